Source: an optimization exercise on an open RTL-to-GDS flow (aim: small area, a short achievable clock period and few clock cycles per item). Production flows keep margins and buffers that such runs may drop. RTL that was checked went through simulation tests only; none was proved equivalent to the original. Order is by start time. A run may have started before the one above it ended, and the first run may already hold edits. Not every run is shown, and edits may drop behaviour that the tests do not exercise. Function not checked in runs 3 to 8, 10, 14, 15, 19, 26, 37 and 40: the RTL went through the layout flow alone.

==> design/flow/design.v <==
`default_nettype none
package esc_pkg;
  localparam int unsigned SecondsW = 6;
  localparam int unsigned MinutesW = 6;
  localparam int unsigned HoursW   = 5;
  localparam int unsigned WeekdayW = 3;
  localparam int unsigned YearW    = 8;
  localparam int unsigned MonthW   = 4;
  localparam int unsigned DayW     = 5;
  localparam int unsigned EpochW   = 32;
  localparam int unsigned DaysW    = 16;
  localparam logic [5:0] SecsPerMin   = 6'd60;
  localparam logic [5:0] MinsPerHour  = 6'd60;
  localparam logic [5:0] HoursPerDay  = 6'd24;
  localparam logic [5:0] DaysPerWeek  = 6'd7;
  localparam logic [YearW-1:0] CenturySkipOff = 8'd130;
  localparam logic [MonthW-1:0] LastMonthIdx  = 4'd11;
  localparam logic [MonthW-1:0] FebIdx        = 4'd1;
  function automatic logic is_leap(input logic [YearW-1:0] year_off);
    is_leap = (year_off[1:0] == 2'd2) && (year_off != CenturySkipOff);
  endfunction
  function automatic logic [8:0] year_len(input logic [YearW-1:0] year_off);
    year_len = is_leap(year_off) ? 9'd366 : 9'd365;
  endfunction
  function automatic logic [4:0] month_len(input logic [MonthW-1:0] idx,
                                           input logic leap);
    logic [4:0] len;
    case (idx)
      4'd0:    len = 5'd31;
      4'd1:    len = leap ? 5'd29 : 5'd28;
      4'd2:    len = 5'd31;
      4'd3:    len = 5'd30;
      4'd4:    len = 5'd31;
      4'd5:    len = 5'd30;
      4'd6:    len = 5'd31;
      4'd7:    len = 5'd31;
      4'd8:    len = 5'd30;
      4'd9:    len = 5'd31;
      4'd10:   len = 5'd30;
      default: len = 5'd31;
    endcase
    month_len = len;
  endfunction
  function automatic logic [WeekdayW-1:0] weekday_of(input logic [2:0] r);
    logic [WeekdayW-1:0] wd;
    case (r)
      3'd0:    wd = 3'd5;
      3'd1:    wd = 3'd6;
      3'd2:    wd = 3'd7;
      3'd3:    wd = 3'd1;
      3'd4:    wd = 3'd2;
      3'd5:    wd = 3'd3;
      3'd6:    wd = 3'd4;
      default: wd = 3'd1;
    endcase
    weekday_of = wd;
  endfunction
endpackage
`default_nettype wire
`default_nettype none
module epoch_seconds_to_calendar_top (
  input  wire logic                          clk,
  input  wire logic                          rst,
  input  wire logic                          din_valid,
  output wire logic                          din_ready,
  input  wire logic [esc_pkg::EpochW-1:0]    din_epoch_seconds,
  output wire logic                          dout_valid,
  input  wire logic                          dout_ready,
  output wire logic [esc_pkg::SecondsW-1:0]  dout_second_of_minute,
  output wire logic [esc_pkg::MinutesW-1:0]  dout_minute_of_hour,
  output wire logic [esc_pkg::HoursW-1:0]    dout_hour_of_day,
  output wire logic [esc_pkg::WeekdayW-1:0]  dout_weekday,
  output wire logic [esc_pkg::YearW-1:0]     dout_year_offset,
  output wire logic [esc_pkg::MonthW-1:0]    dout_month_number,
  output wire logic [esc_pkg::DayW-1:0]      dout_day_of_month
);
  typedef enum logic [2:0] {
    S_IDLE, S_MULQ, S_MULR, S_REM, S_YEAR, S_MONTH, S_DONE
  } state_t;
  typedef enum logic [1:0] {
    P_SEC, P_MIN, P_HOUR, P_WDAY
  } pass_t;
  localparam logic [esc_pkg::EpochW-1:0] RecipBy60 = 32'h8888_8889;   
  localparam logic [esc_pkg::EpochW-1:0] RecipBy24 = 32'hAAAA_AAAB;   
  localparam logic [esc_pkg::EpochW-1:0] RecipBy7  = 32'h2492_4925;   
  state_t                        state;
  pass_t                         pass;
  logic [esc_pkg::EpochW-1:0]    opnd;
  logic [esc_pkg::EpochW-1:0]    quo;
  logic [2*esc_pkg::EpochW-1:0]  prod;
  logic [esc_pkg::DaysW-1:0]     days;
  logic [esc_pkg::YearW-1:0]     year;
  logic [esc_pkg::MonthW-1:0]    month;
  logic [esc_pkg::SecondsW-1:0]  sec;
  logic [esc_pkg::MinutesW-1:0]  min;
  logic [esc_pkg::HoursW-1:0]    hour;
  logic [esc_pkg::WeekdayW-1:0]  wday;
  logic [esc_pkg::EpochW-1:0]    mul_a;
  logic [esc_pkg::EpochW-1:0]    mul_b;
  logic [2*esc_pkg::EpochW-1:0]  mul_p;
  logic [esc_pkg::EpochW-1:0]    quot;
  logic [esc_pkg::EpochW-1:0]    recip;
  logic [5:0]                    divisor;
  logic [esc_pkg::DaysW-1:0]     sub_a;
  logic [esc_pkg::DaysW-1:0]     sub_b;
  logic [esc_pkg::DaysW:0]       diff;
  logic                          ge;
  logic                          leap;
  assign leap = esc_pkg::is_leap(year);
  always_comb begin
    quot    = prod[63:32];
    recip   = RecipBy7;
    divisor = esc_pkg::DaysPerWeek;
    case (pass)
      P_SEC: begin
        quot    = {5'd0, prod[63:37]};
        recip   = RecipBy60;
        divisor = esc_pkg::SecsPerMin;
      end
      P_MIN: begin
        quot    = {5'd0, prod[63:37]};
        recip   = RecipBy60;
        divisor = esc_pkg::MinsPerHour;
      end
      P_HOUR: begin
        quot    = {4'd0, prod[63:36]};
        recip   = RecipBy24;
        divisor = esc_pkg::HoursPerDay;
      end
      default: ;
    endcase
  end
  assign mul_a = (state == S_MULR) ? quot : opnd;
  assign mul_b = (state == S_MULR) ? {26'd0, divisor} : recip;
  assign mul_p = {{esc_pkg::EpochW{1'b0}}, mul_a} * {{esc_pkg::EpochW{1'b0}}, mul_b};
  always_comb begin
    sub_a = opnd[esc_pkg::DaysW-1:0];
    sub_b = prod[esc_pkg::DaysW-1:0];
    case (state)
      S_YEAR: begin
        sub_a = days;
        sub_b = {7'd0, esc_pkg::year_len(year)};
      end
      S_MONTH: begin
        sub_a = days;
        sub_b = {11'd0, esc_pkg::month_len(month, leap)};
      end
      default: ;
    endcase
  end
  assign diff = {1'b0, sub_a} - {1'b0, sub_b};
  assign ge   = !diff[esc_pkg::DaysW];
  always_ff @(posedge clk) begin
    if (rst) begin
      state <= S_IDLE;
    end else begin
      case (state)
        S_IDLE: begin
          if (din_valid) begin
            opnd  <= din_epoch_seconds;
            pass  <= P_SEC;
            state <= S_MULQ;
          end
        end
        S_MULQ: begin
          prod  <= mul_p;
          state <= S_MULR;
        end
        S_MULR: begin
          quo   <= quot;
          prod  <= mul_p;
          state <= S_REM;
        end
        S_REM: begin
          case (pass)
            P_SEC: begin
              sec   <= diff[esc_pkg::SecondsW-1:0];
              opnd  <= quo;
              pass  <= P_MIN;
              state <= S_MULQ;
            end
            P_MIN: begin
              min   <= diff[esc_pkg::MinutesW-1:0];
              opnd  <= quo;
              pass  <= P_HOUR;
              state <= S_MULQ;
            end
            P_HOUR: begin
              hour  <= diff[esc_pkg::HoursW-1:0];
              days  <= quo[esc_pkg::DaysW-1:0];
              opnd  <= quo;
              pass  <= P_WDAY;
              state <= S_MULQ;
            end
            default: begin
              wday  <= esc_pkg::weekday_of(diff[2:0]);
              year  <= '0;
              state <= S_YEAR;
            end
          endcase
        end
        S_YEAR: begin
          if (ge) begin
            days <= diff[esc_pkg::DaysW-1:0];
            year <= year + 8'd1;
          end else begin
            month <= '0;
            state <= S_MONTH;
          end
        end
        S_MONTH: begin
          if (ge && month != esc_pkg::LastMonthIdx) begin
            days  <= diff[esc_pkg::DaysW-1:0];
            month <= month + 4'd1;
          end else begin
            state <= S_DONE;
          end
        end
        S_DONE: begin
          if (dout_ready) begin
            state <= S_IDLE;
          end
        end
        default: state <= S_IDLE;
      endcase
    end
  end
  assign din_ready              = (state == S_IDLE);
  assign dout_valid             = (state == S_DONE);
  assign dout_second_of_minute  = sec;
  assign dout_minute_of_hour    = min;
  assign dout_hour_of_day       = hour;
  assign dout_weekday           = wday;
  assign dout_year_offset       = year;
  assign dout_month_number      = month + 4'd1;
  assign dout_day_of_month      = days[esc_pkg::DayW-1:0] + 5'd1;
endmodule
`default_nettype wire
==> design/flow/run.sh <==
#!/bin/bash
# synth_recipe.tcl (not shown) runs the flow's synth.tcl, then flattens the netlist and writes it again
# the make line also repeats each setting of config.mk as NAME=value (left out here)
make -C /OpenROAD-flow-scripts/flow DESIGN_CONFIG=/design/flow/config.mk WORK_HOME=/design/flow/orfs CLKGATE_MAP_FILE= SYNTH_SCRIPT=/design/flow/synth_recipe.tcl finish
==> design/flow/config.mk <==
export PLATFORM = sky130hd
export DESIGN_NAME = epoch_seconds_to_calendar_top
export DESIGN_NICKNAME = epoch_seconds_to_calendar_top
export VERILOG_FILES = /design/flow/design.v
export SDC_FILE = /design/flow/constraint.sdc
export NUM_CORES = 4
export LEC_CHECK = 0
export CAP_MARGIN = 20
export CORE_MARGIN = 2
export CORE_UTILIZATION = 40
export SLEW_MARGIN = 20
==> design/flow/constraint.sdc <==
create_clock -name core_clock -period 11.0 [get_ports {clk}]
set_input_delay 2.2000 -clock core_clock [delete_from_list [all_inputs] [get_ports {clk}]]
set_output_delay 2.2000 -clock core_clock [all_outputs]
set_load 0.01 [all_outputs]
==> flow_summary.json, run 1 <==
{
  "pre_cts_slack_ns": 0.966,
  "rsz0062_at_grt": "no",
  "setup_ws_ns": 0.783,
  "die-area_um2": 85100,
  "synth_top_area_cell": "fa_1",
  "hold_path.class": "reg -> reg",
  "avgViaCountPerCell": 5.35,
  "synth_edf_count": 162,
  "ioPinCount": 75,
  "period_needed_ns": 10.22,
  "wirelength_um": 106000,
  "clk_latency_ns": 0.51,
  "fmax_mhz": 97.9,
  "ant_nets": 0,
  "fin_crit_sh_pct": 92.9,
  "row_count": 105,
  "tightest_slew_ns": 1.16,
  "max_slew_margin_pct": 22.4,
  "start_kind": "flop",
  "yosys.area_share.simple_pct": 12.2,
  "gp_congestion": 0.992,
  "cp_max_fo": 28,
  "synth_top_cell_area_share_pct": 34.5,
  "setup_viol": 0,
  "yosysWarnings": 1,
  "numCtsBuffers": 17,
  "die_y_um": 292,
  "path_class": "reg -> reg",
  "die_w_um": 292,
  "antenna_found_initial": 1,
  "synth.area.top_cells": "fa_1 (34%), ha_1 (17%), edfxtp_1 (15%)",
  "synth_flop_cell": "edfxtp_1",
  "drt_iter0_markers": 1796,
  "syn_inst": 3386,
  "layout-drive-gt1-share_pct": 5.05,
  "grt_pass1_vias": 24959,
  "cp.arrival_ns": 10.46,
  "coreArea_um2": 82000,
  "yosys-mux-area-fraction_pct": 1.04,
  "num-fill-cells": 7985,
  "wl_per_cell_um": 23.5,
  "hpwl_um": 92600,
  "synth.most_common_cell": "inv_1",
  "syn_to_final_growth_pct": 8.05,
  "async_flop_share_pct": 0,
  "cts_tree": "built",
  "postCtsSetupBuffers": 0,
  "finalHoldViolCount": 0,
  "gr-total-overflow": 0,
  "cts_resized": 0,
  "htree_levels": 4,
  "root_buffer": "clkbuf_16",
  "skew_ns": 0.0180,
  "synth.distinct_cells": 74,
  "synth_commonest_cells": "inv_1 (733), fa_1 (570), ha_1 (451)",
  "cp.required_ns": 11.24,
  "clkTransAtPathRegs_ns": 0.08,
  "vias": 24059,
  "ys_seq_area_share_pct": 14.9,
  "nets": 4470,
  "synth-seq-cells": 165,
  "synth_area_per_cell_um2": 9.78,
  "grt_max_degree": 97,
  "worstSetupEndpointType": "flop",
  "cts_sinks": 165,
  "slew_viol_final": 0,
  "drc_errors": 0,
  "synth_area_um2": 33100,
  "start_util_pct": 40.4,
  "grt_pass1_wl_um": 160000,
  "hold_buffers": 0,
  "synth-compound-area-share_pct": 7.87,
  "io_buffers": 74,
  "cts_buffer_depth": 2,
  "drtPass1Iterations": 7,
  "grt_usage_pct": 25.5,
  "outcome": "complete, no violations",
  "synth_comb_area_leader": "adder cells",
  "synth-xor-area-share_pct": 2.99,
  "synthAdderAreaFrac_pct": 51.5,
  "tns_ns": 0,
  "drv_cap": 0
}
## cells by family after synthesis
kind of cell	Yosys count
adders and majority gates	1021
DFF	165
xor gates and xnor gates	113
muxes	31
buffers and inverters	835
other	2
and+or+nand+nor	825
AOI/OAI and AO/OA	394
## critical path, stage by stage, from the launching register on
cell and delay (ns):
edfxtp_1 0.51, inv_1 0.11, ha_1 0.22, or2_2 0.58, a21oi_2 1.02, buf_4 0.42
nor2_1 0.09, ha_1 0.35, fa_1 0.49, fa_1 0.56, inv_1 0.07, fa_1 0.51
inv_1 0.07, fa_1 0.48, fa_1 0.58, fa_1 0.44, fa_1 0.46, ha_1 0.37
a21oi_1 0.22, o21a_1 0.18, o22ai_1 0.11, nor4b_1 0.58, nand4b_1 0.30, a31oi_1 0.49
o31ai_2 0.17, a2111oi_0 0.45, nor2_1 0.09
## final timing paths
path	from	slack, ns	end	cells past startpoint
setup reg to reg	pass[1]$_SDFFCE_PN0P_	0.78	prod[61]$_DFFE_PP_	26
hold reg to reg	quo[30]$_DFFE_PP_	0.51	opnd[30]$_DFFE_PP_	2
setup / recovery	pass[1]$_SDFFCE_PN0P_	0.78	prod[61]$_DFFE_PP_	26
hold / removal	quo[30]$_DFFE_PP_	0.51	opnd[30]$_DFFE_PP_	2
## placed cells by master (no fill, tap or decap), types with 13 or more instances in the layout
cell             instances
and3_1                  75
conb_1                  14
o21ai_0                 44
o21bai_1                14
clkdlybuf4s50_1         74
nor3_1                  13
nor2_1                 173
a21oi_1                131
nand2_1                278
o21a_1                  16
inv_1                  733
or2_2                   51
and2_1                 121
nand3_1                 16
clkbuf_16               17
a21o_1                  56
nand4_1                 14
ha_1                   449
xnor2_1                 45
a22o_1                  26
edfxtp_1               162
buf_4                   23
a31o_2                  17
xor2_1                  68
mux2_2                  26
nor2b_1                 22
fa_1                   570
## flip-flops by register name (all words and copies together) (netlist names)
register and cells:
year 8, opnd 32, state 3, min 6
pass 2, wday 3, days 16, hour 5
prod 48, sec 6, month 4, quo 32
## through the flow
stage | std cells | util (%) | hold slack, ns | cell area (um^2)
3_5_place_dp | 4464 | 42.8 | 0.498 | 35100
4_1_cts | 4496 | 43.6 | 0.514 | 35800
3_3_place_gp | 4464 | 42.8 | 0.491 | 35100
2_1_floorplan | 3398 | - | 0.484 | 33200
5_1_grt | 4496 | 43.6 | 0.523 | 35800
6_report | 4497 | 43.6 | 0.512 | 35800
## layout make-up
type | count | area (um^2) | area share [%]
multi-input combinational | 2398 | 25200 | 70.4
timing repair buffer | 98 | 933 | 2.61
antenna | 1 | 2.50 | 0.00700
clock inverter | 15 | 218 | 0.609
inverter | 733 | 2750 | 7.69
tap | 1070 | 1340 | 3.74
sequential | 165 | 4920 | 13.8
clock buffer | 17 | 425 | 1.19
## routing by layer
metal	part of all wire [%]	up-vias	global-route usage [%]
met5	0	-	0
met4	5.8	0	12.7
met1	41	12126	33.3
met3	6.6	215	3.74
met2	47	907	41.5
li1	-	10811	-
Testbench counts, summed over its fixed seeds: cycles 709,674, items 8,000.
Power of run 1 is not shown: default switching activity piles up to over one toggle a cycle in this logic, so the estimate is an artifact.
==> run 2: changes to the inputs <==
==> design/flow/design.v (replaced) <==
`default_nettype none
package esc_pkg;
  localparam int unsigned SecondsW = 6;
  localparam int unsigned MinutesW = 6;
  localparam int unsigned HoursW   = 5;
  localparam int unsigned WeekdayW = 3;
  localparam int unsigned YearW    = 8;
  localparam int unsigned MonthW   = 4;
  localparam int unsigned DayW     = 5;
  localparam int unsigned EpochW   = 32;
  localparam int unsigned DaysW    = 16;
  localparam logic [5:0] SecsPerMin   = 6'd60;
  localparam logic [5:0] MinsPerHour  = 6'd60;
  localparam logic [5:0] HoursPerDay  = 6'd24;
  localparam logic [5:0] DaysPerWeek  = 6'd7;
  localparam logic [YearW-1:0] CenturySkipOff = 8'd130;
  localparam logic [MonthW-1:0] LastMonthIdx  = 4'd11;
  localparam logic [MonthW-1:0] FebIdx        = 4'd1;
  function automatic logic is_leap(input logic [YearW-1:0] year_off);
    is_leap = (year_off[1:0] == 2'd2) && (year_off != CenturySkipOff);
  endfunction
  function automatic logic [8:0] year_len(input logic [YearW-1:0] year_off);
    year_len = is_leap(year_off) ? 9'd366 : 9'd365;
  endfunction
  function automatic logic [4:0] month_len(input logic [MonthW-1:0] idx,
                                           input logic leap);
    logic [4:0] len;
    case (idx)
      4'd0:    len = 5'd31;
      4'd1:    len = leap ? 5'd29 : 5'd28;
      4'd2:    len = 5'd31;
      4'd3:    len = 5'd30;
      4'd4:    len = 5'd31;
      4'd5:    len = 5'd30;
      4'd6:    len = 5'd31;
      4'd7:    len = 5'd31;
      4'd8:    len = 5'd30;
      4'd9:    len = 5'd31;
      4'd10:   len = 5'd30;
      default: len = 5'd31;
    endcase
    month_len = len;
  endfunction
  function automatic logic [WeekdayW-1:0] weekday_of(input logic [2:0] r);
    logic [WeekdayW-1:0] wd;
    case (r)
      3'd0:    wd = 3'd5;
      3'd1:    wd = 3'd6;
      3'd2:    wd = 3'd7;
      3'd3:    wd = 3'd1;
      3'd4:    wd = 3'd2;
      3'd5:    wd = 3'd3;
      3'd6:    wd = 3'd4;
      default: wd = 3'd1;
    endcase
    weekday_of = wd;
  endfunction
endpackage
`default_nettype wire
`default_nettype none
module epoch_seconds_to_calendar_top (
  input  wire logic        clk,
  input  wire logic        rst,
  input  wire logic        din_valid,
  output wire logic        din_ready,
  input  wire logic [31:0] din_epoch_seconds,
  output wire logic        dout_valid,
  input  wire logic        dout_ready,
  output wire logic [5:0]  dout_second_of_minute,
  output wire logic [5:0]  dout_minute_of_hour,
  output wire logic [4:0]  dout_hour_of_day,
  output wire logic [2:0]  dout_weekday,
  output wire logic [7:0]  dout_year_offset,
  output wire logic [3:0]  dout_month_number,
  output wire logic [4:0]  dout_day_of_month
);
  logic adv;
  logic v1, v2, v3;
  assign adv       = !v3 || dout_ready;
  assign din_ready = adv;
  logic [24:0] x0;
  logic [40:0] p0;
  assign x0 = din_epoch_seconds[31:7];
  assign p0 = {x0, 15'd0} - {x0, 13'd0} + {x0, 8'd0} + {x0, 5'd0} - {x0, 3'd0} - {16'd0, x0};
  logic [15:0] r1_qe;
  logic [17:0] r1_lo;      
  logic [10:0] s2_r;       
  logic        s2_c;
  logic [9:0]  s2_rem;
  logic [15:0] s2_days;
  logic        s2_g;       
  logic [5:0]  s2_q4e;     
  logic [16:0] s2_t;
  logic [15:0] s2_qp;
  assign s2_r   = r1_lo[17:7] - ({r1_qe[1:0], 9'd0} + {r1_qe[3:0], 7'd0} + {r1_qe[5:0], 5'd0}
                                 + {r1_qe[8:0], 2'd0} - r1_qe[10:0]);
  assign s2_c   = (s2_r >= 11'd675);
  assign s2_rem = s2_c ? 10'(s2_r - 11'd675) : s2_r[9:0];
  assign s2_days = r1_qe + {15'd0, s2_c};
  assign s2_g   = (r1_qe >= 16'd47541) || ((r1_qe == 16'd47540) && s2_c);
  assign s2_qp  = r1_qe + 16'd672;
  assign s2_q4e = 6'(({2'd0, s2_qp, 3'd0} + {3'd0, s2_qp, 1'd0} + {4'd0, s2_qp}) >> 14);
  logic [15:0] r2_days;
  logic        r2_g;
  logic [5:0]  r2_q4e;
  logic [16:0] r2_sod;
  logic [11:0] s3_d2;
  logic [11:0] s3_r;       
  logic        s3_c2;
  logic [10:0] s3_rc;      
  logic [1:0]  s3_yoe;
  logic [8:0]  s3_doy;
  logic [2:0]  s3_wd;
  assign s3_d2 = r2_days[11:0] + 12'd671 + {11'd0, r2_g};
  assign s3_r  = s3_d2 - ({r2_q4e[1:0], 10'd0} + {r2_q4e[3:0], 8'd0} + {r2_q4e[4:0], 7'd0}
                          + {1'b0, r2_q4e, 5'd0} + {2'b0, r2_q4e, 4'd0} + {4'd0, r2_q4e, 2'd0}
                          + {6'd0, r2_q4e});
  assign s3_c2 = (s3_r >= 12'd1461);
  assign s3_rc = s3_c2 ? 11'(s3_r - 12'd1461) : s3_r[10:0];
  assign s3_yoe = (s3_rc >= 11'd1095) ? 2'd3 : (s3_rc >= 11'd730) ? 2'd2 :
                  (s3_rc >= 11'd365) ? 2'd1 : 2'd0;
  always_comb begin
    case (s3_yoe)
      2'd0:    s3_doy = s3_rc[8:0];
      2'd1:    s3_doy = 9'(s3_rc - 11'd365);
      2'd2:    s3_doy = 9'(s3_rc - 11'd730);
      default: s3_doy = 9'(s3_rc - 11'd1095);
    endcase
  end
  logic [5:0] s3_m1;
  logic [3:0] s3_m2;
  logic [2:0] s3_m3;
  assign s3_m1 = 6'd4 + {3'd0, r2_days[2:0]} + {3'd0, r2_days[5:3]} + {3'd0, r2_days[8:6]}
               + {3'd0, r2_days[11:9]} + {3'd0, r2_days[14:12]} + {5'd0, r2_days[15]};
  assign s3_m2 = {1'b0, s3_m1[5:3]} + {1'b0, s3_m1[2:0]};
  assign s3_m3 = (s3_m2 >= 4'd14) ? 3'(s3_m2 - 4'd14) : (s3_m2 >= 4'd7) ? 3'(s3_m2 - 4'd7) : s3_m2[2:0];
  always_comb begin
    case (s3_m3)
      3'd0:    s3_wd = 3'd1;
      3'd1:    s3_wd = 3'd2;
      3'd2:    s3_wd = 3'd3;
      3'd3:    s3_wd = 3'd4;
      3'd4:    s3_wd = 3'd5;
      3'd5:    s3_wd = 3'd6;
      default: s3_wd = 3'd7;
    endcase
  end
  logic [12:0] s3_y;
  logic [4:0]  s3_he;
  logic [8:0]  s3_hr;      
  logic        s3_hc;
  logic [4:0]  s3_h;
  logic [7:0]  s3_hrem;
  logic [9:0]  s3_z;       
  logic [5:0]  s3_me;
  logic [4:0]  s3_mr;      
  assign s3_y   = r2_sod[16:4];
  assign s3_he  = 5'(({s3_y, 3'd0} + {3'd0, s3_y}) >> 11);
  assign s3_hr  = 9'(s3_y[8:0] - ({s3_he[0], 8'd0} - {s3_he, 5'd0} + {4'd0, s3_he}));
  assign s3_hc  = (s3_hr >= 9'd225);
  assign s3_h   = s3_he + {4'd0, s3_hc};
  assign s3_hrem = s3_hc ? 8'(s3_hr - 9'd225) : s3_hr[7:0];
  assign s3_z   = {s3_hrem, r2_sod[3:2]};
  assign s3_me  = 6'(({s3_z, 4'd0} + {4'd0, s3_z}) >> 8);
  assign s3_mr  = 5'(s3_z[4:0] - ({s3_me[0], 4'd0} - {5'd0, s3_me[4:0]}));
  logic [8:0]  r3_doy;
  logic [5:0]  r3_q4;
  logic [1:0]  r3_yoe;
  logic [2:0]  r3_wd;
  logic [4:0]  r3_h;
  logic [5:0]  r3_me;
  logic [4:0]  r3_mr;
  logic [1:0]  r3_s;
  logic [3:0] o_mp;
  logic [4:0] o_cum;
  logic       o_mc;
  assign o_mp = 4'({3'd0, r3_doy >= 9'd31} + {3'd0, r3_doy >= 9'd61} + {3'd0, r3_doy >= 9'd92} + {3'd0, r3_doy >= 9'd122}
              + {3'd0, r3_doy >= 9'd153} + {3'd0, r3_doy >= 9'd184} + {3'd0, r3_doy >= 9'd214} + {3'd0, r3_doy >= 9'd245}
              + {3'd0, r3_doy >= 9'd275} + {3'd0, r3_doy >= 9'd306} + {3'd0, r3_doy >= 9'd337});
  always_comb begin
    case (o_mp)    
      4'd0:    o_cum = 5'(0 - 1);
      4'd1:    o_cum = 5'(31 - 1);
      4'd2:    o_cum = 5'(61 - 1);
      4'd3:    o_cum = 5'(92 - 1);
      4'd4:    o_cum = 5'(122 - 1);
      4'd5:    o_cum = 5'(153 - 1);
      4'd6:    o_cum = 5'(184 - 1);
      4'd7:    o_cum = 5'(214 - 1);
      4'd8:    o_cum = 5'(245 - 1);
      4'd9:    o_cum = 5'(275 - 1);
      4'd10:   o_cum = 5'(306 - 1);
      default: o_cum = 5'(337 - 1);
    endcase
  end
  assign o_mc = (o_mp >= 4'd10);
  logic o_mr_c;
  assign o_mr_c = (r3_mr >= 5'd15);
  assign dout_valid            = v3;
  assign dout_day_of_month     = r3_doy[4:0] - o_cum;
  assign dout_month_number     = o_mc ? o_mp - 4'd9 : o_mp + 4'd3;
  assign dout_year_offset      = {r3_q4, 2'd0} + {6'd0, r3_yoe} + {7'd0, o_mc} - 8'd2;
  assign dout_weekday          = r3_wd;
  assign dout_hour_of_day      = r3_h;
  assign dout_minute_of_hour   = r3_me + {5'd0, o_mr_c};
  assign dout_second_of_minute = {(o_mr_c ? 4'(r3_mr - 5'd15) : r3_mr[3:0]), r3_s};
  always_ff @(posedge clk) begin
    if (rst) begin
      v1 <= 1'b0;
      v2 <= 1'b0;
      v3 <= 1'b0;
    end else if (adv) begin
      v1 <= din_valid;
      v2 <= v1;
      v3 <= v2;
    end
  end
  always_ff @(posedge clk) begin
    if (adv) begin
      r1_qe   <= p0[39:24];
      r1_lo   <= din_epoch_seconds[17:0];
      r2_days <= s2_days;
      r2_g    <= s2_g;
      r2_q4e  <= s2_q4e;
      r2_sod  <= {s2_rem, r1_lo[6:0]};
      r3_doy  <= s3_doy;
      r3_q4   <= r2_q4e + {5'd0, s3_c2};
      r3_yoe  <= s3_yoe;
      r3_wd   <= s3_wd;
      r3_h    <= s3_h;
      r3_me   <= s3_me;
      r3_mr   <= s3_mr;
      r3_s    <= r2_sod[1:0];
    end
  end
endmodule
`default_nettype wire
==> run 2 against run 1 <==
Compared with the run above:
- clock skew is 0.0036 ns lower
- utilization grew 1.7 points
- non-clock buffer count down 22
- global-route usage is 8.7 points lower
- sequential share of layout area is 5.8 points higher
- register-to-register slack improved by 1.5 ns
- worst hold slack lost 0.092 ns
- critical endpoint is now dout_day_of_month[4]
- highest routed layer unchanged
==> flow_summary.json, run 2 <==
{
  "clk_latency_ns": 0.44,
  "multi_input_area_um2": 11000,
  "die_y_um": 202,
  "hold_buffers": 0,
  "numCtsBuffers": 17,
  "antenna_found_initial": 0,
  "yosys.area_share.simple_pct": 9.37,
  "cp_max_fo": 10,
  "finalHoldViolCount": 0,
  "die-area_um2": 40800,
  "cts_tree": "built",
  "ant_nets": 0,
  "synth_commonest_cells": "inv_1 (311), ha_1 (233), fa_1 (147)",
  "synth_flop_cell": "edfxtp_1",
  "synth_comb_area_leader": "adder cells",
  "synth_area_um2": 15700,
  "crit_path_frequent_cell": "fa_1",
  "num-fill-cells": 3639,
  "clkTransAtPathRegs_ns": 0.06,
  "synth-xor-area-share_pct": 9.45,
  "grt_max_degree": 50,
  "grt_pass1_vias": 11640,
  "top_register": "r1_lo",
  "cts_resized": 0,
  "critPathTopFamily": "adder cells",
  "tns_ns": 0,
  "worst-path-buf-inv": 4,
  "fmax_mhz": 107,
  "synth_top_cell_area_share_pct": 21.5,
  "synth-seq-cells": 115,
  "slew_viol_final": 0,
  "ioPinCount": 75,
  "hpwl_um": 26300,
  "synthAdderAreaFrac_pct": 37.4,
  "nets": 2080,
  "cp.required_ns": 8.80,
  "io_buffers": 74,
  "cts_sinks": 115,
  "tightest_slew_ns": 0.866,
  "drc_errors": 0,
  "yosysWarnings": 1,
  "synth-compound-area-share_pct": 12.9,
  "slowest_delay_ns": 0.71,
  "synth.area.top_cells": "edfxtp_1 (21%), fa_1 (19%), ha_1 (19%)",
  "die_w_um": 202,
  "crit_slowest_cell": "fa_1",
  "row_count": 72,
  "fin_crit_sh_pct": 85.0,
  "crit_chain": "or2_2, o31ai_1, a21oi_1, o21a_1, fa_1, fa_1, fa_1, inv_1, fa_1, fa_1, inv_1, ha_1, o21ai_0, mux4_2, ha_1, inv_1, fa_1, a21o_1, a21oi_1, xnor2_1, clkdlybuf4s50_1",
  "fin_util_pct": 45.3,
  "synth.most_common_cell": "inv_1",
  "drtPass1Iterations": 5,
  "hold_path.class": "reg -> reg",
  "root_buffer": "clkbuf_16",
  "wl_per_cell_um": 14.5,
  "cp.arrival_ns": 7.15,
  "synth_edf_count": 112,
  "grt_usage_pct": 16.8,
  "num_antenna_cells": 0,
  "setup_viol": 0,
  "most-common-layout-cells": "inv_1 (310), ha_1 (233), fa_1 (147)",
  "vias": 11105,
  "final_area_um2": 17500,
  "async_flop_share_pct": 0,
  "regArea_um2": 3420,
  "path_class": "reg -> out",
  "start_kind": "flop",
  "drt_iter0_markers": 433,
  "layout_commonest_cell": "inv_1",
  "grt_pass1_wl_um": 55700,
  "largest_reg_flops": 18,
  "dpl-instance-area_um2": 17000,
  "max_slew_margin_pct": 41.9,
  "wirelength_um": 31800,
  "synth.distinct_cells": 93,
  "ys_seq_area_share_pct": 21.8,
  "worstSetupEndpointType": "primary output",
  "cts_buffer_depth": 2,
  "gr-total-overflow": 0,
  "gp_congestion": 0.872,
  "pre_cts_slack_ns": 2.05,
  "layout-drive-gt1-share_pct": 4.65,
  "synth_top_area_cell": "edfxtp_1",
  "synth_area_per_cell_um2": 9.85,
  "top_regs": "r1_lo x18, r2_sod x17",
  "postCtsSetupBuffers": 0,
  "avgViaCountPerCell": 5.06,
  "outcome": "complete, no violations",
  "drv_cap": 0,
  "htree_levels": 4,
  "coreArea_um2": 38600,
  "yosys-mux-area-fraction_pct": 0.886,
  "setup_ws_ns": 1.65,
  "start_util_pct": 40.6,
  "period_needed_ns": 9.35,
  "skew_ns": 0.0143,
  "rsz0062_at_grt": "no",
  "syn_inst": 1591,
  "syn_to_final_growth_pct": 11.7
}
[run 2: changes by cell type after synthesis, moves of 63 or more]
cell	previous run	this run
nor2_1	176	79
nand2_1	278	69
ha_1	451	233
inv_1	733	311
and3_1	75	11
and2_1	121	6
fa_1	570	147
clkbuf_1	94	18
a21oi_1	134	71
[run 2: logic make-up after synthesis]
family | after synthesis
adder cells (fa/ha/maj) | 380
buffers and inverters | 334
AND/OR/NAND/NOR | 298
AO/OA/AOI/OAI | 289
XOR/XNOR | 164
flip-flops | 115
multiplexers | 11
[run 2: worst paths after layout]
check	slack, ns	start	cells after the start	endpoint
worst max-delay path	1.65	r3_doy[1]$_DFFE_PP_	21	dout_day_of_month[4]
worst min-delay path	0.42	r1_lo[4]$_DFFE_PP_	0	r2_sod[4]$_DFFE_PP_
worst max register to register	2.26	r2_sod[14]$_DFFE_PP_	38	r3_mr[4]$_DFFE_PP_
worst min register to register	0.42	r1_lo[4]$_DFFE_PP_	0	r2_sod[4]$_DFFE_PP_
[run 2: through the flow]
step | std cells | hold slack, ns
after detailed placement | 2163 | 0.407
after CTS | 2195 | 0.421
after floorplan | 1591 | 0.400
after global placement | 2163 | 0.403
final | 2195 | 0.421
after global routing | 2195 | 0.428
[run 2: cell type report]
| cell class | count | area share (%) |
|---|---|---|
| repair buffers | 76 | 4.32 |
| clock buffers | 17 | 2.43 |
| inverters | 312 | 6.72 |
| well taps | 518 | 3.70 |
| multi-input cells | 1142 | 62.7 |
| clock inverters | 15 | 0.615 |
| flip-flops and latches | 115 | 19.5 |
[run 2: routing by layer]
layer / part of all wire, % / global-route usage, %
met1: 46 / 21.1
met2: 50 / 30.1
met3: 3.2 / 2.81
met4: 1.3 / 3.99
met5: 0 / 0
Testbench counts for the RTL of run 2, summed over its fixed seeds: cycles 8,024, items 8,000.
Power of run 2 is left out for the same reason.
==> run 3: changes to the inputs <==
==> design/flow/design.v (replaced) <==
`default_nettype none
package esc_pkg;
  localparam int unsigned SecondsW = 6;
  localparam int unsigned MinutesW = 6;
  localparam int unsigned HoursW   = 5;
  localparam int unsigned WeekdayW = 3;
  localparam int unsigned YearW    = 8;
  localparam int unsigned MonthW   = 4;
  localparam int unsigned DayW     = 5;
  localparam int unsigned EpochW   = 32;
  localparam int unsigned DaysW    = 16;
  localparam logic [5:0] SecsPerMin   = 6'd60;
  localparam logic [5:0] MinsPerHour  = 6'd60;
  localparam logic [5:0] HoursPerDay  = 6'd24;
  localparam logic [5:0] DaysPerWeek  = 6'd7;
  localparam logic [YearW-1:0] CenturySkipOff = 8'd130;
  localparam logic [MonthW-1:0] LastMonthIdx  = 4'd11;
  localparam logic [MonthW-1:0] FebIdx        = 4'd1;
  function automatic logic is_leap(input logic [YearW-1:0] year_off);
    is_leap = (year_off[1:0] == 2'd2) && (year_off != CenturySkipOff);
  endfunction
  function automatic logic [8:0] year_len(input logic [YearW-1:0] year_off);
    year_len = is_leap(year_off) ? 9'd366 : 9'd365;
  endfunction
  function automatic logic [4:0] month_len(input logic [MonthW-1:0] idx,
                                           input logic leap);
    logic [4:0] len;
    case (idx)
      4'd0:    len = 5'd31;
      4'd1:    len = leap ? 5'd29 : 5'd28;
      4'd2:    len = 5'd31;
      4'd3:    len = 5'd30;
      4'd4:    len = 5'd31;
      4'd5:    len = 5'd30;
      4'd6:    len = 5'd31;
      4'd7:    len = 5'd31;
      4'd8:    len = 5'd30;
      4'd9:    len = 5'd31;
      4'd10:   len = 5'd30;
      default: len = 5'd31;
    endcase
    month_len = len;
  endfunction
  function automatic logic [WeekdayW-1:0] weekday_of(input logic [2:0] r);
    logic [WeekdayW-1:0] wd;
    case (r)
      3'd0:    wd = 3'd5;
      3'd1:    wd = 3'd6;
      3'd2:    wd = 3'd7;
      3'd3:    wd = 3'd1;
      3'd4:    wd = 3'd2;
      3'd5:    wd = 3'd3;
      3'd6:    wd = 3'd4;
      default: wd = 3'd1;
    endcase
    weekday_of = wd;
  endfunction
endpackage
`default_nettype wire
`default_nettype none
module epoch_seconds_to_calendar_top (
  input  wire logic        clk,
  input  wire logic        rst,
  input  wire logic        din_valid,
  output wire logic        din_ready,
  input  wire logic [31:0] din_epoch_seconds,
  output wire logic        dout_valid,
  input  wire logic        dout_ready,
  output wire logic [5:0]  dout_second_of_minute,
  output wire logic [5:0]  dout_minute_of_hour,
  output wire logic [4:0]  dout_hour_of_day,
  output wire logic [2:0]  dout_weekday,
  output wire logic [7:0]  dout_year_offset,
  output wire logic [3:0]  dout_month_number,
  output wire logic [4:0]  dout_day_of_month
);
  logic adv;
  logic v1, v2, v3, v4;
  assign adv       = !v4 || dout_ready;
  assign din_ready = adv;
  logic [24:0] x0;
  logic [18:0] p0;
  assign x0 = din_epoch_seconds[31:7];
  assign p0 = {15'd0, x0[24:21]} + {14'd0, x0[24:20]} + {13'd0, x0[24:19]} + {11'd0, x0[24:17]}
            + {7'd0, x0[24:13]} + {2'd0, x0[24:8]} + {1'd0, x0[24:7]};
  logic [15:0] r1_qe;
  logic [17:0] r1_lo;      
  logic [10:0] s2_r;       
  logic        s2_c;
  logic [9:0]  s2_rem;
  logic [15:0] s2_days;
  logic        s2_g;       
  logic [19:0] s2_t;
  logic [5:0]  s2_q4e;     
  logic [11:0] s2_m;       
  assign s2_r    = r1_lo[17:7] - ({r1_qe[1:0], 9'd0} + {r1_qe[3:0], 7'd0} + {r1_qe[5:0], 5'd0}
                                  + {r1_qe[9:0], 1'd0} + r1_qe[10:0]);
  assign s2_c    = (s2_r >= 11'd675);
  assign s2_rem  = s2_c ? 10'(s2_r - 11'd675) : s2_r[9:0];
  assign s2_days = r1_qe + {15'd0, s2_c};
  assign s2_g    = (r1_qe >= 16'd47541) || ((r1_qe == 16'd47540) && s2_c);
  assign s2_t    = {1'd0, r1_qe, 3'd0} + {3'd0, r1_qe, 1'd0} + {4'd0, r1_qe} + 20'd7392;
  assign s2_q4e  = s2_t[19:14];
  assign s2_m    = {s2_q4e[1:0], 10'd0} + {s2_q4e[3:0], 8'd0} + {s2_q4e[4:0], 7'd0}
                 + {1'b0, s2_q4e, 5'd0} + {2'b0, s2_q4e, 4'd0} + {4'd0, s2_q4e, 2'd0}
                 + {6'd0, s2_q4e};
  logic [15:0] r2_days;
  logic        r2_g;
  logic [5:0]  r2_q4e;
  logic [11:0] r2_m;
  logic [16:0] r2_sod;
  logic [11:0] s3_r;       
  logic        s3_c2;
  logic [10:0] s3_rc;      
  logic [1:0]  s3_yoe;
  logic [8:0]  s3_doy;
  logic [7:0]  s3_ya;      
  assign s3_r   = r2_days[11:0] + 12'd671 + {11'd0, r2_g} - r2_m;
  assign s3_c2  = (s3_r >= 12'd1461);
  assign s3_rc  = s3_c2 ? 11'(s3_r - 12'd1461) : s3_r[10:0];
  assign s3_yoe = (s3_rc >= 11'd1095) ? 2'd3 : (s3_rc >= 11'd730) ? 2'd2 :
                  (s3_rc >= 11'd365) ? 2'd1 : 2'd0;
  always_comb begin
    case (s3_yoe)
      2'd0:    s3_doy = s3_rc[8:0];
      2'd1:    s3_doy = 9'(s3_rc - 11'd365);
      2'd2:    s3_doy = 9'(s3_rc - 11'd730);
      default: s3_doy = 9'(s3_rc - 11'd1095);
    endcase
  end
  assign s3_ya = {r2_q4e, s3_yoe} + {5'd0, s3_c2, 2'd0} - 8'd2;
  logic [5:0] s3_w1;
  logic [3:0] s3_w2;
  logic [2:0] s3_w3;
  logic [2:0] s3_wd;
  assign s3_w1 = 6'd4 + {3'd0, r2_days[2:0]} + {3'd0, r2_days[5:3]} + {3'd0, r2_days[8:6]}
               + {3'd0, r2_days[11:9]} + {3'd0, r2_days[14:12]} + {5'd0, r2_days[15]};
  assign s3_w2 = {1'b0, s3_w1[5:3]} + {1'b0, s3_w1[2:0]};
  assign s3_w3 = (s3_w2 >= 4'd7) ? 3'(s3_w2 - 4'd7) : s3_w2[2:0];
  assign s3_wd = s3_w3 + 3'd1;
  logic [12:0] s3_y;
  logic [15:0] s3_y9;
  logic [4:0]  s3_he;
  logic [8:0]  s3_hr;      
  logic        s3_hc;
  logic [4:0]  s3_h;
  logic [7:0]  s3_hrem;
  assign s3_y    = r2_sod[16:4];
  assign s3_y9   = {s3_y, 3'd0} + {3'd0, s3_y};
  assign s3_he   = s3_y9[15:11];
  assign s3_hr   = s3_y[8:0] - ({s3_he[0], 8'd0} - {s3_he[3:0], 5'd0} + {4'd0, s3_he});
  assign s3_hc   = (s3_hr >= 9'd225);
  assign s3_h    = s3_he + {4'd0, s3_hc};
  assign s3_hrem = s3_hc ? 8'(s3_hr - 9'd225) : s3_hr[7:0];
  logic [8:0]  r3_doy;
  logic [7:0]  r3_ya;
  logic [2:0]  r3_wd;
  logic [4:0]  r3_h;
  logic [9:0]  r3_z;       
  logic [1:0]  r3_s;
  logic [11:1] t;
  logic [3:0]  s4_mp;
  logic [4:0]  s4_cum;     
  logic [3:0]  s4_month;
  assign t[1]  = (r3_doy >= 9'd31);
  assign t[2]  = (r3_doy >= 9'd61);
  assign t[3]  = (r3_doy >= 9'd92);
  assign t[4]  = (r3_doy >= 9'd122);
  assign t[5]  = (r3_doy >= 9'd153);
  assign t[6]  = (r3_doy >= 9'd184);
  assign t[7]  = (r3_doy >= 9'd214);
  assign t[8]  = (r3_doy >= 9'd245);
  assign t[9]  = (r3_doy >= 9'd275);
  assign t[10] = (r3_doy >= 9'd306);
  assign t[11] = (r3_doy >= 9'd337);
  always_comb begin
    s4_mp = 4'd0;
    for (int i = 1; i <= 11; i++) if (t[i]) s4_mp = 4'(i);
  end
  always_comb begin
    case (s4_mp)
      4'd0:    begin s4_cum = 5'(0 - 1);   s4_month = 4'd3;  end
      4'd1:    begin s4_cum = 5'(31 - 1);  s4_month = 4'd4;  end
      4'd2:    begin s4_cum = 5'(61 - 1);  s4_month = 4'd5;  end
      4'd3:    begin s4_cum = 5'(92 - 1);  s4_month = 4'd6;  end
      4'd4:    begin s4_cum = 5'(122 - 1); s4_month = 4'd7;  end
      4'd5:    begin s4_cum = 5'(153 - 1); s4_month = 4'd8;  end
      4'd6:    begin s4_cum = 5'(184 - 1); s4_month = 4'd9;  end
      4'd7:    begin s4_cum = 5'(214 - 1); s4_month = 4'd10; end
      4'd8:    begin s4_cum = 5'(245 - 1); s4_month = 4'd11; end
      4'd9:    begin s4_cum = 5'(275 - 1); s4_month = 4'd12; end
      4'd10:   begin s4_cum = 5'(306 - 1); s4_month = 4'd1;  end
      default: begin s4_cum = 5'(337 - 1); s4_month = 4'd2;  end
    endcase
  end
  logic [13:0] s4_z17;
  logic [5:0]  s4_me;
  logic [4:0]  s4_mr;      
  logic        s4_mc;
  assign s4_z17 = {r3_z, 4'd0} + {4'd0, r3_z};
  assign s4_me  = s4_z17[13:8];
  assign s4_mr  = r3_z[4:0] - ({s4_me[0], 4'd0} - s4_me[4:0]);
  assign s4_mc  = (s4_mr >= 5'd15);
  logic [5:0]  r4_sec;
  logic [5:0]  r4_min;
  logic [4:0]  r4_hour;
  logic [2:0]  r4_wd;
  logic [7:0]  r4_year;
  logic [3:0]  r4_month;
  logic [4:0]  r4_day;
  assign dout_valid            = v4;
  assign dout_second_of_minute = r4_sec;
  assign dout_minute_of_hour   = r4_min;
  assign dout_hour_of_day      = r4_hour;
  assign dout_weekday          = r4_wd;
  assign dout_year_offset      = r4_year;
  assign dout_month_number     = r4_month;
  assign dout_day_of_month     = r4_day;
  always_ff @(posedge clk) begin
    if (rst) begin
      v1 <= 1'b0;
      v2 <= 1'b0;
      v3 <= 1'b0;
      v4 <= 1'b0;
    end else if (adv) begin
      v1 <= din_valid;
      v2 <= v1;
      v3 <= v2;
      v4 <= v3;
    end
  end
  always_ff @(posedge clk) begin
    if (adv) begin
      r1_qe    <= p0[18:3];
      r1_lo    <= din_epoch_seconds[17:0];
      r2_days  <= s2_days;
      r2_g     <= s2_g;
      r2_q4e   <= s2_q4e;
      r2_m     <= s2_m;
      r2_sod   <= {s2_rem, r1_lo[6:0]};
      r3_doy   <= s3_doy;
      r3_ya    <= s3_ya;
      r3_wd    <= s3_wd;
      r3_h     <= s3_h;
      r3_z     <= {s3_hrem, r2_sod[3:2]};
      r3_s     <= r2_sod[1:0];
      r4_sec   <= {(s4_mc ? 4'(s4_mr - 5'd15) : s4_mr[3:0]), r3_s};
      r4_min   <= s4_me + {5'd0, s4_mc};
      r4_hour  <= r3_h;
      r4_wd    <= r3_wd;
      r4_year  <= r3_ya + {7'd0, t[10]};
      r4_month <= s4_month;
      r4_day   <= r3_doy[4:0] - s4_cum;
    end
  end
endmodule
`default_nettype wire
--- a/design/flow/config.mk
+++ b/design/flow/config.mk
@@ -5,7 +5,9 @@
 export SDC_FILE = /design/flow/constraint.sdc
 export NUM_CORES = 4
 export LEC_CHECK = 0
+export ABC_CLOCK_PERIOD_IN_PS = 5000
 export CAP_MARGIN = 20
 export CORE_MARGIN = 2
 export CORE_UTILIZATION = 40
+export SETUP_SLACK_MARGIN = 5
 export SLEW_MARGIN = 20
==> run 3 against run 2 <==
Compared with the run above:
- die area decreased by 5.9%
- setup slack improved by 2.9 ns
- routed wire length down 8.4%
- final cell count fell by 8.7%
- synthesized cell count is 15% lower
- clock skew decreased by 0.0054 ns
- critical path depth up 2
- non-clock buffer count up 85
- sequential share of layout area rose by 7.7 points
- via count is 8.8% lower
- global-route usage is 1.1 points lower
- register-to-register slack gained 3.0 ns
==> flow_summary.json, run 3 <==
{
  "synth_top_area_cell": "edfxtp_1",
  "synth_flop_cell": "edfxtp_1",
  "gp_congestion": 0.851,
  "root_buffer": "clkbuf_16",
  "wirelength_um": 29100,
  "avgViaCountPerCell": 5.06,
  "layout-drive-gt1-share_pct": 15.9,
  "top_register": "r1_lo",
  "gr-total-overflow": 0,
  "antenna_found_initial": 1,
  "wl_per_cell_um": 14.5,
  "synth_area_per_cell_um2": 10.9,
  "ys_seq_area_share_pct": 32.7,
  "cts_buffer_depth": 2,
  "nets": 1875,
  "fin_crit_sh_pct": 59.0,
  "setup_viol": 0,
  "cp_max_fo": 3,
  "htree_levels": 4,
  "grt_pass1_wl_um": 48400,
  "fmax_mhz": 154,
  "max_slew_margin_pct": 42.7,
  "period_needed_ns": 6.49,
  "synth_edf_count": 158,
  "cts_sinks": 162,
  "synth_commonest_cells": "ha_1 (228), inv_1 (199), edfxtp_1 (158)",
  "hold_path.class": "reg -> reg",
  "clk_latency_ns": 0.44,
  "most-common-layout-cells": "ha_1 (224), inv_1 (188), edfxtp_1 (158)",
  "whs_path_depth": 0,
  "async_flop_share_pct": 0,
  "clkTransAtPathRegs_ns": 0.07,
  "num-fill-cells": 3293,
  "hold_buffers": 0,
  "yosys-mux-area-fraction_pct": 1.32,
  "outcome": "complete, no violations",
  "synth.most_common_cell": "ha_1",
  "synth_comb_area_leader": "adder cells",
  "synth_area_um2": 14700,
  "cp.required_ns": 11.20,
  "ff2ff_path_depth": 25,
  "ant_nets": 0,
  "path_class": "in -> reg",
  "ioPinCount": 75,
  "numCtsBuffers": 17,
  "layout_commonest_cell": "ha_1",
  "synth-seq-cells": 162,
  "die_y_um": 196,
  "fin_cells": 2003,
  "syn_to_final_growth_pct": 20.3,
  "synth-compound-area-share_pct": 11.3,
  "yosys.area_share.simple_pct": 8.63,
  "whs_ns": 0.419,
  "dp.cells": 1885,
  "grt_usage_pct": 15.7,
  "top_regs": "r1_lo x18, r2_sod x17",
  "worstSetupEndpointType": "flop",
  "cp.arrival_ns": 6.69,
  "synthAdderAreaFrac_pct": 31.6,
  "synth-xor-area-share_pct": 8.70,
  "grt_max_degree": 71,
  "io_buffers": 74,
  "synth_top_cell_area_share_pct": 32.2,
  "rsz0062_at_grt": "yes",
  "hpwl_um": 21700,
  "cts_tree": "built",
  "fin_util_pct": 48.6,
  "coreArea_um2": 36400,
  "skew_ns": 0.00893,
  "drt_iter0_markers": 303,
  "grt_pass1_vias": 10255,
  "synth.distinct_cells": 81,
  "tightest_slew_ns": 0.860,
  "tns_ns": 0,
  "start_kind": "primary input",
  "num_antenna_cells": 0,
  "vias": 10133,
  "yosysWarnings": 1,
  "slew_viol_final": 0,
  "row_count": 70,
  "die-area_um2": 38400,
  "syn_inst": 1355,
  "largest_reg_flops": 18,
  "drtPass1Iterations": 5,
  "drc_errors": 0,
  "finalHoldViolCount": 0,
  "start_util_pct": 40.4,
  "synth.area.top_cells": "edfxtp_1 (32%), ha_1 (19%), fa_1 (12%)",
  "die_w_um": 196,
  "drv_cap": 0
}
[run 3: cell types whose count changed after synthesis, moves of 12 or more]
cell	change
nand2_1	-12
edfxtp_1	+46
xor2_1	-23
a21oi_1	-12
o21ai_0	-24
inv_1	-112
fa_1	-58
[run 3: cells by family after synthesis]
kind of cell | Yosys count
and+or+nand+nor | 263
DFF | 162
buffers and inverters | 215
AOI/OAI and AO/OA | 235
xor gates and xnor gates | 143
muxes | 18
adders and majority gates | 319
[run 3: worst paths after layout]
kind	to	start	slack (ns)
worst max-delay path	r1_qe[15]$_DFFE_PP_	din_epoch_seconds[25]	4.51
worst min register to register	r2_sod[1]$_DFFE_PP_	r1_lo[1]$_DFFE_PP_	0.42
worst min-delay path	r2_sod[1]$_DFFE_PP_	r1_lo[1]$_DFFE_PP_	0.42
worst max register to register	r3_doy[8]$_DFFE_PP_	r2_days[1]$_DFFE_PP_	5.23
[run 3: critical path: stages]
cell,delay [ns]
buf_8,0.08
inv_4,0.03
fa_1,0.52
inv_1,0.05
fa_1,0.52
inv_2,0.04
fa_2,0.35
inv_2,0.06
fa_1,0.41
ha_1,0.29
a41oi_2,0.17
o21ba_4,0.18
o21bai_4,0.07
a21o_1,0.21
a21oi_2,0.17
nor2b_2,0.06
o21a_1,0.20
o2111ai_2,0.22
a311oi_2,0.16
buf_4,0.17
a211o_1,0.29
a21oi_2,0.16
xnor2_1,0.08
[run 3: area by class of cell]
cell class                      instances  area, um^2  share of cell area [%]
Multi-Input combinational cell        980        9510                    53.6
Inverter                              200         756                    4.26
Clock inverter                         15         180                    1.02
Tap cell                              468         586                    3.30
Timing Repair Buffer                  161        1450                    8.15
Sequential cell                       162        4820                    27.2
Clock buffer                           17         425                    2.40
[run 3: metrics by stage]
step / area, um^2 / setup slack, ns
floorplan: 14800 / 4.35
global placement: 16000 / 3.34
detailed placement: 16000 / 3.27
CTS: 17200 / 4.46
global route: 17700 / 4.32
finish: 17700 / 4.51
[run 3: repair_timing]
item / 4_1_cts / 5_1_grt
cloned: 2 / 0
pin swaps: 34 / 56
endpoints found under the setup margin: 27 / 22
setup buffers: 44 / 40
resized for setup: 118 / 63
[run 3: metal layers]
layer  wire length, um  global-route usage, %
met5                 0                      0
met4               553                   4.99
met3              1010                   3.11
met2             14800                   28.7
met1             12700                   18.5
Power of run 3 is left out for the same reason.
==> run 4: changes to the inputs <==
--- a/design/flow/config.mk
+++ b/design/flow/config.mk
@@ -5,9 +5,7 @@
 export SDC_FILE = /design/flow/constraint.sdc
 export NUM_CORES = 4
 export LEC_CHECK = 0
-export ABC_CLOCK_PERIOD_IN_PS = 5000
 export CAP_MARGIN = 20
 export CORE_MARGIN = 2
 export CORE_UTILIZATION = 40
-export SETUP_SLACK_MARGIN = 5
 export SLEW_MARGIN = 20
==> run 4 against run 3 <==
Compared with the run above:
- count of clock-buffer cells in the layout up 1
- setup slack got worse by 0.94 ns
- register-to-register slack got worse by 1.5 ns
- worst hold slack got worse by 0.0036 ns
- maximum frequency shrank 13%
- critical path depth decreased by 1
- via count is 4.3% lower
- critical path type unchanged
- area after synthesis is the same
- utilization shrank 3.1 points
- still clean
- critical endpoint unchanged
- synthesized cell count unchanged
==> flow_summary.json, run 4 <==
{
  "synth.most_common_cell": "ha_1",
  "worst-path-buf-inv": 5,
  "ant_nets": 0,
  "drv_cap": 0,
  "start_util_pct": 40.4,
  "hpwl_um": 21600,
  "synth.distinct_cells": 81,
  "yosysWarnings": 1,
  "slew_viol_final": 0,
  "async_flop_share_pct": 0,
  "tns_ns": 0,
  "critPathTopFamily": "compound AO/OA/AOI/OAI gates",
  "synth_area_um2": 14700,
  "layout-drive-gt1-share_pct": 5.38,
  "die-area_um2": 38400,
  "ioPinCount": 75,
  "tightest_slew_ns": 0.977,
  "path_class": "in -> reg",
  "die_w_um": 196,
  "dpl-instance-area_um2": 16000,
  "drc_errors": 0,
  "grt_usage_pct": 15.0,
  "setup_viol": 0,
  "numCtsBuffers": 17,
  "htree_levels": 4,
  "slowest_delay_ns": 0.73,
  "period_needed_ns": 7.42,
  "syn_inst": 1355,
  "vias": 9700,
  "gr-total-overflow": 0,
  "synth_top_area_cell": "edfxtp_1",
  "start_kind": "primary input",
  "rsz0062_at_grt": "no",
  "cp.required_ns": 11.19,
  "avgViaCountPerCell": 5.06,
  "root_buffer": "clkbuf_16",
  "final_area_um2": 16600,
  "synth.area.top_cells": "edfxtp_1 (32%), ha_1 (19%), fa_1 (12%)",
  "synth_flop_cell": "edfxtp_1",
  "outcome": "complete, no violations",
  "syn_to_final_growth_pct": 12.6,
  "postCtsSetupBuffers": 0,
  "synth_top_cell_area_share_pct": 32.2,
  "coreArea_um2": 36400,
  "grt_max_degree": 80,
  "synth_commonest_cells": "ha_1 (228), inv_1 (199), edfxtp_1 (158)",
  "synth-seq-cells": 162,
  "synth_area_per_cell_um2": 10.9,
  "grt_pass1_vias": 9952,
  "hold_buffers": 0,
  "cts_resized": 0,
  "layout_commonest_cell": "ha_1",
  "cp_max_fo": 7,
  "drtPass1Iterations": 6,
  "largest_reg_flops": 18,
  "top_register": "r1_lo",
  "finalHoldViolCount": 0,
  "skew_ns": 0.0101,
  "cts_sinks": 162,
  "wl_per_cell_um": 14.0,
  "wirelength_um": 26800,
  "top_regs": "r1_lo x18, r2_sod x17",
  "cp.arrival_ns": 7.61,
  "cts_buffer_depth": 2,
  "most-common-layout-cells": "ha_1 (228), inv_1 (199), edfxtp_1 (158)",
  "grt_pass1_wl_um": 47000,
  "synth_edf_count": 158,
  "fin_crit_sh_pct": 67.5,
  "fmax_mhz": 135,
  "gp_congestion": 0.830,
  "clkTransAtPathRegs_ns": 0.06,
  "nets": 1789,
  "ys_seq_area_share_pct": 32.7,
  "drt_iter0_markers": 374,
  "worstSetupEndpointType": "flop",
  "crit_chain": "clkdlybuf4s50_1, inv_1, fa_1, inv_1, fa_1, inv_1, fa_1, inv_1, fa_1, ha_1, a41oi_1, o21ba_2, o21bai_1, a21o_1, a21oi_1, nor2b_1, o21a_1, o2111ai_1, a311oi_1, a211o_1, a21oi_1, xnor2_1",
  "die_y_um": 196,
  "num_antenna_cells": 0,
  "antenna_found_initial": 0,
  "hold_path.class": "reg -> reg",
  "crit_slowest_cell": "clkdlybuf4s50_1",
  "row_count": 70,
  "clk_latency_ns": 0.44,
  "io_buffers": 74,
  "max_slew_margin_pct": 34.8,
  "cts_tree": "built"
}
run 4: worst paths after layout:
check / start / endpoint / slack [ns] / cells after the start
setup / recovery: din_epoch_seconds[28] / r1_qe[15]$_DFFE_PP_ / 3.58 / 22
hold / removal: r3_s[0]$_DFFE_PP_ / r4_sec[0]$_DFFE_PP_ / 0.42 / 0
setup reg to reg: r2_days[1]$_DFFE_PP_ / r3_doy[8]$_DFFE_PP_ / 3.75 / 24
hold reg to reg: r3_s[0]$_DFFE_PP_ / r4_sec[0]$_DFFE_PP_ / 0.42 / 0
run 4: kinds of logic after synthesis:
| family | Yosys count | synth area share [%] |
|---|---|---|
| flip-flops | 162 | 32.7 |
| adder cells (fa/ha/maj) | 319 | 31.6 |
| XOR/XNOR | 143 | 8.70 |
| buffers and inverters | 215 | 5.68 |
| AND/OR/NAND/NOR | 263 | 8.63 |
| AO/OA/AOI/OAI | 235 | 11.3 |
| multiplexers | 18 | 1.32 |
run 4: worst reg2reg max path, delay by kind of cell, from the launching register on:
family	cells	cell delay [ns]
fa+ha+maj	5	1.79
compound gates	11	3.09
simple gates	4	0.58
flops	1	0.48
mux	1	0.43
buf+inv	2	0.33
xor+xnor	1	0.30
run 4: layout make-up:
cell class / count / area, um^2
Fill cell: 3368 / 19800
Multi-Input combinational cell: 978 / 9080
Sequential cell: 162 / 4820
Timing Repair Buffer: 77 / 763
Inverter: 200 / 751
Tap cell: 468 / 586
Clock buffer: 18 / 429
Clock inverter: 14 / 154
run 4: per-stage QoR:
step	utilization (%)	cells	hold slack (ns)	setup WS [ns]
after detailed placement	43.9	1885	0.405	3.08
final	45.5	1917	0.415	3.58
after global placement	43.9	1885	0.402	3.15
after global routing	45.5	1917	0.426	3.19
after floorplan	-	1355	0.400	2.00
after CTS	45.5	1917	0.421	3.58
run 4: routing by layer:
layer  vias to the layer above  part of all wire, %  GRT usage (%)
li1                       4913                    -              -
met2                       149                   51           26.7
met1                      4617                   45           18.6
met4                         0                  1.1           4.26
met3                        21                  2.9           2.73
met5                         -                    0              0
Power of run 4 is left out for the same reason.
==> run 5: changes to the inputs <==
==> design/flow/design.v (replaced) <==
`default_nettype none
package esc_pkg;
  localparam int unsigned SecondsW = 6;
  localparam int unsigned MinutesW = 6;
  localparam int unsigned HoursW   = 5;
  localparam int unsigned WeekdayW = 3;
  localparam int unsigned YearW    = 8;
  localparam int unsigned MonthW   = 4;
  localparam int unsigned DayW     = 5;
  localparam int unsigned EpochW   = 32;
  localparam int unsigned DaysW    = 16;
  localparam logic [5:0] SecsPerMin   = 6'd60;
  localparam logic [5:0] MinsPerHour  = 6'd60;
  localparam logic [5:0] HoursPerDay  = 6'd24;
  localparam logic [5:0] DaysPerWeek  = 6'd7;
  localparam logic [YearW-1:0] CenturySkipOff = 8'd130;
  localparam logic [MonthW-1:0] LastMonthIdx  = 4'd11;
  localparam logic [MonthW-1:0] FebIdx        = 4'd1;
  function automatic logic is_leap(input logic [YearW-1:0] year_off);
    is_leap = (year_off[1:0] == 2'd2) && (year_off != CenturySkipOff);
  endfunction
  function automatic logic [8:0] year_len(input logic [YearW-1:0] year_off);
    year_len = is_leap(year_off) ? 9'd366 : 9'd365;
  endfunction
  function automatic logic [4:0] month_len(input logic [MonthW-1:0] idx,
                                           input logic leap);
    logic [4:0] len;
    case (idx)
      4'd0:    len = 5'd31;
      4'd1:    len = leap ? 5'd29 : 5'd28;
      4'd2:    len = 5'd31;
      4'd3:    len = 5'd30;
      4'd4:    len = 5'd31;
      4'd5:    len = 5'd30;
      4'd6:    len = 5'd31;
      4'd7:    len = 5'd31;
      4'd8:    len = 5'd30;
      4'd9:    len = 5'd31;
      4'd10:   len = 5'd30;
      default: len = 5'd31;
    endcase
    month_len = len;
  endfunction
  function automatic logic [WeekdayW-1:0] weekday_of(input logic [2:0] r);
    logic [WeekdayW-1:0] wd;
    case (r)
      3'd0:    wd = 3'd5;
      3'd1:    wd = 3'd6;
      3'd2:    wd = 3'd7;
      3'd3:    wd = 3'd1;
      3'd4:    wd = 3'd2;
      3'd5:    wd = 3'd3;
      3'd6:    wd = 3'd4;
      default: wd = 3'd1;
    endcase
    weekday_of = wd;
  endfunction
endpackage
`default_nettype wire
`default_nettype none
module epoch_seconds_to_calendar_top (
  input  wire logic        clk,
  input  wire logic        rst,
  input  wire logic        din_valid,
  output wire logic        din_ready,
  input  wire logic [31:0] din_epoch_seconds,
  output wire logic        dout_valid,
  input  wire logic        dout_ready,
  output wire logic [5:0]  dout_second_of_minute,
  output wire logic [5:0]  dout_minute_of_hour,
  output wire logic [4:0]  dout_hour_of_day,
  output wire logic [2:0]  dout_weekday,
  output wire logic [7:0]  dout_year_offset,
  output wire logic [3:0]  dout_month_number,
  output wire logic [4:0]  dout_day_of_month
);
  logic adv;
  logic v1, v2, v3, v4;
  assign adv       = !v4 || dout_ready;
  assign din_ready = adv;
  logic [24:0] x0;
  logic [18:0] a0, a1, a2, a3, a4, a5, a6;
  logic [18:0] s1, c1, s2, c2, s3, c3, s4, c4, s5, c5;
  assign x0 = din_epoch_seconds[31:7];
  assign a0 = 19'(x0[24:7]);
  assign a1 = 19'(x0[24:8]);
  assign a2 = 19'(x0[24:13]);
  assign a3 = 19'(x0[24:17]);
  assign a4 = 19'(x0[24:19]);
  assign a5 = 19'(x0[24:20]);
  assign a6 = 19'(x0[24:21]);
  assign s1 = a0 ^ a1 ^ a2;
  assign c1 = ((a0 & a1) | (a0 & a2) | (a1 & a2)) << 1;
  assign s2 = a3 ^ a4 ^ a5;
  assign c2 = ((a3 & a4) | (a3 & a5) | (a4 & a5)) << 1;
  assign s3 = s1 ^ c1 ^ s2;
  assign c3 = ((s1 & c1) | (s1 & s2) | (c1 & s2)) << 1;
  assign s4 = s3 ^ c3 ^ c2;
  assign c4 = ((s3 & c3) | (s3 & c2) | (c3 & c2)) << 1;
  assign s5 = s4 ^ c4 ^ a6;
  assign c5 = ((s4 & c4) | (s4 & a6) | (c4 & a6)) << 1;
  logic [3:0] lo0;
  assign lo0 = {1'b0, s5[2:0]} + {1'b0, c5[2:0]};
  logic [15:0] r1_s, r1_c;
  logic        r1_ci;
  logic [17:0] r1_lo;      
  logic [15:0] s2_qe;
  logic [10:0] s2_r;       
  logic        s2_c;
  logic [9:0]  s2_rem;
  logic        s2_g;       
  logic [5:0]  r1_qb;
  logic [5:0]  s2_q4e;
  logic [11:0] s2_l;
  logic [11:0] s2_rp;
  assign s2_qe  = r1_s + r1_c + {15'd0, r1_ci};
  assign s2_r   = r1_lo[17:7] - ({s2_qe[1:0], 9'd0} + {s2_qe[3:0], 7'd0} + {s2_qe[5:0], 5'd0}
                                 + {s2_qe[9:0], 1'd0} + s2_qe[10:0]);
  assign s2_c   = (s2_r >= 11'd675);
  assign s2_rem = s2_c ? 10'(s2_r - 11'd675) : s2_r[9:0];
  assign s2_g   = (s2_qe >= 16'd47541) || ((s2_qe == 16'd47540) && s2_c);
  assign r1_qb  = s2_qe[15:10];
  assign s2_q4e[0] = 64'h6da4b6d24b6d24b6 >> r1_qb & 1'b1;
  assign s2_q4e[1] = 64'h71c738e38c71c738 >> r1_qb & 1'b1;
  assign s2_q4e[2] = 64'h81f83f03f07e07c0 >> r1_qb & 1'b1;
  assign s2_q4e[3] = 64'hfe003ffc007ff800 >> r1_qb & 1'b1;
  assign s2_q4e[4] = 64'h00003fffff800000 >> r1_qb & 1'b1;
  assign s2_q4e[5] = 64'hffffc00000000000 >> r1_qb & 1'b1;
  assign s2_l[0] = 64'h925b492db492db49 >> r1_qb & 1'b1;
  assign s2_l[1] = 64'h8e38c71c738e38c7 >> r1_qb & 1'b1;
  assign s2_l[2] = 64'h13a3762e44ecdc89 >> r1_qb & 1'b1;
  assign s2_l[3] = 64'h7198cee2339dc447 >> r1_qb & 1'b1;
  assign s2_l[4] = 64'h62237733bb111889 >> r1_qb & 1'b1;
  assign s2_l[5] = 64'h7c3c783c3c1e1f0e >> r1_qb & 1'b1;
  assign s2_l[6] = 64'h1264c912748d3b46 >> r1_qb & 1'b1;
  assign s2_l[7] = 64'h9c4771dc4711dc77 >> r1_qb & 1'b1;
  assign s2_l[8] = 64'he0787e1f87e1e078 >> r1_qb & 1'b1;
  assign s2_l[9] = 64'h9224c9324c9324c9 >> r1_qb & 1'b1;
  assign s2_l[10] = 64'he3b88e2388e2388e >> r1_qb & 1'b1;
  assign s2_l[11] = 64'h6e6446ee446ee446 >> r1_qb & 1'b1;
  assign s2_rp  = s2_qe[11:0] + s2_l;
  logic [5:0] s2_w1;
  logic [3:0] s2_w2;
  logic [2:0] s2_wq;
  assign s2_w1 = 6'd4 + {3'd0, s2_qe[2:0]} + {3'd0, s2_qe[5:3]} + {3'd0, s2_qe[8:6]}
               + {3'd0, s2_qe[11:9]} + {3'd0, s2_qe[14:12]} + {5'd0, s2_qe[15]};
  assign s2_w2 = {1'b0, s2_w1[5:3]} + {1'b0, s2_w1[2:0]};
  assign s2_wq = (s2_w2 >= 4'd7) ? 3'(s2_w2 - 4'd7) : s2_w2[2:0];
  logic [11:0] r2_rp;
  logic        r2_c;
  logic        r2_g;
  logic [5:0]  r2_q4e;
  logic [16:0] r2_sod;
  logic [2:0]  r2_wq;
  logic [11:0] s3_r;       
  logic [6:0]  s3_n;
  logic [2:0]  s3_nn;      
  logic [8:0]  s3_off;
  logic [8:0]  s3_doy;
  logic [7:0]  s3_ya;      
  assign s3_r = r2_rp + {10'd0, r2_c & r2_g, r2_c ^ r2_g};
  assign s3_n[0] = (s3_r >= 12'd365);
  assign s3_n[1] = (s3_r >= 12'd730);
  assign s3_n[2] = (s3_r >= 12'd1095);
  assign s3_n[3] = (s3_r >= 12'd1461);
  assign s3_n[4] = (s3_r >= 12'd1826);
  assign s3_n[5] = (s3_r >= 12'd2191);
  assign s3_n[6] = (s3_r >= 12'd2556);
  always_comb begin
    s3_nn = 3'd0;
    for (int i = 0; i < 7; i++) if (s3_n[i]) s3_nn = 3'(i + 1);
  end
  always_comb begin
    case (s3_nn)
      3'd0: s3_off = 9'd0;
      3'd1: s3_off = 9'd365;
      3'd2: s3_off = 9'd218;
      3'd3: s3_off = 9'd71;
      3'd4: s3_off = 9'd437;
      3'd5: s3_off = 9'd290;
      3'd6: s3_off = 9'd143;
      3'd7: s3_off = 9'd508;
      default: s3_off = 9'd0;
    endcase
  end
  assign s3_doy = s3_r[8:0] - s3_off;
  assign s3_ya  = {r2_q4e, 2'd0} + {5'd0, s3_nn} - 8'd2;
  logic [2:0] s3_w4;
  logic [2:0] s3_wd;
  assign s3_w4 = r2_wq + {2'd0, r2_c};
  assign s3_wd = (s3_w4 == 3'd7) ? 3'd1 : s3_w4 + 3'd1;
  logic [5:0]  s3_ha;
  logic [4:0]  s3_he;
  logic [8:0]  s3_l2;
  logic [8:0]  s3_hr;      
  logic        s3_hc;
  logic [7:0]  s3_hrem;
  assign s3_ha = r2_sod[16:11];
  assign s3_he[0] = 64'hc99b366cd9b366cc >> s3_ha & 1'b1;
  assign s3_he[1] = 64'hf1e3c78f1e3c78f0 >> s3_ha & 1'b1;
  assign s3_he[2] = 64'h01fc07f01fc07f00 >> s3_ha & 1'b1;
  assign s3_he[3] = 64'h01fff8001fff8000 >> s3_ha & 1'b1;
  assign s3_he[4] = 64'h01ffffffe0000000 >> s3_ha & 1'b1;
  assign s3_l2[0] = 64'hc99b366cd9b366cc >> s3_ha & 1'b1;
  assign s3_l2[1] = 64'h3878f1e3c78f1e3c >> s3_ha & 1'b1;
  assign s3_l2[2] = 64'hf807f01fc07f01fc >> s3_ha & 1'b1;
  assign s3_l2[3] = 64'hf8000fffc000fffc >> s3_ha & 1'b1;
  assign s3_l2[4] = 64'hf80000003ffffffc >> s3_ha & 1'b1;
  assign s3_l2[5] = 64'hce64c993264c9930 >> s3_ha & 1'b1;
  assign s3_l2[6] = 64'h0f870e1c3870e1c0 >> s3_ha & 1'b1;
  assign s3_l2[7] = 64'h0ff80fe03f80fe00 >> s3_ha & 1'b1;
  assign s3_l2[8] = 64'hc664c66ce64c66cc >> s3_ha & 1'b1;
  assign s3_hr   = r2_sod[12:4] + s3_l2;
  assign s3_hc   = (s3_hr >= 9'd225);
  assign s3_hrem = s3_hc ? 8'(s3_hr - 9'd225) : s3_hr[7:0];
  logic [8:0]  r3_doy;
  logic [7:0]  r3_ya;
  logic [2:0]  r3_wd;
  logic [4:0]  r3_h;
  logic [9:0]  r3_z;       
  logic [1:0]  r3_s;
  logic [11:1] t;
  logic [3:0]  s4_mp;
  logic [4:0]  s4_cum;     
  logic [3:0]  s4_month;
  assign t[1] = (r3_doy >= 9'd31);
  assign t[2] = (r3_doy >= 9'd61);
  assign t[3] = (r3_doy >= 9'd92);
  assign t[4] = (r3_doy >= 9'd122);
  assign t[5] = (r3_doy >= 9'd153);
  assign t[6] = (r3_doy >= 9'd184);
  assign t[7] = (r3_doy >= 9'd214);
  assign t[8] = (r3_doy >= 9'd245);
  assign t[9] = (r3_doy >= 9'd275);
  assign t[10] = (r3_doy >= 9'd306);
  assign t[11] = (r3_doy >= 9'd337);
  always_comb begin
    s4_mp = 4'd0;
    for (int i = 1; i <= 11; i++) if (t[i]) s4_mp = 4'(i);
  end
  always_comb begin
    case (s4_mp)
      4'd0: begin s4_cum = 5'd31; s4_month = 4'd3; end
      4'd1: begin s4_cum = 5'd30; s4_month = 4'd4; end
      4'd2: begin s4_cum = 5'd28; s4_month = 4'd5; end
      4'd3: begin s4_cum = 5'd27; s4_month = 4'd6; end
      4'd4: begin s4_cum = 5'd25; s4_month = 4'd7; end
      4'd5: begin s4_cum = 5'd24; s4_month = 4'd8; end
      4'd6: begin s4_cum = 5'd23; s4_month = 4'd9; end
      4'd7: begin s4_cum = 5'd21; s4_month = 4'd10; end
      4'd8: begin s4_cum = 5'd20; s4_month = 4'd11; end
      4'd9: begin s4_cum = 5'd18; s4_month = 4'd12; end
      4'd10: begin s4_cum = 5'd17; s4_month = 4'd1; end
      4'd11: begin s4_cum = 5'd16; s4_month = 4'd2; end
      default: begin s4_cum = 5'd0; s4_month = 4'd0; end
    endcase
  end
  logic [6:0]  s4_ma;
  logic [5:0]  s4_me;
  logic [4:0]  s4_l3;
  logic [4:0]  s4_mr;      
  logic        s4_mc;
  assign s4_ma = r3_z[9:3];
  assign s4_me[0] = 128'hcc999933326664ccc999933326664ccc >> s4_ma & 1'b1;
  assign s4_me[1] = 128'hf0e1e1c3c387870f0e1e1c3c387870f0 >> s4_ma & 1'b1;
  assign s4_me[2] = 128'h00fe01fc03f807f00fe01fc03f807f00 >> s4_ma & 1'b1;
  assign s4_me[3] = 128'h00fffe0003fff8000fffe0003fff8000 >> s4_ma & 1'b1;
  assign s4_me[4] = 128'h00fffffffc0000000fffffffc0000000 >> s4_ma & 1'b1;
  assign s4_me[5] = 128'h00fffffffffffffff000000000000000 >> s4_ma & 1'b1;
  assign s4_l3[0] = 128'hcc999933326664ccc999933326664ccc >> s4_ma & 1'b1;
  assign s4_l3[1] = 128'hf0e1e1c3c387870f0e1e1c3c387870f0 >> s4_ma & 1'b1;
  assign s4_l3[2] = 128'h00fe01fc03f807f00fe01fc03f807f00 >> s4_ma & 1'b1;
  assign s4_l3[3] = 128'h00fffe0003fff8000fffe0003fff8000 >> s4_ma & 1'b1;
  assign s4_l3[4] = 128'hcc6666ccce6664ccc6666ccce6664ccc >> s4_ma & 1'b1;
  assign s4_mr = r3_z[4:0] + s4_l3;
  assign s4_mc = (s4_mr >= 5'd15);
  logic [5:0]  r4_sec;
  logic [5:0]  r4_min;
  logic [4:0]  r4_hour;
  logic [2:0]  r4_wd;
  logic [7:0]  r4_year;
  logic [3:0]  r4_month;
  logic [4:0]  r4_day;
  assign dout_valid            = v4;
  assign dout_second_of_minute = r4_sec;
  assign dout_minute_of_hour   = r4_min;
  assign dout_hour_of_day      = r4_hour;
  assign dout_weekday          = r4_wd;
  assign dout_year_offset      = r4_year;
  assign dout_month_number     = r4_month;
  assign dout_day_of_month     = r4_day;
  always_ff @(posedge clk) begin
    if (rst) begin
      v1 <= 1'b0;
      v2 <= 1'b0;
      v3 <= 1'b0;
      v4 <= 1'b0;
    end else if (adv) begin
      v1 <= din_valid;
      v2 <= v1;
      v3 <= v2;
      v4 <= v3;
    end
  end
  always_ff @(posedge clk) begin
    if (adv) begin
      r1_s     <= s5[18:3];
      r1_c     <= c5[18:3];
      r1_ci    <= lo0[3];
      r1_lo    <= din_epoch_seconds[17:0];
      r2_rp    <= s2_rp;
      r2_c     <= s2_c;
      r2_g     <= s2_g;
      r2_q4e   <= s2_q4e;
      r2_sod   <= {s2_rem, r1_lo[6:0]};
      r2_wq    <= s2_wq;
      r3_doy   <= s3_doy;
      r3_ya    <= s3_ya;
      r3_wd    <= s3_wd;
      r3_h     <= s3_he + {4'd0, s3_hc};
      r3_z     <= {s3_hrem, r2_sod[3:2]};
      r3_s     <= r2_sod[1:0];
      r4_sec   <= {(s4_mc ? 4'(s4_mr - 5'd15) : s4_mr[3:0]), r3_s};
      r4_min   <= s4_me + {5'd0, s4_mc};
      r4_hour  <= r3_h;
      r4_wd    <= r3_wd;
      r4_year  <= r3_ya + {7'd0, t[10]};
      r4_month <= s4_month;
      r4_day   <= r3_doy[4:0] - s4_cum;
    end
  end
endmodule
`default_nettype wire
--- a/design/flow/config.mk
+++ b/design/flow/config.mk
@@ -5,7 +5,9 @@
 export SDC_FILE = /design/flow/constraint.sdc
 export NUM_CORES = 4
 export LEC_CHECK = 0
+export ABC_CLOCK_PERIOD_IN_PS = 5000
 export CAP_MARGIN = 20
 export CORE_MARGIN = 2
 export CORE_UTILIZATION = 40
+export SETUP_SLACK_MARGIN = 5
 export SLEW_MARGIN = 20
==> run 5 against run 4 <==
Compared with the run above:
- area after synthesis rose by 7.6%
- synthesized cell count is 20% higher
- sequential cell count up 7
- global-route usage rose by 1.6 points
- first-iteration DRC count grew to 2.7 times the previous value
- worst hold slack gained 0.0073 ns
- via count rose by 22%
- routed wire length up 28%
- critical path type is now reg -> reg
- largest cell class unchanged
- highest routed layer unchanged
==> flow_summary.json, run 5 <==
{
  "drtPass1Iterations": 8,
  "root_buffer": "clkbuf_16",
  "die_w_um": 203,
  "drc_errors": 0,
  "numCtsBuffers": 17,
  "outcome": "complete, no violations",
  "gr-total-overflow": 0,
  "top_register": "r1_lo",
  "rsz0062_at_grt": "yes",
  "reg2reg_slack_ns": 4.81,
  "period_needed_ns": 6.19,
  "grt_pass1_wl_um": 56000,
  "cts_buffer_depth": 2,
  "grt_max_degree": 91,
  "drv_cap": 0,
  "synth.most_common_cell": "ha_1",
  "setup_viol": 0,
  "hold_buffers": 0,
  "skew_ns": 0.0153,
  "die_y_um": 203,
  "cts_tree": "built",
  "synth.area.top_cells": "edfxtp_1 (31%), ha_1 (16%), fa_1 (8.6%)",
  "synth_edf_count": 165,
  "tightest_slew_ns": 1.09,
  "synth-seq-cells": 169,
  "cts_sinks": 169,
  "nets": 1997,
  "hold_path.class": "reg -> reg",
  "wl_per_cell_um": 15.5,
  "finalHoldViolCount": 0,
  "hpwl_um": 24300,
  "synth.distinct_cells": 78,
  "start_kind": "flop",
  "coreArea_um2": 38900,
  "synth_area_um2": 15800,
  "cp_max_fo": 3,
  "slew_viol_final": 0,
  "cp.arrival_ns": 6.40,
  "cp.required_ns": 11.20,
  "ioPinCount": 75,
  "htree_levels": 4,
  "fmax_mhz": 161,
  "syn_inst": 1622,
  "antenna_found_initial": 0,
  "synth_flop_cell": "edfxtp_1",
  "ant_nets": 0,
  "clk_latency_ns": 0.45,
  "yosysWarnings": 1,
  "synth_commonest_cells": "ha_1 (208), inv_1 (183), edfxtp_1 (165)",
  "synth_top_area_cell": "edfxtp_1",
  "layout-drive-gt1-share_pct": 8.60,
  "avgViaCountPerCell": 5.36,
  "synth_area_per_cell_um2": 9.77,
  "syn_to_final_growth_pct": 15.3,
  "die-area_um2": 41200,
  "row_count": 72,
  "worstSetupEndpointType": "flop",
  "synth_top_cell_area_share_pct": 31.3,
  "vias": 11879,
  "top_regs": "r1_lo x18, r2_sod x17",
  "layout_commonest_cell": "ha_1",
  "ys_seq_area_share_pct": 31.8,
  "grt_usage_pct": 16.6,
  "drt_iter0_markers": 1021,
  "async_flop_share_pct": 0,
  "clkTransAtPathRegs_ns": 0.07,
  "gp_congestion": 0.867,
  "wirelength_um": 34300,
  "io_buffers": 74,
  "path_class": "reg -> reg",
  "grt_pass1_vias": 11402,
  "start_util_pct": 40.7,
  "most-common-layout-cells": "ha_1 (200), inv_1 (175), edfxtp_1 (165)",
  "tns_ns": 0,
  "num_antenna_cells": 0,
  "largest_reg_flops": 18,
  "max_slew_margin_pct": 27.1,
  "fin_crit_sh_pct": 56.3
}
run 5: cell count changes after synthesis, moves of 15 or more:
cell and change:
clkbuf_1 +39, o21ai_0 +78, mux2i_1 +15, xnor2_1 -39
fa_1 -21, a211oi_1 +16, ha_1 -20, nor2_1 +32
o211ai_1 +15, xor2_1 +20, nand2_1 +37, a21oi_1 +61
inv_1 -16
run 5: worst paths after layout:
path	depth (start not counted)	end	startpoint
setup / recovery	25	r2_wq[1]$_DFFE_PP_	r1_s[0]$_DFFE_PP_
hold reg to reg	0	r4_sec[1]$_DFFE_PP_	r3_s[1]$_DFFE_PP_
hold / removal	0	r4_sec[1]$_DFFE_PP_	r3_s[1]$_DFFE_PP_
setup reg to reg	25	r2_wq[1]$_DFFE_PP_	r1_s[0]$_DFFE_PP_
run 5: metal layers:
layer,vias to the layer above,track usage (%),part of all wire (%)
li1,5917,-,-
met4,0,5.66,2.2
met1,5611,21.4,45
met2,303,28.3,48
met3,48,2.83,4.7
met5,-,0,0
run 5: worst max-delay path, stage by stage (launching register included):
cell	delay, ns
edfxtp_1	0.41
fa_2	0.42
inv_2	0.06
fa_2	0.22
nor2b_4	0.05
o31a_1	0.29
o31ai_4	0.22
a211o_1	0.23
mux2i_4	0.29
nand2_4	0.12
clkinv_8	0.09
fa_1	0.43
fa_1	0.52
inv_2	0.04
fa_1	0.48
ha_2	0.18
inv_2	0.04
fa_1	0.42
inv_1	0.06
ha_2	0.18
inv_2	0.04
fa_1	0.49
inv_2	0.05
ha_4	0.16
a21oi_4	0.13
mux2_4	0.30
run 5: metrics by stage:
step	hold slack (ns)	worst slack [ns]	cell area (um^2)	instances	utilization, %
detailed placement	0.405	3.94	17100	2154	43.9
CTS	0.423	4.81	17900	2200	46.1
global placement	0.402	4.05	17100	2154	43.9
floorplan	0.400	4.47	15900	1622	-
finish	0.423	4.81	18300	2216	46.9
global route	0.425	4.66	18300	2216	46.9
run 5: area by class of cell:
type | instances | area [um^2]
fillers | 3675 | 20600
multi-input cells | 1201 | 10200
flip-flops and latches | 169 | 5030
repair buffers | 109 | 1090
inverters | 186 | 726
well taps | 518 | 648
clock buffers | 17 | 425
clock inverters | 15 | 185
repair inverters | 1 | 5.00
run 5: repair_timing:
action / CTS / global route
setup buffers: 11 / 13
endpoints found under the setup margin: 16 / 23
pin swaps: 11 / 9
gates cloned: 3 / 2
resized for setup: 32 / 40
run 5: cells by family (layout without fill, tap and decap cells):
kind of cell               after synthesis  in the layout  synth area share (%)
AOI/OAI and AO/OA                      416            418                  16.6
muxes                                   37             37                  2.86
and+or+nand+nor                        345            346                  10.2
DFF                                    169            169                  31.8
xor gates and xnor gates               124            124                  7.30
buffers and inverters                  255            328                  6.18
adders and majority gates              276            276                  25.0
Power of run 5 is left out for the same reason.
==> run 6: changes to the inputs <==
--- a/design/flow/config.mk
+++ b/design/flow/config.mk
@@ -5,7 +5,6 @@
 export SDC_FILE = /design/flow/constraint.sdc
 export NUM_CORES = 4
 export LEC_CHECK = 0
-export ABC_CLOCK_PERIOD_IN_PS = 5000
 export CAP_MARGIN = 20
 export CORE_MARGIN = 2
 export CORE_UTILIZATION = 40
==> run 6 against run 5 <==
Compared with the run above:
- sequential share of layout area unchanged
- sequential cell count is the same
- critical endpoint unchanged
- count of clock-buffer cells in the layout is the same
- final cell count unchanged
- register-to-register slack about the same
- global-route usage is the same
- still clean
- worst hold slack stayed put
- area after synthesis unchanged
- design area unchanged
- setup slack unchanged
==> flow_summary.json, run 6 <==
{
  "grt_pass1_vias": 11402,
  "ff2ff_path_depth": 25,
  "synth.area.top_cells": "edfxtp_1 (31%), ha_1 (16%), fa_1 (8.6%)",
  "synth_top_area_cell": "edfxtp_1",
  "cts_sinks": 169,
  "numCtsBuffers": 17,
  "synth_top_cell_area_share_pct": 31.3,
  "multi_input_area_um2": 10200,
  "synth_area_um2": 15800,
  "cp.arrival_ns": 6.40,
  "syn_inst": 1622,
  "grt_usage_pct": 16.6,
  "grt_pass1_wl_um": 56000,
  "cp.depth": 25,
  "num_antenna_cells": 0,
  "coreArea_um2": 38900,
  "yosysWarnings": 1,
  "met2WireLength_um": 16400,
  "syn_to_final_growth_pct": 15.3,
  "wl_met3_um": 1630,
  "setup_viol": 0,
  "largest_reg_flops": 18,
  "regArea_um2": 5030,
  "rsz0062_at_grt": "yes",
  "worst-path-buf-inv": 7,
  "synth.distinct_cells": 78,
  "io_buffers": 74,
  "die-area_um2": 41200,
  "async_flop_share_pct": 0,
  "vias": 11879,
  "nets": 1997,
  "skew_ns": 0.0153,
  "tightest_slew_ns": 1.09,
  "ioPinCount": 75,
  "die_y_um": 203,
  "gp_congestion": 0.867,
  "max_slew_margin_pct": 27.1,
  "grt_max_degree": 91,
  "top_regs": "r1_lo x18, r2_sod x17",
  "gr-total-overflow": 0,
  "path_class": "reg -> reg",
  "cp_max_fo": 3,
  "drc_errors": 0,
  "die_w_um": 203,
  "start_kind": "flop",
  "layout_commonest_cell": "ha_1",
  "period_needed_ns": 6.19,
  "wirelength_um": 34300,
  "whs_path_depth": 0,
  "slew_viol_final": 0,
  "crit_slowest_cell": "fa_1",
  "clkTransAtPathRegs_ns": 0.07,
  "avgViaCountPerCell": 5.36,
  "finalHoldViolCount": 0,
  "highest_layer": "met4",
  "antenna_found_initial": 0,
  "drv_cap": 0,
  "synth-seq-cells": 169,
  "synth.most_common_cell": "ha_1",
  "most-common-layout-cells": "ha_1 (200), inv_1 (175), edfxtp_1 (165)",
  "layout-drive-gt1-share_pct": 8.60,
  "cts_tree": "built",
  "clk_latency_ns": 0.45,
  "hpwl_um": 24300,
  "hold_path.class": "reg -> reg",
  "ant_nets": 0,
  "top_register": "r1_lo",
  "fmax_mhz": 161,
  "synth_flop_cell": "edfxtp_1",
  "cts_buffer_depth": 2,
  "root_buffer": "clkbuf_16",
  "drt_iter0_markers": 1021,
  "fin_util_pct": 46.9,
  "cp.required_ns": 11.20,
  "start_util_pct": 40.7,
  "outcome": "complete, no violations",
  "row_count": 72,
  "worstSetupEndpointType": "flop",
  "fin_crit_sh_pct": 56.3,
  "slowest_delay_ns": 0.52,
  "synth_area_per_cell_um2": 9.77,
  "tns_ns": 0,
  "wl_met1_um": 15600,
  "synth_commonest_cells": "ha_1 (208), inv_1 (183), edfxtp_1 (165)",
  "wl_per_cell_um": 15.5,
  "num-fill-cells": 3675,
  "htree_levels": 4,
  "ys_seq_area_share_pct": 31.8,
  "critPathTopFamily": "adder cells",
  "drtPass1Iterations": 8,
  "synth_edf_count": 165
}
[run 6: cell counts after synthesis]
No cell type changed its count.
[run 6: worst reg2reg max path, stage by stage (launching register included)]
cell	delay, ns
edfxtp_1	0.41
fa_2	0.42
inv_2	0.06
fa_2	0.22
nor2b_4	0.05
o31a_1	0.29
o31ai_4	0.23
a211o_1	0.23
mux2i_4	0.29
nand2_4	0.12
clkinv_8	0.10
fa_1	0.44
fa_1	0.52
inv_2	0.04
fa_1	0.48
ha_2	0.18
inv_2	0.04
fa_1	0.42
inv_1	0.06
ha_2	0.18
inv_2	0.04
fa_1	0.49
inv_2	0.06
ha_4	0.17
a21oi_4	0.13
mux2_4	0.31
[run 6: metrics by stage]
stage / area [um^2] / setup slack [ns] / hold WS (ns) / instances
global route: 18300 / 4.66 / 0.425 / 2216
CTS: 17900 / 4.81 / 0.423 / 2200
global placement: 17100 / 4.05 / 0.402 / 2154
finish: 18300 / 4.81 / 0.423 / 2216
detailed placement: 17100 / 3.94 / 0.405 / 2154
floorplan: 15900 / 4.47 / 0.400 / 1622
[run 6: cell families after synthesis]
family / synth area share, %
AO/OA/AOI/OAI: 16.6
multiplexers: 2.86
buffers and inverters: 6.18
XOR/XNOR: 7.30
adder cells (fa/ha/maj): 25.0
AND/OR/NAND/NOR: 10.2
flip-flops: 31.8
[run 6: routing by layer]
metal / up-vias / GRT usage, %
li1: 5917 / -
met1: 5611 / 21.4
met2: 303 / 28.3
met3: 48 / 2.83
met4: 0 / 5.66
met5: - / 0
[run 6: final timing paths]
path | slack, ns | endpoint | from
worst max register to register | 4.81 | r2_wq[1]$_DFFE_PP_ | r1_s[0]$_DFFE_PP_
worst min register to register | 0.42 | r4_sec[1]$_DFFE_PP_ | r3_s[1]$_DFFE_PP_
worst max-delay path | 4.81 | r2_wq[1]$_DFFE_PP_ | r1_s[0]$_DFFE_PP_
worst min-delay path | 0.42 | r4_sec[1]$_DFFE_PP_ | r3_s[1]$_DFFE_PP_
[run 6: cell type report]
cell class / instances / area share, %
Tap cell: 518 / 3.55
Clock buffer: 17 / 2.33
Multi-Input combinational cell: 1201 / 55.6
Clock inverter: 15 / 1.01
Sequential cell: 169 / 27.6
Timing Repair inverter: 1 / 0.0274
Inverter: 186 / 3.97
Timing Repair Buffer: 109 / 5.94
[run 6: what timing repair did]
action,in CTS,in global routing
resized for setup,32,40
hold buffers,0,0
pin swaps,11,9
setup buffers,11,13
cloned,3,2
endpoints found under the setup margin,16,23
Power of run 6 is left out for the same reason.
==> run 7: changes to the inputs <==
--- a/design/flow/design.v
+++ b/design/flow/design.v
@@ -75,8 +75,8 @@
   output wire logic [4:0]  dout_day_of_month
 );
   logic adv;
-  logic v1, v2, v3, v4;
-  assign adv       = !v4 || dout_ready;
+  logic v1, v2, v3;
+  assign adv       = !v3 || dout_ready;
   assign din_ready = adv;
   logic [24:0] x0;
   logic [18:0] a0, a1, a2, a3, a4, a5, a6;
@@ -139,13 +139,19 @@
   assign s2_l[10] = 64'he3b88e2388e2388e >> r1_qb & 1'b1;
   assign s2_l[11] = 64'h6e6446ee446ee446 >> r1_qb & 1'b1;
   assign s2_rp  = s2_qe[11:0] + s2_l;
-  logic [5:0] s2_w1;
-  logic [3:0] s2_w2;
-  logic [2:0] s2_wq;
-  assign s2_w1 = 6'd4 + {3'd0, s2_qe[2:0]} + {3'd0, s2_qe[5:3]} + {3'd0, s2_qe[8:6]}
-               + {3'd0, s2_qe[11:9]} + {3'd0, s2_qe[14:12]} + {5'd0, s2_qe[15]};
-  assign s2_w2 = {1'b0, s2_w1[5:3]} + {1'b0, s2_w1[2:0]};
-  assign s2_wq = (s2_w2 >= 4'd7) ? 3'(s2_w2 - 4'd7) : s2_w2[2:0];
+  function automatic logic [2:0] add7(input logic [2:0] a, input logic [2:0] b);
+    logic [3:0] t;
+    t = {1'b0, a} + {1'b0, b};
+    add7 = t[2:0] + {2'd0, t[3]};
+  endfunction
+  logic [2:0] s2_wa, s2_wb, s2_wc, s2_wd, s2_we, s2_wf, s2_wq;
+  assign s2_wa = add7(add7(r1_s[2:0], r1_s[5:3]), add7(r1_s[8:6], r1_s[11:9]));
+  assign s2_wb = add7(add7(r1_c[2:0], r1_c[5:3]), add7(r1_c[8:6], r1_c[11:9]));
+  assign s2_wc = add7(r1_s[14:12], r1_c[14:12]);
+  assign s2_wd = 3'd4 + {2'd0, r1_ci} + {2'd0, r1_s[15]} + {2'd0, r1_c[15]};
+  assign s2_we = add7(s2_wa, s2_wb);
+  assign s2_wf = add7(s2_wc, s2_wd);
+  assign s2_wq = add7(s2_we, s2_wf);
   logic [11:0] r2_rp;
   logic        r2_c;
   logic        r2_g;
@@ -187,7 +193,7 @@
   assign s3_ya  = {r2_q4e, 2'd0} + {5'd0, s3_nn} - 8'd2;
   logic [2:0] s3_w4;
   logic [2:0] s3_wd;
-  assign s3_w4 = r2_wq + {2'd0, r2_c};
+  assign s3_w4 = add7(r2_wq, {2'd0, r2_c});
   assign s3_wd = (s3_w4 == 3'd7) ? 3'd1 : s3_w4 + 3'd1;
   logic [5:0]  s3_ha;
   logic [4:0]  s3_he;
@@ -274,32 +280,23 @@
   assign s4_l3[4] = 128'hcc6666ccce6664ccc6666ccce6664ccc >> s4_ma & 1'b1;
   assign s4_mr = r3_z[4:0] + s4_l3;
   assign s4_mc = (s4_mr >= 5'd15);
-  logic [5:0]  r4_sec;
-  logic [5:0]  r4_min;
-  logic [4:0]  r4_hour;
-  logic [2:0]  r4_wd;
-  logic [7:0]  r4_year;
-  logic [3:0]  r4_month;
-  logic [4:0]  r4_day;
-  assign dout_valid            = v4;
-  assign dout_second_of_minute = r4_sec;
-  assign dout_minute_of_hour   = r4_min;
-  assign dout_hour_of_day      = r4_hour;
-  assign dout_weekday          = r4_wd;
-  assign dout_year_offset      = r4_year;
-  assign dout_month_number     = r4_month;
-  assign dout_day_of_month     = r4_day;
+  assign dout_valid            = v3;
+  assign dout_second_of_minute = {(s4_mc ? 4'(s4_mr - 5'd15) : s4_mr[3:0]), r3_s};
+  assign dout_minute_of_hour   = s4_me + {5'd0, s4_mc};
+  assign dout_hour_of_day      = r3_h;
+  assign dout_weekday          = r3_wd;
+  assign dout_year_offset      = r3_ya + {7'd0, t[10]};
+  assign dout_month_number     = s4_month;
+  assign dout_day_of_month     = r3_doy[4:0] - s4_cum;
   always_ff @(posedge clk) begin
     if (rst) begin
       v1 <= 1'b0;
       v2 <= 1'b0;
       v3 <= 1'b0;
-      v4 <= 1'b0;
     end else if (adv) begin
       v1 <= din_valid;
       v2 <= v1;
       v3 <= v2;
-      v4 <= v3;
     end
   end
   always_ff @(posedge clk) begin
@@ -320,13 +317,6 @@
       r3_h     <= s3_he + {4'd0, s3_hc};
       r3_z     <= {s3_hrem, r2_sod[3:2]};
       r3_s     <= r2_sod[1:0];
-      r4_sec   <= {(s4_mc ? 4'(s4_mr - 5'd15) : s4_mr[3:0]), r3_s};
-      r4_min   <= s4_me + {5'd0, s4_mc};
-      r4_hour  <= r3_h;
-      r4_wd    <= r3_wd;
-      r4_year  <= r3_ya + {7'd0, t[10]};
-      r4_month <= s4_month;
-      r4_day   <= r3_doy[4:0] - s4_cum;
     end
   end
 endmodule
==> run 7 against run 6 <==
Compared with the run above:
- critical path depth decreased by 6
- count of clock-buffer cells in the layout is the same
- clock skew down 0.0037 ns
- first-iteration DRC count shrank 4.2%
==> flow_summary.json, run 7 <==
{
  "outcome": "complete, no violations",
  "worstSetupEndpointType": "primary output",
  "synth_area_per_cell_um2": 9.45,
  "die-area_um2": 40200,
  "ioPinCount": 75,
  "hpwl_um": 26000,
  "drc_errors": 0,
  "dpl-instance-area_um2": 16700,
  "path_class": "reg -> out",
  "crit_end": "dout_minute_of_hour[5]",
  "cts_buffer_depth": 2,
  "clk_latency_ns": 0.44,
  "yosys.area_share.simple_pct": 12.3,
  "crit_chain": "inv_4, ha_4, inv_4, ha_4, mux4_2, mux4_2, inv_2, fa_2, inv_2, ha_4, o21ai_1, nor2_1, nor2_2, inv_2, ha_4, nand3_4, nor3b_2, xnor2_1, buf_2",
  "cts_tree": "built",
  "grt_max_degree": 65,
  "syn_inst": 1633,
  "synth_top_area_cell": "edfxtp_1",
  "synth-seq-cells": 131,
  "synth_top_cell_area_share_pct": 24.9,
  "tightest_slew_ns": 0.949,
  "row_count": 71,
  "async_flop_share_pct": 0,
  "grt_usage_pct": 18.0,
  "synth_comb_area_leader": "adder cells",
  "grt_pass1_vias": 12262,
  "syn_to_final_growth_pct": 18.6,
  "cp.depth": 19,
  "hold_path.class": "reg -> reg",
  "fmax_mhz": 153,
  "fin_util_pct": 48.4,
  "finalHoldViolCount": 0,
  "drv_cap": 0,
  "num_antenna_cells": 0,
  "synth-compound-area-share_pct": 17.2,
  "reg2reg_slack_ns": 5.12,
  "avgViaCountPerCell": 5.53,
  "coreArea_um2": 37800,
  "worst-path-buf-inv": 6,
  "layout_commonest_cell": "ha_1",
  "grt_pass1_wl_um": 59900,
  "die_y_um": 200,
  "tns_ns": 0,
  "yosys-mux-area-fraction_pct": 2.59,
  "synth_commonest_cells": "ha_1 (246), inv_1 (160), edfxtp_1 (128)",
  "synth_area_um2": 15400,
  "final_area_um2": 18300,
  "start_util_pct": 40.8,
  "top_register": "r1_lo",
  "synth_flop_cell": "edfxtp_1",
  "ff2ff_path_depth": 27,
  "setup_viol": 0,
  "io_buffers": 74,
  "yosysWarnings": 1,
  "timing.rr.start": "r1_ci$_DFFE_PP_",
  "numCtsBuffers": 17,
  "vias": 12548,
  "period_needed_ns": 6.55,
  "hold_buffers": 0,
  "rsz0062_at_grt": "yes",
  "antenna_found_initial": 0,
  "ys_seq_area_share_pct": 25.3,
  "synthAdderAreaFrac_pct": 28.7,
  "slowest_delay_ns": 0.53,
  "synth_edf_count": 128,
  "drt_iter0_markers": 978,
  "slew_viol_final": 0,
  "whs_path_depth": 0,
  "cts_sinks": 131,
  "gp_congestion": 0.881,
  "ant_nets": 0,
  "die_w_um": 200,
  "clkTransAtPathRegs_ns": 0.06,
  "root_buffer": "clkbuf_16",
  "critPathTopFamily": "adder cells",
  "crit_start": "r3_z[4]$_DFFE_PP_",
  "htree_levels": 4,
  "most-common-layout-cells": "ha_1 (227), inv_1 (146), edfxtp_1 (128)",
  "cp.arrival_ns": 4.35,
  "nets": 2095,
  "synth-xor-area-share_pct": 8.06,
  "synth.area.top_cells": "edfxtp_1 (25%), ha_1 (20%), fa_1 (8.7%)",
  "gr-total-overflow": 0,
  "wl_per_cell_um": 16.2,
  "cp_max_fo": 4,
  "crit_slowest_cell": "mux4_2",
  "layout-drive-gt1-share_pct": 15.2,
  "skew_ns": 0.0116,
  "top_regs": "r1_lo x18, r2_sod x17",
  "start_kind": "flop",
  "max_slew_margin_pct": 36.7,
  "rr_endpoint": "r2_rp[10]$_DFFE_PP_",
  "cp.required_ns": 8.80,
  "synth.distinct_cells": 92,
  "synth.most_common_cell": "ha_1",
  "drtPass1Iterations": 6,
  "largest_reg_flops": 18,
  "crit_path_frequent_cell": "ha_4",
  "fin_crit_sh_pct": 59.5,
  "wirelength_um": 36700
}
[run 7: worst min path at each step]
stage | from | to | slack (ns)
2_1_floorplan | r1_lo[0]$_DFFE_PP_ | r2_sod[0]$_DFFE_PP_ | 0.40
3_3_place_gp | r1_lo[5]$_DFFE_PP_ | r2_sod[5]$_DFFE_PP_ | 0.40
3_5_place_dp | r1_lo[6]$_DFFE_PP_ | r2_sod[6]$_DFFE_PP_ | 0.41
4_1_cts | r2_sod[2]$_DFFE_PP_ | r3_z[0]$_DFFE_PP_ | 0.42
5_1_grt | r1_lo[6]$_DFFE_PP_ | r2_sod[6]$_DFFE_PP_ | 0.42
6_report | r2_sod[2]$_DFFE_PP_ | r3_z[0]$_DFFE_PP_ | 0.42
[run 7: worst reg2reg max path, delay by kind of cell, from the launching register on]
kind,cells,cell delay (ns)
AOI/OAI and AO/OA,13,2.37
xor gates and xnor gates,2,0.35
adders and majority gates,4,1.18
DFF,1,0.49
and+or+nand+nor,5,0.90
buffers and inverters,3,0.37
[run 7: logic make-up after synthesis]
group,count (synthesis)
simple gates,389
compound gates,409
fa+ha+maj,314
buf+inv,228
flops,131
mux,26
xor+xnor,136
[run 7: final cells by class]
type                       instances  area, um^2
clock buffer                      17         425
fill                            3533       19500
tap                              511         639
sequential                       131        3900
clock inverter                    15         170
timing repair buffer             154        1320
multi-input combinational       1277       11200
inverter                         165         646
[run 7: repair_timing]
| item | CTS | global route |
|---|---|---|
| gates cloned | 3 | 0 |
| endpoints found under the setup margin | 25 | 31 |
| hold endpoints to repair | 0 | 0 |
| gates resized for setup | 114 | 72 |
| setup buffers | 41 | 30 |
| pin swaps | 19 | 43 |
[run 7: per-stage QoR]
stage | instances | hold WS, ns | worst slack [ns]
after global placement | 2164 | 0.402 | 3.75
final | 2270 | 0.419 | 4.45
after CTS | 2240 | 0.421 | 4.61
after floorplan | 1633 | 0.400 | 4.96
after detailed placement | 2164 | 0.405 | 3.52
after global routing | 2270 | 0.424 | 4.30
[run 7: metal layers]
metal	global-route usage [%]	part of all wire [%]	vias up
met1	22.8	43	5959
met2	31.1	49	403
met4	6.11	2.6	0
met5	0	0	-
li1	-	-	6103
met3	3.30	5.3	83
Power of run 7 is left out for the same reason.
==> run 8: changes to the inputs <==
--- a/design/flow/design.v
+++ b/design/flow/design.v
@@ -99,12 +99,10 @@
   assign c4 = ((s3 & c3) | (s3 & c2) | (c3 & c2)) << 1;
   assign s5 = s4 ^ c4 ^ a6;
   assign c5 = ((s4 & c4) | (s4 & a6) | (c4 & a6)) << 1;
-  logic [3:0] lo0;
-  assign lo0 = {1'b0, s5[2:0]} + {1'b0, c5[2:0]};
-  logic [15:0] r1_s, r1_c;
-  logic        r1_ci;
+  logic [18:0] p0;
+  assign p0 = s5 + c5;
+  logic [15:0] r1_qe;
   logic [17:0] r1_lo;      
-  logic [15:0] s2_qe;
   logic [10:0] s2_r;       
   logic        s2_c;
   logic [9:0]  s2_rem;
@@ -113,7 +111,8 @@
   logic [5:0]  s2_q4e;
   logic [11:0] s2_l;
   logic [11:0] s2_rp;
-  assign s2_qe  = r1_s + r1_c + {15'd0, r1_ci};
+  logic [15:0] s2_qe;
+  assign s2_qe  = r1_qe;
   assign s2_r   = r1_lo[17:7] - ({s2_qe[1:0], 9'd0} + {s2_qe[3:0], 7'd0} + {s2_qe[5:0], 5'd0}
                                  + {s2_qe[9:0], 1'd0} + s2_qe[10:0]);
   assign s2_c   = (s2_r >= 11'd675);
@@ -144,14 +143,10 @@
     t = {1'b0, a} + {1'b0, b};
     add7 = t[2:0] + {2'd0, t[3]};
   endfunction
-  logic [2:0] s2_wa, s2_wb, s2_wc, s2_wd, s2_we, s2_wf, s2_wq;
-  assign s2_wa = add7(add7(r1_s[2:0], r1_s[5:3]), add7(r1_s[8:6], r1_s[11:9]));
-  assign s2_wb = add7(add7(r1_c[2:0], r1_c[5:3]), add7(r1_c[8:6], r1_c[11:9]));
-  assign s2_wc = add7(r1_s[14:12], r1_c[14:12]);
-  assign s2_wd = 3'd4 + {2'd0, r1_ci} + {2'd0, r1_s[15]} + {2'd0, r1_c[15]};
-  assign s2_we = add7(s2_wa, s2_wb);
-  assign s2_wf = add7(s2_wc, s2_wd);
-  assign s2_wq = add7(s2_we, s2_wf);
+  logic [2:0] s2_wa, s2_wb, s2_wq;
+  assign s2_wa = add7(add7(s2_qe[2:0], s2_qe[5:3]), s2_qe[8:6]);
+  assign s2_wb = add7(add7(s2_qe[11:9], s2_qe[14:12]), 3'd4 + {2'd0, s2_qe[15]});
+  assign s2_wq = add7(s2_wa, s2_wb);
   logic [11:0] r2_rp;
   logic        r2_c;
   logic        r2_g;
@@ -191,6 +186,23 @@
   end
   assign s3_doy = s3_r[8:0] - s3_off;
   assign s3_ya  = {r2_q4e, 2'd0} + {5'd0, s3_nn} - 8'd2;
+  logic [11:1] t;
+  logic [3:0]  s3_mp;
+    assign t[1] = (s3_doy >= 9'd31);
+  assign t[2] = (s3_doy >= 9'd61);
+  assign t[3] = (s3_doy >= 9'd92);
+  assign t[4] = (s3_doy >= 9'd122);
+  assign t[5] = (s3_doy >= 9'd153);
+  assign t[6] = (s3_doy >= 9'd184);
+  assign t[7] = (s3_doy >= 9'd214);
+  assign t[8] = (s3_doy >= 9'd245);
+  assign t[9] = (s3_doy >= 9'd275);
+  assign t[10] = (s3_doy >= 9'd306);
+  assign t[11] = (s3_doy >= 9'd337);
+  always_comb begin
+    s3_mp = 4'd0;
+    for (int i = 1; i <= 11; i++) if (t[i]) s3_mp = 4'(i);
+  end
   logic [2:0] s3_w4;
   logic [2:0] s3_wd;
   assign s3_w4 = add7(r2_wq, {2'd0, r2_c});
@@ -219,33 +231,37 @@
   assign s3_hr   = r2_sod[12:4] + s3_l2;
   assign s3_hc   = (s3_hr >= 9'd225);
   assign s3_hrem = s3_hc ? 8'(s3_hr - 9'd225) : s3_hr[7:0];
-  logic [8:0]  r3_doy;
+  logic [9:0]  s3_z;       
+  assign s3_z = {s3_hrem, r2_sod[3:2]};
+  logic [6:0]  s3_ma;
+  logic [5:0]  s3_me;
+  logic [4:0]  s3_l3;
+  logic [4:0]  s3_mr;      
+  assign s3_ma = s3_z[9:3];
+  assign s3_me[0] = 128'hcc999933326664ccc999933326664ccc >> s3_ma & 1'b1;
+  assign s3_me[1] = 128'hf0e1e1c3c387870f0e1e1c3c387870f0 >> s3_ma & 1'b1;
+  assign s3_me[2] = 128'h00fe01fc03f807f00fe01fc03f807f00 >> s3_ma & 1'b1;
+  assign s3_me[3] = 128'h00fffe0003fff8000fffe0003fff8000 >> s3_ma & 1'b1;
+  assign s3_me[4] = 128'h00fffffffc0000000fffffffc0000000 >> s3_ma & 1'b1;
+  assign s3_me[5] = 128'h00fffffffffffffff000000000000000 >> s3_ma & 1'b1;
+  assign s3_l3[0] = 128'hcc999933326664ccc999933326664ccc >> s3_ma & 1'b1;
+  assign s3_l3[1] = 128'hf0e1e1c3c387870f0e1e1c3c387870f0 >> s3_ma & 1'b1;
+  assign s3_l3[2] = 128'h00fe01fc03f807f00fe01fc03f807f00 >> s3_ma & 1'b1;
+  assign s3_l3[3] = 128'h00fffe0003fff8000fffe0003fff8000 >> s3_ma & 1'b1;
+  assign s3_l3[4] = 128'hcc6666ccce6664ccc6666ccce6664ccc >> s3_ma & 1'b1;
+  assign s3_mr = s3_z[4:0] + s3_l3;
+  logic [4:0]  r3_dl;      
+  logic [3:0]  r3_mp;
   logic [7:0]  r3_ya;
   logic [2:0]  r3_wd;
   logic [4:0]  r3_h;
-  logic [9:0]  r3_z;       
+  logic [5:0]  r3_me;
+  logic [4:0]  r3_mr;
   logic [1:0]  r3_s;
-  logic [11:1] t;
-  logic [3:0]  s4_mp;
   logic [4:0]  s4_cum;     
   logic [3:0]  s4_month;
-  assign t[1] = (r3_doy >= 9'd31);
-  assign t[2] = (r3_doy >= 9'd61);
-  assign t[3] = (r3_doy >= 9'd92);
-  assign t[4] = (r3_doy >= 9'd122);
-  assign t[5] = (r3_doy >= 9'd153);
-  assign t[6] = (r3_doy >= 9'd184);
-  assign t[7] = (r3_doy >= 9'd214);
-  assign t[8] = (r3_doy >= 9'd245);
-  assign t[9] = (r3_doy >= 9'd275);
-  assign t[10] = (r3_doy >= 9'd306);
-  assign t[11] = (r3_doy >= 9'd337);
-  always_comb begin
-    s4_mp = 4'd0;
-    for (int i = 1; i <= 11; i++) if (t[i]) s4_mp = 4'(i);
-  end
   always_comb begin
-    case (s4_mp)
+    case (r3_mp)
       4'd0: begin s4_cum = 5'd31; s4_month = 4'd3; end
       4'd1: begin s4_cum = 5'd30; s4_month = 4'd4; end
       4'd2: begin s4_cum = 5'd28; s4_month = 4'd5; end
@@ -261,33 +277,16 @@
       default: begin s4_cum = 5'd0; s4_month = 4'd0; end
     endcase
   end
-  logic [6:0]  s4_ma;
-  logic [5:0]  s4_me;
-  logic [4:0]  s4_l3;
-  logic [4:0]  s4_mr;      
   logic        s4_mc;
-  assign s4_ma = r3_z[9:3];
-  assign s4_me[0] = 128'hcc999933326664ccc999933326664ccc >> s4_ma & 1'b1;
-  assign s4_me[1] = 128'hf0e1e1c3c387870f0e1e1c3c387870f0 >> s4_ma & 1'b1;
-  assign s4_me[2] = 128'h00fe01fc03f807f00fe01fc03f807f00 >> s4_ma & 1'b1;
-  assign s4_me[3] = 128'h00fffe0003fff8000fffe0003fff8000 >> s4_ma & 1'b1;
-  assign s4_me[4] = 128'h00fffffffc0000000fffffffc0000000 >> s4_ma & 1'b1;
-  assign s4_me[5] = 128'h00fffffffffffffff000000000000000 >> s4_ma & 1'b1;
-  assign s4_l3[0] = 128'hcc999933326664ccc999933326664ccc >> s4_ma & 1'b1;
-  assign s4_l3[1] = 128'hf0e1e1c3c387870f0e1e1c3c387870f0 >> s4_ma & 1'b1;
-  assign s4_l3[2] = 128'h00fe01fc03f807f00fe01fc03f807f00 >> s4_ma & 1'b1;
-  assign s4_l3[3] = 128'h00fffe0003fff8000fffe0003fff8000 >> s4_ma & 1'b1;
-  assign s4_l3[4] = 128'hcc6666ccce6664ccc6666ccce6664ccc >> s4_ma & 1'b1;
-  assign s4_mr = r3_z[4:0] + s4_l3;
-  assign s4_mc = (s4_mr >= 5'd15);
+  assign s4_mc = (r3_mr >= 5'd15);
   assign dout_valid            = v3;
-  assign dout_second_of_minute = {(s4_mc ? 4'(s4_mr - 5'd15) : s4_mr[3:0]), r3_s};
-  assign dout_minute_of_hour   = s4_me + {5'd0, s4_mc};
+  assign dout_second_of_minute = {(s4_mc ? 4'(r3_mr - 5'd15) : r3_mr[3:0]), r3_s};
+  assign dout_minute_of_hour   = r3_me + {5'd0, s4_mc};
   assign dout_hour_of_day      = r3_h;
   assign dout_weekday          = r3_wd;
-  assign dout_year_offset      = r3_ya + {7'd0, t[10]};
+  assign dout_year_offset      = r3_ya + {7'd0, r3_mp >= 4'd10};
   assign dout_month_number     = s4_month;
-  assign dout_day_of_month     = r3_doy[4:0] - s4_cum;
+  assign dout_day_of_month     = r3_dl - s4_cum;
   always_ff @(posedge clk) begin
     if (rst) begin
       v1 <= 1'b0;
@@ -301,9 +300,7 @@
   end
   always_ff @(posedge clk) begin
     if (adv) begin
-      r1_s     <= s5[18:3];
-      r1_c     <= c5[18:3];
-      r1_ci    <= lo0[3];
+      r1_qe    <= p0[18:3];
       r1_lo    <= din_epoch_seconds[17:0];
       r2_rp    <= s2_rp;
       r2_c     <= s2_c;
@@ -311,11 +308,13 @@
       r2_q4e   <= s2_q4e;
       r2_sod   <= {s2_rem, r1_lo[6:0]};
       r2_wq    <= s2_wq;
-      r3_doy   <= s3_doy;
+      r3_dl    <= s3_doy[4:0];
+      r3_mp    <= s3_mp;
       r3_ya    <= s3_ya;
       r3_wd    <= s3_wd;
       r3_h     <= s3_he + {4'd0, s3_hc};
-      r3_z     <= {s3_hrem, r2_sod[3:2]};
+      r3_me    <= s3_me;
+      r3_mr    <= s3_mr;
       r3_s     <= r2_sod[1:0];
     end
   end
==> run 8 against run 7 <==
Compared with the run above:
- still clean
- count of clock-buffer cells in the layout grew 2
- synthesized cell count shrank 6.0%
- first-iteration DRC count shrank 33%
- final cell count shrank 4.6%
==> flow_summary.json, run 8 <==
{
  "hold_path.class": "reg -> reg",
  "largest_reg_flops": 18,
  "syn_inst": 1535,
  "timing.rr.start": "r2_sod[12]$_DFFE_PP_",
  "synth_top_area_cell": "edfxtp_1",
  "layout-drive-gt1-share_pct": 19.4,
  "outcome": "complete, no violations",
  "die_y_um": 193,
  "start_kind": "primary input",
  "synth-seq-cells": 115,
  "num_antenna_cells": 0,
  "gp_congestion": 0.867,
  "hold_end": "r2_sod[1]$_DFFE_PP_",
  "hpwl_um": 23500,
  "cp_max_fo": 3,
  "cts_tree": "built",
  "yosysWarnings": 1,
  "finalHoldViolCount": 0,
  "whs_path_depth": 0,
  "skew_ns": 0.00829,
  "row_count": 69,
  "synth_area_per_cell_um2": 9.33,
  "rsz0062_at_grt": "yes",
  "setup_viol": 0,
  "tightest_slew_ns": 0.845,
  "synth.area.top_cells": "edfxtp_1 (23%), ha_1 (19%), fa_1 (8.2%)",
  "nets": 2006,
  "rr_endpoint": "r3_mr[4]$_DFFE_PP_",
  "hold_buffers": 0,
  "vias": 11755,
  "numCtsBuffers": 17,
  "grt_usage_pct": 17.4,
  "fmax_mhz": 155,
  "layout_commonest_cell": "ha_1",
  "slew_viol_final": 0,
  "die_w_um": 193,
  "cp.required_ns": 11.18,
  "ys_seq_area_share_pct": 23.9,
  "wirelength_um": 33400,
  "drtPass1Iterations": 5,
  "tns_ns": 0,
  "antenna_found_initial": 0,
  "path_class": "in -> reg",
  "htree_levels": 4,
  "fin_crit_sh_pct": 58.7,
  "cts_sinks": 115,
  "root_buffer": "clkbuf_16",
  "io_buffers": 74,
  "num-fill-cells": 3293,
  "synth_commonest_cells": "ha_1 (220), inv_1 (155), a21oi_1 (121)",
  "synth_area_um2": 14300,
  "synth.most_common_cell": "ha_1",
  "drt_iter0_markers": 653,
  "synth_top_cell_area_share_pct": 23.5,
  "wl_per_cell_um": 15.4,
  "ff2ff_path_depth": 28,
  "reg2reg_slack_ns": 4.62,
  "gr-total-overflow": 0,
  "grt_pass1_wl_um": 54600,
  "clkTransAtPathRegs_ns": 0.06,
  "whs_ns": 0.417,
  "most-common-layout-cells": "ha_1 (200), inv_1 (144), edfxtp_1 (112)",
  "syn_to_final_growth_pct": 23.5,
  "synth_flop_cell": "edfxtp_1",
  "cp.arrival_ns": 6.63,
  "cts_buffer_depth": 2,
  "die-area_um2": 37400,
  "drv_cap": 0,
  "coreArea_um2": 35400,
  "min-delay-start": "r1_lo[1]$_DFFE_PP_",
  "period_needed_ns": 6.45,
  "clk_latency_ns": 0.43,
  "avgViaCountPerCell": 5.43,
  "drc_errors": 0,
  "async_flop_share_pct": 0,
  "grt_max_degree": 84,
  "worstSetupEndpointType": "flop",
  "max_slew_margin_pct": 42.6,
  "ioPinCount": 75,
  "synth_edf_count": 112,
  "top_regs": "r1_lo x18, r2_sod x17, r1_qe x16",
  "grt_pass1_vias": 11466,
  "synth.distinct_cells": 101,
  "ant_nets": 0,
  "top_register": "r1_lo",
  "start_util_pct": 40.5
}
==> run 8: what timing repair did <==
action,CTS,global route
gates cloned,2,3
pin swaps,62,59
gates resized for setup,139,69
hold endpoints to repair,0,0
endpoints found under the setup margin,25,17
setup buffers,61,41
==> run 8: area by class of cell <==
class | instances | area (um^2) | area share, %
Clock inverter | 13 | 160 | 0.905
Inverter | 161 | 642 | 3.63
Clock buffer | 19 | 433 | 2.45
Sequential cell | 115 | 3420 | 19.3
Tap cell | 461 | 577 | 3.26
Multi-Input combinational cell | 1207 | 10800 | 61.0
Timing Repair Buffer | 189 | 1660 | 9.39
==> run 8: cells by family after synthesis <==
kind of cell             synth area share [%]
AO/OA/AOI/OAI                            18.8
AND/OR/NAND/NOR                          11.8
adder cells (fa/ha/maj)                  27.5
buffers and inverters                    6.13
XOR/XNOR                                 8.55
flip-flops                               23.9
multiplexers                             3.30
==> run 8: layer usage <==
layer / global-route usage [%] / routed length (um)
met1: 22.1 / 14900
met2: 30.6 / 16600
met3: 2.34 / 1200
met4: 5.74 / 692
met5: 0 / 0
==> run 8: worst max path at each step <==
stage / start / endpoint / slack, ns
5_1_grt: r2_sod[12]$_DFFE_PP_ / r3_mr[4]$_DFFE_PP_ / 4.32
6_report: din_epoch_seconds[18] / r1_qe[15]$_DFFE_PP_ / 4.55
3_3_place_gp: din_epoch_seconds[28] / r1_qe[15]$_DFFE_PP_ / 3.28
2_1_floorplan: din_epoch_seconds[26] / r1_qe[15]$_DFFE_PP_ / 4.21
3_5_place_dp: din_epoch_seconds[28] / r1_qe[15]$_DFFE_PP_ / 3.20
4_1_cts: din_epoch_seconds[28] / r1_qe[15]$_DFFE_PP_ / 4.50
==> run 8: through the flow <==
step | cells | setup slack [ns] | util [%] | cell area, um^2
after CTS | 2121 | 4.50 | 48.0 | 17000
final | 2165 | 4.55 | 50.0 | 17700
after detailed placement | 2026 | 3.20 | 44.1 | 15600
after global placement | 2026 | 3.28 | 44.1 | 15600
after global routing | 2165 | 4.32 | 50.0 | 17700
after floorplan | 1535 | 4.21 | - | 14500
==> run 8: worst max-delay path, cell delays in order <==
cell	delay, ns
dlygate4sd2_1	0.27
fa_1	0.51
inv_1	0.05
fa_1	0.52
inv_1	0.05
fa_1	0.53
fa_1	0.46
ha_4	0.30
a21oi_2	0.06
o21bai_2	0.17
a21oi_2	0.10
o21bai_4	0.18
a2111oi_4	0.10
o31ai_2	0.24
nand2_1	0.13
a21boi_2	0.17
o21ai_2	0.09
nor4b_1	0.15
or3_1	0.34
Power of run 8 is left out for the same reason.
==> run 9: changes to the inputs <==
--- a/design/flow/design.v
+++ b/design/flow/design.v
@@ -186,23 +186,6 @@
   end
   assign s3_doy = s3_r[8:0] - s3_off;
   assign s3_ya  = {r2_q4e, 2'd0} + {5'd0, s3_nn} - 8'd2;
-  logic [11:1] t;
-  logic [3:0]  s3_mp;
-    assign t[1] = (s3_doy >= 9'd31);
-  assign t[2] = (s3_doy >= 9'd61);
-  assign t[3] = (s3_doy >= 9'd92);
-  assign t[4] = (s3_doy >= 9'd122);
-  assign t[5] = (s3_doy >= 9'd153);
-  assign t[6] = (s3_doy >= 9'd184);
-  assign t[7] = (s3_doy >= 9'd214);
-  assign t[8] = (s3_doy >= 9'd245);
-  assign t[9] = (s3_doy >= 9'd275);
-  assign t[10] = (s3_doy >= 9'd306);
-  assign t[11] = (s3_doy >= 9'd337);
-  always_comb begin
-    s3_mp = 4'd0;
-    for (int i = 1; i <= 11; i++) if (t[i]) s3_mp = 4'(i);
-  end
   logic [2:0] s3_w4;
   logic [2:0] s3_wd;
   assign s3_w4 = add7(r2_wq, {2'd0, r2_c});
@@ -231,37 +214,33 @@
   assign s3_hr   = r2_sod[12:4] + s3_l2;
   assign s3_hc   = (s3_hr >= 9'd225);
   assign s3_hrem = s3_hc ? 8'(s3_hr - 9'd225) : s3_hr[7:0];
-  logic [9:0]  s3_z;       
-  assign s3_z = {s3_hrem, r2_sod[3:2]};
-  logic [6:0]  s3_ma;
-  logic [5:0]  s3_me;
-  logic [4:0]  s3_l3;
-  logic [4:0]  s3_mr;      
-  assign s3_ma = s3_z[9:3];
-  assign s3_me[0] = 128'hcc999933326664ccc999933326664ccc >> s3_ma & 1'b1;
-  assign s3_me[1] = 128'hf0e1e1c3c387870f0e1e1c3c387870f0 >> s3_ma & 1'b1;
-  assign s3_me[2] = 128'h00fe01fc03f807f00fe01fc03f807f00 >> s3_ma & 1'b1;
-  assign s3_me[3] = 128'h00fffe0003fff8000fffe0003fff8000 >> s3_ma & 1'b1;
-  assign s3_me[4] = 128'h00fffffffc0000000fffffffc0000000 >> s3_ma & 1'b1;
-  assign s3_me[5] = 128'h00fffffffffffffff000000000000000 >> s3_ma & 1'b1;
-  assign s3_l3[0] = 128'hcc999933326664ccc999933326664ccc >> s3_ma & 1'b1;
-  assign s3_l3[1] = 128'hf0e1e1c3c387870f0e1e1c3c387870f0 >> s3_ma & 1'b1;
-  assign s3_l3[2] = 128'h00fe01fc03f807f00fe01fc03f807f00 >> s3_ma & 1'b1;
-  assign s3_l3[3] = 128'h00fffe0003fff8000fffe0003fff8000 >> s3_ma & 1'b1;
-  assign s3_l3[4] = 128'hcc6666ccce6664ccc6666ccce6664ccc >> s3_ma & 1'b1;
-  assign s3_mr = s3_z[4:0] + s3_l3;
-  logic [4:0]  r3_dl;      
-  logic [3:0]  r3_mp;
+  logic [8:0]  r3_doy;
   logic [7:0]  r3_ya;
   logic [2:0]  r3_wd;
   logic [4:0]  r3_h;
-  logic [5:0]  r3_me;
-  logic [4:0]  r3_mr;
+  logic [9:0]  r3_z;       
   logic [1:0]  r3_s;
+  logic [11:1] t;
+  logic [3:0]  s4_mp;
   logic [4:0]  s4_cum;     
   logic [3:0]  s4_month;
+  assign t[1] = (r3_doy >= 9'd31);
+  assign t[2] = (r3_doy >= 9'd61);
+  assign t[3] = (r3_doy >= 9'd92);
+  assign t[4] = (r3_doy >= 9'd122);
+  assign t[5] = (r3_doy >= 9'd153);
+  assign t[6] = (r3_doy >= 9'd184);
+  assign t[7] = (r3_doy >= 9'd214);
+  assign t[8] = (r3_doy >= 9'd245);
+  assign t[9] = (r3_doy >= 9'd275);
+  assign t[10] = (r3_doy >= 9'd306);
+  assign t[11] = (r3_doy >= 9'd337);
+  always_comb begin
+    s4_mp = 4'd0;
+    for (int i = 1; i <= 11; i++) if (t[i]) s4_mp = 4'(i);
+  end
   always_comb begin
-    case (r3_mp)
+    case (s4_mp)
       4'd0: begin s4_cum = 5'd31; s4_month = 4'd3; end
       4'd1: begin s4_cum = 5'd30; s4_month = 4'd4; end
       4'd2: begin s4_cum = 5'd28; s4_month = 4'd5; end
@@ -277,16 +256,33 @@
       default: begin s4_cum = 5'd0; s4_month = 4'd0; end
     endcase
   end
+  logic [6:0]  s4_ma;
+  logic [5:0]  s4_me;
+  logic [4:0]  s4_l3;
+  logic [4:0]  s4_mr;      
   logic        s4_mc;
-  assign s4_mc = (r3_mr >= 5'd15);
+  assign s4_ma = r3_z[9:3];
+  assign s4_me[0] = 128'hcc999933326664ccc999933326664ccc >> s4_ma & 1'b1;
+  assign s4_me[1] = 128'hf0e1e1c3c387870f0e1e1c3c387870f0 >> s4_ma & 1'b1;
+  assign s4_me[2] = 128'h00fe01fc03f807f00fe01fc03f807f00 >> s4_ma & 1'b1;
+  assign s4_me[3] = 128'h00fffe0003fff8000fffe0003fff8000 >> s4_ma & 1'b1;
+  assign s4_me[4] = 128'h00fffffffc0000000fffffffc0000000 >> s4_ma & 1'b1;
+  assign s4_me[5] = 128'h00fffffffffffffff000000000000000 >> s4_ma & 1'b1;
+  assign s4_l3[0] = 128'hcc999933326664ccc999933326664ccc >> s4_ma & 1'b1;
+  assign s4_l3[1] = 128'hf0e1e1c3c387870f0e1e1c3c387870f0 >> s4_ma & 1'b1;
+  assign s4_l3[2] = 128'h00fe01fc03f807f00fe01fc03f807f00 >> s4_ma & 1'b1;
+  assign s4_l3[3] = 128'h00fffe0003fff8000fffe0003fff8000 >> s4_ma & 1'b1;
+  assign s4_l3[4] = 128'hcc6666ccce6664ccc6666ccce6664ccc >> s4_ma & 1'b1;
+  assign s4_mr = r3_z[4:0] + s4_l3;
+  assign s4_mc = (s4_mr >= 5'd15);
   assign dout_valid            = v3;
-  assign dout_second_of_minute = {(s4_mc ? 4'(r3_mr - 5'd15) : r3_mr[3:0]), r3_s};
-  assign dout_minute_of_hour   = r3_me + {5'd0, s4_mc};
+  assign dout_second_of_minute = {(s4_mc ? 4'(s4_mr - 5'd15) : s4_mr[3:0]), r3_s};
+  assign dout_minute_of_hour   = s4_me + {5'd0, s4_mc};
   assign dout_hour_of_day      = r3_h;
   assign dout_weekday          = r3_wd;
-  assign dout_year_offset      = r3_ya + {7'd0, r3_mp >= 4'd10};
+  assign dout_year_offset      = r3_ya + {7'd0, t[10]};
   assign dout_month_number     = s4_month;
-  assign dout_day_of_month     = r3_dl - s4_cum;
+  assign dout_day_of_month     = r3_doy[4:0] - s4_cum;
   always_ff @(posedge clk) begin
     if (rst) begin
       v1 <= 1'b0;
@@ -308,13 +304,11 @@
       r2_q4e   <= s2_q4e;
       r2_sod   <= {s2_rem, r1_lo[6:0]};
       r2_wq    <= s2_wq;
-      r3_dl    <= s3_doy[4:0];
-      r3_mp    <= s3_mp;
+      r3_doy   <= s3_doy;
       r3_ya    <= s3_ya;
       r3_wd    <= s3_wd;
       r3_h     <= s3_he + {4'd0, s3_hc};
-      r3_me    <= s3_me;
-      r3_mr    <= s3_mr;
+      r3_z     <= {s3_hrem, r2_sod[3:2]};
       r3_s     <= r2_sod[1:0];
     end
   end
==> run 9 against run 8 <==
Compared with the run above:
- non-clock buffer count down 27
- routed wire length shrank 4.5%
- worst hold slack hardly changed
- critical path depth is the same
- highest routed layer unchanged
- first-iteration DRC count decreased by 15%
- area after synthesis fell by 1.9%
- utilization decreased by 1.6 points
- still clean on timing, DRC and antenna
- sequential share of layout area rose by 0.94 points
==> flow_summary.json, run 9 <==
{
  "outcome": "complete, no violations",
  "antenna_found_initial": 0,
  "tns_ns": 0,
  "drc_errors": 0,
  "period_needed_ns": 6.51,
  "grt_usage_pct": 17.8,
  "drt_iter0_markers": 557,
  "io_buffers": 74,
  "synth_top_cell_area_share_pct": 23.7,
  "wirelength_um": 31900,
  "syn_inst": 1525,
  "rsz0062_at_grt": "yes",
  "layout-drive-gt1-share_pct": 16.7,
  "clkTransAtPathRegs_ns": 0.05,
  "cts_buffer_depth": 2,
  "path_class": "reg -> out",
  "numCtsBuffers": 17,
  "clk_latency_ns": 0.44,
  "reg2reg_slack_ns": 5.58,
  "die-area_um2": 36700,
  "setup_viol": 0,
  "tightest_slew_ns": 0.857,
  "async_flop_share_pct": 0,
  "row_count": 68,
  "slew_viol_final": 0,
  "synth_commonest_cells": "ha_1 (219), inv_1 (161), edfxtp_1 (111)",
  "synth.most_common_cell": "ha_1",
  "syn_to_final_growth_pct": 19.0,
  "drtPass1Iterations": 5,
  "fmax_mhz": 154,
  "synth_top_area_cell": "edfxtp_1",
  "coreArea_um2": 34500,
  "die_w_um": 191,
  "layout_commonest_cell": "ha_1",
  "root_buffer": "clkbuf_16",
  "grt_pass1_wl_um": 53100,
  "synth.distinct_cells": 96,
  "synth_flop_cell": "edfxtp_1",
  "vias": 11311,
  "synth_area_per_cell_um2": 9.22,
  "avgViaCountPerCell": 5.36,
  "gr-total-overflow": 0,
  "fin_crit_sh_pct": 59.1,
  "top_regs": "r1_lo x18, r2_sod x17, r1_qe x16",
  "gp_congestion": 0.855,
  "hpwl_um": 22700,
  "max_slew_margin_pct": 42.9,
  "nets": 1956,
  "grt_pass1_vias": 11004,
  "synth_area_um2": 14100,
  "finalHoldViolCount": 0,
  "grt_max_degree": 65,
  "die_y_um": 191,
  "cp.arrival_ns": 4.31,
  "skew_ns": 0.0141,
  "ioPinCount": 75,
  "fin_util_pct": 48.4,
  "ant_nets": 0,
  "hold_path.class": "reg -> reg",
  "cts_tree": "built",
  "worstSetupEndpointType": "primary output",
  "wl_per_cell_um": 15.1,
  "num-fill-cells": 3188,
  "drv_cap": 0,
  "start_util_pct": 40.7,
  "cts_sinks": 114,
  "synth_edf_count": 111,
  "largest_reg_flops": 18,
  "cp.required_ns": 8.80,
  "yosysWarnings": 1,
  "synth.area.top_cells": "edfxtp_1 (24%), ha_1 (19%), fa_1 (8.4%)",
  "top_register": "r1_lo",
  "most-common-layout-cells": "ha_1 (200), inv_1 (148), edfxtp_1 (111)",
  "htree_levels": 4,
  "cp_max_fo": 5,
  "num_antenna_cells": 0,
  "start_kind": "flop",
  "ys_seq_area_share_pct": 24.1,
  "hold_buffers": 0,
  "synth-seq-cells": 114
}
[run 9: area by class of cell]
cell class	count	area, um^2	share of cell area, %
Clock buffer	21	440	2.63
Tap cell	455	569	3.40
Clock inverter	11	138	0.822
Timing Repair Buffer	162	1340	7.98
Inverter	165	628	3.75
Multi-Input combinational cell	1182	10200	61.1
Sequential cell	114	3390	20.3
[run 9: through the flow]
step           area [um^2]  setup slack (ns)  cells  hold slack [ns]
6_report             16700              4.49   2110            0.417
5_1_grt              16700              4.32   2110            0.420
4_1_cts              16400              4.66   2086            0.420
3_5_place_dp         15300              3.96   2001            0.408
3_3_place_gp         15300              4.03   2001            0.403
2_1_floorplan        14200              4.91   1525            0.400
[run 9: repair_timing]
action,4_1_cts,5_1_grt
gates resized for setup,160,85
endpoints found under the setup margin,25,26
setup buffers,53,24
pin swaps,30,52
hold endpoints to repair,0,0
[run 9: path summary, 6_finish.rpt]
kind / endpoint / startpoint / depth (start not counted)
worst min-delay path: r3_s[1]$_DFFE_PP_ / r2_sod[1]$_DFFE_PP_ / 0
worst max register to register: r3_doy[8]$_DFFE_PP_ / r2_c$_DFFE_PP_ / 22
worst min register to register: r3_s[1]$_DFFE_PP_ / r2_sod[1]$_DFFE_PP_ / 0
worst max-delay path: dout_minute_of_hour[5] / r3_z[4]$_DFFE_PP_ / 19
[run 9: routing by layer]
metal | global-route usage, % | up-vias | wire length (um)
met5 | 0 | - | 0
met4 | 5.98 | 0 | 604
met3 | 2.37 | 36 | 1210
met2 | 30.0 | 256 | 15200
met1 | 23.5 | 5332 | 14900
li1 | - | 5687 | -
[run 9: kinds of logic (layout without fill, tap and decap cells)]
| group | after synthesis | in the layout | share of synthesized area, % |
|---|---|---|---|
| compound gates | 417 | 417 | 19.7 |
| mux | 31 | 31 | 2.85 |
| xor+xnor | 123 | 123 | 7.96 |
| flops | 114 | 114 | 24.1 |
| simple gates | 332 | 332 | 11.1 |
| fa+ha+maj | 279 | 279 | 28.0 |
| buf+inv | 229 | 359 | 6.30 |
[run 9: critical path, stage by stage, from the launching register on]
cell	delay (ns)
edfxtp_1	0.51
inv_4	0.07
ha_4	0.18
buf_6	0.12
xnor2_2	0.12
mux4_2	0.46
mux4_2	0.53
inv_2	0.08
fa_2	0.47
inv_2	0.09
ha_4	0.13
o21ai_2	0.06
nor2_2	0.16
nor2_2	0.06
inv_2	0.08
ha_4	0.16
nand3_4	0.08
nor3b_4	0.20
xnor2_1	0.13
buf_2	0.15
Testbench counts for the RTL of run 9, summed over its fixed seeds: cycles 8,024, items 8,000.
Power of run 9 is left out for the same reason.
==> run 10: changes to the inputs <==
--- a/design/flow/design.v
+++ b/design/flow/design.v
@@ -79,33 +79,36 @@
   assign adv       = !v3 || dout_ready;
   assign din_ready = adv;
   logic [24:0] x0;
-  logic [18:0] a0, a1, a2, a3, a4, a5, a6;
-  logic [18:0] s1, c1, s2, c2, s3, c3, s4, c4, s5, c5;
+  logic [18:0] a0, a1, a2, a3, a4;
+  logic [18:0] s1, c1, s2, c2, s3, c3;
+  logic [5:0]  r1_xa;
+  logic [6:0]  s1_g;       
   assign x0 = din_epoch_seconds[31:7];
+  assign r1_xa = x0[24:19];
+  assign s1_g[0] = 64'h9696969696969696 >> r1_xa & 1'b1;
+  assign s1_g[1] = 64'h2bd42bd42bd42bd4 >> r1_xa & 1'b1;
+  assign s1_g[2] = 64'hcce73318cce73318 >> r1_xa & 1'b1;
+  assign s1_g[3] = 64'hf0f83c1f0f07c3e0 >> r1_xa & 1'b1;
+  assign s1_g[4] = 64'h00ffc01ff007fc00 >> r1_xa & 1'b1;
+  assign s1_g[5] = 64'hff00001ffff80000 >> r1_xa & 1'b1;
+  assign s1_g[6] = 64'hffffffe000000000 >> r1_xa & 1'b1;
   assign a0 = 19'(x0[24:7]);
   assign a1 = 19'(x0[24:8]);
   assign a2 = 19'(x0[24:13]);
   assign a3 = 19'(x0[24:17]);
-  assign a4 = 19'(x0[24:19]);
-  assign a5 = 19'(x0[24:20]);
-  assign a6 = 19'(x0[24:21]);
+  assign a4 = 19'(s1_g);
   assign s1 = a0 ^ a1 ^ a2;
   assign c1 = ((a0 & a1) | (a0 & a2) | (a1 & a2)) << 1;
-  assign s2 = a3 ^ a4 ^ a5;
-  assign c2 = ((a3 & a4) | (a3 & a5) | (a4 & a5)) << 1;
-  assign s3 = s1 ^ c1 ^ s2;
-  assign c3 = ((s1 & c1) | (s1 & s2) | (c1 & s2)) << 1;
-  assign s4 = s3 ^ c3 ^ c2;
-  assign c4 = ((s3 & c3) | (s3 & c2) | (c3 & c2)) << 1;
-  assign s5 = s4 ^ c4 ^ a6;
-  assign c5 = ((s4 & c4) | (s4 & a6) | (c4 & a6)) << 1;
+  assign s2 = s1 ^ c1 ^ a3;
+  assign c2 = ((s1 & c1) | (s1 & a3) | (c1 & a3)) << 1;
+  assign s3 = s2 ^ c2 ^ a4;
+  assign c3 = ((s2 & c2) | (s2 & a4) | (c2 & a4)) << 1;
   logic [18:0] p0;
-  assign p0 = s5 + c5;
+  assign p0 = s3 + c3;
   logic [15:0] r1_qe;
   logic [17:0] r1_lo;      
   logic [10:0] s2_r;       
-  logic        s2_c;
-  logic [9:0]  s2_rem;
+  logic        s2_c;       
   logic        s2_g;       
   logic [5:0]  r1_qb;
   logic [5:0]  s2_q4e;
@@ -116,7 +119,6 @@
   assign s2_r   = r1_lo[17:7] - ({s2_qe[1:0], 9'd0} + {s2_qe[3:0], 7'd0} + {s2_qe[5:0], 5'd0}
                                  + {s2_qe[9:0], 1'd0} + s2_qe[10:0]);
   assign s2_c   = (s2_r >= 11'd675);
-  assign s2_rem = s2_c ? 10'(s2_r - 11'd675) : s2_r[9:0];
   assign s2_g   = (s2_qe >= 16'd47541) || ((s2_qe == 16'd47540) && s2_c);
   assign r1_qb  = s2_qe[15:10];
   assign s2_q4e[0] = 64'h6da4b6d24b6d24b6 >> r1_qb & 1'b1;
@@ -137,7 +139,7 @@
   assign s2_l[9] = 64'h9224c9324c9324c9 >> r1_qb & 1'b1;
   assign s2_l[10] = 64'he3b88e2388e2388e >> r1_qb & 1'b1;
   assign s2_l[11] = 64'h6e6446ee446ee446 >> r1_qb & 1'b1;
-  assign s2_rp  = s2_qe[11:0] + s2_l;
+  assign s2_rp  = s2_qe[11:0] + s2_l + {11'd0, s2_g} + {11'd0, s2_c};
   function automatic logic [2:0] add7(input logic [2:0] a, input logic [2:0] b);
     logic [3:0] t;
     t = {1'b0, a} + {1'b0, b};
@@ -149,9 +151,9 @@
   assign s2_wq = add7(s2_wa, s2_wb);
   logic [11:0] r2_rp;
   logic        r2_c;
-  logic        r2_g;
   logic [5:0]  r2_q4e;
-  logic [16:0] r2_sod;
+  logic [10:0] r2_r;       
+  logic [6:0]  r2_e;
   logic [2:0]  r2_wq;
   logic [11:0] s3_r;       
   logic [6:0]  s3_n;
@@ -159,7 +161,7 @@
   logic [8:0]  s3_off;
   logic [8:0]  s3_doy;
   logic [7:0]  s3_ya;      
-  assign s3_r = r2_rp + {10'd0, r2_c & r2_g, r2_c ^ r2_g};
+  assign s3_r = r2_rp;
   assign s3_n[0] = (s3_r >= 12'd365);
   assign s3_n[1] = (s3_r >= 12'd730);
   assign s3_n[2] = (s3_r >= 12'd1095);
@@ -186,61 +188,85 @@
   end
   assign s3_doy = s3_r[8:0] - s3_off;
   assign s3_ya  = {r2_q4e, 2'd0} + {5'd0, s3_nn} - 8'd2;
+  logic [11:1] t;
+  logic [3:0]  s3_mp;
+    assign t[1] = (s3_doy >= 9'd31);
+  assign t[2] = (s3_doy >= 9'd61);
+  assign t[3] = (s3_doy >= 9'd92);
+  assign t[4] = (s3_doy >= 9'd122);
+  assign t[5] = (s3_doy >= 9'd153);
+  assign t[6] = (s3_doy >= 9'd184);
+  assign t[7] = (s3_doy >= 9'd214);
+  assign t[8] = (s3_doy >= 9'd245);
+  assign t[9] = (s3_doy >= 9'd275);
+  assign t[10] = (s3_doy >= 9'd306);
+  assign t[11] = (s3_doy >= 9'd337);
+  always_comb begin
+    s3_mp = 4'd0;
+    for (int i = 1; i <= 11; i++) if (t[i]) s3_mp = 4'(i);
+  end
   logic [2:0] s3_w4;
   logic [2:0] s3_wd;
   assign s3_w4 = add7(r2_wq, {2'd0, r2_c});
   assign s3_wd = (s3_w4 == 3'd7) ? 3'd1 : s3_w4 + 3'd1;
-  logic [5:0]  s3_ha;
-  logic [4:0]  s3_he;
+  logic [6:0]  s3_ha;
+  logic [5:0]  s3_he;
   logic [8:0]  s3_l2;
   logic [8:0]  s3_hr;      
   logic        s3_hc;
   logic [7:0]  s3_hrem;
-  assign s3_ha = r2_sod[16:11];
-  assign s3_he[0] = 64'hc99b366cd9b366cc >> s3_ha & 1'b1;
-  assign s3_he[1] = 64'hf1e3c78f1e3c78f0 >> s3_ha & 1'b1;
-  assign s3_he[2] = 64'h01fc07f01fc07f00 >> s3_ha & 1'b1;
-  assign s3_he[3] = 64'h01fff8001fff8000 >> s3_ha & 1'b1;
-  assign s3_he[4] = 64'h01ffffffe0000000 >> s3_ha & 1'b1;
-  assign s3_l2[0] = 64'hc99b366cd9b366cc >> s3_ha & 1'b1;
-  assign s3_l2[1] = 64'h3878f1e3c78f1e3c >> s3_ha & 1'b1;
-  assign s3_l2[2] = 64'hf807f01fc07f01fc >> s3_ha & 1'b1;
-  assign s3_l2[3] = 64'hf8000fffc000fffc >> s3_ha & 1'b1;
-  assign s3_l2[4] = 64'hf80000003ffffffc >> s3_ha & 1'b1;
-  assign s3_l2[5] = 64'hce64c993264c9930 >> s3_ha & 1'b1;
-  assign s3_l2[6] = 64'h0f870e1c3870e1c0 >> s3_ha & 1'b1;
-  assign s3_l2[7] = 64'h0ff80fe03f80fe00 >> s3_ha & 1'b1;
-  assign s3_l2[8] = 64'hc664c66ce64c66cc >> s3_ha & 1'b1;
-  assign s3_hr   = r2_sod[12:4] + s3_l2;
+  logic [5:0]  s3_h1;
+  assign s3_ha = r2_r[10:4];
+  assign s3_he[0] = 128'h6cd993264c993264c99b366cd9b366cc >> s3_ha & 1'b1;
+  assign s3_he[1] = 128'h70e1e3c78f1e3c78f1e3c78f1e3c78f0 >> s3_ha & 1'b1;
+  assign s3_he[2] = 128'h7f01fc07f01fc07f01fc07f01fc07f00 >> s3_ha & 1'b1;
+  assign s3_he[3] = 128'h8001fff8001fff8001fff8001fff8000 >> s3_ha & 1'b1;
+  assign s3_he[4] = 128'h0001ffffffe0000001ffffffe0000000 >> s3_ha & 1'b1;
+  assign s3_he[5] = 128'h0001fffffffffffffe00000000000000 >> s3_ha & 1'b1;
+  assign s3_l2[0] = 128'h6cd993264c993264c99b366cd9b366cc >> s3_ha & 1'b1;
+  assign s3_l2[1] = 128'h1c3870e1c3870e1c3878f1e3c78f1e3c >> s3_ha & 1'b1;
+  assign s3_l2[2] = 128'h03f80fe03f80fe03f807f01fc07f01fc >> s3_ha & 1'b1;
+  assign s3_l2[3] = 128'hfff8001fff8001fff8000fffc000fffc >> s3_ha & 1'b1;
+  assign s3_l2[4] = 128'hfff80000007ffffff80000003ffffffc >> s3_ha & 1'b1;
+  assign s3_l2[5] = 128'h932193264c993264ce64c993264c9930 >> s3_ha & 1'b1;
+  assign s3_l2[6] = 128'h1c3e1c3870e1c3870f870e1c3870e1c0 >> s3_ha & 1'b1;
+  assign s3_l2[7] = 128'he03fe03f80fe03f80ff80fe03f80fe00 >> s3_ha & 1'b1;
+  assign s3_l2[8] = 128'h6ce66ce64c66ce64c664c66ce64c66cc >> s3_ha & 1'b1;
+  assign s3_hr   = {r2_r[5:0], r2_e[6:4]} + s3_l2;
   assign s3_hc   = (s3_hr >= 9'd225);
   assign s3_hrem = s3_hc ? 8'(s3_hr - 9'd225) : s3_hr[7:0];
-  logic [8:0]  r3_doy;
+  assign s3_h1   = s3_he + {5'd0, s3_hc};
+  logic [9:0]  s3_z;       
+  assign s3_z = {s3_hrem, r2_e[3:2]};
+  logic [6:0]  s3_ma;
+  logic [5:0]  s3_me;
+  logic [4:0]  s3_l3;
+  logic [4:0]  s3_mr;      
+  assign s3_ma = s3_z[9:3];
+  assign s3_me[0] = 128'hcc999933326664ccc999933326664ccc >> s3_ma & 1'b1;
+  assign s3_me[1] = 128'hf0e1e1c3c387870f0e1e1c3c387870f0 >> s3_ma & 1'b1;
+  assign s3_me[2] = 128'h00fe01fc03f807f00fe01fc03f807f00 >> s3_ma & 1'b1;
+  assign s3_me[3] = 128'h00fffe0003fff8000fffe0003fff8000 >> s3_ma & 1'b1;
+  assign s3_me[4] = 128'h00fffffffc0000000fffffffc0000000 >> s3_ma & 1'b1;
+  assign s3_me[5] = 128'h00fffffffffffffff000000000000000 >> s3_ma & 1'b1;
+  assign s3_l3[0] = 128'hcc999933326664ccc999933326664ccc >> s3_ma & 1'b1;
+  assign s3_l3[1] = 128'hf0e1e1c3c387870f0e1e1c3c387870f0 >> s3_ma & 1'b1;
+  assign s3_l3[2] = 128'h00fe01fc03f807f00fe01fc03f807f00 >> s3_ma & 1'b1;
+  assign s3_l3[3] = 128'h00fffe0003fff8000fffe0003fff8000 >> s3_ma & 1'b1;
+  assign s3_l3[4] = 128'hcc6666ccce6664ccc6666ccce6664ccc >> s3_ma & 1'b1;
+  assign s3_mr = s3_z[4:0] + s3_l3;
+  logic [4:0]  r3_dl;      
+  logic [3:0]  r3_mp;
   logic [7:0]  r3_ya;
   logic [2:0]  r3_wd;
   logic [4:0]  r3_h;
-  logic [9:0]  r3_z;       
+  logic [5:0]  r3_me;
+  logic [4:0]  r3_mr;
   logic [1:0]  r3_s;
-  logic [11:1] t;
-  logic [3:0]  s4_mp;
   logic [4:0]  s4_cum;     
   logic [3:0]  s4_month;
-  assign t[1] = (r3_doy >= 9'd31);
-  assign t[2] = (r3_doy >= 9'd61);
-  assign t[3] = (r3_doy >= 9'd92);
-  assign t[4] = (r3_doy >= 9'd122);
-  assign t[5] = (r3_doy >= 9'd153);
-  assign t[6] = (r3_doy >= 9'd184);
-  assign t[7] = (r3_doy >= 9'd214);
-  assign t[8] = (r3_doy >= 9'd245);
-  assign t[9] = (r3_doy >= 9'd275);
-  assign t[10] = (r3_doy >= 9'd306);
-  assign t[11] = (r3_doy >= 9'd337);
-  always_comb begin
-    s4_mp = 4'd0;
-    for (int i = 1; i <= 11; i++) if (t[i]) s4_mp = 4'(i);
-  end
   always_comb begin
-    case (s4_mp)
+    case (r3_mp)
       4'd0: begin s4_cum = 5'd31; s4_month = 4'd3; end
       4'd1: begin s4_cum = 5'd30; s4_month = 4'd4; end
       4'd2: begin s4_cum = 5'd28; s4_month = 4'd5; end
@@ -256,33 +282,16 @@
       default: begin s4_cum = 5'd0; s4_month = 4'd0; end
     endcase
   end
-  logic [6:0]  s4_ma;
-  logic [5:0]  s4_me;
-  logic [4:0]  s4_l3;
-  logic [4:0]  s4_mr;      
   logic        s4_mc;
-  assign s4_ma = r3_z[9:3];
-  assign s4_me[0] = 128'hcc999933326664ccc999933326664ccc >> s4_ma & 1'b1;
-  assign s4_me[1] = 128'hf0e1e1c3c387870f0e1e1c3c387870f0 >> s4_ma & 1'b1;
-  assign s4_me[2] = 128'h00fe01fc03f807f00fe01fc03f807f00 >> s4_ma & 1'b1;
-  assign s4_me[3] = 128'h00fffe0003fff8000fffe0003fff8000 >> s4_ma & 1'b1;
-  assign s4_me[4] = 128'h00fffffffc0000000fffffffc0000000 >> s4_ma & 1'b1;
-  assign s4_me[5] = 128'h00fffffffffffffff000000000000000 >> s4_ma & 1'b1;
-  assign s4_l3[0] = 128'hcc999933326664ccc999933326664ccc >> s4_ma & 1'b1;
-  assign s4_l3[1] = 128'hf0e1e1c3c387870f0e1e1c3c387870f0 >> s4_ma & 1'b1;
-  assign s4_l3[2] = 128'h00fe01fc03f807f00fe01fc03f807f00 >> s4_ma & 1'b1;
-  assign s4_l3[3] = 128'h00fffe0003fff8000fffe0003fff8000 >> s4_ma & 1'b1;
-  assign s4_l3[4] = 128'hcc6666ccce6664ccc6666ccce6664ccc >> s4_ma & 1'b1;
-  assign s4_mr = r3_z[4:0] + s4_l3;
-  assign s4_mc = (s4_mr >= 5'd15);
+  assign s4_mc = (r3_mr >= 5'd15);
   assign dout_valid            = v3;
-  assign dout_second_of_minute = {(s4_mc ? 4'(s4_mr - 5'd15) : s4_mr[3:0]), r3_s};
-  assign dout_minute_of_hour   = s4_me + {5'd0, s4_mc};
+  assign dout_second_of_minute = {(s4_mc ? 4'(r3_mr - 5'd15) : r3_mr[3:0]), r3_s};
+  assign dout_minute_of_hour   = r3_me + {5'd0, s4_mc};
   assign dout_hour_of_day      = r3_h;
   assign dout_weekday          = r3_wd;
-  assign dout_year_offset      = r3_ya + {7'd0, t[10]};
+  assign dout_year_offset      = r3_ya + {7'd0, r3_mp >= 4'd10};
   assign dout_month_number     = s4_month;
-  assign dout_day_of_month     = r3_doy[4:0] - s4_cum;
+  assign dout_day_of_month     = r3_dl - s4_cum;
   always_ff @(posedge clk) begin
     if (rst) begin
       v1 <= 1'b0;
@@ -300,16 +309,18 @@
       r1_lo    <= din_epoch_seconds[17:0];
       r2_rp    <= s2_rp;
       r2_c     <= s2_c;
-      r2_g     <= s2_g;
       r2_q4e   <= s2_q4e;
-      r2_sod   <= {s2_rem, r1_lo[6:0]};
+      r2_r     <= s2_r;
+      r2_e     <= r1_lo[6:0];
       r2_wq    <= s2_wq;
-      r3_doy   <= s3_doy;
+      r3_dl    <= s3_doy[4:0];
+      r3_mp    <= s3_mp;
       r3_ya    <= s3_ya;
       r3_wd    <= s3_wd;
-      r3_h     <= s3_he + {4'd0, s3_hc};
-      r3_z     <= {s3_hrem, r2_sod[3:2]};
-      r3_s     <= r2_sod[1:0];
+      r3_h     <= (s3_h1 >= 6'd24) ? 5'(s3_h1 - 6'd24) : s3_h1[4:0];
+      r3_me    <= s3_me;
+      r3_mr    <= s3_mr;
+      r3_s     <= r2_e[1:0];
     end
   end
 endmodule
==> run 10 against run 9 <==
Compared with the run above:
- count of clock-buffer cells in the layout shrank 4
- non-clock buffer count grew 27
- global-route usage grew 1.4 points
- first-iteration DRC count grew 89%
- final cell count grew 7.2%
- die area grew 3.8%
- routed wire length grew 15%
- setup slack lost 0.10 ns
- sequential share of layout area shrank 1.2 points
- worst hold slack gained 0.0037 ns
- sequential cell count grew 1
- critical endpoint is now r3_mr[4]$_DFFE_PP_
==> flow_summary.json, run 10 <==
{
  "outcome": "complete, no violations",
  "die_y_um": 195,
  "synth_commonest_cells": "ha_1 (214), inv_1 (149), a21oi_1 (133)",
  "max_slew_margin_pct": 35.4,
  "hpwl_um": 25400,
  "fin_crit_sh_pct": 60.1,
  "layout-drive-gt1-share_pct": 18.4,
  "drc_errors": 0,
  "synth-seq-cells": 115,
  "synth_area_per_cell_um2": 8.84,
  "die-area_um2": 38000,
  "antenna_found_initial": 0,
  "cp_max_fo": 70,
  "synth.most_common_cell": "ha_1",
  "synth_top_area_cell": "edfxtp_1",
  "clk_latency_ns": 0.44,
  "grtUsageMet3_pct": 2.83,
  "htree_levels": 4,
  "skew_ns": 0.0162,
  "most-common-layout-cells": "ha_1 (189), inv_1 (132), nand2_1 (128)",
  "clkTransAtPathRegs_ns": 0.07,
  "tns_ns": 0,
  "drtPass1Iterations": 6,
  "reg2reg_slack_ns": 4.39,
  "wl_per_cell_um": 16.2,
  "synth_area_um2": 14600,
  "ant_nets": 0,
  "coreArea_um2": 35700,
  "cp.arrival_ns": 6.90,
  "cts_buffer_depth": 2,
  "grt_pass1_wl_um": 60000,
  "slew_viol_final": 0,
  "gr-total-overflow": 0,
  "cp.required_ns": 11.30,
  "drv_cap": 0,
  "io_buffers": 74,
  "async_flop_share_pct": 0,
  "grt_usage_pct": 19.2,
  "grt_pass1_vias": 12181,
  "numCtsBuffers": 17,
  "rsz0062_at_grt": "yes",
  "whs_ns": 0.421,
  "worstSetupEndpointType": "flop",
  "path_class": "reg -> reg",
  "cts_sinks": 115,
  "die_w_um": 195,
  "drt_iter0_markers": 1050,
  "vias": 12629,
  "start_kind": "flop",
  "syn_to_final_growth_pct": 23.0,
  "crit_slowest_cell": "or4_1",
  "cts_tree": "built",
  "finalHoldViolCount": 0,
  "met2_usage_pct": 32.7,
  "period_needed_ns": 6.61,
  "nets": 2091,
  "gr-usage-met1_pct": 24.7,
  "yosysWarnings": 1,
  "crit_path_frequent_cell": "ha_4",
  "setup_viol": 0,
  "ioPinCount": 75,
  "root_buffer": "clkbuf_16",
  "synth_top_cell_area_share_pct": 23.0,
  "synth_flop_cell": "edfxtp_1",
  "start_util_pct": 40.8,
  "gp_congestion": 0.848,
  "final_area_um2": 18000,
  "syn_inst": 1651,
  "synth.distinct_cells": 94,
  "num_antenna_cells": 0,
  "dpl-instance-area_um2": 15900,
  "row_count": 69,
  "tightest_slew_ns": 0.963,
  "wirelength_um": 36700,
  "ys_seq_area_share_pct": 23.4,
  "grt.busiest_layer": "met2",
  "largest_reg_flops": 18,
  "synth.area.top_cells": "edfxtp_1 (23%), ha_1 (18%), fa_1 (7.1%)",
  "hold_path.class": "reg -> reg",
  "grt_max_degree": 76,
  "slowest_delay_ns": 0.43,
  "fmax_mhz": 151,
  "synth_edf_count": 112,
  "top_register": "r1_lo",
  "layout_commonest_cell": "ha_1",
  "avgViaCountPerCell": 5.58,
  "top_regs": "r1_lo x18, r1_qe x16, r2_rp x12"
}
[run 10: logic make-up after synthesis]
family	Yosys count	synth area share, %
and+or+nand+nor	408	13.1
adders and majority gates	269	25.7
buffers and inverters	227	5.96
muxes	31	2.43
xor gates and xnor gates	115	7.29
DFF	115	23.4
AOI/OAI and AO/OA	486	22.1
[run 10: repair_timing]
action,CTS,global route
setup endpoints to repair,30,17
pin swaps,30,59
cloned,4,1
resized for setup,104,112
setup buffers,49,53
hold buffers,0,0
[run 10: path summary, 6_finish.rpt]
check | cells after the start | startpoint | endpoint
setup reg to reg | 31 | r2_r[7]$_DFFE_PP_ | r3_mr[4]$_DFFE_PP_
hold / removal | 0 | r1_lo[1]$_DFFE_PP_ | r2_e[1]$_DFFE_PP_
hold reg to reg | 0 | r1_lo[1]$_DFFE_PP_ | r2_e[1]$_DFFE_PP_
setup / recovery | 31 | r2_r[7]$_DFFE_PP_ | r3_mr[4]$_DFFE_PP_
[run 10: area by class of cell]
type	instances	area, um^2
clock buffers	17	425
clock inverters	14	176
fillers	3284	17800
inverters	153	611
multi-input cells	1309	11100
flip-flops and latches	115	3420
well taps	461	577
repair buffers	189	1670
repair inverters	4	22.5
[run 10: metrics by stage]
step | utilization, % | setup WS, ns | instances
floorplan | - | 4.26 | 1651
global placement | 44.5 | 2.95 | 2124
detailed placement | 44.5 | 2.76 | 2124
CTS | 48.2 | 4.37 | 2208
global route | 50.2 | 4.06 | 2262
finish | 50.2 | 4.39 | 2262
[run 10: worst max-delay path, delay by kind of cell (launching register included)]
family / cells / cell delay, ns
simple gates: 6 / 1.10
fa+ha+maj: 4 / 0.95
flops: 1 / 0.38
mux: 1 / 0.29
xor+xnor: 2 / 0.28
buf+inv: 7 / 1.20
compound gates: 11 / 2.25
[run 10: per-layer routing]
layer	vias up	wire length (um)
met5	-	0
met4	0	1010
met3	68	1450
met2	318	17900
met1	5984	16400
li1	6259	-
Power of run 10 is left out for the same reason.
==> run 11: changes to the inputs <==
==> design/flow/design.v: back to that of run 9 <==
--- a/design/flow/config.mk
+++ b/design/flow/config.mk
@@ -7,6 +7,6 @@
 export LEC_CHECK = 0
 export CAP_MARGIN = 20
 export CORE_MARGIN = 2
-export CORE_UTILIZATION = 40
+export CORE_UTILIZATION = 60
 export SETUP_SLACK_MARGIN = 5
 export SLEW_MARGIN = 20
==> run 11 against run 10 <==
Compared with the run above:
- sequential cell count fell by 1
- sequential share of layout area rose by 1.3 points
- final cell count is 12% lower
- via count fell by 9.9%
- synthesized cell count down 7.6%
- worst hold slack worse by 0.0049 ns
- largest cell class unchanged
- area after synthesis decreased by 3.7%
- count of clock-buffer cells in the layout up 5
==> flow_summary.json, run 11 <==
{
  "most-common-layout-cells": "ha_1 (198), inv_1 (149), edfxtp_1 (111)",
  "worstSetupEndpointType": "primary output",
  "fin_cells": 1981,
  "hpwl_um": 21700,
  "cp_max_fo": 7,
  "cts_tree": "built",
  "syn_to_final_growth_pct": 18.6,
  "path_class": "reg -> out",
  "coreArea_um2": 23300,
  "slowest_delay_ns": 0.50,
  "layout_commonest_cell": "ha_1",
  "drc_errors": 0,
  "synth_area_um2": 14100,
  "outcome": "complete, no violations",
  "period_needed_ns": 6.45,
  "start_kind": "flop",
  "cts_buffer_depth": 2,
  "fmax_mhz": 155,
  "crit_path_frequent_cell": "buf_4",
  "synth-seq-cells": 114,
  "drv_cap": 0,
  "rsz0062_at_grt": "yes",
  "io_buffers": 74,
  "gr-total-overflow": 0,
  "dp.cells": 1866,
  "crit_slowest_cell": "edfxtp_1",
  "start_util_pct": 60.4,
  "die_y_um": 157,
  "skew_ns": 0.0111,
  "num_antenna_cells": 0,
  "clkTransAtPathRegs_ns": 0.05,
  "tightest_slew_ns": 1.00,
  "grt_pass1_vias": 10861,
  "cp.arrival_ns": 4.25,
  "synth.distinct_cells": 96,
  "min-delay-start": "r2_sod[0]$_DFFE_PP_",
  "synth_area_per_cell_um2": 9.22,
  "synth_edf_count": 111,
  "top_register": "r1_lo",
  "synth_top_cell_area_share_pct": 23.7,
  "avgViaCountPerCell": 5.75,
  "whs_ns": 0.416,
  "cts_sinks": 114,
  "timing.rr.start": "r2_c$_DFFE_PP_",
  "grt_usage_pct": 25.8,
  "fin_crit_sh_pct": 58.7,
  "grt_max_degree": 78,
  "synth.most_common_cell": "ha_1",
  "cp.required_ns": 8.80,
  "top_regs": "r1_lo x18, r2_sod x17, r1_qe x16",
  "htree_levels": 4,
  "reg2reg_slack_ns": 5.47,
  "ioPinCount": 75,
  "crit_chain": "inv_4, ha_4, mux4_2, and2_1, a211oi_2, a21oi_2, buf_4, buf_4, buf_4, buf_4, buf_4, buf_4, buf_4, buf_4, buf_4, buf_4, buf_4, ha_4, ha_4, nand3_2, xor2_2, buf_2",
  "rr_endpoint": "r3_doy[8]$_DFFE_PP_",
  "nets": 1963,
  "drt_iter0_markers": 677,
  "setup_viol": 0,
  "vias": 11385,
  "clk_latency_ns": 0.42,
  "layout-drive-gt1-share_pct": 17.8,
  "numCtsBuffers": 17,
  "gp_congestion": 0.901,
  "row_count": 56,
  "whs_path_depth": 0,
  "yosysWarnings": 1,
  "synth_flop_cell": "edfxtp_1",
  "drtPass1Iterations": 5,
  "tns_ns": 0,
  "hold_end": "r3_s[0]$_DFFE_PP_",
  "wirelength_um": 31600,
  "root_buffer": "clkbuf_16",
  "async_flop_share_pct": 0,
  "die_w_um": 157,
  "synth_commonest_cells": "ha_1 (219), inv_1 (161), edfxtp_1 (111)",
  "grt_pass1_wl_um": 51700,
  "slew_viol_final": 0,
  "ys_seq_area_share_pct": 24.1,
  "max_slew_margin_pct": 32.8,
  "crit_start": "r3_z[4]$_DFFE_PP_",
  "hold_path.class": "reg -> reg",
  "syn_inst": 1525,
  "finalHoldViolCount": 0,
  "wl_per_cell_um": 16.0,
  "synth_top_area_cell": "edfxtp_1",
  "hold_buffers": 0,
  "die-area_um2": 24700,
  "synth.area.top_cells": "edfxtp_1 (24%), ha_1 (19%), fa_1 (8.4%)",
  "ant_nets": 0,
  "ff2ff_path_depth": 20,
  "largest_reg_flops": 18,
  "antenna_found_initial": 0
}
run 11: cell types whose count changed after synthesis, sizes merged, moves of 9 or more:
| cell | before | now |
|---|---|---|
| inv | 153 | 163 |
| nand3 | 36 | 25 |
| nor3 | 37 | 20 |
| a211oi | 37 | 21 |
| nand2b | 21 | 10 |
| o311ai | 11 | 2 |
| nor2 | 111 | 90 |
| nand2 | 132 | 105 |
| a21oi | 137 | 113 |
run 11: worst max-delay path: cells and delay by family (launching register included):
family / cells / cell delay, ns
AOI/OAI and AO/OA: 2 / 0.27
xor gates and xnor gates: 1 / 0.12
adders and majority gates: 3 / 0.55
buffers and inverters: 13 / 1.65
DFF: 1 / 0.50
muxes: 1 / 0.48
and+or+nand+nor: 2 / 0.25
run 11: layout make-up:
class / instances / area [um^2]
Multi-Input combinational cell: 1182 / 10300
Fill cell: 1803 / 6590
Sequential cell: 114 / 3390
Timing Repair Buffer: 168 / 1380
Inverter: 165 / 628
Clock buffer: 22 / 464
Tap cell: 319 / 399
Clock inverter: 10 / 134
Timing Repair inverter: 1 / 5.00
run 11: cell families after synthesis:
group           Yosys count  share of synthesized area, %
buf+inv                 229                          6.30
compound gates          417                          19.7
mux                      31                          2.85
fa+ha+maj               279                          28.0
flops                   114                          24.1
simple gates            332                          11.1
xor+xnor                123                          7.96
run 11: how the worst max path moves through the flow:
stage / to / slack, ns / cells after the start
after CTS: dout_minute_of_hour[4] / 4.67 / 23
after global routing: dout_minute_of_hour[5] / 4.41 / 20
final: dout_minute_of_hour[4] / 4.55 / 22
after global placement: r1_qe[15]$_DFFE_PP_ / 4.02 / 16
after detailed placement: r1_qe[15]$_DFFE_PP_ / 3.95 / 16
after floorplan: r1_qe[15]$_DFFE_PP_ / 4.91 / 15
run 11: per-layer routing:
layer / vias to the layer above / GRT usage (%) / part of all wire (%)
li1: 5679 / - / -
met1: 5400 / 33.8 / 45
met2: 259 / 44.7 / 49
met3: 47 / 3.61 / 3.8
met4: 0 / 7.49 / 2.0
met5: - / 0 / 0
run 11: through the flow:
stage	area, um^2	util, %	setup WS [ns]
floorplan	14200	-	4.91
global placement	15100	65.0	4.02
detailed placement	15100	65.0	3.95
CTS	16300	70.0	4.67
global route	16700	71.7	4.41
finish	16700	71.7	4.55
run 11: timing repair:
item	4_1_cts	5_1_grt
endpoints found under the setup margin	27	28
setup buffers	59	23
pin swaps	42	50
resized for setup	176	72
cloned	1	0
Testbench counts for the RTL of run 11, summed over its fixed seeds: cycles 8,024, items 8,000.
Power of run 11 is left out for the same reason.
==> run 12: changes to the inputs <==
--- a/design/flow/design.v
+++ b/design/flow/design.v
@@ -79,34 +79,36 @@
   assign adv       = !v3 || dout_ready;
   assign din_ready = adv;
   logic [24:0] x0;
-  logic [18:0] a0, a1, a2, a3, a4, a5, a6;
-  logic [18:0] s1, c1, s2, c2, s3, c3, s4, c4, s5, c5;
+  logic [18:0] a0, a1, a2, a3, a4;
+  logic [18:0] s1, c1, s2, c2, s3, c3;
+  logic [5:0]  r1_xa;
+  logic [6:0]  s1_g;       
   assign x0 = din_epoch_seconds[31:7];
+  assign r1_xa = x0[24:19];
+  assign s1_g[0] = 64'h9696969696969696 >> r1_xa & 1'b1;
+  assign s1_g[1] = 64'h2bd42bd42bd42bd4 >> r1_xa & 1'b1;
+  assign s1_g[2] = 64'hcce73318cce73318 >> r1_xa & 1'b1;
+  assign s1_g[3] = 64'hf0f83c1f0f07c3e0 >> r1_xa & 1'b1;
+  assign s1_g[4] = 64'h00ffc01ff007fc00 >> r1_xa & 1'b1;
+  assign s1_g[5] = 64'hff00001ffff80000 >> r1_xa & 1'b1;
+  assign s1_g[6] = 64'hffffffe000000000 >> r1_xa & 1'b1;
   assign a0 = 19'(x0[24:7]);
   assign a1 = 19'(x0[24:8]);
   assign a2 = 19'(x0[24:13]);
   assign a3 = 19'(x0[24:17]);
-  assign a4 = 19'(x0[24:19]);
-  assign a5 = 19'(x0[24:20]);
-  assign a6 = 19'(x0[24:21]);
+  assign a4 = 19'(s1_g);
   assign s1 = a0 ^ a1 ^ a2;
   assign c1 = ((a0 & a1) | (a0 & a2) | (a1 & a2)) << 1;
-  assign s2 = a3 ^ a4 ^ a5;
-  assign c2 = ((a3 & a4) | (a3 & a5) | (a4 & a5)) << 1;
-  assign s3 = s1 ^ c1 ^ s2;
-  assign c3 = ((s1 & c1) | (s1 & s2) | (c1 & s2)) << 1;
-  assign s4 = s3 ^ c3 ^ c2;
-  assign c4 = ((s3 & c3) | (s3 & c2) | (c3 & c2)) << 1;
-  assign s5 = s4 ^ c4 ^ a6;
-  assign c5 = ((s4 & c4) | (s4 & a6) | (c4 & a6)) << 1;
+  assign s2 = s1 ^ c1 ^ a3;
+  assign c2 = ((s1 & c1) | (s1 & a3) | (c1 & a3)) << 1;
+  assign s3 = s2 ^ c2 ^ a4;
+  assign c3 = ((s2 & c2) | (s2 & a4) | (c2 & a4)) << 1;
   logic [18:0] p0;
-  assign p0 = s5 + c5;
+  assign p0 = s3 + c3;
   logic [15:0] r1_qe;
   logic [17:0] r1_lo;      
   logic [10:0] s2_r;       
-  logic        s2_c;
-  logic [9:0]  s2_rem;
-  logic        s2_g;       
+  logic        s2_c;       
   logic [5:0]  r1_qb;
   logic [5:0]  s2_q4e;
   logic [11:0] s2_l;
@@ -116,8 +118,9 @@
   assign s2_r   = r1_lo[17:7] - ({s2_qe[1:0], 9'd0} + {s2_qe[3:0], 7'd0} + {s2_qe[5:0], 5'd0}
                                  + {s2_qe[9:0], 1'd0} + s2_qe[10:0]);
   assign s2_c   = (s2_r >= 11'd675);
-  assign s2_rem = s2_c ? 10'(s2_r - 11'd675) : s2_r[9:0];
-  assign s2_g   = (s2_qe >= 16'd47541) || ((s2_qe == 16'd47540) && s2_c);
+  logic        s2_ga, s2_gb;
+  assign s2_ga  = (s2_qe >= 16'd47541);
+  assign s2_gb  = (s2_qe >= 16'd47540);
   assign r1_qb  = s2_qe[15:10];
   assign s2_q4e[0] = 64'h6da4b6d24b6d24b6 >> r1_qb & 1'b1;
   assign s2_q4e[1] = 64'h71c738e38c71c738 >> r1_qb & 1'b1;
@@ -137,7 +140,31 @@
   assign s2_l[9] = 64'h9224c9324c9324c9 >> r1_qb & 1'b1;
   assign s2_l[10] = 64'he3b88e2388e2388e >> r1_qb & 1'b1;
   assign s2_l[11] = 64'h6e6446ee446ee446 >> r1_qb & 1'b1;
-  assign s2_rp  = s2_qe[11:0] + s2_l;
+  logic [11:0] s2_rpa, s2_rpb;
+  assign s2_rpa = s2_qe[11:0] + s2_l + {11'd0, s2_ga};
+  assign s2_rpb = s2_qe[11:0] + s2_l + {10'd0, s2_gb, !s2_gb};
+  assign s2_rp  = s2_c ? s2_rpb : s2_rpa;
+  logic [6:0]  s2_ha;
+  logic [5:0]  s2_he;
+  logic [8:0]  s2_l2;
+  logic [8:0]  s2_hr;      
+  assign s2_ha = s2_r[10:4];
+  assign s2_he[0] = 128'h6cd993264c993264c99b366cd9b366cc >> s2_ha & 1'b1;
+  assign s2_he[1] = 128'h70e1e3c78f1e3c78f1e3c78f1e3c78f0 >> s2_ha & 1'b1;
+  assign s2_he[2] = 128'h7f01fc07f01fc07f01fc07f01fc07f00 >> s2_ha & 1'b1;
+  assign s2_he[3] = 128'h8001fff8001fff8001fff8001fff8000 >> s2_ha & 1'b1;
+  assign s2_he[4] = 128'h0001ffffffe0000001ffffffe0000000 >> s2_ha & 1'b1;
+  assign s2_he[5] = 128'h0001fffffffffffffe00000000000000 >> s2_ha & 1'b1;
+  assign s2_l2[0] = 128'h6cd993264c993264c99b366cd9b366cc >> s2_ha & 1'b1;
+  assign s2_l2[1] = 128'h1c3870e1c3870e1c3878f1e3c78f1e3c >> s2_ha & 1'b1;
+  assign s2_l2[2] = 128'h03f80fe03f80fe03f807f01fc07f01fc >> s2_ha & 1'b1;
+  assign s2_l2[3] = 128'hfff8001fff8001fff8000fffc000fffc >> s2_ha & 1'b1;
+  assign s2_l2[4] = 128'hfff80000007ffffff80000003ffffffc >> s2_ha & 1'b1;
+  assign s2_l2[5] = 128'h932193264c993264ce64c993264c9930 >> s2_ha & 1'b1;
+  assign s2_l2[6] = 128'h1c3e1c3870e1c3870f870e1c3870e1c0 >> s2_ha & 1'b1;
+  assign s2_l2[7] = 128'he03fe03f80fe03f80ff80fe03f80fe00 >> s2_ha & 1'b1;
+  assign s2_l2[8] = 128'h6ce66ce64c66ce64c664c66ce64c66cc >> s2_ha & 1'b1;
+  assign s2_hr = {s2_r[5:0], r1_lo[6:4]} + s2_l2;
   function automatic logic [2:0] add7(input logic [2:0] a, input logic [2:0] b);
     logic [3:0] t;
     t = {1'b0, a} + {1'b0, b};
@@ -149,9 +176,10 @@
   assign s2_wq = add7(s2_wa, s2_wb);
   logic [11:0] r2_rp;
   logic        r2_c;
-  logic        r2_g;
   logic [5:0]  r2_q4e;
-  logic [16:0] r2_sod;
+  logic [5:0]  r2_he;
+  logic [8:0]  r2_hr;
+  logic [3:0]  r2_e;       
   logic [2:0]  r2_wq;
   logic [11:0] s3_r;       
   logic [6:0]  s3_n;
@@ -159,7 +187,7 @@
   logic [8:0]  s3_off;
   logic [8:0]  s3_doy;
   logic [7:0]  s3_ya;      
-  assign s3_r = r2_rp + {10'd0, r2_c & r2_g, r2_c ^ r2_g};
+  assign s3_r = r2_rp;
   assign s3_n[0] = (s3_r >= 12'd365);
   assign s3_n[1] = (s3_r >= 12'd730);
   assign s3_n[2] = (s3_r >= 12'd1095);
@@ -186,61 +214,64 @@
   end
   assign s3_doy = s3_r[8:0] - s3_off;
   assign s3_ya  = {r2_q4e, 2'd0} + {5'd0, s3_nn} - 8'd2;
+  logic [11:1] t;
+  logic [3:0]  s3_mp;
+    assign t[1] = (s3_doy >= 9'd31);
+  assign t[2] = (s3_doy >= 9'd61);
+  assign t[3] = (s3_doy >= 9'd92);
+  assign t[4] = (s3_doy >= 9'd122);
+  assign t[5] = (s3_doy >= 9'd153);
+  assign t[6] = (s3_doy >= 9'd184);
+  assign t[7] = (s3_doy >= 9'd214);
+  assign t[8] = (s3_doy >= 9'd245);
+  assign t[9] = (s3_doy >= 9'd275);
+  assign t[10] = (s3_doy >= 9'd306);
+  assign t[11] = (s3_doy >= 9'd337);
+  always_comb begin
+    s3_mp = 4'd0;
+    for (int i = 1; i <= 11; i++) if (t[i]) s3_mp = 4'(i);
+  end
   logic [2:0] s3_w4;
   logic [2:0] s3_wd;
   assign s3_w4 = add7(r2_wq, {2'd0, r2_c});
   assign s3_wd = (s3_w4 == 3'd7) ? 3'd1 : s3_w4 + 3'd1;
-  logic [5:0]  s3_ha;
-  logic [4:0]  s3_he;
-  logic [8:0]  s3_l2;
-  logic [8:0]  s3_hr;      
   logic        s3_hc;
   logic [7:0]  s3_hrem;
-  assign s3_ha = r2_sod[16:11];
-  assign s3_he[0] = 64'hc99b366cd9b366cc >> s3_ha & 1'b1;
-  assign s3_he[1] = 64'hf1e3c78f1e3c78f0 >> s3_ha & 1'b1;
-  assign s3_he[2] = 64'h01fc07f01fc07f00 >> s3_ha & 1'b1;
-  assign s3_he[3] = 64'h01fff8001fff8000 >> s3_ha & 1'b1;
-  assign s3_he[4] = 64'h01ffffffe0000000 >> s3_ha & 1'b1;
-  assign s3_l2[0] = 64'hc99b366cd9b366cc >> s3_ha & 1'b1;
-  assign s3_l2[1] = 64'h3878f1e3c78f1e3c >> s3_ha & 1'b1;
-  assign s3_l2[2] = 64'hf807f01fc07f01fc >> s3_ha & 1'b1;
-  assign s3_l2[3] = 64'hf8000fffc000fffc >> s3_ha & 1'b1;
-  assign s3_l2[4] = 64'hf80000003ffffffc >> s3_ha & 1'b1;
-  assign s3_l2[5] = 64'hce64c993264c9930 >> s3_ha & 1'b1;
-  assign s3_l2[6] = 64'h0f870e1c3870e1c0 >> s3_ha & 1'b1;
-  assign s3_l2[7] = 64'h0ff80fe03f80fe00 >> s3_ha & 1'b1;
-  assign s3_l2[8] = 64'hc664c66ce64c66cc >> s3_ha & 1'b1;
-  assign s3_hr   = r2_sod[12:4] + s3_l2;
-  assign s3_hc   = (s3_hr >= 9'd225);
-  assign s3_hrem = s3_hc ? 8'(s3_hr - 9'd225) : s3_hr[7:0];
-  logic [8:0]  r3_doy;
+  logic [5:0]  s3_h1;
+  assign s3_hc   = (r2_hr >= 9'd225);
+  assign s3_hrem = s3_hc ? 8'(r2_hr - 9'd225) : r2_hr[7:0];
+  assign s3_h1   = r2_he + {5'd0, s3_hc};
+  logic [9:0]  s3_z;       
+  assign s3_z = {s3_hrem, r2_e[3:2]};
+  logic [6:0]  s3_ma;
+  logic [5:0]  s3_me;
+  logic [4:0]  s3_l3;
+  logic [4:0]  s3_mr;      
+  assign s3_ma = s3_z[9:3];
+  assign s3_me[0] = 128'hcc999933326664ccc999933326664ccc >> s3_ma & 1'b1;
+  assign s3_me[1] = 128'hf0e1e1c3c387870f0e1e1c3c387870f0 >> s3_ma & 1'b1;
+  assign s3_me[2] = 128'h00fe01fc03f807f00fe01fc03f807f00 >> s3_ma & 1'b1;
+  assign s3_me[3] = 128'h00fffe0003fff8000fffe0003fff8000 >> s3_ma & 1'b1;
+  assign s3_me[4] = 128'h00fffffffc0000000fffffffc0000000 >> s3_ma & 1'b1;
+  assign s3_me[5] = 128'h00fffffffffffffff000000000000000 >> s3_ma & 1'b1;
+  assign s3_l3[0] = 128'hcc999933326664ccc999933326664ccc >> s3_ma & 1'b1;
+  assign s3_l3[1] = 128'hf0e1e1c3c387870f0e1e1c3c387870f0 >> s3_ma & 1'b1;
+  assign s3_l3[2] = 128'h00fe01fc03f807f00fe01fc03f807f00 >> s3_ma & 1'b1;
+  assign s3_l3[3] = 128'h00fffe0003fff8000fffe0003fff8000 >> s3_ma & 1'b1;
+  assign s3_l3[4] = 128'hcc6666ccce6664ccc6666ccce6664ccc >> s3_ma & 1'b1;
+  assign s3_mr = s3_z[4:0] + s3_l3;
+  logic [4:0]  r3_dl;      
+  logic [3:0]  r3_mp;
   logic [7:0]  r3_ya;
   logic [2:0]  r3_wd;
   logic [4:0]  r3_h;
-  logic [9:0]  r3_z;       
+  logic [5:0]  r3_me;
+  logic [4:0]  r3_mr;
   logic [1:0]  r3_s;
-  logic [11:1] t;
-  logic [3:0]  s4_mp;
   logic [4:0]  s4_cum;     
   logic [3:0]  s4_month;
-  assign t[1] = (r3_doy >= 9'd31);
-  assign t[2] = (r3_doy >= 9'd61);
-  assign t[3] = (r3_doy >= 9'd92);
-  assign t[4] = (r3_doy >= 9'd122);
-  assign t[5] = (r3_doy >= 9'd153);
-  assign t[6] = (r3_doy >= 9'd184);
-  assign t[7] = (r3_doy >= 9'd214);
-  assign t[8] = (r3_doy >= 9'd245);
-  assign t[9] = (r3_doy >= 9'd275);
-  assign t[10] = (r3_doy >= 9'd306);
-  assign t[11] = (r3_doy >= 9'd337);
-  always_comb begin
-    s4_mp = 4'd0;
-    for (int i = 1; i <= 11; i++) if (t[i]) s4_mp = 4'(i);
-  end
   always_comb begin
-    case (s4_mp)
+    case (r3_mp)
       4'd0: begin s4_cum = 5'd31; s4_month = 4'd3; end
       4'd1: begin s4_cum = 5'd30; s4_month = 4'd4; end
       4'd2: begin s4_cum = 5'd28; s4_month = 4'd5; end
@@ -256,33 +287,16 @@
       default: begin s4_cum = 5'd0; s4_month = 4'd0; end
     endcase
   end
-  logic [6:0]  s4_ma;
-  logic [5:0]  s4_me;
-  logic [4:0]  s4_l3;
-  logic [4:0]  s4_mr;      
   logic        s4_mc;
-  assign s4_ma = r3_z[9:3];
-  assign s4_me[0] = 128'hcc999933326664ccc999933326664ccc >> s4_ma & 1'b1;
-  assign s4_me[1] = 128'hf0e1e1c3c387870f0e1e1c3c387870f0 >> s4_ma & 1'b1;
-  assign s4_me[2] = 128'h00fe01fc03f807f00fe01fc03f807f00 >> s4_ma & 1'b1;
-  assign s4_me[3] = 128'h00fffe0003fff8000fffe0003fff8000 >> s4_ma & 1'b1;
-  assign s4_me[4] = 128'h00fffffffc0000000fffffffc0000000 >> s4_ma & 1'b1;
-  assign s4_me[5] = 128'h00fffffffffffffff000000000000000 >> s4_ma & 1'b1;
-  assign s4_l3[0] = 128'hcc999933326664ccc999933326664ccc >> s4_ma & 1'b1;
-  assign s4_l3[1] = 128'hf0e1e1c3c387870f0e1e1c3c387870f0 >> s4_ma & 1'b1;
-  assign s4_l3[2] = 128'h00fe01fc03f807f00fe01fc03f807f00 >> s4_ma & 1'b1;
-  assign s4_l3[3] = 128'h00fffe0003fff8000fffe0003fff8000 >> s4_ma & 1'b1;
-  assign s4_l3[4] = 128'hcc6666ccce6664ccc6666ccce6664ccc >> s4_ma & 1'b1;
-  assign s4_mr = r3_z[4:0] + s4_l3;
-  assign s4_mc = (s4_mr >= 5'd15);
+  assign s4_mc = (r3_mr >= 5'd15);
   assign dout_valid            = v3;
-  assign dout_second_of_minute = {(s4_mc ? 4'(s4_mr - 5'd15) : s4_mr[3:0]), r3_s};
-  assign dout_minute_of_hour   = s4_me + {5'd0, s4_mc};
+  assign dout_second_of_minute = {(s4_mc ? 4'(r3_mr - 5'd15) : r3_mr[3:0]), r3_s};
+  assign dout_minute_of_hour   = r3_me + {5'd0, s4_mc};
   assign dout_hour_of_day      = r3_h;
   assign dout_weekday          = r3_wd;
-  assign dout_year_offset      = r3_ya + {7'd0, t[10]};
+  assign dout_year_offset      = r3_ya + {7'd0, r3_mp >= 4'd10};
   assign dout_month_number     = s4_month;
-  assign dout_day_of_month     = r3_doy[4:0] - s4_cum;
+  assign dout_day_of_month     = r3_dl - s4_cum;
   always_ff @(posedge clk) begin
     if (rst) begin
       v1 <= 1'b0;
@@ -300,16 +314,19 @@
       r1_lo    <= din_epoch_seconds[17:0];
       r2_rp    <= s2_rp;
       r2_c     <= s2_c;
-      r2_g     <= s2_g;
       r2_q4e   <= s2_q4e;
-      r2_sod   <= {s2_rem, r1_lo[6:0]};
+      r2_he    <= s2_he;
+      r2_hr    <= s2_hr;
+      r2_e     <= r1_lo[3:0];
       r2_wq    <= s2_wq;
-      r3_doy   <= s3_doy;
+      r3_dl    <= s3_doy[4:0];
+      r3_mp    <= s3_mp;
       r3_ya    <= s3_ya;
       r3_wd    <= s3_wd;
-      r3_h     <= s3_he + {4'd0, s3_hc};
-      r3_z     <= {s3_hrem, r2_sod[3:2]};
-      r3_s     <= r2_sod[1:0];
+      r3_h     <= (s3_h1 >= 6'd24) ? 5'(s3_h1 - 6'd24) : s3_h1[4:0];
+      r3_me    <= s3_me;
+      r3_mr    <= s3_mr;
+      r3_s     <= r2_e[1:0];
     end
   end
 endmodule
==> design/flow/flow/run.sh (new file) <==
#!/bin/bash
set -euo pipefail
bash standard.sh SETUP_SLACK_MARGIN=6.0 finish > standard_finish.log 2>&1
==> design/flow/standard.sh (new file) <==
#!/bin/bash
# synth_recipe.tcl (not shown) runs the flow's synth.tcl, then flattens the netlist and writes it again
# the make line also repeats each setting of config.mk as NAME=value (left out here)
make -C /OpenROAD-flow-scripts/flow DESIGN_CONFIG=/design/flow/config.mk WORK_HOME=/design/flow/orfs CLKGATE_MAP_FILE= SYNTH_SCRIPT=/design/flow/synth_recipe.tcl "${@:-finish}"
--- a/design/flow/config.mk
+++ b/design/flow/config.mk
@@ -7,6 +7,5 @@
 export LEC_CHECK = 0
 export CAP_MARGIN = 20
 export CORE_MARGIN = 2
-export CORE_UTILIZATION = 60
-export SETUP_SLACK_MARGIN = 5
+export CORE_UTILIZATION = 40
 export SLEW_MARGIN = 20
removed: design/flow/run.sh
==> run 12 against run 11 <==
Compared with the run above:
- design area up 9.9%
- die area up 53%
- routed wire length up 21%
- synthesized cell count up 8.4%
- register-to-register slack worse by 0.57 ns
- critical path type is now reg -> reg
- first-iteration DRC count up 23%
- still clean on timing, DRC and antenna
==> flow_summary.json, run 12 <==
{
  "outcome": "complete, no violations",
  "cp.arrival_ns": 6.28,
  "ant_nets": 0,
  "synth_area_per_cell_um2": 8.76,
  "skew_ns": 0.0129,
  "rsz0062_at_grt": "yes",
  "hold_path.class": "reg -> reg",
  "highest_layer": "met5",
  "layout_commonest_cell": "ha_1",
  "crit_path_frequent_cell": "inv_2",
  "coreArea_um2": 35600,
  "syn_inst": 1653,
  "num_antenna_cells": 0,
  "synth_top_cell_area_share_pct": 23.4,
  "synth-seq-cells": 116,
  "start_util_pct": 40.7,
  "finalHoldViolCount": 0,
  "cts_buffer_depth": 2,
  "drc_errors": 0,
  "top_register": "r1_lo",
  "die-area_um2": 37700,
  "tns_ns": 0,
  "synth_commonest_cells": "ha_1 (206), nand2_1 (144), inv_1 (142)",
  "syn_to_final_growth_pct": 26.6,
  "vias": 12800,
  "tightest_slew_ns": 0.969,
  "synth_top_area_cell": "edfxtp_1",
  "wl_met1_um": 17100,
  "yosysWarnings": 1,
  "gr-total-overflow": 0,
  "ys_seq_area_share_pct": 23.9,
  "drt_iter0_markers": 831,
  "cp_max_fo": 8,
  "clkTransAtPathRegs_ns": 0.06,
  "slowest_delay_ns": 0.52,
  "avgViaCountPerCell": 5.59,
  "drv_cap": 0,
  "io_buffers": 74,
  "cp.required_ns": 11.18,
  "fmax_mhz": 164,
  "path_class": "reg -> reg",
  "die_w_um": 194,
  "clk_latency_ns": 0.44,
  "synth_edf_count": 113,
  "slew_viol_final": 0,
  "top_regs": "r1_lo x18, r1_qe x16, r2_rp x12",
  "cts_sinks": 116,
  "synth_area_um2": 14500,
  "synth.distinct_cells": 89,
  "antenna_found_initial": 1,
  "synth.area.top_cells": "edfxtp_1 (23%), ha_1 (18%), fa_1 (7.2%)",
  "start_kind": "flop",
  "grt_pass1_wl_um": 61700,
  "setup_viol": 0,
  "hpwl_um": 24900,
  "grt_usage_pct": 19.9,
  "root_buffer": "clkbuf_16",
  "cts_tree": "built",
  "gp_congestion": 0.887,
  "die_y_um": 194,
  "row_count": 69,
  "crit_slowest_cell": "fa_1",
  "fin_crit_sh_pct": 55.4,
  "max_slew_margin_pct": 34.9,
  "async_flop_share_pct": 0,
  "wl_per_cell_um": 16.7,
  "nets": 2111,
  "grt_pass1_vias": 12291,
  "wl_met3_um": 2060,
  "layout-drive-gt1-share_pct": 19.4,
  "drtPass1Iterations": 7,
  "largest_reg_flops": 18,
  "ioPinCount": 75,
  "wirelength_um": 38200,
  "met2WireLength_um": 18000,
  "worstSetupEndpointType": "flop",
  "grt_max_degree": 90,
  "synth.most_common_cell": "ha_1",
  "numCtsBuffers": 17,
  "period_needed_ns": 6.10,
  "most-common-layout-cells": "ha_1 (180), nand2_1 (143), inv_1 (123)",
  "synth_flop_cell": "edfxtp_1",
  "htree_levels": 4
}
run 12: metal layers:
layer / GRT usage (%) / up-vias
li1: - / 6290
met1: 25.7 / 6056
met2: 33.0 / 368
met3: 3.97 / 84
met4: 6.90 / 2
met5: 0 / -
run 12: kinds of logic after synthesis:
family | count (synthesis) | share of synthesized area, %
xor gates and xnor gates | 132 | 8.37
adders and majority gates | 258 | 25.0
AOI/OAI and AO/OA | 490 | 21.9
and+or+nand+nor | 397 | 12.4
DFF | 116 | 23.9
muxes | 31 | 2.37
buffers and inverters | 229 | 6.16
run 12: area by class of cell:
class                      instances  area (um^2)
clock buffer                      18          429
clock inverter                    13         87.6
fill                            3265        17200
inverter                         146          573
multi-input combinational       1308        11000
sequential                       116         3450
tap                              461          577
timing repair buffer             227         2250
timing repair inverter             1         7.51
run 12: what timing repair did:
action | 4_1_cts | 5_1_grt
setup endpoints to repair | 49 | 43
gates cloned | 11 | 0
pin swaps | 59 | 57
hold buffers | 0 | 0
setup buffers | 76 | 50
resized for setup | 150 | 91
run 12: per-stage QoR:
step           worst slack [ns]  hold slack, ns  cell area [um^2]  util (%)  instances
5_1_grt                    4.60           0.433             18300      51.5       2290
6_report                   4.90           0.419             18300      51.5       2290
3_5_place_dp               3.96           0.407             15900      44.6       2122
3_3_place_gp               4.09           0.401             15900      44.6       2122
2_1_floorplan              4.84           0.400             14900         -       1653
4_1_cts                    4.92           0.421             17600      49.6       2240
run 12: critical path, delay by kind of cell, from the launching register on:
kind            cells  cell delay, ns
fa+ha+maj           6            1.95
compound gates     11            1.93
simple gates        3            0.64
flops               1            0.45
buf+inv             5            0.44
xor+xnor            3            0.42
run 12: worst paths after layout:
check | startpoint | endpoint | slack, ns | cells after the start
worst max register to register | r1_qe[4]$_DFFE_PP_ | r2_hr[8]$_DFFE_PP_ | 4.90 | 28
worst min register to register | r1_lo[0]$_DFFE_PP_ | r2_e[0]$_DFFE_PP_ | 0.42 | 0
worst min-delay path | r1_lo[0]$_DFFE_PP_ | r2_e[0]$_DFFE_PP_ | 0.42 | 0
worst max-delay path | r1_qe[4]$_DFFE_PP_ | r2_hr[8]$_DFFE_PP_ | 4.90 | 28
Testbench counts for the RTL of run 12, summed over its fixed seeds: cycles 8,024, items 8,000.
Power of run 12 is left out for the same reason.
==> run 13: changes to the inputs <==
==> design/flow/flow/run.sh (replaced) <==
#!/bin/bash
set -euo pipefail
bash standard.sh SETUP_SLACK_MARGIN=5.5 finish > standard_finish.log 2>&1
==> run 13 against run 12 <==
Compared with the run above:
- maximum frequency is 0.21% higher
- register-to-register slack about the same
- sequential share of layout area is 0.083 points higher
- routed wire length rose by 0.18%
- design area shrank 0.44%
- still clean
==> flow_summary.json, run 13 <==
{
  "synth.most_common_cell": "ha_1",
  "synth_area_per_cell_um2": 8.76,
  "cp_max_fo": 6,
  "crit_end": "r2_hr[8]$_DFFE_PP_",
  "wirelength_um": 38200,
  "rsz0062_at_grt": "yes",
  "htree_levels": 4,
  "most-common-layout-cells": "ha_1 (183), nand2_1 (144), inv_1 (124), a21oi_1 (124), edfxtp_1 (113)",
  "ys_seq_area_share_pct": 23.9,
  "timing.rr.start": "r1_qe[4]$_DFFE_PP_",
  "tns_ns": 0,
  "die_w_um": 194,
  "gr-total-overflow": 0,
  "setup_viol": 0,
  "cp.arrival_ns": 6.27,
  "antenna_found_initial": 0,
  "drv_cap": 0,
  "ant_nets": 0,
  "layout_commonest_cell": "ha_1",
  "fin_util_pct": 51.3,
  "num-fill-cells": 3205,
  "row_count": 69,
  "grt_pass1_vias": 12423,
  "start_kind": "flop",
  "syn_to_final_growth_pct": 26.1,
  "clkTransAtPathRegs_ns": 0.06,
  "num_antenna_cells": 0,
  "wl_per_cell_um": 16.7,
  "async_flop_share_pct": 0,
  "nets": 2105,
  "ff2ff_path_depth": 28,
  "synth_area_um2": 14500,
  "worstSetupEndpointType": "flop",
  "drc_errors": 0,
  "fin_crit_sh_pct": 55.3,
  "synth_top_area_cell": "edfxtp_1",
  "crit_path_frequent_cell": "o21bai_1",
  "hold_path.class": "reg -> reg",
  "whs_ns": 0.420,
  "largest_reg_flops": 18,
  "period_needed_ns": 6.08,
  "top_regs": "r1_lo x18, r1_qe x16, r2_rp x12",
  "layout-drive-gt1-share_pct": 17.6,
  "outcome": "complete, no violations",
  "cts_buffer_depth": 2,
  "synth-seq-cells": 116,
  "synth.distinct_cells": 89,
  "coreArea_um2": 35600,
  "die-area_um2": 37700,
  "grt_usage_pct": 20.2,
  "rr_endpoint": "r2_hr[8]$_DFFE_PP_",
  "vias": 12825,
  "gp_congestion": 0.866,
  "path_class": "reg -> reg",
  "finalHoldViolCount": 0,
  "yosysWarnings": 1,
  "clk_latency_ns": 0.45,
  "synth.area.top_cells": "edfxtp_1 (23%), ha_1 (18%), fa_1 (7.2%)",
  "drtPass1Iterations": 6,
  "synth_commonest_cells": "ha_1 (206), nand2_1 (144), inv_1 (142)",
  "die_y_um": 194,
  "crit_start": "r1_qe[4]$_DFFE_PP_",
  "hpwl_um": 24100,
  "synth_edf_count": 113,
  "cp.required_ns": 11.18,
  "pre_cts_slack_ns": 4.04,
  "grt_max_degree": 90,
  "slowest_delay_ns": 0.52,
  "top_register": "r1_lo",
  "tightest_slew_ns": 0.932,
  "ioPinCount": 75,
  "root_buffer": "clkbuf_16",
  "syn_inst": 1653,
  "avgViaCountPerCell": 5.62,
  "skew_ns": 0.0158,
  "reg2reg_slack_ns": 4.92,
  "setup_ws_ns": 4.92,
  "start_util_pct": 40.7,
  "cts_tree": "built",
  "slew_viol_final": 0,
  "max_slew_margin_pct": 37.4,
  "drt_iter0_markers": 1037,
  "grt_pass1_wl_um": 62500,
  "crit_slowest_cell": "fa_1",
  "numCtsBuffers": 17,
  "synth_flop_cell": "edfxtp_1",
  "synth_top_cell_area_share_pct": 23.4,
  "cts_sinks": 116,
  "fmax_mhz": 164,
  "io_buffers": 74
}
==> run 13: cell counts after synthesis <==
No cell type changed its count.
==> run 13: area by class of cell <==
type,count,area [um^2],area share [%]
repair inverters,1,7.51,0.0411
clock buffers,17,425,2.33
clock inverters,14,176,0.967
inverters,146,569,3.12
repair buffers,221,2310,12.7
flip-flops and latches,116,3450,18.9
multi-input cells,1308,10700,58.8
well taps,461,577,3.16
==> run 13: kinds of logic (layout without fill, tap and decap cells) <==
family          count (synthesis)  in the layout  share of synthesized area (%)
xor+xnor                      132            132                           8.37
flops                         116            116                           23.9
compound gates                490            490                           21.9
mux                            31             31                           2.37
simple gates                  397            397                           12.4
fa+ha+maj                     258            258                           25.0
buf+inv                       229            399                           6.16
==> run 13: worst min path at each step <==
| stage | start | endpoint | cells after the start |
|---|---|---|---|
| after floorplan | r1_lo[0]$_DFFE_PP_ | r2_e[0]$_DFFE_PP_ | 0 |
| after global placement | r1_lo[1]$_DFFE_PP_ | r2_e[1]$_DFFE_PP_ | 0 |
| after detailed placement | r2_e[1]$_DFFE_PP_ | r3_s[1]$_DFFE_PP_ | 0 |
| after CTS | r2_e[1]$_DFFE_PP_ | r3_s[1]$_DFFE_PP_ | 0 |
| after global routing | r2_e[1]$_DFFE_PP_ | r3_s[1]$_DFFE_PP_ | 0 |
| final | r1_lo[0]$_DFFE_PP_ | r2_e[0]$_DFFE_PP_ | 0 |
==> run 13: stage by stage <==
stage	cell area, um^2	std cells
detailed placement	15700	2122
finish	18300	2284
CTS	18100	2269
global route	18300	2284
global placement	15700	2122
floorplan	14700	1653
==> run 13: metal layers <==
layer  track usage (%)  share of wire, %
met4              6.57               2.3
met5                 0                 0
met3              3.55               6.6
met1              26.3                44
met2              33.8                47
==> run 13: timing repair <==
| action | 4_1_cts | 5_1_grt |
|---|---|---|
| gates resized for setup | 170 | 49 |
| pin swaps | 53 | 32 |
| hold buffers | 0 | 0 |
| setup buffers | 101 | 15 |
| cloned | 15 | 0 |
| endpoints found under the setup margin | 33 | 24 |
==> run 13: critical path, delay by kind of cell, from the launching register on <==
kind,cells,cell delay (ns)
adder cells (fa/ha/maj),6,1.92
AO/OA/AOI/OAI,11,1.88
AND/OR/NAND/NOR,2,0.65
buffers and inverters,6,0.56
flip-flops,1,0.47
XOR/XNOR,3,0.35
Power of run 13 is left out for the same reason.
==> run 14: changes to the inputs <==
--- a/design/flow/design.v
+++ b/design/flow/design.v
@@ -75,8 +75,8 @@
   output wire logic [4:0]  dout_day_of_month
 );
   logic adv;
-  logic v1, v2, v3;
-  assign adv       = !v3 || dout_ready;
+  logic v1, v2, v3, v4;
+  assign adv       = !v4 || dout_ready;
   assign din_ready = adv;
   logic [24:0] x0;
   logic [18:0] a0, a1, a2, a3, a4;
@@ -103,18 +103,18 @@
   assign c2 = ((s1 & c1) | (s1 & a3) | (c1 & a3)) << 1;
   assign s3 = s2 ^ c2 ^ a4;
   assign c3 = ((s2 & c2) | (s2 & a4) | (c2 & a4)) << 1;
-  logic [18:0] p0;
-  assign p0 = s3 + c3;
-  logic [15:0] r1_qe;
+  logic [3:0] lo0;
+  assign lo0 = {1'b0, s3[2:0]} + {1'b0, c3[2:0]};
+  logic [15:0] r1_s, r1_c;
+  logic        r1_ci;
   logic [17:0] r1_lo;      
   logic [10:0] s2_r;       
   logic        s2_c;       
   logic [5:0]  r1_qb;
   logic [5:0]  s2_q4e;
   logic [11:0] s2_l;
-  logic [11:0] s2_rp;
   logic [15:0] s2_qe;
-  assign s2_qe  = r1_qe;
+  assign s2_qe  = r1_s + r1_c + {15'd0, r1_ci};
   assign s2_r   = r1_lo[17:7] - ({s2_qe[1:0], 9'd0} + {s2_qe[3:0], 7'd0} + {s2_qe[5:0], 5'd0}
                                  + {s2_qe[9:0], 1'd0} + s2_qe[10:0]);
   assign s2_c   = (s2_r >= 11'd675);
@@ -143,28 +143,6 @@
   logic [11:0] s2_rpa, s2_rpb;
   assign s2_rpa = s2_qe[11:0] + s2_l + {11'd0, s2_ga};
   assign s2_rpb = s2_qe[11:0] + s2_l + {10'd0, s2_gb, !s2_gb};
-  assign s2_rp  = s2_c ? s2_rpb : s2_rpa;
-  logic [6:0]  s2_ha;
-  logic [5:0]  s2_he;
-  logic [8:0]  s2_l2;
-  logic [8:0]  s2_hr;      
-  assign s2_ha = s2_r[10:4];
-  assign s2_he[0] = 128'h6cd993264c993264c99b366cd9b366cc >> s2_ha & 1'b1;
-  assign s2_he[1] = 128'h70e1e3c78f1e3c78f1e3c78f1e3c78f0 >> s2_ha & 1'b1;
-  assign s2_he[2] = 128'h7f01fc07f01fc07f01fc07f01fc07f00 >> s2_ha & 1'b1;
-  assign s2_he[3] = 128'h8001fff8001fff8001fff8001fff8000 >> s2_ha & 1'b1;
-  assign s2_he[4] = 128'h0001ffffffe0000001ffffffe0000000 >> s2_ha & 1'b1;
-  assign s2_he[5] = 128'h0001fffffffffffffe00000000000000 >> s2_ha & 1'b1;
-  assign s2_l2[0] = 128'h6cd993264c993264c99b366cd9b366cc >> s2_ha & 1'b1;
-  assign s2_l2[1] = 128'h1c3870e1c3870e1c3878f1e3c78f1e3c >> s2_ha & 1'b1;
-  assign s2_l2[2] = 128'h03f80fe03f80fe03f807f01fc07f01fc >> s2_ha & 1'b1;
-  assign s2_l2[3] = 128'hfff8001fff8001fff8000fffc000fffc >> s2_ha & 1'b1;
-  assign s2_l2[4] = 128'hfff80000007ffffff80000003ffffffc >> s2_ha & 1'b1;
-  assign s2_l2[5] = 128'h932193264c993264ce64c993264c9930 >> s2_ha & 1'b1;
-  assign s2_l2[6] = 128'h1c3e1c3870e1c3870f870e1c3870e1c0 >> s2_ha & 1'b1;
-  assign s2_l2[7] = 128'he03fe03f80fe03f80ff80fe03f80fe00 >> s2_ha & 1'b1;
-  assign s2_l2[8] = 128'h6ce66ce64c66ce64c664c66ce64c66cc >> s2_ha & 1'b1;
-  assign s2_hr = {s2_r[5:0], r1_lo[6:4]} + s2_l2;
   function automatic logic [2:0] add7(input logic [2:0] a, input logic [2:0] b);
     logic [3:0] t;
     t = {1'b0, a} + {1'b0, b};
@@ -174,12 +152,11 @@
   assign s2_wa = add7(add7(s2_qe[2:0], s2_qe[5:3]), s2_qe[8:6]);
   assign s2_wb = add7(add7(s2_qe[11:9], s2_qe[14:12]), 3'd4 + {2'd0, s2_qe[15]});
   assign s2_wq = add7(s2_wa, s2_wb);
-  logic [11:0] r2_rp;
+  logic [11:0] r2_rpa, r2_rpb;
   logic        r2_c;
   logic [5:0]  r2_q4e;
-  logic [5:0]  r2_he;
-  logic [8:0]  r2_hr;
-  logic [3:0]  r2_e;       
+  logic [10:0] r2_r;       
+  logic [6:0]  r2_e;
   logic [2:0]  r2_wq;
   logic [11:0] s3_r;       
   logic [6:0]  s3_n;
@@ -187,7 +164,7 @@
   logic [8:0]  s3_off;
   logic [8:0]  s3_doy;
   logic [7:0]  s3_ya;      
-  assign s3_r = r2_rp;
+  assign s3_r = r2_c ? r2_rpb : r2_rpa;
   assign s3_n[0] = (s3_r >= 12'd365);
   assign s3_n[1] = (s3_r >= 12'd730);
   assign s3_n[2] = (s3_r >= 12'd1095);
@@ -235,38 +212,39 @@
   logic [2:0] s3_wd;
   assign s3_w4 = add7(r2_wq, {2'd0, r2_c});
   assign s3_wd = (s3_w4 == 3'd7) ? 3'd1 : s3_w4 + 3'd1;
+  logic [6:0]  s3_ha;
+  logic [5:0]  s3_he;
+  logic [8:0]  s3_l2;
+  logic [8:0]  s3_hr;      
+  assign s3_ha = r2_r[10:4];
+  assign s3_he[0] = 128'h6cd993264c993264c99b366cd9b366cc >> s3_ha & 1'b1;
+  assign s3_he[1] = 128'h70e1e3c78f1e3c78f1e3c78f1e3c78f0 >> s3_ha & 1'b1;
+  assign s3_he[2] = 128'h7f01fc07f01fc07f01fc07f01fc07f00 >> s3_ha & 1'b1;
+  assign s3_he[3] = 128'h8001fff8001fff8001fff8001fff8000 >> s3_ha & 1'b1;
+  assign s3_he[4] = 128'h0001ffffffe0000001ffffffe0000000 >> s3_ha & 1'b1;
+  assign s3_he[5] = 128'h0001fffffffffffffe00000000000000 >> s3_ha & 1'b1;
+  assign s3_l2[0] = 128'h6cd993264c993264c99b366cd9b366cc >> s3_ha & 1'b1;
+  assign s3_l2[1] = 128'h1c3870e1c3870e1c3878f1e3c78f1e3c >> s3_ha & 1'b1;
+  assign s3_l2[2] = 128'h03f80fe03f80fe03f807f01fc07f01fc >> s3_ha & 1'b1;
+  assign s3_l2[3] = 128'hfff8001fff8001fff8000fffc000fffc >> s3_ha & 1'b1;
+  assign s3_l2[4] = 128'hfff80000007ffffff80000003ffffffc >> s3_ha & 1'b1;
+  assign s3_l2[5] = 128'h932193264c993264ce64c993264c9930 >> s3_ha & 1'b1;
+  assign s3_l2[6] = 128'h1c3e1c3870e1c3870f870e1c3870e1c0 >> s3_ha & 1'b1;
+  assign s3_l2[7] = 128'he03fe03f80fe03f80ff80fe03f80fe00 >> s3_ha & 1'b1;
+  assign s3_l2[8] = 128'h6ce66ce64c66ce64c664c66ce64c66cc >> s3_ha & 1'b1;
+  assign s3_hr = {r2_r[5:0], r2_e[6:4]} + s3_l2;
   logic        s3_hc;
   logic [7:0]  s3_hrem;
   logic [5:0]  s3_h1;
-  assign s3_hc   = (r2_hr >= 9'd225);
-  assign s3_hrem = s3_hc ? 8'(r2_hr - 9'd225) : r2_hr[7:0];
-  assign s3_h1   = r2_he + {5'd0, s3_hc};
-  logic [9:0]  s3_z;       
-  assign s3_z = {s3_hrem, r2_e[3:2]};
-  logic [6:0]  s3_ma;
-  logic [5:0]  s3_me;
-  logic [4:0]  s3_l3;
-  logic [4:0]  s3_mr;      
-  assign s3_ma = s3_z[9:3];
-  assign s3_me[0] = 128'hcc999933326664ccc999933326664ccc >> s3_ma & 1'b1;
-  assign s3_me[1] = 128'hf0e1e1c3c387870f0e1e1c3c387870f0 >> s3_ma & 1'b1;
-  assign s3_me[2] = 128'h00fe01fc03f807f00fe01fc03f807f00 >> s3_ma & 1'b1;
-  assign s3_me[3] = 128'h00fffe0003fff8000fffe0003fff8000 >> s3_ma & 1'b1;
-  assign s3_me[4] = 128'h00fffffffc0000000fffffffc0000000 >> s3_ma & 1'b1;
-  assign s3_me[5] = 128'h00fffffffffffffff000000000000000 >> s3_ma & 1'b1;
-  assign s3_l3[0] = 128'hcc999933326664ccc999933326664ccc >> s3_ma & 1'b1;
-  assign s3_l3[1] = 128'hf0e1e1c3c387870f0e1e1c3c387870f0 >> s3_ma & 1'b1;
-  assign s3_l3[2] = 128'h00fe01fc03f807f00fe01fc03f807f00 >> s3_ma & 1'b1;
-  assign s3_l3[3] = 128'h00fffe0003fff8000fffe0003fff8000 >> s3_ma & 1'b1;
-  assign s3_l3[4] = 128'hcc6666ccce6664ccc6666ccce6664ccc >> s3_ma & 1'b1;
-  assign s3_mr = s3_z[4:0] + s3_l3;
+  assign s3_hc   = (s3_hr >= 9'd225);
+  assign s3_hrem = s3_hc ? 8'(s3_hr - 9'd225) : s3_hr[7:0];
+  assign s3_h1   = s3_he + {5'd0, s3_hc};
   logic [4:0]  r3_dl;      
   logic [3:0]  r3_mp;
   logic [7:0]  r3_ya;
   logic [2:0]  r3_wd;
   logic [4:0]  r3_h;
-  logic [5:0]  r3_me;
-  logic [4:0]  r3_mr;
+  logic [9:0]  r3_z;       
   logic [1:0]  r3_s;
   logic [4:0]  s4_cum;     
   logic [3:0]  s4_month;
@@ -287,46 +265,80 @@
       default: begin s4_cum = 5'd0; s4_month = 4'd0; end
     endcase
   end
+  logic [6:0]  s4_ma;
+  logic [5:0]  s4_me;
+  logic [4:0]  s4_l3;
+  logic [4:0]  s4_mr;      
+  assign s4_ma = r3_z[9:3];
+  assign s4_me[0] = 128'hcc999933326664ccc999933326664ccc >> s4_ma & 1'b1;
+  assign s4_me[1] = 128'hf0e1e1c3c387870f0e1e1c3c387870f0 >> s4_ma & 1'b1;
+  assign s4_me[2] = 128'h00fe01fc03f807f00fe01fc03f807f00 >> s4_ma & 1'b1;
+  assign s4_me[3] = 128'h00fffe0003fff8000fffe0003fff8000 >> s4_ma & 1'b1;
+  assign s4_me[4] = 128'h00fffffffc0000000fffffffc0000000 >> s4_ma & 1'b1;
+  assign s4_me[5] = 128'h00fffffffffffffff000000000000000 >> s4_ma & 1'b1;
+  assign s4_l3[0] = 128'hcc999933326664ccc999933326664ccc >> s4_ma & 1'b1;
+  assign s4_l3[1] = 128'hf0e1e1c3c387870f0e1e1c3c387870f0 >> s4_ma & 1'b1;
+  assign s4_l3[2] = 128'h00fe01fc03f807f00fe01fc03f807f00 >> s4_ma & 1'b1;
+  assign s4_l3[3] = 128'h00fffe0003fff8000fffe0003fff8000 >> s4_ma & 1'b1;
+  assign s4_l3[4] = 128'hcc6666ccce6664ccc6666ccce6664ccc >> s4_ma & 1'b1;
+  assign s4_mr = r3_z[4:0] + s4_l3;
   logic        s4_mc;
-  assign s4_mc = (r3_mr >= 5'd15);
-  assign dout_valid            = v3;
-  assign dout_second_of_minute = {(s4_mc ? 4'(r3_mr - 5'd15) : r3_mr[3:0]), r3_s};
-  assign dout_minute_of_hour   = r3_me + {5'd0, s4_mc};
-  assign dout_hour_of_day      = r3_h;
-  assign dout_weekday          = r3_wd;
-  assign dout_year_offset      = r3_ya + {7'd0, r3_mp >= 4'd10};
-  assign dout_month_number     = s4_month;
-  assign dout_day_of_month     = r3_dl - s4_cum;
+  assign s4_mc = (s4_mr >= 5'd15);
+  logic [5:0]  r4_sec;
+  logic [5:0]  r4_min;
+  logic [4:0]  r4_hour;
+  logic [2:0]  r4_wd;
+  logic [7:0]  r4_year;
+  logic [3:0]  r4_month;
+  logic [4:0]  r4_day;
+  assign dout_valid            = v4;
+  assign dout_second_of_minute = r4_sec;
+  assign dout_minute_of_hour   = r4_min;
+  assign dout_hour_of_day      = r4_hour;
+  assign dout_weekday          = r4_wd;
+  assign dout_year_offset      = r4_year;
+  assign dout_month_number     = r4_month;
+  assign dout_day_of_month     = r4_day;
   always_ff @(posedge clk) begin
     if (rst) begin
       v1 <= 1'b0;
       v2 <= 1'b0;
       v3 <= 1'b0;
+      v4 <= 1'b0;
     end else if (adv) begin
       v1 <= din_valid;
       v2 <= v1;
       v3 <= v2;
+      v4 <= v3;
     end
   end
   always_ff @(posedge clk) begin
     if (adv) begin
-      r1_qe    <= p0[18:3];
+      r1_s     <= s3[18:3];
+      r1_c     <= c3[18:3];
+      r1_ci    <= lo0[3];
       r1_lo    <= din_epoch_seconds[17:0];
-      r2_rp    <= s2_rp;
+      r2_rpa   <= s2_rpa;
+      r2_rpb   <= s2_rpb;
       r2_c     <= s2_c;
       r2_q4e   <= s2_q4e;
-      r2_he    <= s2_he;
-      r2_hr    <= s2_hr;
-      r2_e     <= r1_lo[3:0];
+      r2_r     <= s2_r;
+      r2_e     <= r1_lo[6:0];
       r2_wq    <= s2_wq;
       r3_dl    <= s3_doy[4:0];
       r3_mp    <= s3_mp;
       r3_ya    <= s3_ya;
       r3_wd    <= s3_wd;
       r3_h     <= (s3_h1 >= 6'd24) ? 5'(s3_h1 - 6'd24) : s3_h1[4:0];
-      r3_me    <= s3_me;
-      r3_mr    <= s3_mr;
+      r3_z     <= {s3_hrem, r2_e[3:2]};
       r3_s     <= r2_e[1:0];
+      r4_sec   <= {(s4_mc ? 4'(s4_mr - 5'd15) : s4_mr[3:0]), r3_s};
+      r4_min   <= s4_me + {5'd0, s4_mc};
+      r4_hour  <= r3_h;
+      r4_wd    <= r3_wd;
+      r4_year  <= r3_ya + {7'd0, r3_mp >= 4'd10};
+      r4_month <= s4_month;
+      r4_day   <= r3_dl - s4_cum;
     end
   end
 endmodule
==> design/flow/run.sh (new file) <==
#!/bin/bash
# synth_recipe.tcl (not shown) runs the flow's synth.tcl, then flattens the netlist and writes it again
# the make line also repeats each setting of config.mk as NAME=value (left out here)
make -C /OpenROAD-flow-scripts/flow DESIGN_CONFIG=/design/flow/config.mk WORK_HOME=/design/flow/orfs CLKGATE_MAP_FILE= SYNTH_SCRIPT=/design/flow/synth_recipe.tcl finish
--- a/design/flow/config.mk
+++ b/design/flow/config.mk
@@ -8,4 +8,5 @@
 export CAP_MARGIN = 20
 export CORE_MARGIN = 2
 export CORE_UTILIZATION = 40
+export SETUP_SLACK_MARGIN = 5
 export SLEW_MARGIN = 20
removed: design/flow/flow/run.sh
removed: design/flow/standard.sh
==> run 14 against run 13 <==
Compared with the run above:
- still clean
- worst hold slack worse by 0.0055 ns
- register-to-register slack better by 0.16 ns
- routed wire length up 5.3%
- setup slack better by 0.16 ns
- area after synthesis up 18%
- first-iteration DRC count down 11%
- maximum frequency up 2.7%
- critical path depth down 1
- count of clock-buffer cells in the layout unchanged
- non-clock buffer count down 44
==> flow_summary.json, run 14 <==
{
  "start_kind": "flop",
  "top_register": "r1_lo",
  "ioPinCount": 75,
  "clk_latency_ns": 0.48,
  "cts_buffer_depth": 2,
  "root_buffer": "clkbuf_16",
  "drtPass1Iterations": 5,
  "drc_errors": 0,
  "die_y_um": 211,
  "synth.distinct_cells": 85,
  "avgViaCountPerCell": 5.56,
  "async_flop_share_pct": 0,
  "nets": 2200,
  "dpl-instance-area_um2": 18400,
  "cp_max_fo": 10,
  "yosysWarnings": 1,
  "gr-total-overflow": 0,
  "tns_ns": 0,
  "syn_inst": 1786,
  "layout_commonest_cell": "ha_1",
  "antenna_found_initial": 0,
  "die_w_um": 211,
  "numCtsBuffers": 17,
  "io_buffers": 74,
  "hold_path.class": "reg -> reg",
  "worstSetupEndpointType": "flop",
  "ant_nets": 0,
  "synth_edf_count": 177,
  "ys_seq_area_share_pct": 31.5,
  "most-common-layout-cells": "ha_1 (195), edfxtp_1 (177), inv_1 (161)",
  "finalHoldViolCount": 0,
  "drv_cap": 0,
  "fmax_mhz": 169,
  "top_regs": "r1_lo x18, r1_c x16, r1_s x16",
  "cts_sinks": 181,
  "cp.required_ns": 11.23,
  "die-area_um2": 44500,
  "synth_area_per_cell_um2": 9.59,
  "largest_reg_flops": 18,
  "num_antenna_cells": 0,
  "grt_pass1_vias": 12953,
  "cp.arrival_ns": 6.15,
  "outcome": "complete, no violations",
  "synth.area.top_cells": "edfxtp_1 (31%), ha_1 (15%), fa_1 (6.3%)",
  "multi_input_area_um2": 11200,
  "grt_usage_pct": 17.9,
  "max_slew_margin_pct": 37.4,
  "rsz0062_at_grt": "yes",
  "coreArea_um2": 42100,
  "grt_pass1_wl_um": 64200,
  "wirelength_um": 40300,
  "grt_max_degree": 67,
  "synth_area_um2": 17100,
  "num-fill-cells": 3857,
  "whs_path_depth": 0,
  "cts_tree": "built",
  "setup_viol": 0,
  "synth-seq-cells": 181,
  "vias": 13644,
  "regArea_um2": 5400,
  "drt_iter0_markers": 919,
  "hpwl_um": 27500,
  "clkTransAtPathRegs_ns": 0.07,
  "slew_viol_final": 0,
  "synth_commonest_cells": "ha_1 (210), edfxtp_1 (177), inv_1 (171)",
  "tightest_slew_ns": 0.938,
  "synth_top_area_cell": "edfxtp_1",
  "synth.most_common_cell": "ha_1",
  "wl_per_cell_um": 16.4,
  "period_needed_ns": 5.92,
  "gp_congestion": 0.922,
  "fin_util_pct": 48.4,
  "syn_to_final_growth_pct": 19.1,
  "hold_buffers": 0,
  "start_util_pct": 40.7,
  "row_count": 75,
  "ff2ff_path_depth": 27,
  "synth_flop_cell": "edfxtp_1",
  "htree_levels": 4,
  "path_class": "reg -> reg",
  "layout-drive-gt1-share_pct": 13.7,
  "final_area_um2": 20400,
  "fin_crit_sh_pct": 53.9,
  "skew_ns": 0.0102,
  "synth_top_cell_area_share_pct": 31.0
}
[run 14: cell count changes in the layout (fill, tap and decap cells not counted), sizes merged, moves of 11 or more]
cell           before  now
a21oi             140  122
a31oi              11   24
buf               147   94
clkdlybuf4s50      54   74
edfxtp            113  177
inv               145  172
mux2i              23   39
nand2             144  133
nor2              118  103
xnor2              91   80
[run 14: layout make-up]
cell class                 instances  share of cell area (%)
clock buffer                      17                    2.09
clock inverter                    15                   0.853
inverter                         174                    3.40
multi-input combinational       1347                    55.0
sequential                       181                    26.5
tap                              539                    3.31
timing repair buffer             177                    8.89
timing repair inverter             2                  0.0491
[run 14: final timing paths]
kind	start	endpoint	slack, ns
worst max-delay path	r1_ci$_DFFE_PP_	r2_wq[2]$_DFFE_PP_	5.08
worst max register to register	r1_ci$_DFFE_PP_	r2_wq[2]$_DFFE_PP_	5.08
worst min register to register	r1_lo[6]$_DFFE_PP_	r2_e[6]$_DFFE_PP_	0.41
worst min-delay path	r1_lo[6]$_DFFE_PP_	r2_e[6]$_DFFE_PP_	0.41
[run 14: kinds of logic (layout without fill, tap and decap cells)]
kind of cell / after synthesis / after routing / share of synthesized area [%]
buf+inv: 258 / 385 / 5.86
mux: 64 / 64 / 4.58
xor+xnor: 123 / 123 / 6.53
compound gates: 490 / 490 / 18.6
fa+ha+maj: 266 / 266 / 21.8
simple gates: 404 / 404 / 11.1
flops: 181 / 181 / 31.5
[run 14: per-layer routing]
layer / GRT usage (%) / up-vias / wire (um)
met1: 22.9 / 6411 / 17700
met5: 0 / - / 0
met3: 2.90 / 79 / 2070
met2: 30.1 / 460 / 19500
li1: - / 6694 / -
met4: 7.63 / 0 / 1010
[run 14: worst max-delay path: stages (launching register included)]
cell and delay, ns:
edfxtp_1 0.40, fa_2 0.43, a211oi_2 0.27, o21ai_2 0.12
o311a_1 0.32, or2_4 0.27, xnor2_4 0.17, buf_12 0.13
clkinvlp_4 0.14, buf_12 0.18, ha_1 0.28, a21o_1 0.16
a21o_1 0.17, ha_1 0.21, ha_2 0.19, xor2_2 0.16
xnor2_2 0.15, nand2_1 0.09, ha_1 0.22, ha_2 0.19
xnor2_2 0.13, xnor2_1 0.13, ha_1 0.31, a21o_1 0.17
ha_1 0.19, ha_1 0.19, xor2_1 0.17, xnor2_1 0.12
[run 14: repair_timing]
| item | in CTS | in global routing |
|---|---|---|
| gates cloned | 5 | 6 |
| setup buffers | 37 | 41 |
| setup endpoints to repair | 23 | 16 |
| pin swaps | 19 | 29 |
| gates resized for setup | 66 | 69 |
[run 14: stage by stage]
step	instances	worst slack [ns]	hold slack, ns
final	2452	5.08	0.415
after global routing	2452	4.83	0.432
after CTS	2405	4.96	0.413
after detailed placement	2331	4.04	0.405
after global placement	2331	4.11	0.402
after floorplan	1786	4.34	0.400
Power of run 14 is left out for the same reason.
==> run 15: changes to the inputs <==
==> design/flow/flow/run.sh (new file) <==
#!/bin/bash
set -euo pipefail
bash standard.sh SETUP_SLACK_MARGIN=6 'BUFFER_PORTS_ARGS=-buffer_cell sky130_fd_sc_hd__buf_2' finish > standard_finish.log 2>&1
==> design/flow/standard.sh (new file) <==
#!/bin/bash
# synth_recipe.tcl (not shown) runs the flow's synth.tcl, then flattens the netlist and writes it again
# the make line also repeats each setting of config.mk as NAME=value (left out here)
make -C /OpenROAD-flow-scripts/flow DESIGN_CONFIG=/design/flow/config.mk WORK_HOME=/design/flow/orfs CLKGATE_MAP_FILE= SYNTH_SCRIPT=/design/flow/synth_recipe.tcl "${@:-finish}"
--- a/design/flow/config.mk
+++ b/design/flow/config.mk
@@ -8,5 +8,4 @@
 export CAP_MARGIN = 20
 export CORE_MARGIN = 2
 export CORE_UTILIZATION = 40
-export SETUP_SLACK_MARGIN = 5
 export SLEW_MARGIN = 20
removed: design/flow/run.sh
==> run 15 against run 14 <==
Compared with the run above:
- still clean on timing, DRC and antenna
- die area did not move
- global-route usage rose by 1.2 points
- sequential cell count did not move
- worst hold slack improved by 0.0069 ns
- critical path depth fell by 2
- synthesized cell count did not move
- area after synthesis did not move
- maximum frequency rose by 3.1%
- count of clock-buffer cells in the layout rose by 1
- setup slack improved by 0.18 ns
- critical endpoint is now r2_rpa[11]$_DFFE_PP_
==> flow_summary.json, run 15 <==
{
  "die-area_um2": 44500,
  "tightest_slew_ns": 0.901,
  "synth_flop_cell": "edfxtp_1",
  "ff2ff_path_depth": 25,
  "ant_nets": 0,
  "cp_max_fo": 40,
  "grt_max_degree": 57,
  "cts_sinks": 181,
  "min-delay-start": "r1_lo[1]$_DFFE_PP_",
  "cts_tree": "built",
  "numCtsBuffers": 17,
  "synth.distinct_cells": 85,
  "most-common-layout-cells": "edfxtp_1 (177), ha_1 (174), inv_1 (145)",
  "syn_to_final_growth_pct": 25.0,
  "htree_levels": 4,
  "reg2reg_slack_ns": 5.25,
  "drv_cap": 0,
  "tns_ns": 0,
  "rr_endpoint": "r2_rpa[11]$_DFFE_PP_",
  "worstSetupEndpointType": "flop",
  "vias": 14016,
  "synth_top_area_cell": "edfxtp_1",
  "wl_per_cell_um": 16.9,
  "synth_area_um2": 17100,
  "num_antenna_cells": 0,
  "fmax_mhz": 174,
  "grt_pass1_wl_um": 68700,
  "drc_errors": 0,
  "die_y_um": 211,
  "synth_edf_count": 177,
  "grt_pass1_vias": 13963,
  "hold_end": "r2_e[1]$_DFFE_PP_",
  "root_buffer": "clkbuf_16",
  "wirelength_um": 42400,
  "gp_congestion": 0.882,
  "cts_buffer_depth": 2,
  "syn_inst": 1786,
  "drt_iter0_markers": 937,
  "whs_path_depth": 0,
  "io_buffers": 74,
  "max_slew_margin_pct": 40.0,
  "fin_crit_sh_pct": 52.2,
  "outcome": "complete, no violations",
  "skew_ns": 0.00874,
  "avgViaCountPerCell": 5.59,
  "finalHoldViolCount": 0,
  "largest_reg_flops": 18,
  "period_needed_ns": 5.75,
  "nets": 2255,
  "gr-total-overflow": 0,
  "top_regs": "r1_lo x18, r1_c x16, r1_s x16",
  "ioPinCount": 75,
  "clk_latency_ns": 0.49,
  "rsz0062_at_grt": "yes",
  "start_util_pct": 40.7,
  "path_class": "reg -> reg",
  "cp.required_ns": 11.23,
  "row_count": 75,
  "die_w_um": 211,
  "synth-seq-cells": 181,
  "grt_usage_pct": 19.1,
  "coreArea_um2": 42100,
  "hpwl_um": 28300,
  "yosysWarnings": 1,
  "setup_viol": 0,
  "synth_area_per_cell_um2": 9.59,
  "synth.area.top_cells": "edfxtp_1 (31%), ha_1 (15%), fa_1 (6.3%)",
  "layout-drive-gt1-share_pct": 26.4,
  "ys_seq_area_share_pct": 31.5,
  "drtPass1Iterations": 5,
  "synth_top_cell_area_share_pct": 31.0,
  "cp.arrival_ns": 5.98,
  "synth_commonest_cells": "ha_1 (210), edfxtp_1 (177), inv_1 (171)",
  "slew_viol_final": 0,
  "top_register": "r1_lo",
  "timing.rr.start": "r1_ci$_DFFE_PP_",
  "antenna_found_initial": 1,
  "hold_path.class": "reg -> reg",
  "layout_commonest_cell": "edfxtp_1",
  "async_flop_share_pct": 0,
  "synth.most_common_cell": "ha_1",
  "clkTransAtPathRegs_ns": 0.07,
  "start_kind": "flop"
}
==> run 15: cell counts after synthesis <==
Identical to the previous run, type by type.
==> run 15: worst max path at each step <==
stage                            from                    to  slack (ns)  cells after the start
floorplan                  dout_ready             din_ready        4.34                      3
global placement      r1_ci$_DFFE_PP_    r2_wq[2]$_DFFE_PP_        4.45                     27
detailed placement    r1_ci$_DFFE_PP_    r2_wq[2]$_DFFE_PP_        4.38                     27
CTS                 r1_s[0]$_DFFE_PP_  r2_rpa[11]$_DFFE_PP_        5.28                     27
global route          r1_ci$_DFFE_PP_  r2_rpa[11]$_DFFE_PP_        4.98                     26
finish                r1_ci$_DFFE_PP_  r2_rpa[11]$_DFFE_PP_        5.25                     25
==> run 15: logic make-up (layout without fill, tap and decap cells) <==
family	count (synthesis)	after routing	synth area share, %
DFF	181	181	31.5
adders and majority gates	266	266	21.8
and+or+nand+nor	404	404	11.1
xor gates and xnor gates	123	123	6.53
buffers and inverters	258	440	5.86
muxes	64	64	4.58
AOI/OAI and AO/OA	490	490	18.6
==> run 15: stage by stage <==
step	hold slack, ns	instance area, um^2	cells	setup slack, ns	util (%)
5_1_grt	0.430	21400	2507	4.98	50.8
6_report	0.422	21400	2507	5.25	50.8
4_1_cts	0.424	20500	2460	5.28	48.6
3_3_place_gp	0.400	18400	2330	4.45	43.6
3_5_place_dp	0.405	18400	2330	4.38	43.6
2_1_floorplan	0.400	17800	1786	4.34	-
==> run 15: routing by layer <==
metal / GRT usage, % / vias to the layer above / share of wire (%)
li1: - / 6787 / -
met5: 0 / - / 0
met1: 24.1 / 6676 / 44
met2: 32.3 / 445 / 48
met3: 3.67 / 108 / 5.2
met4: 7.89 / 0 / 3.0
==> run 15: cell type report <==
| type | count | area (um^2) |
|---|---|---|
| Clock buffer | 18 | 429 |
| Inverter | 174 | 711 |
| Tap cell | 539 | 674 |
| Multi-Input combinational cell | 1347 | 12100 |
| Clock inverter | 14 | 218 |
| Sequential cell | 181 | 5400 |
| Timing Repair Buffer | 233 | 1860 |
| Timing Repair inverter | 1 | 5.00 |
| Fill cell | 3750 | 20700 |
==> run 15: timing repair <==
item                                    4_1_cts  5_1_grt
setup buffers                                93       46
hold endpoints to repair                      0        0
gates resized for setup                     127      126
hold buffers                                  0        0
pin swaps                                    73       87
endpoints found under the setup margin       49       42
gates cloned                                  5        1
==> run 15: critical path, stage by stage (launching register included) <==
cell and delay [ns]:
edfxtp_1 0.40, fa_2 0.43, inv_2 0.07, fa_2 0.21, nor2b_2 0.05, o31a_1 0.34
o22a_2 0.24, o211a_1 0.27, buf_12 0.19, inv_8 0.21, nor2_1 0.17, a221oi_1 0.32
o21ai_1 0.14, mux2_4 0.30, ha_4 0.23, a21oi_4 0.18, o21ai_4 0.08, a2111oi_4 0.36
nor3_2 0.09, a221oi_2 0.29, buf_4 0.19, xnor2_4 0.13, o21ai_2 0.09, buf_4 0.15
nor3_4 0.11, xnor3_1 0.23
Power of run 15 is left out for the same reason.
==> run 16: changes to the inputs <==
==> design/flow/design.v: back to that of run 12 <==
==> design/flow/run.sh (new file) <==
#!/bin/bash
# synth_recipe.tcl (not shown) runs the flow's synth.tcl, then flattens the netlist and writes it again
# the make line also repeats each setting of config.mk as NAME=value (left out here)
make -C /OpenROAD-flow-scripts/flow DESIGN_CONFIG=/design/flow/config.mk WORK_HOME=/design/flow/orfs CLKGATE_MAP_FILE= SYNTH_SCRIPT=/design/flow/synth_recipe.tcl finish
--- a/design/flow/config.mk
+++ b/design/flow/config.mk
@@ -8,4 +8,5 @@
 export CAP_MARGIN = 20
 export CORE_MARGIN = 2
 export CORE_UTILIZATION = 40
+export SETUP_SLACK_MARGIN = 5
 export SLEW_MARGIN = 20
removed: design/flow/flow/run.sh
removed: design/flow/standard.sh
==> run 16 against run 15 <==
Compared with the run above:
- clock skew rose by 0.0073 ns
- count of clock-buffer cells in the layout increased by 1
- sequential cell count fell by 65
- design area shrank 18%
- routed wire length is 13% lower
- critical endpoint is now r2_hr[8]$_DFFE_PP_
==> flow_summary.json, run 16 <==
{
  "start_kind": "flop",
  "synth.area.top_cells": "edfxtp_1 (23%), ha_1 (18%), fa_1 (7.2%)",
  "period_needed_ns": 6.09,
  "vias": 12584,
  "nets": 2058,
  "num_antenna_cells": 0,
  "drtPass1Iterations": 6,
  "grt_max_degree": 90,
  "cts_buffer_depth": 2,
  "async_flop_share_pct": 0,
  "synth_area_per_cell_um2": 8.76,
  "drt_iter0_markers": 843,
  "die_w_um": 194,
  "skew_ns": 0.0160,
  "max_slew_margin_pct": 37.2,
  "cp.required_ns": 11.19,
  "pre_cts_slack_ns": 3.95,
  "wirelength_um": 36800,
  "synth_flop_cell": "edfxtp_1",
  "ys_seq_area_share_pct": 23.9,
  "hold_path.class": "reg -> reg",
  "cts_sinks": 116,
  "syn_to_final_growth_pct": 21.7,
  "synth_area_um2": 14500,
  "synth_edf_count": 113,
  "timing.rr.start": "r1_qe[4]$_DFFE_PP_",
  "clkTransAtPathRegs_ns": 0.07,
  "reg2reg_slack_ns": 4.91,
  "root_buffer": "clkbuf_16",
  "synth-seq-cells": 116,
  "cp_max_fo": 8,
  "layout_commonest_cell": "ha_1",
  "fin_crit_sh_pct": 55.3,
  "finalHoldViolCount": 0,
  "cp.arrival_ns": 6.27,
  "layout-drive-gt1-share_pct": 13.1,
  "die-area_um2": 37700,
  "htree_levels": 4,
  "antenna_found_initial": 0,
  "ioPinCount": 75,
  "die_y_um": 194,
  "cts_tree": "built",
  "synth.distinct_cells": 89,
  "synth.most_common_cell": "ha_1",
  "worst-path-buf-inv": 5,
  "numCtsBuffers": 17,
  "setup_viol": 0,
  "synth_top_area_cell": "edfxtp_1",
  "slowest_delay_ns": 0.54,
  "grt_usage_pct": 19.0,
  "top_regs": "r1_lo x18, r1_qe x16, r2_rp x12",
  "ff2ff_path_depth": 27,
  "dpl-instance-area_um2": 15600,
  "fin_util_pct": 49.5,
  "tns_ns": 0,
  "multi_input_area_um2": 10600,
  "worstSetupEndpointType": "flop",
  "min-delay-start": "r2_e[1]$_DFFE_PP_",
  "final_area_um2": 17600,
  "whs_path_depth": 0,
  "path_class": "reg -> reg",
  "drv_cap": 0,
  "grt_pass1_vias": 11904,
  "clk_latency_ns": 0.44,
  "syn_inst": 1653,
  "slew_viol_final": 0,
  "coreArea_um2": 35600,
  "crit_slowest_cell": "a2111oi_2",
  "io_buffers": 74,
  "critPathTopFamily": "compound AO/OA/AOI/OAI gates",
  "rr_endpoint": "r2_hr[8]$_DFFE_PP_",
  "regArea_um2": 3450,
  "avgViaCountPerCell": 5.63,
  "start_util_pct": 40.7,
  "hold_end": "r3_s[1]$_DFFE_PP_",
  "ant_nets": 0,
  "grt_pass1_wl_um": 59400,
  "yosysWarnings": 1,
  "setup_ws_ns": 4.91,
  "synth_top_cell_area_share_pct": 23.4,
  "synth_commonest_cells": "ha_1 (206), nand2_1 (144), inv_1 (142)",
  "top_register": "r1_lo",
  "fmax_mhz": 164,
  "wl_per_cell_um": 16.5,
  "largest_reg_flops": 18,
  "gr-total-overflow": 0,
  "outcome": "complete, no violations",
  "hpwl_um": 24700,
  "gp_congestion": 0.856,
  "drc_errors": 0,
  "most-common-layout-cells": "ha_1 (184), nand2_1 (143), inv_1 (131), a21oi_1 (131), nor2_1 (116)",
  "row_count": 69,
  "rsz0062_at_grt": "yes",
  "tightest_slew_ns": 0.936,
  "num-fill-cells": 3265
}
-- run 16: worst max path at each step --
stage / cells after the start / to / startpoint
after floorplan: 15 / r1_qe[15]$_DFFE_PP_ / din_epoch_seconds[16]
after global placement: 28 / r2_hr[8]$_DFFE_PP_ / r1_qe[4]$_DFFE_PP_
after detailed placement: 28 / r2_hr[8]$_DFFE_PP_ / r1_qe[4]$_DFFE_PP_
after CTS: 29 / r2_hr[8]$_DFFE_PP_ / r1_qe[4]$_DFFE_PP_
after global routing: 27 / r2_hr[8]$_DFFE_PP_ / r1_qe[3]$_DFFE_PP_
final: 27 / r2_hr[8]$_DFFE_PP_ / r1_qe[4]$_DFFE_PP_
-- run 16: repair_timing --
action	CTS	global route
hold endpoints to repair	0	0
hold buffers	0	0
gates resized for setup	86	58
endpoints found under the setup margin	22	19
cloned	8	4
setup buffers	43	29
pin swaps	29	29
-- run 16: logic make-up after synthesis --
group / share of synthesized area, %
muxes: 2.37
adders and majority gates: 25.0
buffers and inverters: 6.16
AOI/OAI and AO/OA: 21.9
xor gates and xnor gates: 8.37
DFF: 23.9
and+or+nand+nor: 12.4
-- run 16: area by class of cell --
cell class              instances  share of cell area, %
multi-input cells            1308                   60.2
flip-flops and latches        116                   19.6
repair buffers                174                   10.3
well taps                     461                   3.27
inverters                     146                   3.19
clock buffers                  19                   2.46
clock inverters                12                  0.880
repair inverters                1                 0.0284
-- run 16: metrics by stage --
| stage | std cells | hold slack [ns] |
|---|---|---|
| after detailed placement | 2122 | 0.406 |
| after global routing | 2237 | 0.428 |
| after floorplan | 1653 | 0.400 |
| final | 2237 | 0.417 |
| after global placement | 2122 | 0.400 |
| after CTS | 2204 | 0.418 |
-- run 16: metal layers --
metal,vias to the layer above,part of all wire [%],GRT usage [%]
li1,6160,-,-
met1,5904,45,25.5
met2,435,46,31.1
met3,85,5.6,2.97
met4,0,2.7,6.45
met5,-,0,0
-- run 16: worst reg2reg max path, cell delays in order, from the launching register on --
cell	delay, ns
edfxtp_1	0.48
ha_4	0.26
ha_4	0.26
inv_2	0.03
fa_1	0.51
ha_4	0.22
and2_4	0.16
o21a_1	0.21
or4_4	0.50
a31oi_4	0.21
buf_12	0.15
xnor2_4	0.08
buf_12	0.14
a2111oi_2	0.54
a2111oi_4	0.10
a221oi_4	0.25
ha_2	0.25
inv_2	0.04
fa_2	0.34
inv_2	0.06
a21oi_2	0.04
o21bai_1	0.19
a21oi_1	0.10
o21bai_1	0.20
a21o_1	0.16
a21oi_2	0.07
xnor2_1	0.17
xnor2_1	0.11
Testbench counts for the RTL of run 16, summed over its fixed seeds: cycles 8,024, items 8,000.
Power of run 16 is left out for the same reason.
==> run 17: changes to the inputs <==
--- a/design/flow/config.mk
+++ b/design/flow/config.mk
@@ -8,5 +8,5 @@
 export CAP_MARGIN = 20
 export CORE_MARGIN = 2
 export CORE_UTILIZATION = 40
-export SETUP_SLACK_MARGIN = 5
+export SETUP_SLACK_MARGIN = 4.0
 export SLEW_MARGIN = 20
==> run 17 against run 16 <==
Compared with the run above:
- still clean on timing, DRC and antenna
- utilization is 3.7 points lower
- first-iteration DRC count is 16% lower
- non-clock buffer count down 74
- sequential cell count unchanged
- largest cell class unchanged
==> flow_summary.json, run 17 <==
{
  "cp_max_fo": 3,
  "drv_cap": 0,
  "die_w_um": 194,
  "hpwl_um": 24500,
  "synth_top_area_cell": "edfxtp_1",
  "clkTransAtPathRegs_ns": 0.06,
  "drc_errors": 0,
  "ys_seq_area_share_pct": 23.9,
  "finalHoldViolCount": 0,
  "syn_to_final_growth_pct": 12.7,
  "synthAdderAreaFrac_pct": 25.0,
  "outcome": "complete, no violations",
  "setup_viol": 0,
  "wirelength_um": 33400,
  "synth-compound-area-share_pct": 21.9,
  "ioPinCount": 75,
  "grt_pass1_vias": 11494,
  "avgViaCountPerCell": 5.59,
  "tightest_slew_ns": 1.01,
  "layout-drive-gt1-share_pct": 5.52,
  "layout_commonest_cell": "ha_1",
  "num_antenna_cells": 0,
  "timing.rr.start": "r1_qe[5]$_DFFE_PP_",
  "coreArea_um2": 35600,
  "drt_iter0_markers": 710,
  "wl_per_cell_um": 15.4,
  "fin_crit_sh_pct": 60.0,
  "hold_path.class": "reg -> reg",
  "synth_area_um2": 14500,
  "start_util_pct": 40.7,
  "yosys-mux-area-fraction_pct": 2.37,
  "synth_commonest_cells": "ha_1 (206), nand2_1 (144), inv_1 (142)",
  "rsz0062_at_grt": "no",
  "tns_ns": 0,
  "synth.area.top_cells": "edfxtp_1 (23%), ha_1 (18%), fa_1 (7.2%)",
  "min-delay-start": "r1_lo[0]$_DFFE_PP_",
  "synth_flop_cell": "edfxtp_1",
  "die-area_um2": 37700,
  "cp.arrival_ns": 6.80,
  "synth-xor-area-share_pct": 8.37,
  "largest_reg_flops": 18,
  "period_needed_ns": 6.60,
  "start_kind": "primary input",
  "synth.distinct_cells": 89,
  "grt_usage_pct": 17.8,
  "gp_congestion": 0.873,
  "gr-total-overflow": 0,
  "cp.required_ns": 11.20,
  "slew_viol_final": 0,
  "synth.most_common_cell": "ha_1",
  "numCtsBuffers": 17,
  "synth_comb_area_leader": "adder cells",
  "syn_inst": 1653,
  "row_count": 69,
  "synth_area_per_cell_um2": 8.76,
  "grt_pass1_wl_um": 56100,
  "synth-seq-cells": 116,
  "async_flop_share_pct": 0,
  "synth_edf_count": 113,
  "cts_tree": "built",
  "path_class": "in -> reg",
  "synth_top_cell_area_share_pct": 23.4,
  "root_buffer": "clkbuf_16",
  "skew_ns": 0.00879,
  "cts_sinks": 116,
  "fmax_mhz": 151,
  "io_buffers": 74,
  "cts_buffer_depth": 2,
  "top_regs": "r1_lo x18, r1_qe x16, r2_rp x12",
  "ant_nets": 0,
  "crit_start": "din_epoch_seconds[16]",
  "grt_max_degree": 90,
  "vias": 12093,
  "worstSetupEndpointType": "flop",
  "top_register": "r1_lo",
  "clk_latency_ns": 0.45,
  "drtPass1Iterations": 7,
  "die_y_um": 194,
  "yosys.area_share.simple_pct": 12.4,
  "antenna_found_initial": 0,
  "most-common-layout-cells": "ha_1 (205), nand2_1 (144), a21oi_1 (140)",
  "whs_ns": 0.420,
  "nets": 1984,
  "htree_levels": 4,
  "max_slew_margin_pct": 32.1,
  "yosysWarnings": 1
}
==> run 17: cell types whose count changed in the layout (fill, tap and decap cells not counted), moves of 8 or more <==
| cell | change |
|---|---|
| a21oi_1 | +9 |
| a21oi_2 | -9 |
| buf_4 | -54 |
| clkdlybuf4s50_1 | +17 |
| ha_1 | +21 |
| ha_4 | -20 |
| inv_1 | +8 |
| inv_2 | -8 |
==> run 17: kinds of logic (layout without fill, tap and decap cells) <==
kind of cell	count (synthesis)	in the layout
AOI/OAI and AO/OA	490	490
and+or+nand+nor	397	397
adders and majority gates	258	258
buffers and inverters	229	279
xor gates and xnor gates	132	132
DFF	116	116
muxes	31	31
==> run 17: per-stage QoR <==
stage / instances / setup slack [ns] / util (%) / area (um^2)
2_1_floorplan: 1653 / 4.26 / - / 14500
3_3_place_gp: 2122 / 3.92 / 43.9 / 15600
6_report: 2164 / 4.40 / 45.9 / 16300
5_1_grt: 2164 / 4.03 / 45.9 / 16300
3_5_place_dp: 2122 / 3.92 / 43.9 / 15600
4_1_cts: 2154 / 4.08 / 45.5 / 16200
==> run 17: worst paths after layout <==
check                   endpoint  slack (ns)  cells after the start
max          r1_qe[15]$_DFFE_PP_        4.40                     16
min            r2_e[0]$_DFFE_PP_        0.42                      0
max reg2reg   r2_hr[8]$_DFFE_PP_        4.46                     27
min reg2reg    r2_e[0]$_DFFE_PP_        0.42                      0
==> run 17: metal layers <==
layer	global-route usage [%]	vias up	routed length [um]
met3	2.92	53	1670
met5	0	-	0
met4	5.61	0	673
met2	29.3	355	15500
met1	23.8	5661	15600
li1	-	6024	-
==> run 17: repair_timing <==
| item | 4_1_cts | 5_1_grt |
|---|---|---|
| pin swaps | 0 | 1 |
| resized for setup | 1 | 13 |
| gates cloned | 0 | 1 |
| hold buffers | 0 | 0 |
| setup buffers | 0 | 9 |
| setup endpoints to repair | 1 | 6 |
| endpoints found under the hold margin | 0 | 0 |
==> run 17: area by class of cell <==
type / count / area, um^2
flip-flops and latches: 116 / 3450
multi-input cells: 1308 / 10200
clock buffers: 17 / 425
repair buffers: 100 / 963
repair inverters: 1 / 5.00
inverters: 146 / 558
fillers: 3435 / 19300
clock inverters: 15 / 161
well taps: 461 / 577
==> run 17: worst max-delay path, cell delays in order <==
cell and delay (ns):
clkdlybuf4s50_1 0.50, fa_1 0.56, inv_1 0.05, fa_1 0.49
inv_1 0.05, fa_1 0.53, ha_1 0.22, a41oi_1 0.28
o21bai_1 0.15, a41o_1 0.29, o41a_1 0.37, a221o_1 0.40
a211oi_2 0.29, a21oi_1 0.15, a21oi_1 0.19, xnor2_1 0.07
Power of run 17 is left out for the same reason.
==> run 18: changes to the inputs <==
--- a/design/flow/config.mk
+++ b/design/flow/config.mk
@@ -8,5 +8,5 @@
 export CAP_MARGIN = 20
 export CORE_MARGIN = 2
 export CORE_UTILIZATION = 40
-export SETUP_SLACK_MARGIN = 4.0
+export SETUP_SLACK_MARGIN = 4.6
 export SLEW_MARGIN = 20
==> run 18 against run 17 <==
Compared with the run above:
- synthesized cell count unchanged
- clock skew is 0.0047 ns higher
- critical path depth increased by 11
- largest cell class unchanged
- maximum frequency up 5.3%
- final cell count up 2.4%
- global-route usage up 0.21 points
- non-clock buffer count increased by 53
- worst hold slack got worse by 0.00082 ns
- via count increased by 3.4%
- still clean
==> flow_summary.json, run 18 <==
{
  "antenna_found_initial": 0,
  "drt_iter0_markers": 867,
  "fin_crit_sh_pct": 57.0,
  "synth_top_area_cell": "edfxtp_1",
  "wirelength_um": 35800,
  "rr_endpoint": "r2_hr[8]$_DFFE_PP_",
  "most-common-layout-cells": "ha_1 (195), nand2_1 (142), a21oi_1 (137)",
  "rsz0062_at_grt": "yes",
  "setup_ws_ns": 4.73,
  "cp.arrival_ns": 6.47,
  "skew_ns": 0.0135,
  "synth.area.top_cells": "edfxtp_1 (23%), ha_1 (18%), fa_1 (7.2%)",
  "yosysWarnings": 1,
  "grt_usage_pct": 18.0,
  "cp.depth": 27,
  "layout-drive-gt1-share_pct": 10.6,
  "synth_commonest_cells": "ha_1 (206), nand2_1 (144), inv_1 (142)",
  "die_w_um": 194,
  "slowest_delay_ns": 0.53,
  "synth_flop_cell": "edfxtp_1",
  "synth_top_cell_area_share_pct": 23.4,
  "synth.distinct_cells": 89,
  "numCtsBuffers": 17,
  "gp_congestion": 0.862,
  "root_buffer": "clkbuf_16",
  "drtPass1Iterations": 6,
  "cp_max_fo": 6,
  "hold_end": "r2_e[0]$_DFFE_PP_",
  "clk_latency_ns": 0.45,
  "cts_sinks": 116,
  "hpwl_um": 24300,
  "coreArea_um2": 35600,
  "top_regs": "r1_lo x18, r1_qe x16, r2_rp x12",
  "largest_reg_flops": 18,
  "fin_util_pct": 48.7,
  "crit_start": "r1_qe[4]$_DFFE_PP_",
  "top_register": "r1_lo",
  "max_slew_margin_pct": 33.6,
  "crit_slowest_cell": "fa_1",
  "num_antenna_cells": 0,
  "fmax_mhz": 159,
  "crit_path_frequent_cell": "o21bai_1",
  "die-area_um2": 37700,
  "vias": 12500,
  "cts_tree": "built",
  "start_util_pct": 40.7,
  "drv_cap": 0,
  "cts_buffer_depth": 2,
  "synth.most_common_cell": "ha_1",
  "grt_pass1_wl_um": 56300,
  "drc_errors": 0,
  "finalHoldViolCount": 0,
  "nets": 2037,
  "avgViaCountPerCell": 5.64,
  "min-delay-start": "r1_lo[0]$_DFFE_PP_",
  "timing.rr.start": "r1_qe[4]$_DFFE_PP_",
  "outcome": "complete, no violations",
  "grt_max_degree": 114,
  "gr-total-overflow": 0,
  "worst-path-buf-inv": 4,
  "worstSetupEndpointType": "flop",
  "row_count": 69,
  "tns_ns": 0,
  "async_flop_share_pct": 0,
  "period_needed_ns": 6.27,
  "syn_to_final_growth_pct": 19.6,
  "ioPinCount": 75,
  "io_buffers": 74,
  "syn_inst": 1653,
  "pre_cts_slack_ns": 3.89,
  "whs_path_depth": 0,
  "hold_path.class": "reg -> reg",
  "layout_commonest_cell": "ha_1",
  "ff2ff_path_depth": 27,
  "synth_area_per_cell_um2": 8.76,
  "path_class": "reg -> reg",
  "synth_edf_count": 113,
  "setup_viol": 0,
  "slew_viol_final": 0,
  "htree_levels": 4,
  "wl_per_cell_um": 16.1,
  "clkTransAtPathRegs_ns": 0.07,
  "synth_area_um2": 14500,
  "critPathTopFamily": "compound AO/OA/AOI/OAI gates",
  "reg2reg_slack_ns": 4.73,
  "grt_pass1_vias": 11346,
  "tightest_slew_ns": 0.986,
  "ant_nets": 0,
  "hold_buffers": 0,
  "synth-seq-cells": 116,
  "start_kind": "flop",
  "cp.required_ns": 11.20,
  "die_y_um": 194,
  "ys_seq_area_share_pct": 23.9
}
run 18: through the flow:
step                      cells  hold WS [ns]  instance area [um^2]
after floorplan            1653         0.400                 14500
after global placement     2121         0.401                 15600
after detailed placement   2121         0.405                 15600
after CTS                  2169         0.418                 16400
after global routing       2217         0.424                 17300
final                      2217         0.419                 17300
run 18: final cells by class:
cell class,instances,area [um^2]
fill,3314,18300
clock inverter,15,160
timing repair buffer,153,1660
multi-input combinational,1308,10500
inverter,146,567
timing repair inverter,1,5.00
sequential,116,3450
tap,461,577
clock buffer,17,425
run 18: cell families (layout without fill, tap and decap cells):
| kind of cell | after synthesis | count (layout) | share of synthesized area [%] |
|---|---|---|---|
| mux | 31 | 31 | 2.37 |
| buf+inv | 229 | 332 | 6.16 |
| simple gates | 397 | 397 | 12.4 |
| flops | 116 | 116 | 23.9 |
| compound gates | 490 | 490 | 21.9 |
| xor+xnor | 132 | 132 | 8.37 |
| fa+ha+maj | 258 | 258 | 25.0 |
run 18: routing by layer:
metal	share of wire [%]	global-route usage (%)	vias up
met5	0	0	-
met4	2.6	6.00	0
met3	5.5	2.84	64
met2	46	29.4	390
met1	46	24.2	5904
li1	-	-	6142
run 18: how the worst max path moves through the flow:
stage / endpoint / slack (ns)
final: r2_hr[8]$_DFFE_PP_ / 4.73
after global routing: r2_hr[8]$_DFFE_PP_ / 4.46
after CTS: r2_hr[8]$_DFFE_PP_ / 4.58
after detailed placement: r1_qe[15]$_DFFE_PP_ / 3.89
after global placement: r1_qe[15]$_DFFE_PP_ / 3.93
after floorplan: r1_qe[15]$_DFFE_PP_ / 4.68
run 18: what timing repair did:
action                                  in CTS  in global routing
setup buffers                               14                 38
pin swaps                                    3                 39
endpoints found under the setup margin      11                 13
cloned                                       2                 10
gates resized for setup                     16                 80
Power of run 18 is left out for the same reason.
==> run 19: changes to the inputs <==
--- a/design/flow/design.v
+++ b/design/flow/design.v
@@ -155,15 +155,7 @@
   assign s2_he[3] = 128'h8001fff8001fff8001fff8001fff8000 >> s2_ha & 1'b1;
   assign s2_he[4] = 128'h0001ffffffe0000001ffffffe0000000 >> s2_ha & 1'b1;
   assign s2_he[5] = 128'h0001fffffffffffffe00000000000000 >> s2_ha & 1'b1;
-  assign s2_l2[0] = 128'h6cd993264c993264c99b366cd9b366cc >> s2_ha & 1'b1;
-  assign s2_l2[1] = 128'h1c3870e1c3870e1c3878f1e3c78f1e3c >> s2_ha & 1'b1;
-  assign s2_l2[2] = 128'h03f80fe03f80fe03f807f01fc07f01fc >> s2_ha & 1'b1;
-  assign s2_l2[3] = 128'hfff8001fff8001fff8000fffc000fffc >> s2_ha & 1'b1;
-  assign s2_l2[4] = 128'hfff80000007ffffff80000003ffffffc >> s2_ha & 1'b1;
-  assign s2_l2[5] = 128'h932193264c993264ce64c993264c9930 >> s2_ha & 1'b1;
-  assign s2_l2[6] = 128'h1c3e1c3870e1c3870f870e1c3870e1c0 >> s2_ha & 1'b1;
-  assign s2_l2[7] = 128'he03fe03f80fe03f80ff80fe03f80fe00 >> s2_ha & 1'b1;
-  assign s2_l2[8] = 128'h6ce66ce64c66ce64c664c66ce64c66cc >> s2_ha & 1'b1;
+  assign s2_l2 = 9'(({s2_he[3:0], 5'd0} - {3'd0, s2_he}) - {s2_he[0], 8'd0});   
   assign s2_hr = {s2_r[5:0], r1_lo[6:4]} + s2_l2;
   function automatic logic [2:0] add7(input logic [2:0] a, input logic [2:0] b);
     logic [3:0] t;
@@ -254,11 +246,7 @@
   assign s3_me[3] = 128'h00fffe0003fff8000fffe0003fff8000 >> s3_ma & 1'b1;
   assign s3_me[4] = 128'h00fffffffc0000000fffffffc0000000 >> s3_ma & 1'b1;
   assign s3_me[5] = 128'h00fffffffffffffff000000000000000 >> s3_ma & 1'b1;
-  assign s3_l3[0] = 128'hcc999933326664ccc999933326664ccc >> s3_ma & 1'b1;
-  assign s3_l3[1] = 128'hf0e1e1c3c387870f0e1e1c3c387870f0 >> s3_ma & 1'b1;
-  assign s3_l3[2] = 128'h00fe01fc03f807f00fe01fc03f807f00 >> s3_ma & 1'b1;
-  assign s3_l3[3] = 128'h00fffe0003fff8000fffe0003fff8000 >> s3_ma & 1'b1;
-  assign s3_l3[4] = 128'hcc6666ccce6664ccc6666ccce6664ccc >> s3_ma & 1'b1;
+  assign s3_l3 = {s3_me[4] ^ s3_me[0], s3_me[3:0]};                     
   assign s3_mr = s3_z[4:0] + s3_l3;
   logic [4:0]  r3_dl;      
   logic [3:0]  r3_mp;
--- a/design/flow/config.mk
+++ b/design/flow/config.mk
@@ -8,5 +8,5 @@
 export CAP_MARGIN = 20
 export CORE_MARGIN = 2
 export CORE_UTILIZATION = 40
-export SETUP_SLACK_MARGIN = 4.6
+export SETUP_SLACK_MARGIN = 5
 export SLEW_MARGIN = 20
==> run 19 against run 18 <==
Compared with the run above:
- worst hold slack worse by 0.0015 ns
- utilization grew 0.31 points
- critical endpoint unchanged
- sequential share of layout area up 0.57 points
- largest cell class unchanged
- still clean
- critical path depth up 7
- synthesized cell count decreased by 9.4%
- count of clock-buffer cells in the layout did not move
==> flow_summary.json, run 19 <==
{
  "die_y_um": 190,
  "top_regs": "r1_lo x18, r1_qe x16, r2_rp x12",
  "gp_congestion": 0.875,
  "num-fill-cells": 3158,
  "drv_cap": 0,
  "layout-drive-gt1-share_pct": 15.9,
  "syn_to_final_growth_pct": 21.4,
  "synthAdderAreaFrac_pct": 26.3,
  "worstSetupEndpointType": "flop",
  "synth_area_per_cell_um2": 9.26,
  "path_class": "reg -> reg",
  "synth_top_area_cell": "edfxtp_1",
  "cp.required_ns": 11.19,
  "cts_buffer_depth": 2,
  "io_buffers": 74,
  "die_w_um": 190,
  "cp_max_fo": 7,
  "max_slew_margin_pct": 32.6,
  "crit_path_frequent_cell": "ha_4",
  "skew_ns": 0.0116,
  "ys_seq_area_share_pct": 24.9,
  "synth_commonest_cells": "ha_1 (203), inv_1 (155), a21oi_1 (120)",
  "cp.arrival_ns": 6.59,
  "yosys-mux-area-fraction_pct": 3.27,
  "crit_start": "r1_qe[0]$_DFFE_PP_",
  "synth.distinct_cells": 97,
  "slew_viol_final": 0,
  "avgViaCountPerCell": 5.47,
  "most-common-layout-cells": "ha_1 (176), inv_1 (144), edfxtp_1 (113)",
  "rr_endpoint": "r2_hr[8]$_DFFE_PP_",
  "fin_crit_sh_pct": 58.2,
  "numCtsBuffers": 17,
  "synth_flop_cell": "edfxtp_1",
  "grt_max_degree": 61,
  "synth_edf_count": 113,
  "critPathTopFamily": "adder cells",
  "layout_commonest_cell": "ha_1",
  "tns_ns": 0,
  "fmax_mhz": 156,
  "timing.rr.start": "r1_qe[0]$_DFFE_PP_",
  "vias": 11428,
  "synth.most_common_cell": "ha_1",
  "wirelength_um": 33500,
  "top_register": "r1_lo",
  "die-area_um2": 36200,
  "whs_path_depth": 0,
  "crit_end": "r2_hr[8]$_DFFE_PP_",
  "setup_viol": 0,
  "hpwl_um": 23600,
  "start_util_pct": 40.3,
  "drc_errors": 0,
  "clk_latency_ns": 0.44,
  "nets": 1913,
  "finalHoldViolCount": 0,
  "antenna_found_initial": 0,
  "synth_top_cell_area_share_pct": 24.5,
  "async_flop_share_pct": 0,
  "htree_levels": 4,
  "grt_pass1_wl_um": 55400,
  "row_count": 68,
  "cp.depth": 34,
  "drt_iter0_markers": 761,
  "cts_tree": "built",
  "start_kind": "flop",
  "synth-compound-area-share_pct": 19.0,
  "period_needed_ns": 6.40,
  "tightest_slew_ns": 1.01,
  "gr-total-overflow": 0,
  "clkTransAtPathRegs_ns": 0.06,
  "synth.area.top_cells": "edfxtp_1 (24%), ha_1 (18%), fa_1 (7.9%)",
  "synth-xor-area-share_pct": 8.04,
  "root_buffer": "clkbuf_16",
  "slowest_delay_ns": 0.54,
  "grt_pass1_vias": 11212,
  "ioPinCount": 75,
  "rsz0062_at_grt": "yes",
  "synth-seq-cells": 116,
  "largest_reg_flops": 18,
  "yosys.area_share.simple_pct": 12.4,
  "syn_inst": 1497,
  "ff2ff_path_depth": 34,
  "synth_area_um2": 13900,
  "wl_per_cell_um": 16.1,
  "dp.cells": 1982,
  "yosysWarnings": 1,
  "synth_comb_area_leader": "adder cells",
  "fin_cells": 2088,
  "grt_usage_pct": 18.8,
  "coreArea_um2": 34400,
  "drtPass1Iterations": 5,
  "hold_path.class": "reg -> reg",
  "ant_nets": 0,
  "outcome": "complete, no violations",
  "crit_slowest_cell": "fa_1",
  "worst-path-buf-inv": 7,
  "cts_sinks": 116,
  "reg2reg_slack_ns": 4.60
}
-- run 19: metal layers --
| layer | vias to the layer above | part of all wire [%] | GRT usage [%] |
|---|---|---|---|
| met5 | - | 0 | 0 |
| met4 | 0 | 1.8 | 5.93 |
| met3 | 47 | 4.3 | 2.67 |
| met2 | 325 | 49 | 33.0 |
| met1 | 5389 | 45 | 23.9 |
| li1 | 5667 | - | - |
-- run 19: how the worst min path moves through the flow --
stage	endpoint	slack (ns)	from
2_1_floorplan	r2_e[0]$_DFFE_PP_	0.40	r1_lo[0]$_DFFE_PP_
3_3_place_gp	r3_s[0]$_DFFE_PP_	0.40	r2_e[0]$_DFFE_PP_
6_report	r3_s[0]$_DFFE_PP_	0.42	r2_e[0]$_DFFE_PP_
4_1_cts	r2_e[1]$_DFFE_PP_	0.42	r1_lo[1]$_DFFE_PP_
3_5_place_dp	r2_e[1]$_DFFE_PP_	0.40	r1_lo[1]$_DFFE_PP_
5_1_grt	r3_s[0]$_DFFE_PP_	0.43	r2_e[0]$_DFFE_PP_
-- run 19: timing repair --
action	in CTS	in global routing
gates cloned	3	1
setup buffers	64	5
setup endpoints to repair	21	7
pin swaps	47	18
gates resized for setup	112	40
hold buffers	0	0
-- run 19: stage by stage --
step | utilization, % | area (um^2) | hold slack (ns) | setup slack [ns]
floorplan | - | 14000 | 0.400 | 4.34
global placement | 44.1 | 15100 | 0.402 | 3.70
detailed placement | 44.1 | 15100 | 0.405 | 3.55
CTS | 48.6 | 16700 | 0.418 | 4.67
global route | 49.0 | 16800 | 0.431 | 4.34
finish | 49.0 | 16800 | 0.417 | 4.60
-- run 19: cell type report --
type	instances	area [um^2]	area share [%]
inverter	160	614	3.65
multi-input combinational	1169	10200	60.9
clock inverter	15	173	1.03
sequential	116	3450	20.5
antenna	1	2.50	0.0149
timing repair buffer	155	1350	8.01
tap	455	569	3.38
clock buffer	17	425	2.53
-- run 19: kinds of logic after synthesis --
| logic type | Yosys count |
|---|---|
| AOI/OAI and AO/OA | 400 |
| buffers and inverters | 215 |
| and+or+nand+nor | 352 |
| muxes | 31 |
| DFF | 116 |
| xor gates and xnor gates | 124 |
| adders and majority gates | 259 |
Power of run 19 is left out for the same reason.
==> run 20: changes to the inputs <==
--- a/design/flow/design.v
+++ b/design/flow/design.v
@@ -155,7 +155,15 @@
   assign s2_he[3] = 128'h8001fff8001fff8001fff8001fff8000 >> s2_ha & 1'b1;
   assign s2_he[4] = 128'h0001ffffffe0000001ffffffe0000000 >> s2_ha & 1'b1;
   assign s2_he[5] = 128'h0001fffffffffffffe00000000000000 >> s2_ha & 1'b1;
-  assign s2_l2 = 9'(({s2_he[3:0], 5'd0} - {3'd0, s2_he}) - {s2_he[0], 8'd0});   
+  assign s2_l2[0] = 128'h6cd993264c993264c99b366cd9b366cc >> s2_ha & 1'b1;
+  assign s2_l2[1] = 128'h1c3870e1c3870e1c3878f1e3c78f1e3c >> s2_ha & 1'b1;
+  assign s2_l2[2] = 128'h03f80fe03f80fe03f807f01fc07f01fc >> s2_ha & 1'b1;
+  assign s2_l2[3] = 128'hfff8001fff8001fff8000fffc000fffc >> s2_ha & 1'b1;
+  assign s2_l2[4] = 128'hfff80000007ffffff80000003ffffffc >> s2_ha & 1'b1;
+  assign s2_l2[5] = 128'h932193264c993264ce64c993264c9930 >> s2_ha & 1'b1;
+  assign s2_l2[6] = 128'h1c3e1c3870e1c3870f870e1c3870e1c0 >> s2_ha & 1'b1;
+  assign s2_l2[7] = 128'he03fe03f80fe03f80ff80fe03f80fe00 >> s2_ha & 1'b1;
+  assign s2_l2[8] = 128'h6ce66ce64c66ce64c664c66ce64c66cc >> s2_ha & 1'b1;
   assign s2_hr = {s2_r[5:0], r1_lo[6:4]} + s2_l2;
   function automatic logic [2:0] add7(input logic [2:0] a, input logic [2:0] b);
     logic [3:0] t;
@@ -246,7 +254,11 @@
   assign s3_me[3] = 128'h00fffe0003fff8000fffe0003fff8000 >> s3_ma & 1'b1;
   assign s3_me[4] = 128'h00fffffffc0000000fffffffc0000000 >> s3_ma & 1'b1;
   assign s3_me[5] = 128'h00fffffffffffffff000000000000000 >> s3_ma & 1'b1;
-  assign s3_l3 = {s3_me[4] ^ s3_me[0], s3_me[3:0]};                     
+  assign s3_l3[0] = 128'hcc999933326664ccc999933326664ccc >> s3_ma & 1'b1;
+  assign s3_l3[1] = 128'hf0e1e1c3c387870f0e1e1c3c387870f0 >> s3_ma & 1'b1;
+  assign s3_l3[2] = 128'h00fe01fc03f807f00fe01fc03f807f00 >> s3_ma & 1'b1;
+  assign s3_l3[3] = 128'h00fffe0003fff8000fffe0003fff8000 >> s3_ma & 1'b1;
+  assign s3_l3[4] = 128'hcc6666ccce6664ccc6666ccce6664ccc >> s3_ma & 1'b1;
   assign s3_mr = s3_z[4:0] + s3_l3;
   logic [4:0]  r3_dl;      
   logic [3:0]  r3_mp;
--- a/design/flow/config.mk
+++ b/design/flow/config.mk
@@ -8,5 +8,7 @@
 export CAP_MARGIN = 20
 export CORE_MARGIN = 2
 export CORE_UTILIZATION = 40
+export CTS_CLUSTER_DIAMETER = 150
+export CTS_CLUSTER_SIZE = 40
 export SETUP_SLACK_MARGIN = 5
 export SLEW_MARGIN = 20
==> run 20 against run 19 <==
Compared with the run above:
- worst hold slack is essentially flat
- sequential share of layout area shrank 0.92 points
- count of clock-buffer cells in the layout grew 2
- setup slack gained 0.32 ns
- clock skew grew 0.0044 ns
- routed wire length grew 9.9%
- design area grew 4.7%
- die area grew 4.3%
- synthesized cell count grew 10%
- register-to-register slack gained 0.32 ns
==> flow_summary.json, run 20 <==
{
  "synth_flop_cell": "edfxtp_1",
  "synth.distinct_cells": 89,
  "synth_top_cell_area_share_pct": 23.4,
  "wirelength_um": 36800,
  "crit_slowest_cell": "a2111oi_2",
  "grt_pass1_wl_um": 59400,
  "num_antenna_cells": 0,
  "numCtsBuffers": 17,
  "avgViaCountPerCell": 5.63,
  "die_w_um": 194,
  "fin_crit_sh_pct": 55.3,
  "coreArea_um2": 35600,
  "gp_congestion": 0.856,
  "async_flop_share_pct": 0,
  "nets": 2058,
  "ioPinCount": 75,
  "yosysWarnings": 1,
  "hpwl_um": 24700,
  "gr-total-overflow": 0,
  "clk_latency_ns": 0.44,
  "synth.most_common_cell": "ha_1",
  "grt_pass1_vias": 11904,
  "cp_max_fo": 8,
  "multi_input_area_um2": 10600,
  "layout-drive-gt1-share_pct": 13.1,
  "start_kind": "flop",
  "synth-seq-cells": 116,
  "finalHoldViolCount": 0,
  "synth_edf_count": 113,
  "period_needed_ns": 6.09,
  "synth_top_area_cell": "edfxtp_1",
  "ant_nets": 0,
  "row_count": 69,
  "wl_per_cell_um": 16.5,
  "synth.area.top_cells": "edfxtp_1 (23%), ha_1 (18%), fa_1 (7.2%)",
  "drt_iter0_markers": 843,
  "syn_inst": 1653,
  "tns_ns": 0,
  "worstSetupEndpointType": "flop",
  "cp.required_ns": 11.19,
  "vias": 12584,
  "syn_to_final_growth_pct": 21.7,
  "clkTransAtPathRegs_ns": 0.07,
  "worst-path-buf-inv": 5,
  "fmax_mhz": 164,
  "hold_buffers": 0,
  "ys_seq_area_share_pct": 23.9,
  "most-common-layout-cells": "ha_1 (184), nand2_1 (143), inv_1 (131), a21oi_1 (131), nor2_1 (116)",
  "slew_viol_final": 0,
  "synth_area_per_cell_um2": 8.76,
  "die_y_um": 194,
  "skew_ns": 0.0160,
  "htree_levels": 4,
  "top_register": "r1_lo",
  "cp.arrival_ns": 6.27,
  "rsz0062_at_grt": "yes",
  "layout_commonest_cell": "ha_1",
  "grt_usage_pct": 19.0,
  "tightest_slew_ns": 0.936,
  "cts_buffer_depth": 2,
  "cts_tree": "built",
  "antenna_found_initial": 0,
  "setup_viol": 0,
  "start_util_pct": 40.7,
  "die-area_um2": 37700,
  "top_regs": "r1_lo x18, r1_qe x16, r2_rp x12",
  "largest_reg_flops": 18,
  "synth_commonest_cells": "ha_1 (206), nand2_1 (144), inv_1 (142)",
  "cts_sinks": 116,
  "critPathTopFamily": "compound AO/OA/AOI/OAI gates",
  "drv_cap": 0,
  "max_slew_margin_pct": 37.2,
  "drc_errors": 0,
  "drtPass1Iterations": 6,
  "slowest_delay_ns": 0.54,
  "synth_area_um2": 14500,
  "hold_path.class": "reg -> reg",
  "num-fill-cells": 3265,
  "regArea_um2": 3450,
  "io_buffers": 74,
  "root_buffer": "clkbuf_16",
  "path_class": "reg -> reg",
  "outcome": "complete, no violations",
  "grt_max_degree": 90
}
[run 20: cell types whose count changed in the layout (fill, tap and decap cells not counted), sizes merged, moves of 10 or more]
cell and delta:
a211oi +16, nand2 +38, inv -22, o21ai +28
o211ai +18, nor2 +35, a21oi +19, mux2i +10
buf +11
[run 20: cells by family after synthesis]
kind of cell | share of synthesized area (%)
buffers and inverters | 6.16
and+or+nand+nor | 12.4
AOI/OAI and AO/OA | 21.9
muxes | 2.37
DFF | 23.9
xor gates and xnor gates | 8.37
adders and majority gates | 25.0
[run 20: per-layer routing]
layer | up-vias | global-route usage, % | routed length, um
met5 | - | 0 | 0
met4 | 0 | 6.45 | 1010
met3 | 85 | 2.97 | 2050
met2 | 435 | 31.1 | 17100
met1 | 5904 | 25.5 | 16700
li1 | 6160 | - | -
[run 20: layout make-up]
cell class	count	share of cell area (%)
Clock buffer	19	2.46
Clock inverter	12	0.880
Inverter	146	3.19
Multi-Input combinational cell	1308	60.2
Sequential cell	116	19.6
Tap cell	461	3.27
Timing Repair Buffer	174	10.3
Timing Repair inverter	1	0.0284
[run 20: per-stage QoR]
stage | cell area, um^2 | setup WS (ns) | std cells | hold WS (ns) | util [%]
3_5_place_dp | 15600 | 3.95 | 2122 | 0.406 | 43.9
5_1_grt | 17600 | 4.68 | 2237 | 0.428 | 49.5
2_1_floorplan | 14500 | 4.84 | 1653 | 0.400 | -
6_report | 17600 | 4.91 | 2237 | 0.417 | 49.5
3_3_place_gp | 15600 | 4.02 | 2122 | 0.400 | 43.9
4_1_cts | 17000 | 4.89 | 2204 | 0.418 | 47.8
[run 20: final timing paths]
check / start / to / slack, ns / cells past startpoint
hold / removal: r2_e[1]$_DFFE_PP_ / r3_s[1]$_DFFE_PP_ / 0.42 / 0
setup / recovery: r1_qe[4]$_DFFE_PP_ / r2_hr[8]$_DFFE_PP_ / 4.91 / 27
hold reg to reg: r2_e[1]$_DFFE_PP_ / r3_s[1]$_DFFE_PP_ / 0.42 / 0
setup reg to reg: r1_qe[4]$_DFFE_PP_ / r2_hr[8]$_DFFE_PP_ / 4.91 / 27
[run 20: repair_timing]
item | 4_1_cts | 5_1_grt
pin swaps | 29 | 29
setup endpoints to repair | 22 | 19
cloned | 8 | 4
setup buffers | 43 | 29
gates resized for setup | 86 | 58
Testbench counts for the RTL of run 20, summed over its fixed seeds: cycles 8,024, items 8,000.
Power of run 20 is left out for the same reason.
==> run 21: changes to the inputs <==
==> design/flow/flow/run.sh (new file) <==
#!/bin/bash
# The standard layout (standard.sh: ORFS synthesis through finish) with timing repair
# aimed at 5.5 ns of setup slack, and the port buffers made with buf_1 cells.
set -euo pipefail
bash standard.sh SETUP_SLACK_MARGIN=5.5 'BUFFER_PORTS_ARGS=-buffer_cell sky130_fd_sc_hd__buf_1' finish > standard_finish.log 2>&1
==> design/flow/standard.sh (new file) <==
#!/bin/bash
# synth_recipe.tcl (not shown) runs the flow's synth.tcl, then flattens the netlist and writes it again
# the make line also repeats each setting of config.mk as NAME=value (left out here)
make -C /OpenROAD-flow-scripts/flow DESIGN_CONFIG=/design/flow/config.mk WORK_HOME=/design/flow/orfs CLKGATE_MAP_FILE= SYNTH_SCRIPT=/design/flow/synth_recipe.tcl "${@:-finish}"
--- a/design/flow/config.mk
+++ b/design/flow/config.mk
@@ -8,7 +8,4 @@
 export CAP_MARGIN = 20
 export CORE_MARGIN = 2
 export CORE_UTILIZATION = 40
-export CTS_CLUSTER_DIAMETER = 150
-export CTS_CLUSTER_SIZE = 40
-export SETUP_SLACK_MARGIN = 5
 export SLEW_MARGIN = 20
removed: design/flow/run.sh
==> run 21 against run 20 <==
Compared with the run above:
- still clean on timing, DRC and antenna
- final cell count up 1.6%
- setup slack got worse by 0.081 ns
- via count grew 0.48%
- worst hold slack improved by 0.0029 ns
- synthesized cell count stayed put
- critical path type unchanged
==> flow_summary.json, run 21 <==
{
  "timing.rr.start": "r1_qe[4]$_DFFE_PP_",
  "path_class": "reg -> reg",
  "crit_end": "r2_hr[8]$_DFFE_PP_",
  "vias": 12644,
  "rsz0062_at_grt": "yes",
  "io_buffers": 74,
  "tns_ns": 0,
  "die-area_um2": 37700,
  "crit_start": "r1_qe[4]$_DFFE_PP_",
  "ff2ff_path_depth": 28,
  "grt_max_degree": 90,
  "ant_nets": 0,
  "most-common-layout-cells": "ha_1 (190), nand2_1 (143), inv_1 (130)",
  "reg2reg_slack_ns": 4.83,
  "finalHoldViolCount": 0,
  "start_kind": "flop",
  "cp.required_ns": 11.19,
  "slowest_delay_ns": 0.53,
  "wirelength_um": 37400,
  "ys_seq_area_share_pct": 23.9,
  "cts_tree": "built",
  "hold_path.class": "reg -> reg",
  "row_count": 69,
  "top_register": "r1_lo",
  "setup_viol": 0,
  "antenna_found_initial": 1,
  "fin_crit_sh_pct": 56.1,
  "layout_commonest_cell": "ha_1",
  "layout-drive-gt1-share_pct": 15.7,
  "whs_path_depth": 0,
  "crit_slowest_cell": "fa_1",
  "cts_sinks": 116,
  "root_buffer": "clkbuf_16",
  "synth_edf_count": 113,
  "cts_buffer_depth": 2,
  "gp_congestion": 0.872,
  "period_needed_ns": 6.17,
  "synth_top_area_cell": "edfxtp_1",
  "max_slew_margin_pct": 38.5,
  "synth_area_um2": 14500,
  "multi_input_area_um2": 10700,
  "async_flop_share_pct": 0,
  "synth_commonest_cells": "ha_1 (206), nand2_1 (144), inv_1 (142)",
  "top_regs": "r1_lo x18, r1_qe x16, r2_rp x12",
  "grt_pass1_vias": 12212,
  "drt_iter0_markers": 1224,
  "synth.area.top_cells": "edfxtp_1 (23%), ha_1 (18%), fa_1 (7.2%)",
  "numCtsBuffers": 17,
  "grt_pass1_wl_um": 61000,
  "synth_top_cell_area_share_pct": 23.4,
  "fmax_mhz": 162,
  "syn_inst": 1653,
  "start_util_pct": 40.7,
  "rr_endpoint": "r2_hr[8]$_DFFE_PP_",
  "coreArea_um2": 35600,
  "cp.arrival_ns": 6.35,
  "htree_levels": 4,
  "gr-total-overflow": 0,
  "slew_viol_final": 0,
  "drtPass1Iterations": 5,
  "synth_flop_cell": "edfxtp_1",
  "wl_per_cell_um": 16.4,
  "tightest_slew_ns": 0.923,
  "yosysWarnings": 1,
  "drv_cap": 0,
  "clk_latency_ns": 0.44,
  "worstSetupEndpointType": "flop",
  "synth.most_common_cell": "ha_1",
  "largest_reg_flops": 18,
  "drc_errors": 0,
  "synth-seq-cells": 116,
  "num-fill-cells": 3255,
  "hpwl_um": 24500,
  "skew_ns": 0.0145,
  "synth_area_per_cell_um2": 8.76,
  "regArea_um2": 3450,
  "avgViaCountPerCell": 5.57,
  "synth.distinct_cells": 89,
  "grt_usage_pct": 19.6,
  "outcome": "complete, no violations",
  "syn_to_final_growth_pct": 21.2,
  "cp_max_fo": 6,
  "die_y_um": 194,
  "clkTransAtPathRegs_ns": 0.06,
  "ioPinCount": 75,
  "nets": 2091,
  "die_w_um": 194
}
## run 21: cell counts after synthesis
No cell type changed its count.
## run 21: logic make-up (layout without fill, tap and decap cells)
| family | count (synthesis) | in the layout | synth area share (%) |
|---|---|---|---|
| flops | 116 | 116 | 23.9 |
| mux | 31 | 31 | 2.37 |
| buf+inv | 229 | 386 | 6.16 |
| fa+ha+maj | 258 | 258 | 25.0 |
| simple gates | 397 | 397 | 12.4 |
| xor+xnor | 132 | 132 | 8.37 |
| other cells | 0 | 1 | 0 |
| compound gates | 490 | 490 | 21.9 |
## run 21: repair_timing
item	CTS	global route
pin swaps	34	41
setup buffers	70	33
cloned	13	0
hold endpoints to repair	0	0
hold buffers	0	0
setup endpoints to repair	29	26
gates resized for setup	89	51
## run 21: cell type report
type / instances / area share, %
multi-input cells: 1308 / 60.9
diodes: 1 / 0.0143
clock buffers: 17 / 2.42
repair buffers: 206 / 9.77
well taps: 461 / 3.29
inverters: 146 / 3.22
clock inverters: 15 / 0.599
repair inverters: 2 / 0.0856
flip-flops and latches: 116 / 19.7
## run 21: critical path, delay by kind of cell, from the launching register on
kind / cells / cell delay, ns
DFF: 1 / 0.46
adders and majority gates: 6 / 1.96
xor gates and xnor gates: 3 / 0.44
and+or+nand+nor: 2 / 0.65
buffers and inverters: 5 / 0.42
AOI/OAI and AO/OA: 12 / 1.96
## run 21: worst min-delay path by stage
stage	from	to	slack, ns
3_3_place_gp	r2_e[1]$_DFFE_PP_	r3_s[1]$_DFFE_PP_	0.40
4_1_cts	r1_lo[1]$_DFFE_PP_	r2_e[1]$_DFFE_PP_	0.42
5_1_grt	r1_lo[1]$_DFFE_PP_	r2_e[1]$_DFFE_PP_	0.43
2_1_floorplan	r1_lo[0]$_DFFE_PP_	r2_e[0]$_DFFE_PP_	0.40
6_report	r1_lo[1]$_DFFE_PP_	r2_e[1]$_DFFE_PP_	0.42
3_5_place_dp	r1_lo[0]$_DFFE_PP_	r2_e[0]$_DFFE_PP_	0.41
## run 21: per-layer routing
metal,share of wire (%),up-vias,global-route usage [%]
li1,-,6242,-
met2,46,414,32.0
met5,0.024,-,0
met3,5.6,69,3.69
met1,46,5917,26.0
met4,2.3,2,6.57
## run 21: metrics by stage
step	cells	setup WS [ns]	instance area, um^2	util, %	hold WS (ns)
after floorplan	1653	4.84	14700	-	0.400
after global placement	2123	4.38	15300	42.9	0.402
after detailed placement	2123	4.30	15300	42.9	0.407
after CTS	2238	5.03	17100	47.9	0.423
after global routing	2271	4.58	17500	49.3	0.430
final	2272	4.83	17500	49.3	0.420
Power of run 21 is left out for the same reason.
==> run 22: changes to the inputs <==
==> design/flow/flow/run.sh (replaced) <==
#!/bin/bash
# The standard layout (standard.sh: ORFS synthesis through finish) with timing repair
# aimed at 5 ns of setup slack, and the port buffers made with buf_2 cells.
set -euo pipefail
bash standard.sh SETUP_SLACK_MARGIN=5 'BUFFER_PORTS_ARGS=-buffer_cell sky130_fd_sc_hd__buf_2' finish > standard_finish.log 2>&1
==> run 22 against run 21 <==
Compared with the run above:
- setup slack worse by 0.092 ns
- die area stayed put
- sequential cell count unchanged
- non-clock buffer count decreased by 7
- register-to-register slack got worse by 0.09 ns
- synthesized cell count is the same
- design area about the same
- sequential share of layout area is essentially flat
- critical path type unchanged
==> flow_summary.json, run 22 <==
{
  "start_kind": "flop",
  "outcome": "complete, no violations",
  "path_class": "reg -> reg",
  "root_buffer": "clkbuf_16",
  "die_w_um": 194,
  "drc_errors": 0,
  "die-area_um2": 37700,
  "crit_start": "r1_qe[1]$_DFFE_PP_",
  "fmax_mhz": 160,
  "wl_per_cell_um": 16.7,
  "ant_nets": 0,
  "synth_edf_count": 113,
  "grt_max_degree": 90,
  "hpwl_um": 24600,
  "cts_buffer_depth": 2,
  "ys_seq_area_share_pct": 23.9,
  "drt_iter0_markers": 978,
  "hold_path.class": "reg -> reg",
  "fin_util_pct": 49.4,
  "avgViaCountPerCell": 5.64,
  "skew_ns": 0.0127,
  "grt_usage_pct": 18.7,
  "synth.area.top_cells": "edfxtp_1 (23%), ha_1 (18%), fa_1 (7.2%)",
  "cp.arrival_ns": 6.45,
  "layout_commonest_cell": "ha_1",
  "num-fill-cells": 3258,
  "start_util_pct": 40.7,
  "tns_ns": 0,
  "wirelength_um": 37700,
  "antenna_found_initial": 0,
  "coreArea_um2": 35600,
  "grt_pass1_vias": 11904,
  "grt_pass1_wl_um": 58700,
  "io_buffers": 74,
  "setup_viol": 0,
  "gp_congestion": 0.849,
  "row_count": 69,
  "top_register": "r1_lo",
  "synth_area_per_cell_um2": 8.76,
  "yosysWarnings": 1,
  "critPathTopFamily": "adder cells",
  "hold_buffers": 0,
  "syn_inst": 1653,
  "synth.most_common_cell": "ha_1",
  "synth-seq-cells": 116,
  "min-delay-start": "r1_lo[3]$_DFFE_PP_",
  "max_slew_margin_pct": 41.4,
  "drtPass1Iterations": 6,
  "num_antenna_cells": 0,
  "worst-path-buf-inv": 6,
  "synth_top_cell_area_share_pct": 23.4,
  "gr-total-overflow": 0,
  "synth_area_um2": 14500,
  "die_y_um": 194,
  "worstSetupEndpointType": "flop",
  "cp.required_ns": 11.19,
  "drv_cap": 0,
  "synth_commonest_cells": "ha_1 (206), nand2_1 (144), inv_1 (142)",
  "clk_latency_ns": 0.44,
  "nets": 2085,
  "timing.rr.start": "r1_qe[1]$_DFFE_PP_",
  "vias": 12771,
  "finalHoldViolCount": 0,
  "synth_flop_cell": "edfxtp_1",
  "rsz0062_at_grt": "yes",
  "most-common-layout-cells": "ha_1 (187), nand2_1 (142), inv_1 (128), a21oi_1 (128), nor2_1 (114)",
  "async_flop_share_pct": 0,
  "synth.distinct_cells": 89,
  "period_needed_ns": 6.26,
  "largest_reg_flops": 18,
  "synth_top_area_cell": "edfxtp_1",
  "slew_viol_final": 0,
  "layout-drive-gt1-share_pct": 18.4,
  "tightest_slew_ns": 0.872,
  "cts_tree": "built",
  "slowest_delay_ns": 0.58,
  "syn_to_final_growth_pct": 21.3,
  "clkTransAtPathRegs_ns": 0.07,
  "fin_crit_sh_pct": 56.9,
  "cts_sinks": 116,
  "cp_max_fo": 8,
  "htree_levels": 4,
  "crit_slowest_cell": "fa_1",
  "top_regs": "r1_lo x18, r1_qe x16, r2_rp x12",
  "ioPinCount": 75,
  "numCtsBuffers": 17
}
==> run 22: changes by cell type in the layout (fill, tap and decap cells not counted), sizes merged <==
cell      change
inv           -4
bufbuf        -4
or3           +1
clkinv        -4
buf           -7
diode         -1
clkbuf        +5
clkinvlp      +3
bufinv        +3
==> run 22: timing repair <==
action                                  4_1_cts  5_1_grt
setup buffers                                48       48
endpoints found under the setup margin       16       18
gates resized for setup                      45       97
pin swaps                                    18       40
gates cloned                                  6        7
==> run 22: kinds of logic (layout without fill, tap and decap cells) <==
| family | after synthesis | count (layout) | share of synthesized area (%) |
|---|---|---|---|
| AO/OA/AOI/OAI | 490 | 490 | 21.9 |
| AND/OR/NAND/NOR | 397 | 398 | 12.4 |
| flip-flops | 116 | 116 | 23.9 |
| XOR/XNOR | 132 | 132 | 8.37 |
| buffers and inverters | 229 | 378 | 6.16 |
| multiplexers | 31 | 31 | 2.37 |
| adder cells (fa/ha/maj) | 258 | 258 | 25.0 |
==> run 22: through the flow <==
stage / cell area [um^2] / hold WS [ns] / instances / setup slack, ns
6_report: 17600 / 0.420 / 2264 / 4.74
5_1_grt: 17600 / 0.429 / 2264 / 4.52
4_1_cts: 16600 / 0.422 / 2209 / 4.91
3_5_place_dp: 15300 / 0.410 / 2124 / 4.12
3_3_place_gp: 15300 / 0.402 / 2124 / 4.24
2_1_floorplan: 14500 / 0.400 / 1653 / 4.84
==> run 22: area by class of cell <==
type                    instances  area (um^2)  area share, %
repair inverters                2         10.0         0.0570
repair buffers                199         1690           9.64
multi-input cells            1309        10700           60.8
flip-flops and latches        116         3450           19.7
clock buffers                  18          429           2.44
inverters                     146          571           3.25
well taps                     461          577           3.29
clock inverters                13          158          0.898
==> run 22: worst register-to-register path: cells and delay by family, from the launching register on <==
| family | cells | cell delay [ns] |
|---|---|---|
| buf+inv | 6 | 0.62 |
| simple gates | 1 | 0.52 |
| compound gates | 11 | 1.88 |
| fa+ha+maj | 6 | 2.09 |
| xor+xnor | 3 | 0.45 |
| flops | 1 | 0.47 |
==> run 22: final timing paths <==
path | end | cells after the start | slack [ns]
setup reg to reg | r2_hr[8]$_DFFE_PP_ | 27 | 4.74
hold reg to reg | r2_e[3]$_DFFE_PP_ | 0 | 0.42
hold / removal | r2_e[3]$_DFFE_PP_ | 0 | 0.42
setup / recovery | r2_hr[8]$_DFFE_PP_ | 27 | 4.74
==> run 22: metal layers <==
layer	global-route usage [%]	vias up	wire length (um)
met5	0	-	0
met4	4.99	0	938
met3	3.88	90	2410
met2	31.2	440	17800
met1	24.5	6013	16600
li1	-	6228	-
Power of run 22 is left out for the same reason.
==> run 23: changes to the inputs <==
==> design/flow/flow/run.sh (replaced) <==
#!/bin/bash
# The standard layout (standard.sh: ORFS synthesis through finish) with timing repair
# aimed at 5 ns of setup slack, and the port buffers made with buf_1 cells.
set -euo pipefail
bash standard.sh SETUP_SLACK_MARGIN=5 'BUFFER_PORTS_ARGS=-buffer_cell sky130_fd_sc_hd__buf_1' finish > standard_finish.log 2>&1
==> run 23 against run 22 <==
Compared with the run above:
- still clean
- critical path depth is 1 higher
- non-clock buffer count is 28 lower
- area after synthesis stayed put
- synthesized cell count stayed put
- sequential share of layout area is 0.53 points higher
- register-to-register slack better by 0.24 ns
- critical path type unchanged
- largest cell class unchanged
==> flow_summary.json, run 23 <==
{
  "async_flop_share_pct": 0,
  "synth-seq-cells": 116,
  "tightest_slew_ns": 0.945,
  "antenna_found_initial": 1,
  "io_buffers": 74,
  "root_buffer": "clkbuf_16",
  "cts_sinks": 116,
  "worstSetupEndpointType": "flop",
  "crit_slowest_cell": "or4_4",
  "tns_ns": 0,
  "wirelength_um": 36500,
  "gr-total-overflow": 0,
  "die_w_um": 194,
  "nets": 2055,
  "fmax_mhz": 166,
  "row_count": 69,
  "timing.rr.start": "r1_qe[0]$_DFFE_PP_",
  "layout_commonest_cell": "ha_1",
  "drc_errors": 0,
  "crit_end": "r2_hr[8]$_DFFE_PP_",
  "layout-drive-gt1-share_pct": 12.6,
  "start_kind": "flop",
  "ant_nets": 0,
  "finalHoldViolCount": 0,
  "slew_viol_final": 0,
  "drtPass1Iterations": 5,
  "outcome": "complete, no violations",
  "synth.distinct_cells": 89,
  "hold_buffers": 0,
  "clk_latency_ns": 0.44,
  "largest_reg_flops": 18,
  "crit_start": "r1_qe[0]$_DFFE_PP_",
  "worst-path-buf-inv": 6,
  "period_needed_ns": 6.02,
  "slowest_delay_ns": 0.56,
  "setup_viol": 0,
  "grt_pass1_wl_um": 58600,
  "skew_ns": 0.0179,
  "cp.required_ns": 11.19,
  "syn_inst": 1653,
  "hold_path.class": "reg -> reg",
  "synth_commonest_cells": "ha_1 (206), nand2_1 (144), inv_1 (142)",
  "synth_flop_cell": "edfxtp_1",
  "synth_area_per_cell_um2": 8.76,
  "syn_to_final_growth_pct": 18.1,
  "ioPinCount": 75,
  "wl_per_cell_um": 16.3,
  "vias": 12533,
  "coreArea_um2": 35600,
  "top_register": "r1_lo",
  "start_util_pct": 40.7,
  "synth_edf_count": 113,
  "avgViaCountPerCell": 5.61,
  "die-area_um2": 37700,
  "numCtsBuffers": 17,
  "rsz0062_at_grt": "yes",
  "grt_usage_pct": 18.8,
  "die_y_um": 194,
  "ff2ff_path_depth": 28,
  "path_class": "reg -> reg",
  "htree_levels": 4,
  "num_antenna_cells": 0,
  "rr_endpoint": "r2_hr[8]$_DFFE_PP_",
  "synth_top_cell_area_share_pct": 23.4,
  "max_slew_margin_pct": 36.5,
  "cp_max_fo": 9,
  "synth_top_area_cell": "edfxtp_1",
  "hpwl_um": 24600,
  "num-fill-cells": 3318,
  "cp.arrival_ns": 6.22,
  "critPathTopFamily": "adder cells",
  "reg2reg_slack_ns": 4.98,
  "gp_congestion": 0.853,
  "top_regs": "r1_lo x18, r1_qe x16, r2_rp x12",
  "most-common-layout-cells": "ha_1 (190), nand2_1 (144), inv_1 (135)",
  "clkTransAtPathRegs_ns": 0.07,
  "drt_iter0_markers": 1052,
  "grt_max_degree": 114,
  "grt_pass1_vias": 11816,
  "cp.depth": 28,
  "cts_buffer_depth": 2,
  "cts_tree": "built",
  "yosysWarnings": 1,
  "fin_crit_sh_pct": 54.7,
  "synth_area_um2": 14500,
  "synth.most_common_cell": "ha_1",
  "drv_cap": 0,
  "synth.area.top_cells": "edfxtp_1 (23%), ha_1 (18%), fa_1 (7.2%)",
  "ys_seq_area_share_pct": 23.9
}
[run 23: cell counts after synthesis]
No cell type changed its count.
[run 23: cell families after synthesis]
family                   share of synthesized area [%]
XOR/XNOR                                          8.37
buffers and inverters                             6.16
adder cells (fa/ha/maj)                           25.0
flip-flops                                        23.9
AO/OA/AOI/OAI                                     21.9
multiplexers                                      2.37
AND/OR/NAND/NOR                                   12.4
[run 23: layer usage]
metal  global-route usage, %  vias up  part of all wire, %
met5                       0        -                0.038
met4                    5.08        2                  1.7
met3                    3.37       51                  5.7
met2                    31.5      407                   48
met1                    25.0     5904                   45
li1                        -     6169                    -
[run 23: how the worst min path moves through the flow]
stage	startpoint	endpoint	depth (start not counted)
global placement	r2_e[1]$_DFFE_PP_	r3_s[1]$_DFFE_PP_	0
detailed placement	r2_e[1]$_DFFE_PP_	r3_s[1]$_DFFE_PP_	0
global route	r1_lo[3]$_DFFE_PP_	r2_e[3]$_DFFE_PP_	0
floorplan	r1_lo[0]$_DFFE_PP_	r2_e[0]$_DFFE_PP_	0
finish	r1_lo[3]$_DFFE_PP_	r2_e[3]$_DFFE_PP_	0
CTS	r1_lo[3]$_DFFE_PP_	r2_e[3]$_DFFE_PP_	0
[run 23: stage by stage]
stage	setup slack, ns	cell area [um^2]	cells	util (%)	hold slack, ns
final	4.98	17100	2235	48.1	0.420
after global routing	4.75	17100	2235	48.1	0.425
after CTS	4.98	16600	2209	46.7	0.423
after detailed placement	4.10	15200	2122	42.7	0.412
after global placement	4.17	15200	2122	42.7	0.402
after floorplan	4.84	14500	1653	-	0.400
[run 23: layout make-up]
class / count / area, um^2 / area share, %
Clock inverter: 15 / 149 / 0.871
Sequential cell: 116 / 3450 / 20.2
Timing Repair Buffer: 171 / 1380 / 8.04
Tap cell: 461 / 577 / 3.37
Clock buffer: 17 / 425 / 2.49
Timing Repair inverter: 1 / 5.00 / 0.0293
Inverter: 146 / 566 / 3.31
Multi-Input combinational cell: 1308 / 10500 / 61.7
[run 23: timing repair]
item	in CTS	in global routing
cloned	8	3
pin swaps	24	27
resized for setup	57	60
setup buffers	47	23
endpoints found under the setup margin	17	16
hold endpoints to repair	0	0
Power of run 23 is left out for the same reason.
==> run 24: changes to the inputs <==
--- a/design/flow/config.mk
+++ b/design/flow/config.mk
@@ -8,4 +8,5 @@
 export CAP_MARGIN = 20
 export CORE_MARGIN = 2
 export CORE_UTILIZATION = 40
+export GPL_TIMING_DRIVEN = 1
 export SLEW_MARGIN = 20
==> run 24 against run 23 <==
Compared with the run above:
- still clean
- critical path depth unchanged
- setup slack did not move
- area after synthesis unchanged
- maximum frequency unchanged
- sequential cell count is the same
- die area stayed put
- first-iteration DRC count is the same
- final cell count unchanged
- critical path type unchanged
- critical endpoint unchanged
- highest routed layer unchanged
==> flow_summary.json, run 24 <==
{
  "outcome": "complete, no violations",
  "synth_area_um2": 14500,
  "cts_tree": "built",
  "tns_ns": 0,
  "ys_seq_area_share_pct": 23.9,
  "period_needed_ns": 6.02,
  "synth_flop_cell": "edfxtp_1",
  "die_y_um": 194,
  "cp.required_ns": 11.19,
  "drv_cap": 0,
  "grt_max_degree": 114,
  "die-area_um2": 37700,
  "numCtsBuffers": 17,
  "die_w_um": 194,
  "skew_ns": 0.0179,
  "rsz0062_at_grt": "yes",
  "avgViaCountPerCell": 5.61,
  "slew_viol_final": 0,
  "reg2reg_slack_ns": 4.98,
  "drt_iter0_markers": 1052,
  "synth-seq-cells": 116,
  "fin_crit_sh_pct": 54.7,
  "grt_usage_pct": 18.8,
  "cp.arrival_ns": 6.22,
  "synth_edf_count": 113,
  "syn_inst": 1653,
  "worstSetupEndpointType": "flop",
  "layout-drive-gt1-share_pct": 12.6,
  "dpl-instance-area_um2": 15200,
  "synth.distinct_cells": 89,
  "row_count": 69,
  "async_flop_share_pct": 0,
  "antenna_found_initial": 1,
  "slowest_delay_ns": 0.56,
  "syn_to_final_growth_pct": 18.1,
  "top_register": "r1_lo",
  "ioPinCount": 75,
  "synth.most_common_cell": "ha_1",
  "worst-path-buf-inv": 6,
  "yosysWarnings": 1,
  "clk_latency_ns": 0.44,
  "drtPass1Iterations": 5,
  "hold_path.class": "reg -> reg",
  "ant_nets": 0,
  "drc_errors": 0,
  "cts_buffer_depth": 2,
  "path_class": "reg -> reg",
  "finalHoldViolCount": 0,
  "num_antenna_cells": 0,
  "io_buffers": 74,
  "final_area_um2": 17100,
  "top_regs": "r1_lo x18, r1_qe x16, r2_rp x12",
  "grt_pass1_wl_um": 58600,
  "wl_per_cell_um": 16.3,
  "wirelength_um": 36500,
  "grt_pass1_vias": 11816,
  "tightest_slew_ns": 0.945,
  "coreArea_um2": 35600,
  "vias": 12533,
  "root_buffer": "clkbuf_16",
  "gr-total-overflow": 0,
  "clkTransAtPathRegs_ns": 0.07,
  "synth_top_cell_area_share_pct": 23.4,
  "max_slew_margin_pct": 36.5,
  "cts_sinks": 116,
  "start_kind": "flop",
  "gp_congestion": 0.853,
  "synth.area.top_cells": "edfxtp_1 (23%), ha_1 (18%), fa_1 (7.2%)",
  "fmax_mhz": 166,
  "layout_commonest_cell": "ha_1",
  "setup_viol": 0,
  "start_util_pct": 40.7,
  "most-common-layout-cells": "ha_1 (190), nand2_1 (144), inv_1 (135)",
  "nets": 2055,
  "num-fill-cells": 3318,
  "hpwl_um": 24600,
  "crit_slowest_cell": "or4_4",
  "synth_area_per_cell_um2": 8.76,
  "critPathTopFamily": "adder cells",
  "largest_reg_flops": 18,
  "synth_commonest_cells": "ha_1 (206), nand2_1 (144), inv_1 (142)",
  "cp_max_fo": 9,
  "htree_levels": 4,
  "synth_top_area_cell": "edfxtp_1"
}
-- run 24: cell counts in the layout (fill, tap and decap cells not counted) --
Identical to the previous run, type by type.
-- run 24: logic make-up (layout without fill, tap and decap cells) --
| group | after synthesis | count (layout) | share of synthesized area (%) |
|---|---|---|---|
| buffers and inverters | 229 | 350 | 6.16 |
| AND/OR/NAND/NOR | 397 | 397 | 12.4 |
| adder cells (fa/ha/maj) | 258 | 258 | 25.0 |
| XOR/XNOR | 132 | 132 | 8.37 |
| flip-flops | 116 | 116 | 23.9 |
| multiplexers | 31 | 31 | 2.37 |
| AO/OA/AOI/OAI | 490 | 490 | 21.9 |
-- run 24: path summary, 6_finish.rpt --
kind | startpoint | to | cells after the start
min | r1_lo[3]$_DFFE_PP_ | r2_e[3]$_DFFE_PP_ | 0
min reg2reg | r1_lo[3]$_DFFE_PP_ | r2_e[3]$_DFFE_PP_ | 0
max reg2reg | r1_qe[0]$_DFFE_PP_ | r2_hr[8]$_DFFE_PP_ | 28
max | r1_qe[0]$_DFFE_PP_ | r2_hr[8]$_DFFE_PP_ | 28
-- run 24: worst register-to-register path, delay by kind of cell, from the launching register on --
family | cells | cell delay (ns)
compound gates | 12 | 1.80
xor+xnor | 3 | 0.45
fa+ha+maj | 6 | 1.88
flops | 1 | 0.48
buf+inv | 6 | 0.63
simple gates | 1 | 0.56
-- run 24: timing repair --
| item | in CTS | in global routing |
|---|---|---|
| cloned | 8 | 3 |
| setup buffers | 47 | 23 |
| pin swaps | 24 | 27 |
| hold buffers | 0 | 0 |
| endpoints found under the setup margin | 17 | 16 |
| resized for setup | 57 | 60 |
-- run 24: through the flow --
step	util (%)	setup slack (ns)	hold WS, ns	cells
2_1_floorplan	-	4.84	0.400	1653
3_3_place_gp	42.7	4.17	0.402	2122
3_5_place_dp	42.7	4.10	0.412	2122
4_1_cts	46.7	4.98	0.423	2209
5_1_grt	48.1	4.75	0.425	2235
6_report	48.1	4.98	0.420	2235
-- run 24: layer usage --
layer / vias to the layer above / track usage, % / wire (um)
met4: 2 / 5.08 / 636
met1: 5904 / 25.0 / 16400
met3: 51 / 3.37 / 2090
met5: - / 0 / 14
met2: 407 / 31.5 / 17400
li1: 6169 / - / -
-- run 24: layout make-up --
type | count | area (um^2) | share of cell area [%]
multi-input combinational | 1308 | 10500 | 61.7
sequential | 116 | 3450 | 20.2
timing repair buffer | 171 | 1380 | 8.04
tap | 461 | 577 | 3.37
inverter | 146 | 566 | 3.31
clock buffer | 17 | 425 | 2.49
clock inverter | 15 | 149 | 0.871
timing repair inverter | 1 | 5.00 | 0.0293
Power of run 24 is left out for the same reason.
==> run 25: changes to the inputs <==
--- a/design/flow/config.mk
+++ b/design/flow/config.mk
@@ -7,6 +7,5 @@
 export LEC_CHECK = 0
 export CAP_MARGIN = 20
 export CORE_MARGIN = 2
-export CORE_UTILIZATION = 40
-export GPL_TIMING_DRIVEN = 1
+export CORE_UTILIZATION = 55
 export SLEW_MARGIN = 20
==> run 25 against run 24 <==
Compared with the run above:
- worst hold slack improved by 0.0014 ns
- register-to-register slack improved by 0.06 ns
- via count rose by 0.14%
- area after synthesis did not move
- design area fell by 0.60%
- setup slack improved by 0.058 ns
- clock skew rose by 0.0027 ns
- non-clock buffer count did not move
- global-route usage rose by 6.5 points
- largest cell class unchanged
==> flow_summary.json, run 25 <==
{
  "outcome": "complete, no violations",
  "layout_commonest_cell": "ha_1",
  "hpwl_um": 23900,
  "num-fill-cells": 2157,
  "synth_flop_cell": "edfxtp_1",
  "worstSetupEndpointType": "flop",
  "drt_iter0_markers": 1204,
  "hold_path.class": "reg -> reg",
  "antenna_found_initial": 0,
  "avgViaCountPerCell": 5.94,
  "io_buffers": 74,
  "die-area_um2": 27600,
  "grt_max_degree": 90,
  "finalHoldViolCount": 0,
  "yosysWarnings": 1,
  "gr-total-overflow": 0,
  "cp.arrival_ns": 6.12,
  "htree_levels": 4,
  "die_w_um": 166,
  "nets": 2058,
  "gp_congestion": 0.902,
  "crit_slowest_cell": "or4_4",
  "fin_util_pct": 65.4,
  "tightest_slew_ns": 1.10,
  "start_util_pct": 55.7,
  "crit_path_frequent_cell": "a21oi_1",
  "cts_buffer_depth": 2,
  "grt_pass1_wl_um": 58300,
  "clkTransAtPathRegs_ns": 0.06,
  "min-delay-start": "r2_e[0]$_DFFE_PP_",
  "rsz0062_at_grt": "yes",
  "critPathTopFamily": "adder cells",
  "top_regs": "r1_lo x18, r1_qe x16, r2_rp x12",
  "row_count": 59,
  "rr_endpoint": "r2_hr[8]$_DFFE_PP_",
  "max_slew_margin_pct": 26.2,
  "fin_cells": 2112,
  "synth.most_common_cell": "ha_1",
  "ff2ff_path_depth": 27,
  "worst-path-buf-inv": 6,
  "whs_path_depth": 0,
  "largest_reg_flops": 18,
  "period_needed_ns": 5.96,
  "hold_buffers": 0,
  "numCtsBuffers": 17,
  "syn_to_final_growth_pct": 17.4,
  "syn_inst": 1653,
  "wirelength_um": 36400,
  "ys_seq_area_share_pct": 23.9,
  "root_buffer": "clkbuf_16",
  "synth-seq-cells": 116,
  "path_class": "reg -> reg",
  "cp.required_ns": 11.16,
  "fin_crit_sh_pct": 54.2,
  "synth.area.top_cells": "edfxtp_1 (23%), ha_1 (18%), fa_1 (7.2%)",
  "drtPass1Iterations": 6,
  "skew_ns": 0.0206,
  "grt_usage_pct": 25.3,
  "setup_viol": 0,
  "dp.cells": 1995,
  "ioPinCount": 75,
  "synth_area_per_cell_um2": 8.76,
  "synth_top_cell_area_share_pct": 23.4,
  "slowest_delay_ns": 0.52,
  "coreArea_um2": 26000,
  "fmax_mhz": 168,
  "clk_latency_ns": 0.43,
  "start_kind": "flop",
  "synth_top_area_cell": "edfxtp_1",
  "ant_nets": 0,
  "layout-drive-gt1-share_pct": 13.2,
  "num_antenna_cells": 0,
  "synth_edf_count": 113,
  "synth.distinct_cells": 89,
  "async_flop_share_pct": 0,
  "synth_commonest_cells": "ha_1 (206), nand2_1 (144), inv_1 (142)",
  "timing.rr.start": "r1_qe[1]$_DFFE_PP_",
  "cts_sinks": 116,
  "slew_viol_final": 0,
  "vias": 12550,
  "hold_end": "r3_s[0]$_DFFE_PP_",
  "drc_errors": 0,
  "tns_ns": 0,
  "drv_cap": 0,
  "die_y_um": 166,
  "synth_area_um2": 14500,
  "grt_pass1_vias": 11798,
  "reg2reg_slack_ns": 5.04,
  "cts_tree": "built",
  "wl_per_cell_um": 17.2,
  "cp_max_fo": 6,
  "most-common-layout-cells": "ha_1 (189), nand2_1 (142), a21oi_1 (133)",
  "top_register": "r1_lo"
}
-- run 25: cell types whose count changed in the layout (fill, tap and decap cells not counted), sizes merged --
cell and delta:
buf +2, clkinv +2, inv -2, xnor2 +2, bufbuf -1, clkbuf -1, clkinvlp +1
-- run 25: how the worst max path moves through the flow --
stage / from / to / slack (ns) / depth (start not counted)
global placement: r1_qe[4]$_DFFE_PP_ / r2_hr[8]$_DFFE_PP_ / 4.14 / 25
finish: r1_qe[1]$_DFFE_PP_ / r2_hr[8]$_DFFE_PP_ / 5.04 / 27
global route: r1_qe[1]$_DFFE_PP_ / r2_hr[8]$_DFFE_PP_ / 4.76 / 29
floorplan: din_epoch_seconds[16] / r1_qe[15]$_DFFE_PP_ / 4.84 / 15
CTS: r1_qe[1]$_DFFE_PP_ / r2_hr[8]$_DFFE_PP_ / 5.00 / 28
detailed placement: r1_qe[4]$_DFFE_PP_ / r2_hr[8]$_DFFE_PP_ / 4.08 / 25
-- run 25: metal layers --
layer  share of wire [%]  GRT usage, %  wire (um)  vias to the layer above
met4                 3.1          8.32       1130                        0
met1                  43          33.4      15600                     5826
met5                   0             0          0                        -
met3                 5.8          3.22       2110                       90
li1                    -             -          -                     6183
met2                  48          43.3      17500                      451
-- run 25: repair_timing --
item | 4_1_cts | 5_1_grt
gates cloned | 9 | 4
setup endpoints to repair | 18 | 18
setup buffers | 47 | 24
pin swaps | 23 | 38
resized for setup | 54 | 69
-- run 25: layout make-up --
class | instances | area [um^2] | area share, %
repair buffers | 171 | 1330 | 7.83
flip-flops and latches | 116 | 3450 | 20.3
multi-input cells | 1310 | 10600 | 62.6
clock buffers | 17 | 425 | 2.50
inverters | 146 | 569 | 3.35
well taps | 335 | 419 | 2.47
clock inverters | 15 | 145 | 0.854
repair inverters | 2 | 12.5 | 0.0736
-- run 25: cells by family after synthesis --
kind of cell | Yosys count | share of synthesized area (%)
AO/OA/AOI/OAI | 490 | 21.9
XOR/XNOR | 132 | 8.37
adder cells (fa/ha/maj) | 258 | 25.0
buffers and inverters | 229 | 6.16
flip-flops | 116 | 23.9
multiplexers | 31 | 2.37
AND/OR/NAND/NOR | 397 | 12.4
-- run 25: metrics by stage --
step / setup slack, ns / hold slack, ns / instance area, um^2
2_1_floorplan: 4.84 / 0.400 / 14500
3_3_place_gp: 4.14 / 0.403 / 15000
3_5_place_dp: 4.08 / 0.405 / 15000
4_1_cts: 5.00 / 0.419 / 16400
5_1_grt: 4.76 / 0.421 / 17000
6_report: 5.04 / 0.421 / 17000
Power of run 25 is left out for the same reason.
==> run 26: changes to the inputs <==
--- a/design/flow/design.v
+++ b/design/flow/design.v
@@ -109,9 +109,9 @@
   logic [17:0] r1_lo;      
   logic [10:0] s2_r;       
   logic        s2_c;       
-  logic [5:0]  r1_qb;
+  logic [4:0]  r1_qb;
   logic [5:0]  s2_q4e;
-  logic [11:0] s2_l;
+  logic [10:0] s2_l;
   logic [11:0] s2_rp;
   logic [15:0] s2_qe;
   assign s2_qe  = r1_qe;
@@ -121,28 +121,27 @@
   logic        s2_ga, s2_gb;
   assign s2_ga  = (s2_qe >= 16'd47541);
   assign s2_gb  = (s2_qe >= 16'd47540);
-  assign r1_qb  = s2_qe[15:10];
-  assign s2_q4e[0] = 64'h6da4b6d24b6d24b6 >> r1_qb & 1'b1;
-  assign s2_q4e[1] = 64'h71c738e38c71c738 >> r1_qb & 1'b1;
-  assign s2_q4e[2] = 64'h81f83f03f07e07c0 >> r1_qb & 1'b1;
-  assign s2_q4e[3] = 64'hfe003ffc007ff800 >> r1_qb & 1'b1;
-  assign s2_q4e[4] = 64'h00003fffff800000 >> r1_qb & 1'b1;
-  assign s2_q4e[5] = 64'hffffc00000000000 >> r1_qb & 1'b1;
-  assign s2_l[0] = 64'h925b492db492db49 >> r1_qb & 1'b1;
-  assign s2_l[1] = 64'h8e38c71c738e38c7 >> r1_qb & 1'b1;
-  assign s2_l[2] = 64'h13a3762e44ecdc89 >> r1_qb & 1'b1;
-  assign s2_l[3] = 64'h7198cee2339dc447 >> r1_qb & 1'b1;
-  assign s2_l[4] = 64'h62237733bb111889 >> r1_qb & 1'b1;
-  assign s2_l[5] = 64'h7c3c783c3c1e1f0e >> r1_qb & 1'b1;
-  assign s2_l[6] = 64'h1264c912748d3b46 >> r1_qb & 1'b1;
-  assign s2_l[7] = 64'h9c4771dc4711dc77 >> r1_qb & 1'b1;
-  assign s2_l[8] = 64'he0787e1f87e1e078 >> r1_qb & 1'b1;
-  assign s2_l[9] = 64'h9224c9324c9324c9 >> r1_qb & 1'b1;
-  assign s2_l[10] = 64'he3b88e2388e2388e >> r1_qb & 1'b1;
-  assign s2_l[11] = 64'h6e6446ee446ee446 >> r1_qb & 1'b1;
+  assign r1_qb  = s2_qe[15:11];
+  assign s2_q4e[0] = 32'hb26c9b26 >> r1_qb & 1'b1;
+  assign s2_q4e[1] = 32'hdb492db4 >> r1_qb & 1'b1;
+  assign s2_q4e[2] = 32'h1c71ce38 >> r1_qb & 1'b1;
+  assign s2_q4e[3] = 32'he07e0fc0 >> r1_qb & 1'b1;
+  assign s2_q4e[4] = 32'h007ff000 >> r1_qb & 1'b1;
+  assign s2_q4e[5] = 32'hff800000 >> r1_qb & 1'b1;
+  assign s2_l[0] = 32'h4d9364d9 >> r1_qb & 1'b1;
+  assign s2_l[1] = 32'h24b6d24b >> r1_qb & 1'b1;
+  assign s2_l[2] = 32'h51e2aae1 >> r1_qb & 1'b1;
+  assign s2_l[3] = 32'hd4a857ab >> r1_qb & 1'b1;
+  assign s2_l[4] = 32'h81f55541 >> r1_qb & 1'b1;
+  assign s2_l[5] = 32'he6c66672 >> r1_qb & 1'b1;
+  assign s2_l[6] = 32'h4a94e35a >> r1_qb & 1'b1;
+  assign s2_l[7] = 32'h6bdeb5ef >> r1_qb & 1'b1;
+  assign s2_l[8] = 32'h8ce7398c >> r1_qb & 1'b1;
+  assign s2_l[9] = 32'h4294a529 >> r1_qb & 1'b1;
+  assign s2_l[10] = 32'h94210842 >> r1_qb & 1'b1;
   logic [11:0] s2_rpa, s2_rpb;
-  assign s2_rpa = s2_qe[11:0] + s2_l + {11'd0, s2_ga};
-  assign s2_rpb = s2_qe[11:0] + s2_l + {10'd0, s2_gb, !s2_gb};
+  assign s2_rpa = {1'b0, s2_qe[10:0]} + {1'b0, s2_l} + {11'd0, s2_ga};
+  assign s2_rpb = {1'b0, s2_qe[10:0]} + {1'b0, s2_l} + {10'd0, s2_gb, !s2_gb};
   assign s2_rp  = s2_c ? s2_rpb : s2_rpa;
   logic [6:0]  s2_ha;
   logic [5:0]  s2_he;
@@ -182,8 +181,8 @@
   logic [3:0]  r2_e;       
   logic [2:0]  r2_wq;
   logic [11:0] s3_r;       
-  logic [6:0]  s3_n;
-  logic [2:0]  s3_nn;      
+  logic [8:0]  s3_n;
+  logic [3:0]  s3_nn;      
   logic [8:0]  s3_off;
   logic [8:0]  s3_doy;
   logic [7:0]  s3_ya;      
@@ -195,25 +194,29 @@
   assign s3_n[4] = (s3_r >= 12'd1826);
   assign s3_n[5] = (s3_r >= 12'd2191);
   assign s3_n[6] = (s3_r >= 12'd2556);
+  assign s3_n[7] = (s3_r >= 12'd2922);
+  assign s3_n[8] = (s3_r >= 12'd3287);
   always_comb begin
-    s3_nn = 3'd0;
-    for (int i = 0; i < 7; i++) if (s3_n[i]) s3_nn = 3'(i + 1);
+    s3_nn = 4'd0;
+    for (int i = 0; i < 9; i++) if (s3_n[i]) s3_nn = 4'(i + 1);
   end
   always_comb begin
     case (s3_nn)
-      3'd0: s3_off = 9'd0;
-      3'd1: s3_off = 9'd365;
-      3'd2: s3_off = 9'd218;
-      3'd3: s3_off = 9'd71;
-      3'd4: s3_off = 9'd437;
-      3'd5: s3_off = 9'd290;
-      3'd6: s3_off = 9'd143;
-      3'd7: s3_off = 9'd508;
+      4'd0: s3_off = 9'd0;
+      4'd1: s3_off = 9'd365;
+      4'd2: s3_off = 9'd218;
+      4'd3: s3_off = 9'd71;
+      4'd4: s3_off = 9'd437;
+      4'd5: s3_off = 9'd290;
+      4'd6: s3_off = 9'd143;
+      4'd7: s3_off = 9'd508;
+      4'd8: s3_off = 9'd362;
+      4'd9: s3_off = 9'd215;
       default: s3_off = 9'd0;
     endcase
   end
   assign s3_doy = s3_r[8:0] - s3_off;
-  assign s3_ya  = {r2_q4e, 2'd0} + {5'd0, s3_nn} - 8'd2;
+  assign s3_ya  = {r2_q4e, 2'd0} + {4'd0, s3_nn} - 8'd2;
   logic [11:1] t;
   logic [3:0]  s3_mp;
     assign t[1] = (s3_doy >= 9'd31);
--- a/design/flow/config.mk
+++ b/design/flow/config.mk
@@ -7,5 +7,5 @@
 export LEC_CHECK = 0
 export CAP_MARGIN = 20
 export CORE_MARGIN = 2
-export CORE_UTILIZATION = 55
+export CORE_UTILIZATION = 40
 export SLEW_MARGIN = 20
==> run 26 against run 25 <==
Compared with the run above:
- synthesized cell count is 2.7% lower
- area after synthesis is 0.47% lower
- sequential share of layout area is 0.36 points higher
- final cell count is 3.6% higher
- setup slack worse by 0.082 ns
- worst hold slack better by 0.0039 ns
- routed wire length is 1.9% lower
- register-to-register slack worse by 0.08 ns
- die area is 36% higher
- non-clock buffer count is 15 lower
- global-route usage is 6.5 points lower
- design area is 1.7% lower
==> flow_summary.json, run 26 <==
{
  "outcome": "complete, no violations",
  "async_flop_share_pct": 0,
  "htree_levels": 4,
  "drtPass1Iterations": 8,
  "antenna_found_initial": 0,
  "syn_inst": 1608,
  "io_buffers": 74,
  "period_needed_ns": 6.05,
  "numCtsBuffers": 17,
  "top_register": "r1_lo",
  "wirelength_um": 35700,
  "setup_viol": 0,
  "clkTransAtPathRegs_ns": 0.06,
  "hpwl_um": 25000,
  "tns_ns": 0,
  "min-delay-start": "r1_lo[1]$_DFFE_PP_",
  "cp.arrival_ns": 6.23,
  "vias": 12162,
  "synth_top_area_cell": "edfxtp_1",
  "highest_layer": "met4",
  "grt_usage_pct": 18.9,
  "cts_sinks": 116,
  "skew_ns": 0.0100,
  "timing.rr.start": "r1_qe[5]$_DFFE_PP_",
  "crit_slowest_cell": "fa_1",
  "synth-seq-cells": 116,
  "layout_commonest_cell": "ha_1",
  "die-area_um2": 37600,
  "synth_edf_count": 113,
  "synth_area_um2": 14400,
  "row_count": 69,
  "ys_seq_area_share_pct": 24.0,
  "synth_area_per_cell_um2": 8.96,
  "tightest_slew_ns": 0.771,
  "num_antenna_cells": 0,
  "synth_flop_cell": "edfxtp_1",
  "wl_met3_um": 2200,
  "drt_iter0_markers": 780,
  "ant_nets": 0,
  "cp.required_ns": 11.19,
  "crit_path_frequent_cell": "o21ai_1",
  "hold_path.class": "reg -> reg",
  "cts_buffer_depth": 2,
  "grt_pass1_wl_um": 58400,
  "slowest_delay_ns": 0.55,
  "cts_tree": "built",
  "coreArea_um2": 35500,
  "fin_crit_sh_pct": 55.0,
  "avgViaCountPerCell": 5.56,
  "syn_to_final_growth_pct": 15.9,
  "cp_max_fo": 22,
  "synth.distinct_cells": 102,
  "die_w_um": 194,
  "wl_per_cell_um": 16.3,
  "fin_cells": 2189,
  "num-fill-cells": 3332,
  "pre_cts_slack_ns": 3.85,
  "start_util_pct": 40.6,
  "slew_viol_final": 0,
  "whs_path_depth": 0,
  "synth.area.top_cells": "edfxtp_1 (24%), ha_1 (18%), fa_1 (7.2%)",
  "wl_met1_um": 16200,
  "finalHoldViolCount": 0,
  "top_regs": "r1_lo x18, r1_qe x16, r2_rp x12",
  "fmax_mhz": 165,
  "drv_cap": 0,
  "worstSetupEndpointType": "flop",
  "gp_congestion": 0.869,
  "rsz0062_at_grt": "yes",
  "hold_buffers": 0,
  "die_y_um": 194,
  "synth_commonest_cells": "ha_1 (204), inv_1 (146), nand2_1 (134)",
  "root_buffer": "clkbuf_16",
  "rr_endpoint": "r2_hr[8]$_DFFE_PP_",
  "setup_ws_ns": 4.95,
  "nets": 2008,
  "path_class": "reg -> reg",
  "ff2ff_path_depth": 27,
  "clk_latency_ns": 0.43,
  "max_slew_margin_pct": 48.3,
  "start_kind": "flop",
  "layout-drive-gt1-share_pct": 14.2,
  "most-common-layout-cells": "ha_1 (185), inv_1 (141), nand2_1 (132)",
  "synth_top_cell_area_share_pct": 23.5,
  "drc_errors": 0,
  "largest_reg_flops": 18,
  "grt_max_degree": 63,
  "gr-total-overflow": 0,
  "reg2reg_slack_ns": 4.95,
  "hold_end": "r2_e[1]$_DFFE_PP_",
  "ioPinCount": 75,
  "dp.cells": 2088,
  "yosysWarnings": 1,
  "synth.most_common_cell": "ha_1",
  "grt_pass1_vias": 11664,
  "met2WireLength_um": 16700
}
## run 26: cell type report
type / instances / area, um^2 / area share, %
multi-input combinational: 1276 / 10600 / 63.5
sequential: 116 / 3450 / 20.7
timing repair buffer: 156 / 951 / 5.69
tap: 461 / 577 / 3.45
inverter: 149 / 576 / 3.45
clock buffer: 20 / 437 / 2.61
clock inverter: 11 / 105 / 0.629
## run 26: worst max-delay path by stage
stage / start / endpoint / slack [ns] / depth (start not counted)
after CTS: r1_qe[1]$_DFFE_PP_ / r2_hr[8]$_DFFE_PP_ / 4.99 / 26
after floorplan: din_epoch_seconds[19] / r1_qe[15]$_DFFE_PP_ / 4.82 / 15
after detailed placement: r1_qe[1]$_DFFE_PP_ / r2_hr[8]$_DFFE_PP_ / 3.85 / 26
after global placement: r1_qe[1]$_DFFE_PP_ / r2_hr[8]$_DFFE_PP_ / 4.00 / 26
after global routing: r1_qe[5]$_DFFE_PP_ / r2_hr[8]$_DFFE_PP_ / 4.72 / 27
final: r1_qe[5]$_DFFE_PP_ / r2_hr[8]$_DFFE_PP_ / 4.95 / 27
## run 26: cell families after synthesis
kind of cell    share of synthesized area (%)
flops                                    24.0
simple gates                             13.5
buf+inv                                  6.22
fa+ha+maj                                24.9
mux                                      1.84
xor+xnor                                 7.62
compound gates                           22.0
## run 26: metal layers
| metal | GRT usage [%] | up-vias |
|---|---|---|
| li1 | - | 6054 |
| met1 | 24.8 | 5711 |
| met2 | 31.2 | 348 |
| met3 | 3.76 | 49 |
| met4 | 5.97 | 0 |
| met5 | 0 | - |
## run 26: critical path: cells and delay by family (launching register included)
kind | cells | cell delay, ns
adders and majority gates | 6 | 1.90
buffers and inverters | 4 | 0.37
muxes | 1 | 0.31
AOI/OAI and AO/OA | 10 | 1.73
xor gates and xnor gates | 2 | 0.24
and+or+nand+nor | 4 | 0.79
DFF | 1 | 0.44
## run 26: timing repair
| action | 4_1_cts | 5_1_grt |
|---|---|---|
| endpoints found under the setup margin | 21 | 16 |
| pin swaps | 23 | 17 |
| endpoints found under the hold margin | 0 | 0 |
| resized for setup | 76 | 44 |
| setup buffers | 34 | 32 |
| gates cloned | 4 | 0 |
## run 26: stage by stage
step | area [um^2] | utilization [%] | hold slack [ns]
2_1_floorplan | 14500 | - | 0.400
3_3_place_gp | 15100 | 42.6 | 0.402
3_5_place_dp | 15100 | 42.6 | 0.405
4_1_cts | 16300 | 45.9 | 0.425
5_1_grt | 16700 | 47.1 | 0.431
6_report | 16700 | 47.1 | 0.425
Power of run 26 is left out for the same reason.
==> run 27: changes to the inputs <==
==> design/flow/design.v: back to that of run 12 <==
--- a/design/flow/config.mk
+++ b/design/flow/config.mk
@@ -5,7 +5,7 @@
 export SDC_FILE = /design/flow/constraint.sdc
 export NUM_CORES = 4
 export LEC_CHECK = 0
-export CAP_MARGIN = 20
+export CAP_MARGIN = 0
 export CORE_MARGIN = 2
 export CORE_UTILIZATION = 40
-export SLEW_MARGIN = 20
+export SLEW_MARGIN = 0
==> run 27 against run 26 <==
Compared with the run above:
- worst hold slack got worse by 0.0053 ns
- non-clock buffer count is 15 higher
- area after synthesis up 0.47%
- sequential share of layout area down 0.48 points
- register-to-register slack gained 0.02 ns
- highest routed layer is now met5
- still clean on timing, DRC and antenna
- final cell count increased by 2.1%
==> flow_summary.json, run 27 <==
{
  "cts_tree": "built",
  "setup_viol": 0,
  "vias": 12533,
  "start_kind": "flop",
  "crit_slowest_cell": "or4_4",
  "worstSetupEndpointType": "flop",
  "synth_top_area_cell": "edfxtp_1",
  "synth.distinct_cells": 89,
  "top_regs": "r1_lo x18, r1_qe x16, r2_rp x12",
  "synth_area_um2": 14500,
  "ant_nets": 0,
  "min-delay-start": "r1_lo[3]$_DFFE_PP_",
  "cts_buffer_depth": 2,
  "most-common-layout-cells": "ha_1 (190), nand2_1 (144), inv_1 (135)",
  "num_antenna_cells": 0,
  "fin_util_pct": 48.1,
  "coreArea_um2": 35600,
  "cp.required_ns": 11.19,
  "synth_edf_count": 113,
  "syn_to_final_growth_pct": 18.1,
  "whs_path_depth": 0,
  "cp_max_fo": 9,
  "hpwl_um": 24600,
  "wl_per_cell_um": 16.3,
  "grt_pass1_vias": 11816,
  "outcome": "complete, no violations",
  "fin_crit_sh_pct": 54.7,
  "async_flop_share_pct": 0,
  "timing.rr.start": "r1_qe[0]$_DFFE_PP_",
  "grt_pass1_wl_um": 58600,
  "drtPass1Iterations": 5,
  "layout_commonest_cell": "ha_1",
  "grt_usage_pct": 18.8,
  "cp.arrival_ns": 6.22,
  "reg2reg_slack_ns": 4.98,
  "layout-drive-gt1-share_pct": 12.6,
  "synth_area_per_cell_um2": 8.76,
  "antenna_found_initial": 1,
  "drc_errors": 0,
  "slowest_delay_ns": 0.56,
  "grt_max_degree": 114,
  "wirelength_um": 36500,
  "largest_reg_flops": 18,
  "crit_start": "r1_qe[0]$_DFFE_PP_",
  "synth.area.top_cells": "edfxtp_1 (23%), ha_1 (18%), fa_1 (7.2%)",
  "die-area_um2": 37700,
  "cts_sinks": 116,
  "fin_cells": 2235,
  "synth-seq-cells": 116,
  "die_w_um": 194,
  "htree_levels": 4,
  "numCtsBuffers": 17,
  "nets": 2055,
  "drt_iter0_markers": 1052,
  "ff2ff_path_depth": 28,
  "io_buffers": 74,
  "synth_commonest_cells": "ha_1 (206), nand2_1 (144), inv_1 (142)",
  "fmax_mhz": 166,
  "tns_ns": 0,
  "tightest_slew_ns": 0.945,
  "dp.cells": 2122,
  "synth_top_cell_area_share_pct": 23.4,
  "syn_inst": 1653,
  "ys_seq_area_share_pct": 23.9,
  "synth.most_common_cell": "ha_1",
  "hold_buffers": 0,
  "whs_ns": 0.420,
  "rsz0062_at_grt": "yes",
  "row_count": 69,
  "top_register": "r1_lo",
  "gp_congestion": 0.853,
  "skew_ns": 0.0179,
  "ioPinCount": 75,
  "synth_flop_cell": "edfxtp_1",
  "hold_path.class": "reg -> reg",
  "period_needed_ns": 6.02,
  "gr-total-overflow": 0,
  "max_slew_margin_pct": 36.5,
  "slew_viol_final": 0,
  "start_util_pct": 40.7,
  "num-fill-cells": 3318,
  "yosysWarnings": 1,
  "die_y_um": 194,
  "avgViaCountPerCell": 5.61,
  "root_buffer": "clkbuf_16",
  "path_class": "reg -> reg",
  "drv_cap": 0,
  "finalHoldViolCount": 0,
  "clkTransAtPathRegs_ns": 0.07,
  "clk_latency_ns": 0.44
}
[run 27: kinds of logic (layout without fill, tap and decap cells)]
group	count (synthesis)	count (layout)	synth area share, %
compound gates	490	490	21.9
simple gates	397	397	12.4
fa+ha+maj	258	258	25.0
buf+inv	229	350	6.16
xor+xnor	132	132	8.37
flops	116	116	23.9
mux	31	31	2.37
[run 27: final timing paths]
| kind | to |
|---|---|
| setup / recovery | r2_hr[8]$_DFFE_PP_ |
| hold / removal | r2_e[3]$_DFFE_PP_ |
| setup reg to reg | r2_hr[8]$_DFFE_PP_ |
| hold reg to reg | r2_e[3]$_DFFE_PP_ |
[run 27: what timing repair did]
action | 4_1_cts | 5_1_grt
endpoints found under the setup margin | 17 | 16
setup buffers | 47 | 23
resized for setup | 57 | 60
pin swaps | 24 | 27
cloned | 8 | 3
[run 27: area by class of cell]
class	count	area, um^2	area share, %
timing repair buffer	171	1380	8.04
tap	461	577	3.37
inverter	146	566	3.31
clock buffer	17	425	2.49
clock inverter	15	149	0.871
sequential	116	3450	20.2
timing repair inverter	1	5.00	0.0293
multi-input combinational	1308	10500	61.7
[run 27: layer usage]
| metal | track usage, % | share of wire (%) | routed length [um] | vias to the layer above |
|---|---|---|---|---|
| li1 | - | - | - | 6169 |
| met2 | 31.5 | 48 | 17400 | 407 |
| met5 | 0 | 0.038 | 14 | - |
| met4 | 5.08 | 1.7 | 636 | 2 |
| met3 | 3.37 | 5.7 | 2090 | 51 |
| met1 | 25.0 | 45 | 16400 | 5904 |
[run 27: worst max-delay path, delay by kind of cell, from the launching register on]
family / cells / cell delay, ns
adders and majority gates: 6 / 1.88
AOI/OAI and AO/OA: 12 / 1.80
buffers and inverters: 6 / 0.63
and+or+nand+nor: 1 / 0.56
DFF: 1 / 0.48
xor gates and xnor gates: 3 / 0.45
[run 27: metrics by stage]
stage	worst slack, ns	instance area (um^2)
floorplan	4.84	14500
finish	4.98	17100
global route	4.75	17100
CTS	4.98	16600
global placement	4.17	15200
detailed placement	4.10	15200
Testbench counts for the RTL of run 27, summed over its fixed seeds: cycles 8,024, items 8,000.
Power of run 27 is left out for the same reason.
==> run 28: changes to the inputs <==
--- a/design/flow/design.v
+++ b/design/flow/design.v
@@ -147,7 +147,6 @@
   logic [6:0]  s2_ha;
   logic [5:0]  s2_he;
   logic [8:0]  s2_l2;
-  logic [8:0]  s2_hr;      
   assign s2_ha = s2_r[10:4];
   assign s2_he[0] = 128'h6cd993264c993264c99b366cd9b366cc >> s2_ha & 1'b1;
   assign s2_he[1] = 128'h70e1e3c78f1e3c78f1e3c78f1e3c78f0 >> s2_ha & 1'b1;
@@ -164,7 +163,6 @@
   assign s2_l2[6] = 128'h1c3e1c3870e1c3870f870e1c3870e1c0 >> s2_ha & 1'b1;
   assign s2_l2[7] = 128'he03fe03f80fe03f80ff80fe03f80fe00 >> s2_ha & 1'b1;
   assign s2_l2[8] = 128'h6ce66ce64c66ce64c664c66ce64c66cc >> s2_ha & 1'b1;
-  assign s2_hr = {s2_r[5:0], r1_lo[6:4]} + s2_l2;
   function automatic logic [2:0] add7(input logic [2:0] a, input logic [2:0] b);
     logic [3:0] t;
     t = {1'b0, a} + {1'b0, b};
@@ -178,8 +176,9 @@
   logic        r2_c;
   logic [5:0]  r2_q4e;
   logic [5:0]  r2_he;
-  logic [8:0]  r2_hr;
-  logic [3:0]  r2_e;       
+  logic [8:0]  r2_l2;
+  logic [5:0]  r2_rl;      
+  logic [6:0]  r2_e;       
   logic [2:0]  r2_wq;
   logic [11:0] s3_r;       
   logic [6:0]  s3_n;
@@ -235,11 +234,13 @@
   logic [2:0] s3_wd;
   assign s3_w4 = add7(r2_wq, {2'd0, r2_c});
   assign s3_wd = (s3_w4 == 3'd7) ? 3'd1 : s3_w4 + 3'd1;
+  logic [8:0]  s3_hr;      
   logic        s3_hc;
   logic [7:0]  s3_hrem;
   logic [5:0]  s3_h1;
-  assign s3_hc   = (r2_hr >= 9'd225);
-  assign s3_hrem = s3_hc ? 8'(r2_hr - 9'd225) : r2_hr[7:0];
+  assign s3_hr   = {r2_rl, r2_e[6:4]} + r2_l2;
+  assign s3_hc   = (s3_hr >= 9'd225);
+  assign s3_hrem = s3_hc ? 8'(s3_hr - 9'd225) : s3_hr[7:0];
   assign s3_h1   = r2_he + {5'd0, s3_hc};
   logic [9:0]  s3_z;       
   assign s3_z = {s3_hrem, r2_e[3:2]};
@@ -316,8 +317,9 @@
       r2_c     <= s2_c;
       r2_q4e   <= s2_q4e;
       r2_he    <= s2_he;
-      r2_hr    <= s2_hr;
-      r2_e     <= r1_lo[3:0];
+      r2_l2    <= s2_l2;
+      r2_rl    <= s2_r[5:0];
+      r2_e     <= r1_lo[6:0];
       r2_wq    <= s2_wq;
       r3_dl    <= s3_doy[4:0];
       r3_mp    <= s3_mp;
--- a/design/flow/config.mk
+++ b/design/flow/config.mk
@@ -5,7 +5,7 @@
 export SDC_FILE = /design/flow/constraint.sdc
 export NUM_CORES = 4
 export LEC_CHECK = 0
-export CAP_MARGIN = 0
+export CAP_MARGIN = 20
 export CORE_MARGIN = 2
 export CORE_UTILIZATION = 40
-export SLEW_MARGIN = 0
+export SLEW_MARGIN = 20
==> run 28 against run 27 <==
Compared with the run above:
- critical path depth down 11
- clock skew down 0.0057 ns
- still clean
- register-to-register slack better by 0.27 ns
- via count grew 6.3%
- highest routed layer is now met4
- sequential share of layout area grew 1.5 points
- worst hold slack gained 0.0087 ns
- maximum frequency grew 2.0%
==> flow_summary.json, run 28 <==
{
  "outcome": "complete, no violations",
  "tns_ns": 0,
  "period_needed_ns": 5.91,
  "num_antenna_cells": 0,
  "async_flop_share_pct": 0,
  "slew_viol_final": 0,
  "htree_levels": 4,
  "vias": 13318,
  "cts_tree": "built",
  "die_y_um": 200,
  "synth-seq-cells": 124,
  "synth.most_common_cell": "ha_1",
  "gp_congestion": 0.893,
  "grt_max_degree": 125,
  "nets": 2108,
  "skew_ns": 0.0122,
  "hpwl_um": 26400,
  "worstSetupEndpointType": "flop",
  "syn_inst": 1779,
  "start_util_pct": 40.7,
  "fmax_mhz": 169,
  "ioPinCount": 75,
  "antenna_found_initial": 0,
  "largest_reg_flops": 18,
  "multi_input_area_um2": 10900,
  "cp_max_fo": 3,
  "synth.area.top_cells": "edfxtp_1 (24%), ha_1 (16%), fa_1 (6.8%)",
  "cp.required_ns": 11.20,
  "numCtsBuffers": 17,
  "grt.busiest_layer": "met2",
  "finalHoldViolCount": 0,
  "cp.arrival_ns": 6.10,
  "layout_commonest_cell": "ha_1",
  "clkTransAtPathRegs_ns": 0.06,
  "top_regs": "r1_lo x18, r1_qe x16, r2_rp x12",
  "grt_pass1_wl_um": 60100,
  "die-area_um2": 40000,
  "synth_flop_cell": "edfxtp_1",
  "avgViaCountPerCell": 5.68,
  "regArea_um2": 3690,
  "root_buffer": "clkbuf_16",
  "path_class": "in -> reg",
  "layout-drive-gt1-share_pct": 8.30,
  "synth_area_per_cell_um2": 8.64,
  "most-common-layout-cells": "ha_1 (199), inv_1 (148), nand2_1 (143)",
  "drc_errors": 0,
  "clk_latency_ns": 0.45,
  "grt_usage_pct": 18.6,
  "ys_seq_area_share_pct": 24.0,
  "die_w_um": 200,
  "drtPass1Iterations": 8,
  "gr-total-overflow": 0,
  "tightest_slew_ns": 0.958,
  "hold_buffers": 0,
  "num-fill-cells": 3690,
  "cts_sinks": 124,
  "io_buffers": 74,
  "synth.distinct_cells": 91,
  "yosysWarnings": 1,
  "synth_top_cell_area_share_pct": 23.6,
  "max_slew_margin_pct": 36.0,
  "wl_per_cell_um": 16.0,
  "synth_area_um2": 15400,
  "top_register": "r1_lo",
  "start_kind": "primary input",
  "crit_slowest_cell": "fa_1",
  "fin_crit_sh_pct": 53.7,
  "row_count": 71,
  "synth_top_area_cell": "edfxtp_1",
  "drv_cap": 0,
  "ant_nets": 0,
  "met2_usage_pct": 31.2,
  "gr-usage-met1_pct": 24.5,
  "coreArea_um2": 37800,
  "grtUsageMet3_pct": 2.91,
  "drt_iter0_markers": 980,
  "syn_to_final_growth_pct": 11.0,
  "rsz0062_at_grt": "yes",
  "setup_viol": 0,
  "synth_commonest_cells": "ha_1 (201), inv_1 (150), nand2_1 (144)",
  "crit_chain": "buf_8, fa_1, inv_1, fa_1, inv_2, fa_1, ha_1, a41oi_2, o21bai_2, a211oi_2, o21ai_2, nand2_1, o21ai_2, o41a_1, a211o_1, a21oi_2, xnor2_1",
  "hold_path.class": "reg -> reg",
  "cts_buffer_depth": 2,
  "wirelength_um": 37400,
  "slowest_delay_ns": 0.52,
  "synth_edf_count": 121,
  "crit_path_frequent_cell": "fa_1",
  "grt_pass1_vias": 12215
}
## run 28: worst paths after layout
kind / from / cells past startpoint / to / slack, ns
setup reg to reg: r1_qe[4]$_DFFE_PP_ / 24 / r2_rp[10]$_DFFE_PP_ / 5.25
hold reg to reg: r1_lo[1]$_DFFE_PP_ / 0 / r2_e[1]$_DFFE_PP_ / 0.43
hold / removal: r1_lo[1]$_DFFE_PP_ / 0 / r2_e[1]$_DFFE_PP_ / 0.43
setup / recovery: din_epoch_seconds[17] / 17 / r1_qe[15]$_DFFE_PP_ / 5.09
## run 28: metal layers
layer | part of all wire, % | vias to the layer above | wire length (um)
li1 | - | 6556 | -
met3 | 5.7 | 62 | 2140
met2 | 47 | 413 | 17600
met5 | 0 | - | 0
met1 | 45 | 6287 | 16900
met4 | 2.0 | 0 | 740
## run 28: final cells by class
type                            instances  share of cell area (%)
Tap cell                              511                    3.75
Clock buffer                           17                    2.49
Inverter                              154                    3.41
Sequential cell                       124                    21.6
Timing Repair Buffer                  113                    3.87
Clock inverter                         15                   0.895
Multi-Input combinational cell       1409                    63.9
## run 28: logic make-up (layout without fill, tap and decap cells)
| kind of cell | count (synthesis) | count (layout) | share of synthesized area (%) |
|---|---|---|---|
| AOI/OAI and AO/OA | 561 | 561 | 24.3 |
| xor gates and xnor gates | 114 | 115 | 6.86 |
| adders and majority gates | 256 | 256 | 23.3 |
| buffers and inverters | 247 | 299 | 6.44 |
| DFF | 124 | 124 | 24.0 |
| muxes | 21 | 21 | 1.59 |
| and+or+nand+nor | 456 | 456 | 13.5 |
## run 28: worst max-delay path, delay by kind of cell
family	cells	cell delay, ns
compound gates	8	1.72
fa+ha+maj	4	1.78
buf+inv	3	0.19
xor+xnor	1	0.07
simple gates	1	0.13
## run 28: what timing repair did
action | CTS | global route
pin swaps | 1 | 20
endpoints found under the setup margin | 10 | 14
setup buffers | 9 | 12
gates cloned | 1 | 2
resized for setup | 8 | 43
## run 28: through the flow
step / instance area [um^2] / util [%] / worst slack (ns) / hold WS (ns) / cells
2_1_floorplan: 15400 / - / 4.96 / 0.400 / 1779
3_3_place_gp: 16100 / 42.6 / 4.55 / 0.403 / 2287
3_5_place_dp: 16100 / 42.6 / 4.37 / 0.408 / 2287
4_1_cts: 16800 / 44.4 / 4.99 / 0.432 / 2329
5_1_grt: 17100 / 45.2 / 4.91 / 0.443 / 2343
6_report: 17100 / 45.2 / 5.09 / 0.429 / 2343
Testbench counts for the RTL of run 28, summed over its fixed seeds: cycles 8,024, items 8,000.
Power of run 28 is left out for the same reason.
==> run 29: changes to the inputs <==
--- a/design/flow/design.v
+++ b/design/flow/design.v
@@ -109,9 +109,9 @@
   logic [17:0] r1_lo;      
   logic [10:0] s2_r;       
   logic        s2_c;       
-  logic [5:0]  r1_qb;
+  logic [4:0]  r1_qb;
   logic [5:0]  s2_q4e;
-  logic [11:0] s2_l;
+  logic [10:0] s2_l;
   logic [11:0] s2_rp;
   logic [15:0] s2_qe;
   assign s2_qe  = r1_qe;
@@ -121,28 +121,27 @@
   logic        s2_ga, s2_gb;
   assign s2_ga  = (s2_qe >= 16'd47541);
   assign s2_gb  = (s2_qe >= 16'd47540);
-  assign r1_qb  = s2_qe[15:10];
-  assign s2_q4e[0] = 64'h6da4b6d24b6d24b6 >> r1_qb & 1'b1;
-  assign s2_q4e[1] = 64'h71c738e38c71c738 >> r1_qb & 1'b1;
-  assign s2_q4e[2] = 64'h81f83f03f07e07c0 >> r1_qb & 1'b1;
-  assign s2_q4e[3] = 64'hfe003ffc007ff800 >> r1_qb & 1'b1;
-  assign s2_q4e[4] = 64'h00003fffff800000 >> r1_qb & 1'b1;
-  assign s2_q4e[5] = 64'hffffc00000000000 >> r1_qb & 1'b1;
-  assign s2_l[0] = 64'h925b492db492db49 >> r1_qb & 1'b1;
-  assign s2_l[1] = 64'h8e38c71c738e38c7 >> r1_qb & 1'b1;
-  assign s2_l[2] = 64'h13a3762e44ecdc89 >> r1_qb & 1'b1;
-  assign s2_l[3] = 64'h7198cee2339dc447 >> r1_qb & 1'b1;
-  assign s2_l[4] = 64'h62237733bb111889 >> r1_qb & 1'b1;
-  assign s2_l[5] = 64'h7c3c783c3c1e1f0e >> r1_qb & 1'b1;
-  assign s2_l[6] = 64'h1264c912748d3b46 >> r1_qb & 1'b1;
-  assign s2_l[7] = 64'h9c4771dc4711dc77 >> r1_qb & 1'b1;
-  assign s2_l[8] = 64'he0787e1f87e1e078 >> r1_qb & 1'b1;
-  assign s2_l[9] = 64'h9224c9324c9324c9 >> r1_qb & 1'b1;
-  assign s2_l[10] = 64'he3b88e2388e2388e >> r1_qb & 1'b1;
-  assign s2_l[11] = 64'h6e6446ee446ee446 >> r1_qb & 1'b1;
+  assign r1_qb  = s2_qe[15:11];
+  assign s2_q4e[0] = 32'hb26c9b26 >> r1_qb & 1'b1;
+  assign s2_q4e[1] = 32'hdb492db4 >> r1_qb & 1'b1;
+  assign s2_q4e[2] = 32'h1c71ce38 >> r1_qb & 1'b1;
+  assign s2_q4e[3] = 32'he07e0fc0 >> r1_qb & 1'b1;
+  assign s2_q4e[4] = 32'h007ff000 >> r1_qb & 1'b1;
+  assign s2_q4e[5] = 32'hff800000 >> r1_qb & 1'b1;
+  assign s2_l[0] = 32'h4d9364d9 >> r1_qb & 1'b1;
+  assign s2_l[1] = 32'h24b6d24b >> r1_qb & 1'b1;
+  assign s2_l[2] = 32'h51e2aae1 >> r1_qb & 1'b1;
+  assign s2_l[3] = 32'hd4a857ab >> r1_qb & 1'b1;
+  assign s2_l[4] = 32'h81f55541 >> r1_qb & 1'b1;
+  assign s2_l[5] = 32'he6c66672 >> r1_qb & 1'b1;
+  assign s2_l[6] = 32'h4a94e35a >> r1_qb & 1'b1;
+  assign s2_l[7] = 32'h6bdeb5ef >> r1_qb & 1'b1;
+  assign s2_l[8] = 32'h8ce7398c >> r1_qb & 1'b1;
+  assign s2_l[9] = 32'h4294a529 >> r1_qb & 1'b1;
+  assign s2_l[10] = 32'h94210842 >> r1_qb & 1'b1;
   logic [11:0] s2_rpa, s2_rpb;
-  assign s2_rpa = s2_qe[11:0] + s2_l + {11'd0, s2_ga};
-  assign s2_rpb = s2_qe[11:0] + s2_l + {10'd0, s2_gb, !s2_gb};
+  assign s2_rpa = {1'b0, s2_qe[10:0]} + {1'b0, s2_l} + {11'd0, s2_ga};
+  assign s2_rpb = {1'b0, s2_qe[10:0]} + {1'b0, s2_l} + {10'd0, s2_gb, !s2_gb};
   assign s2_rp  = s2_c ? s2_rpb : s2_rpa;
   logic [6:0]  s2_ha;
   logic [5:0]  s2_he;
@@ -181,8 +180,8 @@
   logic [6:0]  r2_e;       
   logic [2:0]  r2_wq;
   logic [11:0] s3_r;       
-  logic [6:0]  s3_n;
-  logic [2:0]  s3_nn;      
+  logic [8:0]  s3_n;
+  logic [3:0]  s3_nn;      
   logic [8:0]  s3_off;
   logic [8:0]  s3_doy;
   logic [7:0]  s3_ya;      
@@ -194,25 +193,29 @@
   assign s3_n[4] = (s3_r >= 12'd1826);
   assign s3_n[5] = (s3_r >= 12'd2191);
   assign s3_n[6] = (s3_r >= 12'd2556);
+  assign s3_n[7] = (s3_r >= 12'd2922);
+  assign s3_n[8] = (s3_r >= 12'd3287);
   always_comb begin
-    s3_nn = 3'd0;
-    for (int i = 0; i < 7; i++) if (s3_n[i]) s3_nn = 3'(i + 1);
+    s3_nn = 4'd0;
+    for (int i = 0; i < 9; i++) if (s3_n[i]) s3_nn = 4'(i + 1);
   end
   always_comb begin
     case (s3_nn)
-      3'd0: s3_off = 9'd0;
-      3'd1: s3_off = 9'd365;
-      3'd2: s3_off = 9'd218;
-      3'd3: s3_off = 9'd71;
-      3'd4: s3_off = 9'd437;
-      3'd5: s3_off = 9'd290;
-      3'd6: s3_off = 9'd143;
-      3'd7: s3_off = 9'd508;
+      4'd0: s3_off = 9'd0;
+      4'd1: s3_off = 9'd365;
+      4'd2: s3_off = 9'd218;
+      4'd3: s3_off = 9'd71;
+      4'd4: s3_off = 9'd437;
+      4'd5: s3_off = 9'd290;
+      4'd6: s3_off = 9'd143;
+      4'd7: s3_off = 9'd508;
+      4'd8: s3_off = 9'd362;
+      4'd9: s3_off = 9'd215;
       default: s3_off = 9'd0;
     endcase
   end
   assign s3_doy = s3_r[8:0] - s3_off;
-  assign s3_ya  = {r2_q4e, 2'd0} + {5'd0, s3_nn} - 8'd2;
+  assign s3_ya  = {r2_q4e, 2'd0} + {4'd0, s3_nn} - 8'd2;
   logic [11:1] t;
   logic [3:0]  s3_mp;
     assign t[1] = (s3_doy >= 9'd31);
==> run 29 against run 28 <==
Compared with the run above:
- still clean on timing, DRC and antenna
- die area fell by 6.3%
- maximum frequency rose by 1.7%
- synthesized cell count fell by 9.8%
- utilization rose by 0.25 points
- count of clock-buffer cells in the layout rose by 2
- non-clock buffer count rose by 5
- first-iteration DRC count fell by 18%
- critical path type unchanged
- highest routed layer is now met5
==> flow_summary.json, run 29 <==
{
  "outcome": "complete, no violations",
  "whs_ns": 0.427,
  "numCtsBuffers": 17,
  "fin_crit_sh_pct": 52.8,
  "fmax_mhz": 172,
  "nets": 1954,
  "largest_reg_flops": 18,
  "synth_area_um2": 14400,
  "start_kind": "primary input",
  "top_regs": "r1_lo x18, r1_qe x16, r2_rp x12",
  "gr-total-overflow": 0,
  "syn_inst": 1604,
  "worstSetupEndpointType": "flop",
  "hold_path.class": "reg -> reg",
  "synth-seq-cells": 124,
  "ioPinCount": 75,
  "grt_pass1_vias": 11455,
  "reg2reg_slack_ns": 5.33,
  "synth_commonest_cells": "ha_1 (200), inv_1 (152), nand2_1 (130)",
  "whs_path_depth": 0,
  "yosysWarnings": 1,
  "synth.distinct_cells": 87,
  "die_y_um": 194,
  "synth.area.top_cells": "edfxtp_1 (25%), ha_1 (17%), fa_1 (7.2%)",
  "max_slew_margin_pct": 29.2,
  "grt_usage_pct": 18.3,
  "gp_congestion": 0.869,
  "ant_nets": 0,
  "grt_pass1_wl_um": 57100,
  "root_buffer": "clkbuf_16",
  "tightest_slew_ns": 1.06,
  "io_buffers": 74,
  "layout_commonest_cell": "ha_1",
  "dpl-instance-area_um2": 15100,
  "grt_max_degree": 82,
  "cts_tree": "built",
  "setup_viol": 0,
  "cp.arrival_ns": 5.98,
  "syn_to_final_growth_pct": 12.1,
  "wirelength_um": 34400,
  "layout-drive-gt1-share_pct": 8.77,
  "path_class": "in -> reg",
  "finalHoldViolCount": 0,
  "antenna_found_initial": 2,
  "die-area_um2": 37500,
  "coreArea_um2": 35500,
  "cts_buffer_depth": 2,
  "synth_area_per_cell_um2": 8.97,
  "rsz0062_at_grt": "no",
  "drtPass1Iterations": 5,
  "ff2ff_path_depth": 25,
  "top_register": "r1_lo",
  "most-common-layout-cells": "ha_1 (194), inv_1 (151), nand2_1 (130)",
  "synth_edf_count": 121,
  "clkTransAtPathRegs_ns": 0.06,
  "vias": 11859,
  "die_w_um": 194,
  "tns_ns": 0,
  "async_flop_share_pct": 0,
  "num-fill-cells": 3420,
  "synth_top_area_cell": "edfxtp_1",
  "period_needed_ns": 5.81,
  "start_util_pct": 40.5,
  "cp_max_fo": 4,
  "drt_iter0_markers": 807,
  "final_area_um2": 16100,
  "slew_viol_final": 0,
  "cts_sinks": 124,
  "hpwl_um": 25200,
  "htree_levels": 4,
  "row_count": 69,
  "avgViaCountPerCell": 5.54,
  "drc_errors": 0,
  "cp.required_ns": 11.18,
  "synth.most_common_cell": "ha_1",
  "ys_seq_area_share_pct": 25.7,
  "clk_latency_ns": 0.44,
  "synth_top_cell_area_share_pct": 25.3,
  "hold_buffers": 0,
  "wl_per_cell_um": 16.1,
  "synth_flop_cell": "edfxtp_1",
  "drv_cap": 0,
  "skew_ns": 0.0112
}
==> run 29: worst max-delay path, stage by stage <==
cell and delay (ns):
clkbuf_2 0.13, fa_1 0.54, inv_1 0.05, fa_1 0.50, inv_1 0.05, fa_1 0.54
ha_1 0.23, a41o_1 0.22, a21oi_2 0.16, nor2b_1 0.08, o31a_1 0.34, o2111ai_2 0.23
a31oi_2 0.15, nand4_1 0.12, nand4b_1 0.17, a21oi_2 0.20, xnor2_1 0.07
==> run 29: cell families (layout without fill, tap and decap cells) <==
family	Yosys count	count (layout)	synth area share, %
AOI/OAI and AO/OA	475	475	22.0
xor gates and xnor gates	113	113	6.88
adders and majority gates	252	252	24.6
buffers and inverters	232	305	6.32
DFF	124	124	25.7
muxes	28	28	2.25
other	0	1	0
and+or+nand+nor	380	380	12.2
==> run 29: stage by stage <==
stage / util, % / setup WS (ns) / std cells
after global routing: 45.4 / 5.00 / 2138
final: 45.4 / 5.19 / 2139
after detailed placement: 42.6 / 4.56 / 2083
after floorplan: - / 5.03 / 1604
after CTS: 44.7 / 5.00 / 2124
after global placement: 42.6 / 4.62 / 2083
==> run 29: area by class of cell <==
cell class	instances	area (um^2)	share of cell area, %
Antenna cell	1	2.50	0.0155
Clock buffer	19	433	2.68
Sequential cell	124	3690	22.9
Inverter	157	598	3.71
Multi-Input combinational cell	1248	9980	61.9
Timing Repair Buffer	118	674	4.18
Tap cell	461	577	3.58
Clock inverter	11	169	1.05
==> run 29: routing by layer <==
layer / GRT usage, % / vias to the layer above / part of all wire, %
met4: 5.77 / 2 / 1.7
met1: 25.1 / 5574 / 48
met3: 2.89 / 43 / 4.6
li1: - / 5914 / -
met2: 29.5 / 326 / 46
met5: 0 / - / 0.038
==> run 29: path summary, 6_finish.rpt <==
check,startpoint,end
setup / recovery,din_epoch_seconds[16],r1_qe[15]$_DFFE_PP_
hold / removal,r2_e[1]$_DFFE_PP_,r3_s[1]$_DFFE_PP_
setup reg to reg,r1_qe[1]$_DFFE_PP_,r2_rp[10]$_DFFE_PP_
hold reg to reg,r2_e[1]$_DFFE_PP_,r3_s[1]$_DFFE_PP_
==> run 29: repair_timing <==
item	4_1_cts	5_1_grt
setup buffers	10	13
cloned	1	0
gates resized for setup	10	36
endpoints found under the setup margin	6	17
pin swaps	2	12
Testbench counts for the RTL of run 29, summed over its fixed seeds: cycles 8,024, items 8,000.
Power of run 29 is left out for the same reason.
==> run 30: changes to the inputs <==
==> design/flow/flow/run.sh (replaced) <==
#!/bin/bash
# The standard layout (standard.sh: ORFS synthesis through finish) with timing repair
# aimed at 5.5 ns of setup slack, and the port buffers made with buf_1 cells.
set -euo pipefail
bash standard.sh SETUP_SLACK_MARGIN=5.5 'BUFFER_PORTS_ARGS=-buffer_cell sky130_fd_sc_hd__buf_1' finish > standard_finish.log 2>&1
==> run 30 against run 29 <==
Compared with the run above:
- still clean
- synthesized cell count is the same
- utilization up 1.9 points
- die area unchanged
- first-iteration DRC count fell by 4.2%
- worst hold slack worse by 0.0086 ns
- global-route usage barely moved
- count of clock-buffer cells in the layout fell by 2
- maximum frequency increased by 3.1%
- register-to-register slack improved by 0.18 ns
- via count up 2.5%
- sequential share of layout area is 0.91 points lower
==> flow_summary.json, run 30 <==
{
  "row_count": 69,
  "die_y_um": 194,
  "yosys-mux-area-fraction_pct": 2.25,
  "synth_commonest_cells": "ha_1 (200), inv_1 (152), nand2_1 (130)",
  "drc_errors": 0,
  "synth_flop_cell": "edfxtp_1",
  "nets": 1994,
  "cp_max_fo": 4,
  "synth.distinct_cells": 87,
  "whs_ns": 0.418,
  "gr-total-overflow": 0,
  "start_kind": "primary input",
  "grt_usage_pct": 18.3,
  "crit_chain": "buf_8, fa_1, inv_2, fa_1, inv_2, fa_1, ha_1, a41o_1, a21oi_2, nor2b_2, o31a_1, o2111ai_2, a31oi_4, nand4_1, nand4b_1, a21oi_2, xnor2_1",
  "skew_ns": 0.00897,
  "start_util_pct": 40.5,
  "synth_comb_area_leader": "adder cells",
  "clk_latency_ns": 0.43,
  "reg2reg_slack_ns": 5.51,
  "gp_congestion": 0.898,
  "slowest_delay_ns": 0.55,
  "yosysWarnings": 1,
  "num-fill-cells": 3324,
  "grt_max_degree": 70,
  "synth-xor-area-share_pct": 6.88,
  "synth.most_common_cell": "ha_1",
  "wl_per_cell_um": 16.1,
  "drv_cap": 0,
  "cp.arrival_ns": 5.80,
  "num_antenna_cells": 0,
  "async_flop_share_pct": 0,
  "fin_cells": 2180,
  "largest_reg_flops": 18,
  "synth.area.top_cells": "edfxtp_1 (25%), ha_1 (17%), fa_1 (7.2%)",
  "crit_slowest_cell": "fa_1",
  "numCtsBuffers": 17,
  "root_buffer": "clkbuf_16",
  "cts_sinks": 124,
  "hpwl_um": 25300,
  "cp.required_ns": 11.17,
  "max_slew_margin_pct": 30.9,
  "avgViaCountPerCell": 5.58,
  "period_needed_ns": 5.63,
  "dp.cells": 2082,
  "top_register": "r1_lo",
  "synth-seq-cells": 124,
  "cts_buffer_depth": 2,
  "fin_crit_sh_pct": 51.2,
  "path_class": "in -> reg",
  "layout-drive-gt1-share_pct": 14.3,
  "setup_viol": 0,
  "top_regs": "r1_lo x18, r1_qe x16, r2_rp x12",
  "yosys.area_share.simple_pct": 12.2,
  "synth-compound-area-share_pct": 22.0,
  "ys_seq_area_share_pct": 25.7,
  "most-common-layout-cells": "ha_1 (189), inv_1 (145), nand2_1 (129)",
  "synth_top_cell_area_share_pct": 25.3,
  "clkTransAtPathRegs_ns": 0.06,
  "grt_pass1_vias": 11537,
  "wirelength_um": 35000,
  "vias": 12160,
  "finalHoldViolCount": 0,
  "hold_path.class": "reg -> reg",
  "synthAdderAreaFrac_pct": 24.6,
  "ant_nets": 0,
  "synth_area_per_cell_um2": 8.97,
  "coreArea_um2": 35500,
  "io_buffers": 74,
  "htree_levels": 4,
  "rsz0062_at_grt": "yes",
  "ioPinCount": 75,
  "synth_area_um2": 14400,
  "slew_viol_final": 0,
  "syn_to_final_growth_pct": 16.7,
  "hold_buffers": 0,
  "outcome": "complete, no violations",
  "die_w_um": 194,
  "syn_inst": 1604,
  "drtPass1Iterations": 7,
  "tns_ns": 0,
  "worstSetupEndpointType": "flop",
  "tightest_slew_ns": 1.03,
  "grt_pass1_wl_um": 57200,
  "drt_iter0_markers": 773,
  "synth_top_area_cell": "edfxtp_1",
  "layout_commonest_cell": "ha_1",
  "fmax_mhz": 178,
  "crit_path_frequent_cell": "fa_1",
  "die-area_um2": 37500,
  "synth_edf_count": 121,
  "cts_tree": "built",
  "antenna_found_initial": 0
}
==> run 30: cell counts after synthesis <==
No cell type changed its count.
==> run 30: path summary, 6_finish.rpt <==
path,from,depth (start not counted),end
worst min register to register,r1_lo[2]$_DFFE_PP_,0,r2_e[2]$_DFFE_PP_
worst max-delay path,din_epoch_seconds[16],17,r1_qe[15]$_DFFE_PP_
worst max register to register,r1_qe[0]$_DFFE_PP_,24,r2_rp[10]$_DFFE_PP_
worst min-delay path,r1_lo[2]$_DFFE_PP_,0,r2_e[2]$_DFFE_PP_
==> run 30: through the flow <==
step,util (%),setup slack [ns],area [um^2]
4_1_cts,45.5,5.34,16100
5_1_grt,47.3,5.17,16800
3_3_place_gp,42.8,4.80,15200
2_1_floorplan,-,5.04,14500
3_5_place_dp,42.8,4.66,15200
6_report,47.3,5.37,16800
==> run 30: layer usage <==
metal  vias up  part of all wire (%)  GRT usage [%]
li1       6004                     -              -
met1      5786                    47           24.9
met2       328                    47           30.3
met3        42                   4.9           2.64
met4         0                   1.6           5.17
met5         -                     0              0
==> run 30: area by class of cell <==
type | instances | area (um^2) | share of cell area [%]
tap | 461 | 577 | 3.43
clock inverter | 15 | 178 | 1.06
timing repair buffer | 158 | 1030 | 6.12
inverter | 157 | 613 | 3.65
clock buffer | 17 | 425 | 2.53
sequential | 124 | 3690 | 22.0
multi-input combinational | 1248 | 10300 | 61.2
==> run 30: worst max-delay path, delay by kind of cell <==
| family | cells | cell delay (ns) |
|---|---|---|
| buf+inv | 3 | 0.18 |
| simple gates | 3 | 0.31 |
| fa+ha+maj | 4 | 1.79 |
| xor+xnor | 1 | 0.07 |
| compound gates | 6 | 1.23 |
==> run 30: what timing repair did <==
item | in CTS | in global routing
setup endpoints to repair | 28 | 27
setup buffers | 23 | 41
resized for setup | 38 | 68
pin swaps | 14 | 41
cloned | 1 | 1
==> run 30: cell families after synthesis <==
group / after synthesis
multiplexers: 28
flip-flops: 124
adder cells (fa/ha/maj): 252
XOR/XNOR: 113
buffers and inverters: 232
AND/OR/NAND/NOR: 380
AO/OA/AOI/OAI: 475
Power of run 30 is left out for the same reason.
==> run 31: changes to the inputs <==
--- a/design/flow/design.v
+++ b/design/flow/design.v
@@ -143,25 +143,6 @@
   assign s2_rpa = {1'b0, s2_qe[10:0]} + {1'b0, s2_l} + {11'd0, s2_ga};
   assign s2_rpb = {1'b0, s2_qe[10:0]} + {1'b0, s2_l} + {10'd0, s2_gb, !s2_gb};
   assign s2_rp  = s2_c ? s2_rpb : s2_rpa;
-  logic [6:0]  s2_ha;
-  logic [5:0]  s2_he;
-  logic [8:0]  s2_l2;
-  assign s2_ha = s2_r[10:4];
-  assign s2_he[0] = 128'h6cd993264c993264c99b366cd9b366cc >> s2_ha & 1'b1;
-  assign s2_he[1] = 128'h70e1e3c78f1e3c78f1e3c78f1e3c78f0 >> s2_ha & 1'b1;
-  assign s2_he[2] = 128'h7f01fc07f01fc07f01fc07f01fc07f00 >> s2_ha & 1'b1;
-  assign s2_he[3] = 128'h8001fff8001fff8001fff8001fff8000 >> s2_ha & 1'b1;
-  assign s2_he[4] = 128'h0001ffffffe0000001ffffffe0000000 >> s2_ha & 1'b1;
-  assign s2_he[5] = 128'h0001fffffffffffffe00000000000000 >> s2_ha & 1'b1;
-  assign s2_l2[0] = 128'h6cd993264c993264c99b366cd9b366cc >> s2_ha & 1'b1;
-  assign s2_l2[1] = 128'h1c3870e1c3870e1c3878f1e3c78f1e3c >> s2_ha & 1'b1;
-  assign s2_l2[2] = 128'h03f80fe03f80fe03f807f01fc07f01fc >> s2_ha & 1'b1;
-  assign s2_l2[3] = 128'hfff8001fff8001fff8000fffc000fffc >> s2_ha & 1'b1;
-  assign s2_l2[4] = 128'hfff80000007ffffff80000003ffffffc >> s2_ha & 1'b1;
-  assign s2_l2[5] = 128'h932193264c993264ce64c993264c9930 >> s2_ha & 1'b1;
-  assign s2_l2[6] = 128'h1c3e1c3870e1c3870f870e1c3870e1c0 >> s2_ha & 1'b1;
-  assign s2_l2[7] = 128'he03fe03f80fe03f80ff80fe03f80fe00 >> s2_ha & 1'b1;
-  assign s2_l2[8] = 128'h6ce66ce64c66ce64c664c66ce64c66cc >> s2_ha & 1'b1;
   function automatic logic [2:0] add7(input logic [2:0] a, input logic [2:0] b);
     logic [3:0] t;
     t = {1'b0, a} + {1'b0, b};
@@ -174,9 +155,7 @@
   logic [11:0] r2_rp;
   logic        r2_c;
   logic [5:0]  r2_q4e;
-  logic [5:0]  r2_he;
-  logic [8:0]  r2_l2;
-  logic [5:0]  r2_rl;      
+  logic [10:0] r2_r;       
   logic [6:0]  r2_e;       
   logic [2:0]  r2_wq;
   logic [11:0] s3_r;       
@@ -237,20 +216,37 @@
   logic [2:0] s3_wd;
   assign s3_w4 = add7(r2_wq, {2'd0, r2_c});
   assign s3_wd = (s3_w4 == 3'd7) ? 3'd1 : s3_w4 + 3'd1;
+  logic [6:0]  s3_ha;
+  logic [5:0]  s3_he;
+  logic [8:0]  s3_l2;
+  assign s3_ha = r2_r[10:4];
+  assign s3_he[0] = 128'h6cd993264c993264c99b366cd9b366cc >> s3_ha & 1'b1;
+  assign s3_he[1] = 128'h70e1e3c78f1e3c78f1e3c78f1e3c78f0 >> s3_ha & 1'b1;
+  assign s3_he[2] = 128'h7f01fc07f01fc07f01fc07f01fc07f00 >> s3_ha & 1'b1;
+  assign s3_he[3] = 128'h8001fff8001fff8001fff8001fff8000 >> s3_ha & 1'b1;
+  assign s3_he[4] = 128'h0001ffffffe0000001ffffffe0000000 >> s3_ha & 1'b1;
+  assign s3_he[5] = 128'h0001fffffffffffffe00000000000000 >> s3_ha & 1'b1;
+  assign s3_l2[0] = 128'h6cd993264c993264c99b366cd9b366cc >> s3_ha & 1'b1;
+  assign s3_l2[1] = 128'h1c3870e1c3870e1c3878f1e3c78f1e3c >> s3_ha & 1'b1;
+  assign s3_l2[2] = 128'h03f80fe03f80fe03f807f01fc07f01fc >> s3_ha & 1'b1;
+  assign s3_l2[3] = 128'hfff8001fff8001fff8000fffc000fffc >> s3_ha & 1'b1;
+  assign s3_l2[4] = 128'hfff80000007ffffff80000003ffffffc >> s3_ha & 1'b1;
+  assign s3_l2[5] = 128'h932193264c993264ce64c993264c9930 >> s3_ha & 1'b1;
+  assign s3_l2[6] = 128'h1c3e1c3870e1c3870f870e1c3870e1c0 >> s3_ha & 1'b1;
+  assign s3_l2[7] = 128'he03fe03f80fe03f80ff80fe03f80fe00 >> s3_ha & 1'b1;
+  assign s3_l2[8] = 128'h6ce66ce64c66ce64c664c66ce64c66cc >> s3_ha & 1'b1;
   logic [8:0]  s3_hr;      
   logic        s3_hc;
   logic [7:0]  s3_hrem;
   logic [5:0]  s3_h1;
-  assign s3_hr   = {r2_rl, r2_e[6:4]} + r2_l2;
+  assign s3_hr   = {r2_r[5:0], r2_e[6:4]} + s3_l2;
   assign s3_hc   = (s3_hr >= 9'd225);
   assign s3_hrem = s3_hc ? 8'(s3_hr - 9'd225) : s3_hr[7:0];
-  assign s3_h1   = r2_he + {5'd0, s3_hc};
+  assign s3_h1   = s3_he + {5'd0, s3_hc};
   logic [9:0]  s3_z;       
   assign s3_z = {s3_hrem, r2_e[3:2]};
   logic [6:0]  s3_ma;
   logic [5:0]  s3_me;
-  logic [4:0]  s3_l3;
-  logic [4:0]  s3_mr;      
   assign s3_ma = s3_z[9:3];
   assign s3_me[0] = 128'hcc999933326664ccc999933326664ccc >> s3_ma & 1'b1;
   assign s3_me[1] = 128'hf0e1e1c3c387870f0e1e1c3c387870f0 >> s3_ma & 1'b1;
@@ -258,19 +254,13 @@
   assign s3_me[3] = 128'h00fffe0003fff8000fffe0003fff8000 >> s3_ma & 1'b1;
   assign s3_me[4] = 128'h00fffffffc0000000fffffffc0000000 >> s3_ma & 1'b1;
   assign s3_me[5] = 128'h00fffffffffffffff000000000000000 >> s3_ma & 1'b1;
-  assign s3_l3[0] = 128'hcc999933326664ccc999933326664ccc >> s3_ma & 1'b1;
-  assign s3_l3[1] = 128'hf0e1e1c3c387870f0e1e1c3c387870f0 >> s3_ma & 1'b1;
-  assign s3_l3[2] = 128'h00fe01fc03f807f00fe01fc03f807f00 >> s3_ma & 1'b1;
-  assign s3_l3[3] = 128'h00fffe0003fff8000fffe0003fff8000 >> s3_ma & 1'b1;
-  assign s3_l3[4] = 128'hcc6666ccce6664ccc6666ccce6664ccc >> s3_ma & 1'b1;
-  assign s3_mr = s3_z[4:0] + s3_l3;
   logic [4:0]  r3_dl;      
   logic [3:0]  r3_mp;
   logic [7:0]  r3_ya;
   logic [2:0]  r3_wd;
   logic [4:0]  r3_h;
   logic [5:0]  r3_me;
-  logic [4:0]  r3_mr;
+  logic [4:0]  r3_zl;      
   logic [1:0]  r3_s;
   logic [4:0]  s4_cum;     
   logic [3:0]  s4_month;
@@ -291,10 +281,12 @@
       default: begin s4_cum = 5'd0; s4_month = 4'd0; end
     endcase
   end
+  logic [4:0]  s4_mr;      
   logic        s4_mc;
-  assign s4_mc = (r3_mr >= 5'd15);
+  assign s4_mr = r3_zl + {r3_me[4] ^ r3_me[0], r3_me[3:0]};    
+  assign s4_mc = (s4_mr >= 5'd15);
   assign dout_valid            = v3;
-  assign dout_second_of_minute = {(s4_mc ? 4'(r3_mr - 5'd15) : r3_mr[3:0]), r3_s};
+  assign dout_second_of_minute = {(s4_mc ? 4'(s4_mr - 5'd15) : s4_mr[3:0]), r3_s};
   assign dout_minute_of_hour   = r3_me + {5'd0, s4_mc};
   assign dout_hour_of_day      = r3_h;
   assign dout_weekday          = r3_wd;
@@ -319,9 +311,7 @@
       r2_rp    <= s2_rp;
       r2_c     <= s2_c;
       r2_q4e   <= s2_q4e;
-      r2_he    <= s2_he;
-      r2_l2    <= s2_l2;
-      r2_rl    <= s2_r[5:0];
+      r2_r     <= s2_r;
       r2_e     <= r1_lo[6:0];
       r2_wq    <= s2_wq;
       r3_dl    <= s3_doy[4:0];
@@ -330,7 +320,7 @@
       r3_wd    <= s3_wd;
       r3_h     <= (s3_h1 >= 6'd24) ? 5'(s3_h1 - 6'd24) : s3_h1[4:0];
       r3_me    <= s3_me;
-      r3_mr    <= s3_mr;
+      r3_zl    <= s3_z[4:0];
       r3_s     <= r2_e[1:0];
     end
   end
==> design/flow/flow/run.sh (replaced) <==
#!/bin/bash
# The standard layout (standard.sh: ORFS synthesis through finish) with timing repair
# aimed at 5 ns of setup slack, and the port buffers made with buf_1 cells.
set -euo pipefail
bash standard.sh SETUP_SLACK_MARGIN=5 'BUFFER_PORTS_ARGS=-buffer_cell sky130_fd_sc_hd__buf_1' finish > standard_finish.log 2>&1
==> run 31 against run 30 <==
Compared with the run above:
- area after synthesis decreased by 5.1%
- sequential share of layout area grew 0.12 points
- critical endpoint unchanged
- die area shrank 5.0%
- highest routed layer unchanged
==> flow_summary.json, run 31 <==
{
  "syn_inst": 1516,
  "ioPinCount": 75,
  "synth.most_common_cell": "ha_1",
  "ant_nets": 0,
  "gp_congestion": 0.857,
  "drtPass1Iterations": 6,
  "period_needed_ns": 5.95,
  "synth.area.top_cells": "edfxtp_1 (25%), ha_1 (19%), fa_1 (7.6%)",
  "clkTransAtPathRegs_ns": 0.06,
  "outcome": "complete, no violations",
  "nets": 1880,
  "cp.arrival_ns": 6.13,
  "setup_viol": 0,
  "die-area_um2": 35600,
  "vias": 10902,
  "fin_crit_sh_pct": 54.1,
  "antenna_found_initial": 0,
  "synth-seq-cells": 115,
  "synth_area_um2": 13600,
  "rsz0062_at_grt": "yes",
  "cts_sinks": 115,
  "hold_path.class": "reg -> reg",
  "drt_iter0_markers": 754,
  "wirelength_um": 30600,
  "drc_errors": 0,
  "max_slew_margin_pct": 33.4,
  "hold_buffers": 0,
  "synth_area_per_cell_um2": 9.00,
  "drv_cap": 0,
  "wl_per_cell_um": 14.9,
  "syn_to_final_growth_pct": 13.4,
  "most-common-layout-cells": "ha_1 (197), inv_1 (145), edfxtp_1 (112)",
  "avgViaCountPerCell": 5.32,
  "cp_max_fo": 4,
  "synth_flop_cell": "edfxtp_1",
  "synth_top_cell_area_share_pct": 24.6,
  "finalHoldViolCount": 0,
  "clk_latency_ns": 0.43,
  "cts_tree": "built",
  "num-fill-cells": 3281,
  "synth_edf_count": 112,
  "yosysWarnings": 1,
  "synth.distinct_cells": 80,
  "regArea_um2": 3420,
  "grt_pass1_vias": 10491,
  "async_flop_share_pct": 0,
  "grt_usage_pct": 17.7,
  "htree_levels": 4,
  "layout-drive-gt1-share_pct": 10.1,
  "setup_ws_ns": 5.05,
  "synth_commonest_cells": "ha_1 (203), inv_1 (150), nor2_1 (113)",
  "num_antenna_cells": 0,
  "synth_top_area_cell": "edfxtp_1",
  "row_count": 67,
  "die_w_um": 189,
  "ys_seq_area_share_pct": 25.1,
  "hpwl_um": 23300,
  "grt_pass1_wl_um": 52000,
  "grt_max_degree": 79,
  "fmax_mhz": 168,
  "start_kind": "primary input",
  "crit_path_frequent_cell": "fa_1",
  "layout_commonest_cell": "ha_1",
  "fin_util_pct": 46.2,
  "gr-total-overflow": 0,
  "fin_cells": 2050,
  "root_buffer": "clkbuf_16",
  "io_buffers": 74,
  "coreArea_um2": 33500,
  "worstSetupEndpointType": "flop",
  "crit_chain": "buf_8, fa_1, inv_1, fa_1, inv_2, fa_1, ha_1, a41o_1, a21oi_2, o21ai_2, a2111o_1, a31o_4, nor4_4, nor3_4, a211o_1, a21oi_2, xnor2_1",
  "cts_buffer_depth": 2,
  "top_regs": "r1_lo x18, r1_qe x16, r2_rp x12",
  "die_y_um": 189,
  "start_util_pct": 40.7,
  "numCtsBuffers": 17,
  "slew_viol_final": 0,
  "dp.cells": 1988,
  "crit_slowest_cell": "fa_1",
  "tns_ns": 0,
  "cp.required_ns": 11.19,
  "top_register": "r1_lo",
  "pre_cts_slack_ns": 4.21,
  "tightest_slew_ns": 0.999,
  "largest_reg_flops": 18,
  "path_class": "in -> reg",
  "slowest_delay_ns": 0.53,
  "multi_input_area_um2": 9640,
  "skew_ns": 0.00959
}
run 31: cell types whose count changed after synthesis, sizes merged, moves of 8 or more:
cell / delta
a21oi: -11
a31oi: -8
clkbuf: -17
edfxtp: -9
nand2: -22
nand2b: +8
nor3: -10
o221ai: -9
run 31: worst max-delay path: cells and delay by family:
kind                     cells  cell delay, ns
adder cells (fa/ha/maj)      4            1.78
AO/OA/AOI/OAI                7            1.63
AND/OR/NAND/NOR              2            0.27
buffers and inverters        3            0.19
XOR/XNOR                     1            0.06
run 31: path summary, 6_finish.rpt:
kind         slack (ns)                   from             endpoint  cells after the start
max                5.05  din_epoch_seconds[16]  r1_qe[15]$_DFFE_PP_                     17
min                0.41     r1_lo[1]$_DFFE_PP_    r2_e[1]$_DFFE_PP_                      0
max reg2reg        5.33     r1_qe[1]$_DFFE_PP_  r2_rp[10]$_DFFE_PP_                     21
min reg2reg        0.41     r1_lo[1]$_DFFE_PP_    r2_e[1]$_DFFE_PP_                      0
run 31: cells by family after synthesis:
| logic type | Yosys count | synth area share (%) |
|---|---|---|
| compound gates | 420 | 20.1 |
| simple gates | 359 | 12.1 |
| fa+ha+maj | 257 | 26.4 |
| buf+inv | 220 | 6.11 |
| xor+xnor | 117 | 7.62 |
| flops | 115 | 25.1 |
| mux | 28 | 2.59 |
run 31: area by class of cell:
cell class | count | share of cell area [%]
Timing Repair Buffer | 113 | 4.09
Tap cell | 448 | 3.62
Multi-Input combinational cell | 1181 | 62.3
Clock inverter | 15 | 1.10
Timing Repair inverter | 1 | 0.0323
Sequential cell | 115 | 22.1
Clock buffer | 17 | 2.75
Inverter | 160 | 4.00
run 31: stage by stage:
step | hold slack, ns | cell area [um^2]
after global placement | 0.401 | 14400
after global routing | 0.428 | 15500
after CTS | 0.419 | 15100
final | 0.414 | 15500
after floorplan | 0.400 | 13700
after detailed placement | 0.405 | 14400
run 31: repair_timing:
item	in CTS	in global routing
gates cloned	0	1
pin swaps	3	9
setup buffers	7	22
gates resized for setup	14	60
setup endpoints to repair	9	14
run 31: routing by layer:
metal,GRT usage [%],vias to the layer above,share of wire (%)
met5,0,-,0
met4,4.99,0,1.7
met3,2.85,35,3.9
met2,30.5,218,48
met1,23.0,5100,46
li1,-,5549,-
Testbench counts for the RTL of run 31, summed over its fixed seeds: cycles 8,024, items 8,000.
Power of run 31 is left out for the same reason.
==> run 32: changes to the inputs <==
==> design/flow/flow/run.sh (replaced) <==
#!/bin/bash
# The standard layout (standard.sh: ORFS synthesis through finish) with timing repair
# aimed at 5.5 ns of setup slack, and the port buffers made with buf_1 cells.
set -euo pipefail
bash standard.sh SETUP_SLACK_MARGIN=5.5 'BUFFER_PORTS_ARGS=-buffer_cell sky130_fd_sc_hd__buf_1' finish > standard_finish.log 2>&1
==> run 32 against run 31 <==
Compared with the run above:
- worst hold slack better by 0.0052 ns
- via count is 5.4% higher
- final cell count grew 3.0%
- routed wire length grew 7.6%
- sequential cell count did not move
- sequential share of layout area fell by 1.4 points
- register-to-register slack gained 0.09 ns
- synthesized cell count stayed put
- critical endpoint unchanged
==> flow_summary.json, run 32 <==
{
  "io_buffers": 74,
  "fmax_mhz": 167,
  "antenna_found_initial": 0,
  "start_util_pct": 40.7,
  "die_y_um": 189,
  "cp.required_ns": 11.18,
  "grt_pass1_vias": 10685,
  "outcome": "complete, no violations",
  "nets": 1942,
  "cp_max_fo": 4,
  "syn_inst": 1516,
  "gp_congestion": 0.888,
  "layout_commonest_cell": "ha_1",
  "yosysWarnings": 1,
  "cts_sinks": 115,
  "synth.distinct_cells": 80,
  "worstSetupEndpointType": "flop",
  "syn_to_final_growth_pct": 21.2,
  "root_buffer": "clkbuf_16",
  "synth_flop_cell": "edfxtp_1",
  "hpwl_um": 22900,
  "top_register": "r1_lo",
  "grt_pass1_wl_um": 52200,
  "largest_reg_flops": 18,
  "wl_per_cell_um": 15.6,
  "finalHoldViolCount": 0,
  "skew_ns": 0.00814,
  "drc_errors": 0,
  "slew_viol_final": 0,
  "layout-drive-gt1-share_pct": 18.2,
  "die-area_um2": 35600,
  "rsz0062_at_grt": "yes",
  "synth_commonest_cells": "ha_1 (203), inv_1 (150), nor2_1 (113)",
  "numCtsBuffers": 17,
  "cts_tree": "built",
  "path_class": "in -> reg",
  "hold_path.class": "reg -> reg",
  "tns_ns": 0,
  "synth_top_area_cell": "edfxtp_1",
  "ys_seq_area_share_pct": 25.1,
  "clk_latency_ns": 0.43,
  "max_slew_margin_pct": 41.2,
  "grt_max_degree": 72,
  "drv_cap": 0,
  "die_w_um": 189,
  "grt_usage_pct": 17.9,
  "synth.most_common_cell": "ha_1",
  "cp.arrival_ns": 6.19,
  "setup_ws_ns": 4.99,
  "synth_area_per_cell_um2": 9.00,
  "most-common-layout-cells": "ha_1 (181), inv_1 (136), edfxtp_1 (112)",
  "wirelength_um": 32900,
  "start_kind": "primary input",
  "setup_viol": 0,
  "tightest_slew_ns": 0.882,
  "synth-seq-cells": 115,
  "period_needed_ns": 6.01,
  "clkTransAtPathRegs_ns": 0.06,
  "synth.area.top_cells": "edfxtp_1 (25%), ha_1 (19%), fa_1 (7.6%)",
  "drtPass1Iterations": 6,
  "synth_area_um2": 13600,
  "synth_edf_count": 112,
  "top_regs": "r1_lo x18, r1_qe x16, r2_rp x12",
  "htree_levels": 4,
  "drt_iter0_markers": 750,
  "row_count": 67,
  "ant_nets": 0,
  "ioPinCount": 75,
  "num_antenna_cells": 0,
  "gr-total-overflow": 0,
  "avgViaCountPerCell": 5.44,
  "num-fill-cells": 3072,
  "pre_cts_slack_ns": 4.35,
  "synth_top_cell_area_share_pct": 24.6,
  "vias": 11496,
  "cts_buffer_depth": 2,
  "fin_crit_sh_pct": 54.6,
  "coreArea_um2": 33500,
  "async_flop_share_pct": 0
}
[run 32: cell counts after synthesis]
Identical to the previous run, type by type.
[run 32: layer usage]
layer	wire length (um)	track usage, %	vias to the layer above
met3	1560	2.87	48
li1	-	-	5689
met1	14300	23.0	5467
met4	637	5.59	0
met5	0	0	-
met2	16400	30.9	292
[run 32: what timing repair did]
| action | 4_1_cts | 5_1_grt |
|---|---|---|
| gates resized for setup | 41 | 147 |
| gates cloned | 2 | 1 |
| setup buffers | 24 | 66 |
| hold buffers | 0 | 0 |
| endpoints found under the setup margin | 22 | 28 |
| pin swaps | 7 | 58 |
[run 32: area by class of cell]
| class | instances | area (um^2) | share of cell area [%] |
|---|---|---|---|
| inverter | 160 | 637 | 3.85 |
| timing repair inverter | 3 | 15.0 | 0.0907 |
| multi-input combinational | 1181 | 10200 | 61.7 |
| sequential | 115 | 3420 | 20.7 |
| clock inverter | 14 | 178 | 1.07 |
| tap | 448 | 561 | 3.39 |
| clock buffer | 18 | 429 | 2.59 |
| timing repair buffer | 173 | 1100 | 6.65 |
[run 32: stage by stage]
stage / hold slack, ns / area (um^2) / util [%] / cells
after floorplan: 0.400 / 13800 / - / 1516
final: 0.419 / 16500 / 49.3 / 2112
after global placement: 0.400 / 14400 / 43.0 / 1986
after global routing: 0.426 / 16500 / 49.3 / 2112
after CTS: 0.420 / 15400 / 45.9 / 2044
after detailed placement: 0.406 / 14400 / 43.0 / 1986
[run 32: path summary, 6_finish.rpt]
path	start	endpoint	slack, ns	cells after the start
max	din_epoch_seconds[16]	r1_qe[15]$_DFFE_PP_	4.99	17
min	r2_e[0]$_DFFE_PP_	r3_s[0]$_DFFE_PP_	0.42	0
max reg2reg	r2_r[5]$_DFFE_PP_	r3_me[2]$_DFFE_PP_	5.42	26
min reg2reg	r2_e[0]$_DFFE_PP_	r3_s[0]$_DFFE_PP_	0.42	0
[run 32: worst max-delay path: stages]
cell      delay, ns
buf_8          0.10
fa_1           0.54
inv_2          0.04
fa_1           0.51
inv_2          0.04
fa_1           0.53
ha_1           0.23
a41o_1         0.25
a21oi_2        0.19
o21ai_1        0.09
a2111o_1       0.42
a31o_4         0.26
nor4_4         0.14
nor3_2         0.10
a211o_1        0.30
a21oi_2        0.16
xnor2_1        0.07
[run 32: kinds of logic (layout without fill, tap and decap cells)]
kind of cell               after synthesis  in the layout  share of synthesized area [%]
DFF                                    115            115                           25.1
and+or+nand+nor                        359            359                           12.1
AOI/OAI and AO/OA                      420            420                           20.1
buffers and inverters                  220            368                           6.11
muxes                                   28             28                           2.59
xor gates and xnor gates               117            117                           7.62
adders and majority gates              257            257                           26.4
Power of run 32 is left out for the same reason.
==> run 33: changes to the inputs <==
==> design/flow/flow/run.sh (replaced) <==
#!/bin/bash
# The standard layout (standard.sh: ORFS synthesis through finish) with timing repair
# aimed at 5 ns of setup slack, and the port buffers made with buf_1 cells.
set -euo pipefail
bash standard.sh SETUP_SLACK_MARGIN=5 'BUFFER_PORTS_ARGS=-buffer_cell sky130_fd_sc_hd__buf_1' finish > standard_finish.log 2>&1
--- a/design/flow/config.mk
+++ b/design/flow/config.mk
@@ -7,5 +7,5 @@
 export LEC_CHECK = 0
 export CAP_MARGIN = 20
 export CORE_MARGIN = 2
-export CORE_UTILIZATION = 40
+export CORE_UTILIZATION = 65
 export SLEW_MARGIN = 20
==> run 33 against run 32 <==
Compared with the run above:
- maximum frequency is 1.6% higher
- count of clock-buffer cells in the layout is 2 higher
- routed wire length is 9.0% lower
- final cell count is 11% lower
- critical path depth stayed put
- still clean on timing, DRC and antenna
==> flow_summary.json, run 33 <==
{
  "top_register": "r1_lo",
  "synth_area_um2": 13600,
  "drc_errors": 0,
  "clkTransAtPathRegs_ns": 0.05,
  "syn_to_final_growth_pct": 10.9,
  "cp.required_ns": 11.16,
  "cts_sinks": 115,
  "fmax_mhz": 169,
  "synth.distinct_cells": 80,
  "row_count": 53,
  "reg2reg_slack_ns": 5.23,
  "die-area_um2": 22200,
  "start_util_pct": 65.5,
  "root_buffer": "clkbuf_16",
  "hpwl_um": 22300,
  "dp.cells": 1815,
  "fin_util_pct": 72.7,
  "rsz0062_at_grt": "yes",
  "yosysWarnings": 1,
  "worst-path-buf-inv": 3,
  "cp_max_fo": 3,
  "grt_usage_pct": 27.3,
  "drtPass1Iterations": 5,
  "die_y_um": 149,
  "fin_cells": 1870,
  "synth_comb_area_leader": "adder cells",
  "hold_buffers": 0,
  "coreArea_um2": 20800,
  "synth.area.top_cells": "edfxtp_1 (25%), ha_1 (19%), fa_1 (7.6%)",
  "num_antenna_cells": 0,
  "synth_area_per_cell_um2": 9.00,
  "crit_chain": "buf_8, fa_1, inv_2, fa_1, inv_2, fa_1, ha_1, a41o_1, a21oi_2, o21ai_2, a2111o_1, a31o_4, nor4_4, nor3_2, a211o_1, a21oi_2, xnor2_1",
  "finalHoldViolCount": 0,
  "wirelength_um": 29900,
  "critPathTopFamily": "adder cells",
  "outcome": "complete, no violations",
  "numCtsBuffers": 17,
  "synth_top_area_cell": "edfxtp_1",
  "most-common-layout-cells": "ha_1 (198), inv_1 (144), nor2_1 (113)",
  "slowest_delay_ns": 0.54,
  "path_class": "in -> reg",
  "synth_commonest_cells": "ha_1 (203), inv_1 (150), nor2_1 (113)",
  "cp.arrival_ns": 6.07,
  "ioPinCount": 75,
  "start_kind": "primary input",
  "gr-total-overflow": 0,
  "syn_inst": 1516,
  "synth-compound-area-share_pct": 20.1,
  "drt_iter0_markers": 821,
  "die_w_um": 149,
  "grt_pass1_wl_um": 49200,
  "cts_tree": "built",
  "tns_ns": 0,
  "final_area_um2": 15100,
  "hold_path.class": "reg -> reg",
  "cts_buffer_depth": 2,
  "synth-xor-area-share_pct": 7.62,
  "max_slew_margin_pct": 45.5,
  "vias": 11090,
  "gp_congestion": 0.894,
  "yosys.area_share.simple_pct": 12.1,
  "wl_per_cell_um": 16.0,
  "synth.most_common_cell": "ha_1",
  "nets": 1873,
  "largest_reg_flops": 18,
  "crit_path_frequent_cell": "fa_1",
  "tightest_slew_ns": 0.811,
  "setup_viol": 0,
  "layout-drive-gt1-share_pct": 9.28,
  "period_needed_ns": 5.91,
  "grt_pass1_vias": 10377,
  "synth_top_cell_area_share_pct": 24.6,
  "fin_crit_sh_pct": 53.7,
  "io_buffers": 74,
  "yosys-mux-area-fraction_pct": 2.59,
  "dpl-instance-area_um2": 14200,
  "htree_levels": 4,
  "top_regs": "r1_lo x18, r1_qe x16, r2_rp x12",
  "ant_nets": 0,
  "clk_latency_ns": 0.42,
  "synthAdderAreaFrac_pct": 26.4,
  "async_flop_share_pct": 0,
  "drv_cap": 0,
  "synth_flop_cell": "edfxtp_1",
  "grt_max_degree": 61,
  "slew_viol_final": 0,
  "synth-seq-cells": 115,
  "skew_ns": 0.00802,
  "ys_seq_area_share_pct": 25.1,
  "worstSetupEndpointType": "flop",
  "antenna_found_initial": 0,
  "layout_commonest_cell": "ha_1",
  "crit_slowest_cell": "fa_1",
  "synth_edf_count": 112,
  "avgViaCountPerCell": 5.93
}
## run 33: through the flow
stage          hold slack (ns)  setup WS (ns)
2_1_floorplan            0.400           4.84
3_3_place_gp             0.401           4.52
3_5_place_dp             0.405           4.16
4_1_cts                  0.417           4.96
5_1_grt                  0.422           4.92
6_report                 0.417           5.09
## run 33: worst paths after layout
check | start | endpoint | cells after the start
min | r2_e[3]$_DFFE_PP_ | r3_zl[1]$_DFFE_PP_ | 0
min reg2reg | r2_e[3]$_DFFE_PP_ | r3_zl[1]$_DFFE_PP_ | 0
max | din_epoch_seconds[16] | r1_qe[15]$_DFFE_PP_ | 17
max reg2reg | r2_r[5]$_DFFE_PP_ | r3_me[2]$_DFFE_PP_ | 25
## run 33: area by class of cell
type	count	area, um^2
timing repair buffer	107	562
inverter	160	616
sequential	115	3420
multi-input combinational	1181	9600
clock inverter	12	131
clock buffer	20	457
fill	1598	5690
tap	275	344
## run 33: cell families after synthesis
family                   count (synthesis)
multiplexers                            28
adder cells (fa/ha/maj)                257
AO/OA/AOI/OAI                          420
buffers and inverters                  220
XOR/XNOR                               117
flip-flops                             115
AND/OR/NAND/NOR                        359
## run 33: layer usage
layer	vias up	routed length [um]	global-route usage, %
li1	5531	-	-
met1	5242	12900	35.3
met2	280	15400	48.4
met3	37	1100	2.97
met4	0	507	7.90
met5	-	0	0
## run 33: what timing repair did
item,CTS,global route
setup endpoints to repair,9,15
gates resized for setup,15,40
pin swaps,8,6
setup buffers,8,15
gates cloned,0,0
Power of run 33 is left out for the same reason.
==> run 34: changes to the inputs <==
--- a/design/flow/design.v
+++ b/design/flow/design.v
@@ -142,7 +142,7 @@
   logic [11:0] s2_rpa, s2_rpb;
   assign s2_rpa = {1'b0, s2_qe[10:0]} + {1'b0, s2_l} + {11'd0, s2_ga};
   assign s2_rpb = {1'b0, s2_qe[10:0]} + {1'b0, s2_l} + {10'd0, s2_gb, !s2_gb};
-  assign s2_rp  = s2_c ? s2_rpb : s2_rpa;
+  assign s2_rp  = ({12{s2_c}} & s2_rpb) | ({12{!s2_c}} & s2_rpa);
   function automatic logic [2:0] add7(input logic [2:0] a, input logic [2:0] b);
     logic [3:0] t;
     t = {1'b0, a} + {1'b0, b};
--- a/design/flow/config.mk
+++ b/design/flow/config.mk
@@ -7,5 +7,5 @@
 export LEC_CHECK = 0
 export CAP_MARGIN = 20
 export CORE_MARGIN = 2
-export CORE_UTILIZATION = 65
+export CORE_UTILIZATION = 55
 export SLEW_MARGIN = 20
==> run 34 against run 33 <==
Compared with the run above:
- register-to-register slack got worse by 0.07 ns
- maximum frequency up 1.1%
- count of clock-buffer cells in the layout decreased by 3
- worst hold slack hardly changed
- setup slack better by 0.067 ns
- non-clock buffer count shrank 4
- utilization shrank 11 points
- routed wire length is 0.37% higher
- critical endpoint is now r3_me[2]$_DFFE_PP_
==> flow_summary.json, run 34 <==
{
  "slowest_delay_ns": 0.50,
  "cp.arrival_ns": 6.01,
  "synth_commonest_cells": "ha_1 (205), inv_1 (157), edfxtp_1 (112)",
  "slew_viol_final": 0,
  "whs_path_depth": 0,
  "drv_cap": 0,
  "io_buffers": 74,
  "ioPinCount": 75,
  "synth-seq-cells": 115,
  "top_regs": "r1_lo x18, r1_qe x16, r2_rp x12",
  "setup_viol": 0,
  "syn_inst": 1500,
  "drt_iter0_markers": 590,
  "min-delay-start": "r1_lo[3]$_DFFE_PP_",
  "syn_to_final_growth_pct": 10.8,
  "grt_pass1_wl_um": 49700,
  "tightest_slew_ns": 1.01,
  "root_buffer": "clkbuf_16",
  "top_register": "r1_lo",
  "crit_chain": "inv_4, ha_4, mux4_2, mux4_2, o22ai_2, ha_1, inv_1, fa_1, nand2b_4, a21oi_1, o22ai_1, xnor2_1, or3b_4, a31oi_4, xnor2_2, inv_2, ha_2, ha_2, mux2i_1, a211oi_1, o21bai_1, a221o_1",
  "dp.cells": 1858,
  "num-fill-cells": 2169,
  "ant_nets": 0,
  "coreArea_um2": 25000,
  "outcome": "complete, no violations",
  "timing.rr.start": "r2_r[5]$_DFFE_PP_",
  "synth_area_um2": 13900,
  "layout-drive-gt1-share_pct": 8.80,
  "reg2reg_slack_ns": 5.16,
  "tns_ns": 0,
  "cp_max_fo": 12,
  "max_slew_margin_pct": 33.0,
  "synth_area_per_cell_um2": 9.25,
  "synth.distinct_cells": 91,
  "wl_per_cell_um": 15.7,
  "synth.most_common_cell": "ha_1",
  "ff2ff_path_depth": 22,
  "die_y_um": 163,
  "yosysWarnings": 1,
  "cts_buffer_depth": 2,
  "synth.area.top_cells": "edfxtp_1 (24%), ha_1 (18%), fa_1 (7.5%)",
  "fin_crit_sh_pct": 53.1,
  "wirelength_um": 30000,
  "most-common-layout-cells": "ha_1 (199), inv_1 (153), edfxtp_1 (112)",
  "yosys.area_share.simple_pct": 11.1,
  "rsz0062_at_grt": "no",
  "fmax_mhz": 171,
  "path_class": "reg -> reg",
  "period_needed_ns": 5.84,
  "antenna_found_initial": 0,
  "synth-compound-area-share_pct": 19.1,
  "vias": 10901,
  "grt_pass1_vias": 10208,
  "skew_ns": 0.0136,
  "largest_reg_flops": 18,
  "grt_usage_pct": 23.1,
  "hold_buffers": 0,
  "crit_slowest_cell": "or3b_4",
  "synthAdderAreaFrac_pct": 26.2,
  "drc_errors": 0,
  "gp_congestion": 0.885,
  "start_kind": "flop",
  "avgViaCountPerCell": 5.71,
  "synth-xor-area-share_pct": 7.43,
  "yosys-mux-area-fraction_pct": 5.13,
  "clkTransAtPathRegs_ns": 0.06,
  "die_w_um": 163,
  "worstSetupEndpointType": "flop",
  "drtPass1Iterations": 7,
  "synth_top_cell_area_share_pct": 24.2,
  "synth_edf_count": 112,
  "row_count": 58,
  "hold_path.class": "reg -> reg",
  "ys_seq_area_share_pct": 24.7,
  "num_antenna_cells": 0,
  "synth_flop_cell": "edfxtp_1",
  "fin_cells": 1909,
  "cp.required_ns": 11.17,
  "synth_top_area_cell": "edfxtp_1",
  "hold_end": "r2_e[3]$_DFFE_PP_",
  "die-area_um2": 26500,
  "layout_commonest_cell": "ha_1",
  "synth_comb_area_leader": "adder cells",
  "grt_max_degree": 82,
  "start_util_pct": 55.6,
  "numCtsBuffers": 17,
  "clk_latency_ns": 0.42,
  "hpwl_um": 22600,
  "rr_endpoint": "r3_me[2]$_DFFE_PP_",
  "gr-total-overflow": 0,
  "cts_sinks": 115,
  "htree_levels": 4,
  "nets": 1859,
  "async_flop_share_pct": 0,
  "finalHoldViolCount": 0,
  "cts_tree": "built"
}
[run 34: cell count changes in the layout (fill, tap and decap cells not counted), moves of 6 or more]
| cell | before | now |
|---|---|---|
| nor2_1 | 113 | 84 |
| mux4_2 | 5 | 11 |
| o22ai_1 | 2 | 8 |
| o21a_1 | 12 | 18 |
| a21oi_1 | 108 | 99 |
| o211ai_1 | 21 | 15 |
| inv_1 | 144 | 153 |
| mux2i_1 | 14 | 34 |
| and2_1 | 6 | 12 |
| o21ai_0 | 103 | 85 |
| o21ai_1 | 2 | 8 |
[run 34: routing by layer]
layer | vias up | track usage [%] | wire, um | share of wire, %
met1 | 5084 | 31.5 | 13700 | 46
met2 | 273 | 39.2 | 14500 | 48
met4 | 0 | 5.83 | 398 | 1.3
met3 | 32 | 2.95 | 1400 | 4.7
met5 | - | 0 | 0 | 0
li1 | 5512 | - | - | -
[run 34: worst max-delay path: cells and delay by family, from the launching register on]
kind / cells / cell delay (ns)
adders and majority gates: 5 / 1.31
AOI/OAI and AO/OA: 7 / 1.25
muxes: 3 / 1.17
and+or+nand+nor: 2 / 0.68
DFF: 1 / 0.46
buffers and inverters: 3 / 0.37
xor gates and xnor gates: 2 / 0.33
[run 34: worst max-delay path by stage]
stage / cells after the start / start / endpoint
finish: 22 / r2_r[5]$_DFFE_PP_ / r3_me[2]$_DFFE_PP_
global route: 27 / r2_r[5]$_DFFE_PP_ / r3_me[2]$_DFFE_PP_
CTS: 22 / r2_r[5]$_DFFE_PP_ / r3_me[2]$_DFFE_PP_
detailed placement: 21 / r2_r[5]$_DFFE_PP_ / r3_me[2]$_DFFE_PP_
global placement: 21 / r2_r[5]$_DFFE_PP_ / r3_me[2]$_DFFE_PP_
floorplan: 27 / r2_r[7]$_DFFE_PP_ / r3_me[2]$_DFFE_PP_
[run 34: kinds of logic after synthesis]
logic type	after synthesis
mux	56
fa+ha+maj	260
xor+xnor	116
compound gates	404
buf+inv	222
simple gates	327
flops	115
[run 34: timing repair]
action,in CTS,in global routing
cloned,1,1
setup buffers,6,11
setup endpoints to repair,8,14
resized for setup,17,32
pin swaps,1,10
[run 34: final cells by class]
| type | count | area [um^2] | area share [%] |
|---|---|---|---|
| clock buffers | 17 | 425 | 2.77 |
| multi-input cells | 1164 | 9810 | 63.8 |
| flip-flops and latches | 115 | 3420 | 22.3 |
| inverters | 164 | 626 | 4.07 |
| repair inverters | 1 | 5.00 | 0.0326 |
| repair buffers | 103 | 512 | 3.33 |
| clock inverters | 15 | 156 | 1.02 |
| well taps | 330 | 413 | 2.69 |
[run 34: metrics by stage]
| step | util (%) | cell area [um^2] | setup slack, ns | hold slack, ns |
|---|---|---|---|---|
| after floorplan | - | 13900 | 5.01 | 0.400 |
| after global placement | 57.7 | 14400 | 4.18 | 0.401 |
| after detailed placement | 57.7 | 14400 | 4.01 | 0.405 |
| after CTS | 60.6 | 15100 | 4.97 | 0.418 |
| after global routing | 61.6 | 15400 | 4.90 | 0.425 |
| final | 61.6 | 15400 | 5.16 | 0.417 |
Testbench counts for the RTL of run 34, summed over its fixed seeds: cycles 8,024, items 8,000.
Power of run 34 is left out for the same reason.
==> run 35: changes to the inputs <==
--- a/design/flow/config.mk
+++ b/design/flow/config.mk
@@ -7,5 +7,5 @@
 export LEC_CHECK = 0
 export CAP_MARGIN = 20
 export CORE_MARGIN = 2
-export CORE_UTILIZATION = 55
+export CORE_UTILIZATION = 40
 export SLEW_MARGIN = 20
==> run 35 against run 34 <==
Compared with the run above:
- setup slack gained 0.039 ns
- first-iteration DRC count increased by 13%
- register-to-register slack better by 0.09 ns
- via count increased by 1.4%
- highest routed layer unchanged
- routed wire length is 5.0% higher
- final cell count up 6.8%
- largest cell class unchanged
- sequential share of layout area fell by 0.33 points
- non-clock buffer count grew 5
- clock skew up 0.00058 ns
- maximum frequency rose by 0.66%
==> flow_summary.json, run 35 <==
{
  "outcome": "complete, no violations",
  "layout-drive-gt1-share_pct": 9.47,
  "regArea_um2": 3420,
  "root_buffer": "clkbuf_16",
  "coreArea_um2": 34400,
  "ioPinCount": 75,
  "grt_max_degree": 64,
  "avgViaCountPerCell": 5.42,
  "nets": 1864,
  "cp_max_fo": 3,
  "crit_chain": "buf_1, fa_1, inv_1, fa_1, inv_1, fa_1, ha_1, a41o_1, a21oi_2, o21bai_2, a21oi_2, o21a_1, o31a_1, o21bai_1, a211oi_1, nor2_1",
  "cp.required_ns": 11.16,
  "fmax_mhz": 172,
  "vias": 11056,
  "num_antenna_cells": 0,
  "drv_cap": 0,
  "reg2reg_slack_ns": 5.25,
  "synth.area.top_cells": "edfxtp_1 (24%), ha_1 (18%), fa_1 (7.5%)",
  "multi_input_area_um2": 9860,
  "max_slew_margin_pct": 36.9,
  "path_class": "in -> reg",
  "top_register": "r1_lo",
  "top_regs": "r1_lo x18, r1_qe x16, r2_rp x12",
  "synth_commonest_cells": "ha_1 (205), inv_1 (157), edfxtp_1 (112)",
  "tightest_slew_ns": 0.946,
  "syn_inst": 1500,
  "worstSetupEndpointType": "flop",
  "slew_viol_final": 0,
  "skew_ns": 0.0142,
  "drc_errors": 0,
  "gp_congestion": 0.869,
  "drt_iter0_markers": 665,
  "setup_viol": 0,
  "ys_seq_area_share_pct": 24.7,
  "synth_top_cell_area_share_pct": 24.2,
  "syn_to_final_growth_pct": 12.4,
  "rsz0062_at_grt": "no",
  "gr-total-overflow": 0,
  "cts_buffer_depth": 2,
  "fin_crit_sh_pct": 52.8,
  "hold_path.class": "reg -> reg",
  "synth_edf_count": 112,
  "ant_nets": 0,
  "cts_tree": "built",
  "layout_commonest_cell": "ha_1",
  "wirelength_um": 31600,
  "wl_per_cell_um": 15.5,
  "clk_latency_ns": 0.43,
  "critPathTopFamily": "adder cells",
  "die-area_um2": 36200,
  "synth_area_um2": 13900,
  "grt_usage_pct": 17.8,
  "drtPass1Iterations": 7,
  "ff2ff_path_depth": 23,
  "most-common-layout-cells": "ha_1 (197), inv_1 (153), edfxtp_1 (112)",
  "largest_reg_flops": 18,
  "async_flop_share_pct": 0,
  "yosysWarnings": 1,
  "slowest_delay_ns": 0.53,
  "tns_ns": 0,
  "min-delay-start": "r2_e[3]$_DFFE_PP_",
  "synth_area_per_cell_um2": 9.25,
  "period_needed_ns": 5.80,
  "numCtsBuffers": 17,
  "htree_levels": 4,
  "synth.distinct_cells": 91,
  "synth_top_area_cell": "edfxtp_1",
  "finalHoldViolCount": 0,
  "crit_path_frequent_cell": "fa_1",
  "synth-seq-cells": 115,
  "start_kind": "primary input",
  "die_y_um": 190,
  "crit_slowest_cell": "fa_1",
  "grt_pass1_vias": 10748,
  "hold_buffers": 0,
  "cp.depth": 16,
  "timing.rr.start": "r2_r[5]$_DFFE_PP_",
  "hold_end": "r3_zl[1]$_DFFE_PP_",
  "cp.arrival_ns": 5.96,
  "clkTransAtPathRegs_ns": 0.05,
  "start_util_pct": 40.4,
  "rr_endpoint": "r3_me[2]$_DFFE_PP_",
  "synth_flop_cell": "edfxtp_1",
  "worst-path-buf-inv": 3,
  "hpwl_um": 23500,
  "antenna_found_initial": 1,
  "row_count": 68,
  "num-fill-cells": 3329,
  "io_buffers": 74,
  "synth.most_common_cell": "ha_1",
  "cts_sinks": 115,
  "whs_path_depth": 0,
  "die_w_um": 190,
  "grt_pass1_wl_um": 52400
}
run 35: worst max-delay path by stage:
stage | start | to | slack [ns]
6_report | din_epoch_seconds[17] | r1_qe[12]$_DFFE_PP_ | 5.20
2_1_floorplan | r2_r[7]$_DFFE_PP_ | r3_me[2]$_DFFE_PP_ | 5.01
5_1_grt | din_epoch_seconds[17] | r1_qe[15]$_DFFE_PP_ | 4.99
4_1_cts | r2_r[5]$_DFFE_PP_ | r3_me[2]$_DFFE_PP_ | 4.97
3_5_place_dp | r2_r[5]$_DFFE_PP_ | r3_me[2]$_DFFE_PP_ | 3.94
3_3_place_gp | r2_r[5]$_DFFE_PP_ | r3_me[2]$_DFFE_PP_ | 4.11
run 35: routing by layer:
| layer | global-route usage (%) | vias to the layer above | routed length [um] | share of wire [%] |
|---|---|---|---|---|
| li1 | - | 5542 | - | - |
| met1 | 23.4 | 5206 | 14600 | 46 |
| met2 | 30.1 | 265 | 15000 | 48 |
| met3 | 2.78 | 43 | 1370 | 4.4 |
| met4 | 5.28 | 0 | 618 | 2.0 |
| met5 | 0 | - | 0 | 0 |
run 35: cells by family after synthesis:
| group | count (synthesis) | share of synthesized area, % |
|---|---|---|
| compound gates | 404 | 19.1 |
| xor+xnor | 116 | 7.43 |
| fa+ha+maj | 260 | 26.2 |
| buf+inv | 222 | 6.34 |
| flops | 115 | 24.7 |
| mux | 56 | 5.13 |
| simple gates | 327 | 11.1 |
run 35: final cells by class:
class                   count  area share (%)
clock buffers              17            2.73
clock inverters            15           0.858
inverters                 164            4.03
multi-input cells        1164            63.2
flip-flops and latches    115            21.9
well taps                 455            3.65
repair buffers            108            3.52
repair inverters            1          0.0321
run 35: worst reg2reg max path, stage by stage, from the launching register on:
cell and delay, ns:
edfxtp_1 0.47, inv_4 0.06, buf_4 0.18, ha_1 0.22, mux4_2 0.48, mux4_2 0.48, o22ai_2 0.19, ha_2 0.21
inv_1 0.05, fa_2 0.38, nand2b_4 0.18, a21oi_2 0.15, o22ai_1 0.11, xnor2_1 0.17, or3b_4 0.48, a31oi_4 0.28
xnor2_4 0.13, inv_4 0.11, ha_4 0.16, ha_2 0.21, mux2i_1 0.20, a211oi_1 0.10, o21bai_1 0.17, a221o_1 0.34
run 35: repair_timing:
action,CTS,global route
endpoints found under the setup margin,10,12
setup buffers,7,14
gates resized for setup,24,35
pin swaps,0,8
gates cloned,1,2
run 35: metrics by stage:
step / hold WS (ns) / setup WS [ns] / area, um^2 / util [%] / instances
after floorplan: 0.400 / 5.01 / 13900 / - / 1500
after global placement: 0.403 / 4.11 / 14600 / 42.3 / 1983
after detailed placement: 0.405 / 3.94 / 14600 / 42.3 / 1983
after CTS: 0.418 / 4.97 / 15300 / 44.5 / 2023
after global routing: 0.422 / 4.99 / 15600 / 45.4 / 2039
final: 0.417 / 5.20 / 15600 / 45.4 / 2039
Power of run 35 is left out for the same reason.
==> run 36: changes to the inputs <==
--- a/design/flow/design.v
+++ b/design/flow/design.v
@@ -142,7 +142,7 @@
   logic [11:0] s2_rpa, s2_rpb;
   assign s2_rpa = {1'b0, s2_qe[10:0]} + {1'b0, s2_l} + {11'd0, s2_ga};
   assign s2_rpb = {1'b0, s2_qe[10:0]} + {1'b0, s2_l} + {10'd0, s2_gb, !s2_gb};
-  assign s2_rp  = ({12{s2_c}} & s2_rpb) | ({12{!s2_c}} & s2_rpa);
+  assign s2_rp  = s2_c ? s2_rpb : s2_rpa;
   function automatic logic [2:0] add7(input logic [2:0] a, input logic [2:0] b);
     logic [3:0] t;
     t = {1'b0, a} + {1'b0, b};
--- a/design/flow/config.mk
+++ b/design/flow/config.mk
@@ -7,5 +7,5 @@
 export LEC_CHECK = 0
 export CAP_MARGIN = 20
 export CORE_MARGIN = 2
-export CORE_UTILIZATION = 40
+export CORE_UTILIZATION = 55
 export SLEW_MARGIN = 20
==> run 36 against run 35 <==
Compared with the run above:
- still clean on timing, DRC and antenna
- count of clock-buffer cells in the layout stayed put
- utilization up 17 points
- design area down 2.6%
- sequential share of layout area is 0.59 points higher
- first-iteration DRC count is 4.5% lower
- non-clock buffer count is 2 lower
- die area is 28% lower
- clock skew down 0.0043 ns
- routed wire length down 6.4%
==> flow_summary.json, run 36 <==
{
  "outcome": "complete, no violations",
  "cts_tree": "built",
  "layout-drive-gt1-share_pct": 9.54,
  "clkTransAtPathRegs_ns": 0.06,
  "vias": 10933,
  "cts_buffer_depth": 2,
  "grt_max_degree": 78,
  "root_buffer": "clkbuf_16",
  "synth_top_area_cell": "edfxtp_1",
  "nets": 1872,
  "die-area_um2": 26100,
  "fmax_mhz": 170,
  "drc_errors": 0,
  "row_count": 57,
  "cp.required_ns": 11.16,
  "ant_nets": 0,
  "drtPass1Iterations": 5,
  "io_buffers": 74,
  "period_needed_ns": 5.87,
  "coreArea_um2": 24300,
  "async_flop_share_pct": 0,
  "skew_ns": 0.00991,
  "grt_usage_pct": 23.3,
  "die_w_um": 162,
  "finalHoldViolCount": 0,
  "tns_ns": 0,
  "synth_commonest_cells": "ha_1 (203), inv_1 (150), nor2_1 (113)",
  "cp.arrival_ns": 6.03,
  "hpwl_um": 22100,
  "rsz0062_at_grt": "yes",
  "wl_per_cell_um": 15.4,
  "start_kind": "primary input",
  "start_util_pct": 56.1,
  "tightest_slew_ns": 1.02,
  "synth-seq-cells": 115,
  "die_y_um": 162,
  "htree_levels": 4,
  "synth_flop_cell": "edfxtp_1",
  "worstSetupEndpointType": "flop",
  "grt_pass1_wl_um": 49800,
  "final_area_um2": 15200,
  "fin_crit_sh_pct": 53.4,
  "slew_viol_final": 0,
  "synth_area_per_cell_um2": 9.00,
  "avgViaCountPerCell": 5.70,
  "clk_latency_ns": 0.42,
  "hold_buffers": 0,
  "synth.distinct_cells": 80,
  "synth_area_um2": 13600,
  "synth_edf_count": 112,
  "wirelength_um": 29500,
  "synth.area.top_cells": "edfxtp_1 (25%), ha_1 (19%), fa_1 (7.6%)",
  "numCtsBuffers": 17,
  "yosysWarnings": 1,
  "synth.most_common_cell": "ha_1",
  "dpl-instance-area_um2": 14200,
  "cts_sinks": 115,
  "synth_top_cell_area_share_pct": 24.6,
  "max_slew_margin_pct": 32.0,
  "syn_inst": 1516,
  "ioPinCount": 75,
  "gp_congestion": 0.884,
  "top_regs": "r1_lo x18, r1_qe x16, r2_rp x12",
  "fin_util_pct": 62.4,
  "syn_to_final_growth_pct": 11.3,
  "num_antenna_cells": 0,
  "largest_reg_flops": 18,
  "ys_seq_area_share_pct": 25.1,
  "drv_cap": 0,
  "drt_iter0_markers": 635,
  "grt_pass1_vias": 10509,
  "top_register": "r1_lo",
  "cp_max_fo": 4,
  "setup_viol": 0,
  "most-common-layout-cells": "ha_1 (198), inv_1 (144), nor2_1 (113)",
  "antenna_found_initial": 0,
  "path_class": "in -> reg",
  "gr-total-overflow": 0,
  "hold_path.class": "reg -> reg",
  "layout_commonest_cell": "ha_1"
}
==> run 36: changes by cell type in the layout (fill, tap and decap cells not counted), sizes merged, moves of 5 or more <==
cell	before	now
nor2	84	113
mux2i	34	14
o21ai	96	109
a21oi	103	112
inv	161	153
o22ai	9	2
and2	13	7
mux4	11	5
o211ai	15	21
a211oi	18	23
and3	9	14
nor3b	7	2
o21a	18	13
==> run 36: layout make-up <==
| cell class | instances | area, um^2 |
|---|---|---|
| fillers | 2103 | 9130 |
| multi-input cells | 1181 | 9650 |
| repair buffers | 106 | 557 |
| clock buffers | 17 | 425 |
| clock inverters | 15 | 110 |
| inverters | 160 | 616 |
| flip-flops and latches | 115 | 3420 |
| well taps | 324 | 405 |
==> run 36: per-stage QoR <==
step	cells	hold slack (ns)	setup WS (ns)
after CTS	1907	0.421	5.00
after global routing	1918	0.423	4.93
after floorplan	1516	0.400	4.84
final	1918	0.420	5.13
after detailed placement	1864	0.407	4.26
after global placement	1864	0.402	4.47
==> run 36: worst max-delay path, stage by stage <==
cell,delay (ns)
buf_8,0.10
fa_1,0.54
inv_2,0.04
fa_1,0.51
inv_2,0.04
fa_1,0.52
ha_1,0.22
a41o_1,0.21
a21oi_2,0.17
o21ai_2,0.08
a2111o_1,0.40
a31o_4,0.26
nor4_4,0.14
nor3_2,0.09
a211o_1,0.30
a21oi_2,0.14
xnor2_1,0.06
==> run 36: metal layers <==
metal  global-route usage [%]  wire length, um
met4                     7.91              754
met3                     3.80              975
met2                     41.0            14600
met1                     29.0            13100
met5                        0                0
==> run 36: cell families after synthesis <==
kind of cell | after synthesis | share of synthesized area (%)
AOI/OAI and AO/OA | 420 | 20.1
buffers and inverters | 220 | 6.11
muxes | 28 | 2.59
DFF | 115 | 25.1
adders and majority gates | 257 | 26.4
and+or+nand+nor | 359 | 12.1
xor gates and xnor gates | 117 | 7.62
==> run 36: path summary, 6_finish.rpt <==
path,startpoint,end,slack [ns],cells after the start
worst max-delay path,din_epoch_seconds[16],r1_qe[15]$_DFFE_PP_,5.13,17
worst min-delay path,r1_lo[2]$_DFFE_PP_,r2_e[2]$_DFFE_PP_,0.42,0
worst max register to register,r2_r[5]$_DFFE_PP_,r3_me[2]$_DFFE_PP_,5.28,25
worst min register to register,r1_lo[2]$_DFFE_PP_,r2_e[2]$_DFFE_PP_,0.42,0
==> run 36: timing repair <==
| action | CTS | global route |
|---|---|---|
| gates resized for setup | 15 | 50 |
| endpoints found under the hold margin | 0 | 0 |
| setup endpoints to repair | 8 | 15 |
| setup buffers | 11 | 11 |
| pin swaps | 7 | 12 |
Testbench counts for the RTL of run 36, summed over its fixed seeds: cycles 8,024, items 8,000.
Power of run 36 is left out for the same reason.
==> run 37: changes to the inputs <==
--- a/design/flow/design.v
+++ b/design/flow/design.v
@@ -142,7 +142,7 @@
   logic [11:0] s2_rpa, s2_rpb;
   assign s2_rpa = {1'b0, s2_qe[10:0]} + {1'b0, s2_l} + {11'd0, s2_ga};
   assign s2_rpb = {1'b0, s2_qe[10:0]} + {1'b0, s2_l} + {10'd0, s2_gb, !s2_gb};
-  assign s2_rp  = s2_c ? s2_rpb : s2_rpa;
+  assign s2_rp  = ({12{s2_c}} & s2_rpb) | ({12{!s2_c}} & s2_rpa);
   function automatic logic [2:0] add7(input logic [2:0] a, input logic [2:0] b);
     logic [3:0] t;
     t = {1'b0, a} + {1'b0, b};
@@ -152,12 +152,15 @@
   assign s2_wa = add7(add7(s2_qe[2:0], s2_qe[5:3]), s2_qe[8:6]);
   assign s2_wb = add7(add7(s2_qe[11:9], s2_qe[14:12]), 3'd4 + {2'd0, s2_qe[15]});
   assign s2_wq = add7(s2_wa, s2_wb);
+  logic [2:0] s2_w4;
+  logic [2:0] s2_wd;
+  assign s2_w4 = add7(s2_wq, {2'd0, s2_c});           
+  assign s2_wd = (s2_w4 == 3'd7) ? 3'd1 : s2_w4 + 3'd1;
   logic [11:0] r2_rp;
-  logic        r2_c;
   logic [5:0]  r2_q4e;
   logic [10:0] r2_r;       
   logic [6:0]  r2_e;       
-  logic [2:0]  r2_wq;
+  logic [2:0]  r2_wd;
   logic [11:0] s3_r;       
   logic [8:0]  s3_n;
   logic [3:0]  s3_nn;      
@@ -212,20 +215,17 @@
     s3_mp = 4'd0;
     for (int i = 1; i <= 11; i++) if (t[i]) s3_mp = 4'(i);
   end
-  logic [2:0] s3_w4;
-  logic [2:0] s3_wd;
-  assign s3_w4 = add7(r2_wq, {2'd0, r2_c});
-  assign s3_wd = (s3_w4 == 3'd7) ? 3'd1 : s3_w4 + 3'd1;
   logic [6:0]  s3_ha;
-  logic [5:0]  s3_he;
+  logic [4:0]  s3_hm;      
+  logic [0:0]  s3_hw;      
   logic [8:0]  s3_l2;
   assign s3_ha = r2_r[10:4];
-  assign s3_he[0] = 128'h6cd993264c993264c99b366cd9b366cc >> s3_ha & 1'b1;
-  assign s3_he[1] = 128'h70e1e3c78f1e3c78f1e3c78f1e3c78f0 >> s3_ha & 1'b1;
-  assign s3_he[2] = 128'h7f01fc07f01fc07f01fc07f01fc07f00 >> s3_ha & 1'b1;
-  assign s3_he[3] = 128'h8001fff8001fff8001fff8001fff8000 >> s3_ha & 1'b1;
-  assign s3_he[4] = 128'h0001ffffffe0000001ffffffe0000000 >> s3_ha & 1'b1;
-  assign s3_he[5] = 128'h0001fffffffffffffe00000000000000 >> s3_ha & 1'b1;
+  assign s3_hm[0] = 128'h6cd993264c993264c99b366cd9b366cc >> s3_ha & 1'b1;
+  assign s3_hm[1] = 128'h70e1e3c78f1e3c78f1e3c78f1e3c78f0 >> s3_ha & 1'b1;
+  assign s3_hm[2] = 128'h7f01fc07f01fc07f01fc07f01fc07f00 >> s3_ha & 1'b1;
+  assign s3_hm[3] = 128'h0001fff80000007ffe0000001fff8000 >> s3_ha & 1'b1;
+  assign s3_hm[4] = 128'h7ffe0000001fff80000007ffe0000000 >> s3_ha & 1'b1;
+  assign s3_hw[0] = 128'h60000000001800000000060000000000 >> s3_ha & 1'b1;
   assign s3_l2[0] = 128'h6cd993264c993264c99b366cd9b366cc >> s3_ha & 1'b1;
   assign s3_l2[1] = 128'h1c3870e1c3870e1c3878f1e3c78f1e3c >> s3_ha & 1'b1;
   assign s3_l2[2] = 128'h03f80fe03f80fe03f807f01fc07f01fc >> s3_ha & 1'b1;
@@ -238,11 +238,9 @@
   logic [8:0]  s3_hr;      
   logic        s3_hc;
   logic [7:0]  s3_hrem;
-  logic [5:0]  s3_h1;
   assign s3_hr   = {r2_r[5:0], r2_e[6:4]} + s3_l2;
   assign s3_hc   = (s3_hr >= 9'd225);
   assign s3_hrem = s3_hc ? 8'(s3_hr - 9'd225) : s3_hr[7:0];
-  assign s3_h1   = s3_he + {5'd0, s3_hc};
   logic [9:0]  s3_z;       
   assign s3_z = {s3_hrem, r2_e[3:2]};
   logic [6:0]  s3_ma;
@@ -309,16 +307,15 @@
       r1_qe    <= p0[18:3];
       r1_lo    <= din_epoch_seconds[17:0];
       r2_rp    <= s2_rp;
-      r2_c     <= s2_c;
       r2_q4e   <= s2_q4e;
       r2_r     <= s2_r;
       r2_e     <= r1_lo[6:0];
-      r2_wq    <= s2_wq;
+      r2_wd    <= s2_wd;
       r3_dl    <= s3_doy[4:0];
       r3_mp    <= s3_mp;
       r3_ya    <= s3_ya;
-      r3_wd    <= s3_wd;
-      r3_h     <= (s3_h1 >= 6'd24) ? 5'(s3_h1 - 6'd24) : s3_h1[4:0];
+      r3_wd    <= r2_wd;
+      r3_h     <= !s3_hc ? s3_hm : s3_hw ? 5'd0 : s3_hm + 5'd1;
       r3_me    <= s3_me;
       r3_zl    <= s3_z[4:0];
       r3_s     <= r2_e[1:0];
--- a/design/flow/config.mk
+++ b/design/flow/config.mk
@@ -7,5 +7,5 @@
 export LEC_CHECK = 0
 export CAP_MARGIN = 20
 export CORE_MARGIN = 2
-export CORE_UTILIZATION = 55
+export CORE_UTILIZATION = 40
 export SLEW_MARGIN = 20
==> run 37 against run 36 <==
Compared with the run above:
- worst hold slack lost 0.0018 ns
- routed wire length is 7.7% higher
- utilization is 16 points lower
- sequential cell count is 1 lower
- design area increased by 2.2%
- maximum frequency increased by 0.51%
- area after synthesis increased by 0.37%
- largest cell class unchanged
- sequential share of layout area shrank 0.67 points
- still clean
- count of clock-buffer cells in the layout up 1
==> flow_summary.json, run 37 <==
{
  "synth-seq-cells": 114,
  "drv_cap": 0,
  "min-delay-start": "r1_lo[3]$_DFFE_PP_",
  "top_regs": "r1_lo x18, r1_qe x16, r2_rp x12",
  "antenna_found_initial": 0,
  "clkTransAtPathRegs_ns": 0.06,
  "vias": 11217,
  "hpwl_um": 23900,
  "synth_area_um2": 13700,
  "rsz0062_at_grt": "yes",
  "max_slew_margin_pct": 42.2,
  "grt_max_degree": 71,
  "die_w_um": 189,
  "synth_area_per_cell_um2": 9.12,
  "ioPinCount": 75,
  "cts_sinks": 114,
  "skew_ns": 0.0123,
  "ys_seq_area_share_pct": 24.8,
  "fin_util_pct": 46.2,
  "yosysWarnings": 1,
  "synth_edf_count": 111,
  "syn_to_final_growth_pct": 13.3,
  "die_y_um": 189,
  "path_class": "in -> reg",
  "cp.arrival_ns": 6.01,
  "drt_iter0_markers": 962,
  "dp.cells": 1978,
  "avgViaCountPerCell": 5.47,
  "whs_path_depth": 0,
  "grt_usage_pct": 17.9,
  "nets": 1882,
  "worstSetupEndpointType": "flop",
  "slew_viol_final": 0,
  "wirelength_um": 31800,
  "start_util_pct": 40.7,
  "ff2ff_path_depth": 26,
  "period_needed_ns": 5.84,
  "cp_max_fo": 4,
  "tns_ns": 0,
  "top_register": "r1_lo",
  "crit_path_frequent_cell": "fa_1",
  "root_buffer": "clkbuf_16",
  "drc_errors": 0,
  "synth_top_cell_area_share_pct": 24.3,
  "fin_crit_sh_pct": 53.1,
  "htree_levels": 4,
  "synth.area.top_cells": "edfxtp_1 (24%), ha_1 (19%), fa_1 (7.6%)",
  "numCtsBuffers": 17,
  "setup_viol": 0,
  "io_buffers": 74,
  "reg2reg_slack_ns": 5.17,
  "cp.required_ns": 11.17,
  "grt_pass1_wl_um": 52900,
  "fin_cells": 2050,
  "hold_path.class": "reg -> reg",
  "crit_chain": "buf_2, fa_1, inv_1, fa_1, inv_1, fa_1, ha_1, a41o_1, a21oi_2, o21ai_2, a2111oi_4, o31a_1, a21oi_2, a41o_1, o21a_1, nor2_2, xnor2_1",
  "async_flop_share_pct": 0,
  "layout_commonest_cell": "ha_1",
  "whs_ns": 0.418,
  "most-common-layout-cells": "ha_1 (202), inv_1 (143), edfxtp_1 (111)",
  "coreArea_um2": 33600,
  "layout-drive-gt1-share_pct": 10.2,
  "cts_buffer_depth": 2,
  "fmax_mhz": 171,
  "outcome": "complete, no violations",
  "slowest_delay_ns": 0.54,
  "die-area_um2": 35700,
  "largest_reg_flops": 18,
  "drtPass1Iterations": 6,
  "hold_end": "r2_e[3]$_DFFE_PP_",
  "hold_buffers": 0,
  "gp_congestion": 0.885,
  "rr_endpoint": "r3_me[0]$_DFFE_PP_",
  "grt_pass1_vias": 10705,
  "synth_flop_cell": "edfxtp_1",
  "clk_latency_ns": 0.42,
  "cts_tree": "built",
  "synth_top_area_cell": "edfxtp_1",
  "syn_inst": 1502,
  "tightest_slew_ns": 0.867,
  "num_antenna_cells": 0,
  "crit_slowest_cell": "fa_1",
  "row_count": 67,
  "finalHoldViolCount": 0,
  "timing.rr.start": "r2_r[6]$_DFFE_PP_",
  "gr-total-overflow": 0,
  "start_kind": "primary input",
  "synth_commonest_cells": "ha_1 (205), inv_1 (146), edfxtp_1 (111)",
  "wl_per_cell_um": 15.5,
  "synth.distinct_cells": 87,
  "synth.most_common_cell": "ha_1",
  "ant_nets": 0
}
==> run 37: changes by cell type after synthesis, sizes merged, moves of 7 or more <==
cell,previous run,this run
a21o,33,40
and3,14,7
nand3,32,25
nor3,17,24
o211ai,21,10
o22ai,2,12
o31ai,11,4
==> run 37: per-layer routing <==
metal,wire [um],GRT usage (%),vias to the layer above
met5,0,0,-
li1,-,-,5548
met3,1530,2.76,27
met2,15100,30.1,316
met1,14700,24.0,5326
met4,454,4.72,0
==> run 37: critical path: cells and delay by family <==
kind / cells / cell delay [ns]
buffers and inverters: 3 / 0.26
AOI/OAI and AO/OA: 8 / 1.60
xor gates and xnor gates: 1 / 0.06
and+or+nand+nor: 1 / 0.09
adders and majority gates: 4 / 1.80
==> run 37: worst max-delay path by stage <==
| stage | startpoint | slack, ns | cells past startpoint | to |
|---|---|---|---|---|
| 2_1_floorplan | dout_ready | 4.93 | 2 | din_ready |
| 3_3_place_gp | r2_r[5]$_DFFE_PP_ | 4.19 | 26 | r3_me[2]$_DFFE_PP_ |
| 3_5_place_dp | r2_r[5]$_DFFE_PP_ | 3.96 | 26 | r3_me[2]$_DFFE_PP_ |
| 4_1_cts | r2_r[5]$_DFFE_PP_ | 4.95 | 25 | r3_me[0]$_DFFE_PP_ |
| 5_1_grt | r2_r[6]$_DFFE_PP_ | 4.81 | 28 | r3_me[2]$_DFFE_PP_ |
| 6_report | din_epoch_seconds[16] | 5.16 | 17 | r1_qe[15]$_DFFE_PP_ |
==> run 37: cells by family after synthesis <==
logic type               after synthesis  synth area share, %
buffers and inverters                210                 5.87
multiplexers                          37                 3.44
AO/OA/AOI/OAI                        419                 20.0
flip-flops                           114                 24.8
AND/OR/NAND/NOR                      347                 11.5
adder cells (fa/ha/maj)              258                 26.4
XOR/XNOR                             117                 7.92
==> run 37: layout make-up <==
class	count	area (um^2)
Clock inverter	14	153
Inverter	152	582
Sequential cell	114	3390
Fill cell	3261	18100
Clock buffer	18	429
Timing Repair Buffer	126	689
Multi-Input combinational cell	1178	9710
Tap cell	448	561
==> run 37: timing repair <==
item | 4_1_cts | 5_1_grt
hold endpoints to repair | 0 | 0
pin swaps | 3 | 11
gates resized for setup | 11 | 34
setup endpoints to repair | 7 | 12
setup buffers | 8 | 32
==> run 37: per-stage QoR <==
| stage | setup WS [ns] | cell area (um^2) |
|---|---|---|
| final | 5.16 | 15500 |
| after floorplan | 4.93 | 13700 |
| after global placement | 4.19 | 14400 |
| after detailed placement | 3.96 | 14400 |
| after global routing | 4.81 | 15500 |
| after CTS | 4.95 | 15100 |
Power of run 37 is left out for the same reason.
==> run 38: changes to the inputs <==
==> design/flow/design.v: back to that of run 34 <==
--- a/design/flow/config.mk
+++ b/design/flow/config.mk
@@ -5,7 +5,8 @@
 export SDC_FILE = /design/flow/constraint.sdc
 export NUM_CORES = 4
 export LEC_CHECK = 0
+export ABC_AREA = 1
 export CAP_MARGIN = 20
 export CORE_MARGIN = 2
-export CORE_UTILIZATION = 40
+export CORE_UTILIZATION = 55
 export SLEW_MARGIN = 20
==> run 38 against run 37 <==
Compared with the run above:
- sequential share of layout area is 1.0 points higher
- design area is 3.7% lower
- critical path depth is 3 higher
- still clean on timing, DRC and antenna
- largest cell class unchanged
==> flow_summary.json, run 38 <==
{
  "cp.required_ns": 11.17,
  "timing.rr.start": "r2_r[5]$_DFFE_PP_",
  "clk_latency_ns": 0.44,
  "synth.area.top_cells": "edfxtp_1 (25%), ha_1 (19%), nand2_1 (8.5%)",
  "cp_max_fo": 4,
  "whs_path_depth": 0,
  "clkTransAtPathRegs_ns": 0.06,
  "hpwl_um": 24500,
  "cts_tree": "built",
  "layout_commonest_cell": "nand2_1",
  "htree_levels": 4,
  "syn_to_final_growth_pct": 9.19,
  "period_needed_ns": 5.77,
  "cp.arrival_ns": 5.94,
  "numCtsBuffers": 17,
  "skew_ns": 0.0160,
  "synth-seq-cells": 115,
  "top_regs": "r1_lo x18, r1_qe x16, r2_rp x12",
  "finalHoldViolCount": 0,
  "async_flop_share_pct": 0,
  "fin_crit_sh_pct": 52.4,
  "synth_commonest_cells": "nand2_1 (309), inv_1 (266), ha_1 (205)",
  "antenna_found_initial": 3,
  "drc_errors": 0,
  "yosysWarnings": 1,
  "row_count": 57,
  "start_util_pct": 56.1,
  "top_register": "r1_lo",
  "avgViaCountPerCell": 5.48,
  "tns_ns": 0,
  "coreArea_um2": 24400,
  "drt_iter0_markers": 913,
  "min-delay-start": "r2_e[0]$_DFFE_PP_",
  "gr-total-overflow": 0,
  "ys_seq_area_share_pct": 25.0,
  "setup_viol": 0,
  "synth_flop_cell": "edfxtp_1",
  "rsz0062_at_grt": "yes",
  "drtPass1Iterations": 5,
  "fmax_mhz": 173,
  "max_slew_margin_pct": 30.6,
  "vias": 11646,
  "tightest_slew_ns": 1.04,
  "ioPinCount": 75,
  "die-area_um2": 26200,
  "layout-drive-gt1-share_pct": 5.23,
  "cts_sinks": 115,
  "drv_cap": 0,
  "io_buffers": 74,
  "wl_per_cell_um": 14.6,
  "hold_end": "r3_s[0]$_DFFE_PP_",
  "most-common-layout-cells": "nand2_1 (309), inv_1 (261), ha_1 (205)",
  "root_buffer": "clkbuf_16",
  "synth_top_area_cell": "edfxtp_1",
  "nets": 2079,
  "reg2reg_slack_ns": 5.38,
  "grt_pass1_vias": 10980,
  "synth_edf_count": 112,
  "ant_nets": 0,
  "synth_area_per_cell_um2": 7.99,
  "start_kind": "primary input",
  "worstSetupEndpointType": "flop",
  "die_w_um": 162,
  "grt_usage_pct": 24.5,
  "grt_max_degree": 82,
  "slew_viol_final": 0,
  "outcome": "complete, no violations",
  "rr_endpoint": "r3_me[2]$_DFFE_PP_",
  "cts_buffer_depth": 2,
  "hold_buffers": 0,
  "wirelength_um": 31100,
  "ff2ff_path_depth": 27,
  "synth.distinct_cells": 59,
  "grt_pass1_wl_um": 52500,
  "syn_inst": 1713,
  "gp_congestion": 0.912,
  "die_y_um": 162,
  "path_class": "in -> reg",
  "synth_area_um2": 13700,
  "largest_reg_flops": 18,
  "hold_path.class": "reg -> reg",
  "synth.most_common_cell": "nand2_1",
  "synth_top_cell_area_share_pct": 24.6
}
run 38: cell count changes after synthesis, sizes merged, moves of 14 or more:
cell / change
nand2: +208
inv: +123
nand3: +64
xor2: +43
xnor2: -39
nor2: +37
a21o: -30
clkbuf: -26
nand2b: -20
mux2i: -19
nor2b: -14
run 38: worst max-delay path: stages:
cell and delay, ns:
buf_1 0.13, fa_1 0.54, inv_1 0.05, fa_1 0.49
inv_1 0.05, fa_1 0.54, ha_1 0.23, nand3_1 0.07
o21bai_1 0.10, a21o_1 0.19, a21o_1 0.18, a21oi_1 0.23
o21bai_2 0.12, nand3_1 0.08, nand2_1 0.08, a21oi_2 0.23
o21ai_2 0.12, nand3_1 0.08, nand2_1 0.06, xor2_1 0.15
run 38: stage by stage:
stage | hold WS, ns | util, % | setup slack (ns) | instances | area [um^2]
after floorplan | 0.400 | - | 5.06 | 1713 | 13700
after global placement | 0.401 | 58.4 | 4.70 | 2083 | 14200
after detailed placement | 0.406 | 58.4 | 4.61 | 2083 | 14200
after CTS | 0.418 | 60.9 | 5.06 | 2117 | 14900
after global routing | 0.424 | 61.3 | 4.93 | 2126 | 14900
final | 0.420 | 61.3 | 5.23 | 2126 | 14900
run 38: what timing repair did:
item | in CTS | in global routing
resized for setup | 2 | 11
setup buffers | 2 | 4
endpoints found under the setup margin | 4 | 12
gates cloned | 0 | 2
endpoints found under the hold margin | 0 | 0
pin swaps | 0 | 1
run 38: cell families (layout without fill, tap and decap cells):
family / after synthesis / count (layout) / synth area share, %
multiplexers: 1 / 1 / 0.0823
XOR/XNOR: 121 / 121 / 7.80
buffers and inverters: 305 / 391 / 8.69
AND/OR/NAND/NOR: 600 / 600 / 18.5
adder cells (fa/ha/maj): 257 / 257 / 26.3
AO/OA/AOI/OAI: 314 / 314 / 13.6
other: 0 / 3 / 0
flip-flops: 115 / 115 / 25.0
run 38: area by class of cell:
type | instances | area, um^2
clock inverter | 14 | 169
sequential | 115 | 3420
inverter | 274 | 1050
tap | 324 | 405
antenna | 3 | 7.51
clock buffer | 18 | 429
timing repair buffer | 83 | 345
fill | 2279 | 9440
multi-input combinational | 1293 | 9110
timing repair inverter | 2 | 10.0
run 38: worst max path at each step:
stage	cells after the start	slack, ns	startpoint	to
2_1_floorplan	2	5.06	dout_ready	din_ready
3_3_place_gp	20	4.70	din_epoch_seconds[16]	r1_qe[12]$_DFFE_PP_
3_5_place_dp	20	4.61	din_epoch_seconds[16]	r1_qe[10]$_DFFE_PP_
4_1_cts	20	5.06	din_epoch_seconds[16]	r1_qe[10]$_DFFE_PP_
5_1_grt	27	4.93	r2_r[5]$_DFFE_PP_	r3_me[2]$_DFFE_PP_
6_report	20	5.23	din_epoch_seconds[16]	r1_qe[10]$_DFFE_PP_
run 38: metal layers:
| metal | routed length, um | track usage, % |
|---|---|---|
| met1 | 13600 | 31.5 |
| met2 | 15800 | 43.2 |
| met3 | 1110 | 3.29 |
| met4 | 545 | 7.32 |
| met5 | 0 | 0 |
Testbench counts for the RTL of run 38, summed over its fixed seeds: cycles 8,024, items 8,000.
Power of run 38 is left out for the same reason.
==> run 39: changes to the inputs <==
--- a/design/flow/config.mk
+++ b/design/flow/config.mk
@@ -8,5 +8,5 @@
 export ABC_AREA = 1
 export CAP_MARGIN = 20
 export CORE_MARGIN = 2
-export CORE_UTILIZATION = 55
+export CORE_UTILIZATION = 40
 export SLEW_MARGIN = 20
==> run 39 against run 38 <==
Compared with the run above:
- largest cell class unchanged
- synthesized cell count unchanged
- critical path type unchanged
- critical path depth unchanged
- still clean on timing, DRC and antenna
- routed wire length up 1.1%
- global-route usage down 6.3 points
- clock skew down 0.0051 ns
- register-to-register slack about the same
- critical endpoint is now r1_qe[15]$_DFFE_PP_
- worst hold slack better by 0.0069 ns
==> flow_summary.json, run 39 <==
{
  "outcome": "complete, no violations",
  "synth_top_cell_area_share_pct": 24.6,
  "coreArea_um2": 33600,
  "crit_slowest_cell": "fa_1",
  "synth.distinct_cells": 59,
  "htree_levels": 4,
  "start_kind": "primary input",
  "reg2reg_slack_ns": 5.38,
  "cts_tree": "built",
  "grt_max_degree": 67,
  "synth.most_common_cell": "nand2_1",
  "synth.area.top_cells": "edfxtp_1 (25%), ha_1 (19%), nand2_1 (8.5%)",
  "drv_cap": 0,
  "antenna_found_initial": 0,
  "rsz0062_at_grt": "yes",
  "avgViaCountPerCell": 5.15,
  "synth-seq-cells": 115,
  "drtPass1Iterations": 6,
  "synth_commonest_cells": "nand2_1 (309), inv_1 (266), ha_1 (205)",
  "cts_sinks": 115,
  "vias": 11548,
  "clkTransAtPathRegs_ns": 0.06,
  "gp_congestion": 0.921,
  "hold_path.class": "reg -> reg",
  "timing.rr.start": "r2_r[5]$_DFFE_PP_",
  "die_y_um": 189,
  "io_buffers": 74,
  "critPathTopFamily": "adder cells",
  "final_area_um2": 15100,
  "fin_crit_sh_pct": 52.0,
  "max_slew_margin_pct": 40.9,
  "path_class": "in -> reg",
  "dpl-instance-area_um2": 14400,
  "slew_viol_final": 0,
  "async_flop_share_pct": 0,
  "tightest_slew_ns": 0.887,
  "numCtsBuffers": 17,
  "rr_endpoint": "r3_me[2]$_DFFE_PP_",
  "drt_iter0_markers": 755,
  "num_antenna_cells": 0,
  "crit_start": "din_epoch_seconds[16]",
  "top_register": "r1_lo",
  "finalHoldViolCount": 0,
  "nets": 2076,
  "tns_ns": 0,
  "ant_nets": 0,
  "synth_area_um2": 13700,
  "wirelength_um": 31500,
  "clk_latency_ns": 0.44,
  "die_w_um": 189,
  "start_util_pct": 40.7,
  "cp_max_fo": 3,
  "cts_buffer_depth": 2,
  "setup_viol": 0,
  "worst-path-buf-inv": 3,
  "die-area_um2": 35700,
  "ioPinCount": 75,
  "ff2ff_path_depth": 29,
  "synth_area_per_cell_um2": 7.99,
  "root_buffer": "clkbuf_16",
  "period_needed_ns": 5.72,
  "gr-total-overflow": 0,
  "layout_commonest_cell": "nand2_1",
  "ys_seq_area_share_pct": 25.0,
  "grt_pass1_vias": 11327,
  "worstSetupEndpointType": "flop",
  "hpwl_um": 24800,
  "row_count": 67,
  "crit_chain": "buf_1, fa_1, inv_1, fa_1, inv_1, fa_1, ha_1, nand3_1, o21bai_1, a21o_1, a21o_1, a21oi_2, o21bai_2, nand3_1, nand2_1, a21oi_2, o31ai_2, nand2_1, nand2_1, xor2_1",
  "cp.arrival_ns": 5.91,
  "fmax_mhz": 175,
  "top_regs": "r1_lo x18, r1_qe x16, r2_rp x12",
  "synth_edf_count": 112,
  "multi_input_area_um2": 9120,
  "hold_end": "r2_e[1]$_DFFE_PP_",
  "synth_top_area_cell": "edfxtp_1",
  "largest_reg_flops": 18,
  "syn_to_final_growth_pct": 9.97,
  "whs_path_depth": 0,
  "slowest_delay_ns": 0.55,
  "regArea_um2": 3420,
  "min-delay-start": "r1_lo[1]$_DFFE_PP_",
  "syn_inst": 1713,
  "fin_util_pct": 44.8,
  "num-fill-cells": 3354,
  "layout-drive-gt1-share_pct": 4.85,
  "grt_pass1_wl_um": 53400,
  "yosysWarnings": 1,
  "synth_flop_cell": "edfxtp_1",
  "cp.required_ns": 11.19,
  "drc_errors": 0,
  "wl_per_cell_um": 14.0,
  "grt_usage_pct": 18.2,
  "skew_ns": 0.0108,
  "most-common-layout-cells": "nand2_1 (309), inv_1 (263), ha_1 (205)"
}
-- run 39: layer usage --
metal | wire [um] | up-vias | track usage, %
li1 | - | 5887 | -
met1 | 14200 | 5300 | 22.6
met2 | 15100 | 295 | 31.8
met3 | 1420 | 66 | 3.30
met4 | 764 | 0 | 6.52
met5 | 0 | - | 0
-- run 39: how the worst max path moves through the flow --
stage | depth (start not counted) | endpoint | slack (ns)
after floorplan | 2 | din_ready | 5.06
after global placement | 20 | r1_qe[15]$_DFFE_PP_ | 4.67
after detailed placement | 20 | r1_qe[15]$_DFFE_PP_ | 4.58
after CTS | 25 | r3_me[2]$_DFFE_PP_ | 5.01
after global routing | 28 | r3_me[2]$_DFFE_PP_ | 4.95
final | 20 | r1_qe[15]$_DFFE_PP_ | 5.28
-- run 39: cells by family (layout without fill, tap and decap cells) --
| family | count (synthesis) | in the layout | synth area share [%] |
|---|---|---|---|
| mux | 1 | 1 | 0.0823 |
| fa+ha+maj | 257 | 257 | 26.3 |
| buf+inv | 305 | 387 | 8.69 |
| xor+xnor | 121 | 121 | 7.80 |
| compound gates | 314 | 314 | 13.6 |
| simple gates | 600 | 600 | 18.5 |
| flops | 115 | 115 | 25.0 |
-- run 39: per-stage QoR --
stage / hold slack [ns] / setup slack [ns] / cells
finish: 0.427 / 5.28 / 2243
global route: 0.437 / 4.95 / 2243
CTS: 0.426 / 5.01 / 2241
detailed placement: 0.405 / 4.58 / 2208
global placement: 0.401 / 4.67 / 2208
floorplan: 0.400 / 5.06 / 1713
-- run 39: cell type report --
cell class	instances	area share, %
multi-input cells	1293	60.6
inverters	274	6.90
clock buffers	18	2.85
repair buffers	82	2.29
clock inverters	13	0.947
flip-flops and latches	115	22.7
well taps	448	3.72
-- run 39: timing repair --
action                     in CTS  in global routing
hold buffers                    0                  0
setup endpoints to repair       3                 14
setup buffers                   2                  2
gates resized for setup         3                 11
Power of run 39 is left out for the same reason.
==> run 40: changes to the inputs <==
==> design/flow/design.v: back to that of run 37 <==
==> run 40 against run 39 <==
Compared with the run above:
- maximum frequency shrank 1.7%
- critical path depth down 16
- die area up 1.2%
- highest routed layer unchanged
- worst hold slack worse by 0.0096 ns
- synthesized cell count up 2.7%
- utilization is 0.24 points higher
- count of clock-buffer cells in the layout shrank 1
- design area is 2.8% higher
- global-route usage rose by 0.40 points
- still clean on timing, DRC and antenna
- setup slack worse by 0.098 ns
- clock skew fell by 0.0016 ns
==> flow_summary.json, run 40 <==
{
  "worstSetupEndpointType": "primary output",
  "syn_to_final_growth_pct": 11.7,
  "grt_max_degree": 75,
  "htree_levels": 4,
  "timing.rr.start": "r1_qe[13]$_DFFE_PP_",
  "vias": 11985,
  "hold_path.class": "reg -> reg",
  "min-delay-start": "r1_lo[3]$_DFFE_PP_",
  "drc_errors": 0,
  "synth_top_cell_area_share_pct": 24.0,
  "num-fill-cells": 3411,
  "synth.distinct_cells": 63,
  "coreArea_um2": 34400,
  "whs_path_depth": 0,
  "setup_viol": 0,
  "drt_iter0_markers": 1086,
  "fin_crit_sh_pct": 52.9,
  "row_count": 68,
  "gr-total-overflow": 0,
  "ys_seq_area_share_pct": 24.5,
  "numCtsBuffers": 17,
  "start_util_pct": 40.3,
  "ant_nets": 0,
  "path_class": "in -> out",
  "ff2ff_path_depth": 27,
  "synth_commonest_cells": "nand2_1 (344), inv_1 (266), ha_1 (205)",
  "multi_input_area_um2": 9350,
  "cts_buffer_depth": 2,
  "tightest_slew_ns": 0.953,
  "io_buffers": 74,
  "synth_area_um2": 13900,
  "period_needed_ns": 5.82,
  "reg2reg_slack_ns": 5.33,
  "synth-seq-cells": 114,
  "yosysWarnings": 1,
  "top_register": "r1_lo",
  "synth_area_per_cell_um2": 7.88,
  "root_buffer": "clkbuf_16",
  "synth.area.top_cells": "edfxtp_1 (24%), ha_1 (19%), nand2_1 (9.3%)",
  "most-common-layout-cells": "nand2_1 (343), inv_1 (262), ha_1 (203)",
  "cp.arrival_ns": 3.62,
  "fmax_mhz": 172,
  "finalHoldViolCount": 0,
  "wl_per_cell_um": 14.4,
  "start_kind": "primary input",
  "die_y_um": 190,
  "slew_viol_final": 0,
  "cts_sinks": 114,
  "synth_flop_cell": "edfxtp_1",
  "die_w_um": 190,
  "top_regs": "r1_lo x18, r1_qe x16, r2_rp x12",
  "regArea_um2": 3390,
  "max_slew_margin_pct": 36.3,
  "synth_top_area_cell": "edfxtp_1",
  "async_flop_share_pct": 0,
  "grt_usage_pct": 18.6,
  "layout-drive-gt1-share_pct": 6.49,
  "rsz0062_at_grt": "yes",
  "outcome": "complete, no violations",
  "clkTransAtPathRegs_ns": 0.06,
  "drv_cap": 0,
  "grt_pass1_wl_um": 54400,
  "clk_latency_ns": 0.44,
  "antenna_found_initial": 2,
  "nets": 2143,
  "synth.most_common_cell": "nand2_1",
  "hpwl_um": 25700,
  "drtPass1Iterations": 6,
  "cp.required_ns": 8.80,
  "avgViaCountPerCell": 5.17,
  "cp_max_fo": 41,
  "die-area_um2": 36200,
  "cts_tree": "built",
  "synth_edf_count": 111,
  "syn_inst": 1760,
  "gp_congestion": 0.903,
  "skew_ns": 0.00920,
  "wirelength_um": 33500,
  "layout_commonest_cell": "nand2_1",
  "rr_endpoint": "r2_wd[2]$_SDFFCE_PN0P_",
  "ioPinCount": 75,
  "tns_ns": 0,
  "grt_pass1_vias": 11421,
  "hold_end": "r2_e[3]$_DFFE_PP_",
  "largest_reg_flops": 18
}
run 40: cell count changes after synthesis, moves of 4 or more:
cell      before  now
a211oi_1       8    3
a21oi_1      105   91
nand2_1      309  344
nand3_1       87  103
o21ai_0       89   97
o21ai_1       12   17
o21ai_2        6    2
o22ai_1        7   11
xnor2_1       40   34
run 40: how the worst max path moves through the flow:
stage	endpoint	start	slack (ns)
3_3_place_gp	r1_qe[15]$_DFFE_PP_	din_epoch_seconds[16]	4.59
3_5_place_dp	r1_qe[15]$_DFFE_PP_	din_epoch_seconds[16]	4.50
2_1_floorplan	r1_qe[15]$_DFFE_PP_	din_epoch_seconds[16]	5.04
5_1_grt	r3_me[1]$_DFFE_PP_	r2_r[5]$_DFFE_PP_	4.94
4_1_cts	r1_qe[15]$_DFFE_PP_	din_epoch_seconds[16]	5.01
6_report	din_ready	dout_ready	5.18
run 40: layer usage:
metal  share of wire [%]  up-vias  track usage [%]  wire (um)
met5                   0        -                0          0
met1                  45     5518             23.6      15200
met2                  48      354             32.1      16000
met3                 5.1       50             3.38       1720
met4                 1.9        0             5.93        623
li1                    -     6063                -          -
run 40: what timing repair did:
item,CTS,global route
hold endpoints to repair,0,0
setup buffers,6,16
cloned,0,1
gates resized for setup,3,22
hold buffers,0,0
endpoints found under the setup margin,8,13
pin swaps,0,5
run 40: cell type report:
cell class / instances / area share [%]
Timing Repair inverter: 1 / 0.0323
Timing Repair Buffer: 101 / 3.20
Tap cell: 455 / 3.68
Inverter: 277 / 6.83
Multi-Input combinational cell: 1338 / 60.4
Sequential cell: 114 / 21.9
Clock buffer: 17 / 2.75
Antenna cell: 1 / 0.0162
Clock inverter: 15 / 1.16
run 40: kinds of logic (layout without fill, tap and decap cells):
logic type                 count (synthesis)  count (layout)  share of synthesized area [%]
AOI/OAI and AO/OA                        311             311                           13.3
DFF                                      114             114                           24.5
muxes                                      2               2                          0.153
other                                      0               1                              0
buffers and inverters                    308             411                           8.80
and+or+nand+nor                          650             650                           19.7
xor gates and xnor gates                 118             118                           7.51
adders and majority gates                257             257                           26.0
run 40: per-stage QoR:
stage | area [um^2] | instances | hold slack [ns] | util [%] | worst slack (ns)
after floorplan | 13900 | 1760 | 0.400 | - | 5.04
after global placement | 14600 | 2263 | 0.401 | 42.4 | 4.59
after detailed placement | 14600 | 2263 | 0.405 | 42.4 | 4.50
after CTS | 15200 | 2301 | 0.419 | 44.3 | 5.01
after global routing | 15500 | 2319 | 0.421 | 45.0 | 4.94
final | 15500 | 2319 | 0.417 | 45.0 | 5.18
run 40: worst max-delay path, cell delays in order:
cell,delay [ns]
buf_1,0.08
nor2_2,0.20
clkinvlp_4,0.79
buf_1,0.35
Power of run 40 is left out for the same reason.

[afterwards: timing with drivers on the ports]
Ports are ideal in the flow. The routed layouts listed here were re-timed in OpenROAD.
Step 1 sets driving cells, clkbuf_16 on the clock port and buf_2 on the other inputs (assumed; they add their load-dependent delay and slew).
Step 2 also shifts input and output timing later by t, the mid clock arrival at the registers, as if the neighbouring blocks saw the same clock.
Slacks: no drivers / after step 1 / after step 2; pairs: no drivers / after step 1.
run | t, ns | slack for setup (ns) | worst setup path at the end | slew at the worst register clock pin (ns)
run 1 | 0.564 | 0.783 / 0.783 / 0.783 | register to register | 0.09 / 0.09
run 2 | 0.479 | 1.648 / 1.600 / 2.079 | register to output | 0.06 / 0.06
run 3 | 0.488 | 4.514 / 4.501 / 4.013 | input to register | 0.07 / 0.07
run 4 | 0.490 | 3.576 / 3.604 / 3.114 | input to register | 0.07 / 0.07
run 5 | 0.498 | 4.806 / 4.806 / 4.806 | register to register | 0.08 / 0.08
run 6 | 0.498 | 4.806 / 4.806 / 4.806 | register to register | 0.08 / 0.08
run 7 | 0.486 | 4.451 / 4.402 / 4.889 | register to output | 0.07 / 0.07
run 8 | 0.478 | 4.545 / 4.577 / 4.099 | input to register | 0.06 / 0.06
run 9 | 0.482 | 4.494 / 4.445 / 4.620 | input to register | 0.06 / 0.06
run 10 | 0.487 | 4.393 / 4.393 / 4.393 | register to register | 0.07 / 0.07
run 11 | 0.460 | 4.548 / 4.502 / 4.675 | input to register | 0.06 / 0.06
run 12 | 0.484 | 4.902 / 4.902 / 4.631 | input to register | 0.07 / 0.07
run 13 | 0.491 | 4.915 / 4.915 / 4.619 | input to register | 0.07 / 0.07
run 14 | 0.528 | 5.075 / 5.070 / 5.070 | input to output | 0.07 / 0.07
run 15 | 0.538 | 5.253 / 5.253 / 5.253 | register to register | 0.07 / 0.07
run 16 | 0.485 | 4.915 / 4.915 / 4.616 | input to register | 0.07 / 0.07
run 17 | 0.488 | 4.398 / 4.421 / 3.933 | input to register | 0.07 / 0.07
run 18 | 0.493 | 4.729 / 4.729 / 4.327 | input to register | 0.07 / 0.07
run 19 | 0.485 | 4.596 / 4.596 / 4.596 | register to register | 0.07 / 0.07
run 20 | 0.485 | 4.915 / 4.915 / 4.616 | input to register | 0.07 / 0.07
run 21 | 0.486 | 4.834 / 4.834 / 4.708 | input to register | 0.07 / 0.07
run 22 | 0.479 | 4.742 / 4.742 / 4.508 | input to register | 0.07 / 0.07
run 23 | 0.488 | 4.978 / 4.978 / 4.626 | input to register | 0.07 / 0.07
run 24 | 0.488 | 4.978 / 4.978 / 4.626 | input to register | 0.07 / 0.07
run 25 | 0.468 | 5.036 / 5.036 / 4.649 | input to register | 0.07 / 0.07
run 26 | 0.478 | 4.954 / 4.954 / 4.588 | input to register | 0.06 / 0.06
run 27 | 0.488 | 4.978 / 4.978 / 4.626 | input to register | 0.07 / 0.07
run 28 | 0.496 | 5.093 / 5.108 / 4.612 | input to register | 0.07 / 0.07
run 29 | 0.483 | 5.194 / 5.227 / 4.744 | input to register | 0.06 / 0.06
run 30 | 0.471 | 5.367 / 5.375 / 4.904 | input to register | 0.07 / 0.07
run 31 | 0.481 | 5.051 / 5.064 / 4.583 | input to register | 0.06 / 0.06
run 32 | 0.480 | 4.994 / 5.006 / 4.526 | input to register | 0.06 / 0.06
run 33 | 0.462 | 5.091 / 5.099 / 4.637 | input to register | 0.06 / 0.06
run 34 | 0.468 | 5.158 / 5.158 / 4.839 | input to register | 0.06 / 0.06
run 35 | 0.467 | 5.197 / 5.223 / 4.756 | input to register | 0.06 / 0.06
run 36 | 0.468 | 5.130 / 5.143 / 4.675 | input to register | 0.06 / 0.06
run 37 | 0.464 | 5.160 / 5.174 / 4.723 | input to register | 0.06 / 0.06
run 38 | 0.479 | 5.233 / 5.257 / 4.778 | input to register | 0.07 / 0.07
run 39 | 0.481 | 5.277 / 5.304 / 4.823 | input to register | 0.06 / 0.06
run 40 | 0.487 | 5.178 / 5.156 / 4.803 | input to register | 0.06 / 0.06
After both steps every run listed still meets setup and hold. For run 3, which loses most, drivers alone change the setup slack by -0.013 ns; drivers and shift together by -0.501 ns.
